Background: an optimization exercise with open tools, aiming at small area, a short achievable clock period and few clock cycles per item. Do not read the settings as production practice. RTL that was checked went through simulation tests only; none was proved equivalent to the original. Order is by start time. A run may have started before the one above it ended, and the first run may already hold edits. The series may have gaps, and a smaller design here may also do less where the tests do not look. The RTL of runs 2, 3, 5 to 9, 11 to 17 and 26 to 28 was laid out without a check of its function. Power and IR drop assume default switching activity.

$ cat run.sh
#!/bin/bash
# synth_recipe.tcl (not shown) runs the flow's synth.tcl, then flattens the netlist and writes it again
# the make line also repeats each setting of config.mk as NAME=value (left out here)
make -C /OpenROAD-flow-scripts/flow DESIGN_CONFIG=/design/flow/config.mk WORK_HOME=/design/flow/orfs CLKGATE_MAP_FILE= SYNTH_SCRIPT=/design/flow/synth_recipe.tcl finish
$ cat config.mk
export PLATFORM = sky130hd
export DESIGN_NAME = dsp_slice_top
export DESIGN_NICKNAME = dsp_slice_top
export VERILOG_FILES = /design/flow/design.v
export SDC_FILE = /design/flow/constraint.sdc
export NUM_CORES = 4
export LEC_CHECK = 0
export CAP_MARGIN = 20
export CORE_MARGIN = 2
export CORE_UTILIZATION = 40
export SLEW_MARGIN = 20
$ cat constraint.sdc
create_clock -name core_clock -period 7.5 [get_ports {w_CLK}]
set_input_delay 1.5000 -clock core_clock [delete_from_list [all_inputs] [get_ports {w_CLK}]]
set_output_delay 1.5000 -clock core_clock [all_outputs]
set_load 0.01 [all_outputs]
$ cat design.v
`default_nettype none
package dsp_pkg;
    typedef enum logic [1:0] {
        X_ZERO = 2'd0,
        X_MULT = 2'd1,
        X_P    = 2'd2,
        X_AB   = 2'd3
    } dsp_x_sel_e;
    typedef enum logic [1:0] {
        Y_ZERO = 2'd0,
        Y_C    = 2'd1,
        Y_ONES = 2'd2
    } dsp_y_sel_e;
    typedef enum logic [1:0] {
        Z_ZERO    = 2'd0,
        Z_P       = 2'd1,
        Z_C       = 2'd2,
        Z_P_SHIFT = 2'd3
    } dsp_z_sel_e;
    typedef enum logic [0:0] {
        ALU_ADD = 1'b0,
        ALU_SUB = 1'b1
    } dsp_alu_op_e;
    typedef struct packed {
        dsp_x_sel_e  x_sel;
        dsp_y_sel_e  y_sel;
        dsp_z_sel_e  z_sel;
        dsp_alu_op_e alu_op;
        logic        carry_in;
    } dsp_ctrl_t;
    typedef struct packed {
        logic [30-1:0] a;
        logic [18-1:0] b;
        logic [48-1:0] c;
        dsp_ctrl_t           ctrl;
    } dsp_op_t;
    typedef struct packed {
        logic [48-1:0] mult;
        logic [48-1:0] ab;
        logic [48-1:0] c;
        dsp_ctrl_t           ctrl;
    } dsp_item_t;
    typedef struct packed {
        logic [48-1:0] p;
        logic                carry_out;
        logic                pattern_detect;
        logic                pattern_b_detect;
        logic                overflow;
        logic                underflow;
    } dsp_result_t;
endpackage
`default_nettype wire
`timescale 1ns/1ps
`default_nettype none
module dsp_operand_stage (
    input  logic               w_CLK,
    input  logic               RSTALLCARRYIN,
    input  logic               wb_cyc,
    input  logic               wb_stb,
    input  dsp_pkg::dsp_op_t   wb_op,
    output logic               wb_ack,
    output logic               push_valid,
    output dsp_pkg::dsp_item_t push_item,
    input  logic               push_ready
);
    localparam int PROD_W = 27 + 18;
    localparam int EXT_W  = 48 - PROD_W;
    dsp_pkg::dsp_op_t in_op;
    logic    in_valid;
    logic    prod_advance;
    logic    in_free;
    logic signed [27-1:0] mult_a;
    logic signed [18-1:0]      mult_b;
    logic signed [PROD_W-1:0]        mult_full;
    assign prod_advance = ~push_valid | push_ready;
    assign in_free = ~in_valid | prod_advance;
    always_ff @(posedge w_CLK) begin
        if (RSTALLCARRYIN) begin
            wb_ack <= 1'b0;
        end else begin
            wb_ack <= wb_cyc & wb_stb & ~wb_ack & in_free;
        end
    end
    always_ff @(posedge w_CLK) begin
        if (RSTALLCARRYIN) begin
            in_valid <= 1'b0;
        end else if (wb_ack) begin
            in_valid <= 1'b1;
        end else if (prod_advance) begin
            in_valid <= 1'b0;
        end
    end
    always_ff @(posedge w_CLK) begin
        if (wb_ack) begin
            in_op <= wb_op;
        end
    end
    assign mult_a    = in_op.a[27-1:0];
    assign mult_b    = in_op.b;
    assign mult_full = mult_a * mult_b;
    always_ff @(posedge w_CLK) begin
        if (RSTALLCARRYIN) begin
            push_valid <= 1'b0;
        end else if (prod_advance) begin
            push_valid <= in_valid;
        end
    end
    always_ff @(posedge w_CLK) begin
        if (prod_advance && in_valid) begin
            push_item.mult <= {{EXT_W{mult_full[PROD_W-1]}}, mult_full};
            push_item.ab   <= {in_op.a, in_op.b};
            push_item.c    <= in_op.c;
            push_item.ctrl <= in_op.ctrl;
        end
    end
endmodule
`default_nettype wire
`timescale 1ns/1ps
`default_nettype none
module dsp_item_fifo (
    input  logic               w_CLK,
    input  logic               RSTALLCARRYIN,
    input  logic               push_valid,
    input  dsp_pkg::dsp_item_t push_item,
    output logic               push_ready,
    output logic               pop_valid,
    output dsp_pkg::dsp_item_t pop_item,
    input  logic               pop_ready
);
    localparam int DEPTH = 4;
    localparam int PTR_W = (DEPTH > 1) ? $clog2(DEPTH) : 1;
    localparam int CNT_W = $clog2(DEPTH + 1);
    localparam int ITEM_W = 3 * 48 + 8;
    logic [ITEM_W-1:0] mem [0:DEPTH-1];
    logic [PTR_W-1:0] wr_ptr;
    logic [PTR_W-1:0] rd_ptr;
    logic [CNT_W-1:0] count;
    logic do_push;
    logic do_pop;
    assign push_ready = (count != CNT_W'(DEPTH));
    assign pop_valid  = (count != '0);
    assign do_push = push_valid & push_ready;
    assign do_pop  = pop_valid & pop_ready;
    assign pop_item = mem[rd_ptr];
    always_ff @(posedge w_CLK) begin
        if (do_push) begin
            mem[wr_ptr] <= push_item;
        end
    end
    always_ff @(posedge w_CLK) begin
        if (RSTALLCARRYIN) begin
            wr_ptr <= '0;
            rd_ptr <= '0;
            count  <= '0;
        end else begin
            if (do_push) begin
                wr_ptr <= (wr_ptr == PTR_W'(DEPTH - 1)) ? '0 : wr_ptr + 1'b1;
            end
            if (do_pop) begin
                rd_ptr <= (rd_ptr == PTR_W'(DEPTH - 1)) ? '0 : rd_ptr + 1'b1;
            end
            case ({do_push, do_pop})
                2'b10:   count <= count + 1'b1;
                2'b01:   count <= count - 1'b1;
                default: count <= count;
            endcase
        end
    end
endmodule
`default_nettype wire
`timescale 1ns/1ps
`default_nettype none
module dsp_alu_stage (
    input  logic                 w_CLK,
    input  logic                 RSTALLCARRYIN,
    input  logic                 pop_valid,
    input  dsp_pkg::dsp_item_t   pop_item,
    output logic                 pop_ready,
    output logic                 res_valid,
    output dsp_pkg::dsp_result_t res,
    input  logic                 res_ready
);
    localparam int SUM_W = 48 + 2;
    logic [48-1:0] x_opnd;
    logic [48-1:0] y_opnd;
    logic [48-1:0] z_opnd;
    logic [SUM_W-1:0]    xy_sum;
    logic [SUM_W-1:0]    add_sum;
    logic [48-1:0] alu_p;
    logic                alu_cout;
    logic                pdet;
    logic                pdetb;
    logic                no_det;
    logic                load;
    assign pop_ready = ~res_valid | res_ready;
    assign load      = pop_valid & pop_ready;
    always_comb begin
        case (pop_item.ctrl.x_sel)
            dsp_pkg::X_ZERO:  x_opnd = '0;
            dsp_pkg::X_MULT:  x_opnd = pop_item.mult;
            dsp_pkg::X_P:     x_opnd = res.p;
            dsp_pkg::X_AB:    x_opnd = pop_item.ab;
            default: x_opnd = '0;
        endcase
        case (pop_item.ctrl.y_sel)
            dsp_pkg::Y_ZERO:  y_opnd = '0;
            dsp_pkg::Y_C:     y_opnd = pop_item.c;
            dsp_pkg::Y_ONES:  y_opnd = '1;
            default: y_opnd = '0;
        endcase
        case (pop_item.ctrl.z_sel)
            dsp_pkg::Z_ZERO:    z_opnd = '0;
            dsp_pkg::Z_P:       z_opnd = res.p;
            dsp_pkg::Z_C:       z_opnd = pop_item.c;
            dsp_pkg::Z_P_SHIFT: z_opnd = $signed(res.p) >>> 17;
            default:   z_opnd = '0;
        endcase
    end
    assign xy_sum  = SUM_W'(x_opnd) + SUM_W'(y_opnd) + SUM_W'(pop_item.ctrl.carry_in);
    assign add_sum = xy_sum + SUM_W'(z_opnd);
    always_comb begin
        case (pop_item.ctrl.alu_op)
            dsp_pkg::ALU_SUB: begin
                alu_p    = z_opnd - xy_sum[48-1:0];
                alu_cout = (SUM_W'(z_opnd) >= xy_sum);
            end
            default: begin
                alu_p    = add_sum[48-1:0];
                alu_cout = add_sum[48];
            end
        endcase
    end
    assign pdet   = &(~(48'h0000_0000_0000 ^ alu_p) | 48'h3FFF_FFFF_FFFF);
    assign pdetb  = &((48'h0000_0000_0000 ^ alu_p) | 48'h3FFF_FFFF_FFFF);
    assign no_det = ~pdet & ~pdetb;
    always_ff @(posedge w_CLK) begin
        if (RSTALLCARRYIN) begin
            res_valid <= 1'b0;
            res       <= '0;
        end else if (load) begin
            res_valid            <= 1'b1;
            res.p                <= alu_p;
            res.carry_out        <= alu_cout;
            res.pattern_detect   <= pdet;
            res.pattern_b_detect <= pdetb;
            res.overflow         <= res.pattern_detect & no_det;
            res.underflow        <= res.pattern_b_detect & no_det;
        end else if (res_ready) begin
            res_valid <= 1'b0;
        end
    end
endmodule
`default_nettype wire
`timescale 1ns/1ps
`default_nettype none
module dsp_slice_top (
    input  logic                 w_CLK,
    input  logic                 RSTALLCARRYIN,
    input  logic                 wb_cyc,
    input  logic                 wb_stb,
    input  logic [103:0]         wb_op,
    output logic                 wb_ack,
    output logic                 res_valid,
    output logic [52:0]          res,
    input  logic                 res_ready
);
    logic      push_valid;
    logic      push_ready;
    dsp_pkg::dsp_item_t push_item;
    logic      pop_valid;
    logic      pop_ready;
    dsp_pkg::dsp_item_t pop_item;
    dsp_operand_stage u_operand_stage (
        .w_CLK         (w_CLK),
        .RSTALLCARRYIN (RSTALLCARRYIN),
        .wb_cyc        (wb_cyc),
        .wb_stb        (wb_stb),
        .wb_op         (wb_op),
        .wb_ack        (wb_ack),
        .push_valid    (push_valid),
        .push_item     (push_item),
        .push_ready    (push_ready)
    );
    dsp_item_fifo u_item_fifo (
        .w_CLK         (w_CLK),
        .RSTALLCARRYIN (RSTALLCARRYIN),
        .push_valid    (push_valid),
        .push_item     (push_item),
        .push_ready    (push_ready),
        .pop_valid     (pop_valid),
        .pop_item      (pop_item),
        .pop_ready     (pop_ready)
    );
    dsp_alu_stage u_alu_stage (
        .w_CLK         (w_CLK),
        .RSTALLCARRYIN (RSTALLCARRYIN),
        .pop_valid     (pop_valid),
        .pop_item      (pop_item),
        .pop_ready     (pop_ready),
        .res_valid     (res_valid),
        .res           (res),
        .res_ready     (res_ready)
    );
endmodule
`default_nettype wire
==> run notes, run 1 <==
Placer Congestion - 0.9564
Register area share after synthesis - 45.45%
Total global-route track usage - 21.45%
Synth unique cells - 82
Die Span X - 388.1 um
Final net count - 6062
Hpwl dp - 122900 um
Remaining antenna violation count - 0
Antenna cells - 0
Max-cap viol count - 0
Async S/R FF share, synth - 0%
Cts hold-fix bufs - 0
Finished Core Util - 46.64%
Via density - 5.347
Synth-to-layout area growth - 15.48%
Kind of critical path - flop to flop
DRT iter0 DRCs - 3332
CTS root buf - clkbuf_16
Initial antenna violation count - 6
Origin of the worst setup path - u_operand_stage.in_op[68]
Hold Crit Class - flop to flop
Number of synthesized flops with an enable pin - 849
Number of port buffers - 163
Worst EP arrival - 7.62 ns
Largest net degree at the start of global routing - 135
TritonRoute pass-1 iters - 5
Synth Warn # - 3
CP endpoint kind - flop
Via count - 38550
Worst rel slew slack - 21.03%
Clk sinks - 915
Min Clock Period, post-route - 7.204 ns
Fin. Hold Viols - 0
Synth Register Bits - 915
Worst-Margin Slew - 1.185 ns
H-tree levels - 3
CTS Buf Count - 98
Clock Pin Slew Worst Setup and Hold Paths - 0.06 ns
Remaining Overflow, GRT - 0
Max Freq - 0.1388 GHz
Clock latency on the worst-skew pair - 0.74 ns
Final Cycle Share - 96.05%
Post-placement cell count - 7005
Worst Hold Slack - 0.4122 ns
Die Span Y - 388.1 um
CP max FO - 14
# setup viols final - 0
CTS tree - built
Reg2Reg Depth - 22
Post-synthesis cell count - 4884
RR Startpoint - u_operand_stage.in_op[68]
Layout Cell Area excl Fill - 68140 um^2
Share of layout cells above drive strength 1 - 12.89%
Drt wl/cell - 22.54 um
Final Max Slew Viols - 0
Synth Cell Area - 59000 um^2
FF-to-FF setup slack - 0.30 ns
Synthesized area per cell - 12.08 um^2
Worst Path Required - 7.92 ns
Initial Utilization - 40.39%
Top-Level Pins - 164
R2r endpoint - u_operand_stage.push_item[148]
Vias in the first global route - 39680
Die area - 150600 um^2
Critical Path Sink - u_operand_stage.push_item[148]
Layout Skew - 0.07398 ns
Post-DP Area - 64510 um^2
First-pass GRT wire length - 246300 um
Crit path launch type - flop
Drt total wl - 162500 um
Max clock buf depth - 3
Post-Layout Cell Count - 7209
Status - timing/DRC/antenna clean
Core footprint - 146100 um^2
Row count - 140
Commonest register cell after synthesis - edfxtp_1
# DRC - 0
## sequential cells by signal, summed over array words and instances, names as in the netlist, named ones only
signal                      flops
u_operand_stage.wb_ack          1
u_item_fifo.rd_ptr              2
u_item_fifo.count               3
u_operand_stage.in_valid        1
u_item_fifo.mem               596
u_operand_stage.push_valid      1
u_operand_stage.push_item     149
u_alu_stage.res_valid           1
u_alu_stage.res                53
u_operand_stage.in_op         104
u_item_fifo.wr_ptr              2
## synth_stat cells (28+ instances only)
| cell type | n | area share [%] |
|---|---|---|
| a211oi_1 | 59 | 0.75 |
| inv_1 | 580 | 3.7 |
| buf_1 | 30 | 0.19 |
| o21bai_1 | 28 | 0.36 |
| nand2b_1 | 45 | 0.48 |
| nor2_1 | 199 | 1.3 |
| o21ai_0 | 194 | 1.6 |
| a21oi_1 | 259 | 2.2 |
| fa_1 | 478 | 16 |
| nand2_1 | 534 | 3.4 |
| nand3_1 | 44 | 0.37 |
| dfxtp_1 | 66 | 2.2 |
| nor3_1 | 43 | 0.36 |
| a21o_1 | 79 | 1.0 |
| and2_1 | 146 | 1.5 |
| ha_1 | 264 | 5.6 |
| edfxtp_1 | 849 | 43 |
| xor2_1 | 41 | 0.61 |
| mux4_2 | 145 | 5.5 |
| xnor2_1 | 103 | 1.5 |
| mux2i_1 | 86 | 1.5 |
| nor2b_1 | 35 | 0.37 |
| clkbuf_1 | 214 | 1.4 |
## through the flow
step                  TNS, ns  setup WS, ns
floorplan                   0       0.05966
global placement            0        0.1081
detailed placement          0       0.06592
CTS                         0      0.002606
global route        -0.004579     -0.004579
finish                      0        0.2961
## how the worst min path moves through the flow
| stage | from | endpoint | slack (ns) | depth (start not counted) |
|---|---|---|---|---|
| 6_report | u_operand_stage.in_op[52] | u_operand_stage.push_item[52] | 0.41 | 0 |
| 5_1_grt | u_operand_stage.in_op[52] | u_operand_stage.push_item[52] | 0.41 | 0 |
| 4_1_cts | u_operand_stage.in_op[52] | u_operand_stage.push_item[52] | 0.41 | 0 |
| 3_5_place_dp | u_operand_stage.in_op[52] | u_operand_stage.push_item[52] | 0.40 | 0 |
| 3_3_place_gp | u_operand_stage.in_op[33] | u_operand_stage.push_item[33] | 0.40 | 0 |
| 2_1_floorplan | u_operand_stage.in_op[0] | u_operand_stage.push_item[0] | 0.40 | 0 |
## cells in the final DEF (no fill, tap or decap), drive strengths merged, types with 10 or more instances in the layout
cell / count
a211oi: 61
a21o: 79
a21oi: 259
a221oi: 12
a31oi: 24
and2: 146
and3: 26
and4: 10
buf: 325
clkbuf: 124
clkdlybuf4s50: 162
clkinv: 40
dfxtp: 66
edfxtp: 849
fa: 478
ha: 264
inv: 593
mux2i: 86
mux4: 145
nand2: 536
nand2b: 45
nand3: 44
nand4: 26
nor2: 199
nor2b: 35
nor3: 43
nor4: 25
o211ai: 25
o21a: 20
o21ai: 201
o21bai: 28
o31ai: 21
or2: 11
or3: 13
xnor2: 103
xor2: 41
## kinds of logic after synthesis
kind of cell	count (synthesis)	synth area share, %
AOI/OAI and AO/OA	820	8.703
xor gates and xnor gates	144	2.138
adders and majority gates	742	21.82
buffers and inverters	844	5.418
DFF	915	45.45
muxes	239	7.146
and+or+nand+nor	1180	9.331
## area by class of cell
| type | instances | area (um^2) |
|---|---|---|
| Fill cell | 13230 | 77950 |
| Clock inverter | 60 | 580.6 |
| Multi-Input combinational cell | 3125 | 29150 |
| Timing Repair Buffer | 490 | 4451 |
| Sequential cell | 915 | 26830 |
| Inverter | 581 | 2181 |
| Clock buffer | 121 | 2549 |
| Tap cell | 1917 | 2399 |
## metal layers
layer	vias to the layer above	GRT usage [%]	part of all wire, %
met5	-	0	0.015
met4	4	7.082	3.2
met3	247	2.838	5.6
met2	1160	34.14	46
met1	19500	30.40	45
li1	17640	-	-
## worst max-delay path, cell delays in order, from the launching register on
cell	delay [ns]
edfxtp_1	0.78
nand2_1	0.21
fa_1	0.55
fa_1	0.56
inv_1	0.05
fa_1	0.47
inv_1	0.05
fa_1	0.45
fa_1	0.49
inv_1	0.05
fa_1	0.43
ha_1	0.35
a21o_1	0.21
a221oi_1	0.35
o22a_1	0.19
o21ai_0	0.17
buf_4	0.21
o21a_1	0.19
o31ai_1	0.34
a21oi_1	0.17
a21oi_1	0.27
o311ai_0	0.17
xnor2_1	0.17
## repair_timing
item / 4_1_cts / 5_1_grt
setup buffers: 0 / 20
endpoints found under the setup margin: 0 / 16
gates resized for setup: 0 / 28
Testbench counts, summed over its fixed seeds: cycles 32,034, items 16,000.
Power of run 1 is not shown: the default activity estimate is doubtful for this run.
==> inputs of run 2 (changes only) <==
==> design.v (replaced) <==
`default_nettype none
package dsp_pkg;
    typedef enum logic [1:0] {
        X_ZERO = 2'd0,
        X_MULT = 2'd1,
        X_P    = 2'd2,
        X_AB   = 2'd3
    } dsp_x_sel_e;
    typedef enum logic [1:0] {
        Y_ZERO = 2'd0,
        Y_C    = 2'd1,
        Y_ONES = 2'd2
    } dsp_y_sel_e;
    typedef enum logic [1:0] {
        Z_ZERO    = 2'd0,
        Z_P       = 2'd1,
        Z_C       = 2'd2,
        Z_P_SHIFT = 2'd3
    } dsp_z_sel_e;
    typedef enum logic [0:0] {
        ALU_ADD = 1'b0,
        ALU_SUB = 1'b1
    } dsp_alu_op_e;
    typedef struct packed {
        dsp_x_sel_e  x_sel;
        dsp_y_sel_e  y_sel;
        dsp_z_sel_e  z_sel;
        dsp_alu_op_e alu_op;
        logic        carry_in;
    } dsp_ctrl_t;
    typedef struct packed {
        logic [30-1:0] a;
        logic [18-1:0] b;
        logic [48-1:0] c;
        dsp_ctrl_t           ctrl;
    } dsp_op_t;
    typedef struct packed {
        logic [48-1:0] mult;
        logic [48-1:0] ab;
        logic [48-1:0] c;
        dsp_ctrl_t           ctrl;
    } dsp_item_t;
    typedef struct packed {
        logic [48-1:0] p;
        logic                carry_out;
        logic                pattern_detect;
        logic                pattern_b_detect;
        logic                overflow;
        logic                underflow;
    } dsp_result_t;
endpackage
`default_nettype wire
`timescale 1ns/1ps
`default_nettype none
module dsp_slice_top (
    input  logic                 w_CLK,
    input  logic                 RSTALLCARRYIN,
    input  logic                 wb_cyc,
    input  logic                 wb_stb,
    input  logic [103:0]         wb_op,
    output logic                 wb_ack,
    output logic                 res_valid,
    output logic [52:0]          res,
    input  logic                 res_ready
);
    logic [29:0] a;
    logic [17:0] b;
    logic [47:0] c;
    logic [1:0]  x_sel, y_sel, z_sel;
    logic        sub, cin;
    assign a     = wb_op[103:74];
    assign b     = wb_op[73:56];
    assign c     = wb_op[55:8];
    assign x_sel = wb_op[7:6];
    assign y_sel = wb_op[5:4];
    assign z_sel = wb_op[3:2];
    assign sub   = wb_op[1];
    assign cin   = wb_op[0];
    logic [26:0] am;
    assign am = a[26:0];
    logic x_mult, x_ab, x_p, y_c, y_ones, z_p, z_c, z_sh;
    assign x_mult = (x_sel == 2'd1);
    assign x_p    = (x_sel == 2'd2);
    assign x_ab   = (x_sel == 2'd3);
    assign y_c    = (y_sel == 2'd1);
    assign y_ones = (y_sel == 2'd2);
    assign z_p    = (z_sel == 2'd1);
    assign z_c    = (z_sel == 2'd2);
    assign z_sh   = (z_sel == 2'd3);
    logic neg_m, k0, k49;
    assign neg_m = x_mult & (|am) & (|b) & (am[26] ^ b[17]);
    assign k0    = cin ^ sub;
    assign k49   = sub & ~neg_m;
    logic [47:0] p_q;
    logic        pd_q, pbd_q;
    assign p_q   = res[52:5];
    assign pd_q  = res[3];
    assign pbd_q = res[2];
    logic accept;
    assign accept = wb_cyc & wb_stb & (~res_valid | res_ready);
    assign wb_ack = accept;
    logic [47:0] xrow, yrow, zrow, p_sh;
    assign p_sh = {{17{p_q[47]}}, p_q[47:17]};
    assign xrow = ({48{x_ab}} & {a, b} | {48{x_p}} & p_q) ^ {48{sub}};
    assign yrow = ({48{y_c}} & c | {48{y_ones}}) ^ {48{sub}};
    assign zrow = {48{z_c}} & c | {48{z_p}} & p_q | {48{z_sh}} & p_sh;
    logic bo0;
    logic bt0;
    logic bn0;
    logic pp1;
    logic pp2;
    logic pp3;
    logic pp4;
    logic pp5;
    logic pp6;
    logic pp7;
    logic pp8;
    logic pp9;
    logic pp10;
    logic pp11;
    logic pp12;
    logic pp13;
    logic pp14;
    logic pp15;
    logic pp16;
    logic pp17;
    logic pp18;
    logic pp19;
    logic pp20;
    logic pp21;
    logic pp22;
    logic pp23;
    logic pp24;
    logic pp25;
    logic pp26;
    logic pp27;
    logic pp28;
    logic ps29;
    logic bo1;
    logic bt1;
    logic bn1;
    logic pp30;
    logic pp31;
    logic pp32;
    logic pp33;
    logic pp34;
    logic pp35;
    logic pp36;
    logic pp37;
    logic pp38;
    logic pp39;
    logic pp40;
    logic pp41;
    logic pp42;
    logic pp43;
    logic pp44;
    logic pp45;
    logic pp46;
    logic pp47;
    logic pp48;
    logic pp49;
    logic pp50;
    logic pp51;
    logic pp52;
    logic pp53;
    logic pp54;
    logic pp55;
    logic pp56;
    logic pp57;
    logic ps58;
    logic bo2;
    logic bt2;
    logic bn2;
    logic pp59;
    logic pp60;
    logic pp61;
    logic pp62;
    logic pp63;
    logic pp64;
    logic pp65;
    logic pp66;
    logic pp67;
    logic pp68;
    logic pp69;
    logic pp70;
    logic pp71;
    logic pp72;
    logic pp73;
    logic pp74;
    logic pp75;
    logic pp76;
    logic pp77;
    logic pp78;
    logic pp79;
    logic pp80;
    logic pp81;
    logic pp82;
    logic pp83;
    logic pp84;
    logic pp85;
    logic pp86;
    logic ps87;
    logic bo3;
    logic bt3;
    logic bn3;
    logic pp88;
    logic pp89;
    logic pp90;
    logic pp91;
    logic pp92;
    logic pp93;
    logic pp94;
    logic pp95;
    logic pp96;
    logic pp97;
    logic pp98;
    logic pp99;
    logic pp100;
    logic pp101;
    logic pp102;
    logic pp103;
    logic pp104;
    logic pp105;
    logic pp106;
    logic pp107;
    logic pp108;
    logic pp109;
    logic pp110;
    logic pp111;
    logic pp112;
    logic pp113;
    logic pp114;
    logic pp115;
    logic ps116;
    logic bo4;
    logic bt4;
    logic bn4;
    logic pp117;
    logic pp118;
    logic pp119;
    logic pp120;
    logic pp121;
    logic pp122;
    logic pp123;
    logic pp124;
    logic pp125;
    logic pp126;
    logic pp127;
    logic pp128;
    logic pp129;
    logic pp130;
    logic pp131;
    logic pp132;
    logic pp133;
    logic pp134;
    logic pp135;
    logic pp136;
    logic pp137;
    logic pp138;
    logic pp139;
    logic pp140;
    logic pp141;
    logic pp142;
    logic pp143;
    logic pp144;
    logic ps145;
    logic bo5;
    logic bt5;
    logic bn5;
    logic pp146;
    logic pp147;
    logic pp148;
    logic pp149;
    logic pp150;
    logic pp151;
    logic pp152;
    logic pp153;
    logic pp154;
    logic pp155;
    logic pp156;
    logic pp157;
    logic pp158;
    logic pp159;
    logic pp160;
    logic pp161;
    logic pp162;
    logic pp163;
    logic pp164;
    logic pp165;
    logic pp166;
    logic pp167;
    logic pp168;
    logic pp169;
    logic pp170;
    logic pp171;
    logic pp172;
    logic pp173;
    logic ps174;
    logic bo6;
    logic bt6;
    logic bn6;
    logic pp175;
    logic pp176;
    logic pp177;
    logic pp178;
    logic pp179;
    logic pp180;
    logic pp181;
    logic pp182;
    logic pp183;
    logic pp184;
    logic pp185;
    logic pp186;
    logic pp187;
    logic pp188;
    logic pp189;
    logic pp190;
    logic pp191;
    logic pp192;
    logic pp193;
    logic pp194;
    logic pp195;
    logic pp196;
    logic pp197;
    logic pp198;
    logic pp199;
    logic pp200;
    logic pp201;
    logic pp202;
    logic ps203;
    logic bo7;
    logic bt7;
    logic bn7;
    logic pp204;
    logic pp205;
    logic pp206;
    logic pp207;
    logic pp208;
    logic pp209;
    logic pp210;
    logic pp211;
    logic pp212;
    logic pp213;
    logic pp214;
    logic pp215;
    logic pp216;
    logic pp217;
    logic pp218;
    logic pp219;
    logic pp220;
    logic pp221;
    logic pp222;
    logic pp223;
    logic pp224;
    logic pp225;
    logic pp226;
    logic pp227;
    logic pp228;
    logic pp229;
    logic pp230;
    logic pp231;
    logic ps232;
    logic bo8;
    logic bt8;
    logic bn8;
    logic pp233;
    logic pp234;
    logic pp235;
    logic pp236;
    logic pp237;
    logic pp238;
    logic pp239;
    logic pp240;
    logic pp241;
    logic pp242;
    logic pp243;
    logic pp244;
    logic pp245;
    logic pp246;
    logic pp247;
    logic pp248;
    logic pp249;
    logic pp250;
    logic pp251;
    logic pp252;
    logic pp253;
    logic pp254;
    logic pp255;
    logic pp256;
    logic pp257;
    logic pp258;
    logic pp259;
    logic pp260;
    logic ps261;
    logic s262;
    logic c263;
    logic s264;
    logic c265;
    logic s266;
    logic c267;
    logic s268;
    logic c269;
    logic s270;
    logic c271;
    logic s272;
    logic c273;
    logic s274;
    logic c275;
    logic s276;
    logic c277;
    logic s278;
    logic c279;
    logic s280;
    logic c281;
    logic s282;
    logic c283;
    logic s284;
    logic c285;
    logic s286;
    logic c287;
    logic s288;
    logic c289;
    logic s290;
    logic c291;
    logic s292;
    logic c293;
    logic s294;
    logic c295;
    logic s296;
    logic c297;
    logic s298;
    logic c299;
    logic s300;
    logic c301;
    logic s302;
    logic c303;
    logic s304;
    logic c305;
    logic s306;
    logic c307;
    logic s308;
    logic c309;
    logic s310;
    logic c311;
    logic s312;
    logic c313;
    logic s314;
    logic c315;
    logic s316;
    logic c317;
    logic s318;
    logic c319;
    logic s320;
    logic c321;
    logic s322;
    logic c323;
    logic s324;
    logic c325;
    logic s326;
    logic c327;
    logic s328;
    logic c329;
    logic s330;
    logic c331;
    logic s332;
    logic c333;
    logic s334;
    logic c335;
    logic s336;
    logic c337;
    logic s338;
    logic c339;
    logic s340;
    logic c341;
    logic s342;
    logic c343;
    logic s344;
    logic c345;
    logic s346;
    logic c347;
    logic s348;
    logic c349;
    logic s350;
    logic c351;
    logic s352;
    logic c353;
    logic s354;
    logic c355;
    logic s356;
    logic c357;
    logic s358;
    logic c359;
    logic s360;
    logic c361;
    logic s362;
    logic c363;
    logic s364;
    logic c365;
    logic s366;
    logic c367;
    logic s368;
    logic c369;
    logic s370;
    logic c371;
    logic s372;
    logic c373;
    logic s374;
    logic c375;
    logic s376;
    logic c377;
    logic s378;
    logic c379;
    logic s380;
    logic c381;
    logic s382;
    logic c383;
    logic s384;
    logic c385;
    logic s386;
    logic c387;
    logic s388;
    logic c389;
    logic s390;
    logic c391;
    logic s392;
    logic c393;
    logic s394;
    logic c395;
    logic s396;
    logic c397;
    logic s398;
    logic c399;
    logic s400;
    logic c401;
    logic s402;
    logic c403;
    logic s404;
    logic c405;
    logic s406;
    logic c407;
    logic s408;
    logic c409;
    logic s410;
    logic c411;
    logic s412;
    logic c413;
    logic s414;
    logic c415;
    logic s416;
    logic c417;
    logic s418;
    logic c419;
    logic s420;
    logic c421;
    logic s422;
    logic c423;
    logic s424;
    logic c425;
    logic s426;
    logic c427;
    logic s428;
    logic c429;
    logic s430;
    logic c431;
    logic s432;
    logic c433;
    logic s434;
    logic c435;
    logic s436;
    logic c437;
    logic s438;
    logic c439;
    logic s440;
    logic c441;
    logic s442;
    logic c443;
    logic s444;
    logic c445;
    logic s446;
    logic c447;
    logic s448;
    logic c449;
    logic s450;
    logic c451;
    logic s452;
    logic c453;
    logic s454;
    logic c455;
    logic s456;
    logic c457;
    logic s458;
    logic c459;
    logic s460;
    logic c461;
    logic s462;
    logic c463;
    logic s464;
    logic c465;
    logic s466;
    logic c467;
    logic s468;
    logic c469;
    logic s470;
    logic c471;
    logic s472;
    logic c473;
    logic s474;
    logic c475;
    logic s476;
    logic c477;
    logic s478;
    logic c479;
    logic s480;
    logic c481;
    logic s482;
    logic c483;
    logic s484;
    logic c485;
    logic s486;
    logic c487;
    logic s488;
    logic c489;
    logic s490;
    logic c491;
    logic s492;
    logic c493;
    logic s494;
    logic c495;
    logic s496;
    logic c497;
    logic s498;
    logic c499;
    logic s500;
    logic c501;
    logic s502;
    logic c503;
    logic s504;
    logic c505;
    logic s506;
    logic c507;
    logic s508;
    logic c509;
    logic s510;
    logic c511;
    logic s512;
    logic c513;
    logic s514;
    logic c515;
    logic s516;
    logic c517;
    logic s518;
    logic c519;
    logic s520;
    logic c521;
    logic s522;
    logic c523;
    logic s524;
    logic c525;
    logic s526;
    logic c527;
    logic s528;
    logic c529;
    logic s530;
    logic c531;
    logic s532;
    logic c533;
    logic s534;
    logic c535;
    logic s536;
    logic c537;
    logic s538;
    logic c539;
    logic s540;
    logic c541;
    logic s542;
    logic c543;
    logic s544;
    logic c545;
    logic s546;
    logic c547;
    logic s548;
    logic c549;
    logic s550;
    logic c551;
    logic s552;
    logic c553;
    logic s554;
    logic c555;
    logic s556;
    logic c557;
    logic s558;
    logic c559;
    logic s560;
    logic c561;
    logic s562;
    logic c563;
    logic s564;
    logic c565;
    logic s566;
    logic c567;
    logic s568;
    logic c569;
    logic s570;
    logic c571;
    logic s572;
    logic c573;
    logic s574;
    logic c575;
    logic s576;
    logic c577;
    logic s578;
    logic c579;
    logic s580;
    logic c581;
    logic s582;
    logic c583;
    logic s584;
    logic c585;
    logic s586;
    logic c587;
    logic s588;
    logic c589;
    logic s590;
    logic c591;
    logic s592;
    logic c593;
    logic s594;
    logic c595;
    logic s596;
    logic c597;
    logic s598;
    logic c599;
    logic s600;
    logic c601;
    logic s602;
    logic c603;
    logic s604;
    logic c605;
    logic s606;
    logic c607;
    logic s608;
    logic c609;
    logic s610;
    logic c611;
    logic s612;
    logic c613;
    logic s614;
    logic c615;
    logic s616;
    logic c617;
    logic s618;
    logic c619;
    logic s620;
    logic c621;
    logic s622;
    logic c623;
    logic s624;
    logic c625;
    logic s626;
    logic c627;
    logic s628;
    logic c629;
    logic s630;
    logic c631;
    logic s632;
    logic c633;
    logic s634;
    logic c635;
    logic s636;
    logic c637;
    logic s638;
    logic c639;
    logic s640;
    logic c641;
    logic s642;
    logic c643;
    logic s644;
    logic c645;
    logic s646;
    logic c647;
    logic s648;
    logic c649;
    logic s650;
    logic c651;
    logic s652;
    logic c653;
    logic s654;
    logic c655;
    logic s656;
    logic c657;
    logic s658;
    logic c659;
    logic s660;
    logic c661;
    logic s662;
    logic c663;
    logic s664;
    logic c665;
    logic s666;
    logic c667;
    logic s668;
    logic c669;
    logic s670;
    logic c671;
    logic s672;
    logic c673;
    logic s674;
    logic c675;
    logic s676;
    logic c677;
    logic s678;
    logic c679;
    logic s680;
    logic c681;
    logic s682;
    logic c683;
    logic s684;
    logic c685;
    logic s686;
    logic c687;
    logic s688;
    logic c689;
    logic s690;
    logic c691;
    logic s692;
    logic c693;
    logic s694;
    logic c695;
    logic s696;
    logic c697;
    logic s698;
    logic c699;
    logic s700;
    logic c701;
    logic s702;
    logic c703;
    logic s704;
    logic c705;
    logic s706;
    logic c707;
    logic s708;
    logic c709;
    logic s710;
    logic c711;
    logic s712;
    logic c713;
    logic s714;
    logic c715;
    logic s716;
    logic c717;
    logic s718;
    logic c719;
    logic s720;
    logic c721;
    logic s722;
    logic c723;
    logic s724;
    logic c725;
    logic s726;
    logic c727;
    logic s728;
    logic c729;
    logic s730;
    logic c731;
    logic s732;
    logic c733;
    logic s734;
    logic c735;
    logic s736;
    logic c737;
    logic s738;
    logic c739;
    logic s740;
    logic c741;
    logic s742;
    logic c743;
    logic s744;
    logic c745;
    logic s746;
    logic c747;
    logic s748;
    logic c749;
    logic s750;
    logic c751;
    logic s752;
    logic c753;
    logic s754;
    logic c755;
    logic s756;
    logic c757;
    logic s758;
    logic c759;
    logic s760;
    logic c761;
    logic s762;
    logic c763;
    logic s764;
    logic c765;
    logic s766;
    logic c767;
    logic s768;
    logic c769;
    logic s770;
    logic c771;
    logic s772;
    logic c773;
    logic s774;
    logic c775;
    logic s776;
    logic c777;
    logic s778;
    logic c779;
    logic s780;
    logic c781;
    logic s782;
    logic c783;
    logic s784;
    logic c785;
    logic s786;
    logic c787;
    logic s788;
    logic c789;
    logic s790;
    logic c791;
    logic s792;
    logic c793;
    logic s794;
    logic c795;
    logic s796;
    logic c797;
    logic s798;
    logic c799;
    logic s800;
    logic c801;
    logic s802;
    logic c803;
    logic s804;
    logic c805;
    logic s806;
    logic c807;
    logic s808;
    logic c809;
    logic s810;
    logic c811;
    logic s812;
    logic c813;
    logic s814;
    logic c815;
    logic s816;
    logic c817;
    logic s818;
    logic c819;
    logic s820;
    logic c821;
    logic s822;
    logic c823;
    logic s824;
    logic c825;
    logic s826;
    logic c827;
    logic s828;
    logic c829;
    logic s830;
    logic c831;
    logic s832;
    logic c833;
    logic s834;
    logic c835;
    logic s836;
    logic c837;
    logic s838;
    logic c839;
    logic s840;
    logic c841;
    logic s842;
    logic c843;
    logic s844;
    logic c845;
    logic s846;
    logic c847;
    logic s848;
    logic c849;
    logic s850;
    logic c851;
    logic s852;
    logic c853;
    logic s854;
    logic c855;
    logic s856;
    logic c857;
    logic s858;
    logic c859;
    logic s860;
    logic c861;
    logic s862;
    logic c863;
    logic s864;
    logic c865;
    logic s866;
    logic c867;
    logic s868;
    logic c869;
    logic s870;
    logic c871;
    logic s872;
    logic c873;
    logic s874;
    logic c875;
    logic s876;
    logic c877;
    logic s878;
    logic c879;
    logic s880;
    logic c881;
    logic s882;
    logic c883;
    logic s884;
    logic c885;
    logic s886;
    logic c887;
    logic s888;
    logic c889;
    logic s890;
    logic c891;
    logic s892;
    logic c893;
    logic s894;
    logic c895;
    logic s896;
    logic c897;
    logic s898;
    logic c899;
    logic s900;
    logic c901;
    logic s902;
    logic c903;
    logic s904;
    logic c905;
    logic s906;
    logic c907;
    logic s908;
    logic c909;
    logic s910;
    logic c911;
    logic s912;
    logic c913;
    logic s914;
    logic c915;
    logic s916;
    logic c917;
    logic s918;
    logic c919;
    logic s920;
    logic c921;
    logic s922;
    logic c923;
    logic s924;
    logic c925;
    logic s926;
    logic c927;
    logic s928;
    logic c929;
    logic s930;
    logic c931;
    logic s932;
    logic c933;
    logic s934;
    logic c935;
    logic s936;
    logic c937;
    logic s938;
    logic c939;
    logic s940;
    logic c941;
    logic s942;
    logic c943;
    logic s944;
    logic c945;
    logic s946;
    logic c947;
    logic s948;
    logic c949;
    logic s950;
    logic c951;
    logic s952;
    logic c953;
    logic s954;
    logic c955;
    logic s956;
    logic c957;
    logic s958;
    logic c959;
    logic s960;
    logic c961;
    logic s962;
    logic c963;
    logic s964;
    logic c965;
    logic s966;
    logic c967;
    logic s968;
    logic c969;
    logic s970;
    logic c971;
    logic s972;
    logic c973;
    logic s974;
    logic c975;
    logic s976;
    logic c977;
    logic s978;
    logic c979;
    logic s980;
    logic c981;
    logic s982;
    logic c983;
    logic s984;
    logic c985;
    logic s986;
    logic c987;
    logic s988;
    logic c989;
    assign bo0 = x_mult & (b[0] ^ 1'b0);
    assign bt0 = x_mult & ((b[1] & ~b[0] & ~1'b0) | (~b[1] & b[0] & 1'b0));
    assign bn0 = x_mult & (b[1] ^ sub);
    assign pp1 = (bo0 & am[0]) ^ bn0;
    assign pp2 = ((bo0 & am[1]) | (bt0 & am[0])) ^ bn0;
    assign pp3 = ((bo0 & am[2]) | (bt0 & am[1])) ^ bn0;
    assign pp4 = ((bo0 & am[3]) | (bt0 & am[2])) ^ bn0;
    assign pp5 = ((bo0 & am[4]) | (bt0 & am[3])) ^ bn0;
    assign pp6 = ((bo0 & am[5]) | (bt0 & am[4])) ^ bn0;
    assign pp7 = ((bo0 & am[6]) | (bt0 & am[5])) ^ bn0;
    assign pp8 = ((bo0 & am[7]) | (bt0 & am[6])) ^ bn0;
    assign pp9 = ((bo0 & am[8]) | (bt0 & am[7])) ^ bn0;
    assign pp10 = ((bo0 & am[9]) | (bt0 & am[8])) ^ bn0;
    assign pp11 = ((bo0 & am[10]) | (bt0 & am[9])) ^ bn0;
    assign pp12 = ((bo0 & am[11]) | (bt0 & am[10])) ^ bn0;
    assign pp13 = ((bo0 & am[12]) | (bt0 & am[11])) ^ bn0;
    assign pp14 = ((bo0 & am[13]) | (bt0 & am[12])) ^ bn0;
    assign pp15 = ((bo0 & am[14]) | (bt0 & am[13])) ^ bn0;
    assign pp16 = ((bo0 & am[15]) | (bt0 & am[14])) ^ bn0;
    assign pp17 = ((bo0 & am[16]) | (bt0 & am[15])) ^ bn0;
    assign pp18 = ((bo0 & am[17]) | (bt0 & am[16])) ^ bn0;
    assign pp19 = ((bo0 & am[18]) | (bt0 & am[17])) ^ bn0;
    assign pp20 = ((bo0 & am[19]) | (bt0 & am[18])) ^ bn0;
    assign pp21 = ((bo0 & am[20]) | (bt0 & am[19])) ^ bn0;
    assign pp22 = ((bo0 & am[21]) | (bt0 & am[20])) ^ bn0;
    assign pp23 = ((bo0 & am[22]) | (bt0 & am[21])) ^ bn0;
    assign pp24 = ((bo0 & am[23]) | (bt0 & am[22])) ^ bn0;
    assign pp25 = ((bo0 & am[24]) | (bt0 & am[23])) ^ bn0;
    assign pp26 = ((bo0 & am[25]) | (bt0 & am[24])) ^ bn0;
    assign pp27 = ((bo0 & am[26]) | (bt0 & am[25])) ^ bn0;
    assign pp28 = ((bo0 & am[26]) | (bt0 & am[26])) ^ bn0;
    assign ps29 = ~pp28;
    assign bo1 = x_mult & (b[2] ^ b[1]);
    assign bt1 = x_mult & ((b[3] & ~b[2] & ~b[1]) | (~b[3] & b[2] & b[1]));
    assign bn1 = x_mult & (b[3] ^ sub);
    assign pp30 = (bo1 & am[0]) ^ bn1;
    assign pp31 = ((bo1 & am[1]) | (bt1 & am[0])) ^ bn1;
    assign pp32 = ((bo1 & am[2]) | (bt1 & am[1])) ^ bn1;
    assign pp33 = ((bo1 & am[3]) | (bt1 & am[2])) ^ bn1;
    assign pp34 = ((bo1 & am[4]) | (bt1 & am[3])) ^ bn1;
    assign pp35 = ((bo1 & am[5]) | (bt1 & am[4])) ^ bn1;
    assign pp36 = ((bo1 & am[6]) | (bt1 & am[5])) ^ bn1;
    assign pp37 = ((bo1 & am[7]) | (bt1 & am[6])) ^ bn1;
    assign pp38 = ((bo1 & am[8]) | (bt1 & am[7])) ^ bn1;
    assign pp39 = ((bo1 & am[9]) | (bt1 & am[8])) ^ bn1;
    assign pp40 = ((bo1 & am[10]) | (bt1 & am[9])) ^ bn1;
    assign pp41 = ((bo1 & am[11]) | (bt1 & am[10])) ^ bn1;
    assign pp42 = ((bo1 & am[12]) | (bt1 & am[11])) ^ bn1;
    assign pp43 = ((bo1 & am[13]) | (bt1 & am[12])) ^ bn1;
    assign pp44 = ((bo1 & am[14]) | (bt1 & am[13])) ^ bn1;
    assign pp45 = ((bo1 & am[15]) | (bt1 & am[14])) ^ bn1;
    assign pp46 = ((bo1 & am[16]) | (bt1 & am[15])) ^ bn1;
    assign pp47 = ((bo1 & am[17]) | (bt1 & am[16])) ^ bn1;
    assign pp48 = ((bo1 & am[18]) | (bt1 & am[17])) ^ bn1;
    assign pp49 = ((bo1 & am[19]) | (bt1 & am[18])) ^ bn1;
    assign pp50 = ((bo1 & am[20]) | (bt1 & am[19])) ^ bn1;
    assign pp51 = ((bo1 & am[21]) | (bt1 & am[20])) ^ bn1;
    assign pp52 = ((bo1 & am[22]) | (bt1 & am[21])) ^ bn1;
    assign pp53 = ((bo1 & am[23]) | (bt1 & am[22])) ^ bn1;
    assign pp54 = ((bo1 & am[24]) | (bt1 & am[23])) ^ bn1;
    assign pp55 = ((bo1 & am[25]) | (bt1 & am[24])) ^ bn1;
    assign pp56 = ((bo1 & am[26]) | (bt1 & am[25])) ^ bn1;
    assign pp57 = ((bo1 & am[26]) | (bt1 & am[26])) ^ bn1;
    assign ps58 = ~pp57;
    assign bo2 = x_mult & (b[4] ^ b[3]);
    assign bt2 = x_mult & ((b[5] & ~b[4] & ~b[3]) | (~b[5] & b[4] & b[3]));
    assign bn2 = x_mult & (b[5] ^ sub);
    assign pp59 = (bo2 & am[0]) ^ bn2;
    assign pp60 = ((bo2 & am[1]) | (bt2 & am[0])) ^ bn2;
    assign pp61 = ((bo2 & am[2]) | (bt2 & am[1])) ^ bn2;
    assign pp62 = ((bo2 & am[3]) | (bt2 & am[2])) ^ bn2;
    assign pp63 = ((bo2 & am[4]) | (bt2 & am[3])) ^ bn2;
    assign pp64 = ((bo2 & am[5]) | (bt2 & am[4])) ^ bn2;
    assign pp65 = ((bo2 & am[6]) | (bt2 & am[5])) ^ bn2;
    assign pp66 = ((bo2 & am[7]) | (bt2 & am[6])) ^ bn2;
    assign pp67 = ((bo2 & am[8]) | (bt2 & am[7])) ^ bn2;
    assign pp68 = ((bo2 & am[9]) | (bt2 & am[8])) ^ bn2;
    assign pp69 = ((bo2 & am[10]) | (bt2 & am[9])) ^ bn2;
    assign pp70 = ((bo2 & am[11]) | (bt2 & am[10])) ^ bn2;
    assign pp71 = ((bo2 & am[12]) | (bt2 & am[11])) ^ bn2;
    assign pp72 = ((bo2 & am[13]) | (bt2 & am[12])) ^ bn2;
    assign pp73 = ((bo2 & am[14]) | (bt2 & am[13])) ^ bn2;
    assign pp74 = ((bo2 & am[15]) | (bt2 & am[14])) ^ bn2;
    assign pp75 = ((bo2 & am[16]) | (bt2 & am[15])) ^ bn2;
    assign pp76 = ((bo2 & am[17]) | (bt2 & am[16])) ^ bn2;
    assign pp77 = ((bo2 & am[18]) | (bt2 & am[17])) ^ bn2;
    assign pp78 = ((bo2 & am[19]) | (bt2 & am[18])) ^ bn2;
    assign pp79 = ((bo2 & am[20]) | (bt2 & am[19])) ^ bn2;
    assign pp80 = ((bo2 & am[21]) | (bt2 & am[20])) ^ bn2;
    assign pp81 = ((bo2 & am[22]) | (bt2 & am[21])) ^ bn2;
    assign pp82 = ((bo2 & am[23]) | (bt2 & am[22])) ^ bn2;
    assign pp83 = ((bo2 & am[24]) | (bt2 & am[23])) ^ bn2;
    assign pp84 = ((bo2 & am[25]) | (bt2 & am[24])) ^ bn2;
    assign pp85 = ((bo2 & am[26]) | (bt2 & am[25])) ^ bn2;
    assign pp86 = ((bo2 & am[26]) | (bt2 & am[26])) ^ bn2;
    assign ps87 = ~pp86;
    assign bo3 = x_mult & (b[6] ^ b[5]);
    assign bt3 = x_mult & ((b[7] & ~b[6] & ~b[5]) | (~b[7] & b[6] & b[5]));
    assign bn3 = x_mult & (b[7] ^ sub);
    assign pp88 = (bo3 & am[0]) ^ bn3;
    assign pp89 = ((bo3 & am[1]) | (bt3 & am[0])) ^ bn3;
    assign pp90 = ((bo3 & am[2]) | (bt3 & am[1])) ^ bn3;
    assign pp91 = ((bo3 & am[3]) | (bt3 & am[2])) ^ bn3;
    assign pp92 = ((bo3 & am[4]) | (bt3 & am[3])) ^ bn3;
    assign pp93 = ((bo3 & am[5]) | (bt3 & am[4])) ^ bn3;
    assign pp94 = ((bo3 & am[6]) | (bt3 & am[5])) ^ bn3;
    assign pp95 = ((bo3 & am[7]) | (bt3 & am[6])) ^ bn3;
    assign pp96 = ((bo3 & am[8]) | (bt3 & am[7])) ^ bn3;
    assign pp97 = ((bo3 & am[9]) | (bt3 & am[8])) ^ bn3;
    assign pp98 = ((bo3 & am[10]) | (bt3 & am[9])) ^ bn3;
    assign pp99 = ((bo3 & am[11]) | (bt3 & am[10])) ^ bn3;
    assign pp100 = ((bo3 & am[12]) | (bt3 & am[11])) ^ bn3;
    assign pp101 = ((bo3 & am[13]) | (bt3 & am[12])) ^ bn3;
    assign pp102 = ((bo3 & am[14]) | (bt3 & am[13])) ^ bn3;
    assign pp103 = ((bo3 & am[15]) | (bt3 & am[14])) ^ bn3;
    assign pp104 = ((bo3 & am[16]) | (bt3 & am[15])) ^ bn3;
    assign pp105 = ((bo3 & am[17]) | (bt3 & am[16])) ^ bn3;
    assign pp106 = ((bo3 & am[18]) | (bt3 & am[17])) ^ bn3;
    assign pp107 = ((bo3 & am[19]) | (bt3 & am[18])) ^ bn3;
    assign pp108 = ((bo3 & am[20]) | (bt3 & am[19])) ^ bn3;
    assign pp109 = ((bo3 & am[21]) | (bt3 & am[20])) ^ bn3;
    assign pp110 = ((bo3 & am[22]) | (bt3 & am[21])) ^ bn3;
    assign pp111 = ((bo3 & am[23]) | (bt3 & am[22])) ^ bn3;
    assign pp112 = ((bo3 & am[24]) | (bt3 & am[23])) ^ bn3;
    assign pp113 = ((bo3 & am[25]) | (bt3 & am[24])) ^ bn3;
    assign pp114 = ((bo3 & am[26]) | (bt3 & am[25])) ^ bn3;
    assign pp115 = ((bo3 & am[26]) | (bt3 & am[26])) ^ bn3;
    assign ps116 = ~pp115;
    assign bo4 = x_mult & (b[8] ^ b[7]);
    assign bt4 = x_mult & ((b[9] & ~b[8] & ~b[7]) | (~b[9] & b[8] & b[7]));
    assign bn4 = x_mult & (b[9] ^ sub);
    assign pp117 = (bo4 & am[0]) ^ bn4;
    assign pp118 = ((bo4 & am[1]) | (bt4 & am[0])) ^ bn4;
    assign pp119 = ((bo4 & am[2]) | (bt4 & am[1])) ^ bn4;
    assign pp120 = ((bo4 & am[3]) | (bt4 & am[2])) ^ bn4;
    assign pp121 = ((bo4 & am[4]) | (bt4 & am[3])) ^ bn4;
    assign pp122 = ((bo4 & am[5]) | (bt4 & am[4])) ^ bn4;
    assign pp123 = ((bo4 & am[6]) | (bt4 & am[5])) ^ bn4;
    assign pp124 = ((bo4 & am[7]) | (bt4 & am[6])) ^ bn4;
    assign pp125 = ((bo4 & am[8]) | (bt4 & am[7])) ^ bn4;
    assign pp126 = ((bo4 & am[9]) | (bt4 & am[8])) ^ bn4;
    assign pp127 = ((bo4 & am[10]) | (bt4 & am[9])) ^ bn4;
    assign pp128 = ((bo4 & am[11]) | (bt4 & am[10])) ^ bn4;
    assign pp129 = ((bo4 & am[12]) | (bt4 & am[11])) ^ bn4;
    assign pp130 = ((bo4 & am[13]) | (bt4 & am[12])) ^ bn4;
    assign pp131 = ((bo4 & am[14]) | (bt4 & am[13])) ^ bn4;
    assign pp132 = ((bo4 & am[15]) | (bt4 & am[14])) ^ bn4;
    assign pp133 = ((bo4 & am[16]) | (bt4 & am[15])) ^ bn4;
    assign pp134 = ((bo4 & am[17]) | (bt4 & am[16])) ^ bn4;
    assign pp135 = ((bo4 & am[18]) | (bt4 & am[17])) ^ bn4;
    assign pp136 = ((bo4 & am[19]) | (bt4 & am[18])) ^ bn4;
    assign pp137 = ((bo4 & am[20]) | (bt4 & am[19])) ^ bn4;
    assign pp138 = ((bo4 & am[21]) | (bt4 & am[20])) ^ bn4;
    assign pp139 = ((bo4 & am[22]) | (bt4 & am[21])) ^ bn4;
    assign pp140 = ((bo4 & am[23]) | (bt4 & am[22])) ^ bn4;
    assign pp141 = ((bo4 & am[24]) | (bt4 & am[23])) ^ bn4;
    assign pp142 = ((bo4 & am[25]) | (bt4 & am[24])) ^ bn4;
    assign pp143 = ((bo4 & am[26]) | (bt4 & am[25])) ^ bn4;
    assign pp144 = ((bo4 & am[26]) | (bt4 & am[26])) ^ bn4;
    assign ps145 = ~pp144;
    assign bo5 = x_mult & (b[10] ^ b[9]);
    assign bt5 = x_mult & ((b[11] & ~b[10] & ~b[9]) | (~b[11] & b[10] & b[9]));
    assign bn5 = x_mult & (b[11] ^ sub);
    assign pp146 = (bo5 & am[0]) ^ bn5;
    assign pp147 = ((bo5 & am[1]) | (bt5 & am[0])) ^ bn5;
    assign pp148 = ((bo5 & am[2]) | (bt5 & am[1])) ^ bn5;
    assign pp149 = ((bo5 & am[3]) | (bt5 & am[2])) ^ bn5;
    assign pp150 = ((bo5 & am[4]) | (bt5 & am[3])) ^ bn5;
    assign pp151 = ((bo5 & am[5]) | (bt5 & am[4])) ^ bn5;
    assign pp152 = ((bo5 & am[6]) | (bt5 & am[5])) ^ bn5;
    assign pp153 = ((bo5 & am[7]) | (bt5 & am[6])) ^ bn5;
    assign pp154 = ((bo5 & am[8]) | (bt5 & am[7])) ^ bn5;
    assign pp155 = ((bo5 & am[9]) | (bt5 & am[8])) ^ bn5;
    assign pp156 = ((bo5 & am[10]) | (bt5 & am[9])) ^ bn5;
    assign pp157 = ((bo5 & am[11]) | (bt5 & am[10])) ^ bn5;
    assign pp158 = ((bo5 & am[12]) | (bt5 & am[11])) ^ bn5;
    assign pp159 = ((bo5 & am[13]) | (bt5 & am[12])) ^ bn5;
    assign pp160 = ((bo5 & am[14]) | (bt5 & am[13])) ^ bn5;
    assign pp161 = ((bo5 & am[15]) | (bt5 & am[14])) ^ bn5;
    assign pp162 = ((bo5 & am[16]) | (bt5 & am[15])) ^ bn5;
    assign pp163 = ((bo5 & am[17]) | (bt5 & am[16])) ^ bn5;
    assign pp164 = ((bo5 & am[18]) | (bt5 & am[17])) ^ bn5;
    assign pp165 = ((bo5 & am[19]) | (bt5 & am[18])) ^ bn5;
    assign pp166 = ((bo5 & am[20]) | (bt5 & am[19])) ^ bn5;
    assign pp167 = ((bo5 & am[21]) | (bt5 & am[20])) ^ bn5;
    assign pp168 = ((bo5 & am[22]) | (bt5 & am[21])) ^ bn5;
    assign pp169 = ((bo5 & am[23]) | (bt5 & am[22])) ^ bn5;
    assign pp170 = ((bo5 & am[24]) | (bt5 & am[23])) ^ bn5;
    assign pp171 = ((bo5 & am[25]) | (bt5 & am[24])) ^ bn5;
    assign pp172 = ((bo5 & am[26]) | (bt5 & am[25])) ^ bn5;
    assign pp173 = ((bo5 & am[26]) | (bt5 & am[26])) ^ bn5;
    assign ps174 = ~pp173;
    assign bo6 = x_mult & (b[12] ^ b[11]);
    assign bt6 = x_mult & ((b[13] & ~b[12] & ~b[11]) | (~b[13] & b[12] & b[11]));
    assign bn6 = x_mult & (b[13] ^ sub);
    assign pp175 = (bo6 & am[0]) ^ bn6;
    assign pp176 = ((bo6 & am[1]) | (bt6 & am[0])) ^ bn6;
    assign pp177 = ((bo6 & am[2]) | (bt6 & am[1])) ^ bn6;
    assign pp178 = ((bo6 & am[3]) | (bt6 & am[2])) ^ bn6;
    assign pp179 = ((bo6 & am[4]) | (bt6 & am[3])) ^ bn6;
    assign pp180 = ((bo6 & am[5]) | (bt6 & am[4])) ^ bn6;
    assign pp181 = ((bo6 & am[6]) | (bt6 & am[5])) ^ bn6;
    assign pp182 = ((bo6 & am[7]) | (bt6 & am[6])) ^ bn6;
    assign pp183 = ((bo6 & am[8]) | (bt6 & am[7])) ^ bn6;
    assign pp184 = ((bo6 & am[9]) | (bt6 & am[8])) ^ bn6;
    assign pp185 = ((bo6 & am[10]) | (bt6 & am[9])) ^ bn6;
    assign pp186 = ((bo6 & am[11]) | (bt6 & am[10])) ^ bn6;
    assign pp187 = ((bo6 & am[12]) | (bt6 & am[11])) ^ bn6;
    assign pp188 = ((bo6 & am[13]) | (bt6 & am[12])) ^ bn6;
    assign pp189 = ((bo6 & am[14]) | (bt6 & am[13])) ^ bn6;
    assign pp190 = ((bo6 & am[15]) | (bt6 & am[14])) ^ bn6;
    assign pp191 = ((bo6 & am[16]) | (bt6 & am[15])) ^ bn6;
    assign pp192 = ((bo6 & am[17]) | (bt6 & am[16])) ^ bn6;
    assign pp193 = ((bo6 & am[18]) | (bt6 & am[17])) ^ bn6;
    assign pp194 = ((bo6 & am[19]) | (bt6 & am[18])) ^ bn6;
    assign pp195 = ((bo6 & am[20]) | (bt6 & am[19])) ^ bn6;
    assign pp196 = ((bo6 & am[21]) | (bt6 & am[20])) ^ bn6;
    assign pp197 = ((bo6 & am[22]) | (bt6 & am[21])) ^ bn6;
    assign pp198 = ((bo6 & am[23]) | (bt6 & am[22])) ^ bn6;
    assign pp199 = ((bo6 & am[24]) | (bt6 & am[23])) ^ bn6;
    assign pp200 = ((bo6 & am[25]) | (bt6 & am[24])) ^ bn6;
    assign pp201 = ((bo6 & am[26]) | (bt6 & am[25])) ^ bn6;
    assign pp202 = ((bo6 & am[26]) | (bt6 & am[26])) ^ bn6;
    assign ps203 = ~pp202;
    assign bo7 = x_mult & (b[14] ^ b[13]);
    assign bt7 = x_mult & ((b[15] & ~b[14] & ~b[13]) | (~b[15] & b[14] & b[13]));
    assign bn7 = x_mult & (b[15] ^ sub);
    assign pp204 = (bo7 & am[0]) ^ bn7;
    assign pp205 = ((bo7 & am[1]) | (bt7 & am[0])) ^ bn7;
    assign pp206 = ((bo7 & am[2]) | (bt7 & am[1])) ^ bn7;
    assign pp207 = ((bo7 & am[3]) | (bt7 & am[2])) ^ bn7;
    assign pp208 = ((bo7 & am[4]) | (bt7 & am[3])) ^ bn7;
    assign pp209 = ((bo7 & am[5]) | (bt7 & am[4])) ^ bn7;
    assign pp210 = ((bo7 & am[6]) | (bt7 & am[5])) ^ bn7;
    assign pp211 = ((bo7 & am[7]) | (bt7 & am[6])) ^ bn7;
    assign pp212 = ((bo7 & am[8]) | (bt7 & am[7])) ^ bn7;
    assign pp213 = ((bo7 & am[9]) | (bt7 & am[8])) ^ bn7;
    assign pp214 = ((bo7 & am[10]) | (bt7 & am[9])) ^ bn7;
    assign pp215 = ((bo7 & am[11]) | (bt7 & am[10])) ^ bn7;
    assign pp216 = ((bo7 & am[12]) | (bt7 & am[11])) ^ bn7;
    assign pp217 = ((bo7 & am[13]) | (bt7 & am[12])) ^ bn7;
    assign pp218 = ((bo7 & am[14]) | (bt7 & am[13])) ^ bn7;
    assign pp219 = ((bo7 & am[15]) | (bt7 & am[14])) ^ bn7;
    assign pp220 = ((bo7 & am[16]) | (bt7 & am[15])) ^ bn7;
    assign pp221 = ((bo7 & am[17]) | (bt7 & am[16])) ^ bn7;
    assign pp222 = ((bo7 & am[18]) | (bt7 & am[17])) ^ bn7;
    assign pp223 = ((bo7 & am[19]) | (bt7 & am[18])) ^ bn7;
    assign pp224 = ((bo7 & am[20]) | (bt7 & am[19])) ^ bn7;
    assign pp225 = ((bo7 & am[21]) | (bt7 & am[20])) ^ bn7;
    assign pp226 = ((bo7 & am[22]) | (bt7 & am[21])) ^ bn7;
    assign pp227 = ((bo7 & am[23]) | (bt7 & am[22])) ^ bn7;
    assign pp228 = ((bo7 & am[24]) | (bt7 & am[23])) ^ bn7;
    assign pp229 = ((bo7 & am[25]) | (bt7 & am[24])) ^ bn7;
    assign pp230 = ((bo7 & am[26]) | (bt7 & am[25])) ^ bn7;
    assign pp231 = ((bo7 & am[26]) | (bt7 & am[26])) ^ bn7;
    assign ps232 = ~pp231;
    assign bo8 = x_mult & (b[16] ^ b[15]);
    assign bt8 = x_mult & ((b[17] & ~b[16] & ~b[15]) | (~b[17] & b[16] & b[15]));
    assign bn8 = x_mult & (b[17] ^ sub);
    assign pp233 = (bo8 & am[0]) ^ bn8;
    assign pp234 = ((bo8 & am[1]) | (bt8 & am[0])) ^ bn8;
    assign pp235 = ((bo8 & am[2]) | (bt8 & am[1])) ^ bn8;
    assign pp236 = ((bo8 & am[3]) | (bt8 & am[2])) ^ bn8;
    assign pp237 = ((bo8 & am[4]) | (bt8 & am[3])) ^ bn8;
    assign pp238 = ((bo8 & am[5]) | (bt8 & am[4])) ^ bn8;
    assign pp239 = ((bo8 & am[6]) | (bt8 & am[5])) ^ bn8;
    assign pp240 = ((bo8 & am[7]) | (bt8 & am[6])) ^ bn8;
    assign pp241 = ((bo8 & am[8]) | (bt8 & am[7])) ^ bn8;
    assign pp242 = ((bo8 & am[9]) | (bt8 & am[8])) ^ bn8;
    assign pp243 = ((bo8 & am[10]) | (bt8 & am[9])) ^ bn8;
    assign pp244 = ((bo8 & am[11]) | (bt8 & am[10])) ^ bn8;
    assign pp245 = ((bo8 & am[12]) | (bt8 & am[11])) ^ bn8;
    assign pp246 = ((bo8 & am[13]) | (bt8 & am[12])) ^ bn8;
    assign pp247 = ((bo8 & am[14]) | (bt8 & am[13])) ^ bn8;
    assign pp248 = ((bo8 & am[15]) | (bt8 & am[14])) ^ bn8;
    assign pp249 = ((bo8 & am[16]) | (bt8 & am[15])) ^ bn8;
    assign pp250 = ((bo8 & am[17]) | (bt8 & am[16])) ^ bn8;
    assign pp251 = ((bo8 & am[18]) | (bt8 & am[17])) ^ bn8;
    assign pp252 = ((bo8 & am[19]) | (bt8 & am[18])) ^ bn8;
    assign pp253 = ((bo8 & am[20]) | (bt8 & am[19])) ^ bn8;
    assign pp254 = ((bo8 & am[21]) | (bt8 & am[20])) ^ bn8;
    assign pp255 = ((bo8 & am[22]) | (bt8 & am[21])) ^ bn8;
    assign pp256 = ((bo8 & am[23]) | (bt8 & am[22])) ^ bn8;
    assign pp257 = ((bo8 & am[24]) | (bt8 & am[23])) ^ bn8;
    assign pp258 = ((bo8 & am[25]) | (bt8 & am[24])) ^ bn8;
    assign pp259 = ((bo8 & am[26]) | (bt8 & am[25])) ^ bn8;
    assign pp260 = ((bo8 & am[26]) | (bt8 & am[26])) ^ bn8;
    assign ps261 = ~pp260;
    assign s262 = pp11 ^ pp38;
    assign c263 = pp11 & pp38;
    assign s264 = pp12 ^ pp39;
    assign c265 = pp12 & pp39;
    assign s266 = pp13 ^ pp40 ^ pp67;
    assign c267 = (pp13 & pp40) | (pp13 & pp67) | (pp40 & pp67);
    assign s268 = pp94 ^ pp121;
    assign c269 = pp94 & pp121;
    assign s270 = pp14 ^ pp41 ^ pp68;
    assign c271 = (pp14 & pp41) | (pp14 & pp68) | (pp41 & pp68);
    assign s272 = pp95 ^ pp122;
    assign c273 = pp95 & pp122;
    assign s274 = pp15 ^ pp42 ^ pp69;
    assign c275 = (pp15 & pp42) | (pp15 & pp69) | (pp42 & pp69);
    assign s276 = pp96 ^ pp123 ^ pp150;
    assign c277 = (pp96 & pp123) | (pp96 & pp150) | (pp123 & pp150);
    assign s278 = pp177 ^ pp204;
    assign c279 = pp177 & pp204;
    assign s280 = pp16 ^ pp43 ^ pp70;
    assign c281 = (pp16 & pp43) | (pp16 & pp70) | (pp43 & pp70);
    assign s282 = pp97 ^ pp124 ^ pp151;
    assign c283 = (pp97 & pp124) | (pp97 & pp151) | (pp124 & pp151);
    assign s284 = pp178 ^ pp205;
    assign c285 = pp178 & pp205;
    assign s286 = pp17 ^ pp44 ^ pp71;
    assign c287 = (pp17 & pp44) | (pp17 & pp71) | (pp44 & pp71);
    assign s288 = pp98 ^ pp125 ^ pp152;
    assign c289 = (pp98 & pp125) | (pp98 & pp152) | (pp125 & pp152);
    assign s290 = pp179 ^ pp206 ^ pp233;
    assign c291 = (pp179 & pp206) | (pp179 & pp233) | (pp206 & pp233);
    assign s292 = bn8 ^ xrow[16];
    assign c293 = bn8 & xrow[16];
    assign s294 = pp18 ^ pp45 ^ pp72;
    assign c295 = (pp18 & pp45) | (pp18 & pp72) | (pp45 & pp72);
    assign s296 = pp99 ^ pp126 ^ pp153;
    assign c297 = (pp99 & pp126) | (pp99 & pp153) | (pp126 & pp153);
    assign s298 = pp180 ^ pp207 ^ pp234;
    assign c299 = (pp180 & pp207) | (pp180 & pp234) | (pp207 & pp234);
    assign s300 = xrow[17] ^ yrow[17];
    assign c301 = xrow[17] & yrow[17];
    assign s302 = pp19 ^ pp46 ^ pp73;
    assign c303 = (pp19 & pp46) | (pp19 & pp73) | (pp46 & pp73);
    assign s304 = pp100 ^ pp127 ^ pp154;
    assign c305 = (pp100 & pp127) | (pp100 & pp154) | (pp127 & pp154);
    assign s306 = pp181 ^ pp208 ^ pp235;
    assign c307 = (pp181 & pp208) | (pp181 & pp235) | (pp208 & pp235);
    assign s308 = xrow[18] ^ yrow[18];
    assign c309 = xrow[18] & yrow[18];
    assign s310 = pp20 ^ pp47 ^ pp74;
    assign c311 = (pp20 & pp47) | (pp20 & pp74) | (pp47 & pp74);
    assign s312 = pp101 ^ pp128 ^ pp155;
    assign c313 = (pp101 & pp128) | (pp101 & pp155) | (pp128 & pp155);
    assign s314 = pp182 ^ pp209 ^ pp236;
    assign c315 = (pp182 & pp209) | (pp182 & pp236) | (pp209 & pp236);
    assign s316 = xrow[19] ^ yrow[19];
    assign c317 = xrow[19] & yrow[19];
    assign s318 = pp21 ^ pp48 ^ pp75;
    assign c319 = (pp21 & pp48) | (pp21 & pp75) | (pp48 & pp75);
    assign s320 = pp102 ^ pp129 ^ pp156;
    assign c321 = (pp102 & pp129) | (pp102 & pp156) | (pp129 & pp156);
    assign s322 = pp183 ^ pp210 ^ pp237;
    assign c323 = (pp183 & pp210) | (pp183 & pp237) | (pp210 & pp237);
    assign s324 = xrow[20] ^ yrow[20];
    assign c325 = xrow[20] & yrow[20];
    assign s326 = pp22 ^ pp49 ^ pp76;
    assign c327 = (pp22 & pp49) | (pp22 & pp76) | (pp49 & pp76);
    assign s328 = pp103 ^ pp130 ^ pp157;
    assign c329 = (pp103 & pp130) | (pp103 & pp157) | (pp130 & pp157);
    assign s330 = pp184 ^ pp211 ^ pp238;
    assign c331 = (pp184 & pp211) | (pp184 & pp238) | (pp211 & pp238);
    assign s332 = xrow[21] ^ yrow[21];
    assign c333 = xrow[21] & yrow[21];
    assign s334 = pp23 ^ pp50 ^ pp77;
    assign c335 = (pp23 & pp50) | (pp23 & pp77) | (pp50 & pp77);
    assign s336 = pp104 ^ pp131 ^ pp158;
    assign c337 = (pp104 & pp131) | (pp104 & pp158) | (pp131 & pp158);
    assign s338 = pp185 ^ pp212 ^ pp239;
    assign c339 = (pp185 & pp212) | (pp185 & pp239) | (pp212 & pp239);
    assign s340 = xrow[22] ^ yrow[22];
    assign c341 = xrow[22] & yrow[22];
    assign s342 = pp24 ^ pp51 ^ pp78;
    assign c343 = (pp24 & pp51) | (pp24 & pp78) | (pp51 & pp78);
    assign s344 = pp105 ^ pp132 ^ pp159;
    assign c345 = (pp105 & pp132) | (pp105 & pp159) | (pp132 & pp159);
    assign s346 = pp186 ^ pp213 ^ pp240;
    assign c347 = (pp186 & pp213) | (pp186 & pp240) | (pp213 & pp240);
    assign s348 = xrow[23] ^ yrow[23];
    assign c349 = xrow[23] & yrow[23];
    assign s350 = pp25 ^ pp52 ^ pp79;
    assign c351 = (pp25 & pp52) | (pp25 & pp79) | (pp52 & pp79);
    assign s352 = pp106 ^ pp133 ^ pp160;
    assign c353 = (pp106 & pp133) | (pp106 & pp160) | (pp133 & pp160);
    assign s354 = pp187 ^ pp214 ^ pp241;
    assign c355 = (pp187 & pp214) | (pp187 & pp241) | (pp214 & pp241);
    assign s356 = xrow[24] ^ yrow[24];
    assign c357 = xrow[24] & yrow[24];
    assign s358 = pp26 ^ pp53 ^ pp80;
    assign c359 = (pp26 & pp53) | (pp26 & pp80) | (pp53 & pp80);
    assign s360 = pp107 ^ pp134 ^ pp161;
    assign c361 = (pp107 & pp134) | (pp107 & pp161) | (pp134 & pp161);
    assign s362 = pp188 ^ pp215 ^ pp242;
    assign c363 = (pp188 & pp215) | (pp188 & pp242) | (pp215 & pp242);
    assign s364 = xrow[25] ^ yrow[25];
    assign c365 = xrow[25] & yrow[25];
    assign s366 = pp27 ^ pp54 ^ pp81;
    assign c367 = (pp27 & pp54) | (pp27 & pp81) | (pp54 & pp81);
    assign s368 = pp108 ^ pp135 ^ pp162;
    assign c369 = (pp108 & pp135) | (pp108 & pp162) | (pp135 & pp162);
    assign s370 = pp189 ^ pp216 ^ pp243;
    assign c371 = (pp189 & pp216) | (pp189 & pp243) | (pp216 & pp243);
    assign s372 = xrow[26] ^ yrow[26];
    assign c373 = xrow[26] & yrow[26];
    assign s374 = ps29 ^ pp55 ^ pp82;
    assign c375 = (ps29 & pp55) | (ps29 & pp82) | (pp55 & pp82);
    assign s376 = pp109 ^ pp136 ^ pp163;
    assign c377 = (pp109 & pp136) | (pp109 & pp163) | (pp136 & pp163);
    assign s378 = pp190 ^ pp217 ^ pp244;
    assign c379 = (pp190 & pp217) | (pp190 & pp244) | (pp217 & pp244);
    assign s380 = xrow[27] ^ yrow[27] ^ zrow[27];
    assign c381 = (xrow[27] & yrow[27]) | (xrow[27] & zrow[27]) | (yrow[27] & zrow[27]);
    assign s382 = pp56 ^ pp83 ^ pp110;
    assign c383 = (pp56 & pp83) | (pp56 & pp110) | (pp83 & pp110);
    assign s384 = pp137 ^ pp164 ^ pp191;
    assign c385 = (pp137 & pp164) | (pp137 & pp191) | (pp164 & pp191);
    assign s386 = pp218 ^ pp245 ^ xrow[28];
    assign c387 = (pp218 & pp245) | (pp218 & xrow[28]) | (pp245 & xrow[28]);
    assign s388 = yrow[28] ^ zrow[28];
    assign c389 = yrow[28] & zrow[28];
    assign s390 = ps58 ^ pp84 ^ pp111;
    assign c391 = (ps58 & pp84) | (ps58 & pp111) | (pp84 & pp111);
    assign s392 = pp138 ^ pp165 ^ pp192;
    assign c393 = (pp138 & pp165) | (pp138 & pp192) | (pp165 & pp192);
    assign s394 = pp219 ^ pp246 ^ xrow[29];
    assign c395 = (pp219 & pp246) | (pp219 & xrow[29]) | (pp246 & xrow[29]);
    assign s396 = pp85 ^ pp112 ^ pp139;
    assign c397 = (pp85 & pp112) | (pp85 & pp139) | (pp112 & pp139);
    assign s398 = pp166 ^ pp193 ^ pp220;
    assign c399 = (pp166 & pp193) | (pp166 & pp220) | (pp193 & pp220);
    assign s400 = pp247 ^ xrow[30];
    assign c401 = pp247 & xrow[30];
    assign s402 = ps87 ^ pp113 ^ pp140;
    assign c403 = (ps87 & pp113) | (ps87 & pp140) | (pp113 & pp140);
    assign s404 = pp167 ^ pp194 ^ pp221;
    assign c405 = (pp167 & pp194) | (pp167 & pp221) | (pp194 & pp221);
    assign s406 = pp114 ^ pp141 ^ pp168;
    assign c407 = (pp114 & pp141) | (pp114 & pp168) | (pp141 & pp168);
    assign s408 = pp195 ^ pp222;
    assign c409 = pp195 & pp222;
    assign s410 = ps116 ^ pp142 ^ pp169;
    assign c411 = (ps116 & pp142) | (ps116 & pp169) | (pp142 & pp169);
    assign s412 = pp143 ^ pp170;
    assign c413 = pp143 & pp170;
    assign s414 = pp1 ^ bn0;
    assign c415 = pp1 & bn0;
    assign s416 = pp5 ^ pp32;
    assign c417 = pp5 & pp32;
    assign s418 = pp6 ^ pp33;
    assign c419 = pp6 & pp33;
    assign s420 = pp7 ^ pp34 ^ pp61;
    assign c421 = (pp7 & pp34) | (pp7 & pp61) | (pp34 & pp61);
    assign s422 = pp88 ^ bn3;
    assign c423 = pp88 & bn3;
    assign s424 = pp8 ^ pp35 ^ pp62;
    assign c425 = (pp8 & pp35) | (pp8 & pp62) | (pp35 & pp62);
    assign s426 = pp89 ^ xrow[7];
    assign c427 = pp89 & xrow[7];
    assign s428 = pp9 ^ pp36 ^ pp63;
    assign c429 = (pp9 & pp36) | (pp9 & pp63) | (pp36 & pp63);
    assign s430 = pp90 ^ pp117 ^ bn4;
    assign c431 = (pp90 & pp117) | (pp90 & bn4) | (pp117 & bn4);
    assign s432 = xrow[8] ^ yrow[8];
    assign c433 = xrow[8] & yrow[8];
    assign s434 = pp10 ^ pp37 ^ pp64;
    assign c435 = (pp10 & pp37) | (pp10 & pp64) | (pp37 & pp64);
    assign s436 = pp91 ^ pp118 ^ xrow[9];
    assign c437 = (pp91 & pp118) | (pp91 & xrow[9]) | (pp118 & xrow[9]);
    assign s438 = yrow[9] ^ zrow[9];
    assign c439 = yrow[9] & zrow[9];
    assign s440 = s262 ^ pp65 ^ pp92;
    assign c441 = (s262 & pp65) | (s262 & pp92) | (pp65 & pp92);
    assign s442 = pp119 ^ pp146 ^ bn5;
    assign c443 = (pp119 & pp146) | (pp119 & bn5) | (pp146 & bn5);
    assign s444 = xrow[10] ^ yrow[10] ^ zrow[10];
    assign c445 = (xrow[10] & yrow[10]) | (xrow[10] & zrow[10]) | (yrow[10] & zrow[10]);
    assign s446 = s264 ^ pp66 ^ pp93;
    assign c447 = (s264 & pp66) | (s264 & pp93) | (pp66 & pp93);
    assign s448 = pp120 ^ pp147 ^ xrow[11];
    assign c449 = (pp120 & pp147) | (pp120 & xrow[11]) | (pp147 & xrow[11]);
    assign s450 = yrow[11] ^ zrow[11] ^ c263;
    assign c451 = (yrow[11] & zrow[11]) | (yrow[11] & c263) | (zrow[11] & c263);
    assign s452 = s266 ^ s268 ^ pp148;
    assign c453 = (s266 & s268) | (s266 & pp148) | (s268 & pp148);
    assign s454 = pp175 ^ bn6 ^ xrow[12];
    assign c455 = (pp175 & bn6) | (pp175 & xrow[12]) | (bn6 & xrow[12]);
    assign s456 = yrow[12] ^ zrow[12] ^ c265;
    assign c457 = (yrow[12] & zrow[12]) | (yrow[12] & c265) | (zrow[12] & c265);
    assign s458 = s270 ^ s272 ^ pp149;
    assign c459 = (s270 & s272) | (s270 & pp149) | (s272 & pp149);
    assign s460 = pp176 ^ xrow[13] ^ yrow[13];
    assign c461 = (pp176 & xrow[13]) | (pp176 & yrow[13]) | (xrow[13] & yrow[13]);
    assign s462 = zrow[13] ^ c267 ^ c269;
    assign c463 = (zrow[13] & c267) | (zrow[13] & c269) | (c267 & c269);
    assign s464 = s274 ^ s276 ^ s278;
    assign c465 = (s274 & s276) | (s274 & s278) | (s276 & s278);
    assign s466 = bn7 ^ xrow[14] ^ yrow[14];
    assign c467 = (bn7 & xrow[14]) | (bn7 & yrow[14]) | (xrow[14] & yrow[14]);
    assign s468 = zrow[14] ^ c271 ^ c273;
    assign c469 = (zrow[14] & c271) | (zrow[14] & c273) | (c271 & c273);
    assign s470 = s280 ^ s282 ^ s284;
    assign c471 = (s280 & s282) | (s280 & s284) | (s282 & s284);
    assign s472 = xrow[15] ^ yrow[15] ^ zrow[15];
    assign c473 = (xrow[15] & yrow[15]) | (xrow[15] & zrow[15]) | (yrow[15] & zrow[15]);
    assign s474 = c275 ^ c277 ^ c279;
    assign c475 = (c275 & c277) | (c275 & c279) | (c277 & c279);
    assign s476 = s286 ^ s288 ^ s290;
    assign c477 = (s286 & s288) | (s286 & s290) | (s288 & s290);
    assign s478 = s292 ^ yrow[16] ^ zrow[16];
    assign c479 = (s292 & yrow[16]) | (s292 & zrow[16]) | (yrow[16] & zrow[16]);
    assign s480 = c281 ^ c283 ^ c285;
    assign c481 = (c281 & c283) | (c281 & c285) | (c283 & c285);
    assign s482 = s294 ^ s296 ^ s298;
    assign c483 = (s294 & s296) | (s294 & s298) | (s296 & s298);
    assign s484 = s300 ^ zrow[17] ^ c287;
    assign c485 = (s300 & zrow[17]) | (s300 & c287) | (zrow[17] & c287);
    assign s486 = c289 ^ c291 ^ c293;
    assign c487 = (c289 & c291) | (c289 & c293) | (c291 & c293);
    assign s488 = s302 ^ s304 ^ s306;
    assign c489 = (s302 & s304) | (s302 & s306) | (s304 & s306);
    assign s490 = s308 ^ zrow[18] ^ c295;
    assign c491 = (s308 & zrow[18]) | (s308 & c295) | (zrow[18] & c295);
    assign s492 = c297 ^ c299 ^ c301;
    assign c493 = (c297 & c299) | (c297 & c301) | (c299 & c301);
    assign s494 = s310 ^ s312 ^ s314;
    assign c495 = (s310 & s312) | (s310 & s314) | (s312 & s314);
    assign s496 = s316 ^ zrow[19] ^ c303;
    assign c497 = (s316 & zrow[19]) | (s316 & c303) | (zrow[19] & c303);
    assign s498 = c305 ^ c307 ^ c309;
    assign c499 = (c305 & c307) | (c305 & c309) | (c307 & c309);
    assign s500 = s318 ^ s320 ^ s322;
    assign c501 = (s318 & s320) | (s318 & s322) | (s320 & s322);
    assign s502 = s324 ^ zrow[20] ^ c311;
    assign c503 = (s324 & zrow[20]) | (s324 & c311) | (zrow[20] & c311);
    assign s504 = c313 ^ c315 ^ c317;
    assign c505 = (c313 & c315) | (c313 & c317) | (c315 & c317);
    assign s506 = s326 ^ s328 ^ s330;
    assign c507 = (s326 & s328) | (s326 & s330) | (s328 & s330);
    assign s508 = s332 ^ zrow[21] ^ c319;
    assign c509 = (s332 & zrow[21]) | (s332 & c319) | (zrow[21] & c319);
    assign s510 = c321 ^ c323 ^ c325;
    assign c511 = (c321 & c323) | (c321 & c325) | (c323 & c325);
    assign s512 = s334 ^ s336 ^ s338;
    assign c513 = (s334 & s336) | (s334 & s338) | (s336 & s338);
    assign s514 = s340 ^ zrow[22] ^ c327;
    assign c515 = (s340 & zrow[22]) | (s340 & c327) | (zrow[22] & c327);
    assign s516 = c329 ^ c331 ^ c333;
    assign c517 = (c329 & c331) | (c329 & c333) | (c331 & c333);
    assign s518 = s342 ^ s344 ^ s346;
    assign c519 = (s342 & s344) | (s342 & s346) | (s344 & s346);
    assign s520 = s348 ^ zrow[23] ^ c335;
    assign c521 = (s348 & zrow[23]) | (s348 & c335) | (zrow[23] & c335);
    assign s522 = c337 ^ c339 ^ c341;
    assign c523 = (c337 & c339) | (c337 & c341) | (c339 & c341);
    assign s524 = s350 ^ s352 ^ s354;
    assign c525 = (s350 & s352) | (s350 & s354) | (s352 & s354);
    assign s526 = s356 ^ zrow[24] ^ c343;
    assign c527 = (s356 & zrow[24]) | (s356 & c343) | (zrow[24] & c343);
    assign s528 = c345 ^ c347 ^ c349;
    assign c529 = (c345 & c347) | (c345 & c349) | (c347 & c349);
    assign s530 = s358 ^ s360 ^ s362;
    assign c531 = (s358 & s360) | (s358 & s362) | (s360 & s362);
    assign s532 = s364 ^ zrow[25] ^ c351;
    assign c533 = (s364 & zrow[25]) | (s364 & c351) | (zrow[25] & c351);
    assign s534 = c353 ^ c355 ^ c357;
    assign c535 = (c353 & c355) | (c353 & c357) | (c355 & c357);
    assign s536 = s366 ^ s368 ^ s370;
    assign c537 = (s366 & s368) | (s366 & s370) | (s368 & s370);
    assign s538 = s372 ^ zrow[26] ^ c359;
    assign c539 = (s372 & zrow[26]) | (s372 & c359) | (zrow[26] & c359);
    assign s540 = c361 ^ c363 ^ c365;
    assign c541 = (c361 & c363) | (c361 & c365) | (c363 & c365);
    assign s542 = s374 ^ s376 ^ s378;
    assign c543 = (s374 & s376) | (s374 & s378) | (s376 & s378);
    assign s544 = s380 ^ 1'b1 ^ c367;
    assign c545 = (s380 & 1'b1) | (s380 & c367) | (1'b1 & c367);
    assign s546 = c369 ^ c371 ^ c373;
    assign c547 = (c369 & c371) | (c369 & c373) | (c371 & c373);
    assign s548 = s382 ^ s384 ^ s386;
    assign c549 = (s382 & s384) | (s382 & s386) | (s384 & s386);
    assign s550 = s388 ^ 1'b1 ^ c375;
    assign c551 = (s388 & 1'b1) | (s388 & c375) | (1'b1 & c375);
    assign s552 = c377 ^ c379 ^ c381;
    assign c553 = (c377 & c379) | (c377 & c381) | (c379 & c381);
    assign s554 = s390 ^ s392 ^ s394;
    assign c555 = (s390 & s392) | (s390 & s394) | (s392 & s394);
    assign s556 = yrow[29] ^ zrow[29] ^ c383;
    assign c557 = (yrow[29] & zrow[29]) | (yrow[29] & c383) | (zrow[29] & c383);
    assign s558 = c385 ^ c387 ^ c389;
    assign c559 = (c385 & c387) | (c385 & c389) | (c387 & c389);
    assign s560 = s396 ^ s398 ^ s400;
    assign c561 = (s396 & s398) | (s396 & s400) | (s398 & s400);
    assign s562 = yrow[30] ^ zrow[30] ^ 1'b1;
    assign c563 = (yrow[30] & zrow[30]) | (yrow[30] & 1'b1) | (zrow[30] & 1'b1);
    assign s564 = c391 ^ c393 ^ c395;
    assign c565 = (c391 & c393) | (c391 & c395) | (c393 & c395);
    assign s566 = s402 ^ s404 ^ pp248;
    assign c567 = (s402 & s404) | (s402 & pp248) | (s404 & pp248);
    assign s568 = xrow[31] ^ yrow[31] ^ zrow[31];
    assign c569 = (xrow[31] & yrow[31]) | (xrow[31] & zrow[31]) | (yrow[31] & zrow[31]);
    assign s570 = c397 ^ c399 ^ c401;
    assign c571 = (c397 & c399) | (c397 & c401) | (c399 & c401);
    assign s572 = s406 ^ s408 ^ pp249;
    assign c573 = (s406 & s408) | (s406 & pp249) | (s408 & pp249);
    assign s574 = xrow[32] ^ yrow[32] ^ zrow[32];
    assign c575 = (xrow[32] & yrow[32]) | (xrow[32] & zrow[32]) | (yrow[32] & zrow[32]);
    assign s576 = 1'b1 ^ c403 ^ c405;
    assign c577 = (1'b1 & c403) | (1'b1 & c405) | (c403 & c405);
    assign s578 = s410 ^ pp196 ^ pp223;
    assign c579 = (s410 & pp196) | (s410 & pp223) | (pp196 & pp223);
    assign s580 = pp250 ^ xrow[33] ^ yrow[33];
    assign c581 = (pp250 & xrow[33]) | (pp250 & yrow[33]) | (xrow[33] & yrow[33]);
    assign s582 = zrow[33] ^ c407 ^ c409;
    assign c583 = (zrow[33] & c407) | (zrow[33] & c409) | (c407 & c409);
    assign s584 = s412 ^ pp197 ^ pp224;
    assign c585 = (s412 & pp197) | (s412 & pp224) | (pp197 & pp224);
    assign s586 = pp251 ^ xrow[34] ^ yrow[34];
    assign c587 = (pp251 & xrow[34]) | (pp251 & yrow[34]) | (xrow[34] & yrow[34]);
    assign s588 = zrow[34] ^ 1'b1 ^ c411;
    assign c589 = (zrow[34] & 1'b1) | (zrow[34] & c411) | (1'b1 & c411);
    assign s590 = ps145 ^ pp171 ^ pp198;
    assign c591 = (ps145 & pp171) | (ps145 & pp198) | (pp171 & pp198);
    assign s592 = pp225 ^ pp252 ^ xrow[35];
    assign c593 = (pp225 & pp252) | (pp225 & xrow[35]) | (pp252 & xrow[35]);
    assign s594 = yrow[35] ^ zrow[35] ^ c413;
    assign c595 = (yrow[35] & zrow[35]) | (yrow[35] & c413) | (zrow[35] & c413);
    assign s596 = pp172 ^ pp199 ^ pp226;
    assign c597 = (pp172 & pp199) | (pp172 & pp226) | (pp199 & pp226);
    assign s598 = pp253 ^ xrow[36] ^ yrow[36];
    assign c599 = (pp253 & xrow[36]) | (pp253 & yrow[36]) | (xrow[36] & yrow[36]);
    assign s600 = zrow[36] ^ 1'b1;
    assign c601 = zrow[36] & 1'b1;
    assign s602 = ps174 ^ pp200 ^ pp227;
    assign c603 = (ps174 & pp200) | (ps174 & pp227) | (pp200 & pp227);
    assign s604 = pp254 ^ xrow[37] ^ yrow[37];
    assign c605 = (pp254 & xrow[37]) | (pp254 & yrow[37]) | (xrow[37] & yrow[37]);
    assign s606 = pp201 ^ pp228 ^ pp255;
    assign c607 = (pp201 & pp228) | (pp201 & pp255) | (pp228 & pp255);
    assign s608 = xrow[38] ^ yrow[38];
    assign c609 = xrow[38] & yrow[38];
    assign s610 = ps203 ^ pp229 ^ pp256;
    assign c611 = (ps203 & pp229) | (ps203 & pp256) | (pp229 & pp256);
    assign s612 = pp230 ^ pp257;
    assign c613 = pp230 & pp257;
    assign s614 = s414 ^ xrow[0] ^ yrow[0];
    assign c615 = (s414 & xrow[0]) | (s414 & yrow[0]) | (xrow[0] & yrow[0]);
    assign s616 = pp2 ^ xrow[1] ^ yrow[1];
    assign c617 = (pp2 & xrow[1]) | (pp2 & yrow[1]) | (xrow[1] & yrow[1]);
    assign s618 = pp3 ^ pp30 ^ bn1;
    assign c619 = (pp3 & pp30) | (pp3 & bn1) | (pp30 & bn1);
    assign s620 = xrow[2] ^ yrow[2];
    assign c621 = xrow[2] & yrow[2];
    assign s622 = pp4 ^ pp31 ^ xrow[3];
    assign c623 = (pp4 & pp31) | (pp4 & xrow[3]) | (pp31 & xrow[3]);
    assign s624 = yrow[3] ^ zrow[3];
    assign c625 = yrow[3] & zrow[3];
    assign s626 = s416 ^ pp59 ^ bn2;
    assign c627 = (s416 & pp59) | (s416 & bn2) | (pp59 & bn2);
    assign s628 = xrow[4] ^ yrow[4] ^ zrow[4];
    assign c629 = (xrow[4] & yrow[4]) | (xrow[4] & zrow[4]) | (yrow[4] & zrow[4]);
    assign s630 = s418 ^ pp60 ^ xrow[5];
    assign c631 = (s418 & pp60) | (s418 & xrow[5]) | (pp60 & xrow[5]);
    assign s632 = yrow[5] ^ zrow[5] ^ c417;
    assign c633 = (yrow[5] & zrow[5]) | (yrow[5] & c417) | (zrow[5] & c417);
    assign s634 = s420 ^ s422 ^ xrow[6];
    assign c635 = (s420 & s422) | (s420 & xrow[6]) | (s422 & xrow[6]);
    assign s636 = yrow[6] ^ zrow[6] ^ c419;
    assign c637 = (yrow[6] & zrow[6]) | (yrow[6] & c419) | (zrow[6] & c419);
    assign s638 = s424 ^ s426 ^ yrow[7];
    assign c639 = (s424 & s426) | (s424 & yrow[7]) | (s426 & yrow[7]);
    assign s640 = zrow[7] ^ c421 ^ c423;
    assign c641 = (zrow[7] & c421) | (zrow[7] & c423) | (c421 & c423);
    assign s642 = s428 ^ s430 ^ s432;
    assign c643 = (s428 & s430) | (s428 & s432) | (s430 & s432);
    assign s644 = zrow[8] ^ c425 ^ c427;
    assign c645 = (zrow[8] & c425) | (zrow[8] & c427) | (c425 & c427);
    assign s646 = s434 ^ s436 ^ s438;
    assign c647 = (s434 & s436) | (s434 & s438) | (s436 & s438);
    assign s648 = c429 ^ c431 ^ c433;
    assign c649 = (c429 & c431) | (c429 & c433) | (c431 & c433);
    assign s650 = s440 ^ s442 ^ s444;
    assign c651 = (s440 & s442) | (s440 & s444) | (s442 & s444);
    assign s652 = c435 ^ c437 ^ c439;
    assign c653 = (c435 & c437) | (c435 & c439) | (c437 & c439);
    assign s654 = s446 ^ s448 ^ s450;
    assign c655 = (s446 & s448) | (s446 & s450) | (s448 & s450);
    assign s656 = c441 ^ c443 ^ c445;
    assign c657 = (c441 & c443) | (c441 & c445) | (c443 & c445);
    assign s658 = s452 ^ s454 ^ s456;
    assign c659 = (s452 & s454) | (s452 & s456) | (s454 & s456);
    assign s660 = c447 ^ c449 ^ c451;
    assign c661 = (c447 & c449) | (c447 & c451) | (c449 & c451);
    assign s662 = s458 ^ s460 ^ s462;
    assign c663 = (s458 & s460) | (s458 & s462) | (s460 & s462);
    assign s664 = c453 ^ c455 ^ c457;
    assign c665 = (c453 & c455) | (c453 & c457) | (c455 & c457);
    assign s666 = s464 ^ s466 ^ s468;
    assign c667 = (s464 & s466) | (s464 & s468) | (s466 & s468);
    assign s668 = c459 ^ c461 ^ c463;
    assign c669 = (c459 & c461) | (c459 & c463) | (c461 & c463);
    assign s670 = s470 ^ s472 ^ s474;
    assign c671 = (s470 & s472) | (s470 & s474) | (s472 & s474);
    assign s672 = c465 ^ c467 ^ c469;
    assign c673 = (c465 & c467) | (c465 & c469) | (c467 & c469);
    assign s674 = s476 ^ s478 ^ s480;
    assign c675 = (s476 & s478) | (s476 & s480) | (s478 & s480);
    assign s676 = c471 ^ c473 ^ c475;
    assign c677 = (c471 & c473) | (c471 & c475) | (c473 & c475);
    assign s678 = s482 ^ s484 ^ s486;
    assign c679 = (s482 & s484) | (s482 & s486) | (s484 & s486);
    assign s680 = c477 ^ c479 ^ c481;
    assign c681 = (c477 & c479) | (c477 & c481) | (c479 & c481);
    assign s682 = s488 ^ s490 ^ s492;
    assign c683 = (s488 & s490) | (s488 & s492) | (s490 & s492);
    assign s684 = c483 ^ c485 ^ c487;
    assign c685 = (c483 & c485) | (c483 & c487) | (c485 & c487);
    assign s686 = s494 ^ s496 ^ s498;
    assign c687 = (s494 & s496) | (s494 & s498) | (s496 & s498);
    assign s688 = c489 ^ c491 ^ c493;
    assign c689 = (c489 & c491) | (c489 & c493) | (c491 & c493);
    assign s690 = s500 ^ s502 ^ s504;
    assign c691 = (s500 & s502) | (s500 & s504) | (s502 & s504);
    assign s692 = c495 ^ c497 ^ c499;
    assign c693 = (c495 & c497) | (c495 & c499) | (c497 & c499);
    assign s694 = s506 ^ s508 ^ s510;
    assign c695 = (s506 & s508) | (s506 & s510) | (s508 & s510);
    assign s696 = c501 ^ c503 ^ c505;
    assign c697 = (c501 & c503) | (c501 & c505) | (c503 & c505);
    assign s698 = s512 ^ s514 ^ s516;
    assign c699 = (s512 & s514) | (s512 & s516) | (s514 & s516);
    assign s700 = c507 ^ c509 ^ c511;
    assign c701 = (c507 & c509) | (c507 & c511) | (c509 & c511);
    assign s702 = s518 ^ s520 ^ s522;
    assign c703 = (s518 & s520) | (s518 & s522) | (s520 & s522);
    assign s704 = c513 ^ c515 ^ c517;
    assign c705 = (c513 & c515) | (c513 & c517) | (c515 & c517);
    assign s706 = s524 ^ s526 ^ s528;
    assign c707 = (s524 & s526) | (s524 & s528) | (s526 & s528);
    assign s708 = c519 ^ c521 ^ c523;
    assign c709 = (c519 & c521) | (c519 & c523) | (c521 & c523);
    assign s710 = s530 ^ s532 ^ s534;
    assign c711 = (s530 & s532) | (s530 & s534) | (s532 & s534);
    assign s712 = c525 ^ c527 ^ c529;
    assign c713 = (c525 & c527) | (c525 & c529) | (c527 & c529);
    assign s714 = s536 ^ s538 ^ s540;
    assign c715 = (s536 & s538) | (s536 & s540) | (s538 & s540);
    assign s716 = c531 ^ c533 ^ c535;
    assign c717 = (c531 & c533) | (c531 & c535) | (c533 & c535);
    assign s718 = s542 ^ s544 ^ s546;
    assign c719 = (s542 & s544) | (s542 & s546) | (s544 & s546);
    assign s720 = c537 ^ c539 ^ c541;
    assign c721 = (c537 & c539) | (c537 & c541) | (c539 & c541);
    assign s722 = s548 ^ s550 ^ s552;
    assign c723 = (s548 & s550) | (s548 & s552) | (s550 & s552);
    assign s724 = c543 ^ c545 ^ c547;
    assign c725 = (c543 & c545) | (c543 & c547) | (c545 & c547);
    assign s726 = s554 ^ s556 ^ s558;
    assign c727 = (s554 & s556) | (s554 & s558) | (s556 & s558);
    assign s728 = c549 ^ c551 ^ c553;
    assign c729 = (c549 & c551) | (c549 & c553) | (c551 & c553);
    assign s730 = s560 ^ s562 ^ s564;
    assign c731 = (s560 & s562) | (s560 & s564) | (s562 & s564);
    assign s732 = c555 ^ c557 ^ c559;
    assign c733 = (c555 & c557) | (c555 & c559) | (c557 & c559);
    assign s734 = s566 ^ s568 ^ s570;
    assign c735 = (s566 & s568) | (s566 & s570) | (s568 & s570);
    assign s736 = c561 ^ c563 ^ c565;
    assign c737 = (c561 & c563) | (c561 & c565) | (c563 & c565);
    assign s738 = s572 ^ s574 ^ s576;
    assign c739 = (s572 & s574) | (s572 & s576) | (s574 & s576);
    assign s740 = c567 ^ c569 ^ c571;
    assign c741 = (c567 & c569) | (c567 & c571) | (c569 & c571);
    assign s742 = s578 ^ s580 ^ s582;
    assign c743 = (s578 & s580) | (s578 & s582) | (s580 & s582);
    assign s744 = c573 ^ c575 ^ c577;
    assign c745 = (c573 & c575) | (c573 & c577) | (c575 & c577);
    assign s746 = s584 ^ s586 ^ s588;
    assign c747 = (s584 & s586) | (s584 & s588) | (s586 & s588);
    assign s748 = c579 ^ c581 ^ c583;
    assign c749 = (c579 & c581) | (c579 & c583) | (c581 & c583);
    assign s750 = s590 ^ s592 ^ s594;
    assign c751 = (s590 & s592) | (s590 & s594) | (s592 & s594);
    assign s752 = c585 ^ c587 ^ c589;
    assign c753 = (c585 & c587) | (c585 & c589) | (c587 & c589);
    assign s754 = s596 ^ s598 ^ s600;
    assign c755 = (s596 & s598) | (s596 & s600) | (s598 & s600);
    assign s756 = c591 ^ c593 ^ c595;
    assign c757 = (c591 & c593) | (c591 & c595) | (c593 & c595);
    assign s758 = s602 ^ s604 ^ zrow[37];
    assign c759 = (s602 & s604) | (s602 & zrow[37]) | (s604 & zrow[37]);
    assign s760 = c597 ^ c599 ^ c601;
    assign c761 = (c597 & c599) | (c597 & c601) | (c599 & c601);
    assign s762 = s606 ^ s608 ^ zrow[38];
    assign c763 = (s606 & s608) | (s606 & zrow[38]) | (s608 & zrow[38]);
    assign s764 = 1'b1 ^ c603 ^ c605;
    assign c765 = (1'b1 & c603) | (1'b1 & c605) | (c603 & c605);
    assign s766 = s610 ^ xrow[39] ^ yrow[39];
    assign c767 = (s610 & xrow[39]) | (s610 & yrow[39]) | (xrow[39] & yrow[39]);
    assign s768 = zrow[39] ^ c607 ^ c609;
    assign c769 = (zrow[39] & c607) | (zrow[39] & c609) | (c607 & c609);
    assign s770 = s612 ^ xrow[40] ^ yrow[40];
    assign c771 = (s612 & xrow[40]) | (s612 & yrow[40]) | (xrow[40] & yrow[40]);
    assign s772 = zrow[40] ^ 1'b1 ^ c611;
    assign c773 = (zrow[40] & 1'b1) | (zrow[40] & c611) | (1'b1 & c611);
    assign s774 = ps232 ^ pp258 ^ xrow[41];
    assign c775 = (ps232 & pp258) | (ps232 & xrow[41]) | (pp258 & xrow[41]);
    assign s776 = yrow[41] ^ zrow[41] ^ c613;
    assign c777 = (yrow[41] & zrow[41]) | (yrow[41] & c613) | (zrow[41] & c613);
    assign s778 = pp259 ^ xrow[42] ^ yrow[42];
    assign c779 = (pp259 & xrow[42]) | (pp259 & yrow[42]) | (xrow[42] & yrow[42]);
    assign s780 = zrow[42] ^ 1'b1;
    assign c781 = zrow[42] & 1'b1;
    assign s782 = ps261 ^ xrow[43] ^ yrow[43];
    assign c783 = (ps261 & xrow[43]) | (ps261 & yrow[43]) | (xrow[43] & yrow[43]);
    assign s784 = xrow[44] ^ yrow[44];
    assign c785 = xrow[44] & yrow[44];
    assign s786 = xrow[45] ^ yrow[45];
    assign c787 = xrow[45] & yrow[45];
    assign s788 = xrow[46] ^ yrow[46];
    assign c789 = xrow[46] & yrow[46];
    assign s790 = xrow[47] ^ yrow[47];
    assign c791 = xrow[47] & yrow[47];
    assign s792 = s614 ^ zrow[0];
    assign c793 = s614 & zrow[0];
    assign s794 = s616 ^ zrow[1] ^ c415;
    assign c795 = (s616 & zrow[1]) | (s616 & c415) | (zrow[1] & c415);
    assign s796 = s618 ^ s620 ^ zrow[2];
    assign c797 = (s618 & s620) | (s618 & zrow[2]) | (s620 & zrow[2]);
    assign s798 = s622 ^ s624 ^ c619;
    assign c799 = (s622 & s624) | (s622 & c619) | (s624 & c619);
    assign s800 = s626 ^ s628 ^ c623;
    assign c801 = (s626 & s628) | (s626 & c623) | (s628 & c623);
    assign s802 = s630 ^ s632 ^ c627;
    assign c803 = (s630 & s632) | (s630 & c627) | (s632 & c627);
    assign s804 = s634 ^ s636 ^ c631;
    assign c805 = (s634 & s636) | (s634 & c631) | (s636 & c631);
    assign s806 = s638 ^ s640 ^ c635;
    assign c807 = (s638 & s640) | (s638 & c635) | (s640 & c635);
    assign s808 = s642 ^ s644 ^ c639;
    assign c809 = (s642 & s644) | (s642 & c639) | (s644 & c639);
    assign s810 = s646 ^ s648 ^ c643;
    assign c811 = (s646 & s648) | (s646 & c643) | (s648 & c643);
    assign s812 = s650 ^ s652 ^ c647;
    assign c813 = (s650 & s652) | (s650 & c647) | (s652 & c647);
    assign s814 = s654 ^ s656 ^ c651;
    assign c815 = (s654 & s656) | (s654 & c651) | (s656 & c651);
    assign s816 = s658 ^ s660 ^ c655;
    assign c817 = (s658 & s660) | (s658 & c655) | (s660 & c655);
    assign s818 = s662 ^ s664 ^ c659;
    assign c819 = (s662 & s664) | (s662 & c659) | (s664 & c659);
    assign s820 = s666 ^ s668 ^ c663;
    assign c821 = (s666 & s668) | (s666 & c663) | (s668 & c663);
    assign s822 = s670 ^ s672 ^ c667;
    assign c823 = (s670 & s672) | (s670 & c667) | (s672 & c667);
    assign s824 = s674 ^ s676 ^ c671;
    assign c825 = (s674 & s676) | (s674 & c671) | (s676 & c671);
    assign s826 = s678 ^ s680 ^ c675;
    assign c827 = (s678 & s680) | (s678 & c675) | (s680 & c675);
    assign s828 = s682 ^ s684 ^ c679;
    assign c829 = (s682 & s684) | (s682 & c679) | (s684 & c679);
    assign s830 = s686 ^ s688 ^ c683;
    assign c831 = (s686 & s688) | (s686 & c683) | (s688 & c683);
    assign s832 = s690 ^ s692 ^ c687;
    assign c833 = (s690 & s692) | (s690 & c687) | (s692 & c687);
    assign s834 = s694 ^ s696 ^ c691;
    assign c835 = (s694 & s696) | (s694 & c691) | (s696 & c691);
    assign s836 = s698 ^ s700 ^ c695;
    assign c837 = (s698 & s700) | (s698 & c695) | (s700 & c695);
    assign s838 = s702 ^ s704 ^ c699;
    assign c839 = (s702 & s704) | (s702 & c699) | (s704 & c699);
    assign s840 = s706 ^ s708 ^ c703;
    assign c841 = (s706 & s708) | (s706 & c703) | (s708 & c703);
    assign s842 = s710 ^ s712 ^ c707;
    assign c843 = (s710 & s712) | (s710 & c707) | (s712 & c707);
    assign s844 = s714 ^ s716 ^ c711;
    assign c845 = (s714 & s716) | (s714 & c711) | (s716 & c711);
    assign s846 = s718 ^ s720 ^ c715;
    assign c847 = (s718 & s720) | (s718 & c715) | (s720 & c715);
    assign s848 = s722 ^ s724 ^ c719;
    assign c849 = (s722 & s724) | (s722 & c719) | (s724 & c719);
    assign s850 = s726 ^ s728 ^ c723;
    assign c851 = (s726 & s728) | (s726 & c723) | (s728 & c723);
    assign s852 = s730 ^ s732 ^ c727;
    assign c853 = (s730 & s732) | (s730 & c727) | (s732 & c727);
    assign s854 = s734 ^ s736 ^ c731;
    assign c855 = (s734 & s736) | (s734 & c731) | (s736 & c731);
    assign s856 = s738 ^ s740 ^ c735;
    assign c857 = (s738 & s740) | (s738 & c735) | (s740 & c735);
    assign s858 = s742 ^ s744 ^ c739;
    assign c859 = (s742 & s744) | (s742 & c739) | (s744 & c739);
    assign s860 = s746 ^ s748 ^ c743;
    assign c861 = (s746 & s748) | (s746 & c743) | (s748 & c743);
    assign s862 = s750 ^ s752 ^ c747;
    assign c863 = (s750 & s752) | (s750 & c747) | (s752 & c747);
    assign s864 = s754 ^ s756 ^ c751;
    assign c865 = (s754 & s756) | (s754 & c751) | (s756 & c751);
    assign s866 = s758 ^ s760 ^ c755;
    assign c867 = (s758 & s760) | (s758 & c755) | (s760 & c755);
    assign s868 = s762 ^ s764 ^ c759;
    assign c869 = (s762 & s764) | (s762 & c759) | (s764 & c759);
    assign s870 = s766 ^ s768 ^ c763;
    assign c871 = (s766 & s768) | (s766 & c763) | (s768 & c763);
    assign s872 = s770 ^ s772 ^ c767;
    assign c873 = (s770 & s772) | (s770 & c767) | (s772 & c767);
    assign s874 = s774 ^ s776 ^ c771;
    assign c875 = (s774 & s776) | (s774 & c771) | (s776 & c771);
    assign s876 = s778 ^ s780 ^ c775;
    assign c877 = (s778 & s780) | (s778 & c775) | (s780 & c775);
    assign s878 = s782 ^ zrow[43] ^ c779;
    assign c879 = (s782 & zrow[43]) | (s782 & c779) | (zrow[43] & c779);
    assign s880 = s784 ^ zrow[44] ^ 1'b1;
    assign c881 = (s784 & zrow[44]) | (s784 & 1'b1) | (zrow[44] & 1'b1);
    assign s882 = s786 ^ zrow[45] ^ 1'b1;
    assign c883 = (s786 & zrow[45]) | (s786 & 1'b1) | (zrow[45] & 1'b1);
    assign s884 = s788 ^ zrow[46] ^ 1'b1;
    assign c885 = (s788 & zrow[46]) | (s788 & 1'b1) | (zrow[46] & 1'b1);
    assign s886 = s790 ^ zrow[47] ^ 1'b1;
    assign c887 = (s790 & zrow[47]) | (s790 & 1'b1) | (zrow[47] & 1'b1);
    assign s888 = neg_m ^ 1'b1;
    assign c889 = neg_m & 1'b1;
    assign s890 = s792 ^ k0;
    assign c891 = s792 & k0;
    assign s892 = s794 ^ c615 ^ c793;
    assign c893 = (s794 & c615) | (s794 & c793) | (c615 & c793);
    assign s894 = s796 ^ c617 ^ c795;
    assign c895 = (s796 & c617) | (s796 & c795) | (c617 & c795);
    assign s896 = s798 ^ c621 ^ c797;
    assign c897 = (s798 & c621) | (s798 & c797) | (c621 & c797);
    assign s898 = s800 ^ c625 ^ c799;
    assign c899 = (s800 & c625) | (s800 & c799) | (c625 & c799);
    assign s900 = s802 ^ c629 ^ c801;
    assign c901 = (s802 & c629) | (s802 & c801) | (c629 & c801);
    assign s902 = s804 ^ c633 ^ c803;
    assign c903 = (s804 & c633) | (s804 & c803) | (c633 & c803);
    assign s904 = s806 ^ c637 ^ c805;
    assign c905 = (s806 & c637) | (s806 & c805) | (c637 & c805);
    assign s906 = s808 ^ c641 ^ c807;
    assign c907 = (s808 & c641) | (s808 & c807) | (c641 & c807);
    assign s908 = s810 ^ c645 ^ c809;
    assign c909 = (s810 & c645) | (s810 & c809) | (c645 & c809);
    assign s910 = s812 ^ c649 ^ c811;
    assign c911 = (s812 & c649) | (s812 & c811) | (c649 & c811);
    assign s912 = s814 ^ c653 ^ c813;
    assign c913 = (s814 & c653) | (s814 & c813) | (c653 & c813);
    assign s914 = s816 ^ c657 ^ c815;
    assign c915 = (s816 & c657) | (s816 & c815) | (c657 & c815);
    assign s916 = s818 ^ c661 ^ c817;
    assign c917 = (s818 & c661) | (s818 & c817) | (c661 & c817);
    assign s918 = s820 ^ c665 ^ c819;
    assign c919 = (s820 & c665) | (s820 & c819) | (c665 & c819);
    assign s920 = s822 ^ c669 ^ c821;
    assign c921 = (s822 & c669) | (s822 & c821) | (c669 & c821);
    assign s922 = s824 ^ c673 ^ c823;
    assign c923 = (s824 & c673) | (s824 & c823) | (c673 & c823);
    assign s924 = s826 ^ c677 ^ c825;
    assign c925 = (s826 & c677) | (s826 & c825) | (c677 & c825);
    assign s926 = s828 ^ c681 ^ c827;
    assign c927 = (s828 & c681) | (s828 & c827) | (c681 & c827);
    assign s928 = s830 ^ c685 ^ c829;
    assign c929 = (s830 & c685) | (s830 & c829) | (c685 & c829);
    assign s930 = s832 ^ c689 ^ c831;
    assign c931 = (s832 & c689) | (s832 & c831) | (c689 & c831);
    assign s932 = s834 ^ c693 ^ c833;
    assign c933 = (s834 & c693) | (s834 & c833) | (c693 & c833);
    assign s934 = s836 ^ c697 ^ c835;
    assign c935 = (s836 & c697) | (s836 & c835) | (c697 & c835);
    assign s936 = s838 ^ c701 ^ c837;
    assign c937 = (s838 & c701) | (s838 & c837) | (c701 & c837);
    assign s938 = s840 ^ c705 ^ c839;
    assign c939 = (s840 & c705) | (s840 & c839) | (c705 & c839);
    assign s940 = s842 ^ c709 ^ c841;
    assign c941 = (s842 & c709) | (s842 & c841) | (c709 & c841);
    assign s942 = s844 ^ c713 ^ c843;
    assign c943 = (s844 & c713) | (s844 & c843) | (c713 & c843);
    assign s944 = s846 ^ c717 ^ c845;
    assign c945 = (s846 & c717) | (s846 & c845) | (c717 & c845);
    assign s946 = s848 ^ c721 ^ c847;
    assign c947 = (s848 & c721) | (s848 & c847) | (c721 & c847);
    assign s948 = s850 ^ c725 ^ c849;
    assign c949 = (s850 & c725) | (s850 & c849) | (c725 & c849);
    assign s950 = s852 ^ c729 ^ c851;
    assign c951 = (s852 & c729) | (s852 & c851) | (c729 & c851);
    assign s952 = s854 ^ c733 ^ c853;
    assign c953 = (s854 & c733) | (s854 & c853) | (c733 & c853);
    assign s954 = s856 ^ c737 ^ c855;
    assign c955 = (s856 & c737) | (s856 & c855) | (c737 & c855);
    assign s956 = s858 ^ c741 ^ c857;
    assign c957 = (s858 & c741) | (s858 & c857) | (c741 & c857);
    assign s958 = s860 ^ c745 ^ c859;
    assign c959 = (s860 & c745) | (s860 & c859) | (c745 & c859);
    assign s960 = s862 ^ c749 ^ c861;
    assign c961 = (s862 & c749) | (s862 & c861) | (c749 & c861);
    assign s962 = s864 ^ c753 ^ c863;
    assign c963 = (s864 & c753) | (s864 & c863) | (c753 & c863);
    assign s964 = s866 ^ c757 ^ c865;
    assign c965 = (s866 & c757) | (s866 & c865) | (c757 & c865);
    assign s966 = s868 ^ c761 ^ c867;
    assign c967 = (s868 & c761) | (s868 & c867) | (c761 & c867);
    assign s968 = s870 ^ c765 ^ c869;
    assign c969 = (s870 & c765) | (s870 & c869) | (c765 & c869);
    assign s970 = s872 ^ c769 ^ c871;
    assign c971 = (s872 & c769) | (s872 & c871) | (c769 & c871);
    assign s972 = s874 ^ c773 ^ c873;
    assign c973 = (s874 & c773) | (s874 & c873) | (c773 & c873);
    assign s974 = s876 ^ c777 ^ c875;
    assign c975 = (s876 & c777) | (s876 & c875) | (c777 & c875);
    assign s976 = s878 ^ c781 ^ c877;
    assign c977 = (s878 & c781) | (s878 & c877) | (c781 & c877);
    assign s978 = s880 ^ c783 ^ c879;
    assign c979 = (s880 & c783) | (s880 & c879) | (c783 & c879);
    assign s980 = s882 ^ c785 ^ c881;
    assign c981 = (s882 & c785) | (s882 & c881) | (c785 & c881);
    assign s982 = s884 ^ c787 ^ c883;
    assign c983 = (s884 & c787) | (s884 & c883) | (c787 & c883);
    assign s984 = s886 ^ c789 ^ c885;
    assign c985 = (s886 & c789) | (s886 & c885) | (c789 & c885);
    assign s986 = s888 ^ c791 ^ c887;
    assign c987 = (s888 & c791) | (s888 & c887) | (c791 & c887);
    assign s988 = k49 ^ 1'b1 ^ c889;
    assign c989 = (k49 & 1'b1) | (k49 & c889) | (1'b1 & c889);
    logic [49:0] r0, r1, t;
    assign r0 = {s988, s986, s984, s982, s980, s978, s976, s974, s972, s970, s968, s966, s964, s962, s960, s958, s956, s954, s952, s950, s948, s946, s944, s942, s940, s938, s936, s934, s932, s930, s928, s926, s924, s922, s920, s918, s916, s914, s912, s910, s908, s906, s904, s902, s900, s898, s896, s894, s892, s890};
    assign r1 = {c987, c985, c983, c981, c979, c977, c975, c973, c971, c969, c967, c965, c963, c961, c959, c957, c955, c953, c951, c949, c947, c945, c943, c941, c939, c937, c935, c933, c931, c929, c927, c925, c923, c921, c919, c917, c915, c913, c911, c909, c907, c905, c903, c901, c899, c897, c895, c893, c891, sub};
    assign t = r0 + r1;
    logic [47:0] p_new;
    logic        co_new, pd_new, pbd_new, nodet;
    assign p_new   = t[47:0];
    assign co_new  = sub ? ~t[49] : t[48];
    assign pd_new  = ~p_new[47] & ~p_new[46];
    assign pbd_new = p_new[47] & p_new[46];
    assign nodet   = ~pd_new & ~pbd_new;
    always_ff @(posedge w_CLK) begin
        if (RSTALLCARRYIN) begin
            res_valid <= 1'b0;
            res       <= '0;
        end else if (accept) begin
            res_valid <= 1'b1;
            res       <= {p_new, co_new, pd_new, pbd_new, pd_q & nodet, pbd_q & nodet};
        end else if (res_ready) begin
            res_valid <= 1'b0;
        end
    end
endmodule
`default_nettype wire
==> run notes, run 2 <==
Status - finished with violations
Layout Check Fail Reasons - negative setup slack
Post-synthesis cell count - 2463 (-50%)
Clk sinks - 54 (-94%)
Drt total wl - 87730 um (-46%)
Final Max Slew Viols - 0 (unchanged)
# setup viols final - 6 (+6)
Number of synthesized flops with an enable pin - 0 (-100%)
Max-cap viol count - 0 (unchanged)
CP max FO - 5 (-9)
Worst Path Required - 7.71 ns (-0.21 ns)
Fillers - 4806 (-64%)
Die Span Y - 232.4 um (-40%)
CTS root buf - clkbuf_16
Met2 usage - 50.12% (+16 points)
Commonest register cell after synthesis - dfxtp_1
Met3 Use GR - 5.243% (+2.4 points)
Max clock buf depth - 2 (-1)
Number of port buffers - 163 (unchanged)
Placer Congestion - 0.9436 (-1.3%)
TritonRoute pass-1 iters - 6 (+1)
RSZ-0062 raised after global routing - yes
Worst rel slew slack - 49.42% (+28 points)
Core footprint - 51410 um^2 (-65%)
Async S/R FF share, synth - 0% (unchanged)
Final worst setup slack - -0.1931 ns (-0.4892 ns)
Die Span X - 232.4 um (-40%)
Largest regs - res (53), res_valid (1)
Worst-Margin Slew - 0.7588 ns (-0.4259 ns)
Synthesized area per cell - 8.468 um^2 (-30%)
Hpwl dp - 68940 um (-44%)
Final Cycle Share - 102.6% (+6.5 points)
Max reg flops - 53 (-91%)
Hold Crit Class - flop to flop
Min Clock Period, post-route - 7.693 ns (+0.4892 ns)
Synth-to-layout area growth - 33.80%
Via count - 20460 (-47%)
Top cells by count, synth - inv_1, fa_1, a22oi_1, xor2_1, nand2_1
Synth Register Bits - 54 (-94%)
Clock latency on the worst-skew pair - 0.33 ns (-0.41 ns)
Worst Hold Slack - 0.4655 ns (+0.05339 ns)
Synth Warn # - 1 (-2)
Drt wl/cell - 24.66 um (+9.4%)
CTS tree - built
Total global-route track usage - 32.65% (+11 points)
Commonest non-fill, non-tap cell in the layout - buf_4
Synth top area share - 29.47% (-14 points)
H-tree levels - 2 (-1)
Crit path launch type - input port
Gr busiest metal - met2
Cts hold-fix bufs - 0 (unchanged)
Synth unique cells - 74 (-9.8%)
Final net count - 3391 (-44%)
Area leader, netlist - fa_1
Kind of critical path - input port to flop
First-pass GRT wire length - 133100 um (-46%)
Max Freq - 0.1300 GHz (-6.4%)
Synth top area cells - fa_1, xor2_1, a22oi_1
Remaining Overflow, GRT - 0 (unchanged)
Share of layout cells above drive strength 1 - 26.34% (+13 points)
CTS Buf Count - 5 (-95%)
Initial antenna violation count - 0 (-6)
Clock Pin Slew Worst Setup and Hold Paths - 0.09 ns (+0.03 ns)
Register area share after synthesis - 5.183% (-40 points)
Via density - 5.750 (+7.5%)
Initial Utilization - 40.57% (+0.19 points)
Vias in the first global route - 20930 (-47%)
Worst EP arrival - 7.90 ns (+0.28 ns)
Die area - 53990 um^2 (-64%)
DRT iter0 DRCs - 1967 (-41%)
# DRC - 0 (unchanged)
Most frequent cell after synthesis - inv_1
Synth Cell Area - 20860 um^2 (-65%)
Row count - 83 (-41%)
Antenna cells - 0 (unchanged)
CP endpoint kind - flop
Layout Skew - 0.01547 ns (-0.05851 ns)
Remaining antenna violation count - 0 (unchanged)
Commonest non-fill, non-tap cells in the layout - buf_4, inv_1, fa_1
M1 GR Usage - 47.08% (+17 points)
Top-Level Pins - 164 (unchanged)
Fin. Hold Viols - 0 (unchanged)
Largest net degree at the start of global routing - 63 (-53%)
Top reg by flops - res
[run 2: cell count changes after synthesis, sizes merged, moves of 84 or more]
cell and delta:
edfxtp -849, nand2 -351, a22oi +250, inv -241
xor2 +189, fa -171, ha -166, mux4 -145
and2 -137, nor2 -136, o21ai -135, a21oi -96
mux2i -84
[run 2: area by class of cell]
type	instances	area, um^2	area share, %
multi-input cells	1854	18620	66.71
repair buffers	621	5926	21.23
inverters	341	1280	4.587
clock buffers	5	125.1	0.4483
well taps	680	850.8	3.049
clock inverters	3	28.78	0.1031
flip-flops and latches	54	1081	3.874
[run 2: path summary, 6_finish.rpt]
path                                start  depth (start not counted)  slack, ns     end
worst max-delay path            wb_op[61]                         27      -0.19  res[4]
worst min-delay path               res[1]                          2       0.47  res[1]
worst max register to register    res[23]                         21       1.40  res[4]
worst min register to register     res[1]                          2       0.47  res[1]
[run 2: logic make-up after synthesis]
family / count (synthesis) / share of synthesized area [%]
flip-flops: 54 / 5.183
XOR/XNOR: 405 / 17.04
AO/OA/AOI/OAI: 594 / 19.43
multiplexers: 81 / 4.361
buffers and inverters: 555 / 10.47
adder cells (fa/ha/maj): 405 / 35.34
AND/OR/NAND/NOR: 369 / 8.164
[run 2: per-layer routing]
layer | vias to the layer above | share of wire (%)
met4 | 0 | 3.3
li1 | 8970 | -
met3 | 170 | 9.1
met1 | 10240 | 44
met2 | 1083 | 44
met5 | - | 0
[run 2: worst max-delay path: stages]
cell and delay (ns):
buf_8 0.12, or3b_4 0.39, a21oi_4 0.21, buf_12 0.14, buf_12 0.11, buf_12 0.10
a22oi_1 0.06, xor2_1 0.16, fa_1 0.49, inv_1 0.05, fa_2 0.57, inv_2 0.06
fa_1 0.50, fa_1 0.53, inv_2 0.05, fa_2 0.60, ha_4 0.22, a21oi_2 0.16
o21bai_1 0.08, a21o_1 0.17, a311o_1 0.31, a211oi_4 0.28, o21ai_4 0.09, a21oi_2 0.17
o21bai_1 0.10, or3b_1 0.36, a221o_1 0.31
[run 2: through the flow]
step           instance area [um^2]  TNS, ns  cells  setup WS (ns)  utilization (%)
2_1_floorplan                 21340  -0.4050   2463        -0.1268                -
3_3_place_gp                  26500   -21.66   3509         -1.091            51.54
3_5_place_dp                  26500   -22.81   3509         -1.154            51.54
4_1_cts                       27400   -1.338   3546        -0.2569            53.31
5_1_grt                       27910   -2.997   3558        -0.4154            54.29
6_report                      27910  -0.7206   3558        -0.1931            54.29
[run 2: repair_timing]
| item | in CTS | in global routing |
|---|---|---|
| setup endpoints to repair | 31 | 25 |
| setup buffers | 27 | 14 |
| pin swaps | 92 | 47 |
| resized for setup | 161 | 108 |
| gates cloned | 3 | 2 |
Power of run 2 is left out: the tool's default activity adds up to more than one toggle a clock period on the data nets, which glitch-free logic cannot reach.
--- run 3: outline of the changes from run 2 ---
design.v: 2162 -> 2231 lines; modules unchanged: 0
  dsp_fa: new, 10 lines
  dsp_ha: new, 9 lines
  dsp_slice_top: edited, 2107 -> 2154 lines, shown in part
  code outside the modules changed too, not shown
==> module dsp_fa as of run 3 <==
module dsp_fa (
    input  logic a,
    input  logic b,
    input  logic ci,
    output logic s,
    output logic co
);
    assign s  = a ^ b ^ ci;
    assign co = (a & b) | (a & ci) | (b & ci);
endmodule
==> module dsp_ha as of run 3 <==
module dsp_ha (
    input  logic a,
    input  logic b,
    output logic s,
    output logic co
);
    assign s  = a ^ b;
    assign co = a & b;
endmodule
==> module dsp_slice_top, changes in run 3, first 56 of 3779 lines <==
@@ -34,28 +34,32 @@
     assign z_c    = (z_sel == 2'd2);
     assign z_sh   = (z_sel == 2'd3);
-    logic neg_m, k0, k49;
+    logic neg_m, x_neg, k0, k48;
     assign neg_m = x_mult & (|am) & (|b) & (am[26] ^ b[17]);
+    assign x_neg = sub & (x_ab | x_p);
     assign k0    = cin ^ sub;
-    assign k49   = sub & ~neg_m;
-    logic [47:0] p_q;
-    logic        pd_q, pbd_q;
-    assign p_q   = res[52:5];
-    assign pd_q  = res[3];
-    assign pbd_q = res[2];
-    logic accept;
-    assign accept = wb_cyc & wb_stb & (~res_valid | res_ready);
-    assign wb_ack = accept;
-    logic [47:0] xrow, yrow, zrow, p_sh;
-    assign p_sh = {{17{p_q[47]}}, p_q[47:17]};
-    assign xrow = ({48{x_ab}} & {a, b} | {48{x_p}} & p_q) ^ {48{sub}};
+    assign k48   = sub ? ~(neg_m | x_neg) : neg_m;
+    logic [47:0] xab, yrow, zrow;
+    assign xab  = {48{x_ab}} & ({a, b} ^ {48{sub}});
     assign yrow = ({48{y_c}} & c | {48{y_ones}}) ^ {48{sub}};
-    assign zrow = {48{z_c}} & c | {48{z_p}} & p_q | {48{z_sh}} & p_sh;
+    assign zrow = {48{z_c}} & c;
+    logic s1_valid, s1_adv, s1_free, accept;
+    assign s1_adv  = s1_valid & (~res_valid | res_ready);
+    assign s1_free = ~s1_valid | ~res_valid | res_ready;
+    assign accept  = wb_cyc & wb_stb & s1_free;
+    assign wb_ack  = accept;
+    always_ff @(posedge w_CLK) begin
+        if (RSTALLCARRYIN) begin
+            s1_valid <= 1'b0;
+        end else if (s1_free) begin
+            s1_valid <= accept;
+        end
+    end
     logic bo0;
     logic bt0;
     logic bn0;
     logic pp1;
-    logic pp2;
+    logic pm2;
     logic pp3;
-    logic pp4;
+    logic pm4;
     logic pp5;
     logic pp6;
@@ -82,14 +86,14 @@
     logic pp27;
     logic pp28;
-    logic ps29;
+    logic pp29;
+    logic pp30;
+    logic ps31;
--- a/config.mk
+++ b/config.mk
@@ -8,4 +8,7 @@
 export CAP_MARGIN = 20
 export CORE_MARGIN = 2
-export CORE_UTILIZATION = 40
+export CORE_UTILIZATION = 60
+export SETUP_SLACK_MARGIN = 3.0
 export SLEW_MARGIN = 20
+export SYNTH_HIERARCHICAL = 1
+export SYNTH_MINIMUM_KEEP_SIZE = 0
==> run notes, run 3 <==
Die Span Y - 205.7 um (-11%)
Synth Warn # - 7 (+6)
Async S/R FF share, synth - 0% (unchanged)
Hpwl dp - 60390 um (-12%)
Worst EP arrival - 5.54 ns (-2.36 ns)
Initial Utilization - 61.14% (+21 points)
Most frequent cell after synthesis - fa_1
Layout Skew - 0.01931 ns (+0.003845 ns)
Remaining Overflow, GRT - 0 (unchanged)
Register Area - 4224 um^2 (+290%)
WHS Path Cells - 2 (unchanged)
CP endpoint kind - flop
Critical path depth in cells - 14 (-48%)
Synth unique cells - 77 (+4.1%)
LEAKAGE - 12.72 nW
Crit path largest cell delay - 0.57 ns (-0.03 ns)
CTS root buf - clkbuf_16
Final net count - 3247 (-4.2%)
Drt total wl - 104200 um (+19%)
Max Freq - 0.1882 GHz (+45%)
Design Power - 13.35 mW
Min Clock Period, post-route - 5.313 ns (-2.381 ns)
Core footprint - 39910 um^2 (-22%)
# DRC - 0 (unchanged)
CP top delay family - adder cells
Clock Pin Slew Worst Setup and Hold Paths - 0.08 ns (about the same)
RSZ-0062 raised after global routing - yes
DRT iter0 DRCs - 3653 (+86%)
Top cells by count, synth - fa_1, xnor2_1, a22oi_1, clkbuf_1, nand2_1
TritonRoute pass-1 iters - 7 (+1)
Final worst setup slack - 2.187 ns (+2.381 ns)
Multi-input combinational cell area - 21520 um^2 (+16%)
Crit path launch type - input port
Number of port buffers - 163 (unchanged)
CP cell instances - buf_6 > buf_8 > nand2b_4 > nor3_4 > buf_6 > buf_16 > buf_6 > a22oi_2 > xnor2_2 > fa_1 > fa_1 > fa_2 > fa_2 > fa_2
Via count - 23140 (+13%)
Worst-Margin Slew - 1.246 ns (+0.4871 ns)
Fillers - 2226 (-54%)
Pwr Density - 415.4 nW/um^2
Final Max Slew Viols - 0 (unchanged)
Vias in the first global route - 22130 (+5.7%)
Drt wl/cell - 32.47 um (+32%)
CTS Buf Count - 17 (+12)
Largest regs - res (53), q0 (50), q1 (50)
Commonest register cell after synthesis - edfxtp_1
Synthesized area per cell - 10.21 um^2 (+21%)
CTS tree - built
Setup TNS - 0 ns (+0.7206 ns)
Pre-CTS setup slack - 0.9735 ns (+2.128 ns)
Max clock buf depth - 2 (unchanged)
Synth top area cells - fa_1, edfxtp_1, xnor2_1
Remaining antenna violation count - 0 (unchanged)
Clk sinks - 159 (+190%)
Initial antenna violation count - 3 (+3)
Area leader, netlist - fa_1
Final Cycle Share - 70.83% (-32 points)
Row count - 73 (-12%)
Status - timing/DRC/antenna clean
Top reg by flops - res
Worst path slowest cell - fa_1
Synth top area share - 30.76% (+1.3 points)
H-tree levels - 4 (+2)
Synth-to-layout area growth - 31.67%
Number of synthesized flops with an enable pin - 104 (+104)
Reg2Reg Depth - 18 (-14%)
Max reg flops - 53 (unchanged)
Worst Hold Slack - 0.4795 ns (+0.01396 ns)
Synth Cell Area - 24400 um^2 (+17%)
Commonest non-fill, non-tap cells in the layout - xnor2_1, fa_1, a22oi_1
Share of layout cells above drive strength 1 - 29.75% (+3.4 points)
Clock latency on the worst-skew pair - 0.49 ns (+0.16 ns)
Total global-route track usage - 44.87% (+12 points)
Commonest non-fill, non-tap cell in the layout - xnor2_1
Post-synthesis cell count - 2391 (-2.9%)
First-pass GRT wire length - 138200 um (+3.8%)
# setup viols final - 0 (-6)
Worst VDD drop - 271.7 uV
Register area share after synthesis - 17.31% (+12 points)
Via density - 7.214 (+25%)
Worst Path Required - 7.73 ns (+0.02 ns)
Die Span X - 205.7 um (-11%)
Kind of critical path - input port to flop
Synth Register Bits - 159 (+190%)
Hold Crit Class - flop to flop
Placer Congestion - 0.9798 (+3.8%)
Worst rel slew slack - 16.94% (-32 points)
Die area - 42300 um^2 (-22%)
CP max FO - 8 (+3)
Max-cap viol count - 0 (unchanged)
Largest net degree at the start of global routing - 77 (+22%)
WP buf/inv - 5 (-2)
Fin. Hold Viols - 0 (unchanged)
Top-Level Pins - 164 (unchanged)
[run 3: cell count changes after synthesis, moves of 41 or more]
cell	before	now
mux2_2	79	0
fa_1	307	375
nand2_1	185	144
and2_1	9	103
xor2_1	230	111
inv_1	340	26
edfxtp_1	0	104
xnor2_1	174	324
[run 3: where the power goes]
part	total (mW)	internal, mW	switching, mW
Clock	0.945	0.527	0.417
Sequential	2.04	1.51	0.528
Combinational	10.4	4.75	5.61
Total	13.3	6.80	6.55
[run 3: layout make-up]
cell class                 count  area share (%)
antenna                        4         0.03115
clock buffer                  21           1.371
clock inverter                11          0.4828
inverter                      33          0.6035
multi-input combinational   1996           66.97
sequential                   159           13.14
tap                          525           2.044
timing repair buffer         458           15.33
timing repair inverter         1         0.01947
[run 3: kinds of logic after synthesis]
kind of cell | after synthesis | share of synthesized area [%]
AND/OR/NAND/NOR | 463 | 9.967
multiplexers | 3 | 0.1231
buffers and inverters | 251 | 4.296
AO/OA/AOI/OAI | 608 | 16.96
XOR/XNOR | 435 | 15.61
flip-flops | 159 | 17.31
adder cells (fa/ha/maj) | 472 | 35.73
[run 3: per-stage QoR]
step | util, % | cell area [um^2] | instances
final | 80.51 | 32130 | 3208
after CTS | 76.20 | 30410 | 3134
after detailed placement | 66.25 | 26440 | 2909
after global placement | 66.25 | 26440 | 2909
after global routing | 80.49 | 32130 | 3205
after floorplan | - | 24940 | 2391
[run 3: what timing repair did]
item,4_1_cts,5_1_grt
pin swaps,171,187
endpoints found under the hold margin,0,0
endpoints found under the setup margin,122,81
setup buffers,169,64
cloned,24,5
gates resized for setup,520,236
hold buffers,0,0
[run 3: modules after synthesis, one instance, submodules excluded]
module	times used	cells
dsp_slice_top	1	1971
dsp_ha	46	1
dsp_fa	374	1
[run 3: metal layers]
metal	global-route usage, %	wire (um)	vias to the layer above
met5	0	140	-
met4	26.54	10070	4
met3	13.75	14690	786
met2	68.87	44500	2287
met1	56.00	34760	11170
li1	-	-	8902
[run 3: worst paths after layout]
check	end	from	slack (ns)
max	q1[27]	wb_op[7]	2.19
max reg2reg	res[0]	q_sub	2.83
min	res[1]	res[1]	0.48
min reg2reg	res[1]	res[1]	0.48
[run 3: tightest hold or removal path, cell delays in order, from the launching register on]
cell     delay, ns
dfxtp_1       0.31
nand2_1       0.08
a21oi_2       0.05
## Run 4: large edit since run 3, in outline
design.v: 2231 -> 2027 lines; modules unchanged: 2
  dsp_slice_top: edited, 2154 -> 1950 lines, shown in part
==> module dsp_slice_top as of run 4, first 48 of 1950 lines <==
module dsp_slice_top (
    input  logic                 w_CLK,
    input  logic                 RSTALLCARRYIN,
    input  logic                 wb_cyc,
    input  logic                 wb_stb,
    input  logic [103:0]         wb_op,
    output logic                 wb_ack,
    output logic                 res_valid,
    output logic [52:0]          res,
    input  logic                 res_ready
);
    logic [29:0] a;
    logic [17:0] b;
    logic [47:0] c;
    logic [1:0]  x_sel, y_sel, z_sel;
    logic        sub, cin;
    assign a     = wb_op[103:74];
    assign b     = wb_op[73:56];
    assign c     = wb_op[55:8];
    assign x_sel = wb_op[7:6];
    assign y_sel = wb_op[5:4];
    assign z_sel = wb_op[3:2];
    assign sub   = wb_op[1];
    assign cin   = wb_op[0];
    logic [26:0] am;
    assign am = a[26:0];
    logic x_mult, x_ab, x_p, y_c, y_ones, z_p, z_c, z_sh;
    assign x_mult = (x_sel == 2'd1);
    assign x_p    = (x_sel == 2'd2);
    assign x_ab   = (x_sel == 2'd3);
    assign y_c    = (y_sel == 2'd1);
    assign y_ones = (y_sel == 2'd2);
    assign z_p    = (z_sel == 2'd1);
    assign z_c    = (z_sel == 2'd2);
    assign z_sh   = (z_sel == 2'd3);
    logic neg_m, x_neg, k0, k48;
    assign neg_m = x_mult & (|am) & (|b) & (am[26] ^ b[17]);
    assign x_neg = sub & (x_ab | x_p);
    assign k0    = cin ^ sub;
    assign k48   = sub ? ~(neg_m | x_neg) : neg_m;
    logic [47:0] xab, yrow, zrow;
    assign xab  = {48{x_ab}} & ({a, b} ^ {48{sub}});
    assign yrow = ({48{y_c}} & c | {48{y_ones}}) ^ {48{sub}};
    assign zrow = {48{z_c}} & c;
    logic s1_valid, s1_adv, s1_free, accept;
    assign s1_adv  = s1_valid & (~res_valid | res_ready);
    assign s1_free = ~s1_valid | ~res_valid | res_ready;
    assign accept  = wb_cyc & wb_stb & s1_free;
--- a/config.mk
+++ b/config.mk
@@ -8,6 +8,6 @@
 export CAP_MARGIN = 20
 export CORE_MARGIN = 2
-export CORE_UTILIZATION = 60
-export SETUP_SLACK_MARGIN = 3.0
+export CORE_UTILIZATION = 40
+export SETUP_SLACK_MARGIN = 2.0
 export SLEW_MARGIN = 20
 export SYNTH_HIERARCHICAL = 1
==> run notes, run 4 <==
Status - timing/DRC/antenna clean
Top-Level Pins - 164 (unchanged)
Via count - 18790 (-19%)
Total global-route track usage - 25.59% (-19 points)
TritonRoute pass-1 iters - 6 (-1)
Post-synthesis cell count - 2221 (-7.1%)
Layout Skew - 0.02256 ns (+0.003249 ns)
RSZ-0062 raised after global routing - yes
First-pass GRT wire length - 122900 um (-11%)
Synth unique cells - 66 (-14%)
FF-to-FF setup slack - 2.10 ns (-0.73 ns)
Synth top area cells - fa_1, edfxtp_1, xnor2_1
Setup TNS - 0 ns (unchanged)
WHS Path Cells - 2 (unchanged)
Worst Hold Slack - 0.5271 ns (+0.04758 ns)
Share of layout cells above drive strength 1 - 7.962% (-22 points)
Crit path largest cell delay - 0.53 ns (-0.04 ns)
Max reg flops - 53 (unchanged)
DRT iter0 DRCs - 2179 (-40%)
CTS tree - built
R2r endpoint - res[1]
CP max FO - 15 (+7)
H-tree levels - 1 (-3)
Async S/R FF share, synth - 0% (unchanged)
Drt wl/cell - 26.62 um (-18%)
Vias in the first global route - 19000 (-14%)
CP cell instances - bufinv_16 > xnor2_1 > and2_1 > fa_1 > fa_1 > fa_1 > ha_1 > nor2b_4 > o31ai_2 > a32oi_2 > a221o_4 > a211oi_4 > buf_4 > nor2_4 > a31oi_4 > xor2_1 > ha_1 > and2_1
Drt total wl - 82370 um (-21%)
Commonest non-fill, non-tap cells in the layout - xnor2_1, fa_1, a22oi_1
Row count - 90 (+23%)
CTS Buf Count - 26 (+9)
Reg2Reg Depth - 18 (unchanged)
Largest regs - res (53), q0 (50), q1 (50)
Kind of critical path - flop to flop
Register Area - 6320 um^2 (+50%)
Hpwl dp - 59150 um (-2.0%)
Worst rel slew slack - 17.35% (+0.41 points)
Synth Cell Area - 24520 um^2 (+0.47%)
Die Span Y - 251.6 um (+22%)
Top cells by count, synth - xnor2_1, fa_1, a22oi_1, edfxtp_1, clkbuf_1
Clk sinks - 212 (+33%)
Core footprint - 60470 um^2 (+52%)
Worst EP arrival - 5.71 ns (+0.17 ns)
Die Span X - 251.6 um (+22%)
Synth-to-layout area growth - 14.99%
# setup viols final - 0 (unchanged)
Most frequent cell after synthesis - xnor2_1
Placer Congestion - 0.9378 (-4.3%)
Hold Crit Class - flop to flop
Max Freq - 0.1853 GHz (-1.5%)
# DRC - 0 (unchanged)
Via density - 6.073 (-16%)
Synth top area share - 26.70% (-4.1 points)
Synth Register Bits - 212 (+33%)
Worst Path Required - 7.82 ns (+0.09 ns)
Number of port buffers - 163 (unchanged)
Die area - 63300 um^2 (+50%)
Max-cap viol count - 0 (unchanged)
CP endpoint kind - flop
Multi-input combinational cell area - 17380 um^2 (-19%)
Hold EP - res[3]
Number of synthesized flops with an enable pin - 207 (+99%)
Initial Utilization - 40.55% (-21 points)
Commonest register cell after synthesis - edfxtp_1
Most frequent cell on the critical path - fa_1
Clock latency on the worst-skew pair - 0.56 ns (+0.07 ns)
Clock Pin Slew Worst Setup and Hold Paths - 0.06 ns (-0.02 ns)
Register area share after synthesis - 25.76% (+8.5 points)
Fillers - 5528 (+150%)
Worst path slowest cell - fa_1
Area leader, netlist - fa_1
Synth Warn # - 7 (unchanged)
Crit path launch type - flop
Fin. Hold Viols - 0 (unchanged)
Final Max Slew Viols - 0 (unchanged)
Final Cycle Share - 71.95% (+1.1 points)
Remaining antenna violation count - 0 (unchanged)
Synthesized area per cell - 11.04 um^2 (+8.2%)
Min Clock Period, post-route - 5.396 ns (+0.08356 ns)
Largest net degree at the start of global routing - 88 (+14%)
RR Startpoint - q_sub
Remaining Overflow, GRT - 0 (unchanged)
Max clock buf depth - 3 (+1)
Final net count - 2801 (-14%)
Initial antenna violation count - 1 (-2)
Top reg by flops - res
CTS root buf - clkbuf_16
Worst Min Path Start - res[3]
Cts hold-fix bufs - 0 (unchanged)
Worst-Margin Slew - 1.236 ns (-0.009972 ns)
Commonest non-fill, non-tap cell in the layout - xnor2_1
[run 4: cell types whose count changed after synthesis, sizes merged, moves of 43 or more]
cell    change
dfxtp      -50
inv        +46
xor2       -62
nor2b      +47
xnor2      +65
edfxtp    +103
fa         -48
nand2      -81
and2       -43
[run 4: cell type report]
class | count | area share, %
Sequential cell | 212 | 22.42
Clock buffer | 30 | 2.436
Multi-Input combinational cell | 1738 | 61.66
Timing Repair inverter | 1 | 0.03994
Clock inverter | 16 | 0.7589
Antenna cell | 1 | 0.008875
Timing Repair Buffer | 235 | 7.988
Tap cell | 782 | 3.470
Inverter | 79 | 1.225
[run 4: modules after synthesis (local to each module, per instance)]
module	flops+latches	cells	copies in the design	cell area [um^2]
dsp_ha	0	1	21	12.51
dsp_fa	0	1	326	20.02
dsp_slice_top	212	1874	1	17730
[run 4: worst max path at each step]
| stage | startpoint | end | slack, ns | depth (start not counted) |
|---|---|---|---|---|
| floorplan | q_sub | res[0] | 2.01 | 21 |
| global placement | wb_op[6] | q1[29] | 1.00 | 10 |
| detailed placement | wb_op[6] | q1[17] | 1.0 | 10 |
| CTS | q_sub | res[1] | 2.00 | 18 |
| global route | q_sub | res[1] | 1.93 | 18 |
| finish | q_sub | res[1] | 2.10 | 18 |
[run 4: worst max-delay path, delay by kind of cell, from the launching register on]
kind / cells / cell delay [ns]
buffers and inverters: 2 / 0.47
flip-flops: 1 / 0.46
adder cells (fa/ha/maj): 5 / 1.96
AND/OR/NAND/NOR: 4 / 0.56
XOR/XNOR: 2 / 0.26
AO/OA/AOI/OAI: 5 / 1.43
[run 4: cell families after synthesis]
| kind of cell | synth area share (%) |
|---|---|
| simple gates | 7.394 |
| compound gates | 16.20 |
| flops | 25.76 |
| buf+inv | 4.378 |
| fa+ha+maj | 30.37 |
| xor+xnor | 15.65 |
| mux | 0.2500 |
[run 4: repair_timing]
| item | 4_1_cts | 5_1_grt |
|---|---|---|
| pin swaps | 1 | 5 |
| gates cloned | 1 | 1 |
| gates resized for setup | 22 | 30 |
| setup buffers | 5 | 22 |
| setup endpoints to repair | 58 | 39 |
[run 4: layer usage]
layer	vias to the layer above	GRT usage, %	share of wire (%)
met5	-	0	0.015
li1	8009	-	-
met2	1106	39.62	44
met3	141	4.323	9.6
met4	2	8.367	3.2
met1	9532	36.51	43
[run 4: through the flow]
| step | cells | utilization, % | area (um^2) | worst slack [ns] |
|---|---|---|---|---|
| after floorplan | 2221 | - | 24520 | 2.014 |
| after global placement | 3018 | 44.25 | 26760 | 1.002 |
| after detailed placement | 3018 | 44.25 | 26760 | 0.9987 |
| after CTS | 3070 | 45.99 | 27810 | 1.999 |
| after global routing | 3093 | 46.62 | 28190 | 1.925 |
| final | 3094 | 46.63 | 28190 | 2.104 |
Testbench counts for the RTL of run 4, summed over its fixed seeds: cycles 18,888, items 16,000.
Power of run 4 is not shown: the default activity estimate is doubtful for this run.
==> inputs of run 5 (changes only) <==
--- a/design.v
+++ b/design.v
@@ -72,4 +72,30 @@
     assign co = a & b;
 endmodule
+module dsp_benc (
+    input  logic [1:0] x_sel,
+    input  logic       sub,
+    input  logic       b1,
+    input  logic       b0,
+    input  logic       bm,
+    output logic       one,
+    output logic       two,
+    output logic       neg
+);
+    logic x_mult;
+    assign x_mult = (x_sel == 2'd1);
+    assign one = x_mult & (b0 ^ bm);
+    assign two = x_mult & ((b1 & ~b0 & ~bm) | (~b1 & b0 & bm));
+    assign neg = x_mult & (b1 ^ sub);
+endmodule
+module dsp_xg (
+    input  logic [1:0] x_sel,
+    input  logic       sub,
+    input  logic [7:0] ab,
+    output logic [7:0] x
+);
+    logic x_ab;
+    assign x_ab = (x_sel == 2'd3);
+    assign x = {8{x_ab}} & (ab ^ {8{sub}});
+endmodule
 `default_nettype wire
 `timescale 1ns/1ps
@@ -115,6 +141,9 @@
     assign k0    = cin ^ sub;
     assign k48   = sub ? ~(neg_m | x_neg) : neg_m;
-    logic [47:0] xab, yrow, zrow;
-    assign xab  = {48{x_ab}} & ({a, b} ^ {48{sub}});
+    logic [47:0] ab, xab, yrow, zrow;
+    assign ab = {a, b};
+    for (genvar g = 0; g < 6; g++) begin : g_x
+        dsp_xg u_xg (.x_sel(x_sel), .sub(sub), .ab(ab[8*g +: 8]), .x(xab[8*g +: 8]));
+    end
     assign yrow = ({48{y_c}} & c | {48{y_ones}}) ^ {48{sub}};
     assign zrow = {48{z_c}} & c;
@@ -877,7 +906,5 @@
     logic c718;
     logic s719;
-    assign bo0 = x_mult & (b[0] ^ 1'b0);
-    assign bt0 = x_mult & ((b[1] & ~b[0] & ~1'b0) | (~b[1] & b[0] & 1'b0));
-    assign bn0 = x_mult & (b[1] ^ sub);
+    dsp_benc u_be0 (.x_sel(x_sel), .sub(sub), .b1(b[1]), .b0(b[0]), .bm(1'b0), .one(bo0), .two(bt0), .neg(bn0));
     assign pp1 = (bo0 & am[0]) ^ bn0;
     assign pm2 = pp1 | xab[0];
@@ -911,7 +938,5 @@
     assign pp30 = ((bo0 & am[26]) | (bt0 & am[26])) ^ bn0;
     assign ps31 = ~pp30;
-    assign bo1 = x_mult & (b[2] ^ b[1]);
-    assign bt1 = x_mult & ((b[3] & ~b[2] & ~b[1]) | (~b[3] & b[2] & b[1]));
-    assign bn1 = x_mult & (b[3] ^ sub);
+    dsp_benc u_be1 (.x_sel(x_sel), .sub(sub), .b1(b[3]), .b0(b[2]), .bm(b[1]), .one(bo1), .two(bt1), .neg(bn1));
     assign pp32 = (bo1 & am[0]) ^ bn1;
     assign pm33 = pp32 | xab[2];
@@ -945,7 +970,5 @@
     assign pp61 = ((bo1 & am[26]) | (bt1 & am[26])) ^ bn1;
     assign ps62 = ~pp61;
-    assign bo2 = x_mult & (b[4] ^ b[3]);
-    assign bt2 = x_mult & ((b[5] & ~b[4] & ~b[3]) | (~b[5] & b[4] & b[3]));
-    assign bn2 = x_mult & (b[5] ^ sub);
+    dsp_benc u_be2 (.x_sel(x_sel), .sub(sub), .b1(b[5]), .b0(b[4]), .bm(b[3]), .one(bo2), .two(bt2), .neg(bn2));
     assign pp63 = (bo2 & am[0]) ^ bn2;
     assign pm64 = pp63 | xab[4];
@@ -979,7 +1002,5 @@
     assign pp92 = ((bo2 & am[26]) | (bt2 & am[26])) ^ bn2;
     assign ps93 = ~pp92;
-    assign bo3 = x_mult & (b[6] ^ b[5]);
-    assign bt3 = x_mult & ((b[7] & ~b[6] & ~b[5]) | (~b[7] & b[6] & b[5]));
-    assign bn3 = x_mult & (b[7] ^ sub);
+    dsp_benc u_be3 (.x_sel(x_sel), .sub(sub), .b1(b[7]), .b0(b[6]), .bm(b[5]), .one(bo3), .two(bt3), .neg(bn3));
     assign pp94 = (bo3 & am[0]) ^ bn3;
     assign pm95 = pp94 | xab[6];
@@ -1013,7 +1034,5 @@
     assign pp123 = ((bo3 & am[26]) | (bt3 & am[26])) ^ bn3;
     assign ps124 = ~pp123;
-    assign bo4 = x_mult & (b[8] ^ b[7]);
-    assign bt4 = x_mult & ((b[9] & ~b[8] & ~b[7]) | (~b[9] & b[8] & b[7]));
-    assign bn4 = x_mult & (b[9] ^ sub);
+    dsp_benc u_be4 (.x_sel(x_sel), .sub(sub), .b1(b[9]), .b0(b[8]), .bm(b[7]), .one(bo4), .two(bt4), .neg(bn4));
     assign pp125 = (bo4 & am[0]) ^ bn4;
     assign pm126 = pp125 | xab[8];
@@ -1047,7 +1066,5 @@
     assign pp154 = ((bo4 & am[26]) | (bt4 & am[26])) ^ bn4;
     assign ps155 = ~pp154;
-    assign bo5 = x_mult & (b[10] ^ b[9]);
-    assign bt5 = x_mult & ((b[11] & ~b[10] & ~b[9]) | (~b[11] & b[10] & b[9]));
-    assign bn5 = x_mult & (b[11] ^ sub);
+    dsp_benc u_be5 (.x_sel(x_sel), .sub(sub), .b1(b[11]), .b0(b[10]), .bm(b[9]), .one(bo5), .two(bt5), .neg(bn5));
     assign pp156 = (bo5 & am[0]) ^ bn5;
     assign pm157 = pp156 | xab[10];
@@ -1081,7 +1098,5 @@
     assign pp185 = ((bo5 & am[26]) | (bt5 & am[26])) ^ bn5;
     assign ps186 = ~pp185;
-    assign bo6 = x_mult & (b[12] ^ b[11]);
-    assign bt6 = x_mult & ((b[13] & ~b[12] & ~b[11]) | (~b[13] & b[12] & b[11]));
-    assign bn6 = x_mult & (b[13] ^ sub);
+    dsp_benc u_be6 (.x_sel(x_sel), .sub(sub), .b1(b[13]), .b0(b[12]), .bm(b[11]), .one(bo6), .two(bt6), .neg(bn6));
     assign pp187 = (bo6 & am[0]) ^ bn6;
     assign pm188 = pp187 | xab[12];
@@ -1115,7 +1130,5 @@
     assign pp216 = ((bo6 & am[26]) | (bt6 & am[26])) ^ bn6;
     assign ps217 = ~pp216;
-    assign bo7 = x_mult & (b[14] ^ b[13]);
-    assign bt7 = x_mult & ((b[15] & ~b[14] & ~b[13]) | (~b[15] & b[14] & b[13]));
-    assign bn7 = x_mult & (b[15] ^ sub);
+    dsp_benc u_be7 (.x_sel(x_sel), .sub(sub), .b1(b[15]), .b0(b[14]), .bm(b[13]), .one(bo7), .two(bt7), .neg(bn7));
     assign pp218 = (bo7 & am[0]) ^ bn7;
     assign pm219 = pp218 | xab[14];
@@ -1149,7 +1162,5 @@
     assign pp247 = ((bo7 & am[26]) | (bt7 & am[26])) ^ bn7;
     assign ps248 = ~pp247;
-    assign bo8 = x_mult & (b[16] ^ b[15]);
-    assign bt8 = x_mult & ((b[17] & ~b[16] & ~b[15]) | (~b[17] & b[16] & b[15]));
-    assign bn8 = x_mult & (b[17] ^ sub);
+    dsp_benc u_be8 (.x_sel(x_sel), .sub(sub), .b1(b[17]), .b0(b[16]), .bm(b[15]), .one(bo8), .two(bt8), .neg(bn8));
     assign pp249 = (bo8 & am[0]) ^ bn8;
     assign pm250 = pp249 | xab[16];
@@ -1544,8 +1555,5 @@
     end
     logic [47:0] p_q, p_sh, xprow, zprow;
-    logic        pd_q, pbd_q, p_clr;
-    assign p_q   = res[52:5];
-    assign pd_q  = res[3];
-    assign pbd_q = res[2];
+    logic        co_q, pdp_q, pbdp_q, p_clr;
     assign p_sh  = {{17{p_q[47]}}, p_q[47:17]};
     logic [47:0] yprow;
@@ -1998,20 +2006,11 @@
     assign u1 = {c1011, c1009, s1008, s1006, s1004, s1002, s1000, s998, s996, s994, s992, s990, s988, s986, s984, s982, s980, s978, s976, s974, s972, s970, s968, s966, s964, s962, s960, s958, s956, s954, s952, s950, s948, s946, s944, s942, s940, s938, s936, s934, s932, s930, s928, s926, s924, s922, s920, s918, s916, s914};
     assign t  = u0 + u1;
-    logic [47:0] p_new;
-    logic        co_new, pd_new, pbd_new, nodet;
-    assign p_new   = t[47:0];
-    assign co_new  = q_sub ? ~t[49] : t[48];
-    assign pd_new  = ~p_new[47] & ~p_new[46];
-    assign pbd_new = p_new[47] & p_new[46];
-    assign nodet   = ~pd_new & ~pbd_new;
     always_ff @(posedge w_CLK) begin
         if (RSTALLCARRYIN) begin
             res_valid <= 1'b0;
             p_clr     <= 1'b1;
-            res[3:2]  <= 2'b00;
         end else if (s1_adv) begin
             res_valid <= 1'b1;
             p_clr     <= 1'b0;
-            res[3:2]  <= {pd_new, pbd_new};
         end else if (res_ready) begin
             res_valid <= 1'b0;
@@ -2020,8 +2019,15 @@
     always_ff @(posedge w_CLK) begin
         if (s1_adv) begin
-            res[52:4] <= {p_new, co_new};
-            res[1:0]  <= {pd_q & nodet, pbd_q & nodet};
+            p_q    <= t[47:0];
+            co_q   <= q_sub ? ~t[49] : t[48];
+            pdp_q  <= ~p_clr & ~p_q[47] & ~p_q[46];
+            pbdp_q <= ~p_clr & p_q[47] & p_q[46];
         end
     end
+    logic pd, pbd, nodet;
+    assign pd    = ~p_q[47] & ~p_q[46];
+    assign pbd   = p_q[47] & p_q[46];
+    assign nodet = p_q[47] ^ p_q[46];
+    assign res   = {p_q, co_q, pd, pbd, pdp_q & nodet, pbdp_q & nodet};
 endmodule
 `default_nettype wire
==> flow/run.sh (new file) <==
#!/bin/bash
# The standard layout (standard.sh: the ORFS flow and synthesis), with
# the port buffers made of plain buffers instead of ORFS's default pick.
set -euo pipefail
export BUFFER_PORTS_ARGS="-buffer_cell sky130_fd_sc_hd__buf_2"
bash standard.sh > standard.log 2>&1
==> standard.sh (new file) <==
#!/bin/bash
# synth_recipe.tcl (not shown) runs the flow's synth.tcl, then flattens the netlist and writes it again
# the make line also repeats each setting of config.mk as NAME=value (left out here)
make -C /OpenROAD-flow-scripts/flow DESIGN_CONFIG=/design/flow/config.mk WORK_HOME=/design/flow/orfs CLKGATE_MAP_FILE= SYNTH_SCRIPT=/design/flow/synth_recipe.tcl "${@:-finish}"
removed: run.sh
==> run notes, run 5 <==
Crit path launch type - flop
Initial antenna violation count - 1 (unchanged)
Commonest register cell after synthesis - edfxtp_1
CTS tree - built
Kind of critical path - flop to flop
Async S/R FF share, synth - 0% (unchanged)
Pwr Density - 463.0 nW/um^2
Number of port buffers - 163 (unchanged)
CTS Buf Count - 22 (-15%)
Hpwl dp - 57300 um (-3.1%)
Clock Pin Slew Worst Setup and Hold Paths - 0.06 ns (about the same)
Synth-to-layout area growth - 9.948%
Commonest non-fill, non-tap cell in the layout - xnor2_1
Simple-gate share of the synthesized area - 7.585% (+0.19 points)
Vias in the first global route - 18350 (-3.4%)
Hold Crit Class - flop to flop
Drt wl/cell - 25.39 um (-4.6%)
Final net count - 2807 (+0.21%)
Post-DP Area - 26050 um^2 (-2.6%)
Synth Register Bits - 210 (-0.94%)
Die area - 63570 um^2 (+0.43%)
Reg2Reg Depth - 17 (-1)
Synth top area cells - fa_1, edfxtp_1, xnor2_1
Total global-route track usage - 24.20% (-1.4 points)
Post-synthesis cell count - 2264 (+1.9%)
Synthesized area per cell - 10.88 um^2 (-1.5%)
Most frequent cell after synthesis - xnor2_1
WHS Path Cells - 2 (unchanged)
Setup TNS - 0 ns (unchanged)
Met3 WL - 6795 um (-14%)
Area leader, netlist - fa_1
CTS root buf - clkbuf_16
Register area share after synthesis - 25.48% (-0.28 points)
Initial Utilization - 40.65% (+0.10 points)
Multi-input combinational cell area - 17510 um^2 (+0.71%)
CP endpoint kind - flop
Row count - 90 (unchanged)
Cts hold-fix bufs - 0 (unchanged)
Max clock buf depth - 3 (unchanged)
R2r endpoint - co_q
Core footprint - 60580 um^2 (+0.19%)
Min Clock Period, post-route - 5.368 ns (-0.02814 ns)
TritonRoute pass-1 iters - 10 (+4)
Layout Cell Area excl Fill - 27080 um^2 (-4.0%)
Post-synthesis mux area share - 0.04064% (-0.21 points)
Clk sinks - 210 (-0.94%)
Placer Congestion - 0.9177 (-2.1%)
Layout Skew - 0.01282 ns (-0.009743 ns)
Synth Warn # - 7 (unchanged)
Via count - 18690 (-0.56%)
Drt total wl - 78690 um (-4.5%)
Number of synthesized flops with an enable pin - 207 (unchanged)
Fillers - 5601 (+1.3%)
Max Freq - 0.1863 GHz (+0.52%)
Final Cycle Share - 71.57% (-0.38 points)
RR Startpoint - q_sub
Xor-xnor portion of the synthesized cell area - 14.33% (-1.3 points)
Final Max Slew Viols - 0 (unchanged)
H-tree levels - 1 (unchanged)
# DRC - 0 (unchanged)
Fin. Hold Viols - 0 (unchanged)
Commonest non-fill, non-tap cells in the layout - xnor2_1, fa_1, a22oi_1
Remaining antenna violation count - 0 (unchanged)
Area share of fa/ha/maj cells after synthesis - 30.24% (-0.13 points)
CP max FO - 21 (+6)
Design Power - 12.54 mW
Worst EP arrival - 5.65 ns (-0.06 ns)
First-pass GRT wire length - 117800 um (-4.2%)
Largest regs - q0 (50), q1 (50)
Via density - 6.029 (-0.72%)
Main combinational cell family by area after synthesis - adder cells
RSZ-0062 raised after global routing - no
Max-cap viol count - 0 (unchanged)
Largest net degree at the start of global routing - 83 (-5.7%)
DRT iter0 DRCs - 2117 (-2.8%)
Worst Path Required - 7.78 ns (-0.04 ns)
Synth Cell Area - 24630 um^2 (+0.44%)
Worst-Margin Slew - 1.161 ns (-0.07504 ns)
LEAKAGE - 10.66 nW
Top cells by count, synth - xnor2_1, fa_1, a22oi_1, edfxtp_1
Share of layout cells above drive strength 1 - 13.05% (+5.1 points)
Clock latency on the worst-skew pair - 0.54 ns (-0.02 ns)
Post-placement cell count - 3040 (+0.73%)
FF-to-FF setup slack - 2.13 ns (+0.03 ns)
Die Span X - 252.1 um (+0.22%)
Uppermost layer routed - met4
Synth unique cells - 70 (+6.1%)
Compound-gate portion of the synthesized area - 17.97% (+1.8 points)
Top-Level Pins - 164 (unchanged)
Worst Min Path Start - s1_valid
# setup viols final - 0 (unchanged)
Remaining Overflow, GRT - 0 (unchanged)
Metal-1 WL - 35260 um (+0.41%)
Die Span Y - 252.1 um (+0.22%)
Register Area - 6280 um^2 (-0.63%)
Post-Layout Cell Count - 3099 (+0.16%)
Hold EP - res_valid
Met2 wire len - 34570 um (-5.6%)
Synth top area share - 26.58% (-0.12 points)
Status - timing/DRC/antenna clean
Worst rel slew slack - 22.61% (+5.3 points)
Worst VDD drop - 310.1 uV
## run 5: worst max-delay path by stage
stage               cells after the start  slack [ns]      to      from
detailed placement                     10        1.57  q0[30]  wb_op[6]
finish                                 17        2.13    co_q     q_sub
global placement                       10        1.60  q0[30]  wb_op[6]
CTS                                    16        2.01    co_q      q_zp
floorplan                              19        2.19    co_q     q_sub
global route                           16        2.01    co_q      q_zp
## run 5: per-module statistics from Yosys (local to each module, per instance)
module,cells,flip-flops and latches,cell area [um^2]
dsp_benc,8,0,52.55
dsp_fa,1,0,20.02
dsp_slice_top,1737,210,16670
dsp_ha,1,0,12.51
dsp_xg,18,0,115.1
## run 5: logic make-up after synthesis
kind of cell | count (synthesis)
other | 1
AND/OR/NAND/NOR | 351
flip-flops | 210
adder cells (fa/ha/maj) | 399
XOR/XNOR | 403
multiplexers | 1
AO/OA/AOI/OAI | 631
buffers and inverters | 268
## run 5: timing repair
item	CTS	global route
setup endpoints to repair	11	11
pin swaps	1	0
gates cloned	1	2
setup buffers	1	11
gates resized for setup	5	17
## run 5: critical path, stage by stage (launching register included)
cell	delay, ns
edfxtp_1	0.42
buf_4	0.17
inv_6	0.09
and3_1	0.19
o21a_1	0.18
fa_1	0.42
fa_1	0.53
fa_1	0.44
ha_1	0.37
a21oi_1	0.25
o21ai_0	0.21
a211o_1	0.33
and3_4	0.21
o2111ai_4	0.24
a2111oi_1	0.12
o31a_1	0.30
or3_1	0.31
a311o_1	0.34
## run 5: metrics by stage
stage / hold slack (ns) / setup slack (ns) / utilization (%)
2_1_floorplan: 0.4928 / 2.188 / -
3_3_place_gp: 0.5732 / 1.595 / 42.99
3_5_place_dp: 0.5811 / 1.568 / 43.00
4_1_cts: 0.5927 / 2.014 / 44.28
5_1_grt: 0.6234 / 2.014 / 44.69
6_report: 0.5903 / 2.132 / 44.69
## run 5: final cells by class
cell class / count / share of cell area (%)
sequential: 210 / 23.19
tap: 782 / 3.614
multi-input combinational: 1789 / 64.66
timing repair inverter: 1 / 0.03235
inverter: 53 / 0.8595
timing repair buffer: 222 / 4.884
antenna: 2 / 0.01848
clock inverter: 13 / 0.5637
clock buffer: 27 / 2.181
## run 5: power by group
group	internal [mW]	switching, mW
Combinational	3.58	5.13
Clock	0.666	0.482
Sequential	2.16	0.519
Total	6.41	6.13
## run 5: layer usage
layer  vias to the layer above  track usage [%]
li1                       8134                -
met1                      9463            36.32
met2                       993            36.80
met4                         0            6.357
met3                        95            3.223
met5                         -                0
==> inputs of run 6 (changes only) <==
--- a/config.mk
+++ b/config.mk
@@ -9,5 +9,5 @@
 export CORE_MARGIN = 2
 export CORE_UTILIZATION = 40
-export SETUP_SLACK_MARGIN = 2.0
+export SETUP_SLACK_MARGIN = 1.5
 export SLEW_MARGIN = 20
 export SYNTH_HIERARCHICAL = 1
==> run notes, run 6 <==
Status - timing/DRC/antenna clean
FF-to-FF setup slack - 1.74 ns (-0.39 ns)
Fin. Hold Viols - 0 (unchanged)
Row count - 90 (unchanged)
Largest regs - q0 (50), q1 (50)
Commonest non-fill, non-tap cell in the layout - xnor2_1
Worst EP arrival - 6.03 ns (+0.38 ns)
Clock share of power - 8.8% (-0.4 points)
CP cell instances - clkinv_2 > and3_1 > o21a_1 > fa_1 > fa_1 > fa_1 > ha_1 > o211ai_1 > o21ai_1 > a21oi_1 > o41a_1 > nor3_1 > a22oi_1 > o311ai_2 > a41oi_1 > xnor2_1
Synth Cell Area - 24630 um^2 (unchanged)
Worst path slowest cell - o311ai_2
Largest net degree at the start of global routing - 60 (-28%)
Layout Skew - 0.01562 ns (+0.002807 ns)
Main combinational cell family by area after synthesis - adder cells
Kind of critical path - flop to flop
RSZ-0062 raised after global routing - yes
Share of layout cells above drive strength 1 - 12.07% (-0.97 points)
RR Startpoint - q_sub
Worst-Margin Slew - 1.191 ns (+0.03057 ns)
Top-Level Pins - 164 (unchanged)
Initial Utilization - 40.65% (unchanged)
Number of synthesized flops with an enable pin - 207 (unchanged)
TritonRoute pass-1 iters - 6 (-4)
Min Clock Period, post-route - 5.760 ns (+0.3925 ns)
Synth Register Bits - 210 (unchanged)
Synth Warn # - 7 (unchanged)
Sw Ratio - 49.02% (+0.13 points)
Worst VDD drop - 307.2 uV (-0.92%)
WHS Path Cells - 2 (unchanged)
Clk sinks - 210 (unchanged)
Simple-gate share of the synthesized area - 7.585% (unchanged)
R2r endpoint - p_q[42]
First-pass GRT wire length - 121600 um (+3.2%)
Post-synthesis cell count - 2264 (unchanged)
Via density - 6.137 (+1.8%)
Internal Power - 6.357 mW (-0.81%)
Combinational Power Share - 69.6% (about the same)
Synth top area cells - fa_1, edfxtp_1, xnor2_1
CTS tree - built
Core footprint - 60580 um^2 (unchanged)
Post-synthesis mux area share - 0.04064% (unchanged)
Final Max Slew Viols - 0 (unchanged)
Async S/R FF share, synth - 0% (unchanged)
CTS Buf Count - 22 (unchanged)
Number of port buffers - 163 (unchanged)
CTS root buf - clkbuf_16
Final Cycle Share - 76.81% (+5.2 points)
Area leader, netlist - fa_1
Worst Hold Slack - 0.5566 ns (-0.03369 ns)
Post-DP Area - 26050 um^2 (about the same)
Remaining Overflow, GRT - 0 (unchanged)
Most frequent cell after synthesis - xnor2_1
Clock Pin Slew Worst Setup and Hold Paths - 0.07 ns (about the same)
Setup TNS - 0 ns (unchanged)
H-tree levels - 1 (unchanged)
DRT iter0 DRCs - 2159 (+2.0%)
Worst Path Required - 7.77 ns (about the same)
CP top delay family - compound AO/OA/AOI/OAI gates
Final net count - 2787 (-0.71%)
CP endpoint kind - flop
Synth top area share - 26.58% (unchanged)
Layout Cell Area excl Fill - 26800 um^2 (-1.0%)
Origin of the worst setup path - q_sub
# setup viols final - 0 (unchanged)
Finished Core Util - 44.23% (-0.46 points)
Xor-xnor portion of the synthesized cell area - 14.33% (unchanged)
Max-cap viol count - 0 (unchanged)
Placer Congestion - 0.9169 (about the same)
Worst rel slew slack - 20.57% (-2.0 points)
Register area share after synthesis - 25.48% (unchanged)
Compound-gate portion of the synthesized area - 17.97% (unchanged)
Commonest non-fill, non-tap cells in the layout - xnor2_1, fa_1, a22oi_1
CP max FO - 36 (+71%)
Vias in the first global route - 19190 (+4.6%)
Die Span X - 252.1 um (unchanged)
Area share of fa/ha/maj cells after synthesis - 30.24% (unchanged)
Max Freq - 0.1736 GHz (-6.8%)
Critical path depth in cells - 16 (-1)
Critical Path Sink - p_q[42]
Via count - 18880 (+1.0%)
Crit path largest cell delay - 0.52 ns (about the same)
Die Span Y - 252.1 um (unchanged)
Initial antenna violation count - 3 (+2)
Synth unique cells - 70 (unchanged)
Pwr Density - 465.3 nW/um^2 (+0.49%)
Total global-route track usage - 24.96% (+0.76 points)
P_sw - 6.112 mW (-0.29%)
Drt wl/cell - 25.93 um (+2.1%)
Max clock buf depth - 3 (unchanged)
Synthesized area per cell - 10.88 um^2 (unchanged)
Hpwl dp - 57800 um (+0.88%)
Remaining antenna violation count - 0 (unchanged)
Crit path launch type - flop
Commonest register cell after synthesis - edfxtp_1
Top cells by count, synth - xnor2_1, fa_1, a22oi_1, edfxtp_1
Register share of total power - 21.6% (+0.2 points)
Most frequent cell on the critical path - fa_1
Clock latency on the worst-skew pair - 0.53 ns (about the same)
Die area - 63570 um^2 (unchanged)
WP buf/inv - 1 (-1)
Antenna cells - 0 (-2)
# DRC - 0 (unchanged)
Synth-to-layout area growth - 8.810%
Hold Crit Class - flop to flop
Drt total wl - 79770 um (+1.4%)
Reg2Reg Depth - 16 (-1)
Fillers - 5628 (+0.48%)
LEAKAGE - 10.53 nW (-1.2%)
## run 6: per-layer routing
layer,global-route usage (%),vias to the layer above,share of wire [%]
met5,0,-,0.014
met4,7.337,2,2.7
met3,5.180,117,11
met2,37.01,1120,43
met1,36.75,9541,43
li1,-,8097,-
## run 6: final cells by class
type | count | area [um^2] | area share (%)
flip-flops and latches | 210 | 6277 | 23.43
clock inverters | 14 | 125.1 | 0.4669
well taps | 782 | 978.4 | 3.651
multi-input cells | 1788 | 17490 | 65.26
inverters | 53 | 202.7 | 0.7564
repair buffers | 204 | 1142 | 4.263
clock buffers | 25 | 583.1 | 2.176
## run 6: cells by family (layout without fill, tap and decap cells)
family / count (synthesis) / in the layout
mux: 1 / 1
xor+xnor: 403 / 403
compound gates: 631 / 631
simple gates: 351 / 351
flops: 210 / 210
other cells: 1 / 3
buf+inv: 268 / 296
fa+ha+maj: 399 / 399
## run 6: metrics by stage
| stage | power, mW | instances | worst slack [ns] |
|---|---|---|---|
| floorplan | 8.572 | 2266 | 1.910 |
| global placement | 11.00 | 3036 | 1.647 |
| detailed placement | 11.15 | 3036 | 1.596 |
| CTS | 12.29 | 3075 | 1.609 |
| global route | 13.41 | 3076 | 1.405 |
| finish | 12.47 | 3076 | 1.740 |
## run 6: worst reg2reg max path, stage by stage, from the launching register on
cell	delay, ns
edfxtp_1	0.36
clkinv_2	0.35
and3_1	0.35
o21a_1	0.17
fa_1	0.38
fa_1	0.51
fa_1	0.43
ha_1	0.38
o211ai_1	0.14
o21ai_1	0.32
a21oi_1	0.14
o41a_1	0.38
nor3_1	0.41
a22oi_1	0.30
o311ai_2	0.52
a41oi_1	0.21
xnor2_1	0.16
## run 6: modules after synthesis, one instance, submodules excluded
module         cells  area [um^2]  copies in the design  flops+latches
dsp_ha             1        12.51                    21              0
dsp_xg            18        115.1                     6              0
dsp_fa             1        20.02                   326              0
dsp_benc           8        52.55                     9              0
dsp_slice_top   1737        16670                     1            210
## run 6: power by group through the flow
stage               Sequential, mW  Clock (mW)  Combinational, mW
finish                        2.70        1.10               8.67
global route                  2.73        1.16               9.52
CTS                           2.69        1.12               8.48
detailed placement            2.71           0               8.45
global placement              2.71           0               8.28
floorplan                     2.45           0               6.13
## run 6: repair_timing
| item | in CTS | in global routing |
|---|---|---|
| hold buffers | 0 | 0 |
| setup buffers | 0 | 0 |
| resized for setup | 0 | 5 |
| endpoints found under the setup margin | 0 | 6 |
## run 6: how the worst min path moves through the flow
stage,startpoint,to
after global placement,s1_valid,res_valid
final,s1_valid,res_valid
after detailed placement,s1_valid,res_valid
after floorplan,s1_valid,res_valid
after global routing,s1_valid,res_valid
after CTS,s1_valid,res_valid
## Run 7: large edit since run 6, in outline
design.v: 2033 -> 2254 lines; modules unchanged: 4
  dsp_slice_top: edited, 1930 -> 2151 lines, shown in part
==> module dsp_slice_top, changes in run 7, first 55 of 1627 lines <==
@@ -10,4 +10,5 @@
     input  logic                 res_ready
 );
+    logic [103:0] in_op;
     logic [29:0] a;
     logic [17:0] b;
@@ -15,12 +16,12 @@
     logic [1:0]  x_sel, y_sel, z_sel;
     logic        sub, cin;
-    assign a     = wb_op[103:74];
-    assign b     = wb_op[73:56];
-    assign c     = wb_op[55:8];
-    assign x_sel = wb_op[7:6];
-    assign y_sel = wb_op[5:4];
-    assign z_sel = wb_op[3:2];
-    assign sub   = wb_op[1];
-    assign cin   = wb_op[0];
+    assign a     = in_op[103:74];
+    assign b     = in_op[73:56];
+    assign c     = in_op[55:8];
+    assign x_sel = in_op[7:6];
+    assign y_sel = in_op[5:4];
+    assign z_sel = in_op[3:2];
+    assign sub   = in_op[1];
+    assign cin   = in_op[0];
     logic [26:0] am;
     assign am = a[26:0];
@@ -46,14 +47,22 @@
     assign yrow = ({48{y_c}} & c | {48{y_ones}}) ^ {48{sub}};
     assign zrow = {48{z_c}} & c;
-    logic s1_valid, s1_adv, s1_free, accept;
+    logic sa_valid, sa_free, s1_valid, s1_adv, s1_free, accept;
     assign s1_adv  = s1_valid & (~res_valid | res_ready);
     assign s1_free = ~s1_valid | ~res_valid | res_ready;
-    assign accept  = wb_cyc & wb_stb & s1_free;
+    assign sa_free = ~sa_valid | s1_free;
+    assign accept  = wb_cyc & wb_stb & sa_free;
     assign wb_ack  = accept;
     always_ff @(posedge w_CLK) begin
         if (RSTALLCARRYIN) begin
+            sa_valid <= 1'b0;
             s1_valid <= 1'b0;
-        end else if (s1_free) begin
-            s1_valid <= accept;
+        end else begin
+            if (sa_free) sa_valid <= accept;
+            if (s1_free) s1_valid <= sa_valid;
+        end
+    end
+    always_ff @(posedge w_CLK) begin
+        if (sa_free) begin
+            in_op <= wb_op;
         end
     end
@@ -804,4 +813,249 @@
--- a/config.mk
+++ b/config.mk
@@ -9,5 +9,5 @@
 export CORE_MARGIN = 2
 export CORE_UTILIZATION = 40
-export SETUP_SLACK_MARGIN = 1.5
+export SETUP_SLACK_MARGIN = 2.0
 export SLEW_MARGIN = 20
 export SYNTH_HIERARCHICAL = 1
==> run notes, run 7 <==
Max-cap viol count - 0 (unchanged)
Layout Cell Area excl Fill - 30310 um^2 (+13%)
Drt wl/cell - 23.56 um (-9.2%)
CTS Buf Count - 30 (+36%)
CTS root buf - clkbuf_16
Final Max Slew Viols - 0 (unchanged)
Hold Crit Class - flop to flop
# DRC - 0 (unchanged)
Via density - 5.620 (-8.4%)
Worst Min Path Start - in_op[3]
Number of port buffers - 163 (unchanged)
Critical path depth in cells - 9 (-7)
Top cells by count, synth - xnor2_1, fa_1, edfxtp_1, a22oi_1, clkbuf_1
Via count - 18780 (-0.52%)
Layout Skew - 0.03285 ns (+0.01723 ns)
WP buf/inv - 0 (-1)
Worst rel slew slack - 28.78% (+8.2 points)
DRT iter0 DRCs - 1551 (-28%)
Largest regs - in_op (104), q0 (50), q1 (50)
Initial antenna violation count - 0 (-3)
Number of synthesized flops with an enable pin - 259 (+25%)
Metal-1 WL - 35150 um (+2.1%)
RSZ-0062 raised after global routing - no
Largest net degree at the start of global routing - 85 (+42%)
RR Startpoint - in_op[6]
Hold EP - q_zp
Antenna cells - 0 (unchanged)
Max reg flops - 104
Met3 WL - 5488 um (-36%)
CP endpoint kind - flop
LEAKAGE - 11.89 nW (+13%)
Internal Power - 6.101 mW (-4.0%)
Worst Hold Slack - 0.5545 ns (-0.002159 ns)
CTS tree - built
Uppermost layer routed - met4
Commonest non-fill, non-tap cells in the layout - xnor2_1, fa_1, edfxtp_1
Commonest non-fill, non-tap cell in the layout - xnor2_1
Max Freq - 0.1933 GHz (+11%)
Crit path largest cell delay - 0.89 ns (+0.37 ns)
First-pass GRT wire length - 121300 um (-0.20%)
Total global-route track usage - 22.28% (-2.7 points)
Clock latency on the worst-skew pair - 0.61 ns (+0.08 ns)
Die Span X - 266.0 um (+5.5%)
Worst Path Required - 7.83 ns (+0.06 ns)
Die Span Y - 266.0 um (+5.5%)
Top reg by flops - in_op
Synth Cell Area - 27460 um^2 (+12%)
Row count - 96 (+6.7%)
Cts hold-fix bufs - 0 (unchanged)
TritonRoute pass-1 iters - 6 (unchanged)
Core footprint - 68230 um^2 (+13%)
Synth Warn # - 7 (unchanged)
WHS Path Cells - 1 (-1)
Worst EP arrival - 5.50 ns (-0.53 ns)
H-tree levels - 1 (unchanged)
Synth-to-layout area growth - 10.39%
Kind of critical path - flop to flop
Synth top area share - 28.32% (+1.7 points)
Initial Utilization - 40.25% (-0.40 points)
Remaining Overflow, GRT - 0 (unchanged)
P_sw - 4.710 mW (-23%)
Worst path slowest cell - nor2_2
Sw Ratio - 43.57% (-5.5 points)
Setup TNS - 0 ns (unchanged)
Max clock buf depth - 3 (unchanged)
Reg2Reg Depth - 9 (-7)
Fin. Hold Viols - 0 (unchanged)
Synth top area cells - edfxtp_1, fa_1, xnor2_1
Synthesized area per cell - 11.50 um^2 (+5.7%)
Synth Register Bits - 263 (+25%)
Pwr Density - 356.6 nW/um^2 (-23%)
Drt total wl - 78700 um (-1.3%)
Area leader, netlist - edfxtp_1
# setup viols final - 0 (unchanged)
Status - timing/DRC/antenna clean
Min Clock Period, post-route - 5.174 ns (-0.5865 ns)
FF-to-FF setup slack - 2.33 ns (+0.59 ns)
Final net count - 3017 (+8.3%)
Worst-Margin Slew - 1.067 ns (-0.1242 ns)
Most frequent cell on the critical path - fa_1
CP cell instances - nand2b_1 > nor2_2 > a22oi_1 > xnor2_1 > fa_1 > fa_1 > fa_1 > fa_1 > fa_1
Worst VDD drop - 191.3 uV (-38%)
Register share of total power - 25.4% (+3.8 points)
Vias in the first global route - 19730 (+2.8%)
Async S/R FF share, synth - 0% (unchanged)
Hpwl dp - 60190 um (+4.1%)
Post-DP Area - 29160 um^2 (+12%)
Met2 wire len - 35920 um (+3.9%)
Most frequent cell after synthesis - xnor2_1
Clk sinks - 263 (+25%)
Crit path launch type - flop
Final Cycle Share - 68.99% (-7.8 points)
Placer Congestion - 0.9039 (-1.4%)
Share of layout cells above drive strength 1 - 12.85% (+0.78 points)
Combinational Power Share - 60.1% (-9.5 points)
Clock share of power - 14.5% (+5.7 points)
Post-synthesis cell count - 2388 (+5.5%)
CP top delay family - adder cells
Commonest register cell after synthesis - edfxtp_1
Clock Pin Slew Worst Setup and Hold Paths - 0.07 ns (about the same)
R2r endpoint - q1[21]
Remaining antenna violation count - 0 (unchanged)
Register area share after synthesis - 28.61% (+3.1 points)
Synth unique cells - 58 (-17%)
Top-Level Pins - 164 (unchanged)
Die area - 70760 um^2 (+11%)
CP max FO - 20 (-44%)
-- run 7: cell count changes after synthesis, moves of 30 or more --
cell / before / now
and2_1: 11 / 102
edfxtp_1: 207 / 259
a21oi_1: 161 / 111
and3_1: 64 / 16
fa_1: 327 / 375
nand2_1: 43 / 90
o21a_1: 50 / 5
xnor2_1: 345 / 380
a222oi_1: 30 / 0
a22o_1: 0 / 30
-- run 7: Yosys stat by module (local to each module, per instance) --
module / cells inside / flops+latches / times used / cell area [um^2]
dsp_ha: 1 / 0 / 46 / 12.51
dsp_slice_top: 1788 / 263 / 1 / 18230
dsp_benc: 8 / 0 / 9 / 52.55
dsp_fa: 1 / 0 / 374 / 20.02
dsp_xg: 18 / 0 / 6 / 115.1
-- run 7: kinds of logic (layout without fill, tap and decap cells) --
logic type,count (synthesis),count (layout),share of synthesized area (%)
AO/OA/AOI/OAI,529,529,13.44
adder cells (fa/ha/maj),472,472,31.76
XOR/XNOR,452,452,14.42
AND/OR/NAND/NOR,438,438,8.324
flip-flops,263,263,28.61
buffers and inverters,231,300,3.367
multiplexers,2,2,0.07290
other,1,3,0.01366
-- run 7: how the worst max path moves through the flow --
stage	endpoint	slack, ns	start
finish	q1[21]	2.33	in_op[6]
global route	p_q[43]	2.08	q_sub
CTS	co_q	2.05	q_xp
global placement	co_q	2.10	q_xp
floorplan	in_op[0]	2.13	res_ready
detailed placement	co_q	2.07	q_xp
-- run 7: layout make-up --
class,instances,area [um^2]
fill,6283,37910
multi-input combinational,1896,18890
sequential,263,7859
timing repair buffer,219,1309
tap,882,1104
clock buffer,31,754.5
clock inverter,24,296.5
inverter,26,101.3
-- run 7: worst reg2reg max path: cells and delay by family (launching register included) --
kind | cells | cell delay, ns
AOI/OAI and AO/OA | 1 | 0.28
xor gates and xnor gates | 1 | 0.27
adders and majority gates | 5 | 2.32
DFF | 1 | 0.87
and+or+nand+nor | 2 | 1.18
-- run 7: repair_timing --
action | in CTS | in global routing
resized for setup | 0 | 6
endpoints found under the setup margin | 0 | 9
setup buffers | 0 | 4
-- run 7: power by group through the flow --
stage	Combinational, mW	Clock [mW]	Sequential (mW)
2_1_floorplan	4.58	0	2.62
3_3_place_gp	6.25	0	2.80
3_5_place_dp	6.39	0	2.80
4_1_cts	6.41	1.61	2.77
5_1_grt	7.29	1.67	2.79
6_report	6.49	1.56	2.75
-- run 7: metrics by stage --
stage                     std cells  setup slack (ns)  total power, mW  util (%)
final                          3341             2.326            10.81     44.43
after global routing           3341             2.080            11.75     44.43
after CTS                      3335             2.047            10.79     44.28
after detailed placement       3280             2.071            9.186     42.74
after global placement         3278             2.098            9.047     42.66
after floorplan                2390             2.130            7.195         -
-- run 7: layer usage --
layer	up-vias	global-route usage (%)
met5	-	0
met4	0	5.922
met3	107	3.336
met2	707	35.03
met1	9564	32.22
li1	8400	-
## Run 8: large edit since run 7, in outline
design.v: 2254 -> 2042 lines; modules unchanged: 4
  dsp_slice_top: edited, 2151 -> 1939 lines, shown in part
==> module dsp_slice_top as of run 8, first 49 of 1939 lines <==
module dsp_slice_top (
    input  logic                 w_CLK,
    input  logic                 RSTALLCARRYIN,
    input  logic                 wb_cyc,
    input  logic                 wb_stb,
    input  logic [103:0]         wb_op,
    output logic                 wb_ack,
    output logic                 res_valid,
    output logic [52:0]          res,
    input  logic                 res_ready
);
    logic [103:0] in_op;
    logic [29:0] a;
    logic [17:0] b;
    logic [47:0] c;
    logic [1:0]  x_sel, y_sel, z_sel;
    logic        sub, cin;
    assign a     = in_op[103:74];
    assign b     = in_op[73:56];
    assign c     = in_op[55:8];
    assign x_sel = in_op[7:6];
    assign y_sel = in_op[5:4];
    assign z_sel = in_op[3:2];
    assign sub   = in_op[1];
    assign cin   = in_op[0];
    logic [26:0] am;
    assign am = a[26:0];
    logic x_mult, x_ab, x_p, y_c, y_ones, z_p, z_c, z_sh;
    assign x_mult = (x_sel == 2'd1);
    assign x_p    = (x_sel == 2'd2);
    assign x_ab   = (x_sel == 2'd3);
    assign y_c    = (y_sel == 2'd1);
    assign y_ones = (y_sel == 2'd2);
    assign z_p    = (z_sel == 2'd1);
    assign z_c    = (z_sel == 2'd2);
    assign z_sh   = (z_sel == 2'd3);
    logic neg_m, x_neg, k0, k48;
    assign neg_m = x_mult & (|am) & (|b) & (am[26] ^ b[17]);
    assign x_neg = sub & (x_ab | x_p);
    assign k0    = cin ^ sub;
    assign k48   = sub ? ~(neg_m | x_neg) : neg_m;
    logic [47:0] ab, xab, yrow, zrow;
    assign ab = {a, b};
    for (genvar g = 0; g < 6; g++) begin : g_x
        dsp_xg u_xg (.x_sel(x_sel), .sub(sub), .ab(ab[8*g +: 8]), .x(xab[8*g +: 8]));
    end
    assign yrow = ({48{y_c}} & c | {48{y_ones}}) ^ {48{sub}};
    assign zrow = {48{z_c}} & c;
    logic sa_valid, sa_free, s1_valid, s1_adv, s1_free, accept;
==> run notes, run 8 <==
Synth-to-layout area growth - 10.86%
Synthesized area per cell - 11.65 um^2 (+1.3%)
Clock latency on the worst-skew pair - 0.58 ns (-0.03 ns)
Clk sinks - 315 (+20%)
Top-Level Pins - 164 (unchanged)
Initial Utilization - 40.42% (+0.16 points)
H-tree levels - 2 (+1)
Crit path largest cell delay - 0.72 ns (-0.17 ns)
Combinational Power Share - 61.8% (+1.7 points)
Drt total wl - 85970 um (+9.2%)
Commonest non-fill, non-tap cell in the layout - xnor2_1
Multi-input combinational cell area - 17470 um^2 (-7.5%)
Final Max Slew Viols - 0 (unchanged)
Largest regs - in_op (104), q0 (50), q1 (50)
Number of port buffers - 163 (unchanged)
Register Area - 9420 um^2 (+20%)
Kind of critical path - flop to flop
Die area - 71540 um^2 (+1.1%)
Via density - 5.782 (+2.9%)
Worst path slowest cell - and2_1
Final Cycle Share - 71.07% (+2.1 points)
Final net count - 2932 (-2.8%)
LEAKAGE - 11.77 nW (-0.98%)
# setup viols final - 0 (unchanged)
Finished Core Util - 44.81% (+0.37 points)
Min Clock Period, post-route - 5.330 ns (+0.1559 ns)
Die Span Y - 267.5 um (+0.55%)
Clock Pin Slew Worst Setup and Hold Paths - 0.07 ns (about the same)
Synth Register Bits - 315 (+20%)
Worst-Margin Slew - 1.036 ns (-0.03093 ns)
Top reg by flops - in_op
Core footprint - 68710 um^2 (+0.70%)
Sw Ratio - 46.39% (+2.8 points)
Synth top area share - 33.63% (+5.3 points)
Synth Cell Area - 27770 um^2 (+1.1%)
Die Span X - 267.5 um (+0.55%)
Row count - 96 (unchanged)
Worst VDD drop - 224.9 uV (+18%)
RSZ-0062 raised after global routing - yes
# DRC - 0 (unchanged)
P_sw - 6.286 mW (+33%)
Largest net degree at the start of global routing - 83 (-2.4%)
Fin. Hold Viols - 0 (unchanged)
Pwr Density - 440.2 nW/um^2 (+23%)
First-pass GRT wire length - 130300 um (+7.4%)
Setup TNS - 0 ns (unchanged)
Area leader, netlist - edfxtp_1
Via count - 19580 (+4.3%)
CP cell instances - nor2b_4 > and2_1 > a221o_1 > fa_1 > fa_1 > ha_1 > a21oi_1 > o21ai_0 > a21oi_1 > o211ai_1 > a211oi_1 > o221ai_1 > mux2i_1 > and3_1
Async S/R FF share, synth - 0% (unchanged)
CP top delay family - compound AO/OA/AOI/OAI gates
Synth top area cells - edfxtp_1, fa_1, xnor2_1
Worst rel slew slack - 30.76% (+2.0 points)
CTS tree - built
Vias in the first global route - 20060 (+1.7%)
Remaining Overflow, GRT - 0 (unchanged)
Synth Warn # - 7 (unchanged)
Share of layout cells above drive strength 1 - 12.96% (+0.11 points)
Post-synthesis cell count - 2383 (-0.21%)
DRT iter0 DRCs - 2318 (+49%)
Top cells by count, synth - xnor2_1, fa_1, edfxtp_1, a22oi_1, a21oi_1
TritonRoute pass-1 iters - 9 (+3)
Max Freq - 0.1876 GHz (-2.9%)
Initial antenna violation count - 0 (unchanged)
CP endpoint kind - flop
Max reg flops - 104 (unchanged)
Total global-route track usage - 24.19% (+1.9 points)
Placer Congestion - 0.9114 (+0.83%)
Register area share after synthesis - 33.92% (+5.3 points)
Hpwl dp - 62260 um (+3.4%)
Register share of total power - 24.1% (-1.3 points)
Worst Path Required - 7.83 ns (about the same)
Commonest non-fill, non-tap cells in the layout - xnor2_1, fa_1, edfxtp_1
CTS Buf Count - 39 (+30%)
WP buf/inv - 0 (unchanged)
Clock share of power - 14.0% (-0.5 points)
CTS root buf - clkbuf_16
Layout Skew - 0.02928 ns (-0.003567 ns)
Drt wl/cell - 25.38 um (+7.7%)
Worst EP arrival - 5.66 ns (+0.16 ns)
Most frequent cell after synthesis - xnor2_1
Synth unique cells - 69 (+19%)
Hold Crit Class - flop to flop
Number of synthesized flops with an enable pin - 311 (+20%)
Max-cap viol count - 0 (unchanged)
Internal Power - 7.265 mW (+19%)
Fillers - 6413 (+2.1%)
CP max FO - 18 (-10%)
Status - timing/DRC/antenna clean
Max clock buf depth - 3 (unchanged)
Crit path launch type - flop
Remaining antenna violation count - 0 (unchanged)
Commonest register cell after synthesis - edfxtp_1
run 8: changes by cell type after synthesis, moves of 31 or more:
cell,previous run,this run
and3_1,16,56
edfxtp_1,259,311
xnor2_1,380,349
a21o_1,50,17
inv_1,26,60
nand2_1,90,57
fa_1,375,327
o21a_1,5,51
and2_1,102,10
a21oi_1,111,175
run 8: metrics by stage:
step	total power, mW	instance area [um^2]	hold WS (ns)	setup slack [ns]	cells
floorplan	8.963	27780	0.4003	2.093	2385
global placement	11.46	29370	0.4040	1.840	3307
detailed placement	11.49	29400	0.4051	1.745	3309
CTS	13.46	30680	0.4188	2.018	3380
global route	14.61	30780	0.4236	1.910	3385
finish	13.55	30780	0.4162	2.170	3387
run 8: cell type report:
type	instances	share of cell area [%]
tap	931	3.784
inverter	60	0.7397
timing repair buffer	211	4.003
sequential	315	30.60
clock buffer	43	3.219
clock inverter	28	0.8860
multi-input combinational	1797	56.75
antenna	2	0.01626
run 8: worst register-to-register path, stage by stage, from the launching register on:
cell and delay (ns):
edfxtp_1 0.50, nor2b_4 0.58, and2_1 0.72, a221o_1 0.25, fa_1 0.41, fa_1 0.45
ha_1 0.37, a21oi_1 0.25, o21ai_0 0.22, a21oi_1 0.21, o211ai_1 0.12, a211oi_1 0.46
o221ai_1 0.23, mux2i_1 0.15, and3_1 0.18
run 8: worst paths after layout:
check,startpoint,end,slack (ns),cells past startpoint
hold / removal,in_op[39],q_c[31],0.42,0
setup reg to reg,q_zsh,co_q,2.17,14
setup / recovery,q_zsh,co_q,2.17,14
hold reg to reg,in_op[39],q_c[31],0.42,0
run 8: logic make-up after synthesis:
| kind of cell | synth area share [%] |
|---|---|
| other | 0.01350 |
| buffers and inverters | 3.907 |
| flip-flops | 33.92 |
| adder cells (fa/ha/maj) | 26.82 |
| AO/OA/AOI/OAI | 15.50 |
| XOR/XNOR | 12.93 |
| AND/OR/NAND/NOR | 6.872 |
| multiplexers | 0.03605 |
run 8: per-module statistics from Yosys (local to each module, per instance):
module / flip-flops and latches / cells / times used
dsp_slice_top: 315 / 1856 / 1
dsp_xg: 0 / 18 / 6
dsp_benc: 0 / 8 / 9
dsp_fa: 0 / 1 / 326
dsp_ha: 0 / 1 / 21
run 8: power by group through the flow:
stage	registers, mW	clock network [mW]	logic, mW
CTS	3.28	1.96	8.22
global route	3.31	2.02	9.29
finish	3.27	1.90	8.38
floorplan	3.02	0	5.94
detailed placement	3.31	0	8.18
global placement	3.31	0	8.15
run 8: repair_timing:
item / 4_1_cts / 5_1_grt
setup endpoints to repair: 11 / 14
pin swaps: 0 / 1
setup buffers: 0 / 4
hold buffers: 0 / 0
gates resized for setup: 3 / 13
hold endpoints to repair: 0 / 0
run 8: per-layer routing:
layer	part of all wire, %	wire length [um]	track usage [%]	vias up
met1	45	38570	35.40	9977
met4	2.1	1764	5.904	0
met2	45	38290	36.88	925
met3	8.5	7338	4.744	91
li1	-	-	-	8590
met5	0	0	0	-
==> inputs of run 9 (changes only) <==
==> design.v: back to that of run 7 <==
--- a/config.mk
+++ b/config.mk
@@ -9,5 +9,5 @@
 export CORE_MARGIN = 2
 export CORE_UTILIZATION = 40
-export SETUP_SLACK_MARGIN = 2.0
+export SETUP_SLACK_MARGIN = 3.5
 export SLEW_MARGIN = 20
 export SYNTH_HIERARCHICAL = 1
==> run notes, run 9 <==
Status - timing/DRC/antenna clean
Placer Congestion - 0.9060 (-0.59%)
Row count - 96 (unchanged)
Initial antenna violation count - 1 (+1)
Synth Register Bits - 263 (-17%)
H-tree levels - 1 (-1)
Kind of critical path - flop to flop
Number of port buffers - 163 (unchanged)
Layout Skew - 0.01837 ns (-0.01092 ns)
Hold Crit Class - flop to flop
Largest net degree at the start of global routing - 84 (+1.2%)
Worst VDD drop - 206.3 uV (-8.3%)
# setup viols final - 0 (unchanged)
Final Cycle Share - 60.86% (-10 points)
Cts hold-fix bufs - 0 (unchanged)
# DRC - 0 (unchanged)
CTS Buf Count - 30 (-23%)
Worst rel slew slack - 29.08% (-1.7 points)
Area leader, netlist - edfxtp_1
Synth Cell Area - 27460 um^2 (-1.1%)
Die Span X - 266.0 um (-0.55%)
Synth top area share - 28.32% (-5.3 points)
Total global-route track usage - 24.33% (+0.15 points)
Core footprint - 68230 um^2 (-0.70%)
Post-synthesis cell count - 2388 (+0.21%)
CTS root buf - clkbuf_16
Remaining antenna violation count - 0 (unchanged)
RSZ-0062 raised after global routing - yes
CTS tree - built
Synth Warn # - 7 (unchanged)
Drt wl/cell - 24.87 um (-2.0%)
Clock latency on the worst-skew pair - 0.60 ns (+0.02 ns)
Die area - 70760 um^2 (-1.1%)
Gr busiest metal - met2
Fillers - 5784 (-9.8%)
Top cells by count, synth - xnor2_1, fa_1, edfxtp_1, a22oi_1, clkbuf_1
Synth-to-layout area growth - 25.64%
Commonest non-fill, non-tap cells in the layout - xnor2_1, edfxtp_1, fa_1
Clock Pin Slew Worst Setup and Hold Paths - 0.06 ns (about the same)
Worst-Margin Slew - 1.064 ns (+0.02762 ns)
Max clock buf depth - 3 (unchanged)
Crit path launch type - flop
DRT iter0 DRCs - 1871 (-19%)
Worst Hold Slack - 0.5615 ns (+0.1453 ns)
Fin. Hold Viols - 0 (unchanged)
Setup TNS - 0 ns (unchanged)
Met3 Use GR - 4.288% (-0.46 points)
Max Freq - 0.2191 GHz (+17%)
Vias in the first global route - 20750 (+3.4%)
Number of synthesized flops with an enable pin - 259 (-17%)
CP max FO - 6 (-12)
Die Span Y - 266.0 um (-0.55%)
TritonRoute pass-1 iters - 6 (-3)
Max-cap viol count - 0 (unchanged)
Max reg flops - 104 (unchanged)
Largest regs - in_op (104), q0 (50), q1 (50)
M1 GR Usage - 33.23% (-2.2 points)
CP endpoint kind - flop
Top reg by flops - in_op
Via density - 5.719 (-1.1%)
Final net count - 3241 (+11%)
Via count - 20390 (+4.1%)
Commonest non-fill, non-tap cell in the layout - xnor2_1
Min Clock Period, post-route - 4.564 ns (-0.7655 ns)
Top-Level Pins - 164 (unchanged)
Initial Utilization - 40.25% (-0.16 points)
Clk sinks - 263 (-17%)
Synth top area cells - edfxtp_1, fa_1, xnor2_1
Commonest register cell after synthesis - edfxtp_1
Most frequent cell after synthesis - xnor2_1
Pwr Density - 346.5 nW/um^2 (-21%)
Hpwl dp - 59140 um (-5.0%)
Final Max Slew Viols - 0 (unchanged)
Register area share after synthesis - 28.61% (-5.3 points)
Remaining Overflow, GRT - 0 (unchanged)
Worst EP arrival - 4.91 ns (-0.75 ns)
Share of layout cells above drive strength 1 - 31.25% (+18 points)
Drt total wl - 88660 um (+3.1%)
First-pass GRT wire length - 130600 um (+0.19%)
Worst Path Required - 7.85 ns (+0.02 ns)
Async S/R FF share, synth - 0% (unchanged)
LEAKAGE - 13.54 nW (+15%)
Synth unique cells - 58 (-16%)
Synthesized area per cell - 11.50 um^2 (-1.3%)
Met2 usage - 38.35% (+1.5 points)
[run 9: power breakdown]
group	switching [mW]	internal [mW]	total, mW
logic	4.24	3.56	7.80
clock network	0.617	0.804	1.42
registers	0.332	2.40	2.73
total	5.19	6.77	12.0
[run 9: worst max-delay path: stages, from the launching register on]
cell and delay [ns]:
edfxtp_1 0.50, buf_6 0.18, buf_16 0.14, xnor2_2 0.13
and2_4 0.14, fa_1 0.48, fa_1 0.52, ha_4 0.32
a21o_1 0.16, a211o_1 0.15, a21oi_2 0.04, o41a_1 0.38
nor3_4 0.24, a22o_4 0.18, a211oi_2 0.06, or3_4 0.39
o31ai_4 0.24, xor2_1 0.09
[run 9: worst paths after layout]
kind            start       to  slack [ns]  cells after the start
max reg2reg     q_sub  p_q[42]        2.94                     17
min reg2reg  in_op[3]     q_zp        0.56                      1
min          in_op[3]     q_zp        0.56                      1
max             q_sub  p_q[42]        2.94                     17
[run 9: cell families after synthesis]
kind of cell               count (synthesis)  share of synthesized area (%)
adders and majority gates                472                          31.76
other                                      1                        0.01366
AOI/OAI and AO/OA                        529                          13.44
buffers and inverters                    231                          3.367
xor gates and xnor gates                 452                          14.42
DFF                                      263                          28.61
and+or+nand+nor                          438                          8.324
muxes                                      2                        0.07290
[run 9: routing by layer]
layer / up-vias / part of all wire [%]
met4: 0 / 4.8
met1: 10270 / 41
met2: 1010 / 46
met3: 224 / 7.8
li1: 8885 / -
met5: - / 0
[run 9: what timing repair did]
action | 4_1_cts | 5_1_grt
pin swaps | 149 | 185
cloned | 25 | 2
gates resized for setup | 225 | 175
endpoints found under the setup margin | 114 | 87
setup buffers | 138 | 63
[run 9: cell type report]
class                      count  area (um^2)  area share, %
timing repair buffer         433         3918          11.35
antenna                        1        2.502       0.007253
timing repair inverter         1        11.26        0.03264
tap                          882         1104          3.199
inverter                      26        113.9         0.3300
sequential                   263         7861          22.79
clock inverter                21        188.9         0.5476
clock buffer                  33        762.0          2.209
multi-input combinational   1905        20540          59.54
[run 9: through the flow]
| stage | utilization [%] | worst slack, ns | instance area (um^2) | power, mW | instances |
|---|---|---|---|---|---|
| 4_1_cts | 48.59 | 3.014 | 33150 | 11.44 | 3499 |
| 3_5_place_dp | 43.23 | 2.018 | 29490 | 9.347 | 3282 |
| 2_1_floorplan | - | 3.271 | 28260 | 7.421 | 2390 |
| 6_report | 50.57 | 2.936 | 34500 | 11.96 | 3565 |
| 3_3_place_gp | 43.16 | 2.115 | 29450 | 9.198 | 3280 |
| 5_1_grt | 50.57 | 2.847 | 34500 | 12.82 | 3564 |
[run 9: Yosys stat by module (local to each module, per instance)]
module         flops+latches  times used  cell area [um^2]
dsp_slice_top            263           1             18230
dsp_xg                     0           6             115.1
dsp_benc                   0           9             52.55
dsp_fa                     0         374             20.02
dsp_ha                     0          46             12.51
==> inputs of run 10 (changes only) <==
==> design.v: back to that of run 4 <==
--- a/config.mk
+++ b/config.mk
@@ -9,5 +9,5 @@
 export CORE_MARGIN = 2
 export CORE_UTILIZATION = 40
-export SETUP_SLACK_MARGIN = 3.5
+export SETUP_SLACK_MARGIN = 2.0
 export SLEW_MARGIN = 20
 export SYNTH_HIERARCHICAL = 1
==> run notes, run 10 <==
Remaining Overflow, GRT - 0 (unchanged)
CP endpoint kind - flop
Die Span X - 251.6 um (-5.4%)
Max clock buf depth - 3 (unchanged)
Clock latency on the worst-skew pair - 0.57 ns (-0.03 ns)
Commonest register cell after synthesis - edfxtp_1
Vias in the first global route - 19260 (-7.2%)
Core footprint - 60470 um^2 (-11%)
Top reg by flops - res
Min Clock Period, post-route - 5.317 ns (+0.7528 ns)
Synth-to-layout area growth - 10.89%
Largest regs - res (53), q0 (50), q1 (50)
Most frequent cell after synthesis - xnor2_1
Top cells by count, synth - xnor2_1, fa_1, a22oi_1, edfxtp_1, clkbuf_1
Worst path slowest cell - fa_1
First-pass GRT wire length - 125200 um (-4.2%)
Placer Congestion - 0.9350 (+3.2%)
Worst EP arrival - 5.63 ns (+0.72 ns)
Die Span Y - 251.6 um (-5.4%)
Setup TNS - 0 ns (unchanged)
TritonRoute pass-1 iters - 6 (unchanged)
CTS Buf Count - 27 (-10%)
Top-Level Pins - 164 (unchanged)
CTS root buf - clkbuf_16
Number of port buffers - 163 (unchanged)
Max reg flops - 53 (-49%)
Register Area - 6320 um^2 (-20%)
Async S/R FF share, synth - 0% (unchanged)
Final Max Slew Viols - 0 (unchanged)
# DRC - 0 (unchanged)
Worst Path Required - 7.81 ns (-0.04 ns)
Synth top area share - 26.70% (-1.6 points)
Clock Pin Slew Worst Setup and Hold Paths - 0.06 ns (about the same)
Fillers - 5466 (-5.5%)
Largest net degree at the start of global routing - 85 (+1.2%)
Drt wl/cell - 27.32 um (+9.9%)
Area leader, netlist - fa_1
Die area - 63300 um^2 (-11%)
Hpwl dp - 58190 um (-1.6%)
Number of synthesized flops with an enable pin - 207 (-20%)
Final Cycle Share - 70.90% (+10 points)
Worst-Margin Slew - 1.007 ns (-0.05703 ns)
Multi-input combinational cell area - 17390 um^2 (-15%)
Max Freq - 0.1881 GHz (-14%)
Worst Min Path Start - res[2]
Synth Register Bits - 212 (-19%)
Remaining antenna violation count - 0 (unchanged)
Worst rel slew slack - 32.88% (+3.8 points)
H-tree levels - 1 (unchanged)
Commonest non-fill, non-tap cells in the layout - xnor2_1, fa_1, a22oi_1
Drt total wl - 84370 um (-4.8%)
Commonest non-fill, non-tap cell in the layout - xnor2_1
CP max FO - 14 (+8)
Initial antenna violation count - 3 (+2)
Kind of critical path - flop to flop
Crit path largest cell delay - 0.57 ns (+0.05 ns)
Clk sinks - 212 (-19%)
Initial Utilization - 40.55% (+0.30 points)
Register area share after synthesis - 25.76% (-2.9 points)
Synth unique cells - 66 (+14%)
RR Startpoint - q_sub
DRT iter0 DRCs - 2396 (+28%)
Status - timing/DRC/antenna clean
Max-cap viol count - 0 (unchanged)
Total global-route track usage - 26.14% (+1.8 points)
# setup viols final - 0 (unchanged)
Synth top area cells - fa_1, edfxtp_1, xnor2_1
Final net count - 2792 (-14%)
Synth Cell Area - 24520 um^2 (-11%)
CP cell instances - bufinv_16 > xnor2_1 > and2_1 > fa_1 > fa_1 > fa_1 > ha_4 > and4_1 > nand3_1 > or3_1 > o22ai_1 > a31oi_1 > buf_4 > o21a_1 > a221oi_2 > nand2_1 > ha_1 > and2_1
Crit path launch type - flop
Synthesized area per cell - 11.04 um^2 (-4.0%)
Via density - 6.133 (+7.2%)
Synth Warn # - 7 (unchanged)
Via count - 18940 (-7.1%)
Post-synthesis cell count - 2221 (-7.0%)
Most frequent cell on the critical path - fa_1
WP buf/inv - 2 (unchanged)
Layout Skew - 0.01523 ns (-0.003139 ns)
CP top delay family - adder cells
Fin. Hold Viols - 0 (unchanged)
Share of layout cells above drive strength 1 - 14.32% (-17 points)
Hold Crit Class - flop to flop
Row count - 90 (-6.3%)
Origin of the worst setup path - q_sub
CTS tree - built
RSZ-0062 raised after global routing - yes
[run 10: cell types whose count changed after synthesis, moves of 42 or more]
cell      previous run  this run
nor2_1             101        44
nor2b_1             10        60
o21ai_0             24        75
inv_1               26        71
edfxtp_1           259       207
and2_1             102        60
nand2b_1            45         3
fa_1               375       327
[run 10: worst min-delay path: cells and delay by family, from the launching register on]
kind             cells  cell delay, ns
flip-flops           1            0.35
multiplexers         1            0.09
AND/OR/NAND/NOR      1            0.07
[run 10: layer usage]
| layer | global-route usage [%] | vias to the layer above | part of all wire, % |
|---|---|---|---|
| met4 | 10.58 | 0 | 4.2 |
| li1 | - | 7991 | - |
| met1 | 36.35 | 9612 | 41 |
| met5 | 0 | - | 0 |
| met2 | 40.21 | 1140 | 45 |
| met3 | 5.004 | 197 | 9.9 |
[run 10: Yosys stat by module (local to each module, per instance)]
module / flops+latches / cell area [um^2] / cells inside / times used
dsp_slice_top: 212 / 17730 / 1874 / 1
dsp_fa: 0 / 20.02 / 1 / 326
dsp_ha: 0 / 12.51 / 1 / 21
[run 10: metrics by stage]
step,std cells,setup WS [ns],instance area (um^2),hold WS [ns],utilization [%]
floorplan,2221,2.014,24520,0.4789,-
global placement,3006,1.407,25900,0.5007,42.83
detailed placement,3006,1.353,25900,0.5368,42.83
CTS,3069,2.023,26940,0.5501,44.56
global route,3087,1.941,27190,0.5830,44.96
finish,3088,2.183,27190,0.5500,44.96
[run 10: logic make-up after synthesis]
| logic type | synth area share [%] |
|---|---|
| AO/OA/AOI/OAI | 16.20 |
| AND/OR/NAND/NOR | 7.394 |
| multiplexers | 0.2500 |
| buffers and inverters | 4.378 |
| XOR/XNOR | 15.65 |
| flip-flops | 25.76 |
| adder cells (fa/ha/maj) | 30.37 |
[run 10: repair_timing]
action | in CTS | in global routing
pin swaps | 2 | 2
setup buffers | 9 | 16
gates cloned | 5 | 1
endpoints found under the setup margin | 14 | 14
endpoints found under the hold margin | 0 | 0
hold buffers | 0 | 0
resized for setup | 12 | 20
[run 10: cell type report]
type	instances	share of cell area, %
multi-input cells	1742	63.94
well taps	782	3.599
clock inverters	19	0.5936
clock buffers	30	2.526
repair buffers	221	4.855
diodes	2	0.01841
flip-flops and latches	212	23.24
repair inverters	1	0.03221
inverters	79	1.192
[run 10: path summary, 6_finish.rpt]
path | slack (ns) | to | depth (start not counted)
worst max-delay path | 2.18 | res[0] | 18
worst min-delay path | 0.55 | res[2] | 2
worst max register to register | 2.18 | res[0] | 18
worst min register to register | 0.55 | res[2] | 2
Testbench counts for the RTL of run 10, summed over its fixed seeds: cycles 18,888, items 16,000.
Power of run 10 is not shown: the default activity estimate is doubtful for this run.
==> inputs of run 11 (changes only) <==
--- a/design.v
+++ b/design.v
@@ -72,4 +72,30 @@
     assign co = a & b;
 endmodule
+module dsp_benc (
+    input  logic [1:0] x_sel,
+    input  logic       sub,
+    input  logic       b1,
+    input  logic       b0,
+    input  logic       bm,
+    output logic       one,
+    output logic       two,
+    output logic       neg
+);
+    logic x_mult;
+    assign x_mult = (x_sel == 2'd1);
+    assign one = x_mult & (b0 ^ bm);
+    assign two = x_mult & ((b1 & ~b0 & ~bm) | (~b1 & b0 & bm));
+    assign neg = x_mult & (b1 ^ sub);
+endmodule
+module dsp_xg (
+    input  logic [1:0] x_sel,
+    input  logic       sub,
+    input  logic [7:0] ab,
+    output logic [7:0] x
+);
+    logic x_ab;
+    assign x_ab = (x_sel == 2'd3);
+    assign x = {8{x_ab}} & (ab ^ {8{sub}});
+endmodule
 `default_nettype wire
 `timescale 1ns/1ps
@@ -115,8 +141,20 @@
     assign k0    = cin ^ sub;
     assign k48   = sub ? ~(neg_m | x_neg) : neg_m;
-    logic [47:0] xab, yrow, zrow;
-    assign xab  = {48{x_ab}} & ({a, b} ^ {48{sub}});
+    logic [47:0] ab, xab, yrow, zrow;
+    assign ab = {a, b};
+    for (genvar g = 0; g < 6; g++) begin : g_x
+        dsp_xg u_xg (.x_sel(x_sel), .sub(sub), .ab(ab[8*g +: 8]), .x(xab[8*g +: 8]));
+    end
     assign yrow = ({48{y_c}} & c | {48{y_ones}}) ^ {48{sub}};
     assign zrow = {48{z_c}} & c;
+    logic first_q, pz;
+    always_ff @(posedge w_CLK) begin
+        if (RSTALLCARRYIN) begin
+            first_q <= 1'b1;
+        end else if (accept) begin
+            first_q <= 1'b0;
+        end
+    end
+    assign pz = first_q;
     logic s1_valid, s1_adv, s1_free, accept;
     assign s1_adv  = s1_valid & (~res_valid | res_ready);
@@ -877,7 +915,5 @@
     logic c718;
     logic s719;
-    assign bo0 = x_mult & (b[0] ^ 1'b0);
-    assign bt0 = x_mult & ((b[1] & ~b[0] & ~1'b0) | (~b[1] & b[0] & 1'b0));
-    assign bn0 = x_mult & (b[1] ^ sub);
+    dsp_benc u_be0 (.x_sel(x_sel), .sub(sub), .b1(b[1]), .b0(b[0]), .bm(1'b0), .one(bo0), .two(bt0), .neg(bn0));
     assign pp1 = (bo0 & am[0]) ^ bn0;
     assign pm2 = pp1 | xab[0];
@@ -911,7 +947,5 @@
     assign pp30 = ((bo0 & am[26]) | (bt0 & am[26])) ^ bn0;
     assign ps31 = ~pp30;
-    assign bo1 = x_mult & (b[2] ^ b[1]);
-    assign bt1 = x_mult & ((b[3] & ~b[2] & ~b[1]) | (~b[3] & b[2] & b[1]));
-    assign bn1 = x_mult & (b[3] ^ sub);
+    dsp_benc u_be1 (.x_sel(x_sel), .sub(sub), .b1(b[3]), .b0(b[2]), .bm(b[1]), .one(bo1), .two(bt1), .neg(bn1));
     assign pp32 = (bo1 & am[0]) ^ bn1;
     assign pm33 = pp32 | xab[2];
@@ -945,7 +979,5 @@
     assign pp61 = ((bo1 & am[26]) | (bt1 & am[26])) ^ bn1;
     assign ps62 = ~pp61;
-    assign bo2 = x_mult & (b[4] ^ b[3]);
-    assign bt2 = x_mult & ((b[5] & ~b[4] & ~b[3]) | (~b[5] & b[4] & b[3]));
-    assign bn2 = x_mult & (b[5] ^ sub);
+    dsp_benc u_be2 (.x_sel(x_sel), .sub(sub), .b1(b[5]), .b0(b[4]), .bm(b[3]), .one(bo2), .two(bt2), .neg(bn2));
     assign pp63 = (bo2 & am[0]) ^ bn2;
     assign pm64 = pp63 | xab[4];
@@ -979,7 +1011,5 @@
     assign pp92 = ((bo2 & am[26]) | (bt2 & am[26])) ^ bn2;
     assign ps93 = ~pp92;
-    assign bo3 = x_mult & (b[6] ^ b[5]);
-    assign bt3 = x_mult & ((b[7] & ~b[6] & ~b[5]) | (~b[7] & b[6] & b[5]));
-    assign bn3 = x_mult & (b[7] ^ sub);
+    dsp_benc u_be3 (.x_sel(x_sel), .sub(sub), .b1(b[7]), .b0(b[6]), .bm(b[5]), .one(bo3), .two(bt3), .neg(bn3));
     assign pp94 = (bo3 & am[0]) ^ bn3;
     assign pm95 = pp94 | xab[6];
@@ -1013,7 +1043,5 @@
     assign pp123 = ((bo3 & am[26]) | (bt3 & am[26])) ^ bn3;
     assign ps124 = ~pp123;
-    assign bo4 = x_mult & (b[8] ^ b[7]);
-    assign bt4 = x_mult & ((b[9] & ~b[8] & ~b[7]) | (~b[9] & b[8] & b[7]));
-    assign bn4 = x_mult & (b[9] ^ sub);
+    dsp_benc u_be4 (.x_sel(x_sel), .sub(sub), .b1(b[9]), .b0(b[8]), .bm(b[7]), .one(bo4), .two(bt4), .neg(bn4));
     assign pp125 = (bo4 & am[0]) ^ bn4;
     assign pm126 = pp125 | xab[8];
@@ -1047,7 +1075,5 @@
     assign pp154 = ((bo4 & am[26]) | (bt4 & am[26])) ^ bn4;
     assign ps155 = ~pp154;
-    assign bo5 = x_mult & (b[10] ^ b[9]);
-    assign bt5 = x_mult & ((b[11] & ~b[10] & ~b[9]) | (~b[11] & b[10] & b[9]));
-    assign bn5 = x_mult & (b[11] ^ sub);
+    dsp_benc u_be5 (.x_sel(x_sel), .sub(sub), .b1(b[11]), .b0(b[10]), .bm(b[9]), .one(bo5), .two(bt5), .neg(bn5));
     assign pp156 = (bo5 & am[0]) ^ bn5;
     assign pm157 = pp156 | xab[10];
@@ -1081,7 +1107,5 @@
     assign pp185 = ((bo5 & am[26]) | (bt5 & am[26])) ^ bn5;
     assign ps186 = ~pp185;
-    assign bo6 = x_mult & (b[12] ^ b[11]);
-    assign bt6 = x_mult & ((b[13] & ~b[12] & ~b[11]) | (~b[13] & b[12] & b[11]));
-    assign bn6 = x_mult & (b[13] ^ sub);
+    dsp_benc u_be6 (.x_sel(x_sel), .sub(sub), .b1(b[13]), .b0(b[12]), .bm(b[11]), .one(bo6), .two(bt6), .neg(bn6));
     assign pp187 = (bo6 & am[0]) ^ bn6;
     assign pm188 = pp187 | xab[12];
@@ -1115,7 +1139,5 @@
     assign pp216 = ((bo6 & am[26]) | (bt6 & am[26])) ^ bn6;
     assign ps217 = ~pp216;
-    assign bo7 = x_mult & (b[14] ^ b[13]);
-    assign bt7 = x_mult & ((b[15] & ~b[14] & ~b[13]) | (~b[15] & b[14] & b[13]));
-    assign bn7 = x_mult & (b[15] ^ sub);
+    dsp_benc u_be7 (.x_sel(x_sel), .sub(sub), .b1(b[15]), .b0(b[14]), .bm(b[13]), .one(bo7), .two(bt7), .neg(bn7));
     assign pp218 = (bo7 & am[0]) ^ bn7;
     assign pm219 = pp218 | xab[14];
@@ -1149,7 +1171,5 @@
     assign pp247 = ((bo7 & am[26]) | (bt7 & am[26])) ^ bn7;
     assign ps248 = ~pp247;
-    assign bo8 = x_mult & (b[16] ^ b[15]);
-    assign bt8 = x_mult & ((b[17] & ~b[16] & ~b[15]) | (~b[17] & b[16] & b[15]));
-    assign bn8 = x_mult & (b[17] ^ sub);
+    dsp_benc u_be8 (.x_sel(x_sel), .sub(sub), .b1(b[17]), .b0(b[16]), .bm(b[15]), .one(bo8), .two(bt8), .neg(bn8));
     assign pp249 = (bo8 & am[0]) ^ bn8;
     assign pm250 = pp249 | xab[16];
@@ -1427,5 +1447,5 @@
     logic [49:0] r1, q1;
     assign r1 = {k48, s318, s317, s316, s315, c718, s717, c716, c714, c712, c710, c708, s707, c704, c702, s701, s699, s697, s695, c692, s691, s689, s687, s685, s683, s681, s679, s677, s675, s673, s671, s669, s667, s665, s663, s661, s659, s657, s655, s653, s651, s649, s647, s645, s643, s641, c638, s637, s635, s633};
-    logic q_xp, q_zp, q_zsh, q_sub;
+    logic q_xp, q_xo, q_zp, q_zsh, q_sub, q_pz;
     logic q_yc, q_yo, q_zc, q_n8;
     logic [47:0] q_c;
@@ -1532,7 +1552,9 @@
             q1[48] <= r1[48];
             q1[49] <= r1[49];
-            q_xp  <= x_p;
-            q_zp  <= z_p;
-            q_zsh <= z_sh;
+            q_xp  <= x_p & ~pz;
+            q_xo  <= x_p & pz & sub;
+            q_pz  <= pz;
+            q_zp  <= z_p & ~pz;
+            q_zsh <= z_sh & ~pz;
             q_sub <= sub;
             q_yc  <= y_c;
@@ -1544,13 +1566,10 @@
     end
     logic [47:0] p_q, p_sh, xprow, zprow;
-    logic        pd_q, pbd_q, p_clr;
-    assign p_q   = res[52:5];
-    assign pd_q  = res[3];
-    assign pbd_q = res[2];
+    logic        co_q, pdp_q, pbdp_q;
     assign p_sh  = {{17{p_q[47]}}, p_q[47:17]};
     logic [47:0] yprow;
-    assign xprow = {48{q_xp & ~p_clr}} & (p_q ^ {48{q_sub}}) | {48{q_xp & p_clr & q_sub}} | {31'd0, q_n8, 16'd0};
+    assign xprow = {48{q_xp}} & (p_q ^ {48{q_sub}}) | {48{q_xo}} | {31'd0, q_n8, 16'd0};
     assign yprow = ({48{q_yc}} & q_c | {48{q_yo}}) ^ {48{q_sub}};
-    assign zprow = {48{q_zc}} & q_c | {48{q_zp & ~p_clr}} & p_q | {48{q_zsh & ~p_clr}} & p_sh;
+    assign zprow = {48{q_zc}} & q_c | {48{q_zp}} & p_q | {48{q_zsh}} & p_sh;
     logic s720;
     logic c721;
@@ -1998,20 +2017,9 @@
     assign u1 = {c1011, c1009, s1008, s1006, s1004, s1002, s1000, s998, s996, s994, s992, s990, s988, s986, s984, s982, s980, s978, s976, s974, s972, s970, s968, s966, s964, s962, s960, s958, s956, s954, s952, s950, s948, s946, s944, s942, s940, s938, s936, s934, s932, s930, s928, s926, s924, s922, s920, s918, s916, s914};
     assign t  = u0 + u1;
-    logic [47:0] p_new;
-    logic        co_new, pd_new, pbd_new, nodet;
-    assign p_new   = t[47:0];
-    assign co_new  = q_sub ? ~t[49] : t[48];
-    assign pd_new  = ~p_new[47] & ~p_new[46];
-    assign pbd_new = p_new[47] & p_new[46];
-    assign nodet   = ~pd_new & ~pbd_new;
     always_ff @(posedge w_CLK) begin
         if (RSTALLCARRYIN) begin
             res_valid <= 1'b0;
-            p_clr     <= 1'b1;
-            res[3:2]  <= 2'b00;
         end else if (s1_adv) begin
             res_valid <= 1'b1;
-            p_clr     <= 1'b0;
-            res[3:2]  <= {pd_new, pbd_new};
         end else if (res_ready) begin
             res_valid <= 1'b0;
@@ -2020,8 +2028,15 @@
     always_ff @(posedge w_CLK) begin
         if (s1_adv) begin
-            res[52:4] <= {p_new, co_new};
-            res[1:0]  <= {pd_q & nodet, pbd_q & nodet};
+            p_q    <= t[47:0];
+            co_q   <= q_sub ? ~t[49] : t[48];
+            pdp_q  <= ~q_pz & ~p_q[47] & ~p_q[46];
+            pbdp_q <= ~q_pz & p_q[47] & p_q[46];
         end
     end
+    logic pd, pbd, nodet;
+    assign pd    = ~p_q[47] & ~p_q[46];
+    assign pbd   = p_q[47] & p_q[46];
+    assign nodet = p_q[47] ^ p_q[46];
+    assign res   = {p_q, co_q, pd, pbd, pdp_q & nodet, pbdp_q & nodet};
 endmodule
 `default_nettype wire
==> run notes, run 11 <==
Status - timing/DRC/antenna clean
Largest regs - q0 (50), q1 (50)
Total global-route track usage - 24.70% (-1.4 points)
Most frequent cell after synthesis - xnor2_1
Async S/R FF share, synth - 0% (unchanged)
# DRC - 0 (unchanged)
H-tree levels - 1 (unchanged)
Clk sinks - 212 (unchanged)
Number of synthesized flops with an enable pin - 209 (+0.97%)
Hold Crit Class - flop to flop
Vias in the first global route - 18670 (-3.1%)
Layout Cell Area excl Fill - 27120 um^2 (-0.26%)
Register area share after synthesis - 25.82% (+0.058 points)
Worst-Margin Slew - 1.121 ns (+0.1144 ns)
Simple-gate share of the synthesized area - 6.592% (-0.80 points)
Area leader, netlist - fa_1
Finished Core Util - 44.85% (-0.12 points)
WHS Path Cells - 1 (-1)
Synthesized area per cell - 11.04 um^2 (about the same)
Die area - 63350 um^2 (about the same)
First-pass GRT wire length - 119400 um (-4.6%)
Synth Register Bits - 212 (unchanged)
Synth top area share - 26.67% (about the same)
Die Span X - 251.7 um (about the same)
Synth top area cells - fa_1, edfxtp_1, xnor2_1
Synth Warn # - 7 (unchanged)
Reg2Reg Depth - 17 (-1)
Remaining antenna violation count - 0 (unchanged)
Final worst setup slack - 2.053 ns (-0.1296 ns)
Die Span Y - 251.7 um (about the same)
Drt total wl - 79200 um (-6.1%)
Synth unique cells - 69 (+4.5%)
Final Max Slew Viols - 0 (unchanged)
Worst Path Required - 7.78 ns (-0.03 ns)
Pre-CTS setup slack - 1.616 ns (+0.2626 ns)
Top-Level Pins - 164 (unchanged)
Initial Utilization - 40.59% (about the same)
Placer Congestion - 0.9000 (-3.7%)
Min Clock Period, post-route - 5.447 ns (+0.1296 ns)
Post-DP Area - 26060 um^2 (+0.60%)
Fin. Hold Viols - 0 (unchanged)
Top cells by count, synth - xnor2_1, fa_1, a22oi_1, edfxtp_1, clkbuf_1
TritonRoute pass-1 iters - 8 (+2)
RSZ-0062 raised after global routing - yes
Compound-gate portion of the synthesized area - 17.01% (+0.81 points)
Row count - 90 (unchanged)
Core footprint - 60470 um^2 (unchanged)
# setup viols final - 0 (unchanged)
Share of layout cells above drive strength 1 - 13.62% (-0.70 points)
Final Cycle Share - 72.62% (+1.7 points)
Max Freq - 0.1836 GHz (-2.4%)
Clock latency on the worst-skew pair - 0.54 ns (-0.03 ns)
Max clock buf depth - 3 (unchanged)
Largest net degree at the start of global routing - 91 (+7.1%)
Commonest non-fill, non-tap cell in the layout - xnor2_1
Worst EP arrival - 5.73 ns (+0.10 ns)
Number of port buffers - 163 (unchanged)
Via density - 6.014 (-2.0%)
CTS Buf Count - 24 (-11%)
Antenna cells - 0 (-2)
Post-synthesis cell count - 2224 (+0.14%)
Final net count - 2789 (-0.11%)
CTS root buf - clkbuf_16
Drt wl/cell - 25.71 um (-5.9%)
DRT iter0 DRCs - 2266 (-5.4%)
Synth Cell Area - 24540 um^2 (about the same)
Initial antenna violation count - 1 (-2)
CP max FO - 8 (-6)
Setup TNS - 0 ns (unchanged)
Commonest register cell after synthesis - edfxtp_1
Crit path launch type - flop
Max-cap viol count - 0 (unchanged)
Area share of fa/ha/maj cells after synthesis - 30.34% (about the same)
Main combinational cell family by area after synthesis - adder cells
Via count - 18520 (-2.2%)
CTS tree - built
Synth-to-layout area growth - 10.50%
Layout Skew - 0.008708 ns (-0.006520 ns)
Hpwl dp - 56940 um (-2.1%)
Kind of critical path - flop to flop
Xor-xnor portion of the synthesized cell area - 15.99% (+0.34 points)
Clock Pin Slew Worst Setup and Hold Paths - 0.06 ns (about the same)
Remaining Overflow, GRT - 0 (unchanged)
CP endpoint kind - flop
Worst rel slew slack - 25.07% (-7.8 points)
Commonest non-fill, non-tap cells in the layout - xnor2_1, fa_1, a22oi_1
Post-synthesis mux area share - 0.04079% (-0.21 points)
run 11: critical path, stage by stage (launching register included):
cell and delay (ns):
edfxtp_1 0.41, buf_12 0.17, buf_12 0.14, xor2_1 0.14, a21o_1 0.20, fa_1 0.39
fa_1 0.52, fa_1 0.42, ha_1 0.37, o211ai_1 0.15, o21ai_2 0.27, a21oi_1 0.12
o41a_1 0.37, nor3_1 0.43, a22oi_1 0.27, o311ai_2 0.47, a41oi_1 0.20, xnor2_1 0.16
run 11: cell families after synthesis:
| logic type | count (synthesis) |
|---|---|
| flops | 212 |
| buf+inv | 258 |
| mux | 1 |
| compound gates | 588 |
| fa+ha+maj | 399 |
| other cells | 1 |
| xor+xnor | 448 |
| simple gates | 317 |
run 11: path summary, 6_finish.rpt:
| check | start | to | slack, ns |
|---|---|---|---|
| worst max-delay path | q_sub | p_q[42] | 2.05 |
| worst min-delay path | q_pz | pbdp_q | 0.60 |
| worst max register to register | q_sub | p_q[42] | 2.05 |
| worst min register to register | q_pz | pbdp_q | 0.60 |
run 11: final cells by class:
type,instances,area [um^2]
clock buffers,26,629.4
clock inverters,17,116.4
fillers,5514,33350
inverters,53,198.9
multi-input cells,1756,17420
flip-flops and latches,212,6336
well taps,782,978.4
repair buffers,234,1438
run 11: per-layer routing:
metal	wire [um]	global-route usage, %	share of wire [%]
met5	0	0	0
met1	35070	36.57	44
met4	2302	7.347	2.9
met2	33770	36.44	43
met3	8049	4.973	10
run 11: repair_timing:
action,CTS,global route
resized for setup,0,15
setup buffers,13,11
hold buffers,0,0
endpoints found under the setup margin,6,12
pin swaps,0,4
hold endpoints to repair,0,0
run 11: Yosys stat by module (local to each module, per instance):
module | copies in the design | cells inside | flops+latches
dsp_benc | 9 | 8 | 0
dsp_fa | 326 | 1 | 0
dsp_ha | 21 | 1 | 0
dsp_slice_top | 1 | 1697 | 212
dsp_xg | 6 | 18 | 0
run 11: stage by stage:
| step | instances | hold slack [ns] |
|---|---|---|
| CTS | 3068 | 0.6018 |
| finish | 3080 | 0.5963 |
| floorplan | 2226 | 0.4540 |
| global placement | 3011 | 0.5812 |
| global route | 3080 | 0.6199 |
| detailed placement | 3012 | 0.5906 |
Power of run 11 is not shown: the default activity estimate is doubtful for this run.
==> inputs of run 12 (changes only) <==
--- a/config.mk
+++ b/config.mk
@@ -9,5 +9,5 @@
 export CORE_MARGIN = 2
 export CORE_UTILIZATION = 40
-export SETUP_SLACK_MARGIN = 2.0
+export SETUP_SLACK_MARGIN = 2.5
 export SLEW_MARGIN = 20
 export SYNTH_HIERARCHICAL = 1
==> run notes, run 12 <==
Max clock buf depth - 3 (unchanged)
RR Startpoint - q_sub
Hold Crit Class - flop to flop
Initial antenna violation count - 4 (+3)
Cts hold-fix bufs - 0 (unchanged)
Final Max Slew Viols - 0 (unchanged)
Placer Congestion - 0.9813 (+9.0%)
Die area - 63350 um^2 (unchanged)
First-pass GRT wire length - 122500 um (+2.6%)
DRT iter0 DRCs - 2142 (-5.5%)
R2r endpoint - co_q
CP endpoint kind - flop
Worst EP arrival - 5.40 ns (-0.33 ns)
Clk sinks - 212 (unchanged)
Commonest non-fill, non-tap cell in the layout - xnor2_1
Initial Utilization - 40.59% (unchanged)
TritonRoute pass-1 iters - 9 (+1)
Synth unique cells - 69 (unchanged)
Synth Cell Area - 24540 um^2 (unchanged)
Number of port buffers - 163 (unchanged)
FF-to-FF setup slack - 2.36 ns (+0.30 ns)
Final net count - 2859 (+2.5%)
Layout Cell Area excl Fill - 28470 um^2 (+5.0%)
Antenna cells - 0 (unchanged)
Drt wl/cell - 26.44 um (+2.8%)
Row count - 90 (unchanged)
Top-Level Pins - 164 (unchanged)
CTS tree - built
Register area share after synthesis - 25.82% (unchanged)
Synth top area cells - fa_1, edfxtp_1, xnor2_1
Worst rel slew slack - 35.96% (+11 points)
Post-DP Area - 26060 um^2 (about the same)
Synth top area share - 26.67% (unchanged)
Clock latency on the worst-skew pair - 0.54 ns (about the same)
Async S/R FF share, synth - 0% (unchanged)
Drt total wl - 83170 um (+5.0%)
Commonest non-fill, non-tap cells in the layout - xnor2_1, fa_1, a22oi_1
Synthesized area per cell - 11.04 um^2 (unchanged)
RSZ-0062 raised after global routing - yes
Status - timing/DRC/antenna clean
Post-placement cell count - 3010 (-0.066%)
Origin of the worst setup path - q_sub
Remaining Overflow, GRT - 0 (unchanged)
Crit path launch type - flop
Die Span X - 251.7 um (unchanged)
Synth Register Bits - 212 (unchanged)
Synth-to-layout area growth - 16.01%
# setup viols final - 0 (unchanged)
Max-cap viol count - 0 (unchanged)
Worst-Margin Slew - 0.9606 ns (-0.1606 ns)
CTS Buf Count - 21 (-13%)
Fin. Hold Viols - 0 (unchanged)
# DRC - 0 (unchanged)
Final Cycle Share - 68.58% (-4.0 points)
Worst Path Required - 7.76 ns (-0.02 ns)
Post-Layout Cell Count - 3146 (+2.1%)
Min Clock Period, post-route - 5.144 ns (-0.3029 ns)
Via count - 19250 (+3.9%)
Layout Skew - 0.03276 ns (+0.02405 ns)
Critical Path Sink - co_q
Remaining antenna violation count - 0 (unchanged)
Kind of critical path - flop to flop
Number of synthesized flops with an enable pin - 209 (unchanged)
Setup TNS - 0 ns (unchanged)
Max Freq - 0.1944 GHz (+5.9%)
Final worst setup slack - 2.356 ns (+0.3029 ns)
Most frequent cell after synthesis - xnor2_1
Hpwl dp - 56020 um (-1.6%)
Via density - 6.120 (+1.8%)
Die Span Y - 251.7 um (unchanged)
Post-synthesis cell count - 2224 (unchanged)
Total global-route track usage - 25.43% (+0.72 points)
Clock Pin Slew Worst Setup and Hold Paths - 0.06 ns (about the same)
Commonest register cell after synthesis - edfxtp_1
Vias in the first global route - 18940 (+1.5%)
Area leader, netlist - fa_1
Top cells by count, synth - xnor2_1, fa_1, a22oi_1, edfxtp_1, clkbuf_1
Synth Warn # - 7 (unchanged)
H-tree levels - 1 (unchanged)
CP max FO - 8 (unchanged)
Share of layout cells above drive strength 1 - 19.16% (+5.5 points)
Pre-CTS setup slack - 1.601 ns (-0.01410 ns)
Reg2Reg Depth - 18 (+1)
Core footprint - 60470 um^2 (unchanged)
Largest regs - q0 (50), q1 (50)
CTS root buf - clkbuf_16
Largest net degree at the start of global routing - 81 (-11%)
==> run 12: cell counts after synthesis <==
Identical to the previous run, type by type.
==> run 12: worst min path at each step <==
stage	startpoint	endpoint	slack (ns)	depth (start not counted)
6_report	s1_valid	res_valid	0.61	2
5_1_grt	first_q	q_pz	0.64	0
4_1_cts	s1_valid	res_valid	0.61	2
3_5_place_dp	s1_valid	res_valid	0.60	2
3_3_place_gp	s1_valid	res_valid	0.58	2
2_1_floorplan	first_q	q_pz	0.45	0
==> run 12: worst max-delay path: stages (launching register included) <==
cell	delay, ns
edfxtp_1	0.44
buf_12	0.19
buf_8	0.13
buf_8	0.12
xor2_1	0.14
a21o_1	0.21
fa_1	0.38
fa_1	0.46
fa_1	0.56
ha_4	0.25
a21oi_1	0.24
o21ai_2	0.09
a211o_1	0.24
and3_4	0.20
o2111ai_4	0.27
a2111oi_4	0.11
o31a_1	0.26
or3_1	0.31
a311o_1	0.27
==> run 12: layer usage <==
metal	track usage, %	vias up	routed length (um)
met4	9.099	6	3371
met5	0	-	57
met1	36.84	9608	34350
met2	38.15	1287	36110
met3	4.570	222	9274
li1	-	8130	-
==> run 12: Yosys stat by module, one instance, submodules excluded <==
module / times used / flip-flops and latches / cells inside / area, um^2
dsp_slice_top: 1 / 212 / 1697 / 16590
dsp_fa: 326 / 0 / 1 / 20.02
dsp_ha: 21 / 0 / 1 / 12.51
dsp_xg: 6 / 0 / 18 / 115.1
dsp_benc: 9 / 0 / 8 / 52.55
==> run 12: final cells by class <==
| type | count | area (um^2) |
|---|---|---|
| clock buffers | 25 | 540.5 |
| clock inverters | 11 | 87.58 |
| fillers | 5415 | 32000 |
| inverters | 53 | 198.9 |
| multi-input cells | 1768 | 18120 |
| flip-flops and latches | 212 | 6336 |
| well taps | 782 | 978.4 |
| repair buffers | 295 | 2213 |
==> run 12: metrics by stage <==
stage / hold WS, ns / util, %
after global placement: 0.5803 / 42.98
final: 0.6082 / 47.08
after CTS: 0.6102 / 45.85
after global routing: 0.6412 / 47.08
after floorplan: 0.4540 / -
after detailed placement: 0.6002 / 43.09
==> run 12: repair_timing <==
item | CTS | global route
pin swaps | 23 | 33
resized for setup | 76 | 68
cloned | 12 | 3
setup buffers | 47 | 38
endpoints found under the setup margin | 72 | 63
hold endpoints to repair | 0 | 0
==> run 12: cells by family after synthesis <==
| kind of cell | after synthesis | synth area share (%) |
|---|---|---|
| adders and majority gates | 399 | 30.34 |
| AOI/OAI and AO/OA | 588 | 17.01 |
| xor gates and xnor gates | 448 | 15.99 |
| and+or+nand+nor | 317 | 6.592 |
| buffers and inverters | 258 | 4.191 |
| muxes | 1 | 0.04079 |
| other | 1 | 0.01528 |
| DFF | 212 | 25.82 |
Power of run 12 is not shown: the default activity estimate is doubtful for this run.
==> run 13: too many edits to list; what changed since run 12 <==
design.v: 2042 -> 2300 lines; modules unchanged: 4
  dsp_slice_top: edited, 1939 -> 2197 lines, shown in part
==> module dsp_slice_top, changes in run 13, first 55 of 2041 lines <==
@@ -10,4 +10,5 @@
     input  logic                 res_ready
 );
+    logic [103:0] in_op;
     logic [29:0] a;
     logic [17:0] b;
@@ -15,12 +16,12 @@
     logic [1:0]  x_sel, y_sel, z_sel;
     logic        sub, cin;
-    assign a     = wb_op[103:74];
-    assign b     = wb_op[73:56];
-    assign c     = wb_op[55:8];
-    assign x_sel = wb_op[7:6];
-    assign y_sel = wb_op[5:4];
-    assign z_sel = wb_op[3:2];
-    assign sub   = wb_op[1];
-    assign cin   = wb_op[0];
+    assign a     = in_op[103:74];
+    assign b     = in_op[73:56];
+    assign c     = in_op[55:8];
+    assign x_sel = in_op[7:6];
+    assign y_sel = in_op[5:4];
+    assign z_sel = in_op[3:2];
+    assign sub   = in_op[1];
+    assign cin   = in_op[0];
     logic [26:0] am;
     assign am = a[26:0];
@@ -46,5 +47,5 @@
     assign yrow = ({48{y_c}} & c | {48{y_ones}}) ^ {48{sub}};
     assign zrow = {48{z_c}} & c;
-    logic first_q, pz;
+    logic first_q, in_pz, pz;
     always_ff @(posedge w_CLK) begin
         if (RSTALLCARRYIN) begin
@@ -54,15 +55,24 @@
         end
     end
-    assign pz = first_q;
-    logic s1_valid, s1_adv, s1_free, accept;
+    assign pz = in_pz;
+    logic sa_valid, sa_free, s1_valid, s1_adv, s1_free, accept;
     assign s1_adv  = s1_valid & (~res_valid | res_ready);
     assign s1_free = ~s1_valid | ~res_valid | res_ready;
-    assign accept  = wb_cyc & wb_stb & s1_free;
+    assign sa_free = ~sa_valid | s1_free;
+    assign accept  = wb_cyc & wb_stb & sa_free;
     assign wb_ack  = accept;
     always_ff @(posedge w_CLK) begin
         if (RSTALLCARRYIN) begin
+            sa_valid <= 1'b0;
             s1_valid <= 1'b0;
-        end else if (s1_free) begin
-            s1_valid <= accept;
+        end else begin
+            if (sa_free) sa_valid <= accept;
--- a/config.mk
+++ b/config.mk
@@ -9,5 +9,5 @@
 export CORE_MARGIN = 2
 export CORE_UTILIZATION = 40
-export SETUP_SLACK_MARGIN = 2.5
+export SETUP_SLACK_MARGIN = 3.0
 export SLEW_MARGIN = 20
 export SYNTH_HIERARCHICAL = 1
==> run notes, run 13 <==
Kind of critical path - flop to flop
Area leader, netlist - edfxtp_1
Hold Crit Class - flop to flop
Post-synthesis cell count - 2423 (+8.9%)
Commonest non-fill, non-tap cell in the layout - fa_1
TritonRoute pass-1 iters - 7 (-2)
Max-cap viol count - 0 (unchanged)
Top-Level Pins - 164 (unchanged)
Max reg flops - 104
Top cells by count, synth - fa_1, xnor2_1, edfxtp_1, a22oi_1, clkbuf_1
Met2 usage - 36.00% (-2.1 points)
Vias in the first global route - 20510 (+8.3%)
Final Max Slew Viols - 0 (unchanged)
Via count - 20010 (+3.9%)
Worst rel slew slack - 23.15% (-13 points)
Share of layout cells above drive strength 1 - 19.94% (+0.78 points)
Commonest register cell after synthesis - edfxtp_1
Drt total wl - 84490 um (+1.6%)
Total global-route track usage - 23.50% (-1.9 points)
Min Clock Period, post-route - 4.622 ns (-0.5214 ns)
Remaining antenna violation count - 0 (unchanged)
Async S/R FF share, synth - 0% (unchanged)
Crit path launch type - flop
Clock latency on the worst-skew pair - 0.57 ns (+0.03 ns)
Top reg by flops - in_op
Synth Warn # - 7 (unchanged)
Worst-Margin Slew - 1.153 ns (+0.1921 ns)
Pre-CTS setup slack - 2.016 ns (+0.4145 ns)
Fillers - 6103 (+13%)
Initial antenna violation count - 3 (-1)
First-pass GRT wire length - 127800 um (+4.3%)
CTS Buf Count - 35 (+67%)
# DRC - 0 (unchanged)
Final worst setup slack - 2.878 ns (+0.5214 ns)
Commonest non-fill, non-tap cells in the layout - fa_1, xnor2_1, edfxtp_1
Via density - 5.630 (-8.0%)
Finished Core Util - 47.47% (+0.38 points)
Final net count - 3177 (+11%)
CTS root buf - clkbuf_16
Row count - 96 (+6.7%)
Synth unique cells - 59 (-14%)
Initial Utilization - 40.49% (-0.093 points)
Core footprint - 68830 um^2 (+14%)
CP max FO - 5 (-3)
Placer Congestion - 0.9224 (-6.0%)
H-tree levels - 2 (+1)
Synth top area cells - edfxtp_1, fa_1, xnor2_1
Worst EP arrival - 4.92 ns (-0.48 ns)
Clk sinks - 266 (+25%)
Max Freq - 0.2163 GHz (+11%)
Cts hold-fix bufs - 0 (unchanged)
LEAKAGE - 13.14 nW
Status - timing/DRC/antenna clean
Die Span X - 268.0 um (+6.5%)
Max clock buf depth - 3 (unchanged)
Fin. Hold Viols - 0 (unchanged)
Synth Cell Area - 27870 um^2 (+14%)
Worst VDD drop - 198.1 uV
Synthesized area per cell - 11.50 um^2 (+4.2%)
CTS tree - built
Hpwl dp - 61710 um (+10%)
# setup viols final - 0 (unchanged)
Antenna cells - 0 (unchanged)
Number of port buffers - 163 (unchanged)
Gr busiest metal - met2
Largest net degree at the start of global routing - 68 (-16%)
Synth Register Bits - 266 (+25%)
Synth top area share - 28.23% (+1.6 points)
Remaining Overflow, GRT - 0 (unchanged)
Worst Path Required - 7.80 ns (+0.04 ns)
Number of synthesized flops with an enable pin - 262 (+25%)
RSZ-0062 raised after global routing - yes
Die area - 71800 um^2 (+13%)
Most frequent cell after synthesis - fa_1
Layout Skew - 0.02684 ns (-0.005912 ns)
Synth-to-layout area growth - 17.23%
M1 GR Usage - 33.86% (-3.0 points)
DRT iter0 DRCs - 1640 (-23%)
Met3 Use GR - 4.279% (-0.29 points)
Register area share after synthesis - 28.52% (+2.7 points)
CP endpoint kind - flop
Final Cycle Share - 61.63% (-7.0 points)
Drt wl/cell - 23.77 um (-10%)
Setup TNS - 0 ns (unchanged)
Clock Pin Slew Worst Setup and Hold Paths - 0.06 ns (about the same)
Largest regs - in_op (104), q0 (50), q1 (50)
Die Span Y - 268.0 um (+6.5%)
Pwr Density - 382.4 nW/um^2
## run 13: changes by cell type after synthesis, sizes merged, moves of 27 or more
cell    delta
edfxtp    +53
fa        +48
a222oi    -30
and2      +45
a22o      +31
inv       -27
## run 13: layer usage
| layer | vias to the layer above | wire, um | share of wire, % |
|---|---|---|---|
| met5 | - | 18 | 0.021 |
| met4 | 4 | 3050 | 3.6 |
| met3 | 160 | 6618 | 7.8 |
| met2 | 859 | 37370 | 44 |
| met1 | 10150 | 37430 | 44 |
| li1 | 8835 | - | - |
## run 13: area by class of cell
class	instances	area (um^2)	share of cell area, %
Tap cell	931	1165	3.565
Timing Repair Buffer	325	2266	6.936
Multi-Input combinational cell	1942	20020	61.28
Inverter	26	97.59	0.2987
Sequential cell	266	7948	24.33
Clock inverter	22	240.2	0.7353
Clock buffer	42	933.4	2.857
## run 13: final timing paths
kind	from	end	slack (ns)	cells after the start
worst min register to register	first_q	in_pz	0.44	0
worst max-delay path	q_sub	p_q[46]	2.88	18
worst min-delay path	first_q	in_pz	0.44	0
worst max register to register	q_sub	p_q[46]	2.88	18
## run 13: cell families after synthesis
| logic type | count (synthesis) | share of synthesized area (%) |
|---|---|---|
| xor+xnor | 471 | 14.80 |
| simple gates | 423 | 7.942 |
| mux | 2 | 0.07184 |
| fa+ha+maj | 472 | 31.29 |
| other cells | 1 | 0.01346 |
| flops | 266 | 28.52 |
| buf+inv | 222 | 3.197 |
| compound gates | 566 | 14.16 |
## run 13: power by group
group          internal [mW]  total (mW)  switching [mW]
sequential              2.45        2.83           0.385
clock                   1.03        1.72           0.682
combinational           3.57        7.95            4.38
## run 13: through the flow
step	std cells	cell area (um^2)	hold WS [ns]	power (mW)
floorplan	2428	27910	0.4082	7.531
global placement	3373	29490	0.4188	9.542
detailed placement	3374	29520	0.4271	9.671
CTS	3503	31680	0.4414	11.95
global route	3554	32670	0.4622	13.41
finish	3554	32670	0.4399	12.49
## run 13: worst max-delay path, stage by stage (launching register included)
cell,delay [ns]
edfxtp_1,0.42
buf_12,0.16
buf_12,0.12
xor2_1,0.13
a21o_1,0.19
fa_1,0.51
fa_2,0.48
ha_4,0.33
a211oi_4,0.08
buf_4,0.14
o21ai_2,0.14
a21oi_1,0.09
o41a_1,0.39
nor3_4,0.27
a22o_4,0.18
a211oi_2,0.06
or3_4,0.38
o31ai_4,0.19
xor2_1,0.09
## run 13: per-module statistics from Yosys (local to each module, per instance)
module         flip-flops and latches  copies in the design  cell area [um^2]  cells inside
dsp_slice_top                     266                     1             18170          1751
dsp_xg                              0                     6             115.1            18
dsp_benc                            0                    18             52.55             8
dsp_fa                              0                   374             20.02             1
dsp_ha                              0                    46             12.51             1
## run 13: repair_timing
action	4_1_cts	5_1_grt
gates resized for setup	89	113
pin swaps	29	73
setup buffers	63	50
setup endpoints to repair	89	60
gates cloned	2	1
==> run 14: too many edits to list; what changed since run 13 <==
design.v: 2300 -> 2125 lines; modules unchanged: 4
  dsp_slice_top: edited, 2197 -> 2022 lines, shown in part
==> module dsp_slice_top, changes in run 14, first 56 of 1684 lines <==
@@ -10,5 +10,4 @@
     input  logic                 res_ready
 );
-    logic [103:0] in_op;
     logic [29:0] a;
     logic [17:0] b;
@@ -16,12 +15,12 @@
     logic [1:0]  x_sel, y_sel, z_sel;
     logic        sub, cin;
-    assign a     = in_op[103:74];
-    assign b     = in_op[73:56];
-    assign c     = in_op[55:8];
-    assign x_sel = in_op[7:6];
-    assign y_sel = in_op[5:4];
-    assign z_sel = in_op[3:2];
-    assign sub   = in_op[1];
-    assign cin   = in_op[0];
+    assign a     = wb_op[103:74];
+    assign b     = wb_op[73:56];
+    assign c     = wb_op[55:8];
+    assign x_sel = wb_op[7:6];
+    assign y_sel = wb_op[5:4];
+    assign z_sel = wb_op[3:2];
+    assign sub   = wb_op[1];
+    assign cin   = wb_op[0];
     logic [26:0] am;
     assign am = a[26:0];
@@ -47,5 +46,5 @@
     assign yrow = ({48{y_c}} & c | {48{y_ones}}) ^ {48{sub}};
     assign zrow = {48{z_c}} & c;
-    logic first_q, in_pz, pz;
+    logic first_q, pz;
     always_ff @(posedge w_CLK) begin
         if (RSTALLCARRYIN) begin
@@ -55,24 +54,15 @@
         end
     end
-    assign pz = in_pz;
-    logic sa_valid, sa_free, s1_valid, s1_adv, s1_free, accept;
+    assign pz = first_q;
+    logic s1_valid, s1_adv, s1_free, accept;
     assign s1_adv  = s1_valid & (~res_valid | res_ready);
     assign s1_free = ~s1_valid | ~res_valid | res_ready;
-    assign sa_free = ~sa_valid | s1_free;
-    assign accept  = wb_cyc & wb_stb & sa_free;
+    assign accept  = wb_cyc & wb_stb & s1_free;
     assign wb_ack  = accept;
     always_ff @(posedge w_CLK) begin
         if (RSTALLCARRYIN) begin
-            sa_valid <= 1'b0;
             s1_valid <= 1'b0;
-        end else begin
-            if (sa_free) sa_valid <= accept;
-            if (s1_free) s1_valid <= sa_valid;
-        end
-    end
--- a/config.mk
+++ b/config.mk
@@ -9,5 +9,5 @@
 export CORE_MARGIN = 2
 export CORE_UTILIZATION = 40
-export SETUP_SLACK_MARGIN = 3.0
+export SETUP_SLACK_MARGIN = 2.5
 export SLEW_MARGIN = 20
 export SYNTH_HIERARCHICAL = 1
==> run notes, run 14 <==
Status - timing/DRC/antenna clean
Register Area - 6336 um^2 (-20%)
Cts hold-fix bufs - 0 (unchanged)
Commonest non-fill, non-tap cells in the layout - xnor2_1, fa_1, a22oi_1
Via count - 18890 (-5.6%)
Clock latency on the worst-skew pair - 0.54 ns (-0.03 ns)
Die area - 64470 um^2 (-10%)
Multi-input combinational cell area - 18210 um^2 (-9.0%)
Initial Utilization - 40.48% (about the same)
Synth top area share - 26.20% (-2.0 points)
Setup TNS - 0 ns (unchanged)
Top-Level Pins - 164 (unchanged)
Hold Crit Class - flop to flop
Final Max Slew Viols - 0 (unchanged)
Initial antenna violation count - 1 (-2)
Worst EP arrival - 5.37 ns (+0.45 ns)
Worst Path Required - 7.79 ns (about the same)
Crit path launch type - flop
Antenna cells - 0 (unchanged)
Remaining Overflow, GRT - 0 (unchanged)
CTS tree - built
Async S/R FF share, synth - 0% (unchanged)
Worst-Margin Slew - 0.9180 ns (-0.2348 ns)
Synth-to-layout area growth - 12.48%
Via density - 5.877 (+4.4%)
Number of synthesized flops with an enable pin - 209 (-20%)
Total global-route track usage - 24.75% (+1.2 points)
Min Clock Period, post-route - 5.085 ns (+0.4624 ns)
Core footprint - 61710 um^2 (-10%)
Worst rel slew slack - 38.80% (+16 points)
Largest regs - q0 (50), q1 (50)
Synth Warn # - 7 (unchanged)
Die Span Y - 253.9 um (-5.2%)
Register area share after synthesis - 25.36% (-3.2 points)
Layout Skew - 0.01835 ns (-0.008492 ns)
CTS Buf Count - 24 (-31%)
# DRC - 0 (unchanged)
CP endpoint kind - flop
CP max FO - 6 (+1)
Synth top area cells - fa_1, edfxtp_1, xnor2_1
Synth Cell Area - 24980 um^2 (-10%)
Fillers - 5734 (-6.0%)
Area leader, netlist - fa_1
Post-synthesis cell count - 2287 (-5.6%)
Final Cycle Share - 67.80% (+6.2 points)
Final net count - 2868 (-9.7%)
Synth unique cells - 69 (+17%)
Synth Register Bits - 212 (-20%)
DRT iter0 DRCs - 1970 (+20%)
Kind of critical path - flop to flop
Fin. Hold Viols - 0 (unchanged)
Finished Core Util - 45.53% (-1.9 points)
Vias in the first global route - 19190 (-6.4%)
Drt wl/cell - 25.14 um (+5.7%)
Max Freq - 0.1967 GHz (-9.1%)
Number of port buffers - 163 (unchanged)
Placer Congestion - 0.9836 (+6.6%)
Largest net degree at the start of global routing - 90 (+32%)
Top cells by count, synth - xnor2_1, fa_1, a22oi_1, edfxtp_1, clkbuf_1
Row count - 91 (-5.2%)
Synthesized area per cell - 10.92 um^2 (-5.0%)
RSZ-0062 raised after global routing - yes
Commonest non-fill, non-tap cell in the layout - xnor2_1
Remaining antenna violation count - 0 (unchanged)
Max clock buf depth - 3 (unchanged)
Die Span X - 253.9 um (-5.2%)
Most frequent cell after synthesis - xnor2_1
# setup viols final - 0 (unchanged)
Hpwl dp - 59720 um (-3.2%)
Clk sinks - 212 (-20%)
First-pass GRT wire length - 121000 um (-5.3%)
Share of layout cells above drive strength 1 - 15.31% (-4.6 points)
Commonest register cell after synthesis - edfxtp_1
CTS root buf - clkbuf_16
Drt total wl - 80820 um (-4.3%)
Worst Hold Slack - 0.5613 ns (+0.1214 ns)
TritonRoute pass-1 iters - 8 (+1)
H-tree levels - 1 (-1)
Max-cap viol count - 0 (unchanged)
Clock Pin Slew Worst Setup and Hold Paths - 0.07 ns (about the same)
## run 14: cell types whose count changed after synthesis, sizes merged, moves of 25 or more
cell,before,now
edfxtp,262,209
fa,375,327
and2,53,8
a22o,31,0
a222oi,0,30
inv,26,53
ha,97,72
## run 14: timing repair
item / 4_1_cts / 5_1_grt
setup buffers: 18 / 5
cloned: 2 / 0
resized for setup: 61 / 43
setup endpoints to repair: 67 / 31
pin swaps: 14 / 18
## run 14: critical path, cell delays in order (launching register included)
cell and delay (ns):
edfxtp_1 0.38, buf_6 0.15, buf_12 0.13, xor2_1 0.14, a21o_1 0.21, fa_2 0.36, fa_2 0.54, fa_1 0.44
ha_4 0.26, a211oi_2 0.23, o211ai_1 0.19, a211o_1 0.33, and3_4 0.20, o2111ai_4 0.27, a2111oi_4 0.11, o31a_1 0.32
or3_1 0.30, a311o_1 0.27
## run 14: cells by family after synthesis
| family | count (synthesis) | synth area share (%) |
|---|---|---|
| adder cells (fa/ha/maj) | 399 | 29.81 |
| flip-flops | 212 | 25.36 |
| multiplexers | 1 | 0.04007 |
| other | 1 | 0.01501 |
| AND/OR/NAND/NOR | 362 | 7.558 |
| buffers and inverters | 249 | 3.982 |
| XOR/XNOR | 466 | 16.34 |
| AO/OA/AOI/OAI | 597 | 16.89 |
## run 14: through the flow
| step | instance area (um^2) | setup slack, ns | cells |
|---|---|---|---|
| finish | 28100 | 2.415 | 3215 |
| global route | 28100 | 2.249 | 3215 |
| CTS | 27850 | 2.416 | 3210 |
| detailed placement | 26520 | 1.552 | 3146 |
| global placement | 26470 | 1.513 | 3143 |
| floorplan | 25010 | 2.513 | 2292 |
## run 14: area by class of cell
| type | count | area share [%] |
|---|---|---|
| Clock buffer | 29 | 2.280 |
| Clock inverter | 15 | 0.5967 |
| Inverter | 53 | 0.7080 |
| Multi-Input combinational cell | 1831 | 64.81 |
| Sequential cell | 212 | 22.55 |
| Tap cell | 837 | 3.727 |
| Timing Repair Buffer | 238 | 5.330 |
## run 14: worst paths after layout
check	start	end	slack (ns)	cells after the start
setup / recovery	q_sub	co_q	2.42	17
hold / removal	q_pz	pbdp_q	0.56	1
setup reg to reg	q_sub	co_q	2.42	17
hold reg to reg	q_pz	pbdp_q	0.56	1
## run 14: per-module statistics from Yosys, one instance, submodules excluded
| module | cell area [um^2] | copies in the design |
|---|---|---|
| dsp_ha | 12.51 | 21 |
| dsp_xg | 115.1 | 6 |
| dsp_slice_top | 16560 | 1 |
| dsp_fa | 20.02 | 326 |
| dsp_benc | 52.55 | 18 |
## run 14: metal layers
metal	up-vias	routed length, um	GRT usage [%]
met1	9601	35470	35.60
met2	943	36200	38.34
met3	132	6415	3.380
met5	-	13	0
met4	2	2719	8.504
li1	8216	-	-
Power of run 14 is not shown: the default activity estimate is doubtful for this run.
==> inputs of run 15 (changes only) <==
--- a/config.mk
+++ b/config.mk
@@ -8,5 +8,5 @@
 export CAP_MARGIN = 20
 export CORE_MARGIN = 2
-export CORE_UTILIZATION = 40
+export CORE_UTILIZATION = 50
 export SETUP_SLACK_MARGIN = 2.5
 export SLEW_MARGIN = 20
==> run notes, run 15 <==
Number of synthesized flops with an enable pin - 209 (unchanged)
Drt total wl - 77390 um (-4.2%)
Commonest non-fill, non-tap cell in the layout - xnor2_1
Layout Skew - 0.02602 ns (+0.007670 ns)
Remaining Overflow, GRT - 0 (unchanged)
RSZ-0062 raised after global routing - yes
CP max FO - 7 (+1)
Commonest register cell after synthesis - edfxtp_1
Crit path launch type - flop
Commonest non-fill, non-tap cells in the layout - xnor2_1, fa_1, a22oi_1
Synth top area cells - fa_1, edfxtp_1, xnor2_1
Antenna cells - 0 (unchanged)
Clock Pin Slew Worst Setup and Hold Paths - 0.07 ns (about the same)
Clk sinks - 212 (unchanged)
CTS root buf - clkbuf_16
CTS tree - built
Top cells by count, synth - xnor2_1, fa_1, a22oi_1, edfxtp_1, clkbuf_1
Final Max Slew Viols - 0 (unchanged)
Post-synthesis cell count - 2287 (unchanged)
Initial Utilization - 50.82% (+10 points)
Synth Register Bits - 212 (unchanged)
Die area - 51770 um^2 (-20%)
Top-Level Pins - 164 (unchanged)
Min Clock Period, post-route - 5.093 ns (+0.008190 ns)
Via density - 6.197 (+5.4%)
Max Freq - 0.1963 GHz (-0.16%)
Kind of critical path - flop to flop
Final Cycle Share - 67.91% (+0.11 points)
Synth top area share - 26.20% (unchanged)
Most frequent cell after synthesis - xnor2_1
Async S/R FF share, synth - 0% (unchanged)
WHS Path Cells - 1 (unchanged)
Max-cap viol count - 0 (unchanged)
DRT iter0 DRCs - 2179 (+11%)
Row count - 81 (-11%)
TritonRoute pass-1 iters - 6 (-2)
Number of port buffers - 163 (unchanged)
Synth unique cells - 69 (unchanged)
Remaining antenna violation count - 0 (unchanged)
Vias in the first global route - 18740 (-2.3%)
Hpwl dp - 56760 um (-5.0%)
Reg2Reg Depth - 17 (unchanged)
Worst EP arrival - 5.39 ns (+0.02 ns)
Hold Crit Class - flop to flop
CP endpoint kind - flop
Synth Warn # - 7 (unchanged)
Synth Cell Area - 24980 um^2 (unchanged)
Clock latency on the worst-skew pair - 0.56 ns (+0.02 ns)
Share of layout cells above drive strength 1 - 15.37% (+0.058 points)
CTS Buf Count - 23 (-4.2%)
Total global-route track usage - 30.12% (+5.4 points)
Status - timing/DRC/antenna clean
Synthesized area per cell - 10.92 um^2 (unchanged)
# setup viols final - 0 (unchanged)
Layout Cell Area excl Fill - 27820 um^2 (-1.0%)
Max clock buf depth - 3 (unchanged)
Fin. Hold Viols - 0 (unchanged)
# DRC - 0 (unchanged)
Initial antenna violation count - 1 (unchanged)
Worst rel slew slack - 29.53% (-9.3 points)
Via count - 18880 (-0.10%)
Largest net degree at the start of global routing - 82 (-8.9%)
Worst-Margin Slew - 1.057 ns (+0.1391 ns)
Drt wl/cell - 25.41 um (+1.1%)
Setup TNS - 0 ns (unchanged)
Synth-to-layout area growth - 11.34%
Worst Path Required - 7.80 ns (about the same)
Final net count - 2873 (+0.17%)
Die Span Y - 227.5 um (-10%)
First-pass GRT wire length - 117300 um (-3.0%)
Die Span X - 227.5 um (-10%)
Register area share after synthesis - 25.36% (unchanged)
Area leader, netlist - fa_1
Largest regs - q0 (50), q1 (50)
Core footprint - 49150 um^2 (-20%)
Placer Congestion - 0.9439 (-4.0%)
Cts hold-fix bufs - 0 (unchanged)
Post-DP Area - 26280 um^2 (-0.92%)
H-tree levels - 1 (unchanged)
run 15: cell count changes in the layout (fill, tap and decap cells not counted), moves of 3 or more:
| cell | before | now |
|---|---|---|
| o21ai_1 | 8 | 5 |
| a21oi_1 | 102 | 111 |
| nor2_4 | 3 | 10 |
| nor2_2 | 13 | 8 |
| a21oi_2 | 16 | 7 |
| buf_4 | 67 | 74 |
run 15: cell type report:
type | count | area [um^2]
inverter | 53 | 198.9
tap | 664 | 830.8
fill | 4195 | 21340
clock inverter | 17 | 133.9
clock buffer | 25 | 583.1
sequential | 212 | 6336
multi-input combinational | 1831 | 18240
timing repair buffer | 244 | 1491
run 15: repair_timing:
item	CTS	global route
setup endpoints to repair	79	40
gates resized for setup	74	41
endpoints found under the hold margin	0	0
setup buffers	20	11
pin swaps	14	9
cloned	0	0
run 15: worst paths after layout:
kind           end  startpoint  slack, ns
max reg2reg   co_q       q_sub       2.41
min reg2reg  pdp_q        q_pz       0.55
min          pdp_q        q_pz       0.55
max           co_q       q_sub       2.41
run 15: kinds of logic (layout without fill, tap and decap cells):
group | Yosys count | after routing | share of synthesized area [%]
AOI/OAI and AO/OA | 597 | 597 | 16.89
xor gates and xnor gates | 466 | 466 | 16.34
adders and majority gates | 399 | 399 | 29.81
and+or+nand+nor | 362 | 362 | 7.558
buffers and inverters | 249 | 339 | 3.982
DFF | 212 | 212 | 25.36
other | 1 | 6 | 0.01501
muxes | 1 | 1 | 0.04007
run 15: per-stage QoR:
| stage | utilization, % | setup slack, ns | instances | hold WS, ns |
|---|---|---|---|---|
| after floorplan | - | 2.513 | 2292 | 0.4540 |
| after global placement | 53.44 | 1.483 | 2973 | 0.5430 |
| after detailed placement | 53.46 | 1.497 | 2973 | 0.5429 |
| after CTS | 56.00 | 2.430 | 3035 | 0.5537 |
| after global routing | 56.59 | 2.241 | 3046 | 0.5883 |
| final | 56.59 | 2.407 | 3046 | 0.5526 |
run 15: critical path: stages, from the launching register on:
cell,delay [ns]
edfxtp_1,0.42
buf_12,0.18
buf_4,0.14
xor2_1,0.13
a21o_1,0.19
fa_1,0.39
fa_1,0.46
fa_1,0.55
ha_4,0.23
o211ai_1,0.25
o211ai_1,0.19
a211o_1,0.33
and3_4,0.20
o2111ai_4,0.24
a2111oi_2,0.11
o31a_1,0.25
or3_1,0.30
a311o_1,0.27
run 15: per-module statistics from Yosys (local to each module, per instance):
| module | area (um^2) | cells | flip-flops and latches | copies in the design |
|---|---|---|---|---|
| dsp_slice_top | 16560 | 1688 | 212 | 1 |
| dsp_xg | 115.1 | 18 | 0 | 6 |
| dsp_fa | 20.02 | 1 | 0 | 326 |
| dsp_ha | 12.51 | 1 | 0 | 21 |
| dsp_benc | 52.55 | 8 | 0 | 18 |
run 15: layer usage:
metal	up-vias	global-route usage (%)	wire length [um]
li1	8243	-	-
met1	9674	45.31	34940
met2	879	46.83	35060
met3	79	3.898	5976
met4	0	6.135	1416
met5	-	0	0
Power of run 15 is not shown: the default activity estimate is doubtful for this run.
==> inputs of run 16 (changes only) <==
--- a/config.mk
+++ b/config.mk
@@ -8,6 +8,6 @@
 export CAP_MARGIN = 20
 export CORE_MARGIN = 2
-export CORE_UTILIZATION = 50
-export SETUP_SLACK_MARGIN = 2.5
+export CORE_UTILIZATION = 40
+export SETUP_SLACK_MARGIN = 2.8
 export SLEW_MARGIN = 20
 export SYNTH_HIERARCHICAL = 1
==> run notes, run 16 <==
First-pass GRT wire length - 121700 um (+3.8%)
Most frequent cell on the critical path - fa_1
Via count - 19360 (+2.6%)
RR Startpoint - q_sub
Initial antenna violation count - 0 (-1)
Synth-to-layout area growth - 17.36%
Synth Register Bits - 212 (unchanged)
Setup TNS - 0 ns (unchanged)
CP max FO - 18 (+11)
Worst path slowest cell - fa_1
Number of port buffers - 163 (unchanged)
Total global-route track usage - 24.75% (-5.4 points)
Hold Crit Class - flop to flop
Row count - 91 (+12%)
Post-synthesis cell count - 2287 (unchanged)
Worst rel slew slack - 34.06% (+4.5 points)
FF-to-FF setup slack - 2.39 ns (about the same)
Max clock buf depth - 3 (unchanged)
CP cell instances - buf_6 > buf_16 > xor2_1 > a211o_1 > fa_2 > fa_1 > fa_1 > ha_4 > a21oi_4 > o21ai_2 > or3_4 > o2111ai_4 > a2111oi_4 > o31a_1 > or3_1 > a311o_1
Kind of critical path - flop to flop
Register area share after synthesis - 25.36% (unchanged)
Final Max Slew Viols - 0 (unchanged)
Most frequent cell after synthesis - xnor2_1
RSZ-0062 raised after global routing - yes
Commonest register cell after synthesis - edfxtp_1
Crit path launch type - flop
Commonest non-fill, non-tap cell in the layout - xnor2_1
Fillers - 5616 (+34%)
CTS Buf Count - 23 (unchanged)
TritonRoute pass-1 iters - 8 (+2)
Max-cap viol count - 0 (unchanged)
Share of layout cells above drive strength 1 - 19.85% (+4.5 points)
Die Span X - 253.9 um (+12%)
Die area - 64470 um^2 (+25%)
Synth unique cells - 69 (unchanged)
Top cells by count, synth - xnor2_1, fa_1, a22oi_1, edfxtp_1, clkbuf_1
Async S/R FF share, synth - 0% (unchanged)
# setup viols final - 0 (unchanged)
# DRC - 0 (unchanged)
Synth Cell Area - 24980 um^2 (unchanged)
Critical Path Sink - co_q
Clock latency on the worst-skew pair - 0.55 ns (about the same)
Remaining antenna violation count - 0 (unchanged)
Synth Warn # - 7 (unchanged)
Min Clock Period, post-route - 5.106 ns (+0.01272 ns)
Final Cycle Share - 68.08% (+0.17 points)
Synth top area share - 26.20% (unchanged)
R2r endpoint - co_q
Vias in the first global route - 19190 (+2.4%)
Number of synthesized flops with an enable pin - 209 (unchanged)
Worst EP arrival - 5.40 ns (about the same)
Core footprint - 61710 um^2 (+26%)
Top-Level Pins - 164 (unchanged)
Synth top area cells - fa_1, edfxtp_1, xnor2_1
Status - timing/DRC/antenna clean
Area leader, netlist - fa_1
Placer Congestion - 0.9039 (-4.2%)
CTS tree - built
Layout Skew - 0.01814 ns (-0.007880 ns)
Initial Utilization - 40.48% (-10 points)
Drt total wl - 82420 um (+6.5%)
Reg2Reg Depth - 16 (-1)
H-tree levels - 1 (unchanged)
CP endpoint kind - flop
Commonest non-fill, non-tap cells in the layout - xnor2_1, fa_1, a22oi_1
Crit path largest cell delay - 0.57 ns (+0.02 ns)
Remaining Overflow, GRT - 0 (unchanged)
Fin. Hold Viols - 0 (unchanged)
Drt wl/cell - 25.16 um (-0.97%)
Clk sinks - 212 (unchanged)
Via density - 5.910 (-4.6%)
DRT iter0 DRCs - 2246 (+3.1%)
Largest regs - q0 (50), q1 (50)
Die Span Y - 253.9 um (+12%)
Worst Path Required - 7.79 ns (about the same)
Final net count - 2930 (+2.0%)
Worst-Margin Slew - 0.9753 ns (-0.08176 ns)
CTS root buf - clkbuf_16
Origin of the worst setup path - q_sub
Clock Pin Slew Worst Setup and Hold Paths - 0.07 ns (about the same)
Max Freq - 0.1959 GHz (-0.25%)
Synthesized area per cell - 10.92 um^2 (unchanged)
Largest net degree at the start of global routing - 96 (+17%)
Hpwl dp - 58360 um (+2.8%)
run 16: kinds of logic (layout without fill, tap and decap cells):
kind of cell,Yosys count,in the layout,synth area share [%]
adder cells (fa/ha/maj),399,399,29.81
flip-flops,212,212,25.36
other,1,7,0.01501
AND/OR/NAND/NOR,362,362,7.558
AO/OA/AOI/OAI,597,597,16.89
multiplexers,1,1,0.04007
XOR/XNOR,466,466,16.34
buffers and inverters,249,395,3.982
run 16: per-module statistics from Yosys (local to each module, per instance):
module         times used  cell area (um^2)  flip-flops and latches
dsp_benc               18             52.55                       0
dsp_fa                326             20.02                       0
dsp_ha                 21             12.51                       0
dsp_slice_top           1             16560                     212
dsp_xg                  6             115.1                       0
run 16: layout make-up:
class                      instances  area [um^2]  share of cell area (%)
sequential                       212         6336                   21.61
clock buffer                      24        579.3                   1.976
inverter                          53        198.9                  0.6786
tap                              837         1047                   3.572
clock inverter                    17        97.59                  0.3329
multi-input combinational       1831        18750                   63.96
antenna                            1        2.502                0.008535
timing repair buffer             301         2306                   7.865
run 16: per-layer routing:
metal	share of wire (%)	global-route usage [%]	routed length, um	up-vias
met5	0	0	0	-
met4	2.6	6.471	2120	0
met3	9.0	4.066	7427	106
met2	44	38.03	36610	1009
met1	44	36.19	36260	9876
li1	-	-	-	8371
run 16: timing repair:
item	in CTS	in global routing
setup buffers	44	47
gates cloned	1	4
endpoints found under the setup margin	91	66
hold buffers	0	0
pin swaps	28	38
gates resized for setup	178	45
run 16: critical path: cells and delay by family, from the launching register on:
kind / cells / cell delay [ns]
xor+xnor: 1 / 0.16
fa+ha+maj: 4 / 1.62
buf+inv: 2 / 0.33
simple gates: 2 / 0.73
compound gates: 7 / 1.59
flops: 1 / 0.41
run 16: per-stage QoR:
stage	hold slack, ns	setup WS (ns)	std cells	instance area, um^2	util [%]
finish	0.5584	2.394	3276	29320	47.51
global route	0.5710	2.280	3275	29320	47.50
CTS	0.5565	2.450	3224	28470	46.13
detailed placement	0.5471	1.545	3138	26510	42.95
global placement	0.5498	1.535	3138	26500	42.94
floorplan	0.4540	2.717	2292	25170	-
run 16: worst min-delay path by stage:
stage                       start  endpoint  cells after the start
final                        q_pz    pbdp_q                      1
after detailed placement     q_pz    pbdp_q                      1
after CTS                    q_pz    pbdp_q                      1
after floorplan           first_q      q_pz                      0
after global placement       q_pz     pdp_q                      1
after global routing         q_pz    pbdp_q                      1
Power of run 16 is not shown: the default activity estimate is doubtful for this run.
## Run 17: large edit since run 16, in outline
design.v: 2125 -> 2578 lines; modules unchanged: 4
  dsp_pg: new, 11 lines
  dsp_g: new, 8 lines
  dsp_slice_top: edited, 2022 -> 2456 lines, shown in part
==> module dsp_pg as of run 17 <==
module dsp_pg (
    input  logic gh,
    input  logic ph,
    input  logic gl,
    input  logic pl,
    output logic g,
    output logic p
);
    assign g = gh | (ph & gl);
    assign p = ph & pl;
endmodule
==> module dsp_g as of run 17 <==
module dsp_g (
    input  logic gh,
    input  logic ph,
    input  logic gl,
    output logic g
);
    assign g = gh | (ph & gl);
endmodule
==> module dsp_slice_top as of run 17, first 50 of 2456 lines <==
module dsp_slice_top (
    input  logic                 w_CLK,
    input  logic                 RSTALLCARRYIN,
    input  logic                 wb_cyc,
    input  logic                 wb_stb,
    input  logic [103:0]         wb_op,
    output logic                 wb_ack,
    output logic                 res_valid,
    output logic [52:0]          res,
    input  logic                 res_ready
);
    logic [29:0] a;
    logic [17:0] b;
    logic [47:0] c;
    logic [1:0]  x_sel, y_sel, z_sel;
    logic        sub, cin;
    assign a     = wb_op[103:74];
    assign b     = wb_op[73:56];
    assign c     = wb_op[55:8];
    assign x_sel = wb_op[7:6];
    assign y_sel = wb_op[5:4];
    assign z_sel = wb_op[3:2];
    assign sub   = wb_op[1];
    assign cin   = wb_op[0];
    logic [26:0] am;
    assign am = a[26:0];
    logic x_mult, x_ab, x_p, y_c, y_ones, z_p, z_c, z_sh;
    assign x_mult = (x_sel == 2'd1);
    assign x_p    = (x_sel == 2'd2);
    assign x_ab   = (x_sel == 2'd3);
    assign y_c    = (y_sel == 2'd1);
    assign y_ones = (y_sel == 2'd2);
    assign z_p    = (z_sel == 2'd1);
    assign z_c    = (z_sel == 2'd2);
    assign z_sh   = (z_sel == 2'd3);
    logic neg_m, x_neg, k0, k48;
    assign neg_m = x_mult & (|am) & (|b) & (am[26] ^ b[17]);
    assign x_neg = sub & (x_ab | x_p);
    assign k0    = cin ^ sub;
    assign k48   = sub ? ~(neg_m | x_neg) : neg_m;
    logic [47:0] ab, xab, yrow, zrow;
    assign ab = {a, b};
    for (genvar g = 0; g < 6; g++) begin : g_x
        dsp_xg u_xg (.x_sel(x_sel), .sub(sub), .ab(ab[8*g +: 8]), .x(xab[8*g +: 8]));
    end
    assign yrow = ({48{y_c}} & c | {48{y_ones}}) ^ {48{sub}};
    assign zrow = {48{z_c}} & c;
    logic first_q, pz;
    always_ff @(posedge w_CLK) begin
        if (RSTALLCARRYIN) begin
--- a/config.mk
+++ b/config.mk
@@ -8,6 +8,6 @@
 export CAP_MARGIN = 20
 export CORE_MARGIN = 2
-export CORE_UTILIZATION = 40
-export SETUP_SLACK_MARGIN = 2.8
+export CORE_UTILIZATION = 50
+export SETUP_SLACK_MARGIN = 3.0
 export SLEW_MARGIN = 20
 export SYNTH_HIERARCHICAL = 1
==> run notes, run 17 <==
Fin. Hold Viols - 0 (unchanged)
Layout Skew - 0.01372 ns (-0.004421 ns)
Post-Layout Cell Count - 3061 (-6.6%)
H-tree levels - 1 (unchanged)
Top-Level Pins - 164 (unchanged)
CP max FO - 13 (-5)
RR Startpoint - q0[49]
Vias in the first global route - 18880 (-1.6%)
Synth-to-layout area growth - 14.24%
Number of synthesized flops with an enable pin - 247 (+18%)
Xor-xnor portion of the synthesized cell area - 15.96% (-0.38 points)
Crit path launch type - flop
Max Freq - 0.2144 GHz (+9.5%)
WP buf/inv - 3 (+1)
Post-placement cell count - 2958 (-5.7%)
Largest regs - q0 (50), p_q (48), q_c (48)
Share of layout cells above drive strength 1 - 18.31% (-1.5 points)
Initial antenna violation count - 0 (unchanged)
Simple-gate share of the synthesized area - 7.242% (-0.32 points)
Fillers - 4290 (-24%)
# setup viols final - 0 (unchanged)
Worst path slowest cell - fa_1
Top cells by count, synth - xnor2_1, fa_1, a22oi_1, edfxtp_1, a21o_1
Met3 Use GR - 3.794% (-0.27 points)
Clock latency on the worst-skew pair - 0.57 ns (+0.02 ns)
DRT iter0 DRCs - 1947 (-13%)
Hold Crit Class - flop to flop
Remaining Overflow, GRT - 0 (unchanged)
Synth top area cells - edfxtp_1, fa_1, xnor2_1
Drt total wl - 80630 um (-2.2%)
CP cell instances - buf_6 > buf_4 > bufbuf_16 > xnor2_1 > fa_2 > fa_1 > fa_1 > ha_4 > and2_1 > a21o_1 > a21o_1 > a21o_1 > a21o_1 > a21o_1 > a21o_1 > xnor2_1 > nand2_1 > o21ai_0
Initial Utilization - 50.61% (+10 points)
Area leader, netlist - edfxtp_1
Worst Path Required - 7.82 ns (+0.03 ns)
Most frequent cell after synthesis - xnor2_1
Top reg by flops - q0
Total global-route track usage - 29.82% (+5.1 points)
Worst rel slew slack - 47.49% (+13 points)
Area share of fa/ha/maj cells after synthesis - 28.55% (-1.3 points)
Kind of critical path - flop to flop
Hpwl dp - 58300 um (-0.11%)
Register Area - 7477 um^2 (+18%)
Core footprint - 51410 um^2 (-17%)
Final Max Slew Viols - 0 (unchanged)
Gr busiest metal - met2
Die area - 53880 um^2 (-16%)
Remaining antenna violation count - 0 (unchanged)
M1 GR Usage - 43.98% (+7.8 points)
Met2 usage - 47.24% (+9.2 points)
Cts hold-fix bufs - 0 (unchanged)
Multi-input combinational cell area - 18430 um^2 (-1.7%)
Number of port buffers - 163 (unchanged)
CTS tree - built
Most frequent cell on the critical path - a21o_1
Worst EP arrival - 4.98 ns (-0.42 ns)
CP top delay family - adder cells
Largest net degree at the start of global routing - 141 (+47%)
Worst Min Path Start - q_pz
Synth Cell Area - 26020 um^2 (+4.1%)
Row count - 83 (-8.8%)
Main combinational cell family by area after synthesis - adder cells
Antenna cells - 0 (-1)
Crit path largest cell delay - 0.55 ns (-0.02 ns)
Drt wl/cell - 26.34 um (+4.7%)
Post-synthesis cell count - 2252 (-1.5%)
Max-cap viol count - 0 (unchanged)
Final net count - 2866 (-2.2%)
Origin of the worst setup path - q0[49]
Synth Warn # - 17 (+10)
Max reg flops - 50
Register area share after synthesis - 28.74% (+3.4 points)
Placer Congestion - 0.9294 (+2.8%)
Final Cycle Share - 62.18% (-5.9 points)
RSZ-0062 raised after global routing - yes
Synth top area share - 28.51% (+2.3 points)
CP endpoint kind - flop
Min Clock Period, post-route - 4.663 ns (-0.4426 ns)
Synth unique cells - 41 (-41%)
Die Span X - 232.1 um (-8.6%)
Synthesized area per cell - 11.55 um^2 (+5.8%)
# DRC - 0 (unchanged)
Commonest non-fill, non-tap cell in the layout - xnor2_1
Async S/R FF share, synth - 0% (unchanged)
Clk sinks - 250 (+18%)
Max clock buf depth - 3 (unchanged)
Synth Register Bits - 250 (+18%)
Status - timing/DRC/antenna clean
Die Span Y - 232.1 um (-8.6%)
Commonest non-fill, non-tap cells in the layout - xnor2_1, fa_1, a22oi_1
Via count - 18640 (-3.7%)
CTS root buf - clkbuf_16
Clock Pin Slew Worst Setup and Hold Paths - 0.07 ns (about the same)
Setup TNS - 0 ns (unchanged)
Via density - 6.089 (+3.0%)
CTS Buf Count - 29 (+26%)
Compound-gate portion of the synthesized area - 15.74% (-1.2 points)
TritonRoute pass-1 iters - 6 (-2)
Worst-Margin Slew - 0.7876 ns (-0.1877 ns)
Commonest register cell after synthesis - edfxtp_1
Post-synthesis mux area share - 0.09618% (+0.056 points)
First-pass GRT wire length - 120300 um (-1.2%)
-- run 17: cell types whose count changed in the layout (fill, tap and decap cells not counted), sizes merged, moves of 25 or more --
cell and change:
xor2 +31, edfxtp +38, and2 +84, buf -43, o21ai -25, nor2 -30, nand2 -32, a21oi -48
a21o +100
-- run 17: path summary, 6_finish.rpt --
| path | end | slack [ns] | cells after the start |
|---|---|---|---|
| setup reg to reg | co_q | 2.84 | 18 |
| hold reg to reg | pdp_q | 0.59 | 1 |
| setup / recovery | co_q | 2.84 | 18 |
| hold / removal | pdp_q | 0.59 | 1 |
-- run 17: per-module statistics from Yosys, one instance, submodules excluded --
module | cells | flip-flops and latches
dsp_g | 1 | 0
dsp_fa | 1 | 0
dsp_pg | 2 | 0
dsp_xg | 18 | 0
dsp_benc | 8 | 0
dsp_ha | 1 | 0
dsp_slice_top | 1378 | 250
-- run 17: through the flow --
step | cell area [um^2] | hold slack, ns | util [%] | setup slack, ns
2_1_floorplan | 26040 | 0.4690 | - | 3.086
3_3_place_gp | 27260 | 0.5725 | 53.02 | 2.013
3_5_place_dp | 27290 | 0.5834 | 53.09 | 2.062
4_1_cts | 29290 | 0.5955 | 56.99 | 2.873
5_1_grt | 29720 | 0.6165 | 57.82 | 2.715
6_report | 29720 | 0.5913 | 57.82 | 2.837
-- run 17: final cells by class --
class	instances	area share (%)
Clock buffer	31	2.467
Clock inverter	22	0.7998
Inverter	46	0.5809
Multi-Input combinational cell	1779	62.00
Sequential cell	250	25.16
Tap cell	680	2.862
Timing Repair Buffer	253	6.133
-- run 17: routing by layer --
layer	vias to the layer above	wire length, um
met5	-	0
met4	0	1998
met3	116	6807
met2	879	36950
met1	9548	34870
li1	8096	-
-- run 17: logic make-up after synthesis --
| group | count (synthesis) |
|---|---|
| AOI/OAI and AO/OA | 565 |
| muxes | 2 |
| xor gates and xnor gates | 474 |
| buffers and inverters | 228 |
| other | 2 |
| DFF | 250 |
| and+or+nand+nor | 333 |
| adders and majority gates | 398 |
-- run 17: repair_timing --
item                                    CTS  global route
pin swaps                                71            66
setup buffers                            34            10
endpoints found under the setup margin   78            67
resized for setup                       113            52
gates cloned                              3             2
Power of run 17 is not shown: the default activity estimate is doubtful for this run.
## Run 18: large edit since run 17, in outline
design.v: 2578 -> 2531 lines; modules unchanged: 6
  dsp_slice_top: edited, 2456 -> 2409 lines, shown in part
==> module dsp_slice_top, changes in run 18, first 93 of 1237 lines <==
@@ -753,4 +753,91 @@
     logic s631;
     logic c632;
+    logic s633;
+    logic c634;
+    logic s635;
+    logic c636;
+    logic s637;
+    logic c638;
+    logic s639;
+    logic c640;
+    logic s641;
+    logic c642;
+    logic s643;
+    logic c644;
+    logic s645;
+    logic c646;
+    logic s647;
+    logic c648;
+    logic s649;
+    logic c650;
+    logic s651;
+    logic c652;
+    logic s653;
+    logic c654;
+    logic s655;
+    logic c656;
+    logic s657;
+    logic c658;
+    logic s659;
+    logic c660;
+    logic s661;
+    logic c662;
+    logic s663;
+    logic c664;
+    logic s665;
+    logic c666;
+    logic s667;
+    logic c668;
+    logic s669;
+    logic c670;
+    logic s671;
+    logic c672;
+    logic s673;
+    logic c674;
+    logic s675;
+    logic c676;
+    logic s677;
+    logic c678;
+    logic s679;
+    logic c680;
+    logic s681;
+    logic c682;
+    logic s683;
+    logic c684;
+    logic s685;
+    logic c686;
+    logic s687;
+    logic c688;
+    logic s689;
+    logic c690;
+    logic s691;
+    logic c692;
+    logic s693;
+    logic c694;
+    logic s695;
+    logic c696;
+    logic s697;
+    logic c698;
+    logic s699;
+    logic c700;
+    logic s701;
+    logic c702;
+    logic s703;
+    logic c704;
+    logic s705;
+    logic c706;
+    logic s707;
+    logic c708;
+    logic s709;
+    logic c710;
+    logic s711;
+    logic c712;
+    logic s713;
+    logic c714;
+    logic s715;
+    logic c716;
+    logic s717;
+    logic c718;
+    logic s719;
     dsp_benc u_be0 (.x_sel(x_sel), .sub(sub), .b1(b[1]), .b0(b[0]), .bm(1'b0), .one(bo0), .two(bt0), .neg(bn0));
     dsp_benc u_be0h (.x_sel(x_sel), .sub(sub), .b1(b[1]), .b0(b[0]), .bm(1'b0), .one(bo0h), .two(bt0h), .neg(bn0h));
@@ -1246,10 +1333,52 @@
==> run notes, run 18 <==
CP max FO - 7 (-6)
Placer Congestion - 0.9495 (+2.2%)
Worst path slowest cell - fa_2
CTS tree - built
Worst-Margin Slew - 0.9009 ns (+0.1132 ns)
Commonest non-fill, non-tap cells in the layout - xnor2_1, a22oi_1, fa_1
Synth top area share - 26.23% (-2.3 points)
CTS root buf - clkbuf_16
Pwr Density - 463.7 nW/um^2
Cts hold-fix bufs - 0 (unchanged)
DRT iter0 DRCs - 1781 (-8.5%)
First-pass GRT wire length - 116800 um (-3.0%)
Synth top area cells - fa_1, edfxtp_1, xnor2_1
Worst EP arrival - 4.94 ns (-0.04 ns)
Max-cap viol count - 0 (unchanged)
CTS Buf Count - 23 (-21%)
Worst rel slew slack - 39.94% (-7.5 points)
Share of layout cells above drive strength 1 - 22.36% (+4.0 points)
Synth Register Bits - 212 (-15%)
Initial Utilization - 50.73% (+0.12 points)
Post-placement cell count - 2903 (-1.9%)
Layout Skew - 0.02098 ns (+0.007261 ns)
Initial antenna violation count - 2 (+2)
Via density - 6.051 (-0.63%)
Internal Power - 7.652 mW
H-tree levels - 1 (unchanged)
Number of port buffers - 163 (unchanged)
Total global-route track usage - 30.51% (+0.69 points)
Sw Ratio - 43.54%
Antenna cells - 0 (unchanged)
TritonRoute pass-1 iters - 5 (-1)
Top-Level Pins - 164 (unchanged)
Number of synthesized flops with an enable pin - 209 (-15%)
WHS Path Cells - 1 (unchanged)
Fin. Hold Viols - 0 (unchanged)
Synthesized area per cell - 11.23 um^2 (-2.8%)
Final net count - 2867 (+0.035%)
LEAKAGE - 12.31 nW
Synth unique cells - 41 (unchanged)
Synth-to-layout area growth - 17.45%
Synth Warn # - 7 (-10)
Remaining antenna violation count - 0 (unchanged)
Synth Cell Area - 24890 um^2 (-4.4%)
Die area - 51570 um^2 (-4.3%)
# DRC - 0 (unchanged)
Status - timing/DRC/antenna clean
Post-Layout Cell Count - 3039 (-0.72%)
Register area share after synthesis - 25.46% (-3.3 points)
Die Span X - 227.1 um (-2.2%)
# setup viols final - 0 (unchanged)
Max clock buf depth - 3 (unchanged)
Most frequent cell after synthesis - xnor2_1
Remaining Overflow, GRT - 0 (unchanged)
P_sw - 5.902 mW
Most frequent cell on the critical path - a21o_1
Combinational Power Share - 71.1%
Final Max Slew Viols - 0 (unchanged)
Core footprint - 49050 um^2 (-4.6%)
Post-DP Area - 26380 um^2 (-3.3%)
Worst VDD drop - 303.5 uV
Worst Hold Slack - 0.5466 ns (-0.04471 ns)
Crit path launch type - flop
Commonest register cell after synthesis - edfxtp_1
Clock latency on the worst-skew pair - 0.54 ns (-0.03 ns)
Via count - 18390 (-1.3%)
Drt total wl - 79180 um (-1.8%)
Crit path largest cell delay - 0.61 ns (+0.06 ns)
Reg2Reg Depth - 18 (unchanged)
Post-synthesis cell count - 2215 (-1.6%)
Hpwl dp - 57390 um (-1.6%)
Min Clock Period, post-route - 4.673 ns (+0.01006 ns)
CP endpoint kind - flop
Area leader, netlist - fa_1
Largest net degree at the start of global routing - 88 (-38%)
Final worst setup slack - 2.827 ns (-0.01006 ns)
Pre-CTS setup slack - 1.598 ns (-0.4637 ns)
Vias in the first global route - 18230 (-3.4%)
Kind of critical path - flop to flop
Clock share of power - 8.8%
Clock Pin Slew Worst Setup and Hold Paths - 0.06 ns (about the same)
Largest regs - q0 (50), q1 (50)
Worst Path Required - 7.76 ns (-0.06 ns)
Die Span Y - 227.1 um (-2.2%)
RSZ-0062 raised after global routing - yes
CP cell instances - buf_6 > buf_8 > xor2_1 > a21o_1 > fa_2 > fa_2 > fa_1 > ha_1 > a21o_1 > a21o_1 > a21o_1 > a21o_1 > a21o_1 > a21o_1 > a21o_1 > xnor2_1 > nand2_1 > o21ai_2
Async S/R FF share, synth - 0% (unchanged)
Layout Cell Area excl Fill - 29230 um^2 (-1.7%)
Hold Crit Class - flop to flop
Max Freq - 0.2140 GHz (-0.22%)
Drt wl/cell - 26.05 um (-1.1%)
Commonest non-fill, non-tap cell in the layout - xnor2_1
Row count - 81 (-2.4%)
Setup TNS - 0 ns (unchanged)
Top cells by count, synth - xnor2_1, fa_1, a22oi_1, edfxtp_1, a21o_1
Register share of total power - 20.1%
Clk sinks - 212 (-15%)
Final Cycle Share - 62.31% (+0.13 points)
==> run 18: cells by family (layout without fill, tap and decap cells) <==
kind of cell               after synthesis  count (layout)  synth area share, %
adders and majority gates              399             399                29.90
and+or+nand+nor                        333             333                7.567
xor gates and xnor gates               474             474                16.68
DFF                                    212             212                25.46
AOI/OAI and AO/OA                      565             565                16.46
buffers and inverters                  229             384                3.821
other                                    1               6              0.01507
muxes                                    2               2               0.1005
==> run 18: path summary, 6_finish.rpt <==
kind / from / to / slack, ns
worst max-delay path: q_sub / co_q / 2.83
worst min-delay path: q_pz / pdp_q / 0.55
worst max register to register: q_sub / co_q / 2.83
worst min register to register: q_pz / pdp_q / 0.55
==> run 18: power groups by stage <==
| stage | registers (mW) | clock network, mW | logic [mW] |
|---|---|---|---|
| 2_1_floorplan | 2.51 | 0 | 5.78 |
| 3_3_place_gp | 2.76 | 0 | 7.80 |
| 3_5_place_dp | 2.75 | 0 | 8.01 |
| 4_1_cts | 2.72 | 1.21 | 8.69 |
| 5_1_grt | 2.75 | 1.25 | 10.5 |
| 6_report | 2.73 | 1.19 | 9.63 |
==> run 18: area by class of cell <==
cell class | instances | area [um^2]
Inverter | 47 | 176.4
Clock inverter | 11 | 153.9
Timing Repair Buffer | 296 | 2362
Tap cell | 664 | 830.8
Clock buffer | 30 | 631.9
Sequential cell | 212 | 6336
Fill cell | 4101 | 19830
Multi-Input combinational cell | 1779 | 18740
==> run 18: Yosys stat by module (local to each module, per instance) <==
module,flip-flops and latches,area (um^2),cells inside
dsp_slice_top,212,14250,1340
dsp_xg,0,115.1,18
dsp_benc,0,52.55,8
dsp_fa,0,20.02,1
dsp_pg,0,13.76,2
dsp_ha,0,12.51,1
dsp_g,0,7.507,1
==> run 18: critical path: cells and delay by family (launching register included) <==
kind                       cells  cell delay (ns)
AOI/OAI and AO/OA              9             1.60
xor gates and xnor gates       2             0.26
adders and majority gates      4             1.77
buffers and inverters          2             0.30
DFF                            1             0.41
and+or+nand+nor                1             0.08
==> run 18: what timing repair did <==
item	4_1_cts	5_1_grt
gates resized for setup	109	87
cloned	0	3
setup endpoints to repair	103	63
setup buffers	50	42
pin swaps	58	88
==> run 18: metrics by stage <==
stage	total power [mW]	utilization [%]
floorplan	8.284	-
detailed placement	10.76	53.77
global placement	10.56	53.77
global route	14.52	59.58
CTS	12.62	57.61
finish	13.55	59.58
==> run 18: layer usage <==
metal / up-vias / track usage (%) / wire, um / share of wire (%)
li1: 8016 / - / - / -
met1: 9422 / 44.98 / 35070 / 44
met2: 830 / 47.64 / 35560 / 45
met3: 121 / 4.027 / 6063 / 7.7
met4: 0 / 7.991 / 2494 / 3.1
met5: - / 0 / 0 / 0
Testbench counts for the RTL of run 18, summed over its fixed seeds: cycles 18,888, items 16,000.
==> inputs of run 19 (changes only) <==
--- a/config.mk
+++ b/config.mk
@@ -9,5 +9,5 @@
 export CORE_MARGIN = 2
 export CORE_UTILIZATION = 50
-export SETUP_SLACK_MARGIN = 3.0
+export SETUP_SLACK_MARGIN = 2.5
 export SLEW_MARGIN = 20
 export SYNTH_HIERARCHICAL = 1
==> run notes, run 19 <==
Remaining Overflow, GRT - 0 (unchanged)
Async S/R FF share, synth - 0% (unchanged)
Synth top area share - 26.23% (unchanged)
Via density - 6.162 (+1.8%)
Via count - 18230 (-0.85%)
Core footprint - 49050 um^2 (unchanged)
Fin. Hold Viols - 0 (unchanged)
CP top delay family - adder cells
CP max FO - 27 (+20)
Initial Utilization - 50.73% (unchanged)
Layout Cell Area excl Fill - 27150 um^2 (-7.1%)
Max-cap viol count - 0 (unchanged)
Share of layout cells above drive strength 1 - 12.12% (-10 points)
Die Span X - 227.1 um (unchanged)
Critical path depth in cells - 9 (-9)
Row count - 81 (unchanged)
Synth unique cells - 41 (unchanged)
Top cells by count, synth - xnor2_1, fa_1, a22oi_1, edfxtp_1, a21o_1
Area leader, netlist - fa_1
Max clock buf depth - 3 (unchanged)
Cts hold-fix bufs - 0 (unchanged)
H-tree levels - 1 (unchanged)
WHS Path Cells - 1 (unchanged)
DRT iter0 DRCs - 1958 (+9.9%)
Worst Path Required - 7.77 ns (about the same)
Initial antenna violation count - 0 (-2)
Drt wl/cell - 26.31 um (+0.99%)
Worst EP arrival - 5.16 ns (+0.22 ns)
Setup TNS - 0 ns (unchanged)
Vias in the first global route - 18360 (+0.72%)
Worst Hold Slack - 0.5639 ns (+0.01727 ns)
Hold Crit Class - flop to flop
CP endpoint kind - flop
Commonest register cell after synthesis - edfxtp_1
Largest regs - q0 (50), q1 (50)
Die area - 51570 um^2 (unchanged)
RSZ-0062 raised after global routing - no
Synth Warn # - 7 (unchanged)
Post-DP Area - 26180 um^2 (-0.74%)
Remaining antenna violation count - 0 (unchanged)
CTS Buf Count - 23 (unchanged)
WP buf/inv - 2 (unchanged)
Total global-route track usage - 30.31% (-0.20 points)
Clk sinks - 212 (unchanged)
Number of synthesized flops with an enable pin - 209 (unchanged)
Worst path slowest cell - nor2_1
Layout Skew - 0.01366 ns (-0.007323 ns)
Max Freq - 0.2045 GHz (-4.4%)
Die Span Y - 227.1 um (unchanged)
Worst VDD drop - 320.5 uV (+5.6%)
Top-Level Pins - 164 (unchanged)
Reg2Reg Depth - 17 (-1)
Final Max Slew Viols - 0 (unchanged)
Crit path launch type - input port
Gr busiest metal - met2
CP cell instances - buf_2 > nand2b_1 > nor2_1 > buf_4 > xnor2_1 > ha_1 > fa_1 > fa_1 > fa_1
Post-synthesis cell count - 2215 (unchanged)
Drt total wl - 77860 um (-1.7%)
Synth top area cells - fa_1, edfxtp_1, xnor2_1
Register area share after synthesis - 25.46% (unchanged)
Synth Register Bits - 212 (unchanged)
Fillers - 4316 (+5.2%)
Clock Pin Slew Worst Setup and Hold Paths - 0.07 ns (about the same)
Worst-Margin Slew - 0.9221 ns (+0.02123 ns)
Commonest non-fill, non-tap cells in the layout - xnor2_1, fa_1, a22oi_1
Pwr Density - 435.7 nW/um^2 (-6.0%)
Status - timing/DRC/antenna clean
Synthesized area per cell - 11.23 um^2 (unchanged)
Hpwl dp - 57890 um (+0.87%)
M1 GR Usage - 44.34% (-0.63 points)
CTS root buf - clkbuf_16
Commonest non-fill, non-tap cell in the layout - xnor2_1
Final Cycle Share - 65.19% (+2.9 points)
TritonRoute pass-1 iters - 6 (+1)
Kind of critical path - input port to flop
LEAKAGE - 11.78 nW (-4.3%)
Most frequent cell on the critical path - fa_1
Synth Cell Area - 24890 um^2 (unchanged)
Pre-CTS setup slack - 1.673 ns (+0.07497 ns)
Placer Congestion - 0.9618 (+1.3%)
# DRC - 0 (unchanged)
Synth-to-layout area growth - 9.115%
Clock latency on the worst-skew pair - 0.54 ns (about the same)
Min Clock Period, post-route - 4.890 ns (+0.2164 ns)
Final net count - 2785 (-2.9%)
Final worst setup slack - 2.610 ns (-0.2164 ns)
Most frequent cell after synthesis - xnor2_1
Crit path largest cell delay - 0.70 ns (+0.09 ns)
Met3 Use GR - 3.330% (-0.70 points)
CTS tree - built
Worst rel slew slack - 38.53% (-1.4 points)
First-pass GRT wire length - 116400 um (-0.34%)
Met2 usage - 47.92% (+0.28 points)
Finished Core Util - 55.36% (-4.2 points)
Largest net degree at the start of global routing - 86 (-2.3%)
# setup viols final - 0 (unchanged)
Number of port buffers - 163 (unchanged)
==> run 19: timing repair <==
action / in CTS / in global routing
setup buffers: 0 / 5
gates cloned: 1 / 1
endpoints found under the setup margin: 45 / 31
resized for setup: 22 / 22
==> run 19: worst register-to-register path, cell delays in order, from the launching register on <==
cell,delay [ns]
edfxtp_1,0.44
clkbuf_16,0.26
xor2_1,0.18
a211o_1,0.31
fa_1,0.40
fa_1,0.51
fa_1,0.42
ha_1,0.33
a21o_1,0.21
a21o_1,0.22
a21o_1,0.22
a21o_1,0.20
a21o_1,0.18
a21o_1,0.21
a21o_1,0.18
xnor2_1,0.12
nand2_1,0.06
o21ai_0,0.09
==> run 19: path summary, 6_finish.rpt <==
check	from	endpoint	slack (ns)
worst min-delay path	q_pz	pbdp_q	0.56
worst max register to register	q_sub	co_q	2.71
worst max-delay path	wb_op[6]	q1[13]	2.61
worst min register to register	q_pz	pbdp_q	0.56
==> run 19: where the power goes <==
part           internal [mW]  switching (mW)
Combinational           3.60            4.44
Clock                  0.600           0.489
Sequential              2.21           0.489
Total                   6.41            5.42
==> run 19: Yosys stat by module, one instance, submodules excluded, a selection <==
module / cell area, um^2 / flip-flops and latches / cells
dsp_fa: 20.02 / 0 / 1
dsp_ha: 12.51 / 0 / 1
dsp_benc: 52.55 / 0 / 8
dsp_xg: 115.1 / 0 / 18
dsp_g: 7.507 / 0 / 1
dsp_slice_top: 14250 / 212 / 1340
==> run 19: cell type report <==
cell class / instances / area [um^2] / area share [%]
multi-input cells: 1779 / 17830 / 65.67
inverters: 47 / 176.4 / 0.6497
clock inverters: 16 / 115.1 / 0.4239
diodes: 1 / 2.502 / 0.009216
well taps: 664 / 830.8 / 3.060
clock buffers: 26 / 586.8 / 2.161
repair buffers: 214 / 1275 / 4.695
flip-flops and latches: 212 / 6336 / 23.33
==> run 19: cell families after synthesis <==
| kind of cell | synth area share, % |
|---|---|
| AOI/OAI and AO/OA | 16.46 |
| xor gates and xnor gates | 16.68 |
| adders and majority gates | 29.90 |
| and+or+nand+nor | 7.567 |
| buffers and inverters | 3.821 |
| DFF | 25.46 |
| muxes | 0.1005 |
| other | 0.01507 |
==> run 19: metal layers <==
layer / up-vias / part of all wire (%)
li1: 7868 / -
met2: 914 / 46
met1: 9317 / 44
met4: 0 / 3.2
met3: 134 / 7.8
met5: - / 0
==> run 19: metrics by stage <==
step           cells  power, mW
5_1_grt         2958      12.74
4_1_cts         2952      11.76
6_report        2959      11.83
3_5_place_dp    2909      10.59
2_1_floorplan   2220      8.225
3_3_place_gp    2906      10.44
==> run 20: too many edits to list; what changed since run 19 <==
design.v: 2531 -> 2503 lines; modules unchanged: 6
  dsp_benca: new, 18 lines
  dsp_slice_top: edited, 2409 -> 2363 lines, shown in part
==> module dsp_benca as of run 20 <==
module dsp_benca (
    input  logic [1:0] x_sel,
    input  logic       sub,
    input  logic       b1,
    input  logic       b0,
    input  logic       bm,
    output logic       one,
    output logic       two,
    output logic       neg,
    output logic       sel_ab
);
    logic x_mult;
    assign x_mult = (x_sel == 2'd1);
    assign sel_ab = (x_sel == 2'd3);
    assign one = x_mult & (b0 ^ bm);
    assign two = x_mult & ((b1 & ~b0 & ~bm) | (~b1 & b0 & bm));
    assign neg = (x_mult & (b1 ^ sub)) | (sel_ab & sub);
endmodule
==> module dsp_slice_top, changes in run 20, first 86 of 2537 lines <==
@@ -39,9 +39,11 @@
     assign k0    = cin ^ sub;
     assign k48   = sub ? ~(neg_m | x_neg) : neg_m;
+    logic xp_neg, abh_neg;
+    assign xp_neg  = sub & x_p;
+    assign abh_neg = sub & x_ab;
     logic [47:0] ab, xab, yrow, zrow;
     assign ab = {a, b};
-    for (genvar g = 0; g < 6; g++) begin : g_x
-        dsp_xg u_xg (.x_sel(x_sel), .sub(sub), .ab(ab[8*g +: 8]), .x(xab[8*g +: 8]));
-    end
+    assign xab[42:0]  = '0;
+    assign xab[47:43] = {5{x_ab}} & (ab[47:43] ^ {5{sub}});
     assign yrow = ({48{y_c}} & c | {48{y_ones}}) ^ {48{sub}};
     assign zrow = {48{z_c}} & c;
@@ -70,11 +72,13 @@
     logic bt0;
     logic bn0;
+    logic bs0;
     logic bo0h;
     logic bt0h;
     logic bn0h;
+    logic bs0h;
     logic pp1;
-    logic pm2;
+    logic pp2;
     logic pp3;
-    logic pm4;
+    logic pp4;
     logic pp5;
     logic pp6;
@@ -101,17 +105,19 @@
     logic pp27;
     logic pp28;
-    logic pp29;
-    logic pp30;
-    logic ps31;
+    logic ps29;
     logic bo1;
     logic bt1;
     logic bn1;
+    logic bs1;
     logic bo1h;
     logic bt1h;
     logic bn1h;
+    logic bs1h;
+    logic pp30;
+    logic pp31;
     logic pp32;
-    logic pm33;
+    logic pp33;
     logic pp34;
-    logic pm35;
+    logic pp35;
     logic pp36;
     logic pp37;
@@ -136,19 +142,21 @@
     logic pp56;
     logic pp57;
-    logic pp58;
-    logic pp59;
-    logic pp60;
-    logic pp61;
-    logic ps62;
+    logic ps58;
     logic bo2;
     logic bt2;
     logic bn2;
+    logic bs2;
     logic bo2h;
     logic bt2h;
     logic bn2h;
+    logic bs2h;
+    logic pp59;
+    logic pp60;
+    logic pp61;
+    logic pp62;
     logic pp63;
-    logic pm64;
+    logic pp64;
     logic pp65;
-    logic pm66;
+    logic pp66;
     logic pp67;
     logic pp68;
@@ -171,21 +179,23 @@
==> run notes, run 20 <==
Status - timing/DRC/antenna clean
Worst rel slew slack - 39.89% (+1.4 points)
RSZ-0062 raised after global routing - yes
Met3 WL - 6855 um (+13%)
Synth Warn # - 7 (unchanged)
Critical Path Sink - q1[15]
Remaining Overflow, GRT - 0 (unchanged)
Max-cap viol count - 0 (unchanged)
CTS root buf - clkbuf_16
FF-to-FF setup slack - 2.78 ns (+0.07 ns)
Pwr Density - 501.3 nW/um^2 (+15%)
Post-synthesis cell count - 2131 (-3.8%)
Cts hold-fix bufs - 0 (unchanged)
Origin of the worst setup path - wb_op[6]
Reg2Reg Depth - 17 (unchanged)
Die Span Y - 225.0 um (-0.94%)
R2r endpoint - co_q
Top-Level Pins - 164 (unchanged)
Setup TNS - 0 ns (unchanged)
Antenna cells - 0 (-1)
Via count - 17760 (-2.6%)
Hold Crit Class - flop to flop
Largest net degree at the start of global routing - 100 (+16%)
Commonest non-fill, non-tap cells in the layout - xnor2_1, fa_1, a22oi_1
Final net count - 2695 (-3.2%)
Die area - 50610 um^2 (-1.9%)
Worst EP arrival - 5.16 ns (about the same)
Worst Path Required - 7.78 ns (about the same)
Via density - 6.310 (+2.4%)
Metal-1 WL - 32930 um (-2.8%)
CTS Buf Count - 24 (+4.3%)
First-pass GRT wire length - 113600 um (-2.4%)
Kind of critical path - input port to flop
Initial Utilization - 50.92% (+0.19 points)
Vias in the first global route - 18000 (-2.0%)
Number of port buffers - 163 (unchanged)
RR Startpoint - q_sub
Uppermost layer routed - met4
Synth Cell Area - 24410 um^2 (-1.9%)
Synth-to-layout area growth - 8.805%
Finished Core Util - 55.40% (about the same)
Final Cycle Share - 65.10% (-0.093 points)
Fin. Hold Viols - 0 (unchanged)
Total global-route track usage - 29.99% (-0.32 points)
Clk sinks - 212 (unchanged)
Final Max Slew Viols - 0 (unchanged)
Core footprint - 47950 um^2 (-2.3%)
Worst Hold Slack - 0.5523 ns (-0.01159 ns)
Worst-Margin Slew - 0.9017 ns (-0.02043 ns)
CTS tree - built
Clock Pin Slew Worst Setup and Hold Paths - 0.06 ns (about the same)
Largest regs - q0 (50), q1 (50)
LEAKAGE - 11.40 nW (-3.2%)
# setup viols final - 0 (unchanged)
Drt wl/cell - 26.96 um (+2.5%)
DRT iter0 DRCs - 2147 (+9.7%)
Met2 wire len - 33460 um (-5.6%)
# DRC - 0 (unchanged)
Clock latency on the worst-skew pair - 0.54 ns (about the same)
TritonRoute pass-1 iters - 8 (+2)
Row count - 80 (-1.2%)
CP max FO - 43 (+59%)
Synthesized area per cell - 11.46 um^2 (+2.0%)
Max Freq - 0.2048 GHz (+0.14%)
Initial antenna violation count - 0 (unchanged)
Commonest non-fill, non-tap cell in the layout - xnor2_1
Die Span X - 225.0 um (-0.94%)
Share of layout cells above drive strength 1 - 13.10% (+0.98 points)
Remaining antenna violation count - 0 (unchanged)
Max clock buf depth - 3 (unchanged)
Hpwl dp - 55020 um (-4.9%)
Placer Congestion - 0.9326 (-3.0%)
Drt total wl - 75880 um (-2.5%)
Worst VDD drop - 336.7 uV (+5.0%)
Layout Skew - 0.01527 ns (+0.001608 ns)
Crit path launch type - input port
Min Clock Period, post-route - 4.883 ns (-0.006950 ns)
H-tree levels - 1 (unchanged)
CP endpoint kind - flop
[run 20: layout make-up]
| type | count | area (um^2) |
|---|---|---|
| fillers | 4116 | 21380 |
| clock inverters | 14 | 181.4 |
| multi-input cells | 1698 | 17320 |
| flip-flops and latches | 212 | 6336 |
| repair buffers | 199 | 1141 |
| well taps | 615 | 769.5 |
| clock buffers | 30 | 644.4 |
| inverters | 46 | 172.7 |
[run 20: what timing repair did]
item                                    in CTS  in global routing
cloned                                       1                  1
setup buffers                                2                  4
endpoints found under the hold margin        0                  0
gates resized for setup                     25                 16
endpoints found under the setup margin      48                 40
[run 20: metrics by stage]
step	cell area, um^2	worst slack (ns)	power (mW)	cells
2_1_floorplan	24430	2.767	9.163	2136
3_3_place_gp	25540	1.467	11.73	2762
3_5_place_dp	25550	1.427	11.93	2762
4_1_cts	26500	2.531	13.25	2809
5_1_grt	26560	2.480	14.33	2814
6_report	26560	2.617	13.32	2814
[run 20: critical path, cell delays in order]
cell      delay (ns)
buf_4           0.41
nand2b_1        0.19
a21oi_2         0.60
a22oi_1         0.22
xnor2_1         0.27
fa_1            0.48
fa_1            0.42
fa_1            0.60
fa_1            0.46
[run 20: worst min path at each step]
stage | from | end | slack [ns] | depth (start not counted)
2_1_floorplan | first_q | q_pz | 0.47 | 0
3_3_place_gp | q_pz | pdp_q | 0.54 | 1
3_5_place_dp | q_pz | pdp_q | 0.55 | 1
4_1_cts | q_pz | pdp_q | 0.56 | 1
5_1_grt | q_pz | pdp_q | 0.59 | 1
6_report | q_pz | pbdp_q | 0.55 | 1
[run 20: metal layers]
layer  track usage [%]  vias to the layer above
met2             45.63                      978
li1                  -                     7625
met3             5.932                      133
met1             43.17                     9021
met4             9.891                        0
met5                 0                        -
[run 20: where the power goes]
group	internal [mW]	total [mW]	switching, mW
Sequential	2.35	2.87	0.528
Combinational	4.13	9.20	5.07
Clock	0.749	1.24	0.493
Testbench counts for the RTL of run 20, summed over its fixed seeds: cycles 18,888, items 16,000.
==> inputs of run 21 (changes only) <==
--- a/config.mk
+++ b/config.mk
@@ -6,9 +6,9 @@
 export NUM_CORES = 4
 export LEC_CHECK = 0
-export CAP_MARGIN = 20
+export CAP_MARGIN = 5
 export CORE_MARGIN = 2
 export CORE_UTILIZATION = 50
 export SETUP_SLACK_MARGIN = 2.5
-export SLEW_MARGIN = 20
+export SLEW_MARGIN = 5
 export SYNTH_HIERARCHICAL = 1
 export SYNTH_MINIMUM_KEEP_SIZE = 0
==> run notes, run 21 <==
# DRC - 0 (unchanged)
Hold Crit Class - flop to flop
Row count - 80 (unchanged)
Cts hold-fix bufs - 0 (unchanged)
Share of layout cells above drive strength 1 - 13.33% (+0.23 points)
First-pass GRT wire length - 115000 um (+1.3%)
Synth-to-layout area growth - 8.626%
Synth Warn # - 7 (unchanged)
Remaining Overflow, GRT - 0 (unchanged)
Layout Skew - 0.01107 ns (-0.004198 ns)
Placer Congestion - 0.9326 (unchanged)
Post-synthesis cell count - 2131 (unchanged)
Finished Core Util - 55.31% (-0.091 points)
Largest regs - q0 (50), q1 (50)
CP max FO - 43 (unchanged)
Die Span X - 225.0 um (unchanged)
Synthesized area per cell - 11.46 um^2 (unchanged)
Kind of critical path - input port to flop
Final net count - 2696 (+0.037%)
Hpwl dp - 55260 um (+0.42%)
Clock latency on the worst-skew pair - 0.53 ns (about the same)
Max-cap viol count - 0 (unchanged)
Commonest non-fill, non-tap cells in the layout - xnor2_1, fa_1, a22oi_1
Number of port buffers - 163 (unchanged)
Core footprint - 47950 um^2 (unchanged)
Drt total wl - 75980 um (+0.14%)
Final Max Slew Viols - 0 (unchanged)
Drt wl/cell - 27.01 um (+0.18%)
Setup TNS - 0 ns (unchanged)
CTS root buf - clkbuf_16
Worst VDD drop - 310.2 uV (-7.9%)
Status - timing/DRC/antenna clean
Commonest non-fill, non-tap cell in the layout - xnor2_1
Antenna cells - 0 (unchanged)
Max clock buf depth - 3 (unchanged)
Worst-Margin Slew - 0.8975 ns (-0.004148 ns)
Worst Path Required - 7.77 ns (about the same)
TritonRoute pass-1 iters - 10 (+2)
Remaining antenna violation count - 0 (unchanged)
CP endpoint kind - flop
# setup viols final - 0 (unchanged)
Max Freq - 0.2044 GHz (-0.19%)
Pwr Density - 498.2 nW/um^2 (-0.61%)
RSZ-0062 raised after global routing - no
Top-Level Pins - 164 (unchanged)
H-tree levels - 1 (unchanged)
Synth Cell Area - 24410 um^2 (unchanged)
Die Span Y - 225.0 um (unchanged)
CTS Buf Count - 23 (-4.2%)
Clock Pin Slew Worst Setup and Hold Paths - 0.07 ns (about the same)
Design Power - 13.21 mW (-0.78%)
Worst EP arrival - 5.16 ns (about the same)
Initial antenna violation count - 0 (unchanged)
Largest net degree at the start of global routing - 100 (unchanged)
Worst rel slew slack - 40.17% (+0.28 points)
Pre-CTS setup slack - 1.374 ns (-0.05230 ns)
Final Cycle Share - 65.23% (+0.12 points)
Initial Utilization - 50.92% (unchanged)
Total global-route track usage - 30.22% (+0.23 points)
Die area - 50610 um^2 (unchanged)
LEAKAGE - 11.38 nW (-0.22%)
Clk sinks - 212 (unchanged)
Final worst setup slack - 2.608 ns (-0.009360 ns)
Min Clock Period, post-route - 4.892 ns (+0.009360 ns)
Via count - 17830 (+0.39%)
DRT iter0 DRCs - 2170 (+1.1%)
Crit path launch type - input port
Worst Hold Slack - 0.5549 ns (+0.002565 ns)
Via density - 6.337 (+0.43%)
Fin. Hold Viols - 0 (unchanged)
Vias in the first global route - 18050 (+0.29%)
CTS tree - built
## run 21: worst paths after layout
kind	slack (ns)	depth (start not counted)	endpoint	start
max	2.61	9	q1[25]	wb_op[6]
min	0.55	1	pdp_q	q_pz
max reg2reg	2.75	17	co_q	q_sub
min reg2reg	0.55	1	pdp_q	q_pz
## run 21: layer usage
metal / global-route usage [%] / share of wire [%]
met1: 44.69 / 43
met2: 46.75 / 45
met3: 4.511 / 9.1
met4: 7.733 / 2.5
met5: 0 / 0
## run 21: final cells by class
type,instances,area (um^2)
clock buffer,23,575.6
clock inverter,18,187.7
tap,615,769.5
timing repair buffer,201,1156
fill,4122,21430
inverter,46,172.7
multi-input combinational,1698,17320
sequential,212,6336
## run 21: worst max-delay path, cell delays in order
cell	delay, ns
buf_4	0.41
nand2b_1	0.19
a21oi_2	0.60
a22oi_1	0.22
xnor2_1	0.20
fa_1	0.47
fa_1	0.50
fa_1	0.60
fa_1	0.44
## run 21: per-stage QoR
| stage | instances | cell area, um^2 |
|---|---|---|
| 2_1_floorplan | 2136 | 24430 |
| 3_3_place_gp | 2762 | 25540 |
| 3_5_place_dp | 2762 | 25540 |
| 4_1_cts | 2805 | 26430 |
| 5_1_grt | 2813 | 26520 |
| 6_report | 2813 | 26520 |
## run 21: where the power goes
| group | leakage (nW) | switching [mW] | total [mW] | internal [mW] |
|---|---|---|---|---|
| Sequential | 2.20 | 0.526 | 2.87 | 2.34 |
| Clock | 0.368 | 0.498 | 1.17 | 0.669 |
| Combinational | 8.80 | 5.05 | 9.17 | 4.13 |
| Total | 11.4 | 6.07 | 13.2 | 7.14 |
## run 21: what timing repair did
| action | in CTS | in global routing |
|---|---|---|
| setup buffers | 1 | 7 |
| gates cloned | 1 | 1 |
| gates resized for setup | 27 | 16 |
| endpoints found under the hold margin | 0 | 0 |
| setup endpoints to repair | 48 | 36 |
| pin swaps | 0 | 0 |
==> inputs of run 22 (changes only) <==
--- a/design.v
+++ b/design.v
@@ -89,5 +89,6 @@
 endmodule
 module dsp_benca (
-    input  logic [1:0] x_sel,
+    input  logic       x_mult,
+    input  logic       x_ab,
     input  logic       sub,
     input  logic       b1,
@@ -99,10 +100,8 @@
     output logic       sel_ab
 );
-    logic x_mult;
-    assign x_mult = (x_sel == 2'd1);
-    assign sel_ab = (x_sel == 2'd3);
+    assign sel_ab = x_ab;
     assign one = x_mult & (b0 ^ bm);
     assign two = x_mult & ((b1 & ~b0 & ~bm) | (~b1 & b0 & bm));
-    assign neg = (x_mult & (b1 ^ sub)) | (sel_ab & sub);
+    assign neg = (x_mult & (b1 ^ sub)) | (x_ab & sub);
 endmodule
 module dsp_xg (
@@ -969,6 +968,6 @@
     logic s688;
     logic c689;
-    dsp_benca u_be0 (.x_sel(x_sel), .sub(sub), .b1(b[1]), .b0(b[0]), .bm(1'b0), .one(bo0), .two(bt0), .neg(bn0), .sel_ab(bs0));
-    dsp_benca u_be0h (.x_sel(x_sel), .sub(sub), .b1(b[1]), .b0(b[0]), .bm(1'b0), .one(bo0h), .two(bt0h), .neg(bn0h), .sel_ab(bs0h));
+    dsp_benca u_be0 (.x_mult(x_mult), .x_ab(x_ab), .sub(sub), .b1(b[1]), .b0(b[0]), .bm(1'b0), .one(bo0), .two(bt0), .neg(bn0), .sel_ab(bs0));
+    dsp_benca u_be0h (.x_mult(x_mult), .x_ab(x_ab), .sub(sub), .b1(b[1]), .b0(b[0]), .bm(1'b0), .one(bo0h), .two(bt0h), .neg(bn0h), .sel_ab(bs0h));
     assign pp1 = ((bo0 & am[0]) | (bs0 & ab[0])) ^ bn0;
     assign pp2 = ((bo0 & am[1]) | (bt0 & am[0]) | (bs0 & ab[1])) ^ bn0;
@@ -1000,6 +999,6 @@
     assign pp28 = ((bo0h & am[26]) | (bt0h & am[26])) ^ bn0h;
     assign ps29 = ~pp28;
-    dsp_benca u_be1 (.x_sel(x_sel), .sub(sub), .b1(b[3]), .b0(b[2]), .bm(b[1]), .one(bo1), .two(bt1), .neg(bn1), .sel_ab(bs1));
-    dsp_benca u_be1h (.x_sel(x_sel), .sub(sub), .b1(b[3]), .b0(b[2]), .bm(b[1]), .one(bo1h), .two(bt1h), .neg(bn1h), .sel_ab(bs1h));
+    dsp_benca u_be1 (.x_mult(x_mult), .x_ab(x_ab), .sub(sub), .b1(b[3]), .b0(b[2]), .bm(b[1]), .one(bo1), .two(bt1), .neg(bn1), .sel_ab(bs1));
+    dsp_benca u_be1h (.x_mult(x_mult), .x_ab(x_ab), .sub(sub), .b1(b[3]), .b0(b[2]), .bm(b[1]), .one(bo1h), .two(bt1h), .neg(bn1h), .sel_ab(bs1h));
     assign pp30 = ((bo1 & am[0]) | (bs1 & ab[2])) ^ bn1;
     assign pp31 = ((bo1 & am[1]) | (bt1 & am[0]) | (bs1 & ab[3])) ^ bn1;
@@ -1031,6 +1030,6 @@
     assign pp57 = ((bo1h & am[26]) | (bt1h & am[26])) ^ bn1h;
     assign ps58 = ~pp57;
-    dsp_benca u_be2 (.x_sel(x_sel), .sub(sub), .b1(b[5]), .b0(b[4]), .bm(b[3]), .one(bo2), .two(bt2), .neg(bn2), .sel_ab(bs2));
-    dsp_benca u_be2h (.x_sel(x_sel), .sub(sub), .b1(b[5]), .b0(b[4]), .bm(b[3]), .one(bo2h), .two(bt2h), .neg(bn2h), .sel_ab(bs2h));
+    dsp_benca u_be2 (.x_mult(x_mult), .x_ab(x_ab), .sub(sub), .b1(b[5]), .b0(b[4]), .bm(b[3]), .one(bo2), .two(bt2), .neg(bn2), .sel_ab(bs2));
+    dsp_benca u_be2h (.x_mult(x_mult), .x_ab(x_ab), .sub(sub), .b1(b[5]), .b0(b[4]), .bm(b[3]), .one(bo2h), .two(bt2h), .neg(bn2h), .sel_ab(bs2h));
     assign pp59 = ((bo2 & am[0]) | (bs2 & ab[4])) ^ bn2;
     assign pp60 = ((bo2 & am[1]) | (bt2 & am[0]) | (bs2 & ab[5])) ^ bn2;
@@ -1062,6 +1061,6 @@
     assign pp86 = ((bo2h & am[26]) | (bt2h & am[26])) ^ bn2h;
     assign ps87 = ~pp86;
-    dsp_benca u_be3 (.x_sel(x_sel), .sub(sub), .b1(b[7]), .b0(b[6]), .bm(b[5]), .one(bo3), .two(bt3), .neg(bn3), .sel_ab(bs3));
-    dsp_benca u_be3h (.x_sel(x_sel), .sub(sub), .b1(b[7]), .b0(b[6]), .bm(b[5]), .one(bo3h), .two(bt3h), .neg(bn3h), .sel_ab(bs3h));
+    dsp_benca u_be3 (.x_mult(x_mult), .x_ab(x_ab), .sub(sub), .b1(b[7]), .b0(b[6]), .bm(b[5]), .one(bo3), .two(bt3), .neg(bn3), .sel_ab(bs3));
+    dsp_benca u_be3h (.x_mult(x_mult), .x_ab(x_ab), .sub(sub), .b1(b[7]), .b0(b[6]), .bm(b[5]), .one(bo3h), .two(bt3h), .neg(bn3h), .sel_ab(bs3h));
     assign pp88 = ((bo3 & am[0]) | (bs3 & ab[6])) ^ bn3;
     assign pp89 = ((bo3 & am[1]) | (bt3 & am[0]) | (bs3 & ab[7])) ^ bn3;
@@ -1093,6 +1092,6 @@
     assign pp115 = ((bo3h & am[26]) | (bt3h & am[26])) ^ bn3h;
     assign ps116 = ~pp115;
-    dsp_benca u_be4 (.x_sel(x_sel), .sub(sub), .b1(b[9]), .b0(b[8]), .bm(b[7]), .one(bo4), .two(bt4), .neg(bn4), .sel_ab(bs4));
-    dsp_benca u_be4h (.x_sel(x_sel), .sub(sub), .b1(b[9]), .b0(b[8]), .bm(b[7]), .one(bo4h), .two(bt4h), .neg(bn4h), .sel_ab(bs4h));
+    dsp_benca u_be4 (.x_mult(x_mult), .x_ab(x_ab), .sub(sub), .b1(b[9]), .b0(b[8]), .bm(b[7]), .one(bo4), .two(bt4), .neg(bn4), .sel_ab(bs4));
+    dsp_benca u_be4h (.x_mult(x_mult), .x_ab(x_ab), .sub(sub), .b1(b[9]), .b0(b[8]), .bm(b[7]), .one(bo4h), .two(bt4h), .neg(bn4h), .sel_ab(bs4h));
     assign pp117 = ((bo4 & am[0]) | (bs4 & ab[8])) ^ bn4;
     assign pp118 = ((bo4 & am[1]) | (bt4 & am[0]) | (bs4 & ab[9])) ^ bn4;
@@ -1124,6 +1123,6 @@
     assign pp144 = ((bo4h & am[26]) | (bt4h & am[26])) ^ bn4h;
     assign ps145 = ~pp144;
-    dsp_benca u_be5 (.x_sel(x_sel), .sub(sub), .b1(b[11]), .b0(b[10]), .bm(b[9]), .one(bo5), .two(bt5), .neg(bn5), .sel_ab(bs5));
-    dsp_benca u_be5h (.x_sel(x_sel), .sub(sub), .b1(b[11]), .b0(b[10]), .bm(b[9]), .one(bo5h), .two(bt5h), .neg(bn5h), .sel_ab(bs5h));
+    dsp_benca u_be5 (.x_mult(x_mult), .x_ab(x_ab), .sub(sub), .b1(b[11]), .b0(b[10]), .bm(b[9]), .one(bo5), .two(bt5), .neg(bn5), .sel_ab(bs5));
+    dsp_benca u_be5h (.x_mult(x_mult), .x_ab(x_ab), .sub(sub), .b1(b[11]), .b0(b[10]), .bm(b[9]), .one(bo5h), .two(bt5h), .neg(bn5h), .sel_ab(bs5h));
     assign pp146 = ((bo5 & am[0]) | (bs5 & ab[10])) ^ bn5;
     assign pp147 = ((bo5 & am[1]) | (bt5 & am[0]) | (bs5 & ab[11])) ^ bn5;
@@ -1155,6 +1154,6 @@
     assign pp173 = ((bo5h & am[26]) | (bt5h & am[26])) ^ bn5h;
     assign ps174 = ~pp173;
-    dsp_benca u_be6 (.x_sel(x_sel), .sub(sub), .b1(b[13]), .b0(b[12]), .bm(b[11]), .one(bo6), .two(bt6), .neg(bn6), .sel_ab(bs6));
-    dsp_benca u_be6h (.x_sel(x_sel), .sub(sub), .b1(b[13]), .b0(b[12]), .bm(b[11]), .one(bo6h), .two(bt6h), .neg(bn6h), .sel_ab(bs6h));
+    dsp_benca u_be6 (.x_mult(x_mult), .x_ab(x_ab), .sub(sub), .b1(b[13]), .b0(b[12]), .bm(b[11]), .one(bo6), .two(bt6), .neg(bn6), .sel_ab(bs6));
+    dsp_benca u_be6h (.x_mult(x_mult), .x_ab(x_ab), .sub(sub), .b1(b[13]), .b0(b[12]), .bm(b[11]), .one(bo6h), .two(bt6h), .neg(bn6h), .sel_ab(bs6h));
     assign pp175 = ((bo6 & am[0]) | (bs6 & ab[12])) ^ bn6;
     assign pp176 = ((bo6 & am[1]) | (bt6 & am[0]) | (bs6 & ab[13])) ^ bn6;
@@ -1186,6 +1185,6 @@
     assign pp202 = ((bo6h & am[26]) | (bt6h & am[26])) ^ bn6h;
     assign ps203 = ~pp202;
-    dsp_benca u_be7 (.x_sel(x_sel), .sub(sub), .b1(b[15]), .b0(b[14]), .bm(b[13]), .one(bo7), .two(bt7), .neg(bn7), .sel_ab(bs7));
-    dsp_benca u_be7h (.x_sel(x_sel), .sub(sub), .b1(b[15]), .b0(b[14]), .bm(b[13]), .one(bo7h), .two(bt7h), .neg(bn7h), .sel_ab(bs7h));
+    dsp_benca u_be7 (.x_mult(x_mult), .x_ab(x_ab), .sub(sub), .b1(b[15]), .b0(b[14]), .bm(b[13]), .one(bo7), .two(bt7), .neg(bn7), .sel_ab(bs7));
+    dsp_benca u_be7h (.x_mult(x_mult), .x_ab(x_ab), .sub(sub), .b1(b[15]), .b0(b[14]), .bm(b[13]), .one(bo7h), .two(bt7h), .neg(bn7h), .sel_ab(bs7h));
     assign pp204 = ((bo7 & am[0]) | (bs7 & ab[14])) ^ bn7;
     assign pp205 = ((bo7 & am[1]) | (bt7 & am[0]) | (bs7 & ab[15])) ^ bn7;
@@ -1217,6 +1216,6 @@
     assign pp231 = ((bo7h & am[26]) | (bt7h & am[26])) ^ bn7h;
     assign ps232 = ~pp231;
-    dsp_benca u_be8 (.x_sel(x_sel), .sub(sub), .b1(b[17]), .b0(b[16]), .bm(b[15]), .one(bo8), .two(bt8), .neg(bn8), .sel_ab(bs8));
-    dsp_benca u_be8h (.x_sel(x_sel), .sub(sub), .b1(b[17]), .b0(b[16]), .bm(b[15]), .one(bo8h), .two(bt8h), .neg(bn8h), .sel_ab(bs8h));
+    dsp_benca u_be8 (.x_mult(x_mult), .x_ab(x_ab), .sub(sub), .b1(b[17]), .b0(b[16]), .bm(b[15]), .one(bo8), .two(bt8), .neg(bn8), .sel_ab(bs8));
+    dsp_benca u_be8h (.x_mult(x_mult), .x_ab(x_ab), .sub(sub), .b1(b[17]), .b0(b[16]), .bm(b[15]), .one(bo8h), .two(bt8h), .neg(bn8h), .sel_ab(bs8h));
     assign pp233 = ((bo8 & am[0]) | (bs8 & ab[16])) ^ bn8;
     assign pp234 = ((bo8 & am[1]) | (bt8 & am[0]) | (bs8 & ab[17])) ^ bn8;
--- a/config.mk
+++ b/config.mk
@@ -6,9 +6,9 @@
 export NUM_CORES = 4
 export LEC_CHECK = 0
-export CAP_MARGIN = 5
+export CAP_MARGIN = 20
 export CORE_MARGIN = 2
 export CORE_UTILIZATION = 50
-export SETUP_SLACK_MARGIN = 2.5
-export SLEW_MARGIN = 5
+export SETUP_SLACK_MARGIN = 2.7
+export SLEW_MARGIN = 20
 export SYNTH_HIERARCHICAL = 1
 export SYNTH_MINIMUM_KEEP_SIZE = 0
==> run notes, run 22 <==
Most frequent cell on the critical path - fa_1
Synth Cell Area - 24340 um^2 (-0.30%)
Hold Crit Class - flop to flop
DRT iter0 DRCs - 2367 (+9.1%)
Synthesized area per cell - 11.72 um^2 (+2.3%)
Final net count - 2656 (-1.5%)
Row count - 80 (unchanged)
Final Max Slew Viols - 0 (unchanged)
CTS Buf Count - 24 (+4.3%)
Worst rel slew slack - 30.07% (-10 points)
Worst EP arrival - 5.07 ns (-0.09 ns)
Drt total wl - 78740 um (+3.6%)
# DRC - 0 (unchanged)
Status - timing/DRC/antenna clean
Worst Path Required - 7.79 ns (+0.02 ns)
Max-cap viol count - 0 (unchanged)
Die Span X - 224.6 um (-0.14%)
CTS tree - built
Via count - 17950 (+0.66%)
CP top delay family - adder cells
Crit path largest cell delay - 0.52 ns (-0.08 ns)
Hpwl dp - 54310 um (-1.7%)
Die Span Y - 224.6 um (-0.14%)
CP max FO - 14 (-67%)
Cts hold-fix bufs - 0 (unchanged)
Synth Warn # - 7 (unchanged)
Final Cycle Share - 63.61% (-1.6 points)
Remaining antenna violation count - 0 (unchanged)
Synth-to-layout area growth - 12.62%
Setup TNS - 0 ns (unchanged)
RSZ-0062 raised after global routing - yes
TritonRoute pass-1 iters - 8 (-2)
Commonest non-fill, non-tap cells in the layout - fa_1, xnor2_1, a22oi_1
Largest regs - q0 (50), q1 (50)
CTS root buf - clkbuf_16
Crit path launch type - input port
Post-synthesis cell count - 2076 (-2.6%)
Initial Utilization - 50.77% (-0.15 points)
Layout Skew - 0.01634 ns (+0.005271 ns)
Max clock buf depth - 3 (unchanged)
Fin. Hold Viols - 0 (unchanged)
H-tree levels - 1 (unchanged)
Via density - 6.467 (+2.0%)
Core footprint - 47950 um^2 (unchanged)
Total global-route track usage - 31.07% (+0.85 points)
Die area - 50460 um^2 (-0.29%)
Max Freq - 0.2096 GHz (+2.5%)
Worst-Margin Slew - 1.049 ns (+0.1515 ns)
Clock latency on the worst-skew pair - 0.55 ns (+0.02 ns)
# setup viols final - 0 (unchanged)
Initial antenna violation count - 2 (+2)
First-pass GRT wire length - 116600 um (+1.4%)
Fillers - 4043 (-1.9%)
Placer Congestion - 0.9783 (+4.9%)
Drt wl/cell - 28.38 um (+5.1%)
Top-Level Pins - 164 (unchanged)
FF-to-FF setup slack - 2.80 ns (+0.05 ns)
Vias in the first global route - 18220 (+0.95%)
WP buf/inv - 1 (unchanged)
Share of layout cells above drive strength 1 - 17.36% (+4.0 points)
CP endpoint kind - flop
Clock Pin Slew Worst Setup and Hold Paths - 0.07 ns (about the same)
Number of port buffers - 163 (unchanged)
Kind of critical path - input port to flop
Commonest non-fill, non-tap cell in the layout - fa_1
Remaining Overflow, GRT - 0 (unchanged)
Clk sinks - 212 (unchanged)
Antenna cells - 0 (unchanged)
Worst path slowest cell - fa_1
Min Clock Period, post-route - 4.771 ns (-0.1211 ns)
CP cell instances - clkbuf_4 > nor2b_4 > and2_1 > a222oi_1 > xnor2_1 > fa_1 > fa_1 > fa_1 > fa_1
Largest net degree at the start of global routing - 82 (-18%)
run 22: cell type report:
class	count	area (um^2)	share of cell area [%]
multi-input combinational	1636	17860	65.14
sequential	212	6336	23.11
timing repair buffer	222	1488	5.427
tap	615	769.5	2.807
clock buffer	26	629.4	2.296
inverter	46	172.7	0.6299
clock inverter	18	161.4	0.5888
run 22: per-layer routing:
metal / vias to the layer above / part of all wire, % / global-route usage, %
met5: - / 0.028 / 0
met4: 4 / 3.5 / 10.23
met3: 149 / 9.4 / 5.134
met2: 1038 / 45 / 47.94
met1: 9199 / 43 / 44.85
li1: 7555 / - / -
run 22: final timing paths:
path,end,cells past startpoint,start
worst max-delay path,q0[30],9,wb_op[6]
worst min-delay path,pbdp_q,1,q_pz
worst max register to register,co_q,18,q_sub
worst min register to register,pbdp_q,1,q_pz
run 22: timing repair:
item	4_1_cts	5_1_grt
gates resized for setup	45	81
cloned	6	0
pin swaps	1	18
setup endpoints to repair	71	47
setup buffers	24	11
run 22: through the flow:
stage               worst slack (ns)  hold WS [ns]  instance area, um^2  instances  util, %
global route                   2.669        0.5910                27410       2775    57.18
detailed placement             1.515        0.5465                25410       2689    52.99
global placement               1.611        0.5433                25410       2689    52.99
floorplan                      2.513        0.4675                24540       2081        -
CTS                            2.662        0.5504                26690       2763    55.67
finish                         2.729        0.5531                27410       2775    57.18
Testbench counts for the RTL of run 22, summed over its fixed seeds: cycles 18,888, items 16,000.
Power of run 22 is not shown: the default activity estimate is doubtful for this run.
==> inputs of run 23 (changes only) <==
--- a/config.mk
+++ b/config.mk
@@ -9,5 +9,7 @@
 export CORE_MARGIN = 2
 export CORE_UTILIZATION = 50
-export SETUP_SLACK_MARGIN = 2.7
+export CTS_BUF_LIST = sky130_fd_sc_hd__clkbuf_8
+export CTS_CLUSTER_SIZE = 40
+export SETUP_SLACK_MARGIN = 2.5
 export SLEW_MARGIN = 20
 export SYNTH_HIERARCHICAL = 1
==> run notes, run 23 <==
Status - timing/DRC/antenna clean
Total global-route track usage - 30.64% (-0.42 points)
Drt wl/cell - 27.77 um (-2.1%)
Pre-CTS setup slack - 1.508 ns (-0.007570 ns)
DRT iter0 DRCs - 2057 (-13%)
Post-DP Area - 25430 um^2 (about the same)
CTS root buf - clkbuf_8
# DRC - 0 (unchanged)
Layout Cell Area excl Fill - 26430 um^2 (-3.6%)
Die Span Y - 224.6 um (unchanged)
R2r endpoint - co_q
Synth Warn # - 7 (unchanged)
Final net count - 2647 (-0.34%)
Post-synthesis cell count - 2076 (unchanged)
RR Startpoint - q_sub
Worst Path Required - 7.79 ns (about the same)
Final worst setup slack - 2.584 ns (-0.1450 ns)
Design Power - 12.97 mW
Initial Utilization - 50.77% (unchanged)
Met3 WL - 7762 um (+5.2%)
Via count - 17580 (-2.0%)
Uppermost layer routed - met4
Largest regs - q0 (50), q1 (50)
Clock latency on the worst-skew pair - 0.55 ns (about the same)
Fin. Hold Viols - 0 (unchanged)
CP max FO - 14 (unchanged)
Via density - 6.333 (-2.1%)
Number of port buffers - 163 (unchanged)
Min Clock Period, post-route - 4.916 ns (+0.1450 ns)
RSZ-0062 raised after global routing - yes
Worst Min Path Start - q_pz
Remaining antenna violation count - 0 (unchanged)
Clk sinks - 212 (unchanged)
Max clock buf depth - 3 (unchanged)
Largest net degree at the start of global routing - 92 (+12%)
Post-placement cell count - 2696 (+0.26%)
Worst Hold Slack - 0.5532 ns (+0.0001040 ns)
Initial antenna violation count - 1 (-1)
Share of layout cells above drive strength 1 - 13.94% (-3.4 points)
Register Area - 6336 um^2 (unchanged)
Reg2Reg Depth - 16 (-2)
Met2 wire len - 34240 um (-2.4%)
Final Cycle Share - 65.55% (+1.9 points)
Hold EP - pbdp_q
Final Max Slew Viols - 0 (unchanged)
Finished Core Util - 55.13% (-2.0 points)
Worst-Margin Slew - 0.8856 ns (-0.1634 ns)
Placer Congestion - 0.9929 (+1.5%)
# setup viols final - 0 (unchanged)
H-tree levels - 2 (+1)
Remaining Overflow, GRT - 0 (unchanged)
Kind of critical path - input port to flop
Hold Crit Class - flop to flop
Synthesized area per cell - 11.72 um^2 (unchanged)
WHS Path Cells - 1 (unchanged)
Post-Layout Cell Count - 2776 (+0.036%)
Drt total wl - 77080 um (-2.1%)
Die Span X - 224.6 um (unchanged)
Worst VDD drop - 256.6 uV
Hpwl dp - 55240 um (+1.7%)
TritonRoute pass-1 iters - 10 (+2)
Top-Level Pins - 164 (unchanged)
Row count - 80 (unchanged)
Commonest non-fill, non-tap cell in the layout - fa_1
Core footprint - 47950 um^2 (unchanged)
Synth Cell Area - 24340 um^2 (unchanged)
CTS tree - built
Worst EP arrival - 5.20 ns (+0.13 ns)
Max-cap viol count - 0 (unchanged)
LEAKAGE - 11.49 nW
Commonest non-fill, non-tap cells in the layout - fa_1, xnor2_1, a22oi_1
CTS Buf Count - 38 (+58%)
Clock Pin Slew Worst Setup and Hold Paths - 0.06 ns (about the same)
Metal-1 WL - 32790 um (-2.2%)
Fillers - 4172 (+3.2%)
Layout Skew - 0.02215 ns (+0.005812 ns)
FF-to-FF setup slack - 2.66 ns (-0.14 ns)
Max Freq - 0.2034 GHz (-2.9%)
Worst rel slew slack - 40.96% (+11 points)
Synth-to-layout area growth - 8.589%
Setup TNS - 0 ns (unchanged)
Die area - 50460 um^2 (unchanged)
Pwr Density - 490.7 nW/um^2
First-pass GRT wire length - 115500 um (-0.98%)
Crit path launch type - input port
Multi-input combinational cell area - 17260 um^2 (-3.3%)
CP endpoint kind - flop
Vias in the first global route - 18040 (-0.99%)
[run 23: changes by cell type in the layout (fill, tap and decap cells not counted), moves of 11 or more]
cell	change
fa_1	+16
fa_2	-16
ha_4	-32
clkbuf_8	+41
clkbuf_16	-25
inv_1	+11
ha_1	+32
buf_4	-12
[run 23: metal layers]
layer / vias up / track usage, %
li1: 7532 / -
met1: 8935 / 44.44
met2: 1006 / 47.35
met3: 108 / 5.434
met4: 0 / 8.844
met5: - / 0
[run 23: layout make-up]
type | instances | area share [%]
diodes | 1 | 0.009467
clock buffers | 41 | 2.135
clock inverters | 26 | 0.6580
inverters | 46 | 0.6533
multi-input cells | 1636 | 65.30
flip-flops and latches | 212 | 23.97
well taps | 615 | 2.911
repair buffers | 199 | 4.365
[run 23: critical path, cell delays in order]
cell	delay [ns]
buf_2	0.21
nor2b_4	0.20
buf_12	0.15
buf_4	0.20
and2_1	0.47
a22oi_1	0.19
xnor2_1	0.37
fa_1	0.48
fa_1	0.46
fa_1	0.52
fa_1	0.42
[run 23: where the power goes]
part / internal [mW] / switching [mW] / total [mW]
Sequential: 2.34 / 0.537 / 2.88
Combinational: 4.08 / 4.92 / 9.00
Clock: 0.576 / 0.511 / 1.09
Total: 7.00 / 5.97 / 13.0
[run 23: timing repair]
item,CTS,global route
setup buffers,5,4
gates resized for setup,21,22
pin swaps,0,1
setup endpoints to repair,54,50
hold buffers,0,0
cloned,2,1
[run 23: how the worst max path moves through the flow]
stage,startpoint,end,slack [ns],cells after the start
finish,wb_op[6],q1[28],2.58,11
global route,wb_op[6],q1[29],2.47,12
detailed placement,wb_op[6],q0[30],1.51,9
global placement,wb_op[6],q0[30],1.57,9
floorplan,wb_op[6],q1[17],2.48,9
CTS,wb_op[7],q1[12],2.50,10
==> inputs of run 24 (changes only) <==
--- a/config.mk
+++ b/config.mk
@@ -9,6 +9,4 @@
 export CORE_MARGIN = 2
 export CORE_UTILIZATION = 50
-export CTS_BUF_LIST = sky130_fd_sc_hd__clkbuf_8
-export CTS_CLUSTER_SIZE = 40
 export SETUP_SLACK_MARGIN = 2.5
 export SLEW_MARGIN = 20
==> run notes, run 24 <==
LEAKAGE - 11.54 nW (+0.39%)
# DRC - 0 (unchanged)
Multi-input combinational cell area - 17270 um^2 (about the same)
Via density - 6.350 (+0.27%)
CTS tree - built
Via count - 17500 (-0.49%)
Pre-CTS setup slack - 1.508 ns (unchanged)
Synth-to-layout area growth - 9.396%
CTS root buf - clkbuf_16
Largest regs - q0 (50), q1 (50)
Drt total wl - 77110 um (about the same)
Status - timing/DRC/antenna clean
Most frequent cell on the critical path - fa_1
Remaining antenna violation count - 0 (unchanged)
Final Cycle Share - 64.88% (-0.66 points)
Worst Min Path Start - q_pz
Final worst setup slack - 2.634 ns (+0.04971 ns)
Die area - 50460 um^2 (unchanged)
Number of port buffers - 163 (unchanged)
Post-synthesis cell count - 2076 (unchanged)
Layout Cell Area excl Fill - 26630 um^2 (+0.74%)
RSZ-0062 raised after global routing - yes
Cts hold-fix bufs - 0 (unchanged)
P_sw - 5.965 mW (-0.13%)
Largest net degree at the start of global routing - 99 (+7.6%)
Fillers - 4147 (-0.60%)
Top-Level Pins - 164 (unchanged)
TritonRoute pass-1 iters - 10 (unchanged)
DRT iter0 DRCs - 2151 (+4.6%)
Combinational Power Share - 67.9% (-1.5 points)
Max-cap viol count - 0 (unchanged)
Internal Power - 7.292 mW (+4.2%)
Crit path launch type - input port
RR Startpoint - q_zp
Worst Path Required - 7.77 ns (-0.02 ns)
Max Freq - 0.2055 GHz (+1.0%)
Sw Ratio - 44.99% (-1.1 points)
Antenna cells - 0 (-1)
Die Span Y - 224.6 um (unchanged)
Origin of the worst setup path - wb_op[6]
Placer Congestion - 0.9929 (unchanged)
Crit path largest cell delay - 0.52 ns (about the same)
CP max FO - 14 (unchanged)
Min Clock Period, post-route - 4.866 ns (-0.04971 ns)
Clock latency on the worst-skew pair - 0.54 ns (about the same)
Max clock buf depth - 3 (unchanged)
Worst-Margin Slew - 0.8974 ns (+0.01187 ns)
First-pass GRT wire length - 113500 um (-1.7%)
Remaining Overflow, GRT - 0 (unchanged)
Clock share of power - 10.4% (+2.0 points)
Hpwl dp - 55240 um (unchanged)
Worst EP arrival - 5.14 ns (-0.06 ns)
Share of layout cells above drive strength 1 - 13.60% (-0.34 points)
Total global-route track usage - 30.17% (-0.48 points)
Synthesized area per cell - 11.72 um^2 (unchanged)
Row count - 80 (unchanged)
Register share of total power - 21.7% (-0.5 points)
Worst VDD drop - 314.3 uV (+23%)
Clk sinks - 212 (unchanged)
Worst rel slew slack - 40.17% (-0.79 points)
Final net count - 2638 (-0.34%)
CP endpoint kind - flop
Setup TNS - 0 ns (unchanged)
Synth Warn # - 7 (unchanged)
Die Span X - 224.6 um (unchanged)
Vias in the first global route - 17880 (-0.89%)
Commonest non-fill, non-tap cell in the layout - fa_1
H-tree levels - 1 (-1)
Pwr Density - 497.9 nW/um^2 (+1.5%)
Initial Utilization - 50.77% (unchanged)
# setup viols final - 0 (unchanged)
Layout Skew - 0.008893 ns (-0.01326 ns)
Fin. Hold Viols - 0 (unchanged)
Register Area - 6336 um^2 (unchanged)
Initial antenna violation count - 0 (-1)
Synth Cell Area - 24340 um^2 (unchanged)
CTS Buf Count - 24 (-37%)
Core footprint - 47950 um^2 (unchanged)
Post-DP Area - 25430 um^2 (unchanged)
Drt wl/cell - 27.99 um (+0.80%)
CP cell instances - buf_2 > nor2b_4 > buf_12 > buf_4 > and2_1 > a22oi_1 > xnor2_1 > fa_1 > fa_1 > fa_1 > fa_1
Commonest non-fill, non-tap cells in the layout - fa_1, xnor2_1, a22oi_1
Hold Crit Class - flop to flop
Kind of critical path - input port to flop
Final Max Slew Viols - 0 (unchanged)
Clock Pin Slew Worst Setup and Hold Paths - 0.06 ns (about the same)
Worst path slowest cell - fa_1
## run 24: power groups by stage
stage	Clock (mW)	Sequential, mW	Combinational [mW]
after detailed placement	0	2.90	8.88
after global placement	0	2.90	8.66
final	1.38	2.88	9.00
after CTS	1.40	2.88	8.95
after floorplan	0	2.65	6.48
after global routing	1.44	2.91	9.99
## run 24: timing repair
| item | in CTS | in global routing |
|---|---|---|
| cloned | 1 | 3 |
| setup buffers | 5 | 8 |
| setup endpoints to repair | 54 | 45 |
| resized for setup | 24 | 21 |
| pin swaps | 0 | 1 |
## run 24: path summary, 6_finish.rpt
check,end,slack (ns),cells past startpoint
setup / recovery,q1[28],2.63,11
hold / removal,pbdp_q,0.55,1
setup reg to reg,co_q,2.70,16
hold reg to reg,pbdp_q,0.55,1
## run 24: final cells by class
class	count	share of cell area [%]
Inverter	46	0.6484
Clock buffer	25	2.349
Clock inverter	17	1.076
Timing Repair Buffer	204	4.398
Sequential cell	212	23.79
Multi-Input combinational cell	1636	64.84
Tap cell	615	2.890
## run 24: through the flow
step,hold slack (ns),power [mW],util [%],std cells
2_1_floorplan,0.4675,9.132,-,2081
3_3_place_gp,0.5418,11.57,53.04,2696
3_5_place_dp,0.5431,11.79,53.04,2696
4_1_cts,0.5526,13.23,55.21,2744
5_1_grt,0.5789,14.33,55.54,2755
6_report,0.5527,13.26,55.54,2755
## run 24: worst max-delay path, delay by kind of cell
| kind | cells | cell delay, ns |
|---|---|---|
| compound gates | 1 | 0.19 |
| fa+ha+maj | 4 | 1.87 |
| xor+xnor | 1 | 0.36 |
| buf+inv | 3 | 0.55 |
| simple gates | 2 | 0.65 |
## run 24: metal layers
layer  share of wire [%]  GRT usage (%)  wire length [um]
met2                  44          45.68             33640
met4                 3.7          10.32              2846
met3                  10          6.741              7918
met5                   0              0                 0
met1                  42          42.98             32710
==> inputs of run 25 (changes only) <==
--- a/config.mk
+++ b/config.mk
@@ -9,4 +9,5 @@
 export CORE_MARGIN = 2
 export CORE_UTILIZATION = 50
+export PLACE_DENSITY = 0.75
 export SETUP_SLACK_MARGIN = 2.5
 export SLEW_MARGIN = 20
==> run notes, run 25 <==
Status - timing/DRC/antenna clean
Commonest non-fill, non-tap cell in the layout - fa_1
Clk sinks - 212 (unchanged)
Crit path largest cell delay - 0.55 ns (+0.03 ns)
Share of layout cells above drive strength 1 - 13.41% (-0.19 points)
First-pass GRT wire length - 112200 um (-1.2%)
Synth Cell Area - 24340 um^2 (unchanged)
Remaining Overflow, GRT - 0 (unchanged)
Core footprint - 47950 um^2 (unchanged)
Largest net degree at the start of global routing - 89 (-10%)
Row count - 80 (unchanged)
Finished Core Util - 55.36% (-0.18 points)
Cts hold-fix bufs - 0 (unchanged)
Final Cycle Share - 65.35% (+0.47 points)
Worst EP arrival - 5.16 ns (+0.02 ns)
Layout Skew - 0.01153 ns (+0.002634 ns)
Remaining antenna violation count - 0 (unchanged)
Vias in the first global route - 18240 (+2.0%)
Min Clock Period, post-route - 4.901 ns (+0.03513 ns)
Top-Level Pins - 164 (unchanged)
Largest regs - q0 (50), q1 (50)
Worst path slowest cell - fa_1
Initial antenna violation count - 0 (unchanged)
# DRC - 0 (unchanged)
CP cell instances - buf_2 > nor2b_4 > buf_12 > a21boi_4 > a22oi_1 > xnor2_1 > fa_1 > fa_1 > fa_1 > fa_1
Total global-route track usage - 29.36% (-0.80 points)
Final net count - 2630 (-0.30%)
Initial Utilization - 50.77% (unchanged)
Commonest non-fill, non-tap cells in the layout - fa_1, xnor2_1, a22oi_1
H-tree levels - 1 (unchanged)
Reg2Reg Depth - 17 (+1)
TritonRoute pass-1 iters - 9 (-1)
CTS tree - built
Kind of critical path - input port to flop
Worst rel slew slack - 34.27% (-5.9 points)
Layout Cell Area excl Fill - 26540 um^2 (-0.32%)
Max-cap viol count - 0 (unchanged)
Clock latency on the worst-skew pair - 0.54 ns (about the same)
Worst Path Required - 7.76 ns (about the same)
Antenna cells - 0 (unchanged)
Fin. Hold Viols - 0 (unchanged)
Pre-CTS setup slack - 1.638 ns (+0.1302 ns)
Max clock buf depth - 3 (unchanged)
Placer Congestion - 0.9387 (-5.5%)
Max Freq - 0.2040 GHz (-0.72%)
Final Max Slew Viols - 0 (unchanged)
# setup viols final - 0 (unchanged)
WHS Path Cells - 1 (unchanged)
Die Span Y - 224.6 um (unchanged)
Drt total wl - 74460 um (-3.4%)
Post-DP Area - 25460 um^2 (+0.11%)
Synth-to-layout area growth - 9.042%
Number of port buffers - 163 (unchanged)
Via count - 17880 (+2.2%)
Post-synthesis cell count - 2076 (unchanged)
Final worst setup slack - 2.599 ns (-0.03513 ns)
CTS root buf - clkbuf_16
Setup TNS - 0 ns (unchanged)
Hold Crit Class - flop to flop
Hpwl dp - 54330 um (-1.7%)
DRT iter0 DRCs - 2583 (+20%)
Synthesized area per cell - 11.72 um^2 (unchanged)
RSZ-0062 raised after global routing - no
Via density - 6.507 (+2.5%)
Worst-Margin Slew - 0.9860 ns (+0.08855 ns)
Die Span X - 224.6 um (unchanged)
CTS Buf Count - 24 (unchanged)
CP endpoint kind - flop
Synth Warn # - 7 (unchanged)
CP max FO - 45 (+31)
Die area - 50460 um^2 (unchanged)
Clock Pin Slew Worst Setup and Hold Paths - 0.06 ns (about the same)
Drt wl/cell - 27.10 um (-3.2%)
Most frequent cell on the critical path - fa_1
Crit path launch type - input port
run 25: worst paths after layout:
check,from,to,slack (ns)
setup reg to reg,q_sub,co_q,2.69
hold / removal,q_pz,pbdp_q,0.55
hold reg to reg,q_pz,pbdp_q,0.55
setup / recovery,wb_op[6],q1[33],2.60
run 25: area by class of cell:
cell class                      instances  area, um^2
Fill cell                            3992       21400
Multi-Input combinational cell       1634       17250
Sequential cell                       212        6336
Timing Repair Buffer                  198        1122
Tap cell                              615       769.5
Clock buffer                           28       636.9
Clock inverter                         15       257.7
Inverter                               46       172.7
run 25: stage by stage:
| stage | instances | hold slack [ns] |
|---|---|---|
| 2_1_floorplan | 2081 | 0.4675 |
| 3_3_place_gp | 2698 | 0.5394 |
| 3_5_place_dp | 2698 | 0.5417 |
| 4_1_cts | 2746 | 0.5513 |
| 5_1_grt | 2748 | 0.5793 |
| 6_report | 2748 | 0.5479 |
run 25: repair_timing:
item	CTS	global route
endpoints found under the setup margin	61	45
setup buffers	5	2
gates resized for setup	19	25
run 25: critical path: cells and delay by family:
kind	cells	cell delay, ns
adder cells (fa/ha/maj)	4	1.89
AO/OA/AOI/OAI	2	0.75
buffers and inverters	2	0.37
AND/OR/NAND/NOR	1	0.37
XOR/XNOR	1	0.23
run 25: per-layer routing:
layer	vias up	part of all wire (%)	GRT usage, %
met5	-	0	0
met4	0	4.2	10.85
met3	163	11	6.336
met1	9044	40	40.69
li1	7492	-	-
met2	1182	45	45.58
Power of run 25 is not shown: the default activity estimate is doubtful for this run.
==> inputs of run 26 (changes only) <==
--- a/design.v
+++ b/design.v
@@ -215,4 +215,8 @@
     logic bn0h;
     logic bs0h;
+    logic bo0m;
+    logic bt0m;
+    logic bn0m;
+    logic bs0m;
     logic pp1;
     logic pp2;
@@ -252,4 +256,8 @@
     logic bn1h;
     logic bs1h;
+    logic bo1m;
+    logic bt1m;
+    logic bn1m;
+    logic bs1m;
     logic pp30;
     logic pp31;
@@ -289,4 +297,8 @@
     logic bn2h;
     logic bs2h;
+    logic bo2m;
+    logic bt2m;
+    logic bn2m;
+    logic bs2m;
     logic pp59;
     logic pp60;
@@ -326,4 +338,8 @@
     logic bn3h;
     logic bs3h;
+    logic bo3m;
+    logic bt3m;
+    logic bn3m;
+    logic bs3m;
     logic pp88;
     logic pp89;
@@ -363,4 +379,8 @@
     logic bn4h;
     logic bs4h;
+    logic bo4m;
+    logic bt4m;
+    logic bn4m;
+    logic bs4m;
     logic pp117;
     logic pp118;
@@ -400,4 +420,8 @@
     logic bn5h;
     logic bs5h;
+    logic bo5m;
+    logic bt5m;
+    logic bn5m;
+    logic bs5m;
     logic pp146;
     logic pp147;
@@ -437,4 +461,8 @@
     logic bn6h;
     logic bs6h;
+    logic bo6m;
+    logic bt6m;
+    logic bn6m;
+    logic bs6m;
     logic pp175;
     logic pp176;
@@ -474,4 +502,8 @@
     logic bn7h;
     logic bs7h;
+    logic bo7m;
+    logic bt7m;
+    logic bn7m;
+    logic bs7m;
     logic pp204;
     logic pp205;
@@ -511,4 +543,8 @@
     logic bn8h;
     logic bs8h;
+    logic bo8m;
+    logic bt8m;
+    logic bn8m;
+    logic bs8m;
     logic pp233;
     logic pp234;
@@ -970,4 +1006,5 @@
     dsp_benca u_be0 (.x_mult(x_mult), .x_ab(x_ab), .sub(sub), .b1(b[1]), .b0(b[0]), .bm(1'b0), .one(bo0), .two(bt0), .neg(bn0), .sel_ab(bs0));
     dsp_benca u_be0h (.x_mult(x_mult), .x_ab(x_ab), .sub(sub), .b1(b[1]), .b0(b[0]), .bm(1'b0), .one(bo0h), .two(bt0h), .neg(bn0h), .sel_ab(bs0h));
+    dsp_benca u_be0m (.x_mult(x_mult), .x_ab(x_ab), .sub(sub), .b1(b[1]), .b0(b[0]), .bm(1'b0), .one(bo0m), .two(bt0m), .neg(bn0m), .sel_ab(bs0m));
     assign pp1 = ((bo0 & am[0]) | (bs0 & ab[0])) ^ bn0;
     assign pp2 = ((bo0 & am[1]) | (bt0 & am[0]) | (bs0 & ab[1])) ^ bn0;
@@ -980,13 +1017,13 @@
     assign pp9 = ((bo0 & am[8]) | (bt0 & am[7])) ^ bn0;
     assign pp10 = ((bo0 & am[9]) | (bt0 & am[8])) ^ bn0;
-    assign pp11 = ((bo0 & am[10]) | (bt0 & am[9])) ^ bn0;
-    assign pp12 = ((bo0 & am[11]) | (bt0 & am[10])) ^ bn0;
-    assign pp13 = ((bo0 & am[12]) | (bt0 & am[11])) ^ bn0;
-    assign pp14 = ((bo0 & am[13]) | (bt0 & am[12])) ^ bn0;
-    assign pp15 = ((bo0h & am[14]) | (bt0h & am[13])) ^ bn0h;
-    assign pp16 = ((bo0h & am[15]) | (bt0h & am[14])) ^ bn0h;
-    assign pp17 = ((bo0h & am[16]) | (bt0h & am[15])) ^ bn0h;
-    assign pp18 = ((bo0h & am[17]) | (bt0h & am[16])) ^ bn0h;
-    assign pp19 = ((bo0h & am[18]) | (bt0h & am[17])) ^ bn0h;
+    assign pp11 = ((bo0m & am[10]) | (bt0m & am[9])) ^ bn0m;
+    assign pp12 = ((bo0m & am[11]) | (bt0m & am[10])) ^ bn0m;
+    assign pp13 = ((bo0m & am[12]) | (bt0m & am[11])) ^ bn0m;
+    assign pp14 = ((bo0m & am[13]) | (bt0m & am[12])) ^ bn0m;
+    assign pp15 = ((bo0m & am[14]) | (bt0m & am[13])) ^ bn0m;
+    assign pp16 = ((bo0m & am[15]) | (bt0m & am[14])) ^ bn0m;
+    assign pp17 = ((bo0m & am[16]) | (bt0m & am[15])) ^ bn0m;
+    assign pp18 = ((bo0m & am[17]) | (bt0m & am[16])) ^ bn0m;
+    assign pp19 = ((bo0m & am[18]) | (bt0m & am[17])) ^ bn0m;
     assign pp20 = ((bo0h & am[19]) | (bt0h & am[18])) ^ bn0h;
     assign pp21 = ((bo0h & am[20]) | (bt0h & am[19])) ^ bn0h;
@@ -1001,4 +1038,5 @@
     dsp_benca u_be1 (.x_mult(x_mult), .x_ab(x_ab), .sub(sub), .b1(b[3]), .b0(b[2]), .bm(b[1]), .one(bo1), .two(bt1), .neg(bn1), .sel_ab(bs1));
     dsp_benca u_be1h (.x_mult(x_mult), .x_ab(x_ab), .sub(sub), .b1(b[3]), .b0(b[2]), .bm(b[1]), .one(bo1h), .two(bt1h), .neg(bn1h), .sel_ab(bs1h));
+    dsp_benca u_be1m (.x_mult(x_mult), .x_ab(x_ab), .sub(sub), .b1(b[3]), .b0(b[2]), .bm(b[1]), .one(bo1m), .two(bt1m), .neg(bn1m), .sel_ab(bs1m));
     assign pp30 = ((bo1 & am[0]) | (bs1 & ab[2])) ^ bn1;
     assign pp31 = ((bo1 & am[1]) | (bt1 & am[0]) | (bs1 & ab[3])) ^ bn1;
@@ -1011,13 +1049,13 @@
     assign pp38 = ((bo1 & am[8]) | (bt1 & am[7])) ^ bn1;
     assign pp39 = ((bo1 & am[9]) | (bt1 & am[8])) ^ bn1;
-    assign pp40 = ((bo1 & am[10]) | (bt1 & am[9])) ^ bn1;
-    assign pp41 = ((bo1 & am[11]) | (bt1 & am[10])) ^ bn1;
-    assign pp42 = ((bo1 & am[12]) | (bt1 & am[11])) ^ bn1;
-    assign pp43 = ((bo1 & am[13]) | (bt1 & am[12])) ^ bn1;
-    assign pp44 = ((bo1h & am[14]) | (bt1h & am[13])) ^ bn1h;
-    assign pp45 = ((bo1h & am[15]) | (bt1h & am[14])) ^ bn1h;
-    assign pp46 = ((bo1h & am[16]) | (bt1h & am[15])) ^ bn1h;
-    assign pp47 = ((bo1h & am[17]) | (bt1h & am[16])) ^ bn1h;
-    assign pp48 = ((bo1h & am[18]) | (bt1h & am[17])) ^ bn1h;
+    assign pp40 = ((bo1m & am[10]) | (bt1m & am[9])) ^ bn1m;
+    assign pp41 = ((bo1m & am[11]) | (bt1m & am[10])) ^ bn1m;
+    assign pp42 = ((bo1m & am[12]) | (bt1m & am[11])) ^ bn1m;
+    assign pp43 = ((bo1m & am[13]) | (bt1m & am[12])) ^ bn1m;
+    assign pp44 = ((bo1m & am[14]) | (bt1m & am[13])) ^ bn1m;
+    assign pp45 = ((bo1m & am[15]) | (bt1m & am[14])) ^ bn1m;
+    assign pp46 = ((bo1m & am[16]) | (bt1m & am[15])) ^ bn1m;
+    assign pp47 = ((bo1m & am[17]) | (bt1m & am[16])) ^ bn1m;
+    assign pp48 = ((bo1m & am[18]) | (bt1m & am[17])) ^ bn1m;
     assign pp49 = ((bo1h & am[19]) | (bt1h & am[18])) ^ bn1h;
     assign pp50 = ((bo1h & am[20]) | (bt1h & am[19])) ^ bn1h;
@@ -1032,4 +1070,5 @@
     dsp_benca u_be2 (.x_mult(x_mult), .x_ab(x_ab), .sub(sub), .b1(b[5]), .b0(b[4]), .bm(b[3]), .one(bo2), .two(bt2), .neg(bn2), .sel_ab(bs2));
     dsp_benca u_be2h (.x_mult(x_mult), .x_ab(x_ab), .sub(sub), .b1(b[5]), .b0(b[4]), .bm(b[3]), .one(bo2h), .two(bt2h), .neg(bn2h), .sel_ab(bs2h));
+    dsp_benca u_be2m (.x_mult(x_mult), .x_ab(x_ab), .sub(sub), .b1(b[5]), .b0(b[4]), .bm(b[3]), .one(bo2m), .two(bt2m), .neg(bn2m), .sel_ab(bs2m));
     assign pp59 = ((bo2 & am[0]) | (bs2 & ab[4])) ^ bn2;
     assign pp60 = ((bo2 & am[1]) | (bt2 & am[0]) | (bs2 & ab[5])) ^ bn2;
@@ -1042,13 +1081,13 @@
     assign pp67 = ((bo2 & am[8]) | (bt2 & am[7])) ^ bn2;
     assign pp68 = ((bo2 & am[9]) | (bt2 & am[8])) ^ bn2;
-    assign pp69 = ((bo2 & am[10]) | (bt2 & am[9])) ^ bn2;
-    assign pp70 = ((bo2 & am[11]) | (bt2 & am[10])) ^ bn2;
-    assign pp71 = ((bo2 & am[12]) | (bt2 & am[11])) ^ bn2;
-    assign pp72 = ((bo2 & am[13]) | (bt2 & am[12])) ^ bn2;
-    assign pp73 = ((bo2h & am[14]) | (bt2h & am[13])) ^ bn2h;
-    assign pp74 = ((bo2h & am[15]) | (bt2h & am[14])) ^ bn2h;
-    assign pp75 = ((bo2h & am[16]) | (bt2h & am[15])) ^ bn2h;
-    assign pp76 = ((bo2h & am[17]) | (bt2h & am[16])) ^ bn2h;
-    assign pp77 = ((bo2h & am[18]) | (bt2h & am[17])) ^ bn2h;
+    assign pp69 = ((bo2m & am[10]) | (bt2m & am[9])) ^ bn2m;
+    assign pp70 = ((bo2m & am[11]) | (bt2m & am[10])) ^ bn2m;
+    assign pp71 = ((bo2m & am[12]) | (bt2m & am[11])) ^ bn2m;
+    assign pp72 = ((bo2m & am[13]) | (bt2m & am[12])) ^ bn2m;
+    assign pp73 = ((bo2m & am[14]) | (bt2m & am[13])) ^ bn2m;
+    assign pp74 = ((bo2m & am[15]) | (bt2m & am[14])) ^ bn2m;
+    assign pp75 = ((bo2m & am[16]) | (bt2m & am[15])) ^ bn2m;
+    assign pp76 = ((bo2m & am[17]) | (bt2m & am[16])) ^ bn2m;
+    assign pp77 = ((bo2m & am[18]) | (bt2m & am[17])) ^ bn2m;
     assign pp78 = ((bo2h & am[19]) | (bt2h & am[18])) ^ bn2h;
     assign pp79 = ((bo2h & am[20]) | (bt2h & am[19])) ^ bn2h;
@@ -1063,4 +1102,5 @@
     dsp_benca u_be3 (.x_mult(x_mult), .x_ab(x_ab), .sub(sub), .b1(b[7]), .b0(b[6]), .bm(b[5]), .one(bo3), .two(bt3), .neg(bn3), .sel_ab(bs3));
     dsp_benca u_be3h (.x_mult(x_mult), .x_ab(x_ab), .sub(sub), .b1(b[7]), .b0(b[6]), .bm(b[5]), .one(bo3h), .two(bt3h), .neg(bn3h), .sel_ab(bs3h));
+    dsp_benca u_be3m (.x_mult(x_mult), .x_ab(x_ab), .sub(sub), .b1(b[7]), .b0(b[6]), .bm(b[5]), .one(bo3m), .two(bt3m), .neg(bn3m), .sel_ab(bs3m));
     assign pp88 = ((bo3 & am[0]) | (bs3 & ab[6])) ^ bn3;
     assign pp89 = ((bo3 & am[1]) | (bt3 & am[0]) | (bs3 & ab[7])) ^ bn3;
@@ -1073,13 +1113,13 @@
     assign pp96 = ((bo3 & am[8]) | (bt3 & am[7])) ^ bn3;
     assign pp97 = ((bo3 & am[9]) | (bt3 & am[8])) ^ bn3;
-    assign pp98 = ((bo3 & am[10]) | (bt3 & am[9])) ^ bn3;
-    assign pp99 = ((bo3 & am[11]) | (bt3 & am[10])) ^ bn3;
-    assign pp100 = ((bo3 & am[12]) | (bt3 & am[11])) ^ bn3;
-    assign pp101 = ((bo3 & am[13]) | (bt3 & am[12])) ^ bn3;
-    assign pp102 = ((bo3h & am[14]) | (bt3h & am[13])) ^ bn3h;
-    assign pp103 = ((bo3h & am[15]) | (bt3h & am[14])) ^ bn3h;
-    assign pp104 = ((bo3h & am[16]) | (bt3h & am[15])) ^ bn3h;
-    assign pp105 = ((bo3h & am[17]) | (bt3h & am[16])) ^ bn3h;
-    assign pp106 = ((bo3h & am[18]) | (bt3h & am[17])) ^ bn3h;
+    assign pp98 = ((bo3m & am[10]) | (bt3m & am[9])) ^ bn3m;
+    assign pp99 = ((bo3m & am[11]) | (bt3m & am[10])) ^ bn3m;
+    assign pp100 = ((bo3m & am[12]) | (bt3m & am[11])) ^ bn3m;
+    assign pp101 = ((bo3m & am[13]) | (bt3m & am[12])) ^ bn3m;
+    assign pp102 = ((bo3m & am[14]) | (bt3m & am[13])) ^ bn3m;
+    assign pp103 = ((bo3m & am[15]) | (bt3m & am[14])) ^ bn3m;
+    assign pp104 = ((bo3m & am[16]) | (bt3m & am[15])) ^ bn3m;
+    assign pp105 = ((bo3m & am[17]) | (bt3m & am[16])) ^ bn3m;
+    assign pp106 = ((bo3m & am[18]) | (bt3m & am[17])) ^ bn3m;
     assign pp107 = ((bo3h & am[19]) | (bt3h & am[18])) ^ bn3h;
     assign pp108 = ((bo3h & am[20]) | (bt3h & am[19])) ^ bn3h;
@@ -1094,4 +1134,5 @@
     dsp_benca u_be4 (.x_mult(x_mult), .x_ab(x_ab), .sub(sub), .b1(b[9]), .b0(b[8]), .bm(b[7]), .one(bo4), .two(bt4), .neg(bn4), .sel_ab(bs4));
     dsp_benca u_be4h (.x_mult(x_mult), .x_ab(x_ab), .sub(sub), .b1(b[9]), .b0(b[8]), .bm(b[7]), .one(bo4h), .two(bt4h), .neg(bn4h), .sel_ab(bs4h));
+    dsp_benca u_be4m (.x_mult(x_mult), .x_ab(x_ab), .sub(sub), .b1(b[9]), .b0(b[8]), .bm(b[7]), .one(bo4m), .two(bt4m), .neg(bn4m), .sel_ab(bs4m));
     assign pp117 = ((bo4 & am[0]) | (bs4 & ab[8])) ^ bn4;
     assign pp118 = ((bo4 & am[1]) | (bt4 & am[0]) | (bs4 & ab[9])) ^ bn4;
@@ -1104,13 +1145,13 @@
     assign pp125 = ((bo4 & am[8]) | (bt4 & am[7])) ^ bn4;
     assign pp126 = ((bo4 & am[9]) | (bt4 & am[8])) ^ bn4;
-    assign pp127 = ((bo4 & am[10]) | (bt4 & am[9])) ^ bn4;
-    assign pp128 = ((bo4 & am[11]) | (bt4 & am[10])) ^ bn4;
-    assign pp129 = ((bo4 & am[12]) | (bt4 & am[11])) ^ bn4;
-    assign pp130 = ((bo4 & am[13]) | (bt4 & am[12])) ^ bn4;
-    assign pp131 = ((bo4h & am[14]) | (bt4h & am[13])) ^ bn4h;
-    assign pp132 = ((bo4h & am[15]) | (bt4h & am[14])) ^ bn4h;
-    assign pp133 = ((bo4h & am[16]) | (bt4h & am[15])) ^ bn4h;
-    assign pp134 = ((bo4h & am[17]) | (bt4h & am[16])) ^ bn4h;
-    assign pp135 = ((bo4h & am[18]) | (bt4h & am[17])) ^ bn4h;
+    assign pp127 = ((bo4m & am[10]) | (bt4m & am[9])) ^ bn4m;
+    assign pp128 = ((bo4m & am[11]) | (bt4m & am[10])) ^ bn4m;
+    assign pp129 = ((bo4m & am[12]) | (bt4m & am[11])) ^ bn4m;
+    assign pp130 = ((bo4m & am[13]) | (bt4m & am[12])) ^ bn4m;
+    assign pp131 = ((bo4m & am[14]) | (bt4m & am[13])) ^ bn4m;
+    assign pp132 = ((bo4m & am[15]) | (bt4m & am[14])) ^ bn4m;
+    assign pp133 = ((bo4m & am[16]) | (bt4m & am[15])) ^ bn4m;
+    assign pp134 = ((bo4m & am[17]) | (bt4m & am[16])) ^ bn4m;
+    assign pp135 = ((bo4m & am[18]) | (bt4m & am[17])) ^ bn4m;
     assign pp136 = ((bo4h & am[19]) | (bt4h & am[18])) ^ bn4h;
     assign pp137 = ((bo4h & am[20]) | (bt4h & am[19])) ^ bn4h;
@@ -1125,4 +1166,5 @@
     dsp_benca u_be5 (.x_mult(x_mult), .x_ab(x_ab), .sub(sub), .b1(b[11]), .b0(b[10]), .bm(b[9]), .one(bo5), .two(bt5), .neg(bn5), .sel_ab(bs5));
     dsp_benca u_be5h (.x_mult(x_mult), .x_ab(x_ab), .sub(sub), .b1(b[11]), .b0(b[10]), .bm(b[9]), .one(bo5h), .two(bt5h), .neg(bn5h), .sel_ab(bs5h));
+    dsp_benca u_be5m (.x_mult(x_mult), .x_ab(x_ab), .sub(sub), .b1(b[11]), .b0(b[10]), .bm(b[9]), .one(bo5m), .two(bt5m), .neg(bn5m), .sel_ab(bs5m));
     assign pp146 = ((bo5 & am[0]) | (bs5 & ab[10])) ^ bn5;
     assign pp147 = ((bo5 & am[1]) | (bt5 & am[0]) | (bs5 & ab[11])) ^ bn5;
@@ -1135,13 +1177,13 @@
     assign pp154 = ((bo5 & am[8]) | (bt5 & am[7])) ^ bn5;
     assign pp155 = ((bo5 & am[9]) | (bt5 & am[8])) ^ bn5;
-    assign pp156 = ((bo5 & am[10]) | (bt5 & am[9])) ^ bn5;
-    assign pp157 = ((bo5 & am[11]) | (bt5 & am[10])) ^ bn5;
-    assign pp158 = ((bo5 & am[12]) | (bt5 & am[11])) ^ bn5;
-    assign pp159 = ((bo5 & am[13]) | (bt5 & am[12])) ^ bn5;
-    assign pp160 = ((bo5h & am[14]) | (bt5h & am[13])) ^ bn5h;
-    assign pp161 = ((bo5h & am[15]) | (bt5h & am[14])) ^ bn5h;
-    assign pp162 = ((bo5h & am[16]) | (bt5h & am[15])) ^ bn5h;
-    assign pp163 = ((bo5h & am[17]) | (bt5h & am[16])) ^ bn5h;
-    assign pp164 = ((bo5h & am[18]) | (bt5h & am[17])) ^ bn5h;
+    assign pp156 = ((bo5m & am[10]) | (bt5m & am[9])) ^ bn5m;
+    assign pp157 = ((bo5m & am[11]) | (bt5m & am[10])) ^ bn5m;
+    assign pp158 = ((bo5m & am[12]) | (bt5m & am[11])) ^ bn5m;
+    assign pp159 = ((bo5m & am[13]) | (bt5m & am[12])) ^ bn5m;
+    assign pp160 = ((bo5m & am[14]) | (bt5m & am[13])) ^ bn5m;
+    assign pp161 = ((bo5m & am[15]) | (bt5m & am[14])) ^ bn5m;
+    assign pp162 = ((bo5m & am[16]) | (bt5m & am[15])) ^ bn5m;
+    assign pp163 = ((bo5m & am[17]) | (bt5m & am[16])) ^ bn5m;
+    assign pp164 = ((bo5m & am[18]) | (bt5m & am[17])) ^ bn5m;
     assign pp165 = ((bo5h & am[19]) | (bt5h & am[18])) ^ bn5h;
     assign pp166 = ((bo5h & am[20]) | (bt5h & am[19])) ^ bn5h;
@@ -1156,4 +1198,5 @@
     dsp_benca u_be6 (.x_mult(x_mult), .x_ab(x_ab), .sub(sub), .b1(b[13]), .b0(b[12]), .bm(b[11]), .one(bo6), .two(bt6), .neg(bn6), .sel_ab(bs6));
     dsp_benca u_be6h (.x_mult(x_mult), .x_ab(x_ab), .sub(sub), .b1(b[13]), .b0(b[12]), .bm(b[11]), .one(bo6h), .two(bt6h), .neg(bn6h), .sel_ab(bs6h));
+    dsp_benca u_be6m (.x_mult(x_mult), .x_ab(x_ab), .sub(sub), .b1(b[13]), .b0(b[12]), .bm(b[11]), .one(bo6m), .two(bt6m), .neg(bn6m), .sel_ab(bs6m));
     assign pp175 = ((bo6 & am[0]) | (bs6 & ab[12])) ^ bn6;
     assign pp176 = ((bo6 & am[1]) | (bt6 & am[0]) | (bs6 & ab[13])) ^ bn6;
@@ -1166,13 +1209,13 @@
     assign pp183 = ((bo6 & am[8]) | (bt6 & am[7])) ^ bn6;
     assign pp184 = ((bo6 & am[9]) | (bt6 & am[8])) ^ bn6;
-    assign pp185 = ((bo6 & am[10]) | (bt6 & am[9])) ^ bn6;
-    assign pp186 = ((bo6 & am[11]) | (bt6 & am[10])) ^ bn6;
-    assign pp187 = ((bo6 & am[12]) | (bt6 & am[11])) ^ bn6;
-    assign pp188 = ((bo6 & am[13]) | (bt6 & am[12])) ^ bn6;
-    assign pp189 = ((bo6h & am[14]) | (bt6h & am[13])) ^ bn6h;
-    assign pp190 = ((bo6h & am[15]) | (bt6h & am[14])) ^ bn6h;
-    assign pp191 = ((bo6h & am[16]) | (bt6h & am[15])) ^ bn6h;
-    assign pp192 = ((bo6h & am[17]) | (bt6h & am[16])) ^ bn6h;
-    assign pp193 = ((bo6h & am[18]) | (bt6h & am[17])) ^ bn6h;
+    assign pp185 = ((bo6m & am[10]) | (bt6m & am[9])) ^ bn6m;
+    assign pp186 = ((bo6m & am[11]) | (bt6m & am[10])) ^ bn6m;
+    assign pp187 = ((bo6m & am[12]) | (bt6m & am[11])) ^ bn6m;
+    assign pp188 = ((bo6m & am[13]) | (bt6m & am[12])) ^ bn6m;
+    assign pp189 = ((bo6m & am[14]) | (bt6m & am[13])) ^ bn6m;
+    assign pp190 = ((bo6m & am[15]) | (bt6m & am[14])) ^ bn6m;
+    assign pp191 = ((bo6m & am[16]) | (bt6m & am[15])) ^ bn6m;
+    assign pp192 = ((bo6m & am[17]) | (bt6m & am[16])) ^ bn6m;
+    assign pp193 = ((bo6m & am[18]) | (bt6m & am[17])) ^ bn6m;
     assign pp194 = ((bo6h & am[19]) | (bt6h & am[18])) ^ bn6h;
     assign pp195 = ((bo6h & am[20]) | (bt6h & am[19])) ^ bn6h;
@@ -1187,4 +1230,5 @@
     dsp_benca u_be7 (.x_mult(x_mult), .x_ab(x_ab), .sub(sub), .b1(b[15]), .b0(b[14]), .bm(b[13]), .one(bo7), .two(bt7), .neg(bn7), .sel_ab(bs7));
     dsp_benca u_be7h (.x_mult(x_mult), .x_ab(x_ab), .sub(sub), .b1(b[15]), .b0(b[14]), .bm(b[13]), .one(bo7h), .two(bt7h), .neg(bn7h), .sel_ab(bs7h));
+    dsp_benca u_be7m (.x_mult(x_mult), .x_ab(x_ab), .sub(sub), .b1(b[15]), .b0(b[14]), .bm(b[13]), .one(bo7m), .two(bt7m), .neg(bn7m), .sel_ab(bs7m));
     assign pp204 = ((bo7 & am[0]) | (bs7 & ab[14])) ^ bn7;
     assign pp205 = ((bo7 & am[1]) | (bt7 & am[0]) | (bs7 & ab[15])) ^ bn7;
@@ -1197,13 +1241,13 @@
     assign pp212 = ((bo7 & am[8]) | (bt7 & am[7])) ^ bn7;
     assign pp213 = ((bo7 & am[9]) | (bt7 & am[8])) ^ bn7;
-    assign pp214 = ((bo7 & am[10]) | (bt7 & am[9])) ^ bn7;
-    assign pp215 = ((bo7 & am[11]) | (bt7 & am[10])) ^ bn7;
-    assign pp216 = ((bo7 & am[12]) | (bt7 & am[11])) ^ bn7;
-    assign pp217 = ((bo7 & am[13]) | (bt7 & am[12])) ^ bn7;
-    assign pp218 = ((bo7h & am[14]) | (bt7h & am[13])) ^ bn7h;
-    assign pp219 = ((bo7h & am[15]) | (bt7h & am[14])) ^ bn7h;
-    assign pp220 = ((bo7h & am[16]) | (bt7h & am[15])) ^ bn7h;
-    assign pp221 = ((bo7h & am[17]) | (bt7h & am[16])) ^ bn7h;
-    assign pp222 = ((bo7h & am[18]) | (bt7h & am[17])) ^ bn7h;
+    assign pp214 = ((bo7m & am[10]) | (bt7m & am[9])) ^ bn7m;
+    assign pp215 = ((bo7m & am[11]) | (bt7m & am[10])) ^ bn7m;
+    assign pp216 = ((bo7m & am[12]) | (bt7m & am[11])) ^ bn7m;
+    assign pp217 = ((bo7m & am[13]) | (bt7m & am[12])) ^ bn7m;
+    assign pp218 = ((bo7m & am[14]) | (bt7m & am[13])) ^ bn7m;
+    assign pp219 = ((bo7m & am[15]) | (bt7m & am[14])) ^ bn7m;
+    assign pp220 = ((bo7m & am[16]) | (bt7m & am[15])) ^ bn7m;
+    assign pp221 = ((bo7m & am[17]) | (bt7m & am[16])) ^ bn7m;
+    assign pp222 = ((bo7m & am[18]) | (bt7m & am[17])) ^ bn7m;
     assign pp223 = ((bo7h & am[19]) | (bt7h & am[18])) ^ bn7h;
     assign pp224 = ((bo7h & am[20]) | (bt7h & am[19])) ^ bn7h;
@@ -1218,4 +1262,5 @@
     dsp_benca u_be8 (.x_mult(x_mult), .x_ab(x_ab), .sub(sub), .b1(b[17]), .b0(b[16]), .bm(b[15]), .one(bo8), .two(bt8), .neg(bn8), .sel_ab(bs8));
     dsp_benca u_be8h (.x_mult(x_mult), .x_ab(x_ab), .sub(sub), .b1(b[17]), .b0(b[16]), .bm(b[15]), .one(bo8h), .two(bt8h), .neg(bn8h), .sel_ab(bs8h));
+    dsp_benca u_be8m (.x_mult(x_mult), .x_ab(x_ab), .sub(sub), .b1(b[17]), .b0(b[16]), .bm(b[15]), .one(bo8m), .two(bt8m), .neg(bn8m), .sel_ab(bs8m));
     assign pp233 = ((bo8 & am[0]) | (bs8 & ab[16])) ^ bn8;
     assign pp234 = ((bo8 & am[1]) | (bt8 & am[0]) | (bs8 & ab[17])) ^ bn8;
@@ -1228,13 +1273,13 @@
     assign pp241 = ((bo8 & am[8]) | (bt8 & am[7]) | (bs8 & ab[24])) ^ bn8;
     assign pp242 = ((bo8 & am[9]) | (bt8 & am[8]) | (bs8 & ab[25])) ^ bn8;
-    assign pp243 = ((bo8 & am[10]) | (bt8 & am[9]) | (bs8 & ab[26])) ^ bn8;
-    assign pp244 = ((bo8 & am[11]) | (bt8 & am[10]) | (bs8 & ab[27])) ^ bn8;
-    assign pp245 = ((bo8 & am[12]) | (bt8 & am[11]) | (bs8 & ab[28])) ^ bn8;
-    assign pp246 = ((bo8 & am[13]) | (bt8 & am[12]) | (bs8 & ab[29])) ^ bn8;
-    assign pp247 = ((bo8h & am[14]) | (bt8h & am[13]) | (bs8h & ab[30])) ^ bn8h;
-    assign pp248 = ((bo8h & am[15]) | (bt8h & am[14]) | (bs8h & ab[31])) ^ bn8h;
-    assign pp249 = ((bo8h & am[16]) | (bt8h & am[15]) | (bs8h & ab[32])) ^ bn8h;
-    assign pp250 = ((bo8h & am[17]) | (bt8h & am[16]) | (bs8h & ab[33])) ^ bn8h;
-    assign pp251 = ((bo8h & am[18]) | (bt8h & am[17]) | (bs8h & ab[34])) ^ bn8h;
+    assign pp243 = ((bo8m & am[10]) | (bt8m & am[9]) | (bs8m & ab[26])) ^ bn8m;
+    assign pp244 = ((bo8m & am[11]) | (bt8m & am[10]) | (bs8m & ab[27])) ^ bn8m;
+    assign pp245 = ((bo8m & am[12]) | (bt8m & am[11]) | (bs8m & ab[28])) ^ bn8m;
+    assign pp246 = ((bo8m & am[13]) | (bt8m & am[12]) | (bs8m & ab[29])) ^ bn8m;
+    assign pp247 = ((bo8m & am[14]) | (bt8m & am[13]) | (bs8m & ab[30])) ^ bn8m;
+    assign pp248 = ((bo8m & am[15]) | (bt8m & am[14]) | (bs8m & ab[31])) ^ bn8m;
+    assign pp249 = ((bo8m & am[16]) | (bt8m & am[15]) | (bs8m & ab[32])) ^ bn8m;
+    assign pp250 = ((bo8m & am[17]) | (bt8m & am[16]) | (bs8m & ab[33])) ^ bn8m;
+    assign pp251 = ((bo8m & am[18]) | (bt8m & am[17]) | (bs8m & ab[34])) ^ bn8m;
     assign pp252 = ((bo8h & am[19]) | (bt8h & am[18]) | (bs8h & ab[35])) ^ bn8h;
     assign pp253 = ((bo8h & am[20]) | (bt8h & am[19]) | (bs8h & ab[36])) ^ bn8h;
--- a/config.mk
+++ b/config.mk
@@ -9,5 +9,4 @@
 export CORE_MARGIN = 2
 export CORE_UTILIZATION = 50
-export PLACE_DENSITY = 0.75
 export SETUP_SLACK_MARGIN = 2.5
 export SLEW_MARGIN = 20
==> run notes, run 26 <==
Status - timing/DRC/antenna clean
Kind of critical path - input port to flop
Remaining Overflow, GRT - 0 (unchanged)
# DRC - 0 (unchanged)
Commonest non-fill, non-tap cells in the layout - xnor2_1, fa_1, a22oi_1
Fillers - 4285 (+7.3%)
Hold Crit Class - flop to flop
Max-cap viol count - 0 (unchanged)
Worst EP arrival - 5.17 ns (about the same)
Layout Skew - 0.02373 ns (+0.01220 ns)
Crit path launch type - input port
Via count - 17840 (-0.21%)
Top-Level Pins - 164 (unchanged)
Worst Path Required - 7.76 ns (about the same)
Core footprint - 49050 um^2 (+2.3%)
Die area - 51550 um^2 (+2.1%)
Worst-Margin Slew - 0.8391 ns (-0.1469 ns)
Largest net degree at the start of global routing - 87 (-2.2%)
Synth-to-layout area growth - 8.647%
Max Freq - 0.2034 GHz (-0.29%)
Pwr Density - 485.5 nW/um^2
CP max FO - 20 (-56%)
Share of layout cells above drive strength 1 - 13.73% (+0.32 points)
RSZ-0062 raised after global routing - no
Via density - 6.248 (-4.0%)
TritonRoute pass-1 iters - 7 (-2)
Clock latency on the worst-skew pair - 0.54 ns (about the same)
Final net count - 2690 (+2.3%)
Post-synthesis cell count - 2150 (+3.6%)
Cts hold-fix bufs - 0 (unchanged)
Final Cycle Share - 65.54% (+0.19 points)
# setup viols final - 0 (unchanged)
H-tree levels - 1 (unchanged)
Die Span X - 227.0 um (+1.1%)
Register Area - 6336 um^2 (unchanged)
Antenna cells - 0 (unchanged)
Number of port buffers - 163 (unchanged)
CP endpoint kind - flop
Commonest non-fill, non-tap cell in the layout - xnor2_1
DRT iter0 DRCs - 2039 (-21%)
Synth Warn # - 7 (unchanged)
Remaining antenna violation count - 0 (unchanged)
Final Max Slew Viols - 0 (unchanged)
Hpwl dp - 56280 um (+3.6%)
Design Power - 13.12 mW
Placer Congestion - 1.023 (+8.9%)
Synth Cell Area - 24870 um^2 (+2.2%)
Clock Pin Slew Worst Setup and Hold Paths - 0.07 ns (about the same)
Worst path slowest cell - fa_1
Vias in the first global route - 17760 (-2.7%)
Total global-route track usage - 29.55% (+0.19 points)
Max clock buf depth - 3 (unchanged)
Row count - 81 (+1.3%)
Worst rel slew slack - 44.06% (+9.8 points)
Setup TNS - 0 ns (unchanged)
Drt total wl - 76760 um (+3.1%)
Initial antenna violation count - 0 (unchanged)
WP buf/inv - 1 (-1)
Largest regs - q0 (50), q1 (50)
Die Span Y - 227.0 um (+1.1%)
CTS root buf - clkbuf_16
Multi-input combinational cell area - 17850 um^2 (+3.5%)
CTS Buf Count - 22 (-8.3%)
CP top delay family - adder cells
Crit path largest cell delay - 0.52 ns (-0.03 ns)
Clk sinks - 212 (unchanged)
CP cell instances - buf_2 > or3b_1 > a21boi_2 > a22oi_1 > xnor2_1 > fa_1 > fa_2 > fa_1 > fa_1
Synthesized area per cell - 11.57 um^2 (-1.3%)
Min Clock Period, post-route - 4.916 ns (+0.01435 ns)
FF-to-FF setup slack - 2.62 ns (-0.07 ns)
CTS tree - built
First-pass GRT wire length - 113800 um (+1.5%)
Worst VDD drop - 318.6 uV
LEAKAGE - 11.52 nW
Initial Utilization - 50.71% (-0.058 points)
Fin. Hold Viols - 0 (unchanged)
Drt wl/cell - 26.88 um (-0.81%)
Most frequent cell on the critical path - fa_1
[run 26: layout make-up]
cell class	instances	share of cell area, %
clock buffers	24	2.144
clock inverters	16	0.6158
multi-input cells	1703	66.04
repair buffers	191	4.037
inverters	46	0.6389
flip-flops and latches	212	23.45
well taps	664	3.074
[run 26: per-layer routing]
metal  wire length (um)  track usage (%)  vias up
li1                   -                -     7718
met1              34180            44.01     9158
met2              34470            45.92      881
met3               6461            4.066       87
met4               1653            6.894        0
met5                  0                0        -
[run 26: final timing paths]
path	startpoint	end	depth (start not counted)
setup / recovery	wb_op[65]	q1[20]	9
hold / removal	q_pz	pdp_q	1
hold reg to reg	q_pz	pdp_q	1
setup reg to reg	q_sub	co_q	17
[run 26: timing repair]
item | in CTS | in global routing
resized for setup | 6 | 13
gates cloned | 3 | 2
endpoints found under the setup margin | 47 | 40
setup buffers | 5 | 1
pin swaps | 0 | 1
[run 26: stage by stage]
step                cells  cell area, um^2  worst slack (ns)  utilization [%]  hold slack (ns)
floorplan            2158            25290             2.428                -           0.4675
global placement     2805            26080             1.719            53.16           0.5374
detailed placement   2805            26080             1.603            53.16           0.5412
CTS                  2853            26950             2.518            54.93           0.5455
global route         2856            27020             2.503            55.09           0.5730
finish               2856            27020             2.584            55.09           0.5420
[run 26: power breakdown]
part | internal [mW] | switching (mW) | total, mW
clock network | 0.664 | 0.491 | 1.16
registers | 2.34 | 0.515 | 2.85
logic | 4.10 | 5.01 | 9.11
total | 7.10 | 6.02 | 13.1
==> inputs of run 27 (changes only) <==
--- a/config.mk
+++ b/config.mk
@@ -9,5 +9,5 @@
 export CORE_MARGIN = 2
 export CORE_UTILIZATION = 50
-export SETUP_SLACK_MARGIN = 2.5
+export SETUP_SLACK_MARGIN = 2.7
 export SLEW_MARGIN = 20
 export SYNTH_HIERARCHICAL = 1
==> run notes, run 27 <==
Clock Pin Slew Worst Setup and Hold Paths - 0.07 ns (about the same)
LEAKAGE - 11.54 nW (+0.16%)
R2r endpoint - co_q
Design Power - 13.77 mW (+4.9%)
Reg2Reg Depth - 19 (+2)
CP endpoint kind - flop
Remaining Overflow, GRT - 0 (unchanged)
Largest regs - q0 (50), q1 (50)
CP top delay family - adder cells
Initial Utilization - 50.71% (unchanged)
Via density - 6.344 (+1.5%)
Kind of critical path - input port to flop
Worst Hold Slack - 0.5583 ns (+0.01636 ns)
Worst VDD drop - 318.8 uV (about the same)
Critical path depth in cells - 9 (unchanged)
Hpwl dp - 56860 um (+1.0%)
Drt wl/cell - 27.85 um (+3.6%)
Die area - 51550 um^2 (unchanged)
Register Area - 6336 um^2 (unchanged)
CTS tree - built
RSZ-0062 raised after global routing - yes
Final net count - 2696 (+0.22%)
Final Cycle Share - 63.20% (-2.3 points)
Share of layout cells above drive strength 1 - 18.40% (+4.7 points)
# DRC - 0 (unchanged)
Remaining antenna violation count - 0 (unchanged)
Top-Level Pins - 164 (unchanged)
Fillers - 4208 (-1.8%)
Worst Path Required - 7.77 ns (about the same)
Pre-CTS setup slack - 1.715 ns (+0.1113 ns)
Worst path slowest cell - fa_2
Synthesized area per cell - 11.57 um^2 (unchanged)
Multi-input combinational cell area - 18360 um^2 (+2.8%)
Die Span Y - 227.0 um (unchanged)
Total global-route track usage - 30.27% (+0.72 points)
CTS Buf Count - 22 (unchanged)
Worst EP arrival - 5.01 ns (-0.16 ns)
Max Freq - 0.2110 GHz (+3.7%)
FF-to-FF setup slack - 2.76 ns (+0.14 ns)
Core footprint - 49050 um^2 (unchanged)
CTS root buf - clkbuf_16
TritonRoute pass-1 iters - 9 (+2)
Min Clock Period, post-route - 4.740 ns (-0.1755 ns)
Worst rel slew slack - 43.45% (-0.61 points)
Setup TNS - 0 ns (unchanged)
Layout Skew - 0.02258 ns (-0.001143 ns)
Crit path launch type - input port
RR Startpoint - q_sub
Cts hold-fix bufs - 0 (unchanged)
Synth Warn # - 7 (unchanged)
Final worst setup slack - 2.760 ns (+0.1755 ns)
Commonest non-fill, non-tap cell in the layout - xnor2_1
Most frequent cell on the critical path - fa_2
CP cell instances - buf_2 > or3b_1 > a21boi_4 > a222oi_1 > xnor2_1 > fa_2 > fa_2 > fa_2 > fa_1
Origin of the worst setup path - wb_op[73]
Final Max Slew Viols - 0 (unchanged)
Initial antenna violation count - 1 (+1)
Synth-to-layout area growth - 11.09%
WP buf/inv - 1 (unchanged)
Fin. Hold Viols - 0 (unchanged)
Number of port buffers - 163 (unchanged)
Hold Crit Class - flop to flop
Status - timing/DRC/antenna clean
Post-synthesis cell count - 2150 (unchanged)
Largest net degree at the start of global routing - 85 (-2.3%)
Drt total wl - 79690 um (+3.8%)
Die Span X - 227.0 um (unchanged)
# setup viols final - 0 (unchanged)
Via count - 18150 (+1.7%)
Pwr Density - 498.2 nW/um^2 (+2.6%)
H-tree levels - 1 (unchanged)
Crit path largest cell delay - 0.55 ns (+0.03 ns)
Clock latency on the worst-skew pair - 0.54 ns (about the same)
Clk sinks - 212 (unchanged)
DRT iter0 DRCs - 2291 (+12%)
Synth Cell Area - 24870 um^2 (unchanged)
Critical Path Sink - q1[18]
Commonest non-fill, non-tap cells in the layout - xnor2_1, fa_1, a22oi_1
Vias in the first global route - 17900 (+0.78%)
Row count - 81 (unchanged)
CP max FO - 12 (-40%)
Worst-Margin Slew - 0.8482 ns (+0.009130 ns)
Max clock buf depth - 3 (unchanged)
Max-cap viol count - 0 (unchanged)
First-pass GRT wire length - 115400 um (+1.4%)
Placer Congestion - 1.009 (-1.3%)
## run 27: how the worst min path moves through the flow
stage          endpoint  slack (ns)  cells after the start     from
6_report         pbdp_q        0.56                      1     q_pz
5_1_grt           pdp_q        0.58                      1     q_pz
4_1_cts          pbdp_q        0.55                      1     q_pz
3_5_place_dp     pbdp_q        0.54                      1     q_pz
3_3_place_gp      pdp_q        0.54                      1     q_pz
2_1_floorplan      q_pz        0.47                      0  first_q
## run 27: area by class of cell
| type | instances | area share [%] |
|---|---|---|
| antenna | 1 | 0.009056 |
| clock buffer | 24 | 2.097 |
| clock inverter | 14 | 0.4075 |
| inverter | 46 | 0.6249 |
| multi-input combinational | 1702 | 66.43 |
| sequential | 212 | 22.93 |
| tap | 664 | 3.007 |
| timing repair buffer | 198 | 4.496 |
## run 27: per-stage QoR
stage / util (%) / area [um^2] / std cells
5_1_grt: 56.33 / 27630 / 2861
6_report: 56.33 / 27630 / 2861
3_3_place_gp: 53.51 / 26250 / 2803
3_5_place_dp: 53.51 / 26250 / 2803
4_1_cts: 55.30 / 27120 / 2850
2_1_floorplan: - / 25560 / 2158
## run 27: power by group
group / internal [mW] / leakage [nW] / switching [mW] / total [mW]
Clock: 0.596 / 0.331 / 0.487 / 1.08
Combinational: 4.59 / 9.00 / 5.24 / 9.83
Sequential: 2.34 / 2.21 / 0.517 / 2.86
## run 27: layer usage
layer  wire length (um)  up-vias  GRT usage, %
met3               6817      130         3.110
met5                  0        -             0
met1              34530     9290         45.10
li1                   -     7733             -
met2              35830      998         47.29
met4               2506        0         8.307
## run 27: what timing repair did
action / CTS / global route
pin swaps: 2 / 14
resized for setup: 22 / 72
setup buffers: 6 / 7
endpoints found under the setup margin: 81 / 45
cloned: 3 / 3
## run 27: worst register-to-register path: cells and delay by family (launching register included)
kind / cells / cell delay, ns
adder cells (fa/ha/maj): 4 / 1.56
flip-flops: 1 / 0.42
XOR/XNOR: 2 / 0.27
buffers and inverters: 3 / 0.50
AO/OA/AOI/OAI: 9 / 1.66
AND/OR/NAND/NOR: 1 / 0.06
==> inputs of run 28 (changes only) <==
--- a/design.v
+++ b/design.v
@@ -211,12 +211,4 @@
     logic bn0;
     logic bs0;
-    logic bo0h;
-    logic bt0h;
-    logic bn0h;
-    logic bs0h;
-    logic bo0m;
-    logic bt0m;
-    logic bn0m;
-    logic bs0m;
     logic pp1;
     logic pp2;
@@ -252,12 +244,4 @@
     logic bn1;
     logic bs1;
-    logic bo1h;
-    logic bt1h;
-    logic bn1h;
-    logic bs1h;
-    logic bo1m;
-    logic bt1m;
-    logic bn1m;
-    logic bs1m;
     logic pp30;
     logic pp31;
@@ -293,12 +277,4 @@
     logic bn2;
     logic bs2;
-    logic bo2h;
-    logic bt2h;
-    logic bn2h;
-    logic bs2h;
-    logic bo2m;
-    logic bt2m;
-    logic bn2m;
-    logic bs2m;
     logic pp59;
     logic pp60;
@@ -334,12 +310,4 @@
     logic bn3;
     logic bs3;
-    logic bo3h;
-    logic bt3h;
-    logic bn3h;
-    logic bs3h;
-    logic bo3m;
-    logic bt3m;
-    logic bn3m;
-    logic bs3m;
     logic pp88;
     logic pp89;
@@ -375,12 +343,4 @@
     logic bn4;
     logic bs4;
-    logic bo4h;
-    logic bt4h;
-    logic bn4h;
-    logic bs4h;
-    logic bo4m;
-    logic bt4m;
-    logic bn4m;
-    logic bs4m;
     logic pp117;
     logic pp118;
@@ -416,12 +376,4 @@
     logic bn5;
     logic bs5;
-    logic bo5h;
-    logic bt5h;
-    logic bn5h;
-    logic bs5h;
-    logic bo5m;
-    logic bt5m;
-    logic bn5m;
-    logic bs5m;
     logic pp146;
     logic pp147;
@@ -457,12 +409,4 @@
     logic bn6;
     logic bs6;
-    logic bo6h;
-    logic bt6h;
-    logic bn6h;
-    logic bs6h;
-    logic bo6m;
-    logic bt6m;
-    logic bn6m;
-    logic bs6m;
     logic pp175;
     logic pp176;
@@ -498,12 +442,4 @@
     logic bn7;
     logic bs7;
-    logic bo7h;
-    logic bt7h;
-    logic bn7h;
-    logic bs7h;
-    logic bo7m;
-    logic bt7m;
-    logic bn7m;
-    logic bs7m;
     logic pp204;
     logic pp205;
@@ -539,12 +475,4 @@
     logic bn8;
     logic bs8;
-    logic bo8h;
-    logic bt8h;
-    logic bn8h;
-    logic bs8h;
-    logic bo8m;
-    logic bt8m;
-    logic bn8m;
-    logic bs8m;
     logic pp233;
     logic pp234;
@@ -1005,6 +933,4 @@
     logic c689;
     dsp_benca u_be0 (.x_mult(x_mult), .x_ab(x_ab), .sub(sub), .b1(b[1]), .b0(b[0]), .bm(1'b0), .one(bo0), .two(bt0), .neg(bn0), .sel_ab(bs0));
-    dsp_benca u_be0h (.x_mult(x_mult), .x_ab(x_ab), .sub(sub), .b1(b[1]), .b0(b[0]), .bm(1'b0), .one(bo0h), .two(bt0h), .neg(bn0h), .sel_ab(bs0h));
-    dsp_benca u_be0m (.x_mult(x_mult), .x_ab(x_ab), .sub(sub), .b1(b[1]), .b0(b[0]), .bm(1'b0), .one(bo0m), .two(bt0m), .neg(bn0m), .sel_ab(bs0m));
     assign pp1 = ((bo0 & am[0]) | (bs0 & ab[0])) ^ bn0;
     assign pp2 = ((bo0 & am[1]) | (bt0 & am[0]) | (bs0 & ab[1])) ^ bn0;
@@ -1017,26 +943,24 @@
     assign pp9 = ((bo0 & am[8]) | (bt0 & am[7])) ^ bn0;
     assign pp10 = ((bo0 & am[9]) | (bt0 & am[8])) ^ bn0;
-    assign pp11 = ((bo0m & am[10]) | (bt0m & am[9])) ^ bn0m;
-    assign pp12 = ((bo0m & am[11]) | (bt0m & am[10])) ^ bn0m;
-    assign pp13 = ((bo0m & am[12]) | (bt0m & am[11])) ^ bn0m;
-    assign pp14 = ((bo0m & am[13]) | (bt0m & am[12])) ^ bn0m;
-    assign pp15 = ((bo0m & am[14]) | (bt0m & am[13])) ^ bn0m;
-    assign pp16 = ((bo0m & am[15]) | (bt0m & am[14])) ^ bn0m;
-    assign pp17 = ((bo0m & am[16]) | (bt0m & am[15])) ^ bn0m;
-    assign pp18 = ((bo0m & am[17]) | (bt0m & am[16])) ^ bn0m;
-    assign pp19 = ((bo0m & am[18]) | (bt0m & am[17])) ^ bn0m;
-    assign pp20 = ((bo0h & am[19]) | (bt0h & am[18])) ^ bn0h;
-    assign pp21 = ((bo0h & am[20]) | (bt0h & am[19])) ^ bn0h;
-    assign pp22 = ((bo0h & am[21]) | (bt0h & am[20])) ^ bn0h;
-    assign pp23 = ((bo0h & am[22]) | (bt0h & am[21])) ^ bn0h;
-    assign pp24 = ((bo0h & am[23]) | (bt0h & am[22])) ^ bn0h;
-    assign pp25 = ((bo0h & am[24]) | (bt0h & am[23])) ^ bn0h;
-    assign pp26 = ((bo0h & am[25]) | (bt0h & am[24])) ^ bn0h;
-    assign pp27 = ((bo0h & am[26]) | (bt0h & am[25])) ^ bn0h;
-    assign pp28 = ((bo0h & am[26]) | (bt0h & am[26])) ^ bn0h;
+    assign pp11 = ((bo0 & am[10]) | (bt0 & am[9])) ^ bn0;
+    assign pp12 = ((bo0 & am[11]) | (bt0 & am[10])) ^ bn0;
+    assign pp13 = ((bo0 & am[12]) | (bt0 & am[11])) ^ bn0;
+    assign pp14 = ((bo0 & am[13]) | (bt0 & am[12])) ^ bn0;
+    assign pp15 = ((bo0 & am[14]) | (bt0 & am[13])) ^ bn0;
+    assign pp16 = ((bo0 & am[15]) | (bt0 & am[14])) ^ bn0;
+    assign pp17 = ((bo0 & am[16]) | (bt0 & am[15])) ^ bn0;
+    assign pp18 = ((bo0 & am[17]) | (bt0 & am[16])) ^ bn0;
+    assign pp19 = ((bo0 & am[18]) | (bt0 & am[17])) ^ bn0;
+    assign pp20 = ((bo0 & am[19]) | (bt0 & am[18])) ^ bn0;
+    assign pp21 = ((bo0 & am[20]) | (bt0 & am[19])) ^ bn0;
+    assign pp22 = ((bo0 & am[21]) | (bt0 & am[20])) ^ bn0;
+    assign pp23 = ((bo0 & am[22]) | (bt0 & am[21])) ^ bn0;
+    assign pp24 = ((bo0 & am[23]) | (bt0 & am[22])) ^ bn0;
+    assign pp25 = ((bo0 & am[24]) | (bt0 & am[23])) ^ bn0;
+    assign pp26 = ((bo0 & am[25]) | (bt0 & am[24])) ^ bn0;
+    assign pp27 = ((bo0 & am[26]) | (bt0 & am[25])) ^ bn0;
+    assign pp28 = ((bo0 & am[26]) | (bt0 & am[26])) ^ bn0;
     assign ps29 = ~pp28;
     dsp_benca u_be1 (.x_mult(x_mult), .x_ab(x_ab), .sub(sub), .b1(b[3]), .b0(b[2]), .bm(b[1]), .one(bo1), .two(bt1), .neg(bn1), .sel_ab(bs1));
-    dsp_benca u_be1h (.x_mult(x_mult), .x_ab(x_ab), .sub(sub), .b1(b[3]), .b0(b[2]), .bm(b[1]), .one(bo1h), .two(bt1h), .neg(bn1h), .sel_ab(bs1h));
-    dsp_benca u_be1m (.x_mult(x_mult), .x_ab(x_ab), .sub(sub), .b1(b[3]), .b0(b[2]), .bm(b[1]), .one(bo1m), .two(bt1m), .neg(bn1m), .sel_ab(bs1m));
     assign pp30 = ((bo1 & am[0]) | (bs1 & ab[2])) ^ bn1;
     assign pp31 = ((bo1 & am[1]) | (bt1 & am[0]) | (bs1 & ab[3])) ^ bn1;
@@ -1049,26 +973,24 @@
     assign pp38 = ((bo1 & am[8]) | (bt1 & am[7])) ^ bn1;
     assign pp39 = ((bo1 & am[9]) | (bt1 & am[8])) ^ bn1;
-    assign pp40 = ((bo1m & am[10]) | (bt1m & am[9])) ^ bn1m;
-    assign pp41 = ((bo1m & am[11]) | (bt1m & am[10])) ^ bn1m;
-    assign pp42 = ((bo1m & am[12]) | (bt1m & am[11])) ^ bn1m;
-    assign pp43 = ((bo1m & am[13]) | (bt1m & am[12])) ^ bn1m;
-    assign pp44 = ((bo1m & am[14]) | (bt1m & am[13])) ^ bn1m;
-    assign pp45 = ((bo1m & am[15]) | (bt1m & am[14])) ^ bn1m;
-    assign pp46 = ((bo1m & am[16]) | (bt1m & am[15])) ^ bn1m;
-    assign pp47 = ((bo1m & am[17]) | (bt1m & am[16])) ^ bn1m;
-    assign pp48 = ((bo1m & am[18]) | (bt1m & am[17])) ^ bn1m;
-    assign pp49 = ((bo1h & am[19]) | (bt1h & am[18])) ^ bn1h;
-    assign pp50 = ((bo1h & am[20]) | (bt1h & am[19])) ^ bn1h;
-    assign pp51 = ((bo1h & am[21]) | (bt1h & am[20])) ^ bn1h;
-    assign pp52 = ((bo1h & am[22]) | (bt1h & am[21])) ^ bn1h;
-    assign pp53 = ((bo1h & am[23]) | (bt1h & am[22])) ^ bn1h;
-    assign pp54 = ((bo1h & am[24]) | (bt1h & am[23])) ^ bn1h;
-    assign pp55 = ((bo1h & am[25]) | (bt1h & am[24])) ^ bn1h;
-    assign pp56 = ((bo1h & am[26]) | (bt1h & am[25])) ^ bn1h;
-    assign pp57 = ((bo1h & am[26]) | (bt1h & am[26])) ^ bn1h;
+    assign pp40 = ((bo1 & am[10]) | (bt1 & am[9])) ^ bn1;
+    assign pp41 = ((bo1 & am[11]) | (bt1 & am[10])) ^ bn1;
+    assign pp42 = ((bo1 & am[12]) | (bt1 & am[11])) ^ bn1;
+    assign pp43 = ((bo1 & am[13]) | (bt1 & am[12])) ^ bn1;
+    assign pp44 = ((bo1 & am[14]) | (bt1 & am[13])) ^ bn1;
+    assign pp45 = ((bo1 & am[15]) | (bt1 & am[14])) ^ bn1;
+    assign pp46 = ((bo1 & am[16]) | (bt1 & am[15])) ^ bn1;
+    assign pp47 = ((bo1 & am[17]) | (bt1 & am[16])) ^ bn1;
+    assign pp48 = ((bo1 & am[18]) | (bt1 & am[17])) ^ bn1;
+    assign pp49 = ((bo1 & am[19]) | (bt1 & am[18])) ^ bn1;
+    assign pp50 = ((bo1 & am[20]) | (bt1 & am[19])) ^ bn1;
+    assign pp51 = ((bo1 & am[21]) | (bt1 & am[20])) ^ bn1;
+    assign pp52 = ((bo1 & am[22]) | (bt1 & am[21])) ^ bn1;
+    assign pp53 = ((bo1 & am[23]) | (bt1 & am[22])) ^ bn1;
+    assign pp54 = ((bo1 & am[24]) | (bt1 & am[23])) ^ bn1;
+    assign pp55 = ((bo1 & am[25]) | (bt1 & am[24])) ^ bn1;
+    assign pp56 = ((bo1 & am[26]) | (bt1 & am[25])) ^ bn1;
+    assign pp57 = ((bo1 & am[26]) | (bt1 & am[26])) ^ bn1;
     assign ps58 = ~pp57;
     dsp_benca u_be2 (.x_mult(x_mult), .x_ab(x_ab), .sub(sub), .b1(b[5]), .b0(b[4]), .bm(b[3]), .one(bo2), .two(bt2), .neg(bn2), .sel_ab(bs2));
-    dsp_benca u_be2h (.x_mult(x_mult), .x_ab(x_ab), .sub(sub), .b1(b[5]), .b0(b[4]), .bm(b[3]), .one(bo2h), .two(bt2h), .neg(bn2h), .sel_ab(bs2h));
-    dsp_benca u_be2m (.x_mult(x_mult), .x_ab(x_ab), .sub(sub), .b1(b[5]), .b0(b[4]), .bm(b[3]), .one(bo2m), .two(bt2m), .neg(bn2m), .sel_ab(bs2m));
     assign pp59 = ((bo2 & am[0]) | (bs2 & ab[4])) ^ bn2;
     assign pp60 = ((bo2 & am[1]) | (bt2 & am[0]) | (bs2 & ab[5])) ^ bn2;
@@ -1081,26 +1003,24 @@
     assign pp67 = ((bo2 & am[8]) | (bt2 & am[7])) ^ bn2;
     assign pp68 = ((bo2 & am[9]) | (bt2 & am[8])) ^ bn2;
-    assign pp69 = ((bo2m & am[10]) | (bt2m & am[9])) ^ bn2m;
-    assign pp70 = ((bo2m & am[11]) | (bt2m & am[10])) ^ bn2m;
-    assign pp71 = ((bo2m & am[12]) | (bt2m & am[11])) ^ bn2m;
-    assign pp72 = ((bo2m & am[13]) | (bt2m & am[12])) ^ bn2m;
-    assign pp73 = ((bo2m & am[14]) | (bt2m & am[13])) ^ bn2m;
-    assign pp74 = ((bo2m & am[15]) | (bt2m & am[14])) ^ bn2m;
-    assign pp75 = ((bo2m & am[16]) | (bt2m & am[15])) ^ bn2m;
-    assign pp76 = ((bo2m & am[17]) | (bt2m & am[16])) ^ bn2m;
-    assign pp77 = ((bo2m & am[18]) | (bt2m & am[17])) ^ bn2m;
-    assign pp78 = ((bo2h & am[19]) | (bt2h & am[18])) ^ bn2h;
-    assign pp79 = ((bo2h & am[20]) | (bt2h & am[19])) ^ bn2h;
-    assign pp80 = ((bo2h & am[21]) | (bt2h & am[20])) ^ bn2h;
-    assign pp81 = ((bo2h & am[22]) | (bt2h & am[21])) ^ bn2h;
-    assign pp82 = ((bo2h & am[23]) | (bt2h & am[22])) ^ bn2h;
-    assign pp83 = ((bo2h & am[24]) | (bt2h & am[23])) ^ bn2h;
-    assign pp84 = ((bo2h & am[25]) | (bt2h & am[24])) ^ bn2h;
-    assign pp85 = ((bo2h & am[26]) | (bt2h & am[25])) ^ bn2h;
-    assign pp86 = ((bo2h & am[26]) | (bt2h & am[26])) ^ bn2h;
+    assign pp69 = ((bo2 & am[10]) | (bt2 & am[9])) ^ bn2;
+    assign pp70 = ((bo2 & am[11]) | (bt2 & am[10])) ^ bn2;
+    assign pp71 = ((bo2 & am[12]) | (bt2 & am[11])) ^ bn2;
+    assign pp72 = ((bo2 & am[13]) | (bt2 & am[12])) ^ bn2;
+    assign pp73 = ((bo2 & am[14]) | (bt2 & am[13])) ^ bn2;
+    assign pp74 = ((bo2 & am[15]) | (bt2 & am[14])) ^ bn2;
+    assign pp75 = ((bo2 & am[16]) | (bt2 & am[15])) ^ bn2;
+    assign pp76 = ((bo2 & am[17]) | (bt2 & am[16])) ^ bn2;
+    assign pp77 = ((bo2 & am[18]) | (bt2 & am[17])) ^ bn2;
+    assign pp78 = ((bo2 & am[19]) | (bt2 & am[18])) ^ bn2;
+    assign pp79 = ((bo2 & am[20]) | (bt2 & am[19])) ^ bn2;
+    assign pp80 = ((bo2 & am[21]) | (bt2 & am[20])) ^ bn2;
+    assign pp81 = ((bo2 & am[22]) | (bt2 & am[21])) ^ bn2;
+    assign pp82 = ((bo2 & am[23]) | (bt2 & am[22])) ^ bn2;
+    assign pp83 = ((bo2 & am[24]) | (bt2 & am[23])) ^ bn2;
+    assign pp84 = ((bo2 & am[25]) | (bt2 & am[24])) ^ bn2;
+    assign pp85 = ((bo2 & am[26]) | (bt2 & am[25])) ^ bn2;
+    assign pp86 = ((bo2 & am[26]) | (bt2 & am[26])) ^ bn2;
     assign ps87 = ~pp86;
     dsp_benca u_be3 (.x_mult(x_mult), .x_ab(x_ab), .sub(sub), .b1(b[7]), .b0(b[6]), .bm(b[5]), .one(bo3), .two(bt3), .neg(bn3), .sel_ab(bs3));
-    dsp_benca u_be3h (.x_mult(x_mult), .x_ab(x_ab), .sub(sub), .b1(b[7]), .b0(b[6]), .bm(b[5]), .one(bo3h), .two(bt3h), .neg(bn3h), .sel_ab(bs3h));
-    dsp_benca u_be3m (.x_mult(x_mult), .x_ab(x_ab), .sub(sub), .b1(b[7]), .b0(b[6]), .bm(b[5]), .one(bo3m), .two(bt3m), .neg(bn3m), .sel_ab(bs3m));
     assign pp88 = ((bo3 & am[0]) | (bs3 & ab[6])) ^ bn3;
     assign pp89 = ((bo3 & am[1]) | (bt3 & am[0]) | (bs3 & ab[7])) ^ bn3;
@@ -1113,26 +1033,24 @@
     assign pp96 = ((bo3 & am[8]) | (bt3 & am[7])) ^ bn3;
     assign pp97 = ((bo3 & am[9]) | (bt3 & am[8])) ^ bn3;
-    assign pp98 = ((bo3m & am[10]) | (bt3m & am[9])) ^ bn3m;
-    assign pp99 = ((bo3m & am[11]) | (bt3m & am[10])) ^ bn3m;
-    assign pp100 = ((bo3m & am[12]) | (bt3m & am[11])) ^ bn3m;
-    assign pp101 = ((bo3m & am[13]) | (bt3m & am[12])) ^ bn3m;
-    assign pp102 = ((bo3m & am[14]) | (bt3m & am[13])) ^ bn3m;
-    assign pp103 = ((bo3m & am[15]) | (bt3m & am[14])) ^ bn3m;
-    assign pp104 = ((bo3m & am[16]) | (bt3m & am[15])) ^ bn3m;
-    assign pp105 = ((bo3m & am[17]) | (bt3m & am[16])) ^ bn3m;
-    assign pp106 = ((bo3m & am[18]) | (bt3m & am[17])) ^ bn3m;
-    assign pp107 = ((bo3h & am[19]) | (bt3h & am[18])) ^ bn3h;
-    assign pp108 = ((bo3h & am[20]) | (bt3h & am[19])) ^ bn3h;
-    assign pp109 = ((bo3h & am[21]) | (bt3h & am[20])) ^ bn3h;
-    assign pp110 = ((bo3h & am[22]) | (bt3h & am[21])) ^ bn3h;
-    assign pp111 = ((bo3h & am[23]) | (bt3h & am[22])) ^ bn3h;
-    assign pp112 = ((bo3h & am[24]) | (bt3h & am[23])) ^ bn3h;
-    assign pp113 = ((bo3h & am[25]) | (bt3h & am[24])) ^ bn3h;
-    assign pp114 = ((bo3h & am[26]) | (bt3h & am[25])) ^ bn3h;
-    assign pp115 = ((bo3h & am[26]) | (bt3h & am[26])) ^ bn3h;
+    assign pp98 = ((bo3 & am[10]) | (bt3 & am[9])) ^ bn3;
+    assign pp99 = ((bo3 & am[11]) | (bt3 & am[10])) ^ bn3;
+    assign pp100 = ((bo3 & am[12]) | (bt3 & am[11])) ^ bn3;
+    assign pp101 = ((bo3 & am[13]) | (bt3 & am[12])) ^ bn3;
+    assign pp102 = ((bo3 & am[14]) | (bt3 & am[13])) ^ bn3;
+    assign pp103 = ((bo3 & am[15]) | (bt3 & am[14])) ^ bn3;
+    assign pp104 = ((bo3 & am[16]) | (bt3 & am[15])) ^ bn3;
+    assign pp105 = ((bo3 & am[17]) | (bt3 & am[16])) ^ bn3;
+    assign pp106 = ((bo3 & am[18]) | (bt3 & am[17])) ^ bn3;
+    assign pp107 = ((bo3 & am[19]) | (bt3 & am[18])) ^ bn3;
+    assign pp108 = ((bo3 & am[20]) | (bt3 & am[19])) ^ bn3;
+    assign pp109 = ((bo3 & am[21]) | (bt3 & am[20])) ^ bn3;
+    assign pp110 = ((bo3 & am[22]) | (bt3 & am[21])) ^ bn3;
+    assign pp111 = ((bo3 & am[23]) | (bt3 & am[22])) ^ bn3;
+    assign pp112 = ((bo3 & am[24]) | (bt3 & am[23])) ^ bn3;
+    assign pp113 = ((bo3 & am[25]) | (bt3 & am[24])) ^ bn3;
+    assign pp114 = ((bo3 & am[26]) | (bt3 & am[25])) ^ bn3;
+    assign pp115 = ((bo3 & am[26]) | (bt3 & am[26])) ^ bn3;
     assign ps116 = ~pp115;
     dsp_benca u_be4 (.x_mult(x_mult), .x_ab(x_ab), .sub(sub), .b1(b[9]), .b0(b[8]), .bm(b[7]), .one(bo4), .two(bt4), .neg(bn4), .sel_ab(bs4));
-    dsp_benca u_be4h (.x_mult(x_mult), .x_ab(x_ab), .sub(sub), .b1(b[9]), .b0(b[8]), .bm(b[7]), .one(bo4h), .two(bt4h), .neg(bn4h), .sel_ab(bs4h));
-    dsp_benca u_be4m (.x_mult(x_mult), .x_ab(x_ab), .sub(sub), .b1(b[9]), .b0(b[8]), .bm(b[7]), .one(bo4m), .two(bt4m), .neg(bn4m), .sel_ab(bs4m));
     assign pp117 = ((bo4 & am[0]) | (bs4 & ab[8])) ^ bn4;
     assign pp118 = ((bo4 & am[1]) | (bt4 & am[0]) | (bs4 & ab[9])) ^ bn4;
@@ -1145,26 +1063,24 @@
     assign pp125 = ((bo4 & am[8]) | (bt4 & am[7])) ^ bn4;
     assign pp126 = ((bo4 & am[9]) | (bt4 & am[8])) ^ bn4;
-    assign pp127 = ((bo4m & am[10]) | (bt4m & am[9])) ^ bn4m;
-    assign pp128 = ((bo4m & am[11]) | (bt4m & am[10])) ^ bn4m;
-    assign pp129 = ((bo4m & am[12]) | (bt4m & am[11])) ^ bn4m;
-    assign pp130 = ((bo4m & am[13]) | (bt4m & am[12])) ^ bn4m;
-    assign pp131 = ((bo4m & am[14]) | (bt4m & am[13])) ^ bn4m;
-    assign pp132 = ((bo4m & am[15]) | (bt4m & am[14])) ^ bn4m;
-    assign pp133 = ((bo4m & am[16]) | (bt4m & am[15])) ^ bn4m;
-    assign pp134 = ((bo4m & am[17]) | (bt4m & am[16])) ^ bn4m;
-    assign pp135 = ((bo4m & am[18]) | (bt4m & am[17])) ^ bn4m;
-    assign pp136 = ((bo4h & am[19]) | (bt4h & am[18])) ^ bn4h;
-    assign pp137 = ((bo4h & am[20]) | (bt4h & am[19])) ^ bn4h;
-    assign pp138 = ((bo4h & am[21]) | (bt4h & am[20])) ^ bn4h;
-    assign pp139 = ((bo4h & am[22]) | (bt4h & am[21])) ^ bn4h;
-    assign pp140 = ((bo4h & am[23]) | (bt4h & am[22])) ^ bn4h;
-    assign pp141 = ((bo4h & am[24]) | (bt4h & am[23])) ^ bn4h;
-    assign pp142 = ((bo4h & am[25]) | (bt4h & am[24])) ^ bn4h;
-    assign pp143 = ((bo4h & am[26]) | (bt4h & am[25])) ^ bn4h;
-    assign pp144 = ((bo4h & am[26]) | (bt4h & am[26])) ^ bn4h;
+    assign pp127 = ((bo4 & am[10]) | (bt4 & am[9])) ^ bn4;
+    assign pp128 = ((bo4 & am[11]) | (bt4 & am[10])) ^ bn4;
+    assign pp129 = ((bo4 & am[12]) | (bt4 & am[11])) ^ bn4;
+    assign pp130 = ((bo4 & am[13]) | (bt4 & am[12])) ^ bn4;
+    assign pp131 = ((bo4 & am[14]) | (bt4 & am[13])) ^ bn4;
+    assign pp132 = ((bo4 & am[15]) | (bt4 & am[14])) ^ bn4;
+    assign pp133 = ((bo4 & am[16]) | (bt4 & am[15])) ^ bn4;
+    assign pp134 = ((bo4 & am[17]) | (bt4 & am[16])) ^ bn4;
+    assign pp135 = ((bo4 & am[18]) | (bt4 & am[17])) ^ bn4;
+    assign pp136 = ((bo4 & am[19]) | (bt4 & am[18])) ^ bn4;
+    assign pp137 = ((bo4 & am[20]) | (bt4 & am[19])) ^ bn4;
+    assign pp138 = ((bo4 & am[21]) | (bt4 & am[20])) ^ bn4;
+    assign pp139 = ((bo4 & am[22]) | (bt4 & am[21])) ^ bn4;
+    assign pp140 = ((bo4 & am[23]) | (bt4 & am[22])) ^ bn4;
+    assign pp141 = ((bo4 & am[24]) | (bt4 & am[23])) ^ bn4;
+    assign pp142 = ((bo4 & am[25]) | (bt4 & am[24])) ^ bn4;
+    assign pp143 = ((bo4 & am[26]) | (bt4 & am[25])) ^ bn4;
+    assign pp144 = ((bo4 & am[26]) | (bt4 & am[26])) ^ bn4;
     assign ps145 = ~pp144;
     dsp_benca u_be5 (.x_mult(x_mult), .x_ab(x_ab), .sub(sub), .b1(b[11]), .b0(b[10]), .bm(b[9]), .one(bo5), .two(bt5), .neg(bn5), .sel_ab(bs5));
-    dsp_benca u_be5h (.x_mult(x_mult), .x_ab(x_ab), .sub(sub), .b1(b[11]), .b0(b[10]), .bm(b[9]), .one(bo5h), .two(bt5h), .neg(bn5h), .sel_ab(bs5h));
-    dsp_benca u_be5m (.x_mult(x_mult), .x_ab(x_ab), .sub(sub), .b1(b[11]), .b0(b[10]), .bm(b[9]), .one(bo5m), .two(bt5m), .neg(bn5m), .sel_ab(bs5m));
     assign pp146 = ((bo5 & am[0]) | (bs5 & ab[10])) ^ bn5;
     assign pp147 = ((bo5 & am[1]) | (bt5 & am[0]) | (bs5 & ab[11])) ^ bn5;
@@ -1177,26 +1093,24 @@
     assign pp154 = ((bo5 & am[8]) | (bt5 & am[7])) ^ bn5;
     assign pp155 = ((bo5 & am[9]) | (bt5 & am[8])) ^ bn5;
-    assign pp156 = ((bo5m & am[10]) | (bt5m & am[9])) ^ bn5m;
-    assign pp157 = ((bo5m & am[11]) | (bt5m & am[10])) ^ bn5m;
-    assign pp158 = ((bo5m & am[12]) | (bt5m & am[11])) ^ bn5m;
-    assign pp159 = ((bo5m & am[13]) | (bt5m & am[12])) ^ bn5m;
-    assign pp160 = ((bo5m & am[14]) | (bt5m & am[13])) ^ bn5m;
-    assign pp161 = ((bo5m & am[15]) | (bt5m & am[14])) ^ bn5m;
-    assign pp162 = ((bo5m & am[16]) | (bt5m & am[15])) ^ bn5m;
-    assign pp163 = ((bo5m & am[17]) | (bt5m & am[16])) ^ bn5m;
-    assign pp164 = ((bo5m & am[18]) | (bt5m & am[17])) ^ bn5m;
-    assign pp165 = ((bo5h & am[19]) | (bt5h & am[18])) ^ bn5h;
-    assign pp166 = ((bo5h & am[20]) | (bt5h & am[19])) ^ bn5h;
-    assign pp167 = ((bo5h & am[21]) | (bt5h & am[20])) ^ bn5h;
-    assign pp168 = ((bo5h & am[22]) | (bt5h & am[21])) ^ bn5h;
-    assign pp169 = ((bo5h & am[23]) | (bt5h & am[22])) ^ bn5h;
-    assign pp170 = ((bo5h & am[24]) | (bt5h & am[23])) ^ bn5h;
-    assign pp171 = ((bo5h & am[25]) | (bt5h & am[24])) ^ bn5h;
-    assign pp172 = ((bo5h & am[26]) | (bt5h & am[25])) ^ bn5h;
-    assign pp173 = ((bo5h & am[26]) | (bt5h & am[26])) ^ bn5h;
+    assign pp156 = ((bo5 & am[10]) | (bt5 & am[9])) ^ bn5;
+    assign pp157 = ((bo5 & am[11]) | (bt5 & am[10])) ^ bn5;
+    assign pp158 = ((bo5 & am[12]) | (bt5 & am[11])) ^ bn5;
+    assign pp159 = ((bo5 & am[13]) | (bt5 & am[12])) ^ bn5;
+    assign pp160 = ((bo5 & am[14]) | (bt5 & am[13])) ^ bn5;
+    assign pp161 = ((bo5 & am[15]) | (bt5 & am[14])) ^ bn5;
+    assign pp162 = ((bo5 & am[16]) | (bt5 & am[15])) ^ bn5;
+    assign pp163 = ((bo5 & am[17]) | (bt5 & am[16])) ^ bn5;
+    assign pp164 = ((bo5 & am[18]) | (bt5 & am[17])) ^ bn5;
+    assign pp165 = ((bo5 & am[19]) | (bt5 & am[18])) ^ bn5;
+    assign pp166 = ((bo5 & am[20]) | (bt5 & am[19])) ^ bn5;
+    assign pp167 = ((bo5 & am[21]) | (bt5 & am[20])) ^ bn5;
+    assign pp168 = ((bo5 & am[22]) | (bt5 & am[21])) ^ bn5;
+    assign pp169 = ((bo5 & am[23]) | (bt5 & am[22])) ^ bn5;
+    assign pp170 = ((bo5 & am[24]) | (bt5 & am[23])) ^ bn5;
+    assign pp171 = ((bo5 & am[25]) | (bt5 & am[24])) ^ bn5;
+    assign pp172 = ((bo5 & am[26]) | (bt5 & am[25])) ^ bn5;
+    assign pp173 = ((bo5 & am[26]) | (bt5 & am[26])) ^ bn5;
     assign ps174 = ~pp173;
     dsp_benca u_be6 (.x_mult(x_mult), .x_ab(x_ab), .sub(sub), .b1(b[13]), .b0(b[12]), .bm(b[11]), .one(bo6), .two(bt6), .neg(bn6), .sel_ab(bs6));
-    dsp_benca u_be6h (.x_mult(x_mult), .x_ab(x_ab), .sub(sub), .b1(b[13]), .b0(b[12]), .bm(b[11]), .one(bo6h), .two(bt6h), .neg(bn6h), .sel_ab(bs6h));
-    dsp_benca u_be6m (.x_mult(x_mult), .x_ab(x_ab), .sub(sub), .b1(b[13]), .b0(b[12]), .bm(b[11]), .one(bo6m), .two(bt6m), .neg(bn6m), .sel_ab(bs6m));
     assign pp175 = ((bo6 & am[0]) | (bs6 & ab[12])) ^ bn6;
     assign pp176 = ((bo6 & am[1]) | (bt6 & am[0]) | (bs6 & ab[13])) ^ bn6;
@@ -1209,26 +1123,24 @@
     assign pp183 = ((bo6 & am[8]) | (bt6 & am[7])) ^ bn6;
     assign pp184 = ((bo6 & am[9]) | (bt6 & am[8])) ^ bn6;
-    assign pp185 = ((bo6m & am[10]) | (bt6m & am[9])) ^ bn6m;
-    assign pp186 = ((bo6m & am[11]) | (bt6m & am[10])) ^ bn6m;
-    assign pp187 = ((bo6m & am[12]) | (bt6m & am[11])) ^ bn6m;
-    assign pp188 = ((bo6m & am[13]) | (bt6m & am[12])) ^ bn6m;
-    assign pp189 = ((bo6m & am[14]) | (bt6m & am[13])) ^ bn6m;
-    assign pp190 = ((bo6m & am[15]) | (bt6m & am[14])) ^ bn6m;
-    assign pp191 = ((bo6m & am[16]) | (bt6m & am[15])) ^ bn6m;
-    assign pp192 = ((bo6m & am[17]) | (bt6m & am[16])) ^ bn6m;
-    assign pp193 = ((bo6m & am[18]) | (bt6m & am[17])) ^ bn6m;
-    assign pp194 = ((bo6h & am[19]) | (bt6h & am[18])) ^ bn6h;
-    assign pp195 = ((bo6h & am[20]) | (bt6h & am[19])) ^ bn6h;
-    assign pp196 = ((bo6h & am[21]) | (bt6h & am[20])) ^ bn6h;
-    assign pp197 = ((bo6h & am[22]) | (bt6h & am[21])) ^ bn6h;
-    assign pp198 = ((bo6h & am[23]) | (bt6h & am[22])) ^ bn6h;
-    assign pp199 = ((bo6h & am[24]) | (bt6h & am[23])) ^ bn6h;
-    assign pp200 = ((bo6h & am[25]) | (bt6h & am[24])) ^ bn6h;
-    assign pp201 = ((bo6h & am[26]) | (bt6h & am[25])) ^ bn6h;
-    assign pp202 = ((bo6h & am[26]) | (bt6h & am[26])) ^ bn6h;
+    assign pp185 = ((bo6 & am[10]) | (bt6 & am[9])) ^ bn6;
+    assign pp186 = ((bo6 & am[11]) | (bt6 & am[10])) ^ bn6;
+    assign pp187 = ((bo6 & am[12]) | (bt6 & am[11])) ^ bn6;
+    assign pp188 = ((bo6 & am[13]) | (bt6 & am[12])) ^ bn6;
+    assign pp189 = ((bo6 & am[14]) | (bt6 & am[13])) ^ bn6;
+    assign pp190 = ((bo6 & am[15]) | (bt6 & am[14])) ^ bn6;
+    assign pp191 = ((bo6 & am[16]) | (bt6 & am[15])) ^ bn6;
+    assign pp192 = ((bo6 & am[17]) | (bt6 & am[16])) ^ bn6;
+    assign pp193 = ((bo6 & am[18]) | (bt6 & am[17])) ^ bn6;
+    assign pp194 = ((bo6 & am[19]) | (bt6 & am[18])) ^ bn6;
+    assign pp195 = ((bo6 & am[20]) | (bt6 & am[19])) ^ bn6;
+    assign pp196 = ((bo6 & am[21]) | (bt6 & am[20])) ^ bn6;
+    assign pp197 = ((bo6 & am[22]) | (bt6 & am[21])) ^ bn6;
+    assign pp198 = ((bo6 & am[23]) | (bt6 & am[22])) ^ bn6;
+    assign pp199 = ((bo6 & am[24]) | (bt6 & am[23])) ^ bn6;
+    assign pp200 = ((bo6 & am[25]) | (bt6 & am[24])) ^ bn6;
+    assign pp201 = ((bo6 & am[26]) | (bt6 & am[25])) ^ bn6;
+    assign pp202 = ((bo6 & am[26]) | (bt6 & am[26])) ^ bn6;
     assign ps203 = ~pp202;
     dsp_benca u_be7 (.x_mult(x_mult), .x_ab(x_ab), .sub(sub), .b1(b[15]), .b0(b[14]), .bm(b[13]), .one(bo7), .two(bt7), .neg(bn7), .sel_ab(bs7));
-    dsp_benca u_be7h (.x_mult(x_mult), .x_ab(x_ab), .sub(sub), .b1(b[15]), .b0(b[14]), .bm(b[13]), .one(bo7h), .two(bt7h), .neg(bn7h), .sel_ab(bs7h));
-    dsp_benca u_be7m (.x_mult(x_mult), .x_ab(x_ab), .sub(sub), .b1(b[15]), .b0(b[14]), .bm(b[13]), .one(bo7m), .two(bt7m), .neg(bn7m), .sel_ab(bs7m));
     assign pp204 = ((bo7 & am[0]) | (bs7 & ab[14])) ^ bn7;
     assign pp205 = ((bo7 & am[1]) | (bt7 & am[0]) | (bs7 & ab[15])) ^ bn7;
@@ -1241,26 +1153,24 @@
     assign pp212 = ((bo7 & am[8]) | (bt7 & am[7])) ^ bn7;
     assign pp213 = ((bo7 & am[9]) | (bt7 & am[8])) ^ bn7;
-    assign pp214 = ((bo7m & am[10]) | (bt7m & am[9])) ^ bn7m;
-    assign pp215 = ((bo7m & am[11]) | (bt7m & am[10])) ^ bn7m;
-    assign pp216 = ((bo7m & am[12]) | (bt7m & am[11])) ^ bn7m;
-    assign pp217 = ((bo7m & am[13]) | (bt7m & am[12])) ^ bn7m;
-    assign pp218 = ((bo7m & am[14]) | (bt7m & am[13])) ^ bn7m;
-    assign pp219 = ((bo7m & am[15]) | (bt7m & am[14])) ^ bn7m;
-    assign pp220 = ((bo7m & am[16]) | (bt7m & am[15])) ^ bn7m;
-    assign pp221 = ((bo7m & am[17]) | (bt7m & am[16])) ^ bn7m;
-    assign pp222 = ((bo7m & am[18]) | (bt7m & am[17])) ^ bn7m;
-    assign pp223 = ((bo7h & am[19]) | (bt7h & am[18])) ^ bn7h;
-    assign pp224 = ((bo7h & am[20]) | (bt7h & am[19])) ^ bn7h;
-    assign pp225 = ((bo7h & am[21]) | (bt7h & am[20])) ^ bn7h;
-    assign pp226 = ((bo7h & am[22]) | (bt7h & am[21])) ^ bn7h;
-    assign pp227 = ((bo7h & am[23]) | (bt7h & am[22])) ^ bn7h;
-    assign pp228 = ((bo7h & am[24]) | (bt7h & am[23])) ^ bn7h;
-    assign pp229 = ((bo7h & am[25]) | (bt7h & am[24])) ^ bn7h;
-    assign pp230 = ((bo7h & am[26]) | (bt7h & am[25])) ^ bn7h;
-    assign pp231 = ((bo7h & am[26]) | (bt7h & am[26])) ^ bn7h;
+    assign pp214 = ((bo7 & am[10]) | (bt7 & am[9])) ^ bn7;
+    assign pp215 = ((bo7 & am[11]) | (bt7 & am[10])) ^ bn7;
+    assign pp216 = ((bo7 & am[12]) | (bt7 & am[11])) ^ bn7;
+    assign pp217 = ((bo7 & am[13]) | (bt7 & am[12])) ^ bn7;
+    assign pp218 = ((bo7 & am[14]) | (bt7 & am[13])) ^ bn7;
+    assign pp219 = ((bo7 & am[15]) | (bt7 & am[14])) ^ bn7;
+    assign pp220 = ((bo7 & am[16]) | (bt7 & am[15])) ^ bn7;
+    assign pp221 = ((bo7 & am[17]) | (bt7 & am[16])) ^ bn7;
+    assign pp222 = ((bo7 & am[18]) | (bt7 & am[17])) ^ bn7;
+    assign pp223 = ((bo7 & am[19]) | (bt7 & am[18])) ^ bn7;
+    assign pp224 = ((bo7 & am[20]) | (bt7 & am[19])) ^ bn7;
+    assign pp225 = ((bo7 & am[21]) | (bt7 & am[20])) ^ bn7;
+    assign pp226 = ((bo7 & am[22]) | (bt7 & am[21])) ^ bn7;
+    assign pp227 = ((bo7 & am[23]) | (bt7 & am[22])) ^ bn7;
+    assign pp228 = ((bo7 & am[24]) | (bt7 & am[23])) ^ bn7;
+    assign pp229 = ((bo7 & am[25]) | (bt7 & am[24])) ^ bn7;
+    assign pp230 = ((bo7 & am[26]) | (bt7 & am[25])) ^ bn7;
+    assign pp231 = ((bo7 & am[26]) | (bt7 & am[26])) ^ bn7;
     assign ps232 = ~pp231;
     dsp_benca u_be8 (.x_mult(x_mult), .x_ab(x_ab), .sub(sub), .b1(b[17]), .b0(b[16]), .bm(b[15]), .one(bo8), .two(bt8), .neg(bn8), .sel_ab(bs8));
-    dsp_benca u_be8h (.x_mult(x_mult), .x_ab(x_ab), .sub(sub), .b1(b[17]), .b0(b[16]), .bm(b[15]), .one(bo8h), .two(bt8h), .neg(bn8h), .sel_ab(bs8h));
-    dsp_benca u_be8m (.x_mult(x_mult), .x_ab(x_ab), .sub(sub), .b1(b[17]), .b0(b[16]), .bm(b[15]), .one(bo8m), .two(bt8m), .neg(bn8m), .sel_ab(bs8m));
     assign pp233 = ((bo8 & am[0]) | (bs8 & ab[16])) ^ bn8;
     assign pp234 = ((bo8 & am[1]) | (bt8 & am[0]) | (bs8 & ab[17])) ^ bn8;
@@ -1273,22 +1183,22 @@
     assign pp241 = ((bo8 & am[8]) | (bt8 & am[7]) | (bs8 & ab[24])) ^ bn8;
     assign pp242 = ((bo8 & am[9]) | (bt8 & am[8]) | (bs8 & ab[25])) ^ bn8;
-    assign pp243 = ((bo8m & am[10]) | (bt8m & am[9]) | (bs8m & ab[26])) ^ bn8m;
-    assign pp244 = ((bo8m & am[11]) | (bt8m & am[10]) | (bs8m & ab[27])) ^ bn8m;
-    assign pp245 = ((bo8m & am[12]) | (bt8m & am[11]) | (bs8m & ab[28])) ^ bn8m;
-    assign pp246 = ((bo8m & am[13]) | (bt8m & am[12]) | (bs8m & ab[29])) ^ bn8m;
-    assign pp247 = ((bo8m & am[14]) | (bt8m & am[13]) | (bs8m & ab[30])) ^ bn8m;
-    assign pp248 = ((bo8m & am[15]) | (bt8m & am[14]) | (bs8m & ab[31])) ^ bn8m;
-    assign pp249 = ((bo8m & am[16]) | (bt8m & am[15]) | (bs8m & ab[32])) ^ bn8m;
-    assign pp250 = ((bo8m & am[17]) | (bt8m & am[16]) | (bs8m & ab[33])) ^ bn8m;
-    assign pp251 = ((bo8m & am[18]) | (bt8m & am[17]) | (bs8m & ab[34])) ^ bn8m;
-    assign pp252 = ((bo8h & am[19]) | (bt8h & am[18]) | (bs8h & ab[35])) ^ bn8h;
-    assign pp253 = ((bo8h & am[20]) | (bt8h & am[19]) | (bs8h & ab[36])) ^ bn8h;
-    assign pp254 = ((bo8h & am[21]) | (bt8h & am[20]) | (bs8h & ab[37])) ^ bn8h;
-    assign pp255 = ((bo8h & am[22]) | (bt8h & am[21]) | (bs8h & ab[38])) ^ bn8h;
-    assign pp256 = ((bo8h & am[23]) | (bt8h & am[22]) | (bs8h & ab[39])) ^ bn8h;
-    assign pp257 = ((bo8h & am[24]) | (bt8h & am[23]) | (bs8h & ab[40])) ^ bn8h;
-    assign pp258 = ((bo8h & am[25]) | (bt8h & am[24]) | (bs8h & ab[41])) ^ bn8h;
-    assign pp259 = ((bo8h & am[26]) | (bt8h & am[25]) | (bs8h & ab[42])) ^ bn8h;
-    assign pp260 = ((bo8h & am[26]) | (bt8h & am[26])) ^ bn8h;
+    assign pp243 = ((bo8 & am[10]) | (bt8 & am[9]) | (bs8 & ab[26])) ^ bn8;
+    assign pp244 = ((bo8 & am[11]) | (bt8 & am[10]) | (bs8 & ab[27])) ^ bn8;
+    assign pp245 = ((bo8 & am[12]) | (bt8 & am[11]) | (bs8 & ab[28])) ^ bn8;
+    assign pp246 = ((bo8 & am[13]) | (bt8 & am[12]) | (bs8 & ab[29])) ^ bn8;
+    assign pp247 = ((bo8 & am[14]) | (bt8 & am[13]) | (bs8 & ab[30])) ^ bn8;
+    assign pp248 = ((bo8 & am[15]) | (bt8 & am[14]) | (bs8 & ab[31])) ^ bn8;
+    assign pp249 = ((bo8 & am[16]) | (bt8 & am[15]) | (bs8 & ab[32])) ^ bn8;
+    assign pp250 = ((bo8 & am[17]) | (bt8 & am[16]) | (bs8 & ab[33])) ^ bn8;
+    assign pp251 = ((bo8 & am[18]) | (bt8 & am[17]) | (bs8 & ab[34])) ^ bn8;
+    assign pp252 = ((bo8 & am[19]) | (bt8 & am[18]) | (bs8 & ab[35])) ^ bn8;
+    assign pp253 = ((bo8 & am[20]) | (bt8 & am[19]) | (bs8 & ab[36])) ^ bn8;
+    assign pp254 = ((bo8 & am[21]) | (bt8 & am[20]) | (bs8 & ab[37])) ^ bn8;
+    assign pp255 = ((bo8 & am[22]) | (bt8 & am[21]) | (bs8 & ab[38])) ^ bn8;
+    assign pp256 = ((bo8 & am[23]) | (bt8 & am[22]) | (bs8 & ab[39])) ^ bn8;
+    assign pp257 = ((bo8 & am[24]) | (bt8 & am[23]) | (bs8 & ab[40])) ^ bn8;
+    assign pp258 = ((bo8 & am[25]) | (bt8 & am[24]) | (bs8 & ab[41])) ^ bn8;
+    assign pp259 = ((bo8 & am[26]) | (bt8 & am[25]) | (bs8 & ab[42])) ^ bn8;
+    assign pp260 = ((bo8 & am[26]) | (bt8 & am[26])) ^ bn8;
     assign ps261 = ~pp260;
     assign s262 = ~ps29;
--- a/config.mk
+++ b/config.mk
@@ -9,5 +9,5 @@
 export CORE_MARGIN = 2
 export CORE_UTILIZATION = 50
-export SETUP_SLACK_MARGIN = 2.7
+export SETUP_SLACK_MARGIN = 2.5
 export SLEW_MARGIN = 20
 export SYNTH_HIERARCHICAL = 1
==> run notes, run 28 <==
CP max FO - 20 (+8)
Via count - 17260 (-4.9%)
Drt total wl - 76870 um (-3.5%)
Layout Cell Area excl Fill - 26240 um^2 (-5.0%)
TritonRoute pass-1 iters - 9 (unchanged)
Top cells by count, synth - fa_1, xnor2_1, a22oi_1, edfxtp_1, a21o_1
Largest net degree at the start of global routing - 86 (+1.2%)
Commonest non-fill, non-tap cell in the layout - fa_1
Clock Pin Slew Worst Setup and Hold Paths - 0.06 ns (about the same)
Area leader, netlist - fa_1
Cts hold-fix bufs - 0 (unchanged)
Worst-Margin Slew - 0.8217 ns (-0.02645 ns)
RSZ-0062 raised after global routing - yes
Worst VDD drop - 272.1 uV (-15%)
Most frequent cell after synthesis - fa_1
CTS Buf Count - 25 (+14%)
Placer Congestion - 0.9257 (-8.3%)
Synth top area cells - fa_1, edfxtp_1, xnor2_1
Largest regs - q0 (50), q1 (50)
Max-cap viol count - 0 (unchanged)
Initial Utilization - 50.31% (-0.40 points)
Pwr Density - 502.0 nW/um^2 (+0.75%)
# DRC - 0 (unchanged)
Layout Skew - 0.01712 ns (-0.005459 ns)
Clock latency on the worst-skew pair - 0.55 ns (about the same)
Max clock buf depth - 3 (unchanged)
LEAKAGE - 11.44 nW (-0.90%)
Fillers - 4061 (-3.5%)
Final Cycle Share - 66.05% (+2.8 points)
Worst EP arrival - 5.24 ns (+0.23 ns)
Commonest non-fill, non-tap cells in the layout - fa_1, xnor2_1, a22oi_1
Core footprint - 47450 um^2 (-3.3%)
Die Span Y - 222.5 um (-2.0%)
Synth Cell Area - 23870 um^2 (-4.0%)
Max Freq - 0.2019 GHz (-4.3%)
Worst rel slew slack - 45.22% (+1.8 points)
Synth unique cells - 40
Synth Register Bits - 212
Worst Path Required - 7.78 ns (about the same)
CTS tree - built
H-tree levels - 1 (unchanged)
Fin. Hold Viols - 0 (unchanged)
Total global-route track usage - 31.09% (+0.82 points)
Finished Core Util - 55.31% (-1.0 points)
Die area - 49510 um^2 (-4.0%)
Share of layout cells above drive strength 1 - 14.03% (-4.4 points)
Vias in the first global route - 17770 (-0.72%)
Final Max Slew Viols - 0 (unchanged)
Kind of critical path - input port to flop
Design Power - 13.17 mW (-4.3%)
Register area share after synthesis - 26.54%
Commonest register cell after synthesis - edfxtp_1
Remaining antenna violation count - 0 (unchanged)
Row count - 80 (-1.2%)
Setup TNS - 0 ns (unchanged)
# setup viols final - 0 (unchanged)
Remaining Overflow, GRT - 0 (unchanged)
Die Span X - 222.5 um (-2.0%)
Synth Warn # - 7 (unchanged)
First-pass GRT wire length - 115100 um (-0.25%)
Top-Level Pins - 164 (unchanged)
Via density - 6.368 (+0.37%)
Synth top area share - 27.34%
Final net count - 2593 (-3.8%)
CP endpoint kind - flop
Post-DP Area - 25100 um^2 (-4.4%)
Initial antenna violation count - 1 (unchanged)
Number of synthesized flops with an enable pin - 209
Number of port buffers - 163 (unchanged)
DRT iter0 DRCs - 2103 (-8.2%)
Drt wl/cell - 28.35 um (+1.8%)
Synthesized area per cell - 11.81 um^2 (+2.0%)
Hold Crit Class - flop to flop
Async S/R FF share, synth - 0%
Synth-to-layout area growth - 9.927%
Hpwl dp - 53990 um (-5.1%)
Status - timing/DRC/antenna clean
Crit path launch type - input port
CTS root buf - clkbuf_16
Post-synthesis cell count - 2022 (-6.0%)
Min Clock Period, post-route - 4.954 ns (+0.2137 ns)
Clk sinks - 212 (unchanged)
[run 28: cells by family (layout without fill, tap and decap cells)]
family | after synthesis | in the layout | synth area share [%]
adders and majority gates | 405 | 405 | 31.48
buffers and inverters | 244 | 312 | 4.193
DFF | 212 | 212 | 26.54
muxes | 1 | 1 | 0.06288
and+or+nand+nor | 180 | 181 | 4.633
AOI/OAI and AO/OA | 557 | 559 | 17.59
other | 1 | 4 | 0.01571
xor gates and xnor gates | 422 | 422 | 15.48
[run 28: what timing repair did]
| item | CTS | global route |
|---|---|---|
| pin swaps | 0 | 1 |
| gates cloned | 3 | 0 |
| setup buffers | 7 | 12 |
| gates resized for setup | 18 | 5 |
| endpoints found under the setup margin | 58 | 41 |
[run 28: critical path: stages]
cell and delay (ns):
buf_2 0.22, nor2b_4 0.22, buf_12 0.16, a21boi_4 0.34
buf_4 0.35, a22oi_1 0.15, xnor2_1 0.44, fa_1 0.51
fa_1 0.40, fa_1 0.51, fa_1 0.41
[run 28: area by class of cell]
| type | count | area, um^2 | area share [%] |
|---|---|---|---|
| diodes | 1 | 2.502 | 0.009536 |
| clock inverters | 16 | 209.0 | 0.7963 |
| inverters | 46 | 172.7 | 0.6580 |
| repair buffers | 223 | 1371 | 5.226 |
| clock buffers | 27 | 633.1 | 2.413 |
| well taps | 615 | 769.5 | 2.932 |
| multi-input cells | 1571 | 16750 | 63.82 |
| flip-flops and latches | 212 | 6336 | 24.15 |
[run 28: final timing paths]
| kind | startpoint | endpoint | slack, ns | cells past startpoint |
|---|---|---|---|---|
| setup reg to reg | q_sub | co_q | 2.69 | 17 |
| hold / removal | q_pz | pdp_q | 0.56 | 1 |
| hold reg to reg | q_pz | pdp_q | 0.56 | 1 |
| setup / recovery | wb_op[6] | q1[25] | 2.55 | 11 |
[run 28: power by group]
part | internal (mW) | leakage [nW] | total [mW] | switching (mW)
clock network | 0.778 | 0.418 | 1.28 | 0.502
logic | 4.08 | 8.81 | 9.01 | 4.93
registers | 2.34 | 2.21 | 2.88 | 0.536
total | 7.20 | 11.4 | 13.2 | 5.97
[run 28: Yosys stat by module (local to each module, per instance)]
module         flip-flops and latches  area [um^2]  cells
dsp_fa                              0        20.02      1
dsp_ha                              0        12.51      1
dsp_pg                              0        13.76      2
dsp_benca                           0        63.81      8
dsp_slice_top                     212        14220   1321
dsp_g                               0        7.507      1
[run 28: per-layer routing]
| metal | vias up | routed length, um | GRT usage (%) |
|---|---|---|---|
| met5 | - | 0 | 0 |
| met4 | 0 | 2507 | 9.612 |
| met3 | 160 | 8102 | 7.181 |
| met2 | 1041 | 34310 | 47.98 |
| met1 | 8747 | 31950 | 43.79 |
| li1 | 7315 | - | - |
[run 28: stage by stage]
step / setup slack (ns) / cells / hold slack, ns
after global routing: 2.489 / 2710 / 0.5948
final: 2.546 / 2711 / 0.5558
after detailed placement: 1.465 / 2645 / 0.5458
after CTS: 2.523 / 2698 / 0.5543
after global placement: 1.357 / 2642 / 0.5360
after floorplan: 2.518 / 2024 / 0.4675
==> inputs of run 29 (changes only) <==
==> design.v: back to that of run 22 <==
--- a/config.mk
+++ b/config.mk
@@ -9,5 +9,5 @@
 export CORE_MARGIN = 2
 export CORE_UTILIZATION = 50
-export SETUP_SLACK_MARGIN = 2.5
+export SETUP_SLACK_MARGIN = 2.3
 export SLEW_MARGIN = 20
 export SYNTH_HIERARCHICAL = 1
==> run notes, run 29 <==
Final Cycle Share - 68.48% (+2.4 points)
Layout Skew - 0.01180 ns (-0.005327 ns)
Gr busiest metal - met2
CP endpoint kind - flop
CP cell instances - buf_2 > nor2b_4 > buf_4 > a22o_1 > xnor2_1 > fa_1 > fa_1 > fa_1 > fa_1
M1 GR Usage - 44.00% (+0.21 points)
Synth Warn # - 7 (unchanged)
Clock Pin Slew Worst Setup and Hold Paths - 0.06 ns (about the same)
Synth-to-layout area growth - 8.204%
Post-DP Area - 25460 um^2 (+1.5%)
Worst VDD drop - 293.7 uV (+7.9%)
Worst Path Required - 7.78 ns (about the same)
Die Span X - 224.6 um (+0.96%)
Post-Layout Cell Count - 2749 (+1.4%)
Worst-Margin Slew - 1.005 ns (+0.1835 ns)
Multi-input combinational cell area - 17160 um^2 (+2.5%)
Row count - 80 (unchanged)
Worst rel slew slack - 32.98% (-12 points)
Initial antenna violation count - 0 (-1)
Via count - 17510 (+1.4%)
Hpwl dp - 55150 um (+2.2%)
CTS Buf Count - 24 (-4.0%)
CTS tree - built
Vias in the first global route - 17730 (-0.20%)
Number of port buffers - 163 (unchanged)
Status - timing/DRC/antenna clean
Commonest non-fill, non-tap cells in the layout - fa_1, xnor2_1, a22oi_1
Final worst setup slack - 2.364 ns (-0.1824 ns)
Crit path launch type - input port
LEAKAGE - 11.40 nW (-0.29%)
Post-synthesis cell count - 2076 (+2.7%)
Clock latency on the worst-skew pair - 0.54 ns (about the same)
Max-cap viol count - 0 (unchanged)
Largest net degree at the start of global routing - 96 (+12%)
Initial Utilization - 50.77% (+0.45 points)
# DRC - 0 (unchanged)
Pwr Density - 494.9 nW/um^2 (-1.4%)
Internal Power - 7.125 mW (-1.0%)
TritonRoute pass-1 iters - 13 (+4)
Met3 Use GR - 5.016% (-2.2 points)
Commonest non-fill, non-tap cell in the layout - fa_1
Die Span Y - 224.6 um (+0.96%)
Max Freq - 0.1947 GHz (-3.6%)
Post-placement cell count - 2702 (+2.2%)
Final net count - 2631 (+1.5%)
Finished Core Util - 54.93% (-0.38 points)
Die area - 50460 um^2 (+1.9%)
Cts hold-fix bufs - 0 (unchanged)
Remaining antenna violation count - 0 (unchanged)
Layout Cell Area excl Fill - 26340 um^2 (+0.37%)
Most frequent cell on the critical path - fa_1
Drt total wl - 75590 um (-1.7%)
CP top delay family - adder cells
Clk sinks - 212 (unchanged)
Final Max Slew Viols - 0 (unchanged)
Worst EP arrival - 5.41 ns (+0.17 ns)
Met2 usage - 46.77% (-1.2 points)
Kind of critical path - input port to flop
RSZ-0062 raised after global routing - no
Total global-route track usage - 29.96% (-1.1 points)
Via density - 6.371 (about the same)
First-pass GRT wire length - 113700 um (-1.3%)
Hold Crit Class - flop to flop
Crit path largest cell delay - 0.77 ns (+0.26 ns)
Synth Cell Area - 24340 um^2 (+2.0%)
Remaining Overflow, GRT - 0 (unchanged)
H-tree levels - 1 (unchanged)
Sw Ratio - 45.33% (about the same)
Min Clock Period, post-route - 5.136 ns (+0.1824 ns)
Antenna cells - 0 (-1)
Share of layout cells above drive strength 1 - 12.56% (-1.5 points)
Max clock buf depth - 3 (unchanged)
CTS root buf - clkbuf_16
Combinational Power Share - 68.7% (+0.3 points)
Pre-CTS setup slack - 1.636 ns (+0.1710 ns)
# setup viols final - 0 (unchanged)
CP max FO - 19 (-5.0%)
DRT iter0 DRCs - 2261 (+7.5%)
Core footprint - 47950 um^2 (+1.1%)
Synthesized area per cell - 11.72 um^2 (-0.69%)
Worst path slowest cell - a22o_1
Register Area - 6336 um^2 (unchanged)
P_sw - 5.908 mW (-1.1%)
Largest regs - q0 (50), q1 (50)
Drt wl/cell - 27.50 um (-3.0%)
Placer Congestion - 0.9548 (+3.1%)
WP buf/inv - 2 (-1)
Clock share of power - 9.2% (-0.5 points)
Fin. Hold Viols - 0 (unchanged)
Top-Level Pins - 164 (unchanged)
Fillers - 4150 (+2.2%)
Register share of total power - 22.1% (+0.2 points)
Setup TNS - 0 ns (unchanged)
[run 29: final cells by class]
class,count,share of cell area (%)
clock inverter,7,0.3373
clock buffer,36,2.684
inverter,46,0.6556
tap,615,2.922
sequential,212,24.06
timing repair buffer,198,4.190
multi-input combinational,1635,65.15
[run 29: power groups by stage]
stage	clock network [mW]	registers [mW]	logic [mW]
after floorplan	0	2.65	6.48
after global placement	0	2.91	8.63
after detailed placement	0	2.91	8.79
after CTS	1.23	2.88	8.87
after global routing	1.26	2.91	9.90
final	1.20	2.88	8.95
[run 29: worst register-to-register path, delay by kind of cell, from the launching register on]
kind                     cells  cell delay [ns]
buffers and inverters        1             0.43
flip-flops                   1             0.67
AO/OA/AOI/OAI                9             1.82
adder cells (fa/ha/maj)      4             1.69
XOR/XNOR                     1             0.12
AND/OR/NAND/NOR              1             0.06
[run 29: what timing repair did]
item,in CTS,in global routing
endpoints found under the setup margin,9,44
setup buffers,3,0
pin swaps,0,0
cloned,0,1
gates resized for setup,7,17
[run 29: stage by stage]
| stage | hold WS, ns | power, mW |
|---|---|---|
| 2_1_floorplan | 0.4675 | 9.126 |
| 3_3_place_gp | 0.5406 | 11.54 |
| 3_5_place_dp | 0.5391 | 11.70 |
| 4_1_cts | 0.5545 | 12.98 |
| 5_1_grt | 0.5818 | 14.08 |
| 6_report | 0.5529 | 13.03 |
[run 29: metal layers]
metal / routed length [um] / part of all wire (%)
met1: 32300 / 43
met2: 34100 / 45
met3: 7373 / 9.8
met4: 1819 / 2.4
met5: 0 / 0
[run 29: final timing paths]
check | from | end | slack [ns] | cells after the start
setup / recovery | wb_op[6] | q1[24] | 2.36 | 9
hold / removal | q_pz | pbdp_q | 0.55 | 1
setup reg to reg | q_xp | co_q | 2.46 | 16
hold reg to reg | q_pz | pbdp_q | 0.55 | 1
Testbench counts for the RTL of run 29, summed over its fixed seeds: cycles 18,888, items 16,000.
==> inputs of run 30 (changes only) <==
==> flow/run.sh (replaced) <==
#!/bin/bash
# The standard layout (standard.sh: the ORFS flow and synthesis), with
# the port buffers made of plain buffers instead of ORFS's default pick.
set -euo pipefail
export BUFFER_PORTS_ARGS="-buffer_cell sky130_fd_sc_hd__buf_1"
bash standard.sh > standard.log 2>&1
--- a/config.mk
+++ b/config.mk
@@ -9,5 +9,5 @@
 export CORE_MARGIN = 2
 export CORE_UTILIZATION = 50
-export SETUP_SLACK_MARGIN = 2.3
+export SETUP_SLACK_MARGIN = 2.5
 export SLEW_MARGIN = 20
 export SYNTH_HIERARCHICAL = 1
==> run notes, run 30 <==
# setup viols final - 0 (unchanged)
CP cell instances - buf_1 > buf_4 > or3b_1 > a21boi_2 > a222oi_1 > xnor2_1 > fa_1 > fa_1 > fa_1 > fa_1
FF-to-FF setup slack - 2.70 ns (+0.24 ns)
# DRC - 0 (unchanged)
CP max FO - 14 (-5)
Die area - 50460 um^2 (unchanged)
Critical path depth in cells - 10 (+1)
Remaining antenna violation count - 0 (unchanged)
Via density - 6.337 (-0.53%)
Die Span Y - 224.6 um (unchanged)
Worst Path Required - 7.74 ns (-0.04 ns)
Clock Pin Slew Worst Setup and Hold Paths - 0.06 ns (about the same)
Pre-CTS setup slack - 1.536 ns (-0.1005 ns)
Remaining Overflow, GRT - 0 (unchanged)
CP endpoint kind - flop
Max-cap viol count - 0 (unchanged)
Crit path largest cell delay - 0.65 ns (-0.12 ns)
Register share of total power - 22.1% (about the same)
Largest net degree at the start of global routing - 87 (-9.4%)
Post-DP Area - 25380 um^2 (-0.33%)
Max Freq - 0.2028 GHz (+4.2%)
Top-Level Pins - 164 (unchanged)
Row count - 80 (unchanged)
Min Clock Period, post-route - 4.930 ns (-0.2062 ns)
WP buf/inv - 2 (unchanged)
Fillers - 4165 (+0.36%)
TritonRoute pass-1 iters - 7 (-6)
RR Startpoint - q_sub
Commonest non-fill, non-tap cells in the layout - fa_1, xnor2_1, a22oi_1
P_sw - 6.000 mW (+1.6%)
Number of port buffers - 163 (unchanged)
Reg2Reg Depth - 19 (+3)
Via count - 17600 (+0.52%)
R2r endpoint - co_q
Worst VDD drop - 293.0 uV (-0.25%)
H-tree levels - 1 (unchanged)
Drt wl/cell - 27.16 um (-1.2%)
Multi-input combinational cell area - 17290 um^2 (+0.75%)
Vias in the first global route - 17830 (+0.56%)
Synth Cell Area - 24340 um^2 (unchanged)
Status - timing/DRC/antenna clean
CTS Buf Count - 23 (-4.2%)
Design Power - 13.04 mW (about the same)
Placer Congestion - 1.006 (+5.3%)
Final net count - 2662 (+1.2%)
First-pass GRT wire length - 114300 um (+0.58%)
Initial Utilization - 50.77% (unchanged)
Worst rel slew slack - 23.23% (-9.8 points)
LEAKAGE - 11.21 nW (-1.7%)
Pwr Density - 490.0 nW/um^2 (-0.98%)
Total global-route track usage - 30.10% (+0.13 points)
Clk sinks - 212 (unchanged)
Crit path launch type - input port
Final Cycle Share - 65.74% (-2.7 points)
Fin. Hold Viols - 0 (unchanged)
Most frequent cell on the critical path - fa_1
Drt total wl - 75440 um (-0.20%)
Antenna cells - 0 (unchanged)
Commonest non-fill, non-tap cell in the layout - fa_1
Layout Cell Area excl Fill - 26600 um^2 (+1.0%)
Share of layout cells above drive strength 1 - 7.952% (-4.6 points)
Post-synthesis cell count - 2076 (unchanged)
Origin of the worst setup path - wb_op[73]
Sw Ratio - 46.03% (+0.70 points)
Core footprint - 47950 um^2 (unchanged)
RSZ-0062 raised after global routing - no
DRT iter0 DRCs - 2160 (-4.5%)
Layout Skew - 0.01108 ns (-0.0007211 ns)
Critical Path Sink - q1[31]
Synth-to-layout area growth - 9.299%
CP top delay family - adder cells
Max clock buf depth - 3 (unchanged)
Worst EP arrival - 5.17 ns (-0.24 ns)
Worst-Margin Slew - 1.152 ns (+0.1464 ns)
Largest regs - q0 (50), q1 (50)
Synth Warn # - 7 (unchanged)
Clock share of power - 8.6% (-0.6 points)
Die Span X - 224.6 um (unchanged)
Final worst setup slack - 2.570 ns (+0.2062 ns)
Internal Power - 7.036 mW (-1.3%)
CTS root buf - clkbuf_16
Register Area - 6336 um^2 (unchanged)
CTS tree - built
Setup TNS - 0 ns (unchanged)
Kind of critical path - input port to flop
Initial antenna violation count - 1 (+1)
Final Max Slew Viols - 0 (unchanged)
Combinational Power Share - 69.3% (+0.6 points)
Hpwl dp - 54890 um (-0.46%)
Synthesized area per cell - 11.72 um^2 (unchanged)
Worst path slowest cell - a21boi_2
Clock latency on the worst-skew pair - 0.52 ns (-0.02 ns)
Cts hold-fix bufs - 0 (unchanged)
Hold Crit Class - flop to flop
## run 30: cell types whose count changed in the layout (fill, tap and decap cells not counted), moves of 9 or more
cell and change:
buf_2 -155, a21boi_4 +10, buf_12 +10, buf_4 +17
and2_2 +9, and2_1 -10, buf_1 +146
## run 30: stage by stage
step	cells	hold WS [ns]	util (%)
2_1_floorplan	2081	0.4675	-
3_3_place_gp	2709	0.5428	52.87
3_5_place_dp	2711	0.5429	52.93
4_1_cts	2761	0.5523	54.97
5_1_grt	2778	0.5628	55.49
6_report	2778	0.5510	55.49
## run 30: worst reg2reg max path: cells and delay by family (launching register included)
kind / cells / cell delay [ns]
xor gates and xnor gates: 2 / 0.34
buffers and inverters: 3 / 0.50
and+or+nand+nor: 6 / 0.86
AOI/OAI and AO/OA: 4 / 0.69
DFF: 1 / 0.38
adders and majority gates: 4 / 1.79
## run 30: layout make-up
type | instances | share of cell area, %
multi-input combinational | 1635 | 64.99
sequential | 212 | 23.82
timing repair buffer | 230 | 4.915
tap | 615 | 2.892
clock buffer | 24 | 2.177
inverter | 46 | 0.6490
clock inverter | 16 | 0.5644
## run 30: how the worst min path moves through the flow
stage,slack (ns),start,to,cells past startpoint
global route,0.56,q_pz,pbdp_q,1
detailed placement,0.54,q_pz,pbdp_q,1
finish,0.55,q_pz,pbdp_q,1
CTS,0.55,q_pz,pbdp_q,1
global placement,0.54,q_pz,pbdp_q,1
floorplan,0.47,first_q,q_pz,0
## run 30: what timing repair did
item	CTS	global route
setup endpoints to repair	48	45
cloned	1	0
resized for setup	43	15
pin swaps	0	0
setup buffers	9	15
## run 30: power by group through the flow
stage / Combinational, mW / Sequential (mW) / Clock, mW
after global routing: 10.0 / 2.90 / 1.19
after floorplan: 6.48 / 2.65 / 0
final: 9.04 / 2.87 / 1.12
after CTS: 8.98 / 2.88 / 1.15
after global placement: 8.67 / 2.90 / 0
after detailed placement: 8.90 / 2.90 / 0
## run 30: routing by layer
layer  vias up  routed length (um)  global-route usage, %
met5         -                   0                      0
met4         0                1934                  7.199
met3        97                6935                  4.376
met2       910               34010                  46.69
met1      9050               32560                  44.71
li1       7547                   -                      -
==> inputs of run 31 (changes only) <==
==> flow/run.sh (replaced) <==
#!/bin/bash
# The standard layout (standard.sh: the ORFS flow and synthesis), with
# the port buffers made of plain buffers instead of ORFS's default pick.
set -euo pipefail
export BUFFER_PORTS_ARGS="-buffer_cell sky130_fd_sc_hd__buf_4"
bash standard.sh > standard.log 2>&1
==> run notes, run 31 <==
Crit path largest cell delay - 0.68 ns (+0.03 ns)
Pwr Density - 495.0 nW/um^2 (+1.0%)
Antenna cells - 0 (unchanged)
Layout Cell Area excl Fill - 27000 um^2 (+1.5%)
Max Freq - 0.2037 GHz (+0.43%)
# DRC - 0 (unchanged)
RR Startpoint - q_sub
Via count - 17750 (+0.85%)
R2r endpoint - co_q
Hold Crit Class - flop to flop
WHS Path Cells - 1 (unchanged)
CTS tree - built
Initial Utilization - 50.77% (unchanged)
Die Span Y - 224.6 um (unchanged)
Remaining Overflow, GRT - 0 (unchanged)
Largest regs - q0 (50), q1 (50)
CP cell instances - buf_4 > nor2b_4 > and2_1 > a22oi_1 > xnor2_1 > fa_1 > fa_1 > fa_1 > fa_1
Synthesized area per cell - 11.72 um^2 (unchanged)
Top-Level Pins - 164 (unchanged)
CP endpoint kind - flop
H-tree levels - 1 (unchanged)
Design Power - 13.37 mW (+2.5%)
Cts hold-fix bufs - 0 (unchanged)
Commonest non-fill, non-tap cell in the layout - fa_1
Most frequent cell on the critical path - fa_1
CP max FO - 17 (+3)
Via density - 6.449 (+1.8%)
Number of port buffers - 163 (unchanged)
Row count - 80 (unchanged)
Hold EP - pdp_q
LEAKAGE - 11.66 nW (+4.1%)
Synth Warn # - 7 (unchanged)
# setup viols final - 0 (unchanged)
Layout Skew - 0.01062 ns (-0.0004574 ns)
Clk sinks - 212 (unchanged)
Min Clock Period, post-route - 4.909 ns (-0.02115 ns)
Synth Cell Area - 24340 um^2 (unchanged)
Fin. Hold Viols - 0 (unchanged)
Vias in the first global route - 18030 (+1.1%)
Final worst setup slack - 2.591 ns (+0.02115 ns)
FF-to-FF setup slack - 2.68 ns (-0.02 ns)
Crit path launch type - input port
First-pass GRT wire length - 117000 um (+2.3%)
DRT iter0 DRCs - 2069 (-4.2%)
Core footprint - 47950 um^2 (unchanged)
Status - timing/DRC/antenna clean
Clock Pin Slew Worst Setup and Hold Paths - 0.06 ns (about the same)
Commonest non-fill, non-tap cells in the layout - fa_1, xnor2_1, a22oi_1
Placer Congestion - 0.9238 (-8.2%)
Die area - 50460 um^2 (unchanged)
Total global-route track usage - 30.93% (+0.83 points)
CTS Buf Count - 24 (+4.3%)
RSZ-0062 raised after global routing - no
Remaining antenna violation count - 0 (unchanged)
Final Cycle Share - 65.45% (-0.28 points)
Reg2Reg Depth - 16 (-3)
Drt wl/cell - 28.38 um (+4.5%)
TritonRoute pass-1 iters - 9 (+2)
Final net count - 2635 (-1.0%)
Largest net degree at the start of global routing - 97 (+11%)
Synth-to-layout area growth - 10.94%
Max clock buf depth - 3 (unchanged)
Die Span X - 224.6 um (unchanged)
Worst-Margin Slew - 1.128 ns (-0.02314 ns)
Max-cap viol count - 0 (unchanged)
Worst rel slew slack - 24.77% (+1.5 points)
Setup TNS - 0 ns (unchanged)
Final Max Slew Viols - 0 (unchanged)
Drt total wl - 78130 um (+3.6%)
Post-synthesis cell count - 2076 (unchanged)
CTS root buf - clkbuf_16
Pre-CTS setup slack - 1.505 ns (-0.03066 ns)
Initial antenna violation count - 0 (-1)
Worst Min Path Start - q_pz
Post-DP Area - 25820 um^2 (+1.7%)
Worst Path Required - 7.78 ns (+0.04 ns)
Share of layout cells above drive strength 1 - 13.52% (+5.6 points)
Worst path slowest cell - and2_1
Worst EP arrival - 5.18 ns (about the same)
Hpwl dp - 55410 um (+0.93%)
Worst VDD drop - 298.6 uV (+1.9%)
Clock latency on the worst-skew pair - 0.53 ns (about the same)
Kind of critical path - input port to flop
==> run 31: cell type report <==
| type | instances | area, um^2 |
|---|---|---|
| fillers | 3972 | 20940 |
| flip-flops and latches | 212 | 6336 |
| clock inverters | 17 | 239.0 |
| multi-input cells | 1635 | 17280 |
| inverters | 46 | 172.7 |
| clock buffers | 26 | 629.4 |
| repair buffers | 202 | 1579 |
| well taps | 615 | 769.5 |
==> run 31: routing by layer <==
layer | vias up | track usage [%] | share of wire, %
met5 | - | 0 | 0
met4 | 0 | 7.840 | 2.8
met3 | 104 | 4.141 | 9.4
met2 | 1063 | 48.05 | 45
met1 | 9078 | 45.94 | 43
li1 | 7508 | - | -
==> run 31: power by group <==
group          switching, mW  internal [mW]
sequential             0.548           2.34
clock                  0.495          0.810
combinational           5.00           4.18
total                   6.04           7.33
==> run 31: what timing repair did <==
action                                  4_1_cts  5_1_grt
gates cloned                                  2        1
resized for setup                            30       16
endpoints found under the hold margin         0        0
setup buffers                                 6        8
endpoints found under the setup margin       47       42
==> run 31: worst max-delay path by stage <==
stage | slack [ns] | cells after the start | startpoint | endpoint
after floorplan | 2.48 | 9 | wb_op[6] | q1[17]
after global placement | 1.60 | 9 | wb_op[7] | q1[19]
after detailed placement | 1.50 | 9 | wb_op[7] | q1[24]
after CTS | 2.48 | 9 | wb_op[6] | q1[29]
after global routing | 2.50 | 9 | wb_op[7] | q1[21]
final | 2.59 | 9 | wb_op[6] | q1[19]
==> run 31: worst max-delay path: cells and delay by family <==
family / cells / cell delay (ns)
XOR/XNOR: 1 / 0.19
AND/OR/NAND/NOR: 2 / 1.19
buffers and inverters: 1 / 0.15
AO/OA/AOI/OAI: 1 / 0.23
adder cells (fa/ha/maj): 4 / 1.90
==> run 31: metrics by stage <==
stage	util [%]	instances	hold WS [ns]
after CTS	56.02	2744	0.5630
final	56.32	2753	0.5672
after global placement	53.84	2693	0.5455
after global routing	56.32	2753	0.5788
after detailed placement	53.85	2693	0.5521
after floorplan	-	2081	0.4675

[re-timing with driven ports]
The flow's constraints put no driver on any port. The routed layouts listed below were extracted and timed again, unchanged, in two steps. Step 1 assumes that a clkbuf_16 drives the clock port and a buf_2 every other input. Step 2 adds t to the input delays and takes it off the output delays; t is the mean of the earliest and latest rising clock arrival at the registers after step 1. Input paths then give back, and output paths get back, about the clock's delay inside the block. Slacks: ideal ports / drivers / drivers and shift; pairs: ideal ports / drivers.
| run | t, ns | setup WS [ns] | worst hold slack (ns) | worst setup path after step 2 |
|---|---|---|---|---|
| run 1 | 0.781 | 0.296 / 0.296 / 0.296 | 0.412 / 0.412 / 0.412 | register to register |
| run 2 | 0.366 | -0.193 / -0.186 / -0.553 | 0.466 / 0.466 / 0.466 | input to register |
| run 3 | 0.531 | 2.187 / 2.158 / 1.627 | 0.479 / 0.479 / 0.479 | input to register |
| run 4 | 0.611 | 2.104 / 2.104 / 1.556 | 0.527 / 0.527 / 0.527 | input to register |
| run 5 | 0.587 | 2.132 / 2.132 / 1.569 | 0.590 / 0.590 / 0.590 | input to register |
| run 6 | 0.581 | 1.740 / 1.740 / 1.546 | 0.557 / 0.557 / 0.557 | input to register |
| run 7 | 0.657 | 2.326 / 2.326 / 2.326 | 0.554 / 0.554 / 0.554 | register to register |
| run 8 | 0.620 | 2.170 / 2.170 / 2.170 | 0.416 / 0.416 / 0.416 | register to register |
| run 9 | 0.653 | 2.936 / 2.936 / 2.936 | 0.562 / 0.562 / 0.562 | register to register |
| run 10 | 0.615 | 2.183 / 2.183 / 1.587 | 0.550 / 0.550 / 0.550 | input to register |
| run 11 | 0.595 | 2.053 / 2.053 / 1.710 | 0.596 / 0.596 / 0.596 | input to register |
| run 12 | 0.573 | 2.356 / 2.356 / 2.028 | 0.608 / 0.608 / 0.608 | input to register |
| run 13 | 0.613 | 2.878 / 2.878 / 2.878 | 0.440 / 0.440 / 0.440 | register to register |
| run 14 | 0.583 | 2.415 / 2.415 / 2.032 | 0.561 / 0.561 / 0.561 | input to register |
| run 15 | 0.599 | 2.407 / 2.407 / 2.042 | 0.553 / 0.553 / 0.553 | input to register |
| run 16 | 0.590 | 2.394 / 2.394 / 2.272 | 0.558 / 0.558 / 0.558 | input to register |
| run 17 | 0.621 | 2.837 / 2.837 / 2.485 | 0.591 / 0.591 / 0.591 | input to register |
| run 18 | 0.575 | 2.827 / 2.827 / 2.481 | 0.547 / 0.547 / 0.547 | input to register |
| run 19 | 0.587 | 2.610 / 2.641 / 2.053 | 0.564 / 0.564 / 0.564 | input to register |
| run 20 | 0.583 | 2.617 / 2.646 / 2.063 | 0.552 / 0.552 / 0.552 | input to register |
| run 21 | 0.583 | 2.608 / 2.640 / 2.057 | 0.555 / 0.555 / 0.555 | input to register |
| run 22 | 0.597 | 2.729 / 2.749 / 2.152 | 0.553 / 0.553 / 0.553 | input to register |
| run 23 | 0.593 | 2.584 / 2.612 / 2.020 | 0.553 / 0.553 / 0.553 | input to register |
| run 24 | 0.586 | 2.634 / 2.663 / 2.077 | 0.553 / 0.553 / 0.553 | input to register |
| run 25 | 0.585 | 2.599 / 2.618 / 2.033 | 0.548 / 0.548 / 0.548 | input to register |
| run 26 | 0.579 | 2.584 / 2.616 / 2.039 | 0.542 / 0.542 / 0.542 | input to register |
| run 27 | 0.579 | 2.760 / 2.760 / 2.212 | 0.558 / 0.558 / 0.558 | input to register |
| run 28 | 0.593 | 2.546 / 2.504 / 1.910 | 0.556 / 0.556 / 0.556 | input to register |
| run 29 | 0.584 | 2.364 / 2.390 / 1.806 | 0.553 / 0.553 / 0.553 | input to register |
| run 30 | 0.572 | 2.570 / 2.601 / 2.029 | 0.551 / 0.551 / 0.551 | input to register |
| run 31 | 0.582 | 2.591 / 2.619 / 2.037 | 0.567 / 0.567 / 0.567 | input to register |
The setup slack of run 28, which loses most, moves by -0.042 ns with the drivers and by -0.636 ns with both steps.
